From an optimization exercise on the open Yosys and OpenROAD flow, aimed at small area; shortcuts taken in it are not production practice.
Where RTL was checked, it was by simulation tests only, not by an equivalence proof against the original.
The runs stand in the order in which they began. Some may have run side by side, so a run need not build on the results above it, and the first need not be the original design.
The series may have gaps, and a smaller design here may also do less where the tests do not look.
Function not checked in runs 12 to 14: the RTL went through the layout flow alone.
No activity file was given, so power comes from the tool's default toggle rates.

## design.v

```verilog
`timescale 1ns/1ps
module key_decode (
    input  logic       clk25,
    input  logic       rst_n,
    input  logic       key_strobe,
    input  logic [7:0] key_code,
    output logic [2:0] turn,      
    output logic       restart
);
    localparam logic [1:0] DIR_UP    = 2'd0;
    localparam logic [1:0] DIR_DOWN  = 2'd1;
    localparam logic [1:0] DIR_LEFT  = 2'd2;
    localparam logic [1:0] DIR_RIGHT = 2'd3;
    logic       is_arrow;
    logic       is_restart;
    logic [1:0] key_dir;
    always_comb begin
        is_arrow = 1'b1;
        key_dir  = DIR_UP;
        case (key_code)
            8'h75:    key_dir = DIR_UP;
            8'h72:  key_dir = DIR_DOWN;
            8'h6B:  key_dir = DIR_LEFT;
            8'h74: key_dir = DIR_RIGHT;
            default:    is_arrow = 1'b0;
        endcase
    end
    assign is_restart = (key_code == 8'h29);
    always_ff @(posedge clk25 or negedge rst_n) begin
        if (!rst_n) begin
            turn    <= {1'b0, DIR_RIGHT};
            restart <= 1'b0;
        end else begin
            restart <= key_strobe && is_restart;   
            if (key_strobe && is_arrow) begin
                turn <= {1'b1, key_dir};
            end else if (key_strobe && is_restart) begin
                turn[2] <= 1'b0;
            end
        end
    end
endmodule
`timescale 1ns/1ps
module snake_execute (
    input  logic                        clk25,
    input  logic                        rst_n,
    input  logic                        step,
    input  logic [2:0]                  turn,      
    input  logic                        restart,
    output logic [16-1:0][12:0] body,
    output logic [12:0]                 apple,
    output logic [4:0]                  length,
    output logic [6:0]                  score,
    output logic                        dead
);
    localparam logic [1:0] DIR_UP    = 2'd0;
    localparam logic [1:0] DIR_DOWN  = 2'd1;
    localparam logic [1:0] DIR_LEFT  = 2'd2;
    localparam logic [1:0] DIR_RIGHT = 2'd3;
    logic [1:0]  dir;          
    logic [1:0]  last_dir;     
    logic [5:0]  step_mod_x;   
    logic [5:0]  step_mod_y;   
    logic [12:0] head_nxt;
    logic        eat;
    logic        grow;
    logic        turn_ok;
    logic [4:0]  len_nxt;
    logic [6:0]  head_x;
    logic [5:0]  head_y;
    function automatic logic [12:0] start_cell(input integer idx);
        if (idx < 4) begin
            start_cell = {6'd0, 7'(4 - 1 - idx)};
        end else begin
            start_cell = {6'(50), 7'(64)};
        end
    endfunction
    assign head_x = body[0][6:0];
    assign head_y = body[0][12:7];
    always_comb begin
        dead = (head_x >= 7'(64)) || (head_y >= 6'(48));
        for (int i = 1; i < 16; i++) begin
            if (i < int'(length) && body[i] == body[0]) begin
                dead = 1'b1;
            end
        end
    end
    always_comb begin
        head_nxt = body[0];
        case (dir)
            DIR_UP:   head_nxt[12:7] = head_y - 6'd1;
            DIR_DOWN: head_nxt[12:7] = head_y + 6'd1;
            DIR_LEFT: head_nxt[6:0]  = head_x - 7'd1;
            default:  head_nxt[6:0]  = head_x + 7'd1;
        endcase
    end
    assign eat     = (body[0] == apple);
    assign grow    = eat && (length < 5'(16));
    assign len_nxt = grow ? length + 5'd1 : length;
    assign turn_ok = turn[2] && (turn[1] != last_dir[1]);   
    assign score   = 7'(length - 5'(4));
    always_ff @(posedge clk25 or negedge rst_n) begin
        if (!rst_n) begin
            for (int i = 0; i < 16; i++) begin
                body[i] <= start_cell(i);
            end
            length     <= 5'(4);
            dir        <= DIR_RIGHT;
            last_dir   <= DIR_RIGHT;
            apple      <= {6'(0), 7'(6)};
            step_mod_x <= '0;
            step_mod_y <= '0;
        end else if (restart) begin
            for (int i = 0; i < 16; i++) begin
                body[i] <= start_cell(i);
            end
            length     <= 5'(4);
            dir        <= DIR_RIGHT;
            last_dir   <= DIR_RIGHT;
            apple      <= {6'(0), 7'(6)};
            step_mod_x <= '0;
            step_mod_y <= '0;
        end else begin
            if (turn_ok) begin
                dir <= turn[1:0];
            end
            if (step) begin
                step_mod_x <= (step_mod_x == 6'(64 - 2)) ? 6'd0 : step_mod_x + 6'd1;
                step_mod_y <= (step_mod_y == 6'(48 - 2)) ? 6'd0 : step_mod_y + 6'd1;
                if (!dead) begin
                    for (int i = 1; i < 16; i++) begin
                        if (i < int'(len_nxt)) begin
                            body[i] <= body[i-1];
                        end
                    end
                    body[0]  <= head_nxt;
                    last_dir <= dir;
                    length   <= len_nxt;
                    if (eat) begin
                        apple <= {step_mod_y, 1'b0, step_mod_x};
                    end
                end
            end
        end
    end
endmodule
`timescale 1ns/1ps
module pixel_result (
    input  logic                        clk25,
    input  logic                        rst_n,
    input  logic [19:0]                 pix,      
    input  logic [16-1:0][12:0] body,     
    input  logic [4:0]                  length,
    input  logic [12:0]                 apple,
    output logic [11:0]                 rgb
);
    logic [9:0]  px;
    logic [9:0]  py;
    logic [12:0] pix_cell;
    logic        on_board;
    logic        hit_snake;
    logic        hit_apple;
    logic [11:0] rgb_nxt;
    assign px = pix[19:10];
    assign py = pix[9:0];
    always_comb begin
        pix_cell[6:0]  = 7'(px / 10'(10));
        pix_cell[12:7] = 6'(py / 10'(10));
    end
    assign on_board = (px < 10'(64 * 10))
                   && (py < 10'(48 * 10));
    always_comb begin
        hit_snake = 1'b0;
        for (int i = 0; i < 16; i++) begin
            if (i < int'(length) && body[i] == pix_cell) begin
                hit_snake = 1'b1;
            end
        end
    end
    assign hit_apple = (pix_cell == apple);
    always_comb begin
        if (!on_board) begin
            rgb_nxt = 12'h000;
        end else if (hit_snake) begin
            rgb_nxt = 12'h00F;   
        end else if (hit_apple) begin
            rgb_nxt = 12'h0F0;
        end else begin
            rgb_nxt = 12'hFFF;
        end
    end
    always_ff @(posedge clk25 or negedge rst_n) begin
        if (!rst_n) begin
            rgb <= 12'h000;
        end else begin
            rgb <= rgb_nxt;
        end
    end
endmodule
`timescale 1ns/1ps
module snake_top (
    input  logic        clk25,
    input  logic        rst_n,
    input  logic        key_strobe,
    input  logic [7:0]  key_code,
    input  logic        step,
    input  logic [19:0] pix,
    output logic [11:0] rgb,
    output logic [12:0] head,
    output logic [12:0] apple,
    output logic [6:0]  score,
    output logic        dead
);
    logic [2:0]                  turn;
    logic                        restart;
    logic [16-1:0][12:0] body;
    logic [4:0]                  length;   
    key_decode i_key_decode (
        .clk25      (clk25),
        .rst_n      (rst_n),
        .key_strobe (key_strobe),
        .key_code   (key_code),
        .turn       (turn),
        .restart    (restart)
    );
    snake_execute i_snake_execute (
        .clk25   (clk25),
        .rst_n   (rst_n),
        .step    (step),
        .turn    (turn),
        .restart (restart),
        .body    (body),
        .apple   (apple),
        .length  (length),
        .score   (score),
        .dead    (dead)
    );
    pixel_result i_pixel_result (
        .clk25  (clk25),
        .rst_n  (rst_n),
        .pix    (pix),
        .body   (body),
        .length (length),
        .apple  (apple),
        .rgb    (rgb)
    );
    assign head = body[0];
endmodule
```

## run.sh

```bash
#!/bin/bash
# synth_recipe.tcl (not shown) runs the flow's synth.tcl, then flattens the netlist and writes it again
# the make line also repeats each setting of config.mk as NAME=value (left out here)
make -C /OpenROAD-flow-scripts/flow DESIGN_CONFIG=/design/flow/config.mk WORK_HOME=/design/flow/orfs CLKGATE_MAP_FILE= SYNTH_SCRIPT=/design/flow/synth_recipe.tcl finish
```

## config.mk

```make
export PLATFORM = sky130hd
export DESIGN_NAME = snake_top
export DESIGN_NICKNAME = snake_top
export VERILOG_FILES = /design/flow/design.v
export SDC_FILE = /design/flow/constraint.sdc
export NUM_CORES = 4
export LEC_CHECK = 0
export CAP_MARGIN = 20
export CORE_MARGIN = 2
export CORE_UTILIZATION = 40
export PLACE_DENSITY = 0.6
export SLEW_MARGIN = 20
```

## constraint.sdc

```tcl
create_clock -name core_clock -period 10.0 [get_ports {clk25}]
set_input_delay 2.0000 -clock core_clock [delete_from_list [all_inputs] [get_ports {clk25}]]
set_output_delay 2.0000 -clock core_clock [all_outputs]
set_load 0.01 [all_outputs]
```

==> run summary, run 1 <==
Lkg Pwr - 8.68 nW
Clock share of power - 0.197
Clk latency of the worst-skew pair - 0.57 ns
Cell Area, Synth - 0.0184 mm2
Setup bufs post-CTS - 0
Final Hold Fails - 0
Busiest grt layer - met2
Vias/cell - 5.76
Sw power - 2.58 mW
Period utilisation layout - 0.742
Total number of vias - 15500
Syn_area_per_cell - 8.77 um2
Area fraction in compound gates after synthesis - 0.139
Largest family of logic cells by synthesized area - XOR/XNOR gates
Synthesis-stage register bit count - 247
Top cells by area, synth - dfrtp_1 (25%), xnor2_1 (11%), xor2_1 (9.4%)
Core Region - 0.0454 mm2
Multiplexer area fraction after synthesis - 0.0316
First-pass GRT wire length - 90600 um
Status - complete, no violations
Design Area, Final - 0.0204 mm2
Drc violations - 0
Placed inst area - 0.0193 mm2
# hold bufs at CTS - 0
Post-DP HPWL - 39600 um
XOR/XNOR Fraction of Synth Area - 0.209
Worst-path clk slew - 0.06 ns
Seq/Total Area, Yosys - 0.340
Crit path max-delay family - simple AND/OR/NAND/NOR gates
Share of power burned in registers - 0.335
Gr usage total - 0.243
Crit path time final - 7.42 ns
Crit end category - register
Grt total ovfl - 0
Slowest CP cell - clkdlybuf4s50_1
Hold Crit Class - register to register
FMAX - 135 MHz
Buf+Inv Stages, Crit Path - 2
Adder-Cell Fraction of Synth Area - 0.0151
Drt wl/cell - 21.6 um
Synth unique cells - 100
Routing usage on met1 - 0.341
Clk Tree Root Cell - clkbuf_16
MaxCap Viol Count - 0
DR pass1 iterations - 5
Share of the synthesized area in the top cell type - 0.254
IO Pins - 78
Nets@finish - 2126
Crit Path Max Fanout - 28
Setup violations, final - 0
Actual slew at the worst max-slew pin - 1.10 ns
Starting DRT DRC Count - 1547
Antenna-violating nets left - 0
Ys flop type - dfrtp_1
Area delta synth->final - 11.1%
Skew final - 0.0165 ns
GP Congestion - 0.936
Cell Pwr Density - 290 mW/mm2
Crit path DAT - 7.87 ns
WS Path Type - primary input to register
DIE WIDTH - 218 um
Crit path required time - 10.45 ns
Slew HR - 0.259
FF-to-FF Start - i_snake_execute.length[4]$_DFFE_PN0P_
GRT met3 Usage - 0.0342
YS warnings - 3
Async set-reset flop share out of synthesis - 1.00
Biggest area consumer among synthesized cells - dfrtp_1
Post-Syn Instances - 2099
H-Tree Depth - 1
CTS sink cnt - 247
Vias in the first global route - 15200
Crit path largest cell delay - 0.95 ns
Combinational cell fraction of total power - 0.469
Initial antenna violation count - 1
# resized after CTS - 0
Simple-gate share of the synthesized area - 0.206
Worst-path cell chain - clkdlybuf4s50_1 > or3b_1 > a32oi_1 > a31o_1 > a221oi_1 > a311o_1 > nor3_4 > buf_4 > xnor2_1 > or4_1 > o221ai_1 > a2111oi_1 > a21oi_1 > nor2_1 > and4b_1
Max VDD drop - 0.000197 V
Fin Setup TNS - 0 ns
Initial core utilization - 0.405
Sw frac - 0.435
Largest net degree at the start of global routing - 127
Cell Int Power - 3.35 mW
Routed WL - 58300 um
Fin Hold WS - 0.485 ns
Fin. max-slew vios - 0
Die area - 0.0477 mm2
Placed Cells - 2641
CP Launch Type - primary input
Share of layout cells above drive strength 1 - 0.106
Clock Path Buffers - 3
Port Buffers - 74
HP Start - i_key_decode.turn[1]$_DFFE_PN1P_
Die Span Y - 218 um
Final std cells w/o fill - 2696
RSZ-0062 raised after global routing - false
Critical path launch point - pix[16]
Row cnt - 78
TritonCTS clock tree - built
Grt met2 use - 0.382
Post-synth EDFFs - 0
Number of CTS-inserted buffers - 29
cell usage in the layout, fill, tap and decap left out, drive strengths merged, types with 7 or more instances in the layout:
cell type      count
inv               41
mux2i             58
nor2b             36
o21ai            132
buf               46
a31oi             19
nor4b              8
nor4              59
or2                7
a211oi            10
ha                19
nor2             139
or3                7
nand3             28
or4               11
clkdlybuf4s50     73
nand2b            18
a21oi             54
a22o              15
o211ai             7
clkinv            10
nor3              27
clkbuf            36
dfstp             60
o22ai             10
and2               8
a31o              26
xor2             197
nand2            267
dfrtp            187
a21o              12
xnor2            241
nand4             87
logic make-up (layout without fill, tap and decap cells):
family,after synthesis,count (layout)
muxes,58,58
DFF,247,247
buffers and inverters,217,213
AOI/OAI and AO/OA,369,369
xor gates and xnor gates,438,438
other,1,2
and+or+nand+nor,748,748
adders and majority gates,21,21
per-layer routing:
metal / vias to the layer above / part of all wire
met5: - / 0
met4: 0 / 0.035
met3: 126 / 0.072
met2: 593 / 0.45
met1: 7553 / 0.45
li1: 7263 / -
sequential cells by signal (all words and copies together), names as in the netlist:
register,count
i_snake_execute.apple,12
i_snake_execute.step_mod_x,6
i_snake_execute.dir,2
i_key_decode.restart,1
i_snake_execute.body,208
i_pixel_result.rgb,3
i_snake_execute.step_mod_y,6
i_snake_execute.last_dir,1
i_snake_execute.length,5
i_key_decode.turn,3
worst min-delay path, stage by stage, from the launching register on:
cell	delay, ns
dfstp_2	0.38
nand2_1	0.05
nand2_1	0.05
final timing paths:
check                                                        end  slack, ns  depth (start not counted)
max                             i_pixel_result.rgb[10]$_DFF_PN0_       2.58                         15
min in group asynchronous   i_snake_execute.body[68]$_DFFE_PN0P_       1.35                          1
max reg2reg                i_snake_execute.body[196]$_DFFE_PN0P_       3.96                         13
min                             i_key_decode.turn[1]$_DFFE_PN1P_       0.48                          2
max in group asynchronous        i_pixel_result.rgb[3]$_DFF_PN0_       6.99                          3
min reg2reg                     i_key_decode.turn[1]$_DFFE_PN1P_       0.48                          2
synthesized netlist by cell type, drive strengths merged (8+ instances only):
library cell  number
a21o              12
xor2             197
o21ai            132
mux2i             58
and2               8
dfstp             60
a211oi            10
o22ai             10
dfrtp            187
or4               11
a22o              15
a21oi             54
nand3             28
nor3              27
xnor2            241
nor4b              8
nor2b             36
a31oi             19
nor2             139
clkbuf            63
nand2            267
nand2b            18
ha                19
inv               41
nor4              59
nand4             87
a31o              26
buf              113
power groups by stage:
stage | clock (mW) | sequential, mW | combinational (mW)
3_5_place_dp | 0 | 1.99 | 2.74
2_1_floorplan | 0 | 1.78 | 2.15
6_report | 1.17 | 1.98 | 2.78
4_1_cts | 1.18 | 1.97 | 2.75
3_3_place_gp | 0 | 1.98 | 2.67
5_1_grt | 1.23 | 2.04 | 3.04
stage by stage:
stage	power (mW)	utilization	worst slack (ns)
after floorplan	3.93	-	4.88
after global placement	4.66	0.426	2.21
after detailed placement	4.73	0.426	2.11
after CTS	5.91	0.449	2.69
after global routing	6.31	0.450	2.45
final	5.93	0.450	2.58
cell type report:
cell class	instances	area (um2)
diodes	1	2.50
fillers	4429	24900
inverters	41	156
clock buffers	36	802
repair buffers	119	1100
flip-flops and latches	247	6260
well taps	600	751
clock inverters	17	249
multi-input cells	1635	11100
==> run 2, diff against run 1 <==
==> design.v (replaced) <==
`timescale 1ns/1ps
module key_decode (
    input  logic       clk25,
    input  logic       rst_n,
    input  logic       key_strobe,
    input  logic [7:0] key_code,
    output logic [2:0] turn,      
    output logic       restart
);
    localparam logic [1:0] DIR_UP    = 2'd0;
    localparam logic [1:0] DIR_DOWN  = 2'd1;
    localparam logic [1:0] DIR_LEFT  = 2'd2;
    localparam logic [1:0] DIR_RIGHT = 2'd3;
    logic       is_arrow;
    logic       is_restart;
    logic [1:0] key_dir;
    always_comb begin
        is_arrow = 1'b1;
        key_dir  = DIR_UP;
        case (key_code)
            8'h75:    key_dir = DIR_UP;
            8'h72:  key_dir = DIR_DOWN;
            8'h6B:  key_dir = DIR_LEFT;
            8'h74: key_dir = DIR_RIGHT;
            default:    is_arrow = 1'b0;
        endcase
    end
    assign is_restart = (key_code == 8'h29);
    always_ff @(posedge clk25 or negedge rst_n) begin
        if (!rst_n) begin
            turn    <= {1'b0, DIR_RIGHT};
            restart <= 1'b0;
        end else begin
            restart <= key_strobe && is_restart;   
            if (key_strobe && is_arrow) begin
                turn <= {1'b1, key_dir};
            end else if (key_strobe && is_restart) begin
                turn[2] <= 1'b0;
            end
        end
    end
endmodule
`timescale 1ns/1ps
module snake_execute (
    input  logic         clk25,
    input  logic         rst_n,
    input  logic         step,
    input  logic [2:0]   turn,      
    input  logic         restart,
    output logic [12:0]  head,
    output logic [5:0]   apple_x,
    output logic [5:0]   apple_y,
    output logic [3:0]   sc,        
    output logic [63:0]  uvec,      
    output logic [63:0]  vvec,
    output logic         dead
);
    localparam logic [1:0] DIR_UP    = 2'd0;
    localparam logic [1:0] DIR_DOWN  = 2'd1;
    localparam logic [1:0] DIR_LEFT  = 2'd2;
    localparam logic [1:0] DIR_RIGHT = 2'd3;
    logic [1:0]  dir;
    logic [1:0]  last_dir;
    logic [15:1] su, sv;        
    logic [15:2] lsu, lsv;      
    logic [5:0]  step_mod_x;
    logic [5:0]  step_mod_y;
    logic [6:0]  head_x;
    logic [5:0]  head_y;
    logic [12:0] head_nxt;
    logic        eat, grow, turn_ok, move;
    logic [15:0] cz;            
    assign su[1]      = ~last_dir[0];
    assign sv[1]      = last_dir[0] ^ last_dir[1];
    assign su[15:2]   = lsu;
    assign sv[15:2]   = lsv;
    function automatic integer wid(input integer i);
        wid = (i < 2) ? 1 : (i < 4) ? 2 : (i < 8) ? 3 : 4;
    endfunction
    assign uvec[3:0] = 4'd0;
    assign vvec[3:0] = 4'd0;
    assign cz[0]     = 1'b0;
    genvar g, k;
    generate
        for (g = 1; g < 16; g++) begin : chain
            localparam integer W = wid(g);
            logic [W-1:0] up, vp, ui, vi, cu, cv;
            assign up = uvec[4*(g-1) +: W];    
            assign vp = vvec[4*(g-1) +: W];
            for (k = 0; k < W; k++) begin : b
                if (g % 2 == 1) begin : dec
                    if (k == 0) begin : l
                        assign cu[k] = ~su[g];
                        assign cv[k] = ~sv[g];
                    end else begin : h
                        assign cu[k] = ~su[g] & ~(|up[k-1:0]);
                        assign cv[k] = ~sv[g] & ~(|vp[k-1:0]);
                    end
                end else begin : inc
                    if (k == 0) begin : l
                        assign cu[k] = su[g];
                        assign cv[k] = sv[g];
                    end else begin : h
                        assign cu[k] = su[g] & (&up[k-1:0]);
                        assign cv[k] = sv[g] & (&vp[k-1:0]);
                    end
                end
            end
            assign ui = up ^ cu;
            assign vi = vp ^ cv;
            if (W < 4) begin : ext
                assign uvec[4*g +: 4] = {{(4 - W){ui[W-1]}}, ui};
                assign vvec[4*g +: 4] = {{(4 - W){vi[W-1]}}, vi};
            end else begin : noext
                assign uvec[4*g +: 4] = ui;
                assign vvec[4*g +: 4] = vi;
            end
            if (g % 2 == 0) begin : z
                assign cz[g] = (ui == '0) && (vi == '0) && (g < 4 || sc > 4'(g - 4));
            end else begin : nz
                assign cz[g] = 1'b0;
            end
        end
    endgenerate
    assign head_x = head[6:0];
    assign head_y = head[12:7];
    assign dead = head_x[6] || (head_y[5] && head_y[4]) || (|cz);
    logic       x_en, y_en, dn;
    logic [6:0] x_c, y_c_full;
    logic [5:0] y_c;
    assign dn   = ~dir[0];
    assign x_en = dir[1];
    assign y_en = ~dir[1];
    always_comb begin
        x_c[0] = x_en;
        for (int k = 1; k < 7; k++) x_c[k] = x_c[k-1] & (head_x[k-1] ^ dn);
        y_c[0] = y_en;
        for (int k = 1; k < 6; k++) y_c[k] = y_c[k-1] & (head_y[k-1] ^ dn);
    end
    assign head_nxt = {head_y ^ y_c, head_x ^ x_c};
    assign eat     = (head_x == {1'b0, apple_x}) && (head_y == apple_y);
    assign grow    = eat && !(sc[3] && sc[2]);         
    assign turn_ok = turn[2] && (turn[1] != last_dir[1]);
    assign move    = step && !dead;
    logic x_wrap, y_wrap;
    assign x_wrap = &step_mod_x[5:1];
    assign y_wrap = step_mod_y[5] && step_mod_y[3] && step_mod_y[2] && step_mod_y[1];
    always_ff @(posedge clk25 or negedge rst_n) begin
        if (!rst_n) begin
            head       <= {6'd0, 7'd3};
            lsu[3:2]   <= 2'b00;    
            lsv[3:2]   <= 2'b00;
            sc         <= 4'd0;
            dir        <= DIR_RIGHT;
            last_dir   <= DIR_RIGHT;
            apple_x    <= 6'(6);
            apple_y    <= 6'(0);
            step_mod_x <= '0;
            step_mod_y <= '0;
        end else if (restart) begin
            head       <= {6'd0, 7'd3};
            lsu[3:2]   <= 2'b00;
            lsv[3:2]   <= 2'b00;
            sc         <= 4'd0;
            dir        <= DIR_RIGHT;
            last_dir   <= DIR_RIGHT;
            apple_x    <= 6'(6);
            apple_y    <= 6'(0);
            step_mod_x <= '0;
            step_mod_y <= '0;
        end else begin
            if (turn_ok) begin
                dir <= turn[1:0];
            end
            if (step) begin
                step_mod_x <= x_wrap ? 6'd0 : step_mod_x + 6'd1;
                step_mod_y <= y_wrap ? 6'd0 : step_mod_y + 6'd1;
            end
            if (move) begin
                head     <= head_nxt;
                last_dir <= dir;
                lsu[3:2] <= su[2:1];
                lsv[3:2] <= sv[2:1];
                if (grow) begin
                    sc <= sc + 4'd1;
                end
                if (eat) begin
                    apple_x <= step_mod_x;
                    apple_y <= step_mod_y;
                end
            end
        end
    end
    always_ff @(posedge clk25) begin
        if (move && !restart) begin
            lsu[15:4] <= su[14:3];
            lsv[15:4] <= sv[14:3];
        end
    end
endmodule
`timescale 1ns/1ps
module pixel_result (
    input  logic         clk25,
    input  logic         rst_n,
    input  logic [19:0]  pix,      
    input  logic [12:0]  head,
    input  logic [5:0]   apple_x,
    input  logic [5:0]   apple_y,
    input  logic [3:0]   sc,
    input  logic [63:0]  uvec,
    input  logic [63:0]  vvec,
    output logic [1:0]   q         
);
    logic [9:0]  px;
    logic [9:0]  py;
    logic [5:0]  cx, cy;
    logic        on_board;
    logic [6:0]  dx;
    logic [5:0]  dy;
    logic        fit;
    logic [5:0]  du, dv;
    logic [4:0]  hu, hv;         
    logic [4:1]  fu, fv;         
    logic [15:0] m;
    logic        hit_snake, hit_apple;
    assign px = pix[19:10];
    assign py = pix[9:0];
    always_comb begin
        cx = 6'(px / 10'(10));
        cy = 6'(py / 10'(10));
    end
    assign on_board = (px < 10'(64 * 10))
                   && (py < 10'(48 * 10));
    assign dx  = {1'b0, cx} - head[6:0];
    assign dy  = cy - head[12:7];
    assign fit = (dx[6:4] == 3'b000 || dx[6:4] == 3'b111)
              && (dy[5:4] == 2'b00  || dy[5:4] == 2'b11);
    assign du  = {dx[4], dx[4:0]} + {dy[4], dy[4:0]};
    assign dv  = {dx[4], dx[4:0]} - {dy[4], dy[4:0]};
    assign hu  = du[5:1];
    assign hv  = dv[5:1];
    genvar w;
    generate
        for (w = 1; w <= 4; w++) begin : fits
            assign fu[w] = (hu[4:w-1] == '0) || (hu[4:w-1] == '1);
            assign fv[w] = (hv[4:w-1] == '0) || (hv[4:w-1] == '1);
        end
    endgenerate
    function automatic integer wid(input integer i);
        wid = (i < 2) ? 1 : (i < 4) ? 2 : (i < 8) ? 3 : 4;
    endfunction
    assign m[0] = (dx == '0) && (dy == '0);
    genvar g;
    generate
        for (g = 1; g < 16; g++) begin : cmp
            localparam integer W = wid(g);
            assign m[g] = (du[0] == 1'(g % 2)) && fu[W] && fv[W]
                       && (hu[W-1:0] == uvec[4*g +: W])
                       && (hv[W-1:0] == vvec[4*g +: W])
                       && (g < 4 || sc > 4'(g - 4));
        end
    endgenerate
    assign hit_snake = fit && (|m);
    assign hit_apple = (cx == apple_x) && (cy == apple_y);
    always_ff @(posedge clk25 or negedge rst_n) begin
        if (!rst_n) begin
            q <= 2'b00;
        end else begin
            q[1] <= on_board && !hit_snake;
            q[0] <= on_board && (hit_snake || !hit_apple);
        end
    end
endmodule
`timescale 1ns/1ps
module snake_top (
    input  logic        clk25,
    input  logic        rst_n,
    input  logic        key_strobe,
    input  logic [7:0]  key_code,
    input  logic        step,
    input  logic [19:0] pix,
    output logic [11:0] rgb,
    output logic [12:0] head,
    output logic [12:0] apple,
    output logic [6:0]  score,
    output logic        dead
);
    logic [2:0]  turn;
    logic        restart;
    logic [5:0]  apple_x, apple_y;
    logic [3:0]  sc;
    logic [63:0] uvec, vvec;
    logic [1:0]  q;
    key_decode i_key_decode (
        .clk25      (clk25),
        .rst_n      (rst_n),
        .key_strobe (key_strobe),
        .key_code   (key_code),
        .turn       (turn),
        .restart    (restart)
    );
    snake_execute i_snake_execute (
        .clk25   (clk25),
        .rst_n   (rst_n),
        .step    (step),
        .turn    (turn),
        .restart (restart),
        .head    (head),
        .apple_x (apple_x),
        .apple_y (apple_y),
        .sc      (sc),
        .uvec    (uvec),
        .vvec    (vvec),
        .dead    (dead)
    );
    pixel_result i_pixel_result (
        .clk25   (clk25),
        .rst_n   (rst_n),
        .pix     (pix),
        .head    (head),
        .apple_x (apple_x),
        .apple_y (apple_y),
        .sc      (sc),
        .uvec    (uvec),
        .vvec    (vvec),
        .q       (q)
    );
    assign apple = {apple_y, 1'b0, apple_x};
    assign score = {3'b000, sc};
    assign rgb   = {{4{q[1] & q[0]}}, {4{q[1]}}, {4{q[0]}}};
endmodule
==> run summary, run 2 <==
Clock Path Buffers - 2 (-1)
Biggest area consumer among synthesized cells - dfrtp_1
WS Path Type - register to output pin
Actual slew at the worst max-slew pin - 0.753 ns (-0.349 ns)
XOR/XNOR Fraction of Synth Area - 0.184 (-0.0241)
Routed WL - 28300 um (-51%)
Most frequent cell after synthesis - xnor2_1
CP Launch Type - register
Async set-reset flop share out of synthesis - 0.696 (-0.304)
Synthesis-stage register bit count - 79 (-68%)
Filler cells - 2527 (-43%)
Most used cell, CP - inv_1
Nets@finish - 1385 (-35%)
Initial core utilization - 0.406 (about the same)
Grt total ovfl - 0 (unchanged)
Worst-path clk slew - 0.08 ns (+0.02 ns)
Crit path largest cell delay - 0.63 ns (-0.32 ns)
H-Tree Depth - 3 (+2)
Starting DRT DRC Count - 558 (-64%)
Die Span Y - 163 um (-25%)
DIE WIDTH - 163 um (-25%)
Vias in the first global route - 8617 (-43%)
Hold Crit Class - register to register
Total number of vias - 9151 (-41%)
Crit Path Max Fanout - 5 (-82%)
Crit path required time - 8.00 ns (-2.45 ns)
Inserted Diodes - 0 (-1)
Top flop regs - i_snake_execute.lsu x14, i_snake_execute.lsv x14, i_snake_execute.head x13
Clk latency of the worst-skew pair - 0.36 ns (-0.21 ns)
Period utilisation layout - 0.963 (+0.221)
Largest net degree at the start of global routing - 57 (-55%)
Post-DP HPWL - 21800 um (-45%)
Seq/Total Area, Yosys - 0.208 (-0.132)
Port Buffers - 71 (-4.1%)
Gr usage total - 0.217 (-0.0263)
Crit end category - output pin
Vias/cell - 5.63 (-2.3%)
Clk Tree Root Cell - clkbuf_16
Multiplexer area fraction after synthesis - 0.0440 (+0.0124)
Area fraction in compound gates after synthesis - 0.179 (+0.0398)
Largest family of logic cells by synthesized area - simple AND/OR/NAND/NOR gates
TritonCTS clock tree - built
Slowest CP cell - dfstp_2
Post-synth EDFFs - 24 (+24)
First-pass GRT wire length - 45700 um (-50%)
Post-Syn Instances - 1238 (-41%)
Number of CTS-inserted buffers - 9 (-69%)
Ys flop type - dfrtp_1
Placed inst area - 0.0112 mm2 (-42%)
IO Pins - 78 (unchanged)
YS warnings - 3 (unchanged)
Post-layout utilization of the core - 0.463 (+0.0130)
Share of the synthesized area in the top cell type - 0.111 (-0.143)
CTS sink cnt - 79 (-68%)
Post-synth top cells - xnor2_1 (110), nor2_1 (100), inv_1 (86), nand2_1 (79), nor3_1 (59)
Fin Hold WS - 0.502 ns (+0.0173 ns)
Adder-Cell Fraction of Synth Area - 0.0860 (+0.0709)
Simple-gate share of the synthesized area - 0.233 (+0.0267)
Setup violations, final - 0 (unchanged)
FMAX - 104 MHz (-23%)
MaxCap Viol Count - 0 (unchanged)
Core Region - 0.0250 mm2 (-45%)
Antenna-violating nets left - 0 (unchanged)
Commonest non-fill, non-tap cell in the layout - xnor2_1
Syn_area_per_cell - 8.20 um2 (-6.4%)
Fin. max-slew vios - 0 (unchanged)
DR pass1 iterations - 5 (unchanged)
Synth unique cells - 105 (+5.0%)
GP Congestion - 0.879 (-6.0%)
Cell Area, Synth - 0.0102 mm2 (-45%)
Row cnt - 58 (-26%)
Skew final - 0.0146 ns (-0.00188 ns)
Initial antenna violation count - 0 (-1)
Die area - 0.0267 mm2 (-44%)
Final Hold Fails - 0 (unchanged)
Design Area, Final - 0.0116 mm2 (-43%)
Crit path time final - 9.63 ns (+2.21 ns)
Drt wl/cell - 17.4 um (-19%)
Slew HR - 0.498 (+0.239)
Commonest cells after routing, fill and taps aside - xnor2_1 (107), nor2_1 (97), inv_1 (86)
Crit path DAT - 7.63 ns (-0.24 ns)
Top cells by area, synth - dfrtp_1 (11%), xnor2_1 (9.5%), edfxtp_1 (7.1%)
RSZ-0062 raised after global routing - true
Status - complete, no violations
Area delta synth->final - 14.2%
Share of layout cells above drive strength 1 - 0.0988 (-0.00712)
Drc violations - 0 (unchanged)
-- run 2: cell types whose count changed after synthesis, moves of 38 or more --
cell | previous run | this run
inv_1 | 40 | 86
dfstp_2 | 60 | 10
dfrtp_1 | 187 | 45
nor2_1 | 138 | 100
buf_2 | 59 | 3
xor2_1 | 197 | 52
xnor2_1 | 241 | 110
o21ai_0 | 123 | 51
nand4_1 | 87 | 18
nand2_1 | 267 | 79
ha_1 | 19 | 57
-- run 2: logic make-up (layout without fill, tap and decap cells) --
logic type,after synthesis,in the layout
xor+xnor,184,184
buf+inv,156,210
flops,79,79
compound gates,257,257
simple gates,452,452
mux,42,42
fa+ha+maj,67,67
other cells,1,4
-- run 2: final timing paths --
| path | start | to | slack, ns | depth (start not counted) |
|---|---|---|---|---|
| worst max register to register | i_snake_execute.last_dir[1]$_DFFE_PN1P_ | i_snake_execute.lsv[6]$_DFFE_PP_ | 1.88 | 33 |
| max in group asynchronous | rst_n | i_snake_execute.lsu[3]$_DFFE_PN0P_ | 7.70 | 2 |
| worst min register to register | i_snake_execute.lsu[14]$_DFFE_PP_ | i_snake_execute.lsu[15]$_DFFE_PP_ | 0.50 | 0 |
| min in group asynchronous | rst_n | i_snake_execute.step_mod_y[5]$_DFFE_PN0P_ | 1.78 | 2 |
| worst min-delay path | i_snake_execute.lsu[14]$_DFFE_PP_ | i_snake_execute.lsu[15]$_DFFE_PP_ | 0.50 | 0 |
| worst max-delay path | i_snake_execute.last_dir[1]$_DFFE_PN1P_ | dead | 0.37 | 30 |
-- run 2: area by class of cell --
type	instances	area [um2]	share of cell area
Tap cell	330	413	0.0356
Clock buffer	9	225	0.0194
Sequential cell	79	2110	0.182
Clock inverter	7	75.1	0.00647
Multi-Input combinational cell	1006	7480	0.645
Inverter	88	330	0.0285
Timing Repair Buffer	106	968	0.0835
-- run 2: routing by layer --
metal  global-route usage  up-vias  share of wire  wire (um)
li1                     -     4542              -          -
met1                0.293     4381           0.47      13300
met2                0.363      197           0.47      13200
met3               0.0353       31          0.047       1330
met4               0.0507        0          0.016        461
met5                    0        -              0          0
-- run 2: metrics by stage --
step	setup WS (ns)	TNS, ns	cells
after floorplan	1.33	0	1241
after global placement	0.353	0	1607
after detailed placement	0.351	0	1607
after CTS	0.0532	0	1623
after global routing	-0.0553	-0.0553	1625
final	0.368	0	1625
-- run 2: worst max-delay path: cells and delay by family (launching register included) --
family | cells | cell delay, ns
flip-flops | 1 | 0.63
AO/OA/AOI/OAI | 3 | 0.65
adder cells (fa/ha/maj) | 11 | 3.75
XOR/XNOR | 3 | 0.57
AND/OR/NAND/NOR | 3 | 0.64
buffers and inverters | 10 | 1.03
-- run 2: timing repair --
item	in CTS	in global routing
resized for setup	0	18
hold buffers	0	0
setup buffers	0	2
setup endpoints to repair	0	2
Power of run 2 is not shown: default switching activity piles up to over one toggle a cycle in this logic, so the estimate is an artifact.
==> run 3, diff against run 2 <==
==> flow/run.sh (new file) <==
#!/bin/bash
# ORFS layout through standard.sh, with these changes to how it is made:
#  - synthesis: ABC maps the pixel path (pix -> rgb registers) for delay and
#    everything else for area (abc_pix.script, abc_area.script, ABC_AREA 1);
#  - port buffers are buf_1 cells;
#  - CTS inserts no dummy loads.
set -uo pipefail
rm -rf scripts_mod
cp -r "$FLOW_HOME/scripts" scripts_mod
cp flow/abc_area.script flow/abc_pix.script scripts_mod/
python3 flow/patch_synth.py scripts_mod/synth.tcl > patch.log 2>&1 || exit 1
export SCRIPTS_DIR=$PWD/scripts_mod
export BUFFER_PORTS_ARGS="-buffer_cell sky130_fd_sc_hd__buf_1"
export CTS_ARGS="-sink_clustering_enable -repair_clock_nets -dont_use_dummy_load"
bash standard.sh > standard.log 2>&1
==> flow/abc_area.script (new file) <==
strash
dch
amap
topo
stime -c
==> flow/abc_pix.script (new file) <==
strash
dch
map -D 2000
topo
==> flow/patch_synth.py (new file) <==
# Patch a copy of ORFS's synth.tcl: map the logic in the pixel input's cone
# (pix -> rgb registers) with a delay-driven ABC script first, then the rest
# with the area script.
import sys
p = sys.argv[1]
s = open(p).read()
old = "  log_cmd abc {*}$abc_args\n"
new = '''  set a_pix [lreplace $abc_args 1 1 $::env(SCRIPTS_DIR)/abc_pix.script]
  select -set pixl w:pix %co* t:sky130_fd_sc_hd__* %d
  log_cmd abc {*}$a_pix @pixl
  select -clear
  log_cmd abc {*}$abc_args
'''
assert s.count(old) == 1
open(p, 'w').write(s.replace(old, new))
==> standard.sh (new file) <==
#!/bin/bash
# synth_recipe.tcl (not shown) runs the flow's synth.tcl, then flattens the netlist and writes it again
# the make line also repeats each setting of config.mk as NAME=value (left out here)
make -C /OpenROAD-flow-scripts/flow DESIGN_CONFIG=/design/flow/config.mk WORK_HOME=/design/flow/orfs CLKGATE_MAP_FILE= SYNTH_SCRIPT=/design/flow/synth_recipe.tcl "${@:-finish}"
--- a/config.mk
+++ b/config.mk
@@ -5,6 +5,7 @@
 export SDC_FILE = /design/flow/constraint.sdc
 export NUM_CORES = 4
 export LEC_CHECK = 0
+export ABC_AREA = 1
 export CAP_MARGIN = 20
 export CORE_MARGIN = 2
 export CORE_UTILIZATION = 40
removed: run.sh
==> run summary, run 3 <==
Status - complete, no violations
Fin Setup TNS - 0 ns (unchanged)
CP Launch Type - register
Crit end category - output pin
Register area - 0.00211 mm2 (unchanged)
Reg-to-Reg End - i_snake_execute.apple_x[0]$_DFFE_PN0P_
Hold Crit Class - register to register
Nets@finish - 1361 (-1.7%)
# hold bufs at CTS - 0 (unchanged)
Simple-gate share of the synthesized area - 0.228 (-0.00418)
Synth unique cells - 58 (-45%)
Largest family of logic cells by synthesized area - compound AO/OA/AOI/OAI gates
Die Span Y - 146 um (-10%)
Skew final - 0.0208 ns (+0.00615 ns)
Share of the synthesized area in the top cell type - 0.139 (+0.0280)
HP Start - i_snake_execute.lsu[7]$_DFFE_PP_
Vias in the first global route - 7555 (-12%)
Clock Path Buffers - 2 (unchanged)
Core Region - 0.0200 mm2 (-20%)
Inserted Diodes - 0 (unchanged)
First-pass GRT wire length - 37800 um (-17%)
R2R depth - 39 (+18%)
Cell Area, Synth - 0.00811 mm2 (-20%)
Adder-Cell Fraction of Synth Area - 0.103 (+0.0167)
Actual slew at the worst max-slew pin - 0.733 ns (-0.0196 ns)
Drc violations - 0 (unchanged)
Grt total ovfl - 0 (unchanged)
FF-to-FF Start - i_snake_execute.last_dir[0]$_DFFE_PN1P_
Post-DP HPWL - 18400 um (-16%)
Port Buffers - 71 (unchanged)
Crit path required time - 8.00 ns (about the same)
Area delta synth->final - 15.6%
Initial core utilization - 0.405 (-0.000877)
Post-synth top cells - clkinv_1 (199), nand2_1 (144), nor2_1 (141), a21oi_1 (74), o21ai_0 (74)
Crit path largest cell delay - 0.61 ns (-0.02 ns)
Commonest cells after routing, fill and taps aside - clkinv_1 (199), nand2_1 (143), nor2_1 (138)
TritonCTS clock tree - built
Initial antenna violation count - 0 (unchanged)
FMAX - 105 MHz (+0.69%)
Worst Hold End - i_snake_execute.lsu[8]$_DFFE_PP_
Area of the multi-input gates - 0.00527 mm2 (-30%)
Vias/cell - 5.39 (-4.3%)
Most used cell, CP - clkinv_1
Pre-CTS setup slack - 0.276 ns (-0.0751 ns)
Slew HR - 0.511 (+0.0131)
IO Pins - 78 (unchanged)
Synthesis-stage register bit count - 79 (unchanged)
Antenna-violating nets left - 0 (unchanged)
Routed WL - 23200 um (-18%)
Post-synth EDFFs - 24 (unchanged)
Ys flop type - dfrtp_1
Total number of vias - 8263 (-9.7%)
Commonest non-fill, non-tap cell in the layout - clkinv_1
Largest net degree at the start of global routing - 56 (-1.8%)
Clk Tree Root Cell - clkbuf_16
Drt wl/cell - 15.2 um (-13%)
GP Congestion - 0.849 (-3.4%)
Number of CTS-inserted buffers - 9 (unchanged)
Gr usage total - 0.216 (-0.000655)
DIE WIDTH - 146 um (-10%)
MaxCap Viol Count - 0 (unchanged)
Clk latency of the worst-skew pair - 0.35 ns (about the same)
Top cells by area, synth - dfrtp_1 (14%), clkinv_1 (9.2%), edfxtp_1 (8.9%)
Most frequent cell after synthesis - clkinv_1
Share of layout cells above drive strength 1 - 0.0839 (-0.0150)
Final Hold Fails - 0 (unchanged)
Biggest area consumer among synthesized cells - dfrtp_1
Filler cells - 2121 (-16%)
Period utilisation layout - 0.957 (-0.00660)
Worst reg-to-reg setup slack - 1.02 ns (-0.86 ns)
Top flop regs - i_snake_execute.lsu x14, i_snake_execute.lsv x14, i_snake_execute.head x13
Async set-reset flop share out of synthesis - 0.696 (unchanged)
Area fraction in compound gates after synthesis - 0.230 (+0.0512)
XOR/XNOR Fraction of Synth Area - 0.0713 (-0.113)
Crit Path Max Fanout - 7 (+2)
Row cnt - 52 (-10%)
Final setup margin - 0.434 ns (+0.0660 ns)
Worst hold path stage count - 0 (unchanged)
Design Area, Final - 0.00937 mm2 (-19%)
Placed inst area - 0.00905 mm2 (-19%)
Critical path launch point - i_snake_execute.last_dir[0]$_DFFE_PN1P_
Multiplexer area fraction after synthesis - 0.00262 (-0.0414)
Syn_area_per_cell - 7.13 um2 (-13%)
Crit path DAT - 7.57 ns (-0.06 ns)
H-Tree Depth - 3 (unchanged)
Crit path time final - 9.57 ns (-0.0660 ns)
Worst-path clk slew - 0.07 ns (about the same)
Slowest CP cell - dfstp_2
Seq/Total Area, Yosys - 0.260 (+0.0524)
Starting DRT DRC Count - 407 (-27%)
Die area - 0.0214 mm2 (-20%)
WS Path Type - register to output pin
DR pass1 iterations - 5 (unchanged)
Post-Syn Instances - 1138 (-8.1%)
Fin. max-slew vios - 0 (unchanged)
CTS sink cnt - 79 (unchanged)
Setup violations, final - 0 (unchanged)
YS warnings - 3 (unchanged)
## run 3: timing repair
item / CTS / global route
pin swaps: 0 / 3
gates cloned: 0 / 0
resized for setup: 1 / 22
setup buffers: 0 / 1
setup endpoints to repair: 1 / 5
## run 3: logic make-up (layout without fill, tap and decap cells)
kind of cell	after synthesis	in the layout
other cells	1	4
flops	79	79
xor+xnor	64	64
buf+inv	212	335
fa+ha+maj	63	63
compound gates	294	294
simple gates	423	423
mux	2	2
## run 3: worst max-delay path: cells and delay by family (launching register included)
kind,cells,cell delay (ns)
adders and majority gates,12,3.84
AOI/OAI and AO/OA,3,0.54
DFF,1,0.61
buffers and inverters,12,1.35
and+or+nand+nor,5,0.87
## run 3: worst max-delay path by stage
stage / cells past startpoint / slack [ns] / to
CTS: 31 / 0.10 / dead
finish: 32 / 0.43 / dead
detailed placement: 48 / 0.28 / i_pixel_result.q[0]$_DFF_PN0_
floorplan: 43 / 1.26 / i_pixel_result.q[0]$_DFF_PN0_
global route: 30 / -0.007 / dead
global placement: 48 / 0.33 / i_pixel_result.q[0]$_DFF_PN0_
## run 3: stage by stage
step	std cells	hold WS (ns)	util
6_report	1534	0.483	0.468
4_1_cts	1533	0.486	0.463
2_1_floorplan	1141	0.457	-
3_5_place_dp	1524	0.472	0.452
3_3_place_gp	1524	0.475	0.452
5_1_grt	1534	0.494	0.468
## run 3: layout make-up
class | instances | area share
sequential | 79 | 0.225
timing repair buffer | 127 | 0.0734
clock buffer | 9 | 0.0240
inverter | 199 | 0.0797
tap | 270 | 0.0360
multi-input combinational | 850 | 0.562
## run 3: per-layer routing
layer	track usage	up-vias	wire, um
li1	-	4244	-
met4	0.0476	0	322
met5	0	-	0
met3	0.0350	22	1220
met1	0.292	3805	10900
met2	0.366	192	10800
Power of run 3 is left out for the same reason.
==> run 4, diff against run 3 <==
--- a/design.v
+++ b/design.v
@@ -129,8 +129,8 @@
     logic [6:0] x_c, y_c_full;
     logic [5:0] y_c;
     assign dn   = ~dir[0];
-    assign x_en = dir[1];
-    assign y_en = ~dir[1];
+    assign x_en = move & dir[1];
+    assign y_en = move & ~dir[1];
     always_comb begin
         x_c[0] = x_en;
         for (int k = 1; k < 7; k++) x_c[k] = x_c[k-1] & (head_x[k-1] ^ dn);
@@ -176,8 +176,8 @@
                 step_mod_x <= x_wrap ? 6'd0 : step_mod_x + 6'd1;
                 step_mod_y <= y_wrap ? 6'd0 : step_mod_y + 6'd1;
             end
+            head <= head_nxt;             
             if (move) begin
-                head     <= head_nxt;
                 last_dir <= dir;
                 lsu[3:2] <= su[2:1];
                 lsv[3:2] <= sv[2:1];
==> run summary, run 4 <==
Status - complete, no violations
YS warnings - 3 (unchanged)
Top cells by area, synth - dfrtp_1 (14%), clkinv_1 (9.3%), edfxtp_1 (8.9%)
Post-synth top cells - clkinv_1 (201), nand2_1 (144), nor2_1 (118), o21ai_0 (66), a21oi_1 (59)
GP Congestion - 0.867 (+2.0%)
Crit path DAT - 7.65 ns (+0.08 ns)
Die Span Y - 146 um (-0.19%)
Async set-reset flop share out of synthesis - 0.696 (unchanged)
Hold Crit Class - register to register
Most frequent cell after synthesis - clkinv_1
Biggest area consumer among synthesized cells - dfrtp_1
Vias in the first global route - 7236 (-4.2%)
Nets@finish - 1307 (-4.0%)
Fin. max-slew vios - 0 (unchanged)
Core Region - 0.0197 mm2 (-1.9%)
Largest net degree at the start of global routing - 56 (unchanged)
Clk Tree Root Cell - clkbuf_16
DR pass1 iterations - 5 (unchanged)
IO Pins - 78 (unchanged)
Total number of vias - 7920 (-4.2%)
Number of CTS-inserted buffers - 9 (unchanged)
Row cnt - 51 (-1.9%)
Syn_area_per_cell - 7.30 um2 (+2.4%)
Cell Area, Synth - 0.00808 mm2 (-0.40%)
Seq/Total Area, Yosys - 0.261 (+0.00105)
Synth unique cells - 62 (+6.9%)
Antenna-violating nets left - 0 (unchanged)
Crit path max-delay family - adder cells
Share of layout cells above drive strength 1 - 0.0719 (-0.0120)
Final Hold Fails - 0 (unchanged)
Buf+Inv Stages, Crit Path - 13 (+1)
Share of the synthesized area in the top cell type - 0.139 (+0.000559)
Inserted Diodes - 0 (unchanged)
Worst-path clk slew - 0.06 ns (about the same)
Filler cells - 2050 (-3.3%)
Commonest non-fill, non-tap cell in the layout - clkinv_1
Gr usage total - 0.208 (-0.00797)
Synthesis-stage register bit count - 79 (unchanged)
DIE WIDTH - 146 um (-0.19%)
Setup violations, final - 0 (unchanged)
Crit path largest cell delay - 0.60 ns (about the same)
FMAX - 104 MHz (-0.84%)
Post-layout utilization of the core - 0.466 (-0.00184)
Post-Syn Instances - 1107 (-2.7%)
Vias/cell - 5.37 (-0.32%)
Crit path time final - 9.65 ns (+0.0809 ns)
WS Path Type - register to output pin
Commonest cells after routing, fill and taps aside - clkinv_1 (200), nand2_1 (143), nor2_1 (115)
Starting DRT DRC Count - 378 (-7.1%)
Clk latency of the worst-skew pair - 0.36 ns (about the same)
Top flop regs - i_snake_execute.lsu x14, i_snake_execute.lsv x14, i_snake_execute.head x13
Ys flop type - dfrtp_1
Skew final - 0.0231 ns (+0.00231 ns)
Slowest CP cell - dfstp_2
Crit end category - output pin
Die area - 0.0213 mm2 (-0.39%)
Post-DP HPWL - 17500 um (-4.7%)
Initial antenna violation count - 0 (unchanged)
Port Buffers - 71 (unchanged)
Drc violations - 0 (unchanged)
Routed WL - 22400 um (-3.7%)
TritonCTS clock tree - built
Clock Path Buffers - 2 (unchanged)
H-Tree Depth - 3 (unchanged)
Fin Hold WS - 0.479 ns (-0.00418 ns)
Area delta synth->final - 13.4%
Actual slew at the worst max-slew pin - 1.09 ns (+0.353 ns)
Slew HR - 0.257 (-0.254)
Drt wl/cell - 15.2 um (+0.13%)
Crit Path Max Fanout - 6 (-1)
Initial core utilization - 0.411 (+0.00628)
Post-synth EDFFs - 24 (unchanged)
CTS sink cnt - 79 (unchanged)
Period utilisation layout - 0.965 (+0.00809)
CP Launch Type - register
MaxCap Viol Count - 0 (unchanged)
Crit path required time - 8.00 ns (about the same)
First-pass GRT wire length - 36200 um (-4.2%)
Grt total ovfl - 0 (unchanged)
run 4: changes by cell type in the layout (fill, tap and decap cells not counted), moves of 6 or more:
cell | before | now
o21ai_0 | 67 | 56
nand4_1 | 36 | 29
nand3_1 | 55 | 49
a21oi_1 | 69 | 55
nor2_1 | 138 | 115
buf_4 | 56 | 33
run 4: logic make-up (layout without fill, tap and decap cells):
group           after synthesis  count (layout)  share of synthesized area
simple gates                394             394                      0.214
compound gates              286             286                      0.235
buf+inv                     214             314                      0.105
flops                        79              79                      0.261
xor+xnor                     70              70                     0.0802
fa+ha+maj                    63              63                      0.103
other cells                   1               4                   0.000464
run 4: area by class of cell:
type / instances / area (um2) / share of cell area
Clock buffer: 9 / 225 / 0.0246
Inverter: 201 / 754 / 0.0824
Multi-Input combinational cell: 817 / 5220 / 0.570
Sequential cell: 79 / 2110 / 0.230
Tap cell: 265 / 332 / 0.0362
Timing Repair Buffer: 104 / 517 / 0.0564
run 4: through the flow:
step	instance area (um2)	setup TNS, ns	setup slack, ns	cells
CTS	9040	0	0.0426	1472
global placement	8820	0	0.471	1463
detailed placement	8820	0	0.414	1463
global route	9160	-0.0927	-0.0535	1475
floorplan	8090	0	1.03	1110
finish	9160	0	0.353	1475
run 4: repair_timing:
item                       CTS  global route
hold buffers                 0             0
setup buffers                0             3
setup endpoints to repair    1             6
gates resized for setup      1            28
run 4: path summary, 6_finish.rpt:
path | slack, ns | from | cells after the start | end
worst min register to register | 0.48 | i_snake_execute.lsv[5]$_DFFE_PP_ | 0 | i_snake_execute.lsv[6]$_DFFE_PP_
max in group asynchronous | 7.71 | rst_n | 2 | i_snake_execute.head[5]$_DFF_PN0_
worst max register to register | 0.66 | i_snake_execute.last_dir[0]$_DFFE_PN1P_ | 46 | i_snake_execute.head[5]$_DFF_PN0_
min in group asynchronous | 1.77 | rst_n | 2 | i_snake_execute.step_mod_y[3]$_DFFE_PN0P_
worst max-delay path | 0.35 | i_snake_execute.last_dir[0]$_DFFE_PN1P_ | 31 | dead
worst min-delay path | 0.48 | i_snake_execute.lsv[5]$_DFFE_PP_ | 0 | i_snake_execute.lsv[6]$_DFFE_PP_
run 4: layer usage:
layer	wire (um)	global-route usage
met4	377	0.0495
met2	10700	0.362
met1	10400	0.274
met5	0	0
met3	919	0.0297
Power of run 4 is left out for the same reason.
==> run 5, diff against run 4 <==
--- a/config.mk
+++ b/config.mk
@@ -9,5 +9,7 @@
 export CAP_MARGIN = 20
 export CORE_MARGIN = 2
 export CORE_UTILIZATION = 40
+export CTS_BUF_LIST = sky130_fd_sc_hd__clkbuf_8
+export GPL_TIMING_DRIVEN = 0
 export PLACE_DENSITY = 0.6
 export SLEW_MARGIN = 20
==> run summary, run 5 <==
Actual slew at the worst max-slew pin - 1.06 ns (-0.0280 ns)
# hold bufs at CTS - 0 (unchanged)
Post-layout utilization of the core - 0.476 (+0.00968)
Starting DRT DRC Count - 379 (+0.26%)
Slew HR - 0.276 (+0.0192)
Most frequent cell after synthesis - clkinv_1
DR pass1 iterations - 5 (unchanged)
IO Pins - 78 (unchanged)
Number of CTS-inserted buffers - 9 (unchanged)
Period utilisation layout - 0.951 (-0.0142)
Total number of vias - 7951 (+0.39%)
Design Area, Final - 0.00935 mm2 (+2.1%)
Final setup margin - 0.494 ns (+0.142 ns)
Crit path time final - 9.51 ns (-0.142 ns)
Core Region - 0.0197 mm2 (unchanged)
Post-synth EDFFs - 24 (unchanged)
WS Path Type - register to output pin
Seq/Total Area, Yosys - 0.261 (unchanged)
Gr usage total - 0.211 (+0.00241)
DIE WIDTH - 146 um (unchanged)
Drc violations - 0 (unchanged)
Placed inst area - 0.00882 mm2 (about the same)
Post-Syn Instances - 1107 (unchanged)
Clk latency of the worst-skew pair - 0.35 ns (about the same)
Die Span Y - 146 um (unchanged)
Commonest non-fill, non-tap cell in the layout - clkinv_1
Port Buffers - 71 (unchanged)
Cell Area, Synth - 0.00808 mm2 (unchanged)
Worst-path clk slew - 0.06 ns (about the same)
Skew final - 0.0180 ns (-0.00514 ns)
CP Launch Type - register
Initial core utilization - 0.411 (unchanged)
Fin. max-slew vios - 0 (unchanged)
Crit end category - output pin
Hold Crit Class - register to register
Synthesis-stage register bit count - 79 (unchanged)
Pre-CTS setup slack - -0.810 ns (-1.22 ns)
Final Hold Fails - 0 (unchanged)
H-Tree Depth - 3 (unchanged)
Area delta synth->final - 15.7%
Slowest CP cell - dfstp_2
YS warnings - 3 (unchanged)
Share of layout cells above drive strength 1 - 0.0909 (+0.0190)
Post-synth top cells - clkinv_1 (201), nand2_1 (144), nor2_1 (118), o21ai_0 (66), a21oi_1 (59)
Status - complete, no violations
Share of the synthesized area in the top cell type - 0.139 (unchanged)
Top cells by area, synth - dfrtp_1 (14%), clkinv_1 (9.3%), edfxtp_1 (8.9%)
Crit path largest cell delay - 0.60 ns (about the same)
Grt total ovfl - 0 (unchanged)
FMAX - 105 MHz (+1.5%)
Row cnt - 51 (unchanged)
Nets@finish - 1296 (-0.84%)
Async set-reset flop share out of synthesis - 0.696 (unchanged)
Largest net degree at the start of global routing - 30 (-46%)
GP Congestion - 0.873 (+0.69%)
Clk Tree Root Cell - clkbuf_16
MaxCap Viol Count - 0 (unchanged)
Drt wl/cell - 15.4 um (+1.7%)
Vias in the first global route - 7475 (+3.3%)
Most used cell, CP - clkinv_1
CTS sink cnt - 79 (unchanged)
Commonest cells after routing, fill and taps aside - clkinv_1 (193), nand2_1 (143), nor2_1 (110)
Syn_area_per_cell - 7.30 um2 (unchanged)
Vias/cell - 5.43 (+1.1%)
Post-DP HPWL - 17700 um (+1.0%)
Top flop regs - i_snake_execute.lsu x14, i_snake_execute.lsv x14, i_snake_execute.head x13
Die area - 0.0213 mm2 (unchanged)
Crit path DAT - 7.51 ns (-0.14 ns)
Biggest area consumer among synthesized cells - dfrtp_1
Ys flop type - dfrtp_1
Setup violations, final - 0 (unchanged)
Routed WL - 22600 um (+0.98%)
Inserted Diodes - 0 (unchanged)
Crit Path Max Fanout - 6 (unchanged)
First-pass GRT wire length - 36600 um (+1.1%)
Clock Path Buffers - 2 (unchanged)
Initial antenna violation count - 0 (unchanged)
Synth unique cells - 62 (unchanged)
Crit path required time - 8.00 ns (about the same)
TritonCTS clock tree - built
Antenna-violating nets left - 0 (unchanged)
-- run 5: cell counts after synthesis --
Identical to the previous run, type by type.
-- run 5: layer usage --
metal  GRT usage  vias up  share of wire
li1            -     4087              -
met1       0.269     3675           0.46
met2       0.369      152           0.48
met3      0.0328       37          0.038
met4      0.0612        0          0.022
met5           0        -              0
-- run 5: cell type report --
| class | instances | area (um2) |
|---|---|---|
| Clock buffer | 9 | 225 |
| Fill cell | 1996 | 10300 |
| Inverter | 201 | 763 |
| Sequential cell | 79 | 2110 |
| Multi-Input combinational cell | 817 | 5410 |
| Buffer | 13 | 97.6 |
| Tap cell | 265 | 332 |
| Timing Repair Buffer | 80 | 404 |
-- run 5: logic make-up (layout without fill, tap and decap cells) --
| group | after synthesis | count (layout) | share of synthesized area |
|---|---|---|---|
| adders and majority gates | 63 | 63 | 0.103 |
| and+or+nand+nor | 394 | 394 | 0.214 |
| DFF | 79 | 79 | 0.261 |
| xor gates and xnor gates | 70 | 70 | 0.0802 |
| AOI/OAI and AO/OA | 286 | 286 | 0.235 |
| buffers and inverters | 214 | 303 | 0.105 |
| other | 1 | 4 | 0.000464 |
-- run 5: what timing repair did --
action                                  CTS  global route
setup buffers                             1             2
endpoints found under the setup margin    8            24
pin swaps                                 2             3
resized for setup                        10            61
-- run 5: final timing paths --
check | start | end | slack [ns] | cells after the start
setup / recovery | i_snake_execute.last_dir[0]$_DFFE_PN1P_ | dead | 0.49 | 31
hold / removal | i_snake_execute.lsv[5]$_DFFE_PP_ | i_snake_execute.lsv[6]$_DFFE_PP_ | 0.46 | 0
setup reg to reg | i_snake_execute.last_dir[0]$_DFFE_PN1P_ | i_snake_execute.head[5]$_DFF_PN0_ | 0.74 | 41
hold reg to reg | i_snake_execute.lsv[5]$_DFFE_PP_ | i_snake_execute.lsv[6]$_DFFE_PP_ | 0.46 | 0
max in group asynchronous | rst_n | i_snake_execute.dir[0]$_DFFE_PN1P_ | 7.84 | 3
min in group asynchronous | rst_n | i_snake_execute.step_mod_y[5]$_DFFE_PN0P_ | 1.48 | 1
-- run 5: through the flow --
| step | instances | hold slack [ns] | setup TNS (ns) |
|---|---|---|---|
| floorplan | 1110 | 0.435 | 0 |
| global placement | 1446 | 0.439 | -16.17 |
| detailed placement | 1452 | 0.444 | -3.01 |
| CTS | 1462 | 0.464 | 0 |
| global route | 1464 | 0.478 | -0.0835 |
| finish | 1464 | 0.459 | 0 |
-- run 5: critical path: cells and delay by family, from the launching register on --
kind            cells  cell delay, ns
compound gates      4            1.06
fa+ha+maj          12            3.80
buf+inv            12            1.42
flops               1            0.60
simple gates        3            0.29
Power of run 5 is left out for the same reason.
==> run 6, diff against run 5 <==
--- a/design.v
+++ b/design.v
@@ -51,6 +51,7 @@
     output logic [5:0]   apple_x,
     output logic [5:0]   apple_y,
     output logic [3:0]   sc,        
+    output logic [15:0]  lmask,     
     output logic [63:0]  uvec,      
     output logic [63:0]  vvec,
     output logic         dead
@@ -74,6 +75,31 @@
     assign sv[1]      = last_dir[0] ^ last_dir[1];
     assign su[15:2]   = lsu;
     assign sv[15:2]   = lsv;
+    function automatic logic [5:0] inc6(input logic [5:0] x);
+        logic c;
+        c = 1'b1;
+        for (int k = 0; k < 6; k++) begin
+            inc6[k] = x[k] ^ c;
+            c = c & x[k];
+        end
+    endfunction
+    always_comb begin
+        case (sc)
+            4'd0:    lmask = 16'h000F;
+            4'd1:    lmask = 16'h001F;
+            4'd2:    lmask = 16'h003F;
+            4'd3:    lmask = 16'h007F;
+            4'd4:    lmask = 16'h00FF;
+            4'd5:    lmask = 16'h01FF;
+            4'd6:    lmask = 16'h03FF;
+            4'd7:    lmask = 16'h07FF;
+            4'd8:    lmask = 16'h0FFF;
+            4'd9:    lmask = 16'h1FFF;
+            4'd10:   lmask = 16'h3FFF;
+            4'd11:   lmask = 16'h7FFF;
+            default: lmask = 16'hFFFF;
+        endcase
+    end
     function automatic integer wid(input integer i);
         wid = (i < 2) ? 1 : (i < 4) ? 2 : (i < 8) ? 3 : 4;
     endfunction
@@ -116,7 +142,7 @@
                 assign vvec[4*g +: 4] = vi;
             end
             if (g % 2 == 0) begin : z
-                assign cz[g] = (ui == '0) && (vi == '0) && (g < 4 || sc > 4'(g - 4));
+                assign cz[g] = (ui == '0) && (vi == '0) && lmask[g];
             end else begin : nz
                 assign cz[g] = 1'b0;
             end
@@ -173,8 +199,8 @@
                 dir <= turn[1:0];
             end
             if (step) begin
-                step_mod_x <= x_wrap ? 6'd0 : step_mod_x + 6'd1;
-                step_mod_y <= y_wrap ? 6'd0 : step_mod_y + 6'd1;
+                step_mod_x <= x_wrap ? 6'd0 : inc6(step_mod_x);
+                step_mod_y <= y_wrap ? 6'd0 : inc6(step_mod_y);
             end
             head <= head_nxt;             
             if (move) begin
@@ -182,7 +208,7 @@
                 lsu[3:2] <= su[2:1];
                 lsv[3:2] <= sv[2:1];
                 if (grow) begin
-                    sc <= sc + 4'd1;
+                    sc <= {sc[3] ^ (&sc[2:0]), sc[2] ^ (&sc[1:0]), sc[1] ^ sc[0], ~sc[0]};
                 end
                 if (eat) begin
                     apple_x <= step_mod_x;
@@ -199,46 +225,55 @@
     end
 endmodule
 `timescale 1ns/1ps
-module pixel_result (
-    input  logic         clk25,
-    input  logic         rst_n,
+module pixel_front (
     input  logic [19:0]  pix,      
     input  logic [12:0]  head,
-    input  logic [5:0]   apple_x,
-    input  logic [5:0]   apple_y,
-    input  logic [3:0]   sc,
-    input  logic [63:0]  uvec,
-    input  logic [63:0]  vvec,
-    output logic [1:0]   q         
+    output logic         on_board,
+    output logic [5:0]   cx,
+    output logic [5:0]   cy,
+    output logic         fit,      
+    output logic         z0,       
+    output logic         par,      
+    output logic [4:0]   hu,
+    output logic [4:0]   hv,
+    output logic [4:1]   fu,       
+    output logic [4:1]   fv
 );
     logic [9:0]  px;
     logic [9:0]  py;
-    logic [5:0]  cx, cy;
-    logic        on_board;
     logic [6:0]  dx;
     logic [5:0]  dy;
-    logic        fit;
     logic [5:0]  du, dv;
-    logic [4:0]  hu, hv;         
-    logic [4:1]  fu, fv;         
-    logic [15:0] m;
-    logic        hit_snake, hit_apple;
     assign px = pix[19:10];
     assign py = pix[9:0];
     always_comb begin
         cx = 6'(px / 10'(10));
         cy = 6'(py / 10'(10));
     end
-    assign on_board = (px < 10'(64 * 10))
-                   && (py < 10'(48 * 10));
-    assign dx  = {1'b0, cx} - head[6:0];
-    assign dy  = cy - head[12:7];
+    assign on_board = !(px[9] && (px[8] || px[7]))
+                   && !(py[9] || (&py[8:5]));
+    function automatic logic [6:0] radd(input logic [6:0] a, input logic [6:0] b, input logic ci);
+        logic c;
+        c = ci;
+        for (int k = 0; k < 7; k++) begin
+            radd[k] = a[k] ^ b[k] ^ c;
+            c = (a[k] & b[k]) | (c & (a[k] ^ b[k]));
+        end
+    endfunction
+    logic [6:0] dy7, du7, dv7;
+    assign dx  = radd({1'b0, cx}, ~head[6:0], 1'b1);
+    assign dy7 = radd({1'b0, cy}, {1'b1, ~head[12:7]}, 1'b1);
+    assign dy  = dy7[5:0];
     assign fit = (dx[6:4] == 3'b000 || dx[6:4] == 3'b111)
               && (dy[5:4] == 2'b00  || dy[5:4] == 2'b11);
-    assign du  = {dx[4], dx[4:0]} + {dy[4], dy[4:0]};
-    assign dv  = {dx[4], dx[4:0]} - {dy[4], dy[4:0]};
+    assign du7 = radd({2'b00, dx[4], dx[4:0]}, {2'b00, dy[4], dy[4:0]}, 1'b0);
+    assign dv7 = radd({2'b00, dx[4], dx[4:0]}, {2'b11, ~dy[4], ~dy[4:0]}, 1'b1);
+    assign du  = du7[5:0];
+    assign dv  = dv7[5:0];
     assign hu  = du[5:1];
     assign hv  = dv[5:1];
+    assign par = du[0];
+    assign z0  = (dx == '0) && (dy == '0);
     genvar w;
     generate
         for (w = 1; w <= 4; w++) begin : fits
@@ -246,18 +281,52 @@
             assign fv[w] = (hv[4:w-1] == '0) || (hv[4:w-1] == '1);
         end
     endgenerate
+endmodule
+module pixel_result (
+    input  logic         clk25,
+    input  logic         rst_n,
+    input  logic [19:0]  pix,      
+    input  logic [12:0]  head,
+    input  logic [5:0]   apple_x,
+    input  logic [5:0]   apple_y,
+    input  logic [15:0]  lmask,    
+    input  logic [63:0]  uvec,
+    input  logic [63:0]  vvec,
+    output logic [1:0]   q         
+);
+    logic        on_board;
+    logic [5:0]  cx, cy;
+    logic        fit, z0, par;
+    logic [4:0]  hu, hv;
+    logic [4:1]  fu, fv;
+    logic [15:0] m;
+    logic        hit_snake, hit_apple;
+    pixel_front i_front (
+        .pix       (pix),
+        .head      (head),
+        .on_board  (on_board),
+        .cx        (cx),
+        .cy        (cy),
+        .fit       (fit),
+        .z0        (z0),
+        .par       (par),
+        .hu        (hu),
+        .hv        (hv),
+        .fu        (fu),
+        .fv        (fv)
+    );
     function automatic integer wid(input integer i);
         wid = (i < 2) ? 1 : (i < 4) ? 2 : (i < 8) ? 3 : 4;
     endfunction
-    assign m[0] = (dx == '0) && (dy == '0);
+    assign m[0] = z0;
     genvar g;
     generate
         for (g = 1; g < 16; g++) begin : cmp
             localparam integer W = wid(g);
-            assign m[g] = (du[0] == 1'(g % 2)) && fu[W] && fv[W]
+            assign m[g] = (par == 1'(g % 2)) && fu[W] && fv[W]
                        && (hu[W-1:0] == uvec[4*g +: W])
                        && (hv[W-1:0] == vvec[4*g +: W])
-                       && (g < 4 || sc > 4'(g - 4));
+                       && lmask[g];
         end
     endgenerate
     assign hit_snake = fit && (|m);
@@ -289,6 +358,7 @@
     logic        restart;
     logic [5:0]  apple_x, apple_y;
     logic [3:0]  sc;
+    logic [15:0] lmask;
     logic [63:0] uvec, vvec;
     logic [1:0]  q;
     key_decode i_key_decode (
@@ -309,6 +379,7 @@
         .apple_x (apple_x),
         .apple_y (apple_y),
         .sc      (sc),
+        .lmask   (lmask),
         .uvec    (uvec),
         .vvec    (vvec),
         .dead    (dead)
@@ -320,7 +391,7 @@
         .head    (head),
         .apple_x (apple_x),
         .apple_y (apple_y),
-        .sc      (sc),
+        .lmask   (lmask),
         .uvec    (uvec),
         .vvec    (vvec),
         .q       (q)
--- a/config.mk
+++ b/config.mk
@@ -9,7 +9,5 @@
 export CAP_MARGIN = 20
 export CORE_MARGIN = 2
 export CORE_UTILIZATION = 40
-export CTS_BUF_LIST = sky130_fd_sc_hd__clkbuf_8
-export GPL_TIMING_DRIVEN = 0
 export PLACE_DENSITY = 0.6
 export SLEW_MARGIN = 20
==> run summary, run 6 <==
Status - complete, no violations
Hold Crit Class - register to register
Drt wl/cell - 15.3 um (-0.92%)
MaxCap Viol Count - 0 (unchanged)
Core Region - 0.0195 mm2 (-0.97%)
Crit path max-delay family - adder cells
Routed WL - 22600 um (-0.17%)
Clk latency of the worst-skew pair - 0.36 ns (about the same)
Fin Hold WS - 0.454 ns (-0.00498 ns)
Antenna-violating nets left - 0 (unchanged)
Skew final - 0.0190 ns (+0.000992 ns)
IO Pins - 78 (unchanged)
Commonest non-fill, non-tap cell in the layout - clkinv_1
Post-synth top cells - clkinv_1 (226), nand2_1 (126), nor2_1 (117), o21ai_0 (64), a21oi_1 (58)
Filler cells - 2006 (+0.50%)
FF-to-FF Start - i_snake_execute.last_dir[0]$_DFFE_PN1P_
Top cells by area, synth - dfrtp_1 (14%), clkinv_1 (11%), edfxtp_1 (9.1%)
Die Span Y - 145 um (-0.90%)
Vias in the first global route - 7353 (-1.6%)
FMAX - 106 MHz (+0.59%)
Crit path DAT - 7.45 ns (-0.06 ns)
R2R depth - 46 (+12%)
Post-Syn Instances - 1087 (-1.8%)
Initial core utilization - 0.407 (-0.00361)
Die area - 0.0210 mm2 (-1.8%)
Actual slew at the worst max-slew pin - 0.728 ns (-0.331 ns)
Crit path required time - 8.00 ns (about the same)
DIE WIDTH - 145 um (-0.90%)
YS warnings - 4 (+1)
Most frequent cell after synthesis - clkinv_1
Top flop regs - i_snake_execute.lsu x14, i_snake_execute.lsv x14, i_snake_execute.head x13
Worst hold path stage count - 0 (unchanged)
Commonest cells after routing, fill and taps aside - clkinv_1 (223), nand2_1 (123), nor2_1 (116)
Worst-path clk slew - 0.06 ns (about the same)
Share of the synthesized area in the top cell type - 0.142 (+0.00262)
CP Launch Type - register
Number of CTS-inserted buffers - 9 (unchanged)
Clock Path Buffers - 2 (unchanged)
Most used cell, CP - clkinv_1
Clk Tree Root Cell - clkbuf_16
Slowest CP cell - dfstp_2
Port Buffers - 71 (unchanged)
Biggest area consumer among synthesized cells - dfrtp_1
Fin. max-slew vios - 0 (unchanged)
Period utilisation layout - 0.945 (-0.00556)
Post-synth EDFFs - 24 (unchanged)
# hold bufs at CTS - 0 (unchanged)
Cell Area, Synth - 0.00793 mm2 (-1.8%)
Inserted Diodes - 0 (unchanged)
Worst Hold End - i_snake_execute.lsv[6]$_DFFE_PP_
HP Start - i_snake_execute.lsv[5]$_DFFE_PP_
Crit path largest cell delay - 0.59 ns (about the same)
Gr usage total - 0.220 (+0.00922)
Grt total ovfl - 0 (unchanged)
Syn_area_per_cell - 7.29 um2 (about the same)
Buf+Inv Stages, Crit Path - 9 (-3)
Setup violations, final - 0 (unchanged)
Slew HR - 0.515 (+0.239)
Drc violations - 0 (unchanged)
Synth unique cells - 50 (-19%)
Initial antenna violation count - 0 (unchanged)
Nets@finish - 1311 (+1.2%)
Ys flop type - dfrtp_1
WS Path Type - register to output pin
Starting DRT DRC Count - 522 (+38%)
Crit end category - output pin
Register area - 0.00211 mm2 (about the same)
TritonCTS clock tree - built
Async set-reset flop share out of synthesis - 0.696 (unchanged)
Vias/cell - 5.37 (-1.1%)
Post-DP HPWL - 17800 um (+0.56%)
Reg-to-Reg End - i_snake_execute.head[6]$_DFF_PN0_
Crit Path Max Fanout - 6 (unchanged)
Fin Setup TNS - 0 ns (unchanged)
Largest net degree at the start of global routing - 56 (+87%)
Final Hold Fails - 0 (unchanged)
Area of the multi-input gates - 0.00504 mm2 (-6.8%)
CTS sink cnt - 79 (unchanged)
First-pass GRT wire length - 36100 um (-1.5%)
GP Congestion - 0.896 (+2.7%)
Seq/Total Area, Yosys - 0.266 (+0.00490)
Area delta synth->final - 16.4%
H-Tree Depth - 3 (unchanged)
DR pass1 iterations - 5 (unchanged)
Share of layout cells above drive strength 1 - 0.0942 (+0.00331)
Row cnt - 51 (unchanged)
Synthesis-stage register bit count - 79 (unchanged)
Worst reg-to-reg setup slack - 0.90 ns (+0.16 ns)
Total number of vias - 7921 (-0.38%)
Crit path time final - 9.45 ns (-0.0556 ns)
[run 6: changes by cell type after synthesis, moves of 6 or more]
cell and delta:
clkinv_1 +25, nand2_1 -18, fa_1 +13, o22ai_1 +12
xor2_1 -11, xnor2_1 -10, ha_1 -9, a211oi_1 -8
a221oi_1 +8, a2111oi_0 -6, nor4_1 +6, o32ai_1 -6
[run 6: layout make-up]
cell class / instances / share of cell area
multi-input cells: 772 / 0.547
flip-flops and latches: 79 / 0.229
inverters: 226 / 0.0923
repair buffers: 124 / 0.0721
well taps: 265 / 0.0359
clock buffers: 9 / 0.0244
[run 6: cell families (layout without fill, tap and decap cells)]
kind of cell / after synthesis / count (layout) / synth area share
other: 1 / 4 / 0.000473
xor gates and xnor gates: 48 / 48 / 0.0552
buffers and inverters: 239 / 359 / 0.119
DFF: 79 / 79 / 0.266
and+or+nand+nor: 388 / 388 / 0.220
adders and majority gates: 67 / 67 / 0.124
AOI/OAI and AO/OA: 265 / 265 / 0.216
[run 6: repair_timing]
action,in CTS,in global routing
setup buffers,0,5
resized for setup,0,50
endpoints found under the setup margin,0,7
[run 6: worst reg2reg max path, delay by kind of cell, from the launching register on]
family	cells	cell delay, ns
AOI/OAI and AO/OA	13	2.81
DFF	1	0.59
and+or+nand+nor	13	1.80
adders and majority gates	7	2.24
buffers and inverters	13	1.60
[run 6: worst max-delay path by stage]
stage	cells after the start	end	slack (ns)	startpoint
4_1_cts	30	dead	0.04	i_snake_execute.last_dir[0]$_DFFE_PN1P_
3_3_place_gp	44	i_pixel_result.q[0]$_DFF_PN0_	-0.1	pix[7]
6_report	32	dead	0.55	i_snake_execute.last_dir[0]$_DFFE_PN1P_
5_1_grt	44	i_pixel_result.q[0]$_DFF_PN0_	-0.06	pix[18]
3_5_place_dp	44	i_pixel_result.q[0]$_DFF_PN0_	-0.10	pix[7]
2_1_floorplan	43	i_pixel_result.q[0]$_DFF_PN0_	0.37	pix[7]
[run 6: stage by stage]
step	cell area, um2	cells	utilization	setup slack, ns
final	9230	1475	0.474	0.550
after global routing	9230	1475	0.474	-0.0570
after CTS	9030	1470	0.464	0.0400
after detailed placement	8800	1461	0.452	-0.105
after global placement	8800	1461	0.452	-0.0958
after floorplan	7940	1090	-	0.375
[run 6: layer usage]
| layer | wire length (um) | GRT usage |
|---|---|---|
| met1 | 10200 | 0.283 |
| met2 | 10800 | 0.372 |
| met3 | 1070 | 0.0418 |
| met4 | 500 | 0.0715 |
| met5 | 0 | 0 |
Power of run 6 is left out for the same reason.
==> run 7, diff against run 6 <==
==> flow/abc_pix.script (replaced) <==
strash
dch
map -D 1800
topo
==> run summary, run 7 <==
Post-DP HPWL - 17900 um (+0.61%)
CTS sink cnt - 79 (unchanged)
Clk latency of the worst-skew pair - 0.36 ns (about the same)
Commonest cells after routing, fill and taps aside - clkinv_1 (225), nand2_1 (124), nor2_1 (116)
Die area - 0.0216 mm2 (+2.8%)
Post-synth EDFFs - 24 (unchanged)
Vias/cell - 5.45 (+1.5%)
Placed Cells - 1487 (+1.8%)
Drt wl/cell - 15.3 um (+0.16%)
YS warnings - 4 (unchanged)
GP Congestion - 0.870 (-2.9%)
Share of layout cells above drive strength 1 - 0.0685 (-0.0258)
Initial core utilization - 0.406 (-0.00156)
Period utilisation layout - 0.944 (-0.00109)
Crit end category - output pin
Crit path required time - 8.00 ns (about the same)
Row cnt - 52 (+2.0%)
Setup violations, final - 0 (unchanged)
Seq/Total Area, Yosys - 0.259 (-0.00751)
Worst-path clk slew - 0.05 ns (about the same)
Grt total ovfl - 0 (unchanged)
Final Hold Fails - 0 (unchanged)
Ys flop type - dfrtp_1
Placed inst area - 0.00891 mm2 (+1.2%)
RSZ-0062 raised after global routing - false
MaxCap Viol Count - 0 (unchanged)
R2R depth - 44 (-4.3%)
Top cells by area, synth - dfrtp_1 (14%), clkinv_1 (10%), edfxtp_1 (8.8%)
Nets@finish - 1328 (+1.3%)
Share of the synthesized area in the top cell type - 0.138 (-0.00401)
Worst reg-to-reg setup slack - 1.03 ns (+0.13 ns)
Hold Crit Class - register to register
Commonest non-fill, non-tap cell in the layout - clkinv_1
Total number of vias - 8156 (+3.0%)
Fin Setup TNS - 0 ns (unchanged)
First-pass GRT wire length - 37900 um (+5.0%)
Critical path launch point - i_snake_execute.last_dir[0]$_DFFE_PN1P_
DIE WIDTH - 147 um (+1.4%)
Antenna-violating nets left - 0 (unchanged)
Post-synth top cells - clkinv_1 (225), nand2_1 (125), nor2_1 (117), nand3_1 (68), a21oi_1 (66)
Post-Syn Instances - 1126 (+3.6%)
DR pass1 iterations - 7 (+2)
Port Buffers - 71 (unchanged)
Crit path DAT - 7.44 ns (about the same)
Top flop regs - i_snake_execute.lsu x14, i_snake_execute.lsv x14, i_snake_execute.head x13
Skew final - 0.0240 ns (+0.00507 ns)
HP Start - i_snake_execute.lsv[5]$_DFFE_PP_
Crit Path Max Fanout - 6 (unchanged)
Inserted Diodes - 0 (unchanged)
Synth unique cells - 54 (+8.0%)
Gr usage total - 0.216 (-0.00397)
Clock Path Buffers - 2 (unchanged)
Slowest CP cell - dfstp_2
Filler cells - 2105 (+4.9%)
Routed WL - 22900 um (+1.7%)
Slew HR - 0.468 (-0.0465)
Die Span Y - 147 um (+1.4%)
Area delta synth->final - 13.2%
CP Launch Type - register
WS Path Type - register to output pin
Cell Area, Synth - 0.00816 mm2 (+2.9%)
Initial antenna violation count - 0 (unchanged)
Vias in the first global route - 7651 (+4.1%)
FMAX - 106 MHz (+0.12%)
Synthesis-stage register bit count - 79 (unchanged)
TritonCTS clock tree - built
Syn_area_per_cell - 7.25 um2 (-0.66%)
Fin. max-slew vios - 0 (unchanged)
Core Region - 0.0201 mm2 (+3.3%)
IO Pins - 78 (unchanged)
Drc violations - 0 (unchanged)
Crit path largest cell delay - 0.59 ns (about the same)
Starting DRT DRC Count - 466 (-11%)
Status - complete, no violations
Clk Tree Root Cell - clkbuf_16
Crit path time final - 9.44 ns (-0.0109 ns)
Actual slew at the worst max-slew pin - 0.798 ns (+0.0698 ns)
H-Tree Depth - 3 (unchanged)
FF-to-FF Start - i_snake_execute.last_dir[0]$_DFFE_PN1P_
Design Area, Final - 0.00924 mm2 (about the same)
Largest net degree at the start of global routing - 56 (unchanged)
Async set-reset flop share out of synthesis - 0.696 (unchanged)
Final std cells w/o fill - 1497 (+1.5%)
Reg-to-Reg End - i_pixel_result.q[0]$_DFF_PN0_
Biggest area consumer among synthesized cells - dfrtp_1
Setup crit end - dead
Most frequent cell after synthesis - clkinv_1
Number of CTS-inserted buffers - 9 (unchanged)
-- run 7: changes by cell type after synthesis, sizes merged, moves of 3 or more --
cell / delta
a211oi: +3
a21o: +3
a21boi: +6
nand3: +13
o21a: -3
nand4: +9
a21oi: +8
o21bai: +4
nor3: +6
o2111ai: -5
xor2: -3
-- run 7: layer usage --
metal,track usage,part of all wire
met5,0,0
met4,0.0626,0.024
met3,0.0332,0.047
met2,0.362,0.47
met1,0.289,0.46
-- run 7: area by class of cell --
| type | count | area [um2] | share of cell area |
|---|---|---|---|
| Clock buffer | 9 | 225 | 0.0244 |
| Inverter | 225 | 845 | 0.0915 |
| Multi-Input combinational cell | 812 | 5210 | 0.565 |
| Sequential cell | 79 | 2110 | 0.228 |
| Tap cell | 270 | 338 | 0.0366 |
| Timing Repair Buffer | 102 | 504 | 0.0546 |
-- run 7: through the flow --
| step | hold slack [ns] | utilization | setup slack, ns |
|---|---|---|---|
| 2_1_floorplan | 0.435 | - | 0.569 |
| 3_3_place_gp | 0.443 | 0.443 | 0.0887 |
| 3_5_place_dp | 0.455 | 0.443 | 0.0302 |
| 4_1_cts | 0.468 | 0.454 | 0.159 |
| 5_1_grt | 0.489 | 0.459 | 0.0238 |
| 6_report | 0.465 | 0.459 | 0.561 |
-- run 7: cells by family after synthesis --
kind of cell | share of synthesized area
flops | 0.259
fa+ha+maj | 0.120
xor+xnor | 0.0547
compound gates | 0.216
buf+inv | 0.115
simple gates | 0.235
other cells | 0.000460
-- run 7: what timing repair did --
| item | CTS | global route |
|---|---|---|
| setup endpoints to repair | 0 | 5 |
| resized for setup | 0 | 33 |
| hold buffers | 0 | 0 |
| setup buffers | 0 | 1 |
-- run 7: worst min path at each step --
| stage | end | slack [ns] | cells past startpoint |
|---|---|---|---|
| floorplan | i_snake_execute.lsv[6]$_DFFE_PP_ | 0.43 | 0 |
| global placement | i_snake_execute.lsv[6]$_DFFE_PP_ | 0.44 | 0 |
| global route | i_snake_execute.lsv[6]$_DFFE_PP_ | 0.49 | 0 |
| finish | i_snake_execute.lsv[6]$_DFFE_PP_ | 0.46 | 0 |
| CTS | i_snake_execute.lsv[6]$_DFFE_PP_ | 0.47 | 0 |
| detailed placement | i_snake_execute.lsv[6]$_DFFE_PP_ | 0.46 | 0 |
-- run 7: critical path, delay by kind of cell (launching register included) --
kind / cells / cell delay, ns
adders and majority gates: 12 / 3.89
AOI/OAI and AO/OA: 2 / 0.41
buffers and inverters: 12 / 1.37
DFF: 1 / 0.59
and+or+nand+nor: 5 / 0.83
Power of run 7 is left out for the same reason.
==> run 8, diff against run 7 <==
==> flow/run.sh (replaced) <==
#!/bin/bash
# ORFS layout through standard.sh, with these changes to how it is made:
#  - synthesis: ABC maps the pixel path (pix -> rgb registers) for delay and
#    everything else for area (abc_pix.script, abc_area.script, ABC_AREA 1);
#  - port buffers are buf_1 cells;
#  - CTS inserts no dummy loads and uses clkbuf_4/clkbuf_8 buffers.
set -uo pipefail
rm -rf scripts_mod
cp -r "$FLOW_HOME/scripts" scripts_mod
cp flow/abc_area.script flow/abc_pix.script scripts_mod/
python3 flow/patch_synth.py scripts_mod/synth.tcl > patch.log 2>&1 || exit 1
export SCRIPTS_DIR=$PWD/scripts_mod
export BUFFER_PORTS_ARGS="-buffer_cell sky130_fd_sc_hd__buf_1"
export CTS_ARGS="-sink_clustering_enable -repair_clock_nets -dont_use_dummy_load -buf_list {sky130_fd_sc_hd__clkbuf_4 sky130_fd_sc_hd__clkbuf_8} -root_buf sky130_fd_sc_hd__clkbuf_8"
bash standard.sh > standard.log 2>&1
==> flow/abc_pix.script (replaced) <==
strash
dch
map -D 2000
topo
--- a/config.mk
+++ b/config.mk
@@ -6,8 +6,8 @@
 export NUM_CORES = 4
 export LEC_CHECK = 0
 export ABC_AREA = 1
-export CAP_MARGIN = 20
+export CAP_MARGIN = 0
 export CORE_MARGIN = 2
 export CORE_UTILIZATION = 40
 export PLACE_DENSITY = 0.6
-export SLEW_MARGIN = 20
+export SLEW_MARGIN = 0
==> run summary, run 8 <==
Die area - 0.0210 mm2 (-2.7%)
Busiest grt layer - met2
Synth unique cells - 50 (-7.4%)
First-pass GRT wire length - 36000 um (-5.1%)
Inserted Diodes - 0 (unchanged)
Routing usage on met1 - 0.282 (-0.00761)
Total number of vias - 7901 (-3.1%)
Final Hold Fails - 0 (unchanged)
Placed Cells - 1461 (-1.7%)
Post-synth EDFFs - 24 (unchanged)
DIE WIDTH - 145 um (-1.4%)
Antenna-violating nets left - 0 (unchanged)
Worst-path clk slew - 0.07 ns (+0.02 ns)
Fin Hold WS - 0.458 ns (-0.00729 ns)
MaxCap Viol Count - 0 (unchanged)
Crit path time final - 9.37 ns (-0.0666 ns)
Port Buffers - 71 (unchanged)
Largest net degree at the start of global routing - 56 (unchanged)
Core Region - 0.0195 mm2 (-3.2%)
YS warnings - 4 (unchanged)
Placed inst area - 0.00880 mm2 (-1.1%)
Grt total ovfl - 0 (unchanged)
Cell Area, Synth - 0.00793 mm2 (-2.8%)
Clk latency of the worst-skew pair - 0.39 ns (+0.03 ns)
Vias in the first global route - 7348 (-4.0%)
Fin Setup TNS - 0 ns (unchanged)
Starting DRT DRC Count - 563 (+21%)
Gr usage total - 0.219 (+0.00348)
Seq/Total Area, Yosys - 0.266 (+0.00751)
Area delta synth->final - 14.9%
Status - complete, no violations
Syn_area_per_cell - 7.29 um2 (+0.66%)
# hold bufs at CTS - 0 (unchanged)
Top cells by area, synth - dfrtp_1 (14%), clkinv_1 (11%), edfxtp_1 (9.1%)
Clock Path Buffers - 2 (unchanged)
Synthesis-stage register bit count - 79 (unchanged)
Slowest CP cell - fa_1
Fin. max-slew vios - 0 (unchanged)
Most frequent cell after synthesis - clkinv_1
Crit path required time - 10.25 ns (+2.25 ns)
Crit Path Max Fanout - 5 (-1)
Drt wl/cell - 15.3 um (-0.42%)
Share of layout cells above drive strength 1 - 0.0917 (+0.0233)
Nets@finish - 1311 (-1.3%)
GP Congestion - 0.896 (+3.0%)
Share of the synthesized area in the top cell type - 0.142 (+0.00401)
CTS sink cnt - 79 (unchanged)
Crit path largest cell delay - 0.50 ns (-0.09 ns)
CP Launch Type - primary input
Die Span Y - 145 um (-1.4%)
Commonest cells after routing, fill and taps aside - clkinv_1 (222), nand2_1 (124), nor2_1 (116)
Period utilisation layout - 0.937 (-0.00666)
Async set-reset flop share out of synthesis - 0.696 (unchanged)
Routed WL - 22500 um (-1.9%)
Crit path DAT - 9.62 ns (+2.18 ns)
Actual slew at the worst max-slew pin - 0.726 ns (-0.0722 ns)
WS Path Type - primary input to register
GRT met3 Usage - 0.0467 (+0.0135)
Number of CTS-inserted buffers - 9 (unchanged)
H-Tree Depth - 3 (unchanged)
Post-Syn Instances - 1087 (-3.5%)
Ys flop type - dfrtp_1
Clk Tree Root Cell - clkbuf_8
Skew final - 0.0327 ns (+0.00864 ns)
Post-DP HPWL - 17800 um (-0.60%)
Drc violations - 0 (unchanged)
FMAX - 107 MHz (+0.71%)
Initial core utilization - 0.407 (+0.00156)
Commonest non-fill, non-tap cell in the layout - clkinv_1
Top flop regs - i_snake_execute.lsu x14, i_snake_execute.lsv x14, i_snake_execute.head x13
Slew HR - 0.516 (+0.0482)
Most used cell, CP - clkinv_1
Vias/cell - 5.36 (-1.7%)
Hold Crit Class - register to register
TritonCTS clock tree - built
Biggest area consumer among synthesized cells - dfrtp_1
DR pass1 iterations - 5 (-2)
Crit end category - register
IO Pins - 78 (unchanged)
Design Area, Final - 0.00911 mm2 (-1.3%)
Setup violations, final - 0 (unchanged)
Post-synth top cells - clkinv_1 (226), nand2_1 (126), nor2_1 (117), o21ai_0 (64), a21oi_1 (58)
Row cnt - 51 (-1.9%)
Final std cells w/o fill - 1475 (-1.5%)
Initial antenna violation count - 0 (unchanged)
Grt met2 use - 0.372 (+0.0104)
==> run 8: cell count changes after synthesis, moves of 3 or more <==
cell       before  now
nand3_1        68   55
nand4_1        41   32
a21oi_1        66   58
a21boi_0        6    0
nor3_1         28   22
o2111ai_1       3    8
o21bai_1        4    0
a211oi_1       10    7
a21o_2          5    2
o21a_1          4    7
xor2_1         24   27
==> run 8: critical path: cells and delay by family <==
family / cells / cell delay [ns]
buf+inv: 8 / 1.06
simple gates: 21 / 2.69
compound gates: 7 / 1.21
fa+ha+maj: 7 / 2.65
==> run 8: metrics by stage <==
stage | setup WS [ns] | utilization
after CTS | 0.00277 | 0.459
final | 0.627 | 0.468
after global placement | -0.0958 | 0.452
after detailed placement | -0.105 | 0.452
after floorplan | 0.375 | -
after global routing | -0.0336 | 0.468
==> run 8: what timing repair did <==
action	CTS	global route
setup endpoints to repair	0	7
resized for setup	0	47
setup buffers	0	5
==> run 8: cell type report <==
cell class / instances / area, um2
multi-input cells: 772 / 5030
flip-flops and latches: 79 / 2110
repair buffers: 124 / 666
fillers: 2014 / 10400
inverters: 226 / 852
clock buffers: 9 / 124
well taps: 265 / 332
==> run 8: logic make-up (layout without fill, tap and decap cells) <==
group / after synthesis / after routing / share of synthesized area
buffers and inverters: 239 / 359 / 0.119
and+or+nand+nor: 388 / 388 / 0.220
DFF: 79 / 79 / 0.266
adders and majority gates: 67 / 67 / 0.124
AOI/OAI and AO/OA: 265 / 265 / 0.216
xor gates and xnor gates: 48 / 48 / 0.0552
other: 1 / 4 / 0.000473
==> run 8: path summary, 6_finish.rpt <==
check	startpoint	end	slack [ns]	cells after the start
worst max-delay path	pix[19]	i_pixel_result.q[0]$_DFF_PN0_	0.63	43
worst min-delay path	i_snake_execute.lsv[5]$_DFFE_PP_	i_snake_execute.lsv[6]$_DFFE_PP_	0.46	0
worst max register to register	i_snake_execute.last_dir[0]$_DFFE_PN1P_	i_snake_execute.head[6]$_DFF_PN0_	0.97	45
worst min register to register	i_snake_execute.lsv[5]$_DFFE_PP_	i_snake_execute.lsv[6]$_DFFE_PP_	0.46	0
max in group asynchronous	rst_n	i_key_decode.restart$_DFF_PN0_	7.75	2
min in group asynchronous	rst_n	i_snake_execute.step_mod_x[3]$_DFFE_PN0P_	1.74	2
==> run 8: routing by layer <==
| metal | wire length (um) | vias to the layer above |
|---|---|---|
| met5 | 0 | - |
| li1 | - | 4061 |
| met4 | 524 | 0 |
| met2 | 10700 | 179 |
| met3 | 1070 | 36 |
| met1 | 10200 | 3625 |
Power of run 8 is left out for the same reason.
==> run 9, diff against run 8 <==
--- a/config.mk
+++ b/config.mk
@@ -9,5 +9,6 @@
 export CAP_MARGIN = 0
 export CORE_MARGIN = 2
 export CORE_UTILIZATION = 40
+export GPL_TIMING_DRIVEN = 0
 export PLACE_DENSITY = 0.6
 export SLEW_MARGIN = 0
==> run summary, run 9 <==
Antenna-violating nets left - 0 (unchanged)
Pre-CTS setup slack - -1.69 ns (-1.58 ns)
Period utilisation layout - 0.958 (+0.0212)
Total number of vias - 7829 (-0.91%)
Grt total ovfl - 0 (unchanged)
Setup violations, final - 0 (unchanged)
Seq/Total Area, Yosys - 0.266 (unchanged)
CP Launch Type - primary input
Largest net degree at the start of global routing - 31 (-45%)
Crit path largest cell delay - 0.81 ns (+0.31 ns)
Crit path time final - 9.58 ns (+0.212 ns)
Synth unique cells - 50 (unchanged)
Post-synth EDFFs - 24 (unchanged)
Adder-Cell Fraction of Synth Area - 0.124 (unchanged)
Async set-reset flop share out of synthesis - 0.696 (unchanged)
Clk latency of the worst-skew pair - 0.40 ns (about the same)
Status - complete, no violations
CTS sink cnt - 79 (unchanged)
Largest family of logic cells by synthesized area - simple AND/OR/NAND/NOR gates
Post-DP HPWL - 17300 um (-2.5%)
Skew final - 0.0396 ns (+0.00693 ns)
DIE WIDTH - 145 um (unchanged)
Actual slew at the worst max-slew pin - 0.931 ns (+0.205 ns)
Clock Path Buffers - 2 (unchanged)
IO Pins - 78 (unchanged)
XOR/XNOR Fraction of Synth Area - 0.0552 (unchanged)
First-pass GRT wire length - 35300 um (-1.9%)
Multiplexer area fraction after synthesis - 0 (unchanged)
YS warnings - 4 (unchanged)
Synthesis-stage register bit count - 79 (unchanged)
RSZ-0062 raised after global routing - true
Fin Setup TNS - 0 ns (unchanged)
Area delta synth->final - 13.1%
Syn_area_per_cell - 7.29 um2 (unchanged)
H-Tree Depth - 3 (unchanged)
Die area - 0.0210 mm2 (unchanged)
Drc violations - 0 (unchanged)
Share of the synthesized area in the top cell type - 0.142 (unchanged)
Drt wl/cell - 15.3 um (+0.60%)
Share of layout cells above drive strength 1 - 0.0778 (-0.0139)
Crit Path Max Fanout - 11 (+6)
Top cells by area, synth - dfrtp_1 (14%), clkinv_1 (11%), edfxtp_1 (9.1%)
Initial antenna violation count - 0 (unchanged)
Slowest CP cell - fa_2
Initial core utilization - 0.407 (unchanged)
Crit path DAT - 9.79 ns (+0.17 ns)
Post-Syn Instances - 1087 (unchanged)
Post-synth top cells - clkinv_1 (226), nand2_1 (126), nor2_1 (117), o21ai_0 (64), a21oi_1 (58)
FMAX - 104 MHz (-2.2%)
Row cnt - 51 (unchanged)
Number of CTS-inserted buffers - 9 (unchanged)
# hold bufs at CTS - 0 (unchanged)
Commonest non-fill, non-tap cell in the layout - clkinv_1
Final Hold Fails - 0 (unchanged)
Area fraction in compound gates after synthesis - 0.216 (unchanged)
Biggest area consumer among synthesized cells - dfrtp_1
Inserted Diodes - 0 (unchanged)
Worst-path clk slew - 0.08 ns (about the same)
DR pass1 iterations - 5 (unchanged)
Crit end category - register
Hold Crit Class - register to register
Cell Area, Synth - 0.00793 mm2 (unchanged)
MaxCap Viol Count - 0 (unchanged)
Most frequent cell after synthesis - clkinv_1
Final setup margin - 0.416 ns (-0.212 ns)
Core Region - 0.0195 mm2 (unchanged)
Vias in the first global route - 7152 (-2.7%)
Commonest cells after routing, fill and taps aside - clkinv_1 (223), nand2_1 (123), nor2_1 (114)
WS Path Type - primary input to register
Routed WL - 22200 um (-1.3%)
TritonCTS clock tree - built
Simple-gate share of the synthesized area - 0.220 (unchanged)
Clk Tree Root Cell - clkbuf_8
Slew HR - 0.380 (-0.137)
GP Congestion - 0.882 (-1.5%)
Port Buffers - 71 (unchanged)
Die Span Y - 145 um (unchanged)
Fin. max-slew vios - 0 (unchanged)
Starting DRT DRC Count - 458 (-19%)
Crit path required time - 10.21 ns (-0.04 ns)
Top flop regs - i_snake_execute.lsu x14, i_snake_execute.lsv x14, i_snake_execute.head x13
Gr usage total - 0.215 (-0.00420)
Ys flop type - dfrtp_1
Nets@finish - 1283 (-2.1%)
Vias/cell - 5.41 (+1.0%)
==> run 9: cell counts after synthesis <==
Identical to the previous run, type by type.
==> run 9: layer usage <==
| layer | global-route usage | share of wire | vias up |
|---|---|---|---|
| li1 | - | - | 4001 |
| met1 | 0.282 | 0.45 | 3599 |
| met2 | 0.363 | 0.47 | 204 |
| met3 | 0.0471 | 0.061 | 25 |
| met4 | 0.0511 | 0.017 | 0 |
| met5 | 0 | 0 | - |
==> run 9: through the flow <==
stage / instances / utilization / hold slack (ns) / instance area, um2
after floorplan: 1090 / - / 0.435 / 7940
after global placement: 1426 / 0.439 / 0.440 / 8540
after detailed placement: 1427 / 0.440 / 0.449 / 8570
after CTS: 1443 / 0.452 / 0.479 / 8790
after global routing: 1447 / 0.461 / 0.508 / 8970
final: 1447 / 0.461 / 0.483 / 8970
==> run 9: what timing repair did <==
item	CTS	global route
setup endpoints to repair	3	9
cloned	0	0
pin swaps	5	6
setup buffers	7	4
resized for setup	17	44
==> run 9: path summary, 6_finish.rpt <==
path / slack [ns] / to / startpoint / cells past startpoint
worst max register to register: 0.95 / i_snake_execute.head[6]$_DFF_PN0_ / i_snake_execute.last_dir[0]$_DFFE_PN1P_ / 46
worst max-delay path: 0.42 / i_pixel_result.q[0]$_DFF_PN0_ / pix[7] / 40
min in group asynchronous: 1.61 / i_snake_execute.step_mod_x[3]$_DFFE_PN0P_ / rst_n / 1
worst min-delay path: 0.48 / i_snake_execute.lsv[6]$_DFFE_PP_ / i_snake_execute.lsv[5]$_DFFE_PP_ / 0
worst min register to register: 0.48 / i_snake_execute.lsv[6]$_DFFE_PP_ / i_snake_execute.lsv[5]$_DFFE_PP_ / 0
max in group asynchronous: 7.68 / i_key_decode.turn[0]$_DFFE_PN1P_ / rst_n / 2
==> run 9: kinds of logic (layout without fill, tap and decap cells) <==
logic type / count (synthesis) / count (layout)
and+or+nand+nor: 388 / 388
DFF: 79 / 79
buffers and inverters: 239 / 331
xor gates and xnor gates: 48 / 48
adders and majority gates: 67 / 67
other: 1 / 4
AOI/OAI and AO/OA: 265 / 265
==> run 9: critical path, delay by kind of cell <==
kind | cells | cell delay (ns)
fa+ha+maj | 5 | 2.35
simple gates | 16 | 2.03
buf+inv | 6 | 0.90
compound gates | 13 | 2.49
==> run 9: final cells by class <==
cell class	count	area, um2
Tap cell	265	332
Fill cell	2027	10500
Sequential cell	79	2110
Inverter	226	851
Multi-Input combinational cell	772	5090
Buffer	13	97.6
Clock buffer	9	124
Timing Repair Buffer	83	370
Power of run 9 is left out for the same reason.
==> run 10, diff against run 9 <==
--- a/flow/run.sh
+++ b/flow/run.sh
@@ -11,5 +11,5 @@
 python3 flow/patch_synth.py scripts_mod/synth.tcl > patch.log 2>&1 || exit 1
 export SCRIPTS_DIR=$PWD/scripts_mod
 export BUFFER_PORTS_ARGS="-buffer_cell sky130_fd_sc_hd__buf_1"
-export CTS_ARGS="-sink_clustering_enable -repair_clock_nets -dont_use_dummy_load -buf_list {sky130_fd_sc_hd__clkbuf_4 sky130_fd_sc_hd__clkbuf_8} -root_buf sky130_fd_sc_hd__clkbuf_8"
+export CTS_ARGS="-sink_clustering_enable -repair_clock_nets -dont_use_dummy_load -buf_list {sky130_fd_sc_hd__clkbuf_4 sky130_fd_sc_hd__clkbuf_8} -root_buf sky130_fd_sc_hd__clkbuf_8 -sink_clustering_size 30 -sink_clustering_max_diameter 150"
 bash standard.sh > standard.log 2>&1
==> run summary, run 10 <==
Commonest non-fill, non-tap cell in the layout - clkinv_1
Routed WL - 22200 um (unchanged)
Hold Crit Class - register to register
Fin Hold WS - 0.483 ns (unchanged)
YS warnings - 4 (unchanged)
Inserted Diodes - 0 (unchanged)
Period utilisation layout - 0.958 (unchanged)
Post-Syn Instances - 1087 (unchanged)
Drt wl/cell - 15.3 um (unchanged)
Setup violations, final - 0 (unchanged)
Synthesis-stage register bit count - 79 (unchanged)
Cell Area, Synth - 0.00793 mm2 (unchanged)
MaxCap Viol Count - 0 (unchanged)
Die area - 0.0210 mm2 (unchanged)
Skew final - 0.0396 ns (unchanged)
Crit end category - register
Fin. max-slew vios - 0 (unchanged)
Final Hold Fails - 0 (unchanged)
Gr usage total - 0.215 (unchanged)
Vias/cell - 5.41 (unchanged)
FMAX - 104 MHz (unchanged)
Actual slew at the worst max-slew pin - 0.931 ns (unchanged)
Commonest cells after routing, fill and taps aside - clkinv_1 (223), nand2_1 (123), nor2_1 (114)
Clk latency of the worst-skew pair - 0.40 ns (about the same)
IO Pins - 78 (unchanged)
Slowest CP cell - fa_2
Nets@finish - 1283 (unchanged)
Clk Tree Root Cell - clkbuf_8
CTS sink cnt - 79 (unchanged)
Core Region - 0.0195 mm2 (unchanged)
WS Path Type - primary input to register
Crit path time final - 9.58 ns (unchanged)
Crit path largest cell delay - 0.81 ns (about the same)
Post-synth top cells - clkinv_1 (226), nand2_1 (126), nor2_1 (117), o21ai_0 (64), a21oi_1 (58)
Initial antenna violation count - 0 (unchanged)
Row cnt - 51 (unchanged)
Initial core utilization - 0.407 (unchanged)
Final setup margin - 0.416 ns (unchanged)
Synth unique cells - 50 (unchanged)
Starting DRT DRC Count - 458 (unchanged)
Design Area, Final - 0.00897 mm2 (unchanged)
Die Span Y - 145 um (unchanged)
Largest net degree at the start of global routing - 31 (unchanged)
Biggest area consumer among synthesized cells - dfrtp_1
Clock Path Buffers - 2 (unchanged)
DIE WIDTH - 145 um (unchanged)
Syn_area_per_cell - 7.29 um2 (unchanged)
CP Launch Type - primary input
Async set-reset flop share out of synthesis - 0.696 (unchanged)
Area delta synth->final - 13.1% (unchanged)
Crit path DAT - 9.79 ns (about the same)
GP Congestion - 0.882 (unchanged)
Placed Cells - 1427 (unchanged)
Crit Path Max Fanout - 11 (unchanged)
Placed inst area - 0.00857 mm2 (unchanged)
Most frequent cell after synthesis - clkinv_1
Pre-CTS setup slack - -1.69 ns (unchanged)
Top cells by area, synth - dfrtp_1 (14%), clkinv_1 (11%), edfxtp_1 (9.1%)
Status - complete, no violations
Top flop regs - i_snake_execute.lsu x14, i_snake_execute.lsv x14, i_snake_execute.head x13
DR pass1 iterations - 5 (unchanged)
Share of the synthesized area in the top cell type - 0.142 (unchanged)
Ys flop type - dfrtp_1
Grt total ovfl - 0 (unchanged)
Post-synth EDFFs - 24 (unchanged)
Worst-path clk slew - 0.08 ns (about the same)
Number of CTS-inserted buffers - 9 (unchanged)
RSZ-0062 raised after global routing - true
Slew HR - 0.380 (unchanged)
Final std cells w/o fill - 1447 (unchanged)
Antenna-violating nets left - 0 (unchanged)
H-Tree Depth - 3 (unchanged)
Port Buffers - 71 (unchanged)
TritonCTS clock tree - built
Seq/Total Area, Yosys - 0.266 (unchanged)
Vias in the first global route - 7152 (unchanged)
Crit path required time - 10.21 ns (about the same)
Share of layout cells above drive strength 1 - 0.0778 (unchanged)
First-pass GRT wire length - 35300 um (unchanged)
Drc violations - 0 (unchanged)
# hold bufs at CTS - 0 (unchanged)
Post-DP HPWL - 17300 um (unchanged)
Total number of vias - 7829 (unchanged)
-- run 10: cell counts in the layout (fill, tap and decap cells not counted) --
Identical to the previous run, type by type.
-- run 10: repair_timing --
| item | CTS | global route |
|---|---|---|
| setup endpoints to repair | 3 | 9 |
| pin swaps | 5 | 6 |
| setup buffers | 7 | 4 |
| gates resized for setup | 17 | 44 |
-- run 10: cells by family (layout without fill, tap and decap cells) --
| group | Yosys count | after routing | synth area share |
|---|---|---|---|
| flip-flops | 79 | 79 | 0.266 |
| XOR/XNOR | 48 | 48 | 0.0552 |
| buffers and inverters | 239 | 331 | 0.119 |
| other | 1 | 4 | 0.000473 |
| AND/OR/NAND/NOR | 388 | 388 | 0.220 |
| adder cells (fa/ha/maj) | 67 | 67 | 0.124 |
| AO/OA/AOI/OAI | 265 | 265 | 0.216 |
-- run 10: stage by stage --
step                       util  setup TNS, ns
after global placement    0.439          -7.33
after floorplan               -              0
after global routing      0.461         -0.193
final                     0.461              0
after CTS                 0.452              0
after detailed placement  0.440          -2.66
-- run 10: final cells by class --
type                    count  area [um2]
plain buffers              13        97.6
fillers                  2027       10500
repair buffers             83         370
flip-flops and latches     79        2110
inverters                 226         851
clock buffers               9         124
multi-input cells         772        5090
well taps                 265         332
-- run 10: worst paths after layout --
path,start,slack (ns),endpoint,cells after the start
setup / recovery,pix[7],0.42,i_pixel_result.q[0]$_DFF_PN0_,40
min in group asynchronous,rst_n,1.61,i_snake_execute.step_mod_x[3]$_DFFE_PN0P_,1
max in group asynchronous,rst_n,7.68,i_key_decode.turn[0]$_DFFE_PN1P_,2
setup reg to reg,i_snake_execute.last_dir[0]$_DFFE_PN1P_,0.95,i_snake_execute.head[6]$_DFF_PN0_,46
hold / removal,i_snake_execute.lsv[5]$_DFFE_PP_,0.48,i_snake_execute.lsv[6]$_DFFE_PP_,0
hold reg to reg,i_snake_execute.lsv[5]$_DFFE_PP_,0.48,i_snake_execute.lsv[6]$_DFFE_PP_,0
-- run 10: routing by layer --
| metal | GRT usage | share of wire |
|---|---|---|
| met5 | 0 | 0 |
| met4 | 0.0511 | 0.017 |
| met3 | 0.0471 | 0.061 |
| met2 | 0.363 | 0.47 |
| met1 | 0.282 | 0.45 |
-- run 10: worst max-delay path, delay by kind of cell --
family,cells,cell delay (ns)
AND/OR/NAND/NOR,16,2.03
AO/OA/AOI/OAI,13,2.49
adder cells (fa/ha/maj),5,2.35
buffers and inverters,6,0.90
Power of run 10 is left out for the same reason.
==> run 11, diff against run 10 <==
--- a/flow/run.sh
+++ b/flow/run.sh
@@ -11,5 +11,5 @@
 python3 flow/patch_synth.py scripts_mod/synth.tcl > patch.log 2>&1 || exit 1
 export SCRIPTS_DIR=$PWD/scripts_mod
 export BUFFER_PORTS_ARGS="-buffer_cell sky130_fd_sc_hd__buf_1"
-export CTS_ARGS="-sink_clustering_enable -repair_clock_nets -dont_use_dummy_load -buf_list {sky130_fd_sc_hd__clkbuf_4 sky130_fd_sc_hd__clkbuf_8} -root_buf sky130_fd_sc_hd__clkbuf_8 -sink_clustering_size 30 -sink_clustering_max_diameter 150"
+export CTS_ARGS="-sink_clustering_enable -repair_clock_nets -dont_use_dummy_load -buf_list {sky130_fd_sc_hd__clkbuf_4 sky130_fd_sc_hd__clkbuf_8} -root_buf sky130_fd_sc_hd__clkbuf_8"
 bash standard.sh > standard.log 2>&1
--- a/config.mk
+++ b/config.mk
@@ -8,7 +8,7 @@
 export ABC_AREA = 1
 export CAP_MARGIN = 0
 export CORE_MARGIN = 2
-export CORE_UTILIZATION = 40
+export CORE_UTILIZATION = 60
 export GPL_TIMING_DRIVEN = 0
-export PLACE_DENSITY = 0.6
+export PLACE_DENSITY = 0.75
 export SLEW_MARGIN = 0
==> run summary, run 11 <==
Inserted Diodes - 0 (unchanged)
Setup violations, final - 0 (unchanged)
Largest net degree at the start of global routing - 40 (+29%)
Final Hold Fails - 0 (unchanged)
Ys flop type - dfrtp_1
Most frequent cell after synthesis - clkinv_1
YS warnings - 4 (unchanged)
Post-DP HPWL - 16500 um (-4.7%)
Status - complete, no violations
Busiest grt layer - met2
Skew final - 0.0335 ns (-0.00612 ns)
Crit Path Max Fanout - 6 (-5)
# hold bufs at CTS - 0 (unchanged)
Period utilisation layout - 0.956 (-0.00255)
Clk latency of the worst-skew pair - 0.39 ns (about the same)
Fin. max-slew vios - 0 (unchanged)
Fin Hold WS - 0.465 ns (-0.0174 ns)
IO Pins - 78 (unchanged)
Number of CTS-inserted buffers - 9 (unchanged)
Final std cells w/o fill - 1367 (-5.5%)
Crit end category - register
Cell Area, Synth - 0.00793 mm2 (unchanged)
Grt met2 use - 0.539 (+0.176)
First-pass GRT wire length - 35800 um (+1.5%)
FMAX - 105 MHz (+0.27%)
RSZ-0062 raised after global routing - true
Crit path DAT - 9.78 ns (about the same)
Row cnt - 41 (-20%)
CTS sink cnt - 79 (unchanged)
Placed inst area - 0.00847 mm2 (-1.1%)
Port Buffers - 71 (unchanged)
GRT met3 Usage - 0.0527 (+0.00563)
Initial antenna violation count - 0 (unchanged)
Syn_area_per_cell - 7.29 um2 (unchanged)
WS Path Type - primary input to register
GP Congestion - 0.902 (+2.3%)
Filler cells - 1106 (-45%)
Nets@finish - 1296 (+1.0%)
Post-Syn Instances - 1087 (unchanged)
Synthesis-stage register bit count - 79 (unchanged)
Total number of vias - 8105 (+3.5%)
Post-synth EDFFs - 24 (unchanged)
Vias in the first global route - 7463 (+4.3%)
Routing usage on met1 - 0.392 (+0.110)
Area delta synth->final - 13.6%
Die Span Y - 119 um (-18%)
Drc violations - 0 (unchanged)
Share of layout cells above drive strength 1 - 0.0962 (+0.0184)
Biggest area consumer among synthesized cells - dfrtp_1
Core Region - 0.0128 mm2 (-34%)
Post-synth top cells - clkinv_1 (226), nand2_1 (126), nor2_1 (117), o21ai_0 (64), a21oi_1 (58)
Async set-reset flop share out of synthesis - 0.696 (unchanged)
Synth unique cells - 50 (unchanged)
Hold Crit Class - register to register
Clock Path Buffers - 2 (unchanged)
Starting DRT DRC Count - 631 (+38%)
Slew HR - 0.447 (+0.0679)
Top cells by area, synth - dfrtp_1 (14%), clkinv_1 (11%), edfxtp_1 (9.1%)
H-Tree Depth - 3 (unchanged)
Clk Tree Root Cell - clkbuf_8
TritonCTS clock tree - built
Placed Cells - 1335 (-6.4%)
DR pass1 iterations - 6 (+1)
Actual slew at the worst max-slew pin - 0.828 ns (-0.103 ns)
Top flop regs - i_snake_execute.lsu x14, i_snake_execute.lsv x14, i_snake_execute.head x13
Grt total ovfl - 0 (unchanged)
Commonest non-fill, non-tap cell in the layout - clkinv_1
Most used cell, CP - nand4_1
Routed WL - 22000 um (-1.0%)
Crit path required time - 10.22 ns (about the same)
Crit path time final - 9.56 ns (-0.0255 ns)
Commonest cells after routing, fill and taps aside - clkinv_1 (220), nand2_1 (119), nor2_1 (115)
Design Area, Final - 0.00901 mm2 (+0.42%)
CP Launch Type - primary input
Gr usage total - 0.311 (+0.0958)
Share of the synthesized area in the top cell type - 0.142 (unchanged)
Worst-path clk slew - 0.09 ns (about the same)
Initial core utilization - 0.621 (+0.213)
DIE WIDTH - 119 um (-18%)
Drt wl/cell - 16.1 um (+4.8%)
Antenna-violating nets left - 0 (unchanged)
Die area - 0.0142 mm2 (-33%)
Seq/Total Area, Yosys - 0.266 (unchanged)
Slowest CP cell - fa_1
Vias/cell - 5.93 (+9.6%)
Crit path largest cell delay - 0.51 ns (-0.30 ns)
MaxCap Viol Count - 0 (unchanged)
Post-layout utilization of the core - 0.705 (+0.244)
==> run 11: critical path, delay by kind of cell <==
family | cells | cell delay [ns]
buffers and inverters | 7 | 0.81
AND/OR/NAND/NOR | 21 | 2.64
adder cells (fa/ha/maj) | 7 | 2.72
AO/OA/AOI/OAI | 10 | 1.60
==> run 11: cells by family after synthesis <==
kind of cell,count (synthesis),synth area share
buffers and inverters,239,0.119
DFF,79,0.266
AOI/OAI and AO/OA,265,0.216
xor gates and xnor gates,48,0.0552
other,1,0.000473
adders and majority gates,67,0.124
and+or+nand+nor,388,0.220
==> run 11: metrics by stage <==
step	setup WS, ns	setup TNS, ns
6_report	0.441	0
5_1_grt	-0.0632	-0.0632
4_1_cts	0.0181	0
3_5_place_dp	-1.69	-2.57
3_3_place_gp	-1.64	-3.68
2_1_floorplan	0.375	0
==> run 11: per-layer routing <==
metal | wire, um | vias to the layer above
met4 | 633 | 0
met2 | 10900 | 301
met3 | 1290 | 54
li1 | - | 4026
met5 | 0 | -
met1 | 9200 | 3724
==> run 11: cell type report <==
type | count | area [um2] | area share
multi-input cells | 772 | 5120 | 0.568
clock buffers | 9 | 124 | 0.0138
flip-flops and latches | 79 | 2110 | 0.234
plain buffers | 13 | 97.6 | 0.0108
well taps | 172 | 215 | 0.0239
inverters | 226 | 852 | 0.0946
repair buffers | 96 | 490 | 0.0544
==> run 11: worst paths after layout <==
kind | from | to | slack, ns | cells after the start
setup / recovery | pix[7] | i_pixel_result.q[0]$_DFF_PN0_ | 0.44 | 45
max in group asynchronous | rst_n | i_snake_execute.head[0]$_DFF_PN1_ | 7.84 | 2
min in group asynchronous | rst_n | i_key_decode.turn[2]$_DFFE_PN0P_ | 1.55 | 1
setup reg to reg | i_snake_execute.last_dir[0]$_DFFE_PN1P_ | i_pixel_result.q[0]$_DFF_PN0_ | 0.87 | 45
hold / removal | i_snake_execute.lsv[5]$_DFFE_PP_ | i_snake_execute.lsv[6]$_DFFE_PP_ | 0.47 | 0
hold reg to reg | i_snake_execute.lsv[5]$_DFFE_PP_ | i_snake_execute.lsv[6]$_DFFE_PP_ | 0.47 | 0
==> run 11: repair_timing <==
action,4_1_cts,5_1_grt
setup buffers,8,15
gates cloned,0,0
pin swaps,5,10
setup endpoints to repair,2,8
resized for setup,14,59
Power of run 11 is left out for the same reason.
==> run 12, diff against run 11 <==
--- a/design.v
+++ b/design.v
@@ -71,8 +71,8 @@
     logic [12:0] head_nxt;
     logic        eat, grow, turn_ok, move;
     logic [15:0] cz;            
-    assign su[1]      = ~last_dir[0];
-    assign sv[1]      = last_dir[0] ^ last_dir[1];
+    assign su[1]      = last_dir[0];
+    assign sv[1]      = ~(last_dir[0] ^ last_dir[1]);
     assign su[15:2]   = lsu;
     assign sv[15:2]   = lsv;
     function automatic logic [5:0] inc6(input logic [5:0] x);
@@ -174,8 +174,8 @@
     always_ff @(posedge clk25 or negedge rst_n) begin
         if (!rst_n) begin
             head       <= {6'd0, 7'd3};
-            lsu[3:2]   <= 2'b00;    
-            lsv[3:2]   <= 2'b00;
+            lsu[3:2]   <= 2'b11;    
+            lsv[3:2]   <= 2'b11;
             sc         <= 4'd0;
             dir        <= DIR_RIGHT;
             last_dir   <= DIR_RIGHT;
@@ -185,8 +185,8 @@
             step_mod_y <= '0;
         end else if (restart) begin
             head       <= {6'd0, 7'd3};
-            lsu[3:2]   <= 2'b00;
-            lsv[3:2]   <= 2'b00;
+            lsu[3:2]   <= 2'b11;
+            lsv[3:2]   <= 2'b11;
             sc         <= 4'd0;
             dir        <= DIR_RIGHT;
             last_dir   <= DIR_RIGHT;
@@ -261,8 +261,8 @@
         end
     endfunction
     logic [6:0] dy7, du7, dv7;
-    assign dx  = radd({1'b0, cx}, ~head[6:0], 1'b1);
-    assign dy7 = radd({1'b0, cy}, {1'b1, ~head[12:7]}, 1'b1);
+    assign dx  = radd(head[6:0], {1'b1, ~cx}, 1'b1);
+    assign dy7 = radd({1'b0, head[12:7]}, {2'b11, ~cy}, 1'b1);
     assign dy  = dy7[5:0];
     assign fit = (dx[6:4] == 3'b000 || dx[6:4] == 3'b111)
               && (dy[5:4] == 2'b00  || dy[5:4] == 2'b11);
--- a/config.mk
+++ b/config.mk
@@ -8,7 +8,7 @@
 export ABC_AREA = 1
 export CAP_MARGIN = 0
 export CORE_MARGIN = 2
-export CORE_UTILIZATION = 60
+export CORE_UTILIZATION = 40
 export GPL_TIMING_DRIVEN = 0
-export PLACE_DENSITY = 0.75
+export PLACE_DENSITY = 0.6
 export SLEW_MARGIN = 0
==> run summary, run 12 <==
Status - complete, no violations
Commonest cells after routing, fill and taps aside - clkinv_1 (214), nand2_1 (139), nor2_1 (116)
Area fraction in compound gates after synthesis - 0.224 (+0.00853)
DIE WIDTH - 146 um (+22%)
YS warnings - 4 (unchanged)
H-Tree Depth - 3 (unchanged)
Multiplexer area fraction after synthesis - 0.00249 (+0.00249)
Reg-to-Reg End - i_pixel_result.q[0]$_DFF_PN0_
Area delta synth->final - 16.8%
Crit path required time - 10.21 ns (about the same)
Fin Hold WS - 0.489 ns (+0.0235 ns)
Share of the synthesized area in the top cell type - 0.128 (-0.0142)
Highest Signal Layer - met4
Top flop regs - i_snake_execute.lsu x14, i_snake_execute.lsv x14, i_snake_execute.head x13
Post-synth top cells - clkinv_1 (222), nand2_1 (145), nor2_1 (118), a21oi_1 (70), o21ai_0 (67)
Adder-Cell Fraction of Synth Area - 0.122 (-0.00154)
Wire length on met2 - 10900 um (+0.34%)
Drt wl/cell - 15.6 um (-3.2%)
Clock Path Buffers - 2 (unchanged)
Setup violations, final - 0 (unchanged)
Routed WL - 23100 um (+5.1%)
Worst-path clk slew - 0.07 ns (-0.02 ns)
Drc violations - 0 (unchanged)
Critical path launch point - pix[18]
Most frequent cell after synthesis - clkinv_1
Die area - 0.0212 mm2 (+50%)
Inserted Diodes - 0 (unchanged)
Final std cells w/o fill - 1484 (+8.6%)
Synth unique cells - 54 (+8.0%)
Crit path time final - 9.52 ns (-0.0425 ns)
Row cnt - 51 (+24%)
GP Congestion - 0.866 (-4.0%)
DRT met1 WL - 10800 um (+17%)
Ys flop type - dfrtp_1
Commonest non-fill, non-tap cell in the layout - clkinv_1
Simple-gate share of the synthesized area - 0.220 (+0.000536)
Slowest CP cell - fa_1
Synthesis-stage register bit count - 79 (unchanged)
Grt total ovfl - 0 (unchanged)
Clk latency of the worst-skew pair - 0.41 ns (+0.02 ns)
Biggest area consumer among synthesized cells - dfrtp_1
Post-synth EDFFs - 24 (unchanged)
Core Region - 0.0196 mm2 (+53%)
Crit path DAT - 9.73 ns (-0.05 ns)
Initial core utilization - 0.410 (-0.211)
Vias in the first global route - 7320 (-1.9%)
Top cells by area, synth - dfrtp_1 (13%), clkinv_1 (10%), edfxtp_1 (9.0%)
Post-DP HPWL - 17400 um (+5.1%)
Vias/cell - 5.40 (-8.9%)
Clk Tree Root Cell - clkbuf_8
Starting DRT DRC Count - 490 (-22%)
Largest net degree at the start of global routing - 39 (-2.5%)
HP Start - i_snake_execute.lsu[5]$_DFFE_PP_
Worst reg-to-reg setup slack - 0.79 ns (-0.08 ns)
MaxCap Viol Count - 0 (unchanged)
Gr usage total - 0.212 (-0.0990)
Syn_area_per_cell - 7.23 um2 (-0.84%)
WL met3 - 1140 um (-11%)
DR pass1 iterations - 5 (-1)
Total number of vias - 8015 (-1.1%)
Crit end category - register
Async set-reset flop share out of synthesis - 0.696 (unchanged)
FF-to-FF Start - i_snake_execute.last_dir[0]$_DFFE_PN1P_
Number of CTS-inserted buffers - 9 (unchanged)
Share of layout cells above drive strength 1 - 0.123 (+0.0268)
Initial antenna violation count - 0 (unchanged)
FMAX - 105 MHz (+0.45%)
Die Span Y - 146 um (+22%)
WS Path Type - primary input to register
Nets@finish - 1320 (+1.9%)
Fin. max-slew vios - 0 (unchanged)
CTS sink cnt - 79 (unchanged)
Most used cell, CP - nand2_1
First-pass GRT wire length - 36900 um (+3.0%)
Period utilisation layout - 0.952 (-0.00425)
Actual slew at the worst max-slew pin - 1.03 ns (+0.198 ns)
Post-Syn Instances - 1110 (+2.1%)
TritonCTS clock tree - built
Crit path largest cell delay - 0.50 ns (about the same)
Seq/Total Area, Yosys - 0.263 (-0.00269)
Hold Crit Class - register to register
Skew final - 0.0306 ns (-0.00288 ns)
Cell Area, Synth - 0.00803 mm2 (+1.3%)
Antenna-violating nets left - 0 (unchanged)
Placed Cells - 1450 (+8.6%)
Worst hold path stage count - 0 (unchanged)
IO Pins - 78 (unchanged)
R2R depth - 43 (-4.4%)
Largest family of logic cells by synthesized area - compound AO/OA/AOI/OAI gates
Final Hold Fails - 0 (unchanged)
Crit Path Max Fanout - 9 (+3)
Slew HR - 0.315 (-0.132)
CP Launch Type - primary input
Worst Hold End - i_snake_execute.lsu[6]$_DFFE_PP_
Port Buffers - 71 (unchanged)
XOR/XNOR Fraction of Synth Area - 0.0513 (-0.00396)
[run 12: cell type report]
cell class	count	area [um2]
Timing Repair Buffer	97	479
Sequential cell	79	2110
Tap cell	265	332
Fill cell	2036	10200
Clock buffer	9	124
Inverter	222	846
Buffer	13	97.6
Multi-Input combinational cell	799	5380
[run 12: per-layer routing]
metal | track usage | vias up
met5 | 0 | -
met4 | 0.0505 | 0
met3 | 0.0351 | 25
met2 | 0.352 | 198
met1 | 0.289 | 3691
li1 | - | 4101
[run 12: cells by family after synthesis]
group | count (synthesis)
compound gates | 281
xor+xnor | 45
fa+ha+maj | 67
buf+inv | 235
flops | 79
mux | 2
other cells | 1
simple gates | 400
[run 12: repair_timing]
action,in CTS,in global routing
resized for setup,22,90
endpoints found under the hold margin,0,0
endpoints found under the setup margin,3,7
setup buffers,3,22
hold buffers,0,0
pin swaps,1,19
[run 12: critical path: cells and delay by family]
kind            cells  cell delay (ns)
buf+inv             6             0.64
compound gates     10             2.05
fa+ha+maj           7             2.61
simple gates       19             2.44
[run 12: how the worst max path moves through the flow]
stage               slack (ns)                       endpoint
floorplan                 0.76  i_pixel_result.q[0]$_DFF_PN0_
global placement         -1.22  i_pixel_result.q[0]$_DFF_PN0_
detailed placement       -1.27  i_pixel_result.q[0]$_DFF_PN0_
CTS                      -0.07  i_pixel_result.q[0]$_DFF_PN0_
global route             -0.05  i_pixel_result.q[0]$_DFF_PN0_
finish                    0.48  i_pixel_result.q[0]$_DFF_PN0_
[run 12: stage by stage]
step                 util  worst slack, ns  setup TNS [ns]  cell area (um2)
CTS                 0.453          -0.0688         -0.0688             8880
global route        0.479          -0.0459         -0.0459             9380
detailed placement  0.442            -1.27           -1.38             8670
finish              0.479            0.484               0             9380
floorplan               -            0.756               0             8040
global placement    0.441            -1.22           -5.76             8640
Power of run 12 is left out for the same reason.
==> run 13, diff against run 12 <==
--- a/design.v
+++ b/design.v
@@ -28,17 +28,22 @@
     assign is_restart = (key_code == 8'h29);
     always_ff @(posedge clk25 or negedge rst_n) begin
         if (!rst_n) begin
-            turn    <= {1'b0, DIR_RIGHT};
+            turn[2] <= 1'b0;
             restart <= 1'b0;
         end else begin
             restart <= key_strobe && is_restart;   
             if (key_strobe && is_arrow) begin
-                turn <= {1'b1, key_dir};
+                turn[2] <= 1'b1;
             end else if (key_strobe && is_restart) begin
                 turn[2] <= 1'b0;
             end
         end
     end
+    always_ff @(posedge clk25) begin
+        if (key_strobe && is_arrow) begin
+            turn[1:0] <= key_dir;
+        end
+    end
 endmodule
 `timescale 1ns/1ps
 module snake_execute (
@@ -71,8 +76,8 @@
     logic [12:0] head_nxt;
     logic        eat, grow, turn_ok, move;
     logic [15:0] cz;            
-    assign su[1]      = last_dir[0];
-    assign sv[1]      = ~(last_dir[0] ^ last_dir[1]);
+    assign su[1]      = ~last_dir[0];
+    assign sv[1]      = last_dir[0] ^ last_dir[1];
     assign su[15:2]   = lsu;
     assign sv[15:2]   = lsv;
     function automatic logic [5:0] inc6(input logic [5:0] x);
@@ -164,7 +169,7 @@
         for (int k = 1; k < 6; k++) y_c[k] = y_c[k-1] & (head_y[k-1] ^ dn);
     end
     assign head_nxt = {head_y ^ y_c, head_x ^ x_c};
-    assign eat     = (head_x == {1'b0, apple_x}) && (head_y == apple_y);
+    assign eat     = (head_x[5:0] == apple_x) && (head_y == apple_y);
     assign grow    = eat && !(sc[3] && sc[2]);         
     assign turn_ok = turn[2] && (turn[1] != last_dir[1]);
     assign move    = step && !dead;
@@ -174,8 +179,8 @@
     always_ff @(posedge clk25 or negedge rst_n) begin
         if (!rst_n) begin
             head       <= {6'd0, 7'd3};
-            lsu[3:2]   <= 2'b11;    
-            lsv[3:2]   <= 2'b11;
+            lsu[3:2]   <= 2'b00;    
+            lsv[3:2]   <= 2'b00;
             sc         <= 4'd0;
             dir        <= DIR_RIGHT;
             last_dir   <= DIR_RIGHT;
@@ -185,8 +190,8 @@
             step_mod_y <= '0;
         end else if (restart) begin
             head       <= {6'd0, 7'd3};
-            lsu[3:2]   <= 2'b11;
-            lsv[3:2]   <= 2'b11;
+            lsu[3:2]   <= 2'b00;
+            lsv[3:2]   <= 2'b00;
             sc         <= 4'd0;
             dir        <= DIR_RIGHT;
             last_dir   <= DIR_RIGHT;
@@ -261,8 +266,8 @@
         end
     endfunction
     logic [6:0] dy7, du7, dv7;
-    assign dx  = radd(head[6:0], {1'b1, ~cx}, 1'b1);
-    assign dy7 = radd({1'b0, head[12:7]}, {2'b11, ~cy}, 1'b1);
+    assign dx  = radd({1'b0, cx}, ~head[6:0], 1'b1);
+    assign dy7 = radd({1'b0, cy}, {1'b1, ~head[12:7]}, 1'b1);
     assign dy  = dy7[5:0];
     assign fit = (dx[6:4] == 3'b000 || dx[6:4] == 3'b111)
               && (dy[5:4] == 2'b00  || dy[5:4] == 2'b11);
==> run summary, run 13 <==
Crit path largest cell delay - 0.83 ns (+0.33 ns)
Synth unique cells - 56 (+3.7%)
FF-to-FF Start - i_snake_execute.last_dir[0]$_DFFE_PN1P_
GP Congestion - 0.860 (-0.68%)
R2R depth - 42 (-2.3%)
Commonest cells after routing, fill and taps aside - clkinv_1 (219), nand2_1 (118), nor2_1 (115)
Area delta synth->final - 13.6%
Drt wl/cell - 15.4 um (-1.1%)
Antenna-violating nets left - 0 (unchanged)
WS Path Type - primary input to register
Largest family of logic cells by synthesized area - simple AND/OR/NAND/NOR gates
Clk latency of the worst-skew pair - 0.39 ns (-0.02 ns)
Die Span Y - 145 um (-0.58%)
Vias/cell - 5.40 (about the same)
Post-synth EDFFs - 26 (+8.3%)
FMAX - 106 MHz (+0.83%)
Crit path required time - 10.29 ns (+0.08 ns)
Vias in the first global route - 7125 (-2.7%)
Commonest non-fill, non-tap cell in the layout - clkinv_1
XOR/XNOR Fraction of Synth Area - 0.0497 (-0.00159)
IO Pins - 78 (unchanged)
H-Tree Depth - 3 (unchanged)
First-pass GRT wire length - 35300 um (-4.2%)
Worst hold path stage count - 0 (unchanged)
Most frequent cell after synthesis - clkinv_1
Synthesis-stage register bit count - 79 (unchanged)
Most used cell, CP - nand3_1
Crit path time final - 9.44 ns (-0.0781 ns)
CTS sink cnt - 79 (unchanged)
Die area - 0.0210 mm2 (-1.2%)
Final Hold Fails - 0 (unchanged)
Inserted Diodes - 0 (unchanged)
DIE WIDTH - 145 um (-0.58%)
Clk Tree Root Cell - clkbuf_8
Status - complete, no violations
Cell Area, Synth - 0.00793 mm2 (-1.2%)
Ys flop type - dfrtp_1
Nets@finish - 1278 (-3.2%)
TritonCTS clock tree - built
Seq/Total Area, Yosys - 0.267 (+0.00351)
Multiplexer area fraction after synthesis - 0 (-0.00249)
Initial antenna violation count - 0 (unchanged)
Top cells by area, synth - dfrtp_1 (14%), clkinv_1 (11%), edfxtp_1 (9.8%)
Gr usage total - 0.215 (+0.00292)
Slew HR - 0.299 (-0.0163)
Adder-Cell Fraction of Synth Area - 0.124 (+0.00148)
Syn_area_per_cell - 7.32 um2 (+1.3%)
Starting DRT DRC Count - 490 (unchanged)
Placed Cells - 1424 (-1.8%)
Crit end category - register
Worst-path clk slew - 0.08 ns (about the same)
Biggest area consumer among synthesized cells - dfrtp_1
Share of layout cells above drive strength 1 - 0.0824 (-0.0406)
DR pass1 iterations - 5 (unchanged)
Largest net degree at the start of global routing - 30 (-23%)
Hold Crit Class - register to register
HP Start - i_snake_execute.lsv[5]$_DFFE_PP_
Simple-gate share of the synthesized area - 0.223 (+0.00315)
Crit Path Max Fanout - 12 (+3)
Share of the synthesized area in the top cell type - 0.142 (+0.0142)
Setup violations, final - 0 (unchanged)
YS warnings - 4 (unchanged)
Port Buffers - 71 (unchanged)
Initial core utilization - 0.408 (-0.00226)
Grt total ovfl - 0 (unchanged)
Critical path launch point - pix[17]
Total number of vias - 7784 (-2.9%)
Fin. max-slew vios - 0 (unchanged)
Clock Path Buffers - 2 (unchanged)
Drc violations - 0 (unchanged)
Top flop regs - i_snake_execute.lsu x14, i_snake_execute.lsv x14, i_snake_execute.head x13
Skew final - 0.0389 ns (+0.00828 ns)
Slowest CP cell - fa_2
Area fraction in compound gates after synthesis - 0.219 (-0.00548)
Crit path DAT - 9.72 ns (about the same)
Routed WL - 22200 um (-3.9%)
Number of CTS-inserted buffers - 9 (unchanged)
Async set-reset flop share out of synthesis - 0.671 (-0.0253)
Final std cells w/o fill - 1442 (-2.8%)
MaxCap Viol Count - 0 (unchanged)
Row cnt - 51 (unchanged)
Post-Syn Instances - 1083 (-2.4%)
CP Launch Type - primary input
Post-DP HPWL - 17000 um (-2.0%)
Actual slew at the worst max-slew pin - 1.05 ns (+0.0256 ns)
Post-synth top cells - clkinv_1 (222), nand2_1 (123), nor2_1 (116), a21oi_1 (57), o21ai_0 (56)
RSZ-0062 raised after global routing - true
Period utilisation layout - 0.944 (-0.00781)
# hold bufs at CTS - 0 (unchanged)
Core Region - 0.0195 mm2 (-0.65%)
## run 13: path summary, 6_finish.rpt
path / endpoint / slack (ns)
worst min-delay path: i_snake_execute.lsv[6]$_DFFE_PP_ / 0.47
worst max-delay path: i_pixel_result.q[0]$_DFF_PN0_ / 0.56
worst max register to register: i_snake_execute.head[6]$_DFF_PN0_ / 0.83
worst min register to register: i_snake_execute.lsv[6]$_DFFE_PP_ / 0.47
min in group asynchronous: i_snake_execute.step_mod_x[2]$_DFFE_PN0P_ / 1.64
max in group asynchronous: i_snake_execute.last_dir[0]$_DFFE_PN1P_ / 7.67
## run 13: what timing repair did
action / 4_1_cts / 5_1_grt
gates cloned: 0 / 0
endpoints found under the setup margin: 2 / 8
gates resized for setup: 20 / 54
setup buffers: 4 / 5
pin swaps: 5 / 9
## run 13: layout make-up
type / instances / area (um2)
sequential: 79 / 2120
buffer: 13 / 97.6
timing repair buffer: 82 / 372
clock buffer: 9 / 124
tap: 265 / 332
fill: 1972 / 10400
multi-input combinational: 772 / 5130
inverter: 222 / 838
## run 13: logic make-up after synthesis
| logic type | after synthesis |
|---|---|
| simple gates | 390 |
| compound gates | 266 |
| buf+inv | 235 |
| flops | 79 |
| fa+ha+maj | 67 |
| xor+xnor | 45 |
| other cells | 1 |
## run 13: routing by layer
layer	global-route usage	wire, um	up-vias
met5	0	0	-
met1	0.287	10200	3573
met4	0.0756	559	0
met2	0.354	10400	180
li1	-	-	3987
met3	0.0332	1000	44
## run 13: metrics by stage
step / area, um2 / util / setup slack (ns) / hold WS (ns) / setup TNS, ns
global route: 9010 / 0.463 / -0.0883 / 0.491 / -0.0883
finish: 9010 / 0.463 / 0.562 / 0.465 / 0
global placement: 8540 / 0.439 / -1.56 / 0.452 / -2.51
CTS: 8820 / 0.453 / 0.0630 / 0.465 / 0
floorplan: 7940 / - / 0.447 / 0.435 / 0
detailed placement: 8580 / 0.441 / -1.67 / 0.451 / -2.76
## run 13: critical path, delay by kind of cell
family,cells,cell delay [ns]
AOI/OAI and AO/OA,13,2.74
adders and majority gates,5,2.33
and+or+nand+nor,14,1.87
buffers and inverters,5,0.78
Power of run 13 is left out for the same reason.
==> run 14, diff against run 13 <==
--- a/design.v
+++ b/design.v
@@ -257,24 +257,12 @@
     end
     assign on_board = !(px[9] && (px[8] || px[7]))
                    && !(py[9] || (&py[8:5]));
-    function automatic logic [6:0] radd(input logic [6:0] a, input logic [6:0] b, input logic ci);
-        logic c;
-        c = ci;
-        for (int k = 0; k < 7; k++) begin
-            radd[k] = a[k] ^ b[k] ^ c;
-            c = (a[k] & b[k]) | (c & (a[k] ^ b[k]));
-        end
-    endfunction
-    logic [6:0] dy7, du7, dv7;
-    assign dx  = radd({1'b0, cx}, ~head[6:0], 1'b1);
-    assign dy7 = radd({1'b0, cy}, {1'b1, ~head[12:7]}, 1'b1);
-    assign dy  = dy7[5:0];
+    assign dx  = {1'b0, cx} - head[6:0];
+    assign dy  = cy - head[12:7];
     assign fit = (dx[6:4] == 3'b000 || dx[6:4] == 3'b111)
               && (dy[5:4] == 2'b00  || dy[5:4] == 2'b11);
-    assign du7 = radd({2'b00, dx[4], dx[4:0]}, {2'b00, dy[4], dy[4:0]}, 1'b0);
-    assign dv7 = radd({2'b00, dx[4], dx[4:0]}, {2'b11, ~dy[4], ~dy[4:0]}, 1'b1);
-    assign du  = du7[5:0];
-    assign dv  = dv7[5:0];
+    assign du  = {dx[4], dx[4:0]} + {dy[4], dy[4:0]};
+    assign dv  = {dx[4], dx[4:0]} - {dy[4], dy[4:0]};
     assign hu  = du[5:1];
     assign hv  = dv[5:1];
     assign par = du[0];
==> run summary, run 14 <==
Vias in the first global route - 7670 (+7.6%)
Port Buffers - 71 (unchanged)
R2R depth - 44 (+4.8%)
Clock Path Buffers - 2 (unchanged)
Period utilisation layout - 0.967 (+0.0227)
YS warnings - 4 (unchanged)
Crit path largest cell delay - 0.57 ns (-0.26 ns)
# hold bufs at CTS - 0 (unchanged)
Share of the synthesized area in the top cell type - 0.138 (-0.00413)
Vias/cell - 5.43 (+0.59%)
Routed WL - 23200 um (+4.4%)
Most used cell, CP - clkinv_1
Ys flop type - dfrtp_1
IO Pins - 78 (unchanged)
Async set-reset flop share out of synthesis - 0.671 (unchanged)
CTS sink cnt - 79 (unchanged)
Setup violations, final - 0 (unchanged)
FMAX - 103 MHz (-2.4%)
Final Hold Fails - 0 (unchanged)
Status - complete, no violations
First-pass GRT wire length - 37500 um (+6.0%)
Drc violations - 0 (unchanged)
Antenna-violating nets left - 0 (unchanged)
Drt wl/cell - 15.6 um (+1.1%)
DR pass1 iterations - 7 (+2)
Placed Cells - 1466 (+2.9%)
WS Path Type - register to output pin
Commonest cells after routing, fill and taps aside - clkinv_1 (203), nand2_1 (137), nor2_1 (86)
TritonCTS clock tree - built
Initial antenna violation count - 0 (unchanged)
Clk Tree Root Cell - clkbuf_8
Final std cells w/o fill - 1489 (+3.3%)
Die area - 0.0216 mm2 (+2.9%)
Crit path DAT - 7.67 ns (-2.05 ns)
Placed inst area - 0.00889 mm2 (+3.7%)
Top cells by area, synth - dfrtp_1 (14%), ha_1 (10%), edfxtp_1 (9.6%)
Syn_area_per_cell - 7.32 um2 (about the same)
Slew HR - 0.388 (+0.0890)
H-Tree Depth - 3 (unchanged)
Core Region - 0.0202 mm2 (+3.6%)
Fin. max-slew vios - 0 (unchanged)
Synthesis-stage register bit count - 79 (unchanged)
Post-synth top cells - clkinv_1 (206), nand2_1 (140), nor2_1 (92), a21oi_1 (79), o21ai_0 (66)
GP Congestion - 0.848 (-1.4%)
Hold Crit Class - register to register
Biggest area consumer among synthesized cells - dfrtp_1
Largest net degree at the start of global routing - 30 (unchanged)
Cell Area, Synth - 0.00817 mm2 (+3.0%)
Crit end category - output pin
DIE WIDTH - 147 um (+1.4%)
Post-Syn Instances - 1116 (+3.0%)
Actual slew at the worst max-slew pin - 0.912 ns (-0.139 ns)
Crit path time final - 9.67 ns (+0.227 ns)
Total number of vias - 8085 (+3.9%)
Commonest non-fill, non-tap cell in the layout - clkinv_1
Worst hold path stage count - 0 (unchanged)
Initial core utilization - 0.405 (-0.00250)
Post-synth EDFFs - 26 (unchanged)
Starting DRT DRC Count - 418 (-15%)
Most frequent cell after synthesis - clkinv_1
Grt total ovfl - 0 (unchanged)
Design Area, Final - 0.00933 mm2 (+3.5%)
Crit path required time - 8.00 ns (-2.29 ns)
MaxCap Viol Count - 0 (unchanged)
Nets@finish - 1324 (+3.6%)
Slowest CP cell - dfstp_2
Die Span Y - 147 um (+1.4%)
Post-DP HPWL - 17800 um (+4.5%)
Number of CTS-inserted buffers - 9 (unchanged)
Crit Path Max Fanout - 5 (-7)
Skew final - 0.0365 ns (-0.00237 ns)
Gr usage total - 0.213 (-0.00192)
Seq/Total Area, Yosys - 0.259 (-0.00777)
Top flop regs - i_snake_execute.lsu x14, i_snake_execute.lsv x14, i_snake_execute.head x13
Inserted Diodes - 0 (unchanged)
Worst-path clk slew - 0.11 ns (+0.03 ns)
Worst reg-to-reg setup slack - 0.84 ns (about the same)
CP Launch Type - register
Area delta synth->final - 14.1%
Row cnt - 52 (+2.0%)
Synth unique cells - 57 (+1.8%)
Clk latency of the worst-skew pair - 0.39 ns (about the same)
Share of layout cells above drive strength 1 - 0.0878 (+0.00536)
==> run 14: cell types whose count changed after synthesis, moves of 6 or more <==
cell      delta
nor2_1      -24
a21oi_1     +22
ha_1        +17
nand2_1     +17
clkinv_1    -16
nand4_1     -14
xor2_1      +14
fa_1        -13
nand3_1     +12
o21ai_0     +10
xnor2_1      +9
a211oi_1     -6
==> run 14: path summary, 6_finish.rpt <==
check	from	endpoint
max reg2reg	i_snake_execute.last_dir[0]$_DFFE_PN1P_	i_snake_execute.head[12]$_DFF_PN0_
min reg2reg	i_snake_execute.lsv[5]$_DFFE_PP_	i_snake_execute.lsv[6]$_DFFE_PP_
min	i_snake_execute.lsv[5]$_DFFE_PP_	i_snake_execute.lsv[6]$_DFFE_PP_
max in group asynchronous	rst_n	i_snake_execute.apple_x[2]$_DFFE_PN1P_
max	i_snake_execute.last_dir[0]$_DFFE_PN1P_	dead
min in group asynchronous	rst_n	i_snake_execute.step_mod_x[5]$_DFFE_PN0P_
==> run 14: worst max-delay path, delay by kind of cell, from the launching register on <==
kind                       cells  cell delay (ns)
buffers and inverters         13             1.50
DFF                            1             0.57
adders and majority gates     12             3.91
AOI/OAI and AO/OA              3             0.58
and+or+nand+nor                4             0.71
==> run 14: cells by family after synthesis <==
kind of cell / after synthesis / synth area share
and+or+nand+nor: 375 / 0.206
xor gates and xnor gates: 69 / 0.0761
AOI/OAI and AO/OA: 301 / 0.236
buffers and inverters: 219 / 0.107
DFF: 79 / 0.259
adders and majority gates: 71 / 0.114
other: 1 / 0.000459
muxes: 1 / 0.00123
==> run 14: stage by stage <==
| step | util | setup slack (ns) | setup TNS (ns) | hold slack [ns] |
|---|---|---|---|---|
| 2_1_floorplan | - | 0.889 | 0 | 0.435 |
| 3_3_place_gp | 0.436 | -1.25 | -7.31 | 0.456 |
| 3_5_place_dp | 0.441 | -1.34 | -2.19 | 0.471 |
| 4_1_cts | 0.449 | 0.0289 | 0 | 0.482 |
| 5_1_grt | 0.462 | -0.0708 | -0.0897 | 0.485 |
| 6_report | 0.462 | 0.335 | 0 | 0.481 |
==> run 14: cell type report <==
| class | instances | area, um2 |
|---|---|---|
| Sequential cell | 79 | 2120 |
| Inverter | 206 | 783 |
| Fill cell | 2081 | 10800 |
| Multi-Input combinational cell | 821 | 5400 |
| Buffer | 13 | 97.6 |
| Tap cell | 270 | 338 |
| Timing Repair Buffer | 91 | 465 |
| Clock buffer | 9 | 124 |
==> run 14: what timing repair did <==
| item | 4_1_cts | 5_1_grt |
|---|---|---|
| setup endpoints to repair | 3 | 7 |
| setup buffers | 0 | 14 |
| gates resized for setup | 13 | 45 |
| pin swaps | 0 | 8 |
==> run 14: metal layers <==
layer / global-route usage / share of wire / wire length [um] / vias to the layer above
li1: - / - / - / 4158
met1: 0.297 / 0.47 / 11000 / 3735
met2: 0.349 / 0.47 / 10800 / 171
met3: 0.0323 / 0.047 / 1090 / 21
met4: 0.0524 / 0.011 / 249 / 0
met5: 0 / 0 / 0 / -
Power of run 14 is left out for the same reason.
==> run 15, diff against run 14 <==
--- a/design.v
+++ b/design.v
@@ -28,22 +28,17 @@
     assign is_restart = (key_code == 8'h29);
     always_ff @(posedge clk25 or negedge rst_n) begin
         if (!rst_n) begin
-            turn[2] <= 1'b0;
+            turn    <= {1'b0, DIR_RIGHT};
             restart <= 1'b0;
         end else begin
             restart <= key_strobe && is_restart;   
             if (key_strobe && is_arrow) begin
-                turn[2] <= 1'b1;
+                turn <= {1'b1, key_dir};
             end else if (key_strobe && is_restart) begin
                 turn[2] <= 1'b0;
             end
         end
     end
-    always_ff @(posedge clk25) begin
-        if (key_strobe && is_arrow) begin
-            turn[1:0] <= key_dir;
-        end
-    end
 endmodule
 `timescale 1ns/1ps
 module snake_execute (
@@ -169,7 +164,7 @@
         for (int k = 1; k < 6; k++) y_c[k] = y_c[k-1] & (head_y[k-1] ^ dn);
     end
     assign head_nxt = {head_y ^ y_c, head_x ^ x_c};
-    assign eat     = (head_x[5:0] == apple_x) && (head_y == apple_y);
+    assign eat     = (head_x == {1'b0, apple_x}) && (head_y == apple_y);
     assign grow    = eat && !(sc[3] && sc[2]);         
     assign turn_ok = turn[2] && (turn[1] != last_dir[1]);
     assign move    = step && !dead;
@@ -257,12 +252,24 @@
     end
     assign on_board = !(px[9] && (px[8] || px[7]))
                    && !(py[9] || (&py[8:5]));
-    assign dx  = {1'b0, cx} - head[6:0];
-    assign dy  = cy - head[12:7];
+    function automatic logic [6:0] radd(input logic [6:0] a, input logic [6:0] b, input logic ci);
+        logic c;
+        c = ci;
+        for (int k = 0; k < 7; k++) begin
+            radd[k] = a[k] ^ b[k] ^ c;
+            c = (a[k] & b[k]) | (c & (a[k] ^ b[k]));
+        end
+    endfunction
+    logic [6:0] dy7, du7, dv7;
+    assign dx  = radd({1'b0, cx}, ~head[6:0], 1'b1);
+    assign dy7 = radd({1'b0, cy}, {1'b1, ~head[12:7]}, 1'b1);
+    assign dy  = dy7[5:0];
     assign fit = (dx[6:4] == 3'b000 || dx[6:4] == 3'b111)
               && (dy[5:4] == 2'b00  || dy[5:4] == 2'b11);
-    assign du  = {dx[4], dx[4:0]} + {dy[4], dy[4:0]};
-    assign dv  = {dx[4], dx[4:0]} - {dy[4], dy[4:0]};
+    assign du7 = radd({2'b00, dx[4], dx[4:0]}, {2'b00, dy[4], dy[4:0]}, 1'b0);
+    assign dv7 = radd({2'b00, dx[4], dx[4:0]}, {2'b11, ~dy[4], ~dy[4:0]}, 1'b1);
+    assign du  = du7[5:0];
+    assign dv  = dv7[5:0];
     assign hu  = du[5:1];
     assign hv  = dv[5:1];
     assign par = du[0];
--- a/config.mk
+++ b/config.mk
@@ -11,4 +11,5 @@
 export CORE_UTILIZATION = 40
 export GPL_TIMING_DRIVEN = 0
 export PLACE_DENSITY = 0.6
+export SETUP_SLACK_MARGIN = -0.2
 export SLEW_MARGIN = 0
==> run summary, run 15 <==
Worst hold path stage count - 0 (unchanged)
Actual slew at the worst max-slew pin - 0.929 ns (+0.0171 ns)
Port Buffers - 71 (unchanged)
Critical path launch point - i_snake_execute.last_dir[0]$_DFFE_PN1P_
Fin. max-slew vios - 0 (unchanged)
Post-layout utilization of the core - 0.461 (-0.00172)
Synth unique cells - 50 (-12%)
Syn_area_per_cell - 7.29 um2 (-0.37%)
Slowest CP cell - dfstp_2
Async set-reset flop share out of synthesis - 0.696 (+0.0253)
DIE WIDTH - 145 um (-1.4%)
Grt total ovfl - 0 (unchanged)
DR pass1 iterations - 7 (unchanged)
Setup violations, final - 0 (unchanged)
Number of CTS-inserted buffers - 9 (unchanged)
RSZ-0062 raised after global routing - true
Commonest cells after routing, fill and taps aside - clkinv_1 (224), nand2_1 (125), nor2_1 (115)
Post-synth EDFFs - 24 (-7.7%)
Crit path required time - 8.00 ns (about the same)
Status - complete, no violations
Cell Area, Synth - 0.00793 mm2 (-3.0%)
Final Hold Fails - 0 (unchanged)
Initial core utilization - 0.407 (+0.00231)
R2R depth - 42 (-4.5%)
Antenna-violating nets left - 0 (unchanged)
Drt wl/cell - 15.2 um (-2.0%)
MaxCap Viol Count - 0 (unchanged)
Crit end category - output pin
Row cnt - 51 (-1.9%)
CP Launch Type - register
Top flop regs - i_snake_execute.lsu x14, i_snake_execute.lsv x14, i_snake_execute.head x13
Drc violations - 0 (unchanged)
Gr usage total - 0.215 (+0.00205)
Crit Path Max Fanout - 6 (+1)
Vias/cell - 5.36 (-1.2%)
Core Region - 0.0195 mm2 (-3.5%)
Die Span Y - 145 um (-1.4%)
Skew final - 0.0416 ns (+0.00505 ns)
Largest net degree at the start of global routing - 31 (+3.3%)
YS warnings - 4 (unchanged)
Routed WL - 22200 um (-4.4%)
Clk Tree Root Cell - clkbuf_8
Initial antenna violation count - 0 (unchanged)
Buf+Inv Stages, Crit Path - 12 (-1)
Seq/Total Area, Yosys - 0.266 (+0.00694)
FF-to-FF Start - i_snake_execute.last_dir[0]$_DFFE_PN1P_
Synthesis-stage register bit count - 79 (unchanged)
Ys flop type - dfrtp_1
Crit path time final - 9.61 ns (-0.0601 ns)
Post-DP HPWL - 17300 um (-2.4%)
Share of layout cells above drive strength 1 - 0.0732 (-0.0145)
Design Area, Final - 0.00896 mm2 (-3.9%)
Commonest non-fill, non-tap cell in the layout - clkinv_1
Worst Hold End - i_snake_execute.lsv[6]$_DFFE_PP_
Post-synth top cells - clkinv_1 (226), nand2_1 (126), nor2_1 (117), o21ai_0 (64), a21oi_1 (58)
GP Congestion - 0.882 (+4.1%)
Top cells by area, synth - dfrtp_1 (14%), clkinv_1 (11%), edfxtp_1 (9.1%)
# hold bufs at CTS - 0 (unchanged)
Filler cells - 2040 (-2.0%)
Most frequent cell after synthesis - clkinv_1
Final setup margin - 0.395 ns (+0.0601 ns)
Worst-path clk slew - 0.08 ns (-0.03 ns)
CTS sink cnt - 79 (unchanged)
WS Path Type - register to output pin
Nets@finish - 1289 (-2.6%)
Crit path DAT - 7.61 ns (-0.06 ns)
Total number of vias - 7793 (-3.6%)
Reg-to-Reg End - i_snake_execute.head[6]$_DFF_PN0_
Post-Syn Instances - 1087 (-2.6%)
Fin Setup TNS - 0 ns (unchanged)
Share of the synthesized area in the top cell type - 0.142 (+0.00420)
IO Pins - 78 (unchanged)
HP Start - i_snake_execute.lsv[5]$_DFFE_PP_
Die area - 0.0210 mm2 (-2.9%)
Clock Path Buffers - 2 (unchanged)
Worst reg-to-reg setup slack - 0.64 ns (-0.20 ns)
First-pass GRT wire length - 35300 um (-5.8%)
Biggest area consumer among synthesized cells - dfrtp_1
Vias in the first global route - 7149 (-6.8%)
Inserted Diodes - 0 (unchanged)
Period utilisation layout - 0.961 (-0.00601)
Pre-CTS setup slack - -1.69 ns (-0.351 ns)
Starting DRT DRC Count - 496 (+19%)
Crit path largest cell delay - 0.59 ns (+0.02 ns)
Slew HR - 0.380 (-0.00764)
FMAX - 104 MHz (+0.63%)
Clk latency of the worst-skew pair - 0.40 ns (about the same)
H-Tree Depth - 3 (unchanged)
Placed inst area - 0.00857 mm2 (-3.7%)
Area delta synth->final - 13.1%
TritonCTS clock tree - built
Hold Crit Class - register to register
Crit path max-delay family - adder cells
[run 15: cell count changes after synthesis, moves of 9 or more]
cell,delta
xor2_1,-11
xnor2_1,-10
ha_1,-17
fa_1,+13
a21oi_1,-21
clkinv_1,+20
nor2_1,+25
nand2_1,-14
a221oi_1,+9
[run 15: cell type report]
type	count	area, um2	area share
buffer	13	97.6	0.0109
timing repair buffer	89	428	0.0477
tap	265	332	0.0370
sequential	79	2110	0.235
multi-input combinational	772	5020	0.560
inverter	226	853	0.0952
clock buffer	9	124	0.0138
[run 15: kinds of logic after synthesis]
family | share of synthesized area
AOI/OAI and AO/OA | 0.216
xor gates and xnor gates | 0.0552
adders and majority gates | 0.124
buffers and inverters | 0.119
DFF | 0.266
other | 0.000473
and+or+nand+nor | 0.220
[run 15: per-layer routing]
metal / routed length (um) / GRT usage / up-vias / part of all wire
met5: 0 / 0 / - / 0
met4: 410 / 0.0511 / 0 / 0.019
met3: 1060 / 0.0467 / 30 / 0.048
met2: 10400 / 0.362 / 170 / 0.47
met1: 10300 / 0.282 / 3585 / 0.46
li1: - / - / 4008 / -
[run 15: timing repair]
item,in CTS,in global routing
hold endpoints to repair,0,0
setup buffers,7,10
pin swaps,5,3
cloned,0,0
setup endpoints to repair,2,8
gates resized for setup,12,32
[run 15: worst max path at each step]
| stage | end | slack (ns) | cells after the start |
|---|---|---|---|
| 4_1_cts | i_pixel_result.q[0]$_DFF_PN0_ | -0.19 | 41 |
| 3_5_place_dp | i_pixel_result.q[0]$_DFF_PN0_ | -1.69 | 39 |
| 3_3_place_gp | i_pixel_result.q[0]$_DFF_PN0_ | -1.64 | 41 |
| 5_1_grt | i_pixel_result.q[0]$_DFF_PN0_ | -0.25 | 43 |
| 2_1_floorplan | i_pixel_result.q[0]$_DFF_PN0_ | 0.37 | 43 |
| 6_report | dead | 0.39 | 30 |
[run 15: metrics by stage]
| stage | hold WS (ns) | cells |
|---|---|---|
| finish | 0.482 | 1453 |
| global route | 0.508 | 1453 |
| CTS | 0.479 | 1443 |
| detailed placement | 0.449 | 1427 |
| global placement | 0.440 | 1426 |
| floorplan | 0.435 | 1090 |
Power of run 15 is left out for the same reason.
==> run 16, diff against run 15 <==
--- a/config.mk
+++ b/config.mk
@@ -11,5 +11,5 @@
 export CORE_UTILIZATION = 40
 export GPL_TIMING_DRIVEN = 0
 export PLACE_DENSITY = 0.6
-export SETUP_SLACK_MARGIN = -0.2
+export SETUP_SLACK_MARGIN = -0.35
 export SLEW_MARGIN = 0
==> run summary, run 16 <==
Status - complete, no violations
Slowest CP cell - fa_1
Area fraction in compound gates after synthesis - 0.216 (unchanged)
Post-Syn Instances - 1087 (unchanged)
Initial core utilization - 0.407 (unchanged)
Share of the synthesized area in the top cell type - 0.142 (unchanged)
Die Span Y - 145 um (unchanged)
Crit path required time - 10.21 ns (+2.21 ns)
Hold Crit Class - register to register
Crit path DAT - 9.95 ns (+2.34 ns)
DIE WIDTH - 145 um (unchanged)
Final Hold Fails - 0 (unchanged)
Post-synth top cells - clkinv_1 (226), nand2_1 (126), nor2_1 (117), o21ai_0 (64), a21oi_1 (58)
IO Pins - 78 (unchanged)
Top cells by area, synth - dfrtp_1 (14%), clkinv_1 (11%), edfxtp_1 (9.1%)
Antenna-violating nets left - 0 (unchanged)
Setup violations, final - 0 (unchanged)
Port Buffers - 71 (unchanged)
Drc violations - 0 (unchanged)
Commonest cells after routing, fill and taps aside - clkinv_1 (224), nand2_1 (125), nor2_1 (115)
XOR/XNOR Fraction of Synth Area - 0.0552 (unchanged)
Clk Tree Root Cell - clkbuf_8
Clock Path Buffers - 2 (unchanged)
CP Launch Type - primary input
Vias/cell - 5.35 (-0.23%)
Starting DRT DRC Count - 463 (-6.7%)
H-Tree Depth - 3 (unchanged)
TritonCTS clock tree - built
Biggest area consumer among synthesized cells - dfrtp_1
Post-DP HPWL - 17300 um (unchanged)
Number of CTS-inserted buffers - 9 (unchanged)
Top flop regs - i_snake_execute.lsu x14, i_snake_execute.lsv x14, i_snake_execute.head x13
First-pass GRT wire length - 35200 um (-0.18%)
Async set-reset flop share out of synthesis - 0.696 (unchanged)
Fin. max-slew vios - 0 (unchanged)
DR pass1 iterations - 5 (-2)
Area delta synth->final - 12.3%
Initial antenna violation count - 0 (unchanged)
Nets@finish - 1285 (-0.31%)
Cell Area, Synth - 0.00793 mm2 (unchanged)
MaxCap Viol Count - 0 (unchanged)
YS warnings - 4 (unchanged)
Row cnt - 51 (unchanged)
Actual slew at the worst max-slew pin - 0.918 ns (-0.0112 ns)
Worst-path clk slew - 0.08 ns (about the same)
Most frequent cell after synthesis - clkinv_1
Multiplexer area fraction after synthesis - 0 (unchanged)
Simple-gate share of the synthesized area - 0.220 (unchanged)
Ys flop type - dfrtp_1
Crit end category - register
Syn_area_per_cell - 7.29 um2 (unchanged)
Synthesis-stage register bit count - 79 (unchanged)
CTS sink cnt - 79 (unchanged)
Total number of vias - 7754 (-0.50%)
Crit Path Max Fanout - 6 (unchanged)
Grt total ovfl - 0 (unchanged)
Gr usage total - 0.215 (-0.000420)
Final setup margin - 0.258 ns (-0.137 ns)
Inserted Diodes - 0 (unchanged)
Clk latency of the worst-skew pair - 0.40 ns (about the same)
Synth unique cells - 50 (unchanged)
FMAX - 103 MHz (-1.4%)
Commonest non-fill, non-tap cell in the layout - clkinv_1
Drt wl/cell - 15.3 um (+0.26%)
Crit path time final - 9.74 ns (+0.137 ns)
Most used cell, CP - nand2_1
WS Path Type - primary input to register
Slew HR - 0.388 (+0.00745)
Period utilisation layout - 0.974 (+0.0137)
Largest family of logic cells by synthesized area - simple AND/OR/NAND/NOR gates
Largest net degree at the start of global routing - 31 (unchanged)
Pre-CTS setup slack - -1.69 ns (unchanged)
Vias in the first global route - 7126 (-0.32%)
Skew final - 0.0410 ns (-0.000612 ns)
Crit path largest cell delay - 0.57 ns (-0.02 ns)
Placed inst area - 0.00857 mm2 (unchanged)
GP Congestion - 0.882 (unchanged)
Seq/Total Area, Yosys - 0.266 (unchanged)
Share of layout cells above drive strength 1 - 0.0667 (-0.00651)
Core Region - 0.0195 mm2 (unchanged)
Routed WL - 22100 um (about the same)
Design Area, Final - 0.00890 mm2 (-0.67%)
Filler cells - 2048 (+0.39%)
Adder-Cell Fraction of Synth Area - 0.124 (unchanged)
Die area - 0.0210 mm2 (unchanged)
Post-synth EDFFs - 24 (unchanged)
==> run 16: cell counts after synthesis <==
No cell type changed its count.
==> run 16: final timing paths <==
check                                                         from                                        end  slack, ns  cells after the start
max                                                         pix[7]              i_pixel_result.q[0]$_DFF_PN0_       0.26                     47
min                               i_snake_execute.lsv[5]$_DFFE_PP_           i_snake_execute.lsv[6]$_DFFE_PP_       0.48                      0
max reg2reg                i_snake_execute.last_dir[0]$_DFFE_PN1P_          i_snake_execute.head[6]$_DFF_PN0_       0.59                     45
min reg2reg                       i_snake_execute.lsv[5]$_DFFE_PP_           i_snake_execute.lsv[6]$_DFFE_PP_       0.48                      0
max in group asynchronous                                    rst_n           i_key_decode.turn[0]$_DFFE_PN1P_       7.68                      2
min in group asynchronous                                    rst_n  i_snake_execute.step_mod_x[3]$_DFFE_PN0P_       1.61                      1
==> run 16: cell type report <==
type / count / area [um2] / share of cell area
timing repair buffer: 85 / 398 / 0.0447
sequential: 79 / 2110 / 0.237
buffer: 13 / 97.6 / 0.0110
inverter: 226 / 856 / 0.0961
tap: 265 / 332 / 0.0372
multi-input combinational: 772 / 4990 / 0.560
clock buffer: 9 / 124 / 0.0139
==> run 16: through the flow <==
stage | setup TNS [ns] | cells | utilization | hold WS [ns]
2_1_floorplan | 0 | 1090 | - | 0.435
3_3_place_gp | -7.33 | 1426 | 0.439 | 0.440
3_5_place_dp | -2.66 | 1427 | 0.440 | 0.449
4_1_cts | -0.326 | 1440 | 0.450 | 0.479
5_1_grt | -1.27 | 1449 | 0.458 | 0.508
6_report | 0 | 1449 | 0.458 | 0.482
==> run 16: metal layers <==
| metal | part of all wire | up-vias | track usage |
|---|---|---|---|
| li1 | - | 4001 | - |
| met1 | 0.46 | 3528 | 0.282 |
| met2 | 0.47 | 192 | 0.361 |
| met3 | 0.054 | 33 | 0.0467 |
| met4 | 0.019 | 0 | 0.0511 |
| met5 | 0 | - | 0 |
==> run 16: worst max-delay path, delay by kind of cell <==
family / cells / cell delay (ns)
buf+inv: 8 / 0.86
simple gates: 23 / 2.90
fa+ha+maj: 7 / 2.49
compound gates: 9 / 1.68
==> run 16: what timing repair did <==
action                                  in CTS  in global routing
setup buffers                                4                  9
pin swaps                                    2                  4
hold buffers                                 0                  0
endpoints found under the setup margin       2                  7
gates resized for setup                     10                 25
==> run 16: logic make-up after synthesis <==
logic type,Yosys count
compound gates,265
xor+xnor,48
fa+ha+maj,67
buf+inv,239
flops,79
other cells,1
simple gates,388
Power of run 16 is left out for the same reason.
==> run 17, diff against run 16 <==
--- a/flow/run.sh
+++ b/flow/run.sh
@@ -12,4 +12,5 @@
 export SCRIPTS_DIR=$PWD/scripts_mod
 export BUFFER_PORTS_ARGS="-buffer_cell sky130_fd_sc_hd__buf_1"
 export CTS_ARGS="-sink_clustering_enable -repair_clock_nets -dont_use_dummy_load -buf_list {sky130_fd_sc_hd__clkbuf_4 sky130_fd_sc_hd__clkbuf_8} -root_buf sky130_fd_sc_hd__clkbuf_8"
+export SKIP_INCREMENTAL_REPAIR=1
 bash standard.sh > standard.log 2>&1
--- a/config.mk
+++ b/config.mk
@@ -11,5 +11,4 @@
 export CORE_UTILIZATION = 40
 export GPL_TIMING_DRIVEN = 0
 export PLACE_DENSITY = 0.6
-export SETUP_SLACK_MARGIN = -0.35
 export SLEW_MARGIN = 0
==> run summary, run 17 <==
Crit path DAT - 10.25 ns (+0.30 ns)
Gr usage total - 0.215 (+0.000560)
FF-to-FF Start - i_snake_execute.last_dir[0]$_DFFE_PN1P_
Syn_area_per_cell - 7.29 um2 (unchanged)
Initial antenna violation count - 0 (unchanged)
Share of layout cells above drive strength 1 - 0.0518 (-0.0149)
H-Tree Depth - 3 (unchanged)
DIE WIDTH - 145 um (unchanged)
Setup violations, final - 1 (+1)
Commonest non-fill, non-tap cell in the layout - clkinv_1
Synth unique cells - 50 (unchanged)
Largest net degree at the start of global routing - 31 (unchanged)
Crit end category - register
Post-synth EDFFs - 24 (unchanged)
Buf+Inv Stages, Crit Path - 6 (-2)
TritonCTS clock tree - built
Period utilisation layout - 1.01 (+0.0322)
Synthesis-stage register bit count - 79 (unchanged)
Inserted Diodes - 0 (unchanged)
DR pass1 iterations - 5 (unchanged)
Seq/Total Area, Yosys - 0.266 (unchanged)
Grt total ovfl - 0 (unchanged)
Starting DRT DRC Count - 467 (+0.86%)
Clock Path Buffers - 2 (unchanged)
Vias in the first global route - 7152 (+0.36%)
Pre-CTS setup slack - -1.69 ns (unchanged)
Crit path time final - 10.06 ns (+0.322 ns)
Port Buffers - 71 (unchanged)
# hold bufs at CTS - 0 (unchanged)
Worst-path clk slew - 0.07 ns (about the same)
Area delta synth->final - 10.9%
Setup bufs post-CTS - 7 (+3)
Die area - 0.0210 mm2 (unchanged)
Skew final - 0.0406 ns (-0.000322 ns)
YS warnings - 4 (unchanged)
Final Hold Fails - 0 (unchanged)
R2R depth - 43 (-4.4%)
Register area - 0.00211 mm2 (unchanged)
CP Launch Type - primary input
Drc violations - 0 (unchanged)
IO Pins - 78 (unchanged)
WS Path Type - primary input to register
Share of the synthesized area in the top cell type - 0.142 (unchanged)
# resized after CTS - 17 (+7)
Top flop regs - i_snake_execute.lsu x14, i_snake_execute.lsv x14, i_snake_execute.head x13
Drt wl/cell - 15.3 um (about the same)
Routed WL - 22000 um (-0.50%)
Async set-reset flop share out of synthesis - 0.696 (unchanged)
Final setup margin - -0.0645 ns (-0.322 ns)
Fin Hold WS - 0.482 ns (-0.000229 ns)
Clk latency of the worst-skew pair - 0.40 ns (about the same)
Crit path max-delay family - simple AND/OR/NAND/NOR gates
Worst hold path stage count - 0 (unchanged)
Clk Tree Root Cell - clkbuf_8
Row cnt - 51 (unchanged)
Status - finished with violations
Slew HR - 0.389 (+0.000828)
Area of the multi-input gates - 0.00494 mm2 (-1.0%)
Nets@finish - 1279 (-0.47%)
Number of CTS-inserted buffers - 9 (unchanged)
Top cells by area, synth - dfrtp_1 (14%), clkinv_1 (11%), edfxtp_1 (9.1%)
Layout check faults - setup timing
CTS sink cnt - 79 (unchanged)
First-pass GRT wire length - 35300 um (+0.24%)
Core Region - 0.0195 mm2 (unchanged)
Slowest CP cell - fa_1
Hold Crit Class - register to register
HP Start - i_snake_execute.lsv[5]$_DFFE_PP_
Actual slew at the worst max-slew pin - 0.917 ns (-0.00124 ns)
Ys flop type - dfrtp_1
Commonest cells after routing, fill and taps aside - clkinv_1 (224), nand2_1 (126), nor2_1 (116)
Post-DP HPWL - 17300 um (unchanged)
Fin. max-slew vios - 0 (unchanged)
Worst reg-to-reg setup slack - 0.31 ns (-0.28 ns)
MaxCap Viol Count - 0 (unchanged)
Post-Syn Instances - 1087 (unchanged)
Most frequent cell after synthesis - clkinv_1
Antenna-violating nets left - 0 (unchanged)
Most used cell, CP - nand2_1
Crit path largest cell delay - 0.54 ns (-0.03 ns)
Crit Path Max Fanout - 6 (unchanged)
Post-synth top cells - clkinv_1 (226), nand2_1 (126), nor2_1 (117), o21ai_0 (64), a21oi_1 (58)
Filler cells - 2060 (+0.59%)
Vias/cell - 5.36 (+0.21%)
GP Congestion - 0.882 (unchanged)
Die Span Y - 145 um (unchanged)
FMAX - 99.4 MHz (-3.2%)
Reg-to-Reg End - i_snake_execute.head[6]$_DFF_PN0_
Biggest area consumer among synthesized cells - dfrtp_1
Cell Area, Synth - 0.00793 mm2 (unchanged)
Crit path required time - 10.18 ns (-0.03 ns)
Worst Hold End - i_snake_execute.lsv[6]$_DFFE_PP_
Initial core utilization - 0.407 (unchanged)
Total number of vias - 7738 (-0.21%)
==> run 17: cell counts after synthesis <==
Identical to the previous run, type by type.
==> run 17: how the worst max path moves through the flow <==
| stage | from | endpoint | slack [ns] | cells past startpoint |
|---|---|---|---|---|
| 2_1_floorplan | pix[7] | i_pixel_result.q[0]$_DFF_PN0_ | 0.37 | 43 |
| 3_3_place_gp | pix[7] | i_pixel_result.q[0]$_DFF_PN0_ | -1.64 | 41 |
| 3_5_place_dp | pix[7] | i_pixel_result.q[0]$_DFF_PN0_ | -1.69 | 39 |
| 4_1_cts | pix[7] | i_pixel_result.q[0]$_DFF_PN0_ | 0.03 | 42 |
| 5_1_grt | pix[7] | i_pixel_result.q[0]$_DFF_PN0_ | -0.85 | 47 |
| 6_report | pix[7] | i_pixel_result.q[0]$_DFF_PN0_ | -0.06 | 45 |
==> run 17: per-stage QoR <==
step | setup TNS [ns] | instance area, um2 | util | cells
floorplan | 0 | 7940 | - | 1090
global placement | -7.33 | 8540 | 0.439 | 1426
detailed placement | -2.66 | 8570 | 0.440 | 1427
CTS | 0 | 8790 | 0.452 | 1443
global route | -3.91 | 8790 | 0.452 | 1443
finish | -0.0645 | 8790 | 0.452 | 1443
==> run 17: cells by family after synthesis <==
family	after synthesis	share of synthesized area
flops	79	0.266
compound gates	265	0.216
simple gates	388	0.220
xor+xnor	48	0.0552
other cells	1	0.000473
buf+inv	239	0.119
fa+ha+maj	67	0.124
==> run 17: metal layers <==
metal	global-route usage	up-vias	share of wire
met5	0	-	0
met4	0.0511	0	0.018
met3	0.0471	29	0.060
met2	0.363	201	0.47
met1	0.282	3519	0.45
li1	-	3989	-
==> run 17: final cells by class <==
| cell class | instances | share of cell area |
|---|---|---|
| plain buffers | 13 | 0.0111 |
| clock buffers | 9 | 0.0141 |
| inverters | 226 | 0.0968 |
| multi-input cells | 772 | 0.562 |
| flip-flops and latches | 79 | 0.240 |
| well taps | 265 | 0.0377 |
| repair buffers | 79 | 0.0387 |
Power of run 17 is left out for the same reason.
==> run 18, diff against run 17 <==
--- a/flow/run.sh
+++ b/flow/run.sh
@@ -11,6 +11,5 @@
 python3 flow/patch_synth.py scripts_mod/synth.tcl > patch.log 2>&1 || exit 1
 export SCRIPTS_DIR=$PWD/scripts_mod
 export BUFFER_PORTS_ARGS="-buffer_cell sky130_fd_sc_hd__buf_1"
-export CTS_ARGS="-sink_clustering_enable -repair_clock_nets -dont_use_dummy_load -buf_list {sky130_fd_sc_hd__clkbuf_4 sky130_fd_sc_hd__clkbuf_8} -root_buf sky130_fd_sc_hd__clkbuf_8"
-export SKIP_INCREMENTAL_REPAIR=1
+export CTS_ARGS="-sink_clustering_enable -repair_clock_nets -dont_use_dummy_load -buf_list {sky130_fd_sc_hd__clkbuf_4} -root_buf sky130_fd_sc_hd__clkbuf_8"
 bash standard.sh > standard.log 2>&1
==> run summary, run 18 <==
Status - complete, no violations
CTS sink cnt - 79 (unchanged)
Most frequent cell after synthesis - clkinv_1
Worst-path clk slew - 0.08 ns (about the same)
Gr usage total - 0.215 (unchanged)
Clk Tree Root Cell - clkbuf_8
Largest net degree at the start of global routing - 31 (unchanged)
Post-DP HPWL - 17300 um (unchanged)
Slowest CP cell - fa_2
Design Area, Final - 0.00897 mm2 (+2.0%)
Top flop regs - i_snake_execute.lsu x14, i_snake_execute.lsv x14, i_snake_execute.head x13
Post-synth EDFFs - 24 (unchanged)
Top cells by area, synth - dfrtp_1 (14%), clkinv_1 (11%), edfxtp_1 (9.1%)
Fin. max-slew vios - 0 (unchanged)
Clock Path Buffers - 2 (unchanged)
# hold bufs at CTS - 0 (unchanged)
Vias/cell - 5.41 (+0.90%)
H-Tree Depth - 3 (unchanged)
Share of layout cells above drive strength 1 - 0.0778 (+0.0261)
Die area - 0.0210 mm2 (unchanged)
Crit path largest cell delay - 0.81 ns (+0.27 ns)
DIE WIDTH - 145 um (unchanged)
Actual slew at the worst max-slew pin - 0.931 ns (+0.0138 ns)
YS warnings - 4 (unchanged)
Setup violations, final - 0 (-1)
Post-synth top cells - clkinv_1 (226), nand2_1 (126), nor2_1 (117), o21ai_0 (64), a21oi_1 (58)
TritonCTS clock tree - built
Slew HR - 0.380 (-0.00919)
Drc violations - 0 (unchanged)
Inserted Diodes - 0 (unchanged)
Row cnt - 51 (unchanged)
Total number of vias - 7829 (+1.2%)
Die Span Y - 145 um (unchanged)
Commonest cells after routing, fill and taps aside - clkinv_1 (223), nand2_1 (123), nor2_1 (114)
Placed Cells - 1427 (unchanged)
Grt total ovfl - 0 (unchanged)
Placed inst area - 0.00857 mm2 (unchanged)
Hold Crit Class - register to register
Core Region - 0.0195 mm2 (unchanged)
Area delta synth->final - 13.1%
Seq/Total Area, Yosys - 0.266 (unchanged)
Syn_area_per_cell - 7.29 um2 (unchanged)
Commonest non-fill, non-tap cell in the layout - clkinv_1
MaxCap Viol Count - 0 (unchanged)
Crit path required time - 10.21 ns (+0.03 ns)
DR pass1 iterations - 5 (unchanged)
Biggest area consumer among synthesized cells - dfrtp_1
Drt wl/cell - 15.3 um (+0.50%)
Clk latency of the worst-skew pair - 0.40 ns (about the same)
Final Hold Fails - 0 (unchanged)
First-pass GRT wire length - 35300 um (unchanged)
Vias in the first global route - 7152 (unchanged)
Ys flop type - dfrtp_1
IO Pins - 78 (unchanged)
CP Launch Type - primary input
Skew final - 0.0396 ns (-0.00103 ns)
Cell Area, Synth - 0.00793 mm2 (unchanged)
Async set-reset flop share out of synthesis - 0.696 (unchanged)
Crit end category - register
GP Congestion - 0.882 (unchanged)
Number of CTS-inserted buffers - 9 (unchanged)
Share of the synthesized area in the top cell type - 0.142 (unchanged)
RSZ-0062 raised after global routing - true
Initial core utilization - 0.407 (unchanged)
Synthesis-stage register bit count - 79 (unchanged)
Routed WL - 22200 um (+0.78%)
Initial antenna violation count - 0 (unchanged)
FMAX - 104 MHz (+5.0%)
Crit Path Max Fanout - 11 (+5)
Crit path time final - 9.58 ns (-0.480 ns)
Crit path DAT - 9.79 ns (-0.46 ns)
Final std cells w/o fill - 1447 (+0.28%)
Starting DRT DRC Count - 458 (-1.9%)
Synth unique cells - 50 (unchanged)
Nets@finish - 1283 (+0.31%)
WS Path Type - primary input to register
Post-Syn Instances - 1087 (unchanged)
Period utilisation layout - 0.958 (-0.0480)
Antenna-violating nets left - 0 (unchanged)
Port Buffers - 71 (unchanged)
[run 18: cell types whose count changed in the layout (fill, tap and decap cells not counted), moves of 3 or more]
cell,before,now
a21oi_1,55,51
a21oi_4,1,4
nand2_2,0,3
nand3_2,2,6
buf_4,20,24
o21ai_2,1,5
o21ai_1,2,9
nand2_1,126,123
o21ai_0,61,49
nand3_1,53,49
[run 18: path summary, 6_finish.rpt]
check                                                       endpoint  cells after the start                                     from  slack (ns)
min                                 i_snake_execute.lsv[6]$_DFFE_PP_                      0         i_snake_execute.lsv[5]$_DFFE_PP_        0.48
min reg2reg                         i_snake_execute.lsv[6]$_DFFE_PP_                      0         i_snake_execute.lsv[5]$_DFFE_PP_        0.48
min in group asynchronous  i_snake_execute.step_mod_x[3]$_DFFE_PN0P_                      1                                    rst_n        1.61
max reg2reg                        i_snake_execute.head[6]$_DFF_PN0_                     46  i_snake_execute.last_dir[0]$_DFFE_PN1P_        0.95
max in group asynchronous           i_key_decode.turn[0]$_DFFE_PN1P_                      2                                    rst_n        7.68
max                                    i_pixel_result.q[0]$_DFF_PN0_                     40                                   pix[7]        0.42
[run 18: cell type report]
class / instances / area, um2
Sequential cell: 79 / 2110
Buffer: 13 / 97.6
Inverter: 226 / 851
Tap cell: 265 / 332
Fill cell: 2027 / 10500
Timing Repair Buffer: 83 / 370
Multi-Input combinational cell: 772 / 5090
Clock buffer: 9 / 124
[run 18: metrics by stage]
stage,util,TNS (ns),setup slack (ns),hold slack (ns)
floorplan,-,0,0.375,0.435
global placement,0.439,-7.33,-1.64,0.440
detailed placement,0.440,-2.66,-1.69,0.449
CTS,0.452,0,0.0313,0.479
global route,0.461,-0.193,-0.193,0.508
finish,0.461,0,0.416,0.483
[run 18: cells by family (layout without fill, tap and decap cells)]
group,Yosys count,in the layout,synth area share
XOR/XNOR,48,48,0.0552
flip-flops,79,79,0.266
other,1,4,0.000473
AO/OA/AOI/OAI,265,265,0.216
AND/OR/NAND/NOR,388,388,0.220
buffers and inverters,239,331,0.119
adder cells (fa/ha/maj),67,67,0.124
[run 18: layer usage]
metal | wire [um] | global-route usage | vias to the layer above
li1 | - | - | 4001
met1 | 10000 | 0.282 | 3599
met2 | 10500 | 0.363 | 204
met3 | 1350 | 0.0471 | 25
met4 | 372 | 0.0511 | 0
met5 | 0 | 0 | -
[run 18: what timing repair did]
item,4_1_cts,5_1_grt
setup buffers,7,4
endpoints found under the setup margin,3,9
pin swaps,5,6
gates resized for setup,17,44
[run 18: critical path: cells and delay by family]
kind	cells	cell delay, ns
AO/OA/AOI/OAI	13	2.49
buffers and inverters	6	0.90
AND/OR/NAND/NOR	16	2.03
adder cells (fa/ha/maj)	5	2.35
Power of run 18 is left out for the same reason.
==> run 19, diff against run 18 <==
--- a/flow/run.sh
+++ b/flow/run.sh
@@ -11,5 +11,5 @@
 python3 flow/patch_synth.py scripts_mod/synth.tcl > patch.log 2>&1 || exit 1
 export SCRIPTS_DIR=$PWD/scripts_mod
 export BUFFER_PORTS_ARGS="-buffer_cell sky130_fd_sc_hd__buf_1"
-export CTS_ARGS="-sink_clustering_enable -repair_clock_nets -dont_use_dummy_load -buf_list {sky130_fd_sc_hd__clkbuf_4} -root_buf sky130_fd_sc_hd__clkbuf_8"
+export CTS_ARGS="-sink_clustering_enable -repair_clock_nets -dont_use_dummy_load -buf_list {sky130_fd_sc_hd__clkbuf_4 sky130_fd_sc_hd__clkbuf_8} -root_buf sky130_fd_sc_hd__clkbuf_8"
 bash standard.sh > standard.log 2>&1
--- a/config.mk
+++ b/config.mk
@@ -11,4 +11,5 @@
 export CORE_UTILIZATION = 40
 export GPL_TIMING_DRIVEN = 0
 export PLACE_DENSITY = 0.6
+export SETUP_SLACK_MARGIN = -0.3
 export SLEW_MARGIN = 0
==> run summary, run 19 <==
Vias/cell - 5.34 (-1.2%)
Seq/Total Area, Yosys - 0.266 (unchanged)
Gr usage total - 0.215 (-0.000560)
Setup violations, final - 0 (unchanged)
Syn_area_per_cell - 7.29 um2 (unchanged)
Highest Signal Layer - met4
Post-synth EDFFs - 24 (unchanged)
Die area - 0.0210 mm2 (unchanged)
Synthesis-stage register bit count - 79 (unchanged)
TritonCTS clock tree - built
Grt total ovfl - 0 (unchanged)
FMAX - 103 MHz (-1.3%)
Worst-path clk slew - 0.08 ns (about the same)
CP Launch Type - primary input
Top cells by area, synth - dfrtp_1 (14%), clkinv_1 (11%), edfxtp_1 (9.1%)
Clk Tree Root Cell - clkbuf_8
Nets@finish - 1285 (+0.16%)
Area fraction in compound gates after synthesis - 0.216 (unchanged)
Period utilisation layout - 0.971 (+0.0128)
Final Hold Fails - 0 (unchanged)
Post-synth top cells - clkinv_1 (226), nand2_1 (126), nor2_1 (117), o21ai_0 (64), a21oi_1 (58)
Hold Crit Class - register to register
Share of layout cells above drive strength 1 - 0.0667 (-0.0111)
Status - complete, no violations
Actual slew at the worst max-slew pin - 0.920 ns (-0.0109 ns)
First-pass GRT wire length - 35200 um (-0.24%)
Number of CTS-inserted buffers - 9 (unchanged)
Biggest area consumer among synthesized cells - dfrtp_1
Adder-Cell Fraction of Synth Area - 0.124 (unchanged)
Area delta synth->final - 12.3%
YS warnings - 4 (unchanged)
Post-DP HPWL - 17300 um (unchanged)
RSZ-0062 raised after global routing - true
MaxCap Viol Count - 0 (unchanged)
Placed Cells - 1427 (unchanged)
Port Buffers - 71 (unchanged)
Crit path DAT - 9.92 ns (+0.13 ns)
Clock Path Buffers - 2 (unchanged)
Most used cell, CP - nand2_1
R2R depth - 45 (-2.2%)
Top flop regs - i_snake_execute.lsu x14, i_snake_execute.lsv x14, i_snake_execute.head x13
Cell Area, Synth - 0.00793 mm2 (unchanged)
Largest net degree at the start of global routing - 31 (unchanged)
Worst hold path stage count - 0 (unchanged)
Routed WL - 22100 um (-0.59%)
# hold bufs at CTS - 0 (unchanged)
Slowest CP cell - fa_1
Drc violations - 0 (unchanged)
Total number of vias - 7744 (-1.1%)
Share of the synthesized area in the top cell type - 0.142 (unchanged)
Wire length on met2 - 10300 um (-1.6%)
Commonest cells after routing, fill and taps aside - clkinv_1 (224), nand2_1 (125), nor2_1 (115)
Crit path required time - 10.21 ns (about the same)
XOR/XNOR Fraction of Synth Area - 0.0552 (unchanged)
Async set-reset flop share out of synthesis - 0.696 (unchanged)
Post-layout utilization of the core - 0.458 (-0.00341)
Multiplexer area fraction after synthesis - 0 (unchanged)
DR pass1 iterations - 5 (unchanged)
GP Congestion - 0.882 (unchanged)
Post-Syn Instances - 1087 (unchanged)
Initial antenna violation count - 0 (unchanged)
Synth unique cells - 50 (unchanged)
Skew final - 0.0407 ns (+0.00108 ns)
Vias in the first global route - 7126 (-0.36%)
WL met3 - 1260 um (-6.6%)
Largest family of logic cells by synthesized area - simple AND/OR/NAND/NOR gates
Crit Path Max Fanout - 6 (-5)
DIE WIDTH - 145 um (unchanged)
Filler cells - 2048 (+1.0%)
WS Path Type - primary input to register
Commonest non-fill, non-tap cell in the layout - clkinv_1
IO Pins - 78 (unchanged)
Drt wl/cell - 15.2 um (-0.73%)
Ys flop type - dfrtp_1
DRT met1 WL - 10100 um (+0.85%)
Antenna-violating nets left - 0 (unchanged)
Row cnt - 51 (unchanged)
CTS sink cnt - 79 (unchanged)
Most frequent cell after synthesis - clkinv_1
H-Tree Depth - 3 (unchanged)
Crit path time final - 9.71 ns (+0.128 ns)
Inserted Diodes - 0 (unchanged)
Initial core utilization - 0.407 (unchanged)
Final std cells w/o fill - 1449 (+0.14%)
Register area - 0.00211 mm2 (unchanged)
Simple-gate share of the synthesized area - 0.220 (unchanged)
Clk latency of the worst-skew pair - 0.40 ns (about the same)
Starting DRT DRC Count - 506 (+10%)
Die Span Y - 145 um (unchanged)
Core Region - 0.0195 mm2 (unchanged)
Crit path largest cell delay - 0.57 ns (-0.24 ns)
Fin. max-slew vios - 0 (unchanged)
Area of the multi-input gates - 0.00499 mm2 (-1.9%)
Crit end category - register
Slew HR - 0.387 (+0.00726)
-- run 19: cell count changes in the layout (fill, tap and decap cells not counted), sizes merged --
cell,change
buf,+2
clkinvlp,+2
clkinv,-1
inv,-1
-- run 19: worst paths after layout --
kind                                                               from                                   endpoint  slack [ns]
worst min-delay path                   i_snake_execute.lsv[5]$_DFFE_PP_           i_snake_execute.lsv[6]$_DFFE_PP_        0.48
max in group asynchronous                                         rst_n           i_key_decode.turn[0]$_DFFE_PN1P_        7.68
worst min register to register         i_snake_execute.lsv[5]$_DFFE_PP_           i_snake_execute.lsv[6]$_DFFE_PP_        0.48
worst max-delay path                                             pix[7]              i_pixel_result.q[0]$_DFF_PN0_        0.29
min in group asynchronous                                         rst_n  i_snake_execute.step_mod_x[3]$_DFFE_PN0P_        1.60
worst max register to register  i_snake_execute.last_dir[0]$_DFFE_PN1P_          i_snake_execute.head[6]$_DFF_PN0_        0.58
-- run 19: timing repair --
action                                  in CTS  in global routing
endpoints found under the setup margin       2                  7
pin swaps                                    2                  4
setup buffers                                4                  9
gates resized for setup                     10                 25
-- run 19: layout make-up --
type / count / area share
buffer: 13 / 0.0110
tap: 265 / 0.0372
multi-input combinational: 772 / 0.560
clock buffer: 9 / 0.0139
sequential: 79 / 0.237
inverter: 226 / 0.0961
timing repair buffer: 85 / 0.0447
-- run 19: layer usage --
layer  up-vias  global-route usage
li1       4009                   -
met1      3517               0.282
met2       188               0.361
met3        30              0.0467
met4         0              0.0511
met5         -                   0
-- run 19: per-stage QoR --
stage	setup WS [ns]	instance area, um2	TNS, ns	hold slack [ns]
floorplan	0.375	7940	0	0.435
global placement	-1.64	8540	-7.33	0.440
detailed placement	-1.69	8570	-2.66	0.449
CTS	-0.298	8750	-0.326	0.479
global route	-0.365	8900	-1.27	0.508
finish	0.288	8900	0	0.482
-- run 19: kinds of logic (layout without fill, tap and decap cells) --
kind of cell    count (synthesis)  count (layout)
compound gates                265             265
xor+xnor                       48              48
fa+ha+maj                      67              67
buf+inv                       239             333
flops                          79              79
other cells                     1               4
simple gates                  388             388
-- run 19: worst max-delay path, delay by kind of cell --
kind / cells / cell delay [ns]
adder cells (fa/ha/maj): 7 / 2.49
buffers and inverters: 8 / 0.86
AO/OA/AOI/OAI: 9 / 1.68
AND/OR/NAND/NOR: 23 / 2.89
Power of run 19 is left out for the same reason.
==> run 20, diff against run 19 <==
--- a/flow/run.sh
+++ b/flow/run.sh
@@ -11,5 +11,5 @@
 python3 flow/patch_synth.py scripts_mod/synth.tcl > patch.log 2>&1 || exit 1
 export SCRIPTS_DIR=$PWD/scripts_mod
 export BUFFER_PORTS_ARGS="-buffer_cell sky130_fd_sc_hd__buf_1"
-export CTS_ARGS="-sink_clustering_enable -repair_clock_nets -dont_use_dummy_load -buf_list {sky130_fd_sc_hd__clkbuf_4 sky130_fd_sc_hd__clkbuf_8} -root_buf sky130_fd_sc_hd__clkbuf_8"
+export CTS_ARGS="-sink_clustering_enable -repair_clock_nets -dont_use_dummy_load -buf_list {sky130_fd_sc_hd__clkbuf_4 sky130_fd_sc_hd__clkbuf_8} -root_buf sky130_fd_sc_hd__clkbuf_8 -sink_clustering_size 80 -sink_clustering_max_diameter 400"
 bash standard.sh > standard.log 2>&1
==> run summary, run 20 <==
Total number of vias - 7744 (unchanged)
Share of the synthesized area in the top cell type - 0.142 (unchanged)
Fin. max-slew vios - 0 (unchanged)
Vias/cell - 5.34 (unchanged)
Area delta synth->final - 12.3% (unchanged)
Actual slew at the worst max-slew pin - 0.920 ns (unchanged)
CP Launch Type - primary input
Commonest cells after routing, fill and taps aside - clkinv_1 (224), nand2_1 (125), nor2_1 (115)
Crit path DAT - 9.92 ns (about the same)
TritonCTS clock tree - built
Area fraction in compound gates after synthesis - 0.216 (unchanged)
# hold bufs at CTS - 0 (unchanged)
Crit path required time - 10.21 ns (about the same)
Initial core utilization - 0.407 (unchanged)
Post-DP HPWL - 17300 um (unchanged)
First-pass GRT wire length - 35200 um (unchanged)
Crit path time final - 9.71 ns (unchanged)
WS Path Type - primary input to register
IO Pins - 78 (unchanged)
Setup violations, final - 0 (unchanged)
Period utilisation layout - 0.971 (unchanged)
Grt total ovfl - 0 (unchanged)
Starting DRT DRC Count - 506 (unchanged)
Post-synth top cells - clkinv_1 (226), nand2_1 (126), nor2_1 (117), o21ai_0 (64), a21oi_1 (58)
Async set-reset flop share out of synthesis - 0.696 (unchanged)
Slew HR - 0.387 (unchanged)
Placed Cells - 1427 (unchanged)
Simple-gate share of the synthesized area - 0.220 (unchanged)
Commonest non-fill, non-tap cell in the layout - clkinv_1
DR pass1 iterations - 5 (unchanged)
Clk Tree Root Cell - clkbuf_8
Antenna-violating nets left - 0 (unchanged)
Skew final - 0.0407 ns (unchanged)
Clk latency of the worst-skew pair - 0.40 ns (about the same)
Crit path max-delay family - simple AND/OR/NAND/NOR gates
Die area - 0.0210 mm2 (unchanged)
Clock Path Buffers - 2 (unchanged)
Post-layout utilization of the core - 0.458 (unchanged)
XOR/XNOR Fraction of Synth Area - 0.0552 (unchanged)
Number of CTS-inserted buffers - 9 (unchanged)
Core Region - 0.0195 mm2 (unchanged)
Nets@finish - 1285 (unchanged)
Biggest area consumer among synthesized cells - dfrtp_1
Crit Path Max Fanout - 6 (unchanged)
Status - complete, no violations
Most frequent cell after synthesis - clkinv_1
Most used cell, CP - nand2_1
Slowest CP cell - fa_1
Largest family of logic cells by synthesized area - simple AND/OR/NAND/NOR gates
Hold Crit Class - register to register
Pre-CTS setup slack - -1.69 ns (unchanged)
Filler cells - 2048 (unchanged)
Multiplexer area fraction after synthesis - 0 (unchanged)
H-Tree Depth - 3 (unchanged)
Die Span Y - 145 um (unchanged)
Synth unique cells - 50 (unchanged)
MaxCap Viol Count - 0 (unchanged)
Initial antenna violation count - 0 (unchanged)
YS warnings - 4 (unchanged)
Syn_area_per_cell - 7.29 um2 (unchanged)
Seq/Total Area, Yosys - 0.266 (unchanged)
Share of layout cells above drive strength 1 - 0.0667 (unchanged)
Vias in the first global route - 7126 (unchanged)
Drt wl/cell - 15.2 um (unchanged)
Final std cells w/o fill - 1449 (unchanged)
Row cnt - 51 (unchanged)
Largest net degree at the start of global routing - 31 (unchanged)
Top flop regs - i_snake_execute.lsu x14, i_snake_execute.lsv x14, i_snake_execute.head x13
Gr usage total - 0.215 (unchanged)
Adder-Cell Fraction of Synth Area - 0.124 (unchanged)
Crit end category - register
Cell Area, Synth - 0.00793 mm2 (unchanged)
Top cells by area, synth - dfrtp_1 (14%), clkinv_1 (11%), edfxtp_1 (9.1%)
Drc violations - 0 (unchanged)
Final setup margin - 0.288 ns (unchanged)
Inserted Diodes - 0 (unchanged)
Post-synth EDFFs - 24 (unchanged)
Port Buffers - 71 (unchanged)
CTS sink cnt - 79 (unchanged)
RSZ-0062 raised after global routing - true
Ys flop type - dfrtp_1
Post-Syn Instances - 1087 (unchanged)
Buf+Inv Stages, Crit Path - 8 (unchanged)
Crit path largest cell delay - 0.57 ns (about the same)
Routed WL - 22100 um (unchanged)
Final Hold Fails - 0 (unchanged)
Worst-path clk slew - 0.08 ns (about the same)
DIE WIDTH - 145 um (unchanged)
FMAX - 103 MHz (unchanged)
Synthesis-stage register bit count - 79 (unchanged)
Fin Setup TNS - 0 ns (unchanged)
GP Congestion - 0.882 (unchanged)
## run 20: cell counts after synthesis
Identical to the previous run, type by type.
## run 20: through the flow
| step | instance area [um2] | hold slack (ns) |
|---|---|---|
| after floorplan | 7940 | 0.435 |
| after global placement | 8540 | 0.440 |
| after detailed placement | 8570 | 0.449 |
| after CTS | 8750 | 0.479 |
| after global routing | 8900 | 0.508 |
| final | 8900 | 0.482 |
## run 20: cell families (layout without fill, tap and decap cells)
group | Yosys count | in the layout
buffers and inverters | 239 | 333
and+or+nand+nor | 388 | 388
adders and majority gates | 67 | 67
other | 1 | 4
DFF | 79 | 79
AOI/OAI and AO/OA | 265 | 265
xor gates and xnor gates | 48 | 48
## run 20: final timing paths
kind,startpoint,endpoint,slack [ns],cells past startpoint
worst min-delay path,i_snake_execute.lsv[5]$_DFFE_PP_,i_snake_execute.lsv[6]$_DFFE_PP_,0.48,0
max in group asynchronous,rst_n,i_key_decode.turn[0]$_DFFE_PN1P_,7.68,2
worst max-delay path,pix[7],i_pixel_result.q[0]$_DFF_PN0_,0.29,47
min in group asynchronous,rst_n,i_snake_execute.step_mod_x[3]$_DFFE_PN0P_,1.60,1
worst min register to register,i_snake_execute.lsv[5]$_DFFE_PP_,i_snake_execute.lsv[6]$_DFFE_PP_,0.48,0
worst max register to register,i_snake_execute.last_dir[0]$_DFFE_PN1P_,i_snake_execute.head[6]$_DFF_PN0_,0.58,45
## run 20: per-layer routing
layer  up-vias  track usage  part of all wire
met2       188        0.361              0.47
li1       4009            -                 -
met4         0       0.0511             0.018
met3        30       0.0467             0.057
met1      3517        0.282              0.46
met5         -            0                 0
## run 20: area by class of cell
| type | instances | area [um2] | share of cell area |
|---|---|---|---|
| well taps | 265 | 332 | 0.0372 |
| clock buffers | 9 | 124 | 0.0139 |
| flip-flops and latches | 79 | 2110 | 0.237 |
| repair buffers | 85 | 398 | 0.0447 |
| inverters | 226 | 856 | 0.0961 |
| multi-input cells | 772 | 4990 | 0.560 |
| plain buffers | 13 | 97.6 | 0.0110 |
## run 20: timing repair
action | in CTS | in global routing
gates resized for setup | 10 | 25
pin swaps | 2 | 4
endpoints found under the setup margin | 2 | 7
endpoints found under the hold margin | 0 | 0
setup buffers | 4 | 9
Power of run 20 is left out for the same reason.
==> run 21, diff against run 20 <==
--- a/design.v
+++ b/design.v
@@ -28,17 +28,22 @@
     assign is_restart = (key_code == 8'h29);
     always_ff @(posedge clk25 or negedge rst_n) begin
         if (!rst_n) begin
-            turn    <= {1'b0, DIR_RIGHT};
+            turn[2] <= 1'b0;
             restart <= 1'b0;
         end else begin
             restart <= key_strobe && is_restart;   
             if (key_strobe && is_arrow) begin
-                turn <= {1'b1, key_dir};
+                turn[2] <= 1'b1;
             end else if (key_strobe && is_restart) begin
                 turn[2] <= 1'b0;
             end
         end
     end
+    always_ff @(posedge clk25) begin
+        if (key_strobe && is_arrow) begin
+            turn[1:0] <= key_dir;
+        end
+    end
 endmodule
 `timescale 1ns/1ps
 module snake_execute (
@@ -164,7 +169,7 @@
         for (int k = 1; k < 6; k++) y_c[k] = y_c[k-1] & (head_y[k-1] ^ dn);
     end
     assign head_nxt = {head_y ^ y_c, head_x ^ x_c};
-    assign eat     = (head_x == {1'b0, apple_x}) && (head_y == apple_y);
+    assign eat     = (head_x[5:0] == apple_x) && (head_y == apple_y);
     assign grow    = eat && !(sc[3] && sc[2]);         
     assign turn_ok = turn[2] && (turn[1] != last_dir[1]);
     assign move    = step && !dead;
@@ -218,7 +223,7 @@
         end
     end
     always_ff @(posedge clk25) begin
-        if (move && !restart) begin
+        if (move) begin
             lsu[15:4] <= su[14:3];
             lsv[15:4] <= sv[14:3];
         end
--- a/flow/run.sh
+++ b/flow/run.sh
@@ -11,5 +11,5 @@
 python3 flow/patch_synth.py scripts_mod/synth.tcl > patch.log 2>&1 || exit 1
 export SCRIPTS_DIR=$PWD/scripts_mod
 export BUFFER_PORTS_ARGS="-buffer_cell sky130_fd_sc_hd__buf_1"
-export CTS_ARGS="-sink_clustering_enable -repair_clock_nets -dont_use_dummy_load -buf_list {sky130_fd_sc_hd__clkbuf_4 sky130_fd_sc_hd__clkbuf_8} -root_buf sky130_fd_sc_hd__clkbuf_8 -sink_clustering_size 80 -sink_clustering_max_diameter 400"
+export CTS_ARGS="-sink_clustering_enable -repair_clock_nets -dont_use_dummy_load -buf_list {sky130_fd_sc_hd__clkbuf_4 sky130_fd_sc_hd__clkbuf_8} -root_buf sky130_fd_sc_hd__clkbuf_8"
 bash standard.sh > standard.log 2>&1
--- a/config.mk
+++ b/config.mk
@@ -11,5 +11,5 @@
 export CORE_UTILIZATION = 40
 export GPL_TIMING_DRIVEN = 0
 export PLACE_DENSITY = 0.6
-export SETUP_SLACK_MARGIN = -0.3
+export SETUP_SLACK_MARGIN = -0.22
 export SLEW_MARGIN = 0
==> run summary, run 21 <==
XOR/XNOR Fraction of Synth Area - 0.0625 (+0.00724)
Commonest cells after routing, fill and taps aside - clkinv_1 (201), nand2_1 (135), nor2_1 (104)
Routed WL - 22400 um (+1.3%)
Crit Path Max Fanout - 6 (unchanged)
Reg-to-Reg End - i_snake_execute.head[5]$_DFF_PN0_
Most frequent cell after synthesis - clkinv_1
YS warnings - 4 (unchanged)
Worst hold path stage count - 0 (unchanged)
Crit end category - register
Cell Area, Synth - 0.00785 mm2 (-0.98%)
CP Launch Type - primary input
Syn_area_per_cell - 7.42 um2 (+1.7%)
Multiplexer area fraction after synthesis - 0.00271 (+0.00271)
Register area - 0.00212 mm2 (+0.36%)
Area of the multi-input gates - 0.00507 mm2 (+1.7%)
H-Tree Depth - 3 (unchanged)
Core Region - 0.0193 mm2 (-0.66%)
Worst Hold End - i_snake_execute.lsu[7]$_DFFE_PP_
Largest net degree at the start of global routing - 35 (+13%)
MaxCap Viol Count - 0 (unchanged)
Post-Syn Instances - 1058 (-2.7%)
Drc violations - 0 (unchanged)
Drt wl/cell - 15.7 um (+3.2%)
Final setup margin - 0.256 ns (-0.0318 ns)
R2R depth - 39 (-13%)
Actual slew at the worst max-slew pin - 1.14 ns (+0.223 ns)
Clk Tree Root Cell - clkbuf_8
WS Path Type - primary input to register
Vias in the first global route - 7139 (+0.18%)
Skew final - 0.0421 ns (+0.00137 ns)
Crit path max-delay family - simple AND/OR/NAND/NOR gates
Share of the synthesized area in the top cell type - 0.143 (+0.00140)
Buf+Inv Stages, Crit Path - 9 (+1)
Share of layout cells above drive strength 1 - 0.0856 (+0.0188)
Gr usage total - 0.221 (+0.00625)
First-pass GRT wire length - 36000 um (+2.2%)
Ys flop type - dfrtp_1
Hold Crit Class - register to register
FF-to-FF Start - i_snake_execute.last_dir[0]$_DFFE_PN1P_
Final Hold Fails - 0 (unchanged)
CTS sink cnt - 79 (unchanged)
Grt total ovfl - 0 (unchanged)
GP Congestion - 0.876 (-0.70%)
Crit path time final - 9.74 ns (+0.0318 ns)
Crit path required time - 10.22 ns (about the same)
Die area - 0.0208 mm2 (-0.95%)
TritonCTS clock tree - built
Fin Hold WS - 0.487 ns (+0.00506 ns)
Slowest CP cell - fa_1
Most used cell, CP - clkinv_1
Crit path largest cell delay - 0.56 ns (about the same)
Simple-gate share of the synthesized area - 0.211 (-0.00835)
Initial core utilization - 0.406 (-0.00132)
Vias/cell - 5.45 (+2.0%)
Area fraction in compound gates after synthesis - 0.219 (+0.00293)
Adder-Cell Fraction of Synth Area - 0.125 (+0.00122)
Die Span Y - 144 um (-0.48%)
Post-DP HPWL - 16900 um (-2.5%)
Setup violations, final - 0 (unchanged)
Inserted Diodes - 0 (unchanged)
Post-synth EDFFs - 26 (+8.3%)
FMAX - 103 MHz (-0.33%)
Top flop regs - i_snake_execute.lsu x14, i_snake_execute.lsv x14, i_snake_execute.head x13
Worst reg-to-reg setup slack - 0.68 ns (+0.10 ns)
Seq/Total Area, Yosys - 0.270 (+0.00358)
Clock Path Buffers - 2 (unchanged)
Status - complete, no violations
Number of CTS-inserted buffers - 9 (unchanged)
Filler cells - 1964 (-4.1%)
Clk latency of the worst-skew pair - 0.39 ns (about the same)
Port Buffers - 71 (unchanged)
Starting DRT DRC Count - 419 (-17%)
Top cells by area, synth - dfrtp_1 (14%), edfxtp_1 (9.9%), clkinv_1 (9.8%)
Fin. max-slew vios - 0 (unchanged)
Synthesis-stage register bit count - 79 (unchanged)
Largest family of logic cells by synthesized area - compound AO/OA/AOI/OAI gates
Pre-CTS setup slack - -1.57 ns (+0.121 ns)
Total number of vias - 7750 (+0.077%)
Synth unique cells - 58 (+16%)
Commonest non-fill, non-tap cell in the layout - clkinv_1
Row cnt - 51 (unchanged)
Area delta synth->final - 13.5%
Worst-path clk slew - 0.08 ns (about the same)
Slew HR - 0.238 (-0.148)
DR pass1 iterations - 5 (unchanged)
HP Start - i_snake_execute.lsu[6]$_DFFE_PP_
Initial antenna violation count - 0 (unchanged)
IO Pins - 78 (unchanged)
Antenna-violating nets left - 0 (unchanged)
Nets@finish - 1258 (-2.1%)
Biggest area consumer among synthesized cells - dfrtp_1
Async set-reset flop share out of synthesis - 0.671 (-0.0253)
Period utilisation layout - 0.974 (+0.00318)
DIE WIDTH - 144 um (-0.48%)
Crit path DAT - 9.96 ns (+0.04 ns)
Post-synth top cells - clkinv_1 (204), nand2_1 (136), nor2_1 (107), a21oi_1 (72), o21ai_0 (49)
## run 21: cell types whose count changed after synthesis, moves of 5 or more
cell / delta
clkinv_1: -22
o21ai_0: -15
a21oi_1: +14
nand3_1: -14
nand2_1: +10
nor2_1: -10
a221oi_1: -7
nand4_1: -6
o2111ai_1: -5
o32ai_1: +5
## run 21: how the worst max path moves through the flow
stage | slack (ns) | depth (start not counted) | endpoint | from
final | 0.26 | 43 | i_pixel_result.q[0]$_DFF_PN0_ | pix[17]
after floorplan | 0.44 | 40 | i_pixel_result.q[0]$_DFF_PN0_ | pix[17]
after CTS | -0.22 | 40 | i_pixel_result.q[0]$_DFF_PN0_ | pix[7]
after detailed placement | -1.57 | 42 | i_pixel_result.q[0]$_DFF_PN0_ | pix[17]
after global routing | -0.29 | 40 | i_pixel_result.q[0]$_DFF_PN0_ | pix[7]
after global placement | -1.66 | 40 | i_snake_execute.head[5]$_DFF_PN0_ | i_snake_execute.last_dir[0]$_DFFE_PN1P_
## run 21: cell families after synthesis
family                   count (synthesis)
adder cells (fa/ha/maj)                 67
other                                    1
multiplexers                             2
AO/OA/AOI/OAI                          268
AND/OR/NAND/NOR                        372
XOR/XNOR                                52
buffers and inverters                  217
flip-flops                              79
## run 21: worst register-to-register path, delay by kind of cell, from the launching register on
kind	cells	cell delay, ns
AO/OA/AOI/OAI	11	3.09
adder cells (fa/ha/maj)	9	2.95
AND/OR/NAND/NOR	9	1.46
buffers and inverters	10	1.10
flip-flops	1	0.60
## run 21: metrics by stage
| stage | utilization | TNS (ns) | cell area [um2] | cells |
|---|---|---|---|---|
| finish | 0.461 | 0 | 8910 | 1422 |
| global route | 0.461 | -0.746 | 8910 | 1422 |
| CTS | 0.449 | -0.219 | 8690 | 1414 |
| detailed placement | 0.439 | -3.20 | 8490 | 1398 |
| global placement | 0.438 | -16.75 | 8460 | 1397 |
| floorplan | - | 0 | 7860 | 1061 |
## run 21: what timing repair did
item | CTS | global route
endpoints found under the hold margin | 0 | 0
cloned | 1 | 0
hold buffers | 0 | 0
setup endpoints to repair | 4 | 6
resized for setup | 11 | 43
setup buffers | 6 | 8
pin swaps | 3 | 11
## run 21: area by class of cell
class,count,area share
Multi-Input combinational cell,766,0.569
Sequential cell,79,0.238
Inverter,204,0.0865
Timing Repair Buffer,86,0.0442
Tap cell,265,0.0372
Clock buffer,9,0.0139
Buffer,13,0.0110
## run 21: routing by layer
| metal | part of all wire | global-route usage | up-vias |
|---|---|---|---|
| li1 | - | - | 3921 |
| met1 | 0.47 | 0.299 | 3608 |
| met2 | 0.47 | 0.369 | 189 |
| met3 | 0.045 | 0.0348 | 32 |
| met4 | 0.018 | 0.0557 | 0 |
| met5 | 0 | 0 | - |
Power of run 21 is left out for the same reason.
==> run 22, diff against run 21 <==
--- a/config.mk
+++ b/config.mk
@@ -11,5 +11,5 @@
 export CORE_UTILIZATION = 40
 export GPL_TIMING_DRIVEN = 0
 export PLACE_DENSITY = 0.6
-export SETUP_SLACK_MARGIN = -0.22
+export SETUP_SLACK_MARGIN = -0.15
 export SLEW_MARGIN = 0
==> run summary, run 22 <==
Crit path time final - 9.72 ns (-0.0210 ns)
Filler cells - 1966 (+0.10%)
XOR/XNOR Fraction of Synth Area - 0.0625 (unchanged)
Multiplexer area fraction after synthesis - 0.00271 (unchanged)
Clk Tree Root Cell - clkbuf_8
Vias in the first global route - 7139 (unchanged)
Final std cells w/o fill - 1422 (unchanged)
Initial core utilization - 0.406 (unchanged)
Die Span Y - 144 um (unchanged)
Antenna-violating nets left - 0 (unchanged)
Starting DRT DRC Count - 425 (+1.4%)
Ys flop type - dfrtp_1
Status - complete, no violations
Slew HR - 0.237 (-0.00135)
H-Tree Depth - 3 (unchanged)
Simple-gate share of the synthesized area - 0.211 (unchanged)
Routed WL - 22400 um (+0.17%)
Total number of vias - 7763 (+0.17%)
DIE WIDTH - 144 um (unchanged)
Share of the synthesized area in the top cell type - 0.143 (unchanged)
Setup crit end - i_pixel_result.q[0]$_DFF_PN0_
Critical path launch point - pix[17]
R2R depth - 40 (+2.6%)
FMAX - 103 MHz (+0.22%)
WS Path Type - primary input to register
Routing usage on met1 - 0.299 (unchanged)
Commonest cells after routing, fill and taps aside - clkinv_1 (201), nand2_1 (135), nor2_1 (104)
Initial antenna violation count - 0 (unchanged)
Period utilisation layout - 0.972 (-0.00210)
Synthesis-stage register bit count - 79 (unchanged)
Setup violations, final - 0 (unchanged)
Cell Area, Synth - 0.00785 mm2 (unchanged)
Largest net degree at the start of global routing - 35 (unchanged)
Gr usage total - 0.221 (unchanged)
Biggest area consumer among synthesized cells - dfrtp_1
Crit Path Max Fanout - 6 (unchanged)
Number of CTS-inserted buffers - 9 (unchanged)
Slowest CP cell - fa_1
Most used cell, CP - clkinv_1
Clock Path Buffers - 2 (unchanged)
Fin Setup TNS - 0 ns (unchanged)
Inserted Diodes - 0 (unchanged)
Grt met2 use - 0.369 (unchanged)
Fin. max-slew vios - 0 (unchanged)
Async set-reset flop share out of synthesis - 0.671 (unchanged)
Worst-path clk slew - 0.08 ns (about the same)
Crit end category - register
Adder-Cell Fraction of Synth Area - 0.125 (unchanged)
Commonest non-fill, non-tap cell in the layout - clkinv_1
Area delta synth->final - 13.5% (about the same)
Seq/Total Area, Yosys - 0.270 (unchanged)
Worst reg-to-reg setup slack - 0.80 ns (+0.12 ns)
Hold Crit Class - register to register
Skew final - 0.0421 ns (+0.0000352 ns)
YS warnings - 4 (unchanged)
Top cells by area, synth - dfrtp_1 (14%), edfxtp_1 (9.9%), clkinv_1 (9.8%)
Drt wl/cell - 15.8 um (+0.17%)
TritonCTS clock tree - built
Final Hold Fails - 0 (unchanged)
Crit path DAT - 9.94 ns (-0.02 ns)
Drc violations - 0 (unchanged)
Post-DP HPWL - 16900 um (unchanged)
Reg-to-Reg End - i_snake_execute.head[5]$_DFF_PN0_
IO Pins - 78 (unchanged)
Most frequent cell after synthesis - clkinv_1
CP Launch Type - primary input
HP Start - i_snake_execute.lsu[6]$_DFFE_PP_
Post-synth top cells - clkinv_1 (204), nand2_1 (136), nor2_1 (107), a21oi_1 (72), o21ai_0 (49)
Syn_area_per_cell - 7.42 um2 (unchanged)
Post-synth EDFFs - 26 (unchanged)
Vias/cell - 5.46 (+0.17%)
Port Buffers - 71 (unchanged)
Design Area, Final - 0.00891 mm2 (about the same)
GRT met3 Usage - 0.0348 (unchanged)
Crit path largest cell delay - 0.56 ns (about the same)
Placed Cells - 1398 (unchanged)
FF-to-FF Start - i_snake_execute.last_dir[0]$_DFFE_PN1P_
Area fraction in compound gates after synthesis - 0.219 (unchanged)
Placed inst area - 0.00849 mm2 (unchanged)
Synth unique cells - 58 (unchanged)
CTS sink cnt - 79 (unchanged)
Largest family of logic cells by synthesized area - compound AO/OA/AOI/OAI gates
Die area - 0.0208 mm2 (unchanged)
Core Region - 0.0193 mm2 (unchanged)
GP Congestion - 0.876 (unchanged)
Actual slew at the worst max-slew pin - 1.14 ns (+0.00203 ns)
Post-Syn Instances - 1058 (unchanged)
Row cnt - 51 (unchanged)
MaxCap Viol Count - 0 (unchanged)
Grt total ovfl - 0 (unchanged)
Nets@finish - 1258 (unchanged)
RSZ-0062 raised after global routing - true
DR pass1 iterations - 5 (unchanged)
Share of layout cells above drive strength 1 - 0.0864 (+0.000864)
Busiest grt layer - met2
Clk latency of the worst-skew pair - 0.39 ns (about the same)
First-pass GRT wire length - 36000 um (unchanged)
Crit path required time - 10.21 ns (about the same)
Top flop regs - i_snake_execute.lsu x14, i_snake_execute.lsv x14, i_snake_execute.head x13
## run 22: area by class of cell
| class | instances | area, um2 | share of cell area |
|---|---|---|---|
| inverter | 204 | 768 | 0.0862 |
| sequential | 79 | 2120 | 0.238 |
| tap | 265 | 332 | 0.0372 |
| multi-input combinational | 766 | 5080 | 0.570 |
| clock buffer | 9 | 124 | 0.0139 |
| timing repair buffer | 86 | 394 | 0.0442 |
| buffer | 13 | 97.6 | 0.0110 |
## run 22: through the flow
stage               utilization  setup slack, ns  hold slack (ns)
detailed placement        0.439            -1.57            0.478
finish                    0.461            0.277            0.487
CTS                       0.450           -0.123            0.494
global route              0.461           -0.277            0.519
floorplan                     -            0.440            0.445
global placement          0.438            -1.66            0.453
## run 22: cell families after synthesis
| logic type | count (synthesis) |
|---|---|
| AND/OR/NAND/NOR | 372 |
| AO/OA/AOI/OAI | 268 |
| buffers and inverters | 217 |
| flip-flops | 79 |
| adder cells (fa/ha/maj) | 67 |
| XOR/XNOR | 52 |
| multiplexers | 2 |
| other | 1 |
## run 22: layer usage
metal | up-vias | routed length, um
met1 | 3608 | 10400
met2 | 197 | 10500
met4 | 0 | 416
met5 | - | 0
li1 | 3923 | -
met3 | 35 | 1060
## run 22: worst min path at each step
| stage | to | slack (ns) | cells past startpoint |
|---|---|---|---|
| 2_1_floorplan | i_snake_execute.dir[0]$_DFFE_PN1P_ | 0.44 | 2 |
| 3_3_place_gp | i_snake_execute.dir[0]$_DFFE_PN1P_ | 0.45 | 2 |
| 3_5_place_dp | i_snake_execute.dir[0]$_DFFE_PN1P_ | 0.48 | 2 |
| 6_report | i_snake_execute.lsu[7]$_DFFE_PP_ | 0.49 | 0 |
| 5_1_grt | i_snake_execute.lsu[7]$_DFFE_PP_ | 0.52 | 0 |
| 4_1_cts | i_snake_execute.lsu[8]$_DFFE_PP_ | 0.49 | 0 |
## run 22: critical path: cells and delay by family
family,cells,cell delay [ns]
simple gates,17,2.56
buf+inv,9,1.06
fa+ha+maj,7,2.51
compound gates,10,1.82
## run 22: timing repair
item | in CTS | in global routing
setup endpoints to repair | 4 | 6
gates resized for setup | 14 | 42
pin swaps | 4 | 11
gates cloned | 1 | 0
setup buffers | 6 | 8
hold buffers | 0 | 0
Power of run 22 is left out for the same reason.
==> run 23, diff against run 22 <==
--- a/flow/run.sh
+++ b/flow/run.sh
@@ -3,7 +3,9 @@
 #  - synthesis: ABC maps the pixel path (pix -> rgb registers) for delay and
 #    everything else for area (abc_pix.script, abc_area.script, ABC_AREA 1);
 #  - port buffers are buf_1 cells;
-#  - CTS inserts no dummy loads and uses clkbuf_4/clkbuf_8 buffers.
+#  - CTS inserts no dummy loads and uses clkbuf_4/clkbuf_8 buffers;
+#  - half-adder cells are added to the platform's don't-use list, so ABC
+#    maps those sums and carries with the logic around them.
 set -uo pipefail
 rm -rf scripts_mod
 cp -r "$FLOW_HOME/scripts" scripts_mod
@@ -12,4 +14,6 @@
 export SCRIPTS_DIR=$PWD/scripts_mod
 export BUFFER_PORTS_ARGS="-buffer_cell sky130_fd_sc_hd__buf_1"
 export CTS_ARGS="-sink_clustering_enable -repair_clock_nets -dont_use_dummy_load -buf_list {sky130_fd_sc_hd__clkbuf_4 sky130_fd_sc_hd__clkbuf_8} -root_buf sky130_fd_sc_hd__clkbuf_8"
-bash standard.sh > standard.log 2>&1
+DU=$(sed -n '/DONT_USE_CELLS/,/^$/p' "$FLOW_HOME/platforms/$FLOW_PLATFORM/config.mk" | tr -d '\\' | sed 's/export DONT_USE_CELLS += //' | tr -s ' \n' ' ')
+echo "DONT_USE_CELLS=$DU" > dont_use.log
+bash standard.sh "DONT_USE_CELLS=$DU sky130_fd_sc_hd__ha_1 sky130_fd_sc_hd__ha_2 sky130_fd_sc_hd__ha_4" finish > standard.log 2>&1
--- a/config.mk
+++ b/config.mk
@@ -11,5 +11,5 @@
 export CORE_UTILIZATION = 40
 export GPL_TIMING_DRIVEN = 0
 export PLACE_DENSITY = 0.6
-export SETUP_SLACK_MARGIN = -0.15
+export SETUP_SLACK_MARGIN = 0
 export SLEW_MARGIN = 0
==> run summary, run 23 <==
Routed WL - 21500 um (-3.9%)
Crit path time final - 9.24 ns (-0.481 ns)
Status - complete, no violations
Largest net degree at the start of global routing - 33 (-5.7%)
Post-synth top cells - clkinv_1 (184), nand2_1 (113), nor2_1 (106), o21ai_0 (71), a21oi_1 (68)
Fin. max-slew vios - 0 (unchanged)
Seq/Total Area, Yosys - 0.277 (+0.00769)
Biggest area consumer among synthesized cells - dfrtp_1
Drc violations - 0 (unchanged)
CTS sink cnt - 79 (unchanged)
Pre-CTS setup slack - -0.330 ns (+1.24 ns)
Gr usage total - 0.216 (-0.00526)
IO Pins - 78 (unchanged)
DIE WIDTH - 142 um (-1.4%)
Hold Crit Class - register to register
Setup violations, final - 0 (unchanged)
Clk Tree Root Cell - clkbuf_8
Slowest CP cell - dfstp_2
DR pass1 iterations - 5 (unchanged)
Antenna-violating nets left - 0 (unchanged)
CP Launch Type - register
Vias in the first global route - 7138 (-0.014%)
Slew HR - 0.234 (-0.00300)
Cell Area, Synth - 0.00763 mm2 (-2.8%)
Top cells by area, synth - dfrtp_1 (15%), edfxtp_1 (10%), clkinv_1 (9.0%)
Most used cell, CP - clkinv_1
Most frequent cell after synthesis - clkinv_1
GP Congestion - 0.874 (-0.17%)
WS Path Type - register to output pin
Commonest non-fill, non-tap cell in the layout - clkinv_1
Port Buffers - 71 (unchanged)
First-pass GRT wire length - 35000 um (-2.6%)
Share of layout cells above drive strength 1 - 0.0847 (-0.00171)
Total number of vias - 7750 (-0.17%)
Design Area, Final - 0.00858 mm2 (-3.7%)
Synthesis-stage register bit count - 79 (unchanged)
Ys flop type - dfrtp_1
Core Region - 0.0187 mm2 (-3.3%)
Clock Path Buffers - 2 (unchanged)
Crit end category - output pin
TritonCTS clock tree - built
Clk latency of the worst-skew pair - 0.38 ns (about the same)
Die Span Y - 142 um (-1.4%)
Grt total ovfl - 0 (unchanged)
Row cnt - 50 (-2.0%)
Number of CTS-inserted buffers - 9 (unchanged)
H-Tree Depth - 3 (unchanged)
Crit path DAT - 7.24 ns (-2.70 ns)
Crit path largest cell delay - 0.60 ns (+0.04 ns)
Die area - 0.0202 mm2 (-2.7%)
Inserted Diodes - 0 (unchanged)
Post-synth EDFFs - 26 (unchanged)
Drt wl/cell - 15.6 um (-0.91%)
Post-Syn Instances - 1049 (-0.85%)
Syn_area_per_cell - 7.28 um2 (-1.9%)
Starting DRT DRC Count - 477 (+12%)
YS warnings - 4 (unchanged)
Crit path required time - 8.00 ns (-2.21 ns)
Final setup margin - 0.758 ns (+0.481 ns)
Initial core utilization - 0.408 (+0.00202)
Nets@finish - 1198 (-4.8%)
Async set-reset flop share out of synthesis - 0.671 (unchanged)
Worst-path clk slew - 0.08 ns (about the same)
Crit Path Max Fanout - 7 (+1)
Final Hold Fails - 0 (unchanged)
MaxCap Viol Count - 0 (unchanged)
Period utilisation layout - 0.924 (-0.0481)
Actual slew at the worst max-slew pin - 1.15 ns (+0.00320 ns)
Area delta synth->final - 12.4%
Commonest cells after routing, fill and taps aside - clkinv_1 (182), nand2_1 (113), nor2_1 (103)
Initial antenna violation count - 0 (unchanged)
Top flop regs - i_snake_execute.lsu x14, i_snake_execute.lsv x14, i_snake_execute.head x13
Placed inst area - 0.00824 mm2 (-2.9%)
Post-DP HPWL - 16600 um (-1.8%)
Vias/cell - 5.62 (+2.9%)
Share of the synthesized area in the top cell type - 0.148 (+0.00409)
Synth unique cells - 61 (+5.2%)
Skew final - 0.0457 ns (+0.00361 ns)
Filler cells - 1907 (-3.0%)
FMAX - 108 MHz (+5.2%)
## run 23: cell count changes in the layout (fill, tap and decap cells not counted), moves of 7 or more
cell / before / now
nand3_1: 34 / 61
ha_1: 48 / 0
nand4_1: 26 / 37
o21ai_1: 6 / 20
clkinv_1: 201 / 182
nand3_2: 7 / 0
o21ai_0: 41 / 50
o21a_1: 4 / 15
nand2_1: 135 / 113
o2111ai_1: 3 / 12
## run 23: through the flow
step | setup TNS, ns | hold slack [ns] | std cells | utilization
global route | -0.0258 | 0.491 | 1379 | 0.459
finish | 0 | 0.478 | 1379 | 0.459
floorplan | 0 | 0.444 | 1052 | -
detailed placement | -1.00 | 0.461 | 1359 | 0.441
global placement | -35.00 | 0.453 | 1357 | 0.439
CTS | 0 | 0.478 | 1368 | 0.448
## run 23: kinds of logic after synthesis
logic type | count (synthesis) | share of synthesized area
other | 1 | 0.000491
buffers and inverters | 197 | 0.103
XOR/XNOR | 44 | 0.0574
flip-flops | 79 | 0.277
AND/OR/NAND/NOR | 388 | 0.235
AO/OA/AOI/OAI | 320 | 0.275
adder cells (fa/ha/maj) | 19 | 0.0498
multiplexers | 1 | 0.00131
## run 23: worst paths after layout
path	startpoint	to	slack, ns	cells after the start
setup / recovery	i_snake_execute.last_dir[0]$_DFFE_PN1P_	dead	0.76	31
hold / removal	i_snake_execute.lsu[6]$_DFFE_PP_	i_snake_execute.lsu[7]$_DFFE_PP_	0.48	0
setup reg to reg	i_snake_execute.last_dir[0]$_DFFE_PN1P_	i_snake_execute.head[5]$_DFF_PN0_	1.03	43
hold reg to reg	i_snake_execute.lsu[6]$_DFFE_PP_	i_snake_execute.lsu[7]$_DFFE_PP_	0.48	0
max in group asynchronous	rst_n	i_snake_execute.apple_x[1]$_DFFE_PN1P_	7.73	2
min in group asynchronous	rst_n	i_snake_execute.head[11]$_DFF_PN0_	1.61	1
## run 23: routing by layer
layer  GRT usage  vias to the layer above  share of wire
met2       0.351                      191           0.45
met4      0.0663                        0          0.019
met5           0                        -              0
li1            -                     3979              -
met3      0.0303                       31          0.042
met1       0.298                     3549           0.49
## run 23: layout make-up
class	count	area (um2)	share of cell area
multi-input cells	776	4870	0.567
flip-flops and latches	79	2120	0.247
inverters	184	698	0.0814
repair buffers	84	385	0.0449
well taps	234	293	0.0341
clock buffers	9	124	0.0144
plain buffers	13	97.6	0.0114
## run 23: what timing repair did
action | CTS | global route
gates resized for setup | 4 | 48
cloned | 0 | 0
endpoints found under the setup margin | 4 | 27
setup buffers | 0 | 11
pin swaps | 0 | 3
hold buffers | 0 | 0
## run 23: critical path, delay by kind of cell, from the launching register on
family	cells	cell delay [ns]
adders and majority gates	1	0.49
AOI/OAI and AO/OA	14	3.37
DFF	1	0.60
buffers and inverters	11	1.64
and+or+nand+nor	5	0.78
Power of run 23 is left out for the same reason.
==> run 24, diff against run 23 <==
--- a/config.mk
+++ b/config.mk
@@ -11,5 +11,5 @@
 export CORE_UTILIZATION = 40
 export GPL_TIMING_DRIVEN = 0
 export PLACE_DENSITY = 0.6
-export SETUP_SLACK_MARGIN = 0
+export SETUP_SLACK_MARGIN = -0.15
 export SLEW_MARGIN = 0
==> run summary, run 24 <==
GP Congestion - 0.874 (unchanged)
Synth unique cells - 61 (unchanged)
Crit end category - output pin
Post-synth top cells - clkinv_1 (184), nand2_1 (113), nor2_1 (106), o21ai_0 (71), a21oi_1 (68)
Grt total ovfl - 0 (unchanged)
YS warnings - 4 (unchanged)
Hold Crit Class - register to register
Routed WL - 21500 um (-0.13%)
Share of layout cells above drive strength 1 - 0.0694 (-0.0153)
Seq/Total Area, Yosys - 0.277 (unchanged)
Antenna-violating nets left - 0 (unchanged)
Die area - 0.0202 mm2 (unchanged)
H-Tree Depth - 3 (unchanged)
Actual slew at the worst max-slew pin - 1.18 ns (+0.0348 ns)
Crit path largest cell delay - 0.61 ns (about the same)
Async set-reset flop share out of synthesis - 0.671 (unchanged)
Commonest non-fill, non-tap cell in the layout - clkinv_1
Final Hold Fails - 0 (unchanged)
Status - complete, no violations
HP Start - i_snake_execute.lsu[9]$_DFFE_PP_
Biggest area consumer among synthesized cells - dfrtp_1
Worst reg-to-reg setup slack - 0.91 ns (-0.12 ns)
Wire length on met2 - 9740 um (about the same)
Post-synth EDFFs - 26 (unchanged)
Initial antenna violation count - 0 (unchanged)
Fin Hold WS - 0.479 ns (+0.00130 ns)
Most used cell, CP - clkinv_1
Worst-path clk slew - 0.07 ns (about the same)
Row cnt - 50 (unchanged)
Ys flop type - dfrtp_1
Area delta synth->final - 11.1%
Drc violations - 0 (unchanged)
First-pass GRT wire length - 35000 um (unchanged)
DRT met1 WL - 10400 um (-0.70%)
Total number of vias - 7717 (-0.43%)
WS Path Type - register to output pin
MaxCap Viol Count - 0 (unchanged)
Commonest cells after routing, fill and taps aside - clkinv_1 (182), nand2_1 (113), nor2_1 (105)
Die Span Y - 142 um (unchanged)
Nets@finish - 1191 (-0.58%)
Reg-to-Reg End - i_snake_execute.head[5]$_DFF_PN0_
Crit path time final - 9.37 ns (+0.130 ns)
Crit path DAT - 7.37 ns (+0.13 ns)
Number of CTS-inserted buffers - 9 (unchanged)
Post-Syn Instances - 1049 (unchanged)
R2R depth - 43 (unchanged)
Core Region - 0.0187 mm2 (unchanged)
WL met3 - 974 um (+8.0%)
Fin. max-slew vios - 0 (unchanged)
IO Pins - 78 (unchanged)
Gr usage total - 0.216 (unchanged)
FMAX - 107 MHz (-1.4%)
CP Launch Type - register
Post-DP HPWL - 16600 um (unchanged)
DIE WIDTH - 142 um (unchanged)
Period utilisation layout - 0.937 (+0.0130)
Slew HR - 0.211 (-0.0232)
TritonCTS clock tree - built
CTS sink cnt - 79 (unchanged)
Initial core utilization - 0.408 (unchanged)
Slowest CP cell - dfstp_2
Syn_area_per_cell - 7.28 um2 (unchanged)
Top flop regs - i_snake_execute.lsu x14, i_snake_execute.lsv x14, i_snake_execute.head x13
Synthesis-stage register bit count - 79 (unchanged)
Clk latency of the worst-skew pair - 0.38 ns (about the same)
Vias in the first global route - 7138 (unchanged)
Crit Path Max Fanout - 7 (unchanged)
Setup violations, final - 0 (unchanged)
Clock Path Buffers - 2 (unchanged)
Share of the synthesized area in the top cell type - 0.148 (unchanged)
Largest net degree at the start of global routing - 33 (unchanged)
Inserted Diodes - 0 (unchanged)
Top cells by area, synth - dfrtp_1 (15%), edfxtp_1 (10%), clkinv_1 (9.0%)
Setup crit end - dead
Starting DRT DRC Count - 467 (-2.1%)
Most frequent cell after synthesis - clkinv_1
DR pass1 iterations - 5 (unchanged)
Highest Signal Layer - met4
Crit path required time - 8.00 ns (about the same)
Clk Tree Root Cell - clkbuf_8
Cell Area, Synth - 0.00763 mm2 (unchanged)
Port Buffers - 71 (unchanged)
FF-to-FF Start - i_snake_execute.last_dir[0]$_DFFE_PN1P_
Vias/cell - 5.62 (about the same)
Drt wl/cell - 15.7 um (+0.38%)
Skew final - 0.0446 ns (-0.00107 ns)
Critical path launch point - i_snake_execute.last_dir[0]$_DFFE_PN1P_
-- run 24: final cells by class --
type / count / area, um2
well taps: 234 / 293
clock buffers: 9 / 124
flip-flops and latches: 79 / 2120
inverters: 184 / 698
multi-input cells: 776 / 4820
plain buffers: 13 / 97.6
repair buffers: 77 / 333
fillers: 1917 / 10200
-- run 24: how the worst min path moves through the flow --
stage	endpoint	slack, ns	cells after the start
finish	i_snake_execute.lsu[10]$_DFFE_PP_	0.48	0
detailed placement	i_snake_execute.lsu[9]$_DFFE_PP_	0.46	0
floorplan	i_snake_execute.lsu[11]$_DFFE_PP_	0.44	0
global route	i_snake_execute.lsu[10]$_DFFE_PP_	0.49	0
global placement	i_snake_execute.dir[0]$_DFFE_PN1P_	0.45	2
CTS	i_snake_execute.lsu[9]$_DFFE_PP_	0.48	0
-- run 24: metrics by stage --
| stage | setup TNS [ns] | cells | util | setup WS (ns) | instance area, um2 |
|---|---|---|---|---|---|
| after CTS | -0.123 | 1368 | 0.448 | -0.0717 | 8380 |
| after global routing | -0.621 | 1372 | 0.454 | -0.150 | 8480 |
| final | 0 | 1372 | 0.454 | 0.628 | 8480 |
| after floorplan | 0 | 1052 | - | 0.383 | 7640 |
| after detailed placement | -1.00 | 1359 | 0.441 | -0.330 | 8240 |
| after global placement | -35.00 | 1357 | 0.439 | -1.98 | 8200 |
-- run 24: kinds of logic (layout without fill, tap and decap cells) --
group                      Yosys count  after routing  share of synthesized area
xor gates and xnor gates            44             44                     0.0574
and+or+nand+nor                    388            388                      0.235
DFF                                 79             79                      0.277
other                                1              4                   0.000491
muxes                                1              1                    0.00131
buffers and inverters              197            283                      0.103
adders and majority gates           19             19                     0.0498
AOI/OAI and AO/OA                  320            320                      0.275
-- run 24: critical path, delay by kind of cell, from the launching register on --
family,cells,cell delay (ns)
buffers and inverters,10,1.59
adders and majority gates,1,0.59
DFF,1,0.61
AOI/OAI and AO/OA,13,3.24
and+or+nand+nor,7,0.98
-- run 24: layer usage --
| metal | vias to the layer above | global-route usage |
|---|---|---|
| li1 | 3965 | - |
| met1 | 3520 | 0.298 |
| met2 | 203 | 0.351 |
| met3 | 29 | 0.0303 |
| met4 | 0 | 0.0663 |
| met5 | - | 0 |
-- run 24: what timing repair did --
| action | 4_1_cts | 5_1_grt |
|---|---|---|
| pin swaps | 0 | 1 |
| setup endpoints to repair | 3 | 28 |
| hold buffers | 0 | 0 |
| setup buffers | 0 | 4 |
| resized for setup | 2 | 37 |
Power of run 24 is left out for the same reason.
==> run 25, diff against run 24 <==
--- a/config.mk
+++ b/config.mk
@@ -11,5 +11,5 @@
 export CORE_UTILIZATION = 40
 export GPL_TIMING_DRIVEN = 0
 export PLACE_DENSITY = 0.6
-export SETUP_SLACK_MARGIN = -0.15
+export SETUP_SLACK_MARGIN = -0.25
 export SLEW_MARGIN = 0
==> run summary, run 25 <==
Status - complete, no violations
Share of layout cells above drive strength 1 - 0.0668 (-0.00264)
Number of CTS-inserted buffers - 9 (unchanged)
Crit path time final - 9.44 ns (+0.0677 ns)
Initial core utilization - 0.408 (unchanged)
Cell Area, Synth - 0.00763 mm2 (unchanged)
Routed WL - 21500 um (-0.14%)
Nets@finish - 1191 (unchanged)
Setup violations, final - 0 (unchanged)
Syn_area_per_cell - 7.28 um2 (unchanged)
Slowest CP cell - dfstp_2
TritonCTS clock tree - built
Vias in the first global route - 7131 (-0.098%)
FMAX - 106 MHz (-0.72%)
Placed inst area - 0.00824 mm2 (unchanged)
Initial antenna violation count - 0 (unchanged)
Worst reg-to-reg setup slack - 0.85 ns (-0.06 ns)
Period utilisation layout - 0.944 (+0.00677)
Crit Path Max Fanout - 7 (unchanged)
YS warnings - 4 (unchanged)
DIE WIDTH - 142 um (unchanged)
Die Span Y - 142 um (unchanged)
Actual slew at the worst max-slew pin - 1.16 ns (-0.0226 ns)
Post-synth EDFFs - 26 (unchanged)
Post-synth top cells - clkinv_1 (184), nand2_1 (113), nor2_1 (106), o21ai_0 (71), a21oi_1 (68)
Starting DRT DRC Count - 468 (+0.21%)
First-pass GRT wire length - 35000 um (about the same)
Crit path max-delay family - compound AO/OA/AOI/OAI gates
Worst-path clk slew - 0.08 ns (about the same)
Drc violations - 0 (unchanged)
Buf+Inv Stages, Crit Path - 10 (unchanged)
Commonest cells after routing, fill and taps aside - clkinv_1 (182), nand2_1 (113), nor2_1 (106)
Top cells by area, synth - dfrtp_1 (15%), edfxtp_1 (10%), clkinv_1 (9.0%)
Total number of vias - 7746 (+0.38%)
Filler cells - 1919 (+0.10%)
Final std cells w/o fill - 1372 (unchanged)
Ys flop type - dfrtp_1
Most frequent cell after synthesis - clkinv_1
Crit path DAT - 7.44 ns (+0.07 ns)
Placed Cells - 1359 (unchanged)
Core Region - 0.0187 mm2 (unchanged)
Gr usage total - 0.215 (about the same)
Worst hold path stage count - 0 (unchanged)
WS Path Type - register to output pin
MaxCap Viol Count - 0 (unchanged)
Die area - 0.0202 mm2 (unchanged)
Antenna-violating nets left - 0 (unchanged)
Seq/Total Area, Yosys - 0.277 (unchanged)
Biggest area consumer among synthesized cells - dfrtp_1
Drt wl/cell - 15.6 um (-0.14%)
Clk Tree Root Cell - clkbuf_8
DR pass1 iterations - 5 (unchanged)
Clk latency of the worst-skew pair - 0.38 ns (about the same)
Largest net degree at the start of global routing - 33 (unchanged)
Design Area, Final - 0.00847 mm2 (-0.12%)
# hold bufs at CTS - 0 (unchanged)
Synth unique cells - 61 (unchanged)
Fin. max-slew vios - 0 (unchanged)
Synthesis-stage register bit count - 79 (unchanged)
H-Tree Depth - 3 (unchanged)
Share of the synthesized area in the top cell type - 0.148 (unchanged)
Skew final - 0.0467 ns (+0.00202 ns)
Clock Path Buffers - 2 (unchanged)
CP Launch Type - register
Post-Syn Instances - 1049 (unchanged)
Async set-reset flop share out of synthesis - 0.671 (unchanged)
Row cnt - 50 (unchanged)
Slew HR - 0.226 (+0.0151)
Inserted Diodes - 0 (unchanged)
Commonest non-fill, non-tap cell in the layout - clkinv_1
Vias/cell - 5.65 (+0.38%)
Grt total ovfl - 0 (unchanged)
Final Hold Fails - 0 (unchanged)
Critical path depth in cells - 31 (unchanged)
Hold Crit Class - register to register
Crit end category - output pin
Crit path required time - 8.00 ns (about the same)
GP Congestion - 0.874 (unchanged)
Crit path largest cell delay - 0.61 ns (about the same)
Port Buffers - 71 (unchanged)
CTS sink cnt - 79 (unchanged)
Area delta synth->final - 11.0%
Most used cell, CP - clkinv_1
Post-DP HPWL - 16600 um (unchanged)
Top flop regs - i_snake_execute.lsu x14, i_snake_execute.lsv x14, i_snake_execute.head x13
IO Pins - 78 (unchanged)
Post-layout utilization of the core - 0.453 (-0.000536)
R2R depth - 43 (unchanged)
-- run 25: cell counts after synthesis --
No cell type changed its count.
-- run 25: kinds of logic (layout without fill, tap and decap cells) --
group	after synthesis	count (layout)	share of synthesized area
compound gates	320	320	0.275
xor+xnor	44	44	0.0574
fa+ha+maj	19	19	0.0498
buf+inv	197	283	0.103
flops	79	79	0.277
mux	1	1	0.00131
other cells	1	4	0.000491
simple gates	388	388	0.235
-- run 25: worst register-to-register path: cells and delay by family (launching register included) --
| kind | cells | cell delay, ns |
|---|---|---|
| flip-flops | 1 | 0.61 |
| AND/OR/NAND/NOR | 9 | 1.26 |
| buffers and inverters | 13 | 1.77 |
| adder cells (fa/ha/maj) | 1 | 0.49 |
| AO/OA/AOI/OAI | 20 | 4.94 |
-- run 25: worst paths after layout --
kind | startpoint | to
max | i_snake_execute.last_dir[0]$_DFFE_PN1P_ | dead
min | i_snake_execute.lsu[6]$_DFFE_PP_ | i_snake_execute.lsu[7]$_DFFE_PP_
max reg2reg | i_snake_execute.last_dir[0]$_DFFE_PN1P_ | i_snake_execute.head[5]$_DFF_PN0_
min reg2reg | i_snake_execute.lsu[6]$_DFFE_PP_ | i_snake_execute.lsu[7]$_DFFE_PP_
max in group asynchronous | rst_n | i_snake_execute.apple_x[1]$_DFFE_PN1P_
min in group asynchronous | rst_n | i_snake_execute.head[11]$_DFF_PN0_
-- run 25: what timing repair did --
action / CTS / global route
pin swaps: 0 / 1
setup buffers: 0 / 4
hold endpoints to repair: 0 / 0
endpoints found under the setup margin: 1 / 29
resized for setup: 1 / 34
-- run 25: per-layer routing --
| layer | up-vias | GRT usage | wire [um] |
|---|---|---|---|
| li1 | 3974 | - | - |
| met1 | 3536 | 0.298 | 10400 |
| met2 | 204 | 0.351 | 9690 |
| met3 | 32 | 0.0303 | 958 |
| met4 | 0 | 0.0653 | 448 |
| met5 | - | 0 | 0 |
-- run 25: layout make-up --
type,instances,area (um2),area share
clock buffer,9,124,0.0146
timing repair buffer,77,333,0.0393
tap,234,293,0.0345
multi-input combinational,776,4810,0.568
sequential,79,2120,0.250
inverter,184,698,0.0824
buffer,13,97.6,0.0115
-- run 25: through the flow --
stage               TNS [ns]  worst slack [ns]  hold slack [ns]
floorplan                  0             0.383            0.444
global placement      -35.00             -1.98            0.453
detailed placement     -1.00            -0.330            0.461
CTS                   -0.545            -0.200            0.478
global route          -0.906            -0.214            0.491
finish                     0             0.560            0.478
Power of run 25 is left out for the same reason.
==> run 26, diff against run 25 <==
==> flow/abc_pix.script (replaced) <==
strash
dch
map -D 2400
topo
--- a/config.mk
+++ b/config.mk
@@ -11,5 +11,5 @@
 export CORE_UTILIZATION = 40
 export GPL_TIMING_DRIVEN = 0
 export PLACE_DENSITY = 0.6
-export SETUP_SLACK_MARGIN = -0.25
+export SETUP_SLACK_MARGIN = -0.15
 export SLEW_MARGIN = 0
==> run summary, run 26 <==
Nets@finish - 1173 (-1.5%)
Filler cells - 1884 (-1.8%)
Buf+Inv Stages, Crit Path - 12 (+2)
Row cnt - 49 (-2.0%)
Die area - 0.0197 mm2 (-2.7%)
Biggest area consumer among synthesized cells - dfrtp_1
Ys flop type - dfrtp_1
# hold bufs at CTS - 0 (unchanged)
Initial core utilization - 0.410 (+0.00221)
Clk latency of the worst-skew pair - 0.40 ns (+0.02 ns)
Initial antenna violation count - 1 (+1)
Fin Setup TNS - 0 ns (unchanged)
IO Pins - 78 (unchanged)
Final Hold Fails - 0 (unchanged)
Crit path max-delay family - compound AO/OA/AOI/OAI gates
Post-synth top cells - clkinv_1 (187), nand2_1 (124), nor2_1 (106), a21oi_1 (67), o21ai_0 (66)
TritonCTS clock tree - built
Commonest cells after routing, fill and taps aside - clkinv_1 (184), nand2_1 (124), nor2_1 (104)
Clock Path Buffers - 2 (unchanged)
Fin. max-slew vios - 0 (unchanged)
First-pass GRT wire length - 34400 um (-1.7%)
YS warnings - 4 (unchanged)
FMAX - 106 MHz (+0.22%)
Vias in the first global route - 6846 (-4.0%)
Crit path required time - 8.00 ns (about the same)
Gr usage total - 0.216 (+0.000657)
Share of layout cells above drive strength 1 - 0.0723 (+0.00554)
Top flop regs - i_snake_execute.lsu x14, i_snake_execute.lsv x14, i_snake_execute.head x13
Grt total ovfl - 0 (unchanged)
Largest net degree at the start of global routing - 32 (-3.0%)
Async set-reset flop share out of synthesis - 0.671 (unchanged)
Skew final - 0.0382 ns (-0.00843 ns)
Die Span Y - 140 um (-1.4%)
Period utilisation layout - 0.942 (-0.00210)
Synthesis-stage register bit count - 79 (unchanged)
Drt wl/cell - 15.8 um (+0.89%)
Hold Crit Class - register to register
Worst-path clk slew - 0.06 ns (-0.02 ns)
Cell Area, Synth - 0.00742 mm2 (-2.8%)
Crit path largest cell delay - 0.60 ns (about the same)
Vias/cell - 5.67 (+0.36%)
DR pass1 iterations - 5 (unchanged)
WS Path Type - register to output pin
Crit path DAT - 7.42 ns (-0.02 ns)
Most frequent cell after synthesis - clkinv_1
Post-synth EDFFs - 26 (unchanged)
Status - complete, no violations
Setup violations, final - 0 (unchanged)
CTS sink cnt - 79 (unchanged)
Top cells by area, synth - dfrtp_1 (15%), edfxtp_1 (11%), clkinv_1 (9.5%)
DIE WIDTH - 140 um (-1.4%)
Crit end category - output pin
Crit path time final - 9.42 ns (-0.0210 ns)
Fin Hold WS - 0.478 ns (-0.000592 ns)
Area delta synth->final - 12.0%
Antenna-violating nets left - 0 (unchanged)
Slowest CP cell - dfstp_2
Core Region - 0.0181 mm2 (-3.3%)
Starting DRT DRC Count - 442 (-5.6%)
Clk Tree Root Cell - clkbuf_8
Synth unique cells - 60 (-1.6%)
Post-DP HPWL - 16100 um (-2.9%)
Actual slew at the worst max-slew pin - 1.18 ns (+0.0212 ns)
Most used cell, CP - clkinv_1
MaxCap Viol Count - 0 (unchanged)
Share of the synthesized area in the top cell type - 0.152 (+0.00423)
Syn_area_per_cell - 7.21 um2 (-0.90%)
GP Congestion - 0.827 (-5.4%)
Total number of vias - 7649 (-1.3%)
Commonest non-fill, non-tap cell in the layout - clkinv_1
CP Launch Type - register
Crit Path Max Fanout - 7 (unchanged)
Drc violations - 0 (unchanged)
Slew HR - 0.212 (-0.0142)
Port Buffers - 71 (unchanged)
Number of CTS-inserted buffers - 9 (unchanged)
Post-Syn Instances - 1029 (-1.9%)
Seq/Total Area, Yosys - 0.285 (+0.00795)
Routed WL - 21300 um (-0.73%)
H-Tree Depth - 3 (unchanged)
## run 26: cell count changes in the layout (fill, tap and decap cells not counted), sizes merged, moves of 3 or more
cell   previous run  this run
a21o             10         7
and2              5         2
nand2           113       124
nand3            61        52
nand4            37        34
o21ai            71        66
## run 26: layout make-up
type / count / area (um2) / share of cell area
Sequential cell: 79 / 2120 / 0.255
Tap cell: 229 / 287 / 0.0345
Antenna cell: 1 / 2.50 / 0.000301
Multi-Input combinational cell: 754 / 4640 / 0.559
Timing Repair Buffer: 78 / 333 / 0.0400
Clock buffer: 9 / 124 / 0.0149
Inverter: 187 / 709 / 0.0853
Buffer: 13 / 97.6 / 0.0117
## run 26: cell families after synthesis
logic type | Yosys count | share of synthesized area
AOI/OAI and AO/OA | 304 | 0.267
xor gates and xnor gates | 42 | 0.0519
adders and majority gates | 19 | 0.0513
buffers and inverters | 200 | 0.108
DFF | 79 | 0.285
muxes | 1 | 0.00135
other | 1 | 0.000505
and+or+nand+nor | 383 | 0.235
## run 26: through the flow
stage / utilization / std cells / worst slack, ns / instance area, um2
2_1_floorplan: - / 1032 / 0.383 / 7430
3_3_place_gp: 0.442 / 1332 / -2.22 / 7990
3_5_place_dp: 0.443 / 1333 / -0.709 / 8010
4_1_cts: 0.451 / 1344 / -0.117 / 8160
5_1_grt: 0.459 / 1349 / -0.156 / 8310
6_report: 0.460 / 1350 / 0.581 / 8310
## run 26: routing by layer
metal,track usage,wire length (um),up-vias
met5,0,0,-
met4,0.0457,285,0
met3,0.0345,949,19
met2,0.363,10100,187
met1,0.296,9940,3591
li1,-,-,3852
## run 26: worst paths after layout
| check | start | to | slack (ns) | cells after the start |
|---|---|---|---|---|
| worst max-delay path | i_snake_execute.last_dir[0]$_DFFE_PN1P_ | dead | 0.58 | 34 |
| worst min-delay path | i_snake_execute.lsu[4]$_DFFE_PP_ | i_snake_execute.lsu[5]$_DFFE_PP_ | 0.48 | 0 |
| worst max register to register | i_snake_execute.last_dir[0]$_DFFE_PN1P_ | i_snake_execute.head[12]$_DFF_PN0_ | 0.87 | 46 |
| worst min register to register | i_snake_execute.lsu[4]$_DFFE_PP_ | i_snake_execute.lsu[5]$_DFFE_PP_ | 0.48 | 0 |
| max in group asynchronous | rst_n | i_snake_execute.apple_x[1]$_DFFE_PN1P_ | 7.76 | 2 |
| min in group asynchronous | rst_n | i_snake_execute.head[11]$_DFF_PN0_ | 1.59 | 1 |
## run 26: timing repair
action,CTS,global route
pin swaps,0,2
setup endpoints to repair,5,26
setup buffers,1,5
gates cloned,1,0
resized for setup,3,43
Power of run 26 is left out for the same reason.
==> run 27, diff against run 26 <==
--- a/design.v
+++ b/design.v
@@ -76,8 +76,8 @@
     logic [12:0] head_nxt;
     logic        eat, grow, turn_ok, move;
     logic [15:0] cz;            
-    assign su[1]      = ~last_dir[0];
-    assign sv[1]      = last_dir[0] ^ last_dir[1];
+    assign su[1]      = last_dir[0];
+    assign sv[1]      = ~(last_dir[0] ^ last_dir[1]);
     assign su[15:2]   = lsu;
     assign sv[15:2]   = lsv;
     function automatic logic [5:0] inc6(input logic [5:0] x);
@@ -179,8 +179,8 @@
     always_ff @(posedge clk25 or negedge rst_n) begin
         if (!rst_n) begin
             head       <= {6'd0, 7'd3};
-            lsu[3:2]   <= 2'b00;    
-            lsv[3:2]   <= 2'b00;
+            lsu[3:2]   <= 2'b11;    
+            lsv[3:2]   <= 2'b11;
             sc         <= 4'd0;
             dir        <= DIR_RIGHT;
             last_dir   <= DIR_RIGHT;
@@ -190,8 +190,8 @@
             step_mod_y <= '0;
         end else if (restart) begin
             head       <= {6'd0, 7'd3};
-            lsu[3:2]   <= 2'b00;
-            lsv[3:2]   <= 2'b00;
+            lsu[3:2]   <= 2'b11;
+            lsv[3:2]   <= 2'b11;
             sc         <= 4'd0;
             dir        <= DIR_RIGHT;
             last_dir   <= DIR_RIGHT;
@@ -266,8 +266,8 @@
         end
     endfunction
     logic [6:0] dy7, du7, dv7;
-    assign dx  = radd({1'b0, cx}, ~head[6:0], 1'b1);
-    assign dy7 = radd({1'b0, cy}, {1'b1, ~head[12:7]}, 1'b1);
+    assign dx  = radd(head[6:0], {1'b1, ~cx}, 1'b1);
+    assign dy7 = radd({1'b0, head[12:7]}, {2'b11, ~cy}, 1'b1);
     assign dy  = dy7[5:0];
     assign fit = (dx[6:4] == 3'b000 || dx[6:4] == 3'b111)
               && (dy[5:4] == 2'b00  || dy[5:4] == 2'b11);
==> run summary, run 27 <==
CTS sink cnt - 79 (unchanged)
Total number of vias - 7411 (-3.1%)
IO Pins - 78 (unchanged)
Commonest cells after routing, fill and taps aside - clkinv_1 (191), nand2_1 (120), nor2_1 (103)
Period utilisation layout - 0.954 (+0.0121)
Wire length on met2 - 10200 um (+0.37%)
Starting DRT DRC Count - 415 (-6.1%)
Synthesis-stage register bit count - 79 (unchanged)
DR pass1 iterations - 5 (unchanged)
Share of layout cells above drive strength 1 - 0.0710 (-0.00128)
Ys flop type - dfrtp_1
Buf+Inv Stages, Crit Path - 12 (unchanged)
Pre-CTS setup slack - -0.958 ns (-0.249 ns)
Top cells by area, synth - dfrtp_1 (14%), edfxtp_1 (10%), clkinv_1 (9.8%)
Largest net degree at the start of global routing - 34 (+6.3%)
Fin Setup TNS - 0 ns (unchanged)
FF-to-FF Start - i_snake_execute.last_dir[0]$_DFFE_PN1P_
Syn_area_per_cell - 7.26 um2 (+0.64%)
Register area - 0.00212 mm2 (+0.24%)
DRT met1 WL - 9750 um (-1.9%)
Number of CTS-inserted buffers - 9 (unchanged)
Most used cell, CP - clkinv_1
Fin. max-slew vios - 0 (unchanged)
Antenna-violating nets left - 0 (unchanged)
Status - complete, no violations
Filler cells - 1807 (-4.1%)
Final Hold Fails - 0 (unchanged)
Post-Syn Instances - 1025 (-0.39%)
Crit end category - output pin
H-Tree Depth - 3 (unchanged)
Actual slew at the worst max-slew pin - 0.963 ns (-0.218 ns)
Port Buffers - 71 (unchanged)
Post-synth EDFFs - 26 (unchanged)
WS Path Type - register to output pin
Area delta synth->final - 11.8%
HP Start - i_snake_execute.step_mod_x[5]$_DFFE_PN0P_
Setup violations, final - 0 (unchanged)
Vias in the first global route - 6817 (-0.42%)
Clk Tree Root Cell - clkbuf_8
Drc violations - 0 (unchanged)
Crit path max-delay family - compound AO/OA/AOI/OAI gates
MaxCap Viol Count - 0 (unchanged)
Hold Crit Class - register to register
Highest Signal Layer - met4
TritonCTS clock tree - built
Clk latency of the worst-skew pair - 0.37 ns (-0.03 ns)
Initial core utilization - 0.411 (+0.00104)
Share of the synthesized area in the top cell type - 0.138 (-0.0138)
GP Congestion - 0.857 (+3.6%)
Crit path largest cell delay - 0.64 ns (+0.04 ns)
Routed WL - 21300 um (+0.10%)
Post-layout utilization of the core - 0.460 (about the same)
Placed inst area - 0.00803 mm2 (+0.23%)
Initial antenna violation count - 0 (-1)
DIE WIDTH - 140 um (+0.12%)
Crit path time final - 9.54 ns (+0.121 ns)
Worst reg-to-reg setup slack - 0.80 ns (-0.07 ns)
Async set-reset flop share out of synthesis - 0.671 (unchanged)
Synth unique cells - 52 (-13%)
Crit path DAT - 7.54 ns (+0.12 ns)
FMAX - 105 MHz (-1.3%)
WL met3 - 988 um (+4.1%)
Row cnt - 49 (unchanged)
Worst-path clk slew - 0.09 ns (+0.03 ns)
Final setup margin - 0.460 ns (-0.121 ns)
Seq/Total Area, Yosys - 0.285 (about the same)
Design Area, Final - 0.00832 mm2 (about the same)
Commonest non-fill, non-tap cell in the layout - clkinv_1
Gr usage total - 0.215 (-0.00107)
Top flop regs - i_snake_execute.lsu x14, i_snake_execute.lsv x14, i_snake_execute.head x13
Cell Area, Synth - 0.00744 mm2 (+0.25%)
Slew HR - 0.341 (+0.129)
Die area - 0.0197 mm2 (+0.25%)
First-pass GRT wire length - 33900 um (-1.4%)
Core Region - 0.0181 mm2 (unchanged)
Grt total ovfl - 0 (unchanged)
Reg-to-Reg End - i_snake_execute.head[5]$_DFF_PN0_
Die Span Y - 140 um (+0.12%)
Skew final - 0.0244 ns (-0.0139 ns)
Biggest area consumer among synthesized cells - dfrtp_1
Slowest CP cell - dfstp_2
Inserted Diodes - 0 (-1)
R2R depth - 47 (+2.2%)
Vias/cell - 5.53 (-2.5%)
Drt wl/cell - 15.9 um (+0.78%)
CP Launch Type - register
Post-synth top cells - clkinv_1 (195), nand2_1 (120), nor2_1 (105), o21ai_0 (66), a21oi_1 (65)
Crit path required time - 8.00 ns (about the same)
Area of the multi-input gates - 0.00464 mm2 (about the same)
Post-DP HPWL - 16100 um (-0.29%)
Most frequent cell after synthesis - clkinv_1
Crit Path Max Fanout - 6 (-1)
YS warnings - 4 (unchanged)
Worst hold path stage count - 1 (+1)
Clock Path Buffers - 2 (unchanged)
Worst Hold End - i_snake_execute.step_mod_x[5]$_DFFE_PN0P_
Nets@finish - 1165 (-0.68%)
[run 27: changes by cell type after synthesis, moves of 4 or more]
cell	change
o2111ai_1	-9
a2111oi_0	+4
nand3_1	-10
nor4_1	-4
xnor2_1	+10
dfstp_2	+4
clkinv_1	+8
dfrtp_1	-4
nand2_1	-4
or2_2	-5
a211oi_1	-4
[run 27: logic make-up (layout without fill, tap and decap cells)]
logic type      count (synthesis)  count (layout)  share of synthesized area
xor+xnor                       56              56                     0.0706
other cells                     1               4                   0.000504
simple gates                  358             359                      0.215
flops                          79              79                      0.285
compound gates                304             304                      0.266
fa+ha+maj                      19              19                     0.0511
buf+inv                       208             291                      0.112
[run 27: cell type report]
| class | instances | share of cell area |
|---|---|---|
| flip-flops and latches | 79 | 0.255 |
| inverters | 195 | 0.0898 |
| repair buffers | 74 | 0.0364 |
| plain buffers | 13 | 0.0117 |
| well taps | 229 | 0.0344 |
| multi-input cells | 742 | 0.558 |
| clock buffers | 9 | 0.0149 |
[run 27: through the flow]
step / hold WS [ns] / std cells
detailed placement: 0.459 / 1329
CTS: 0.476 / 1340
global placement: 0.460 / 1328
finish: 0.480 / 1341
floorplan: 0.444 / 1028
global route: 0.497 / 1341
[run 27: worst max path at each step]
| stage | depth (start not counted) | endpoint | from | slack [ns] |
|---|---|---|---|---|
| 2_1_floorplan | 45 | i_snake_execute.head[5]$_DFF_PN0_ | i_snake_execute.last_dir[0]$_DFFE_PN1P_ | 0.41 |
| 3_3_place_gp | 44 | i_snake_execute.head[5]$_DFF_PN0_ | i_snake_execute.last_dir[0]$_DFFE_PN1P_ | -2.45 |
| 3_5_place_dp | 44 | i_snake_execute.head[5]$_DFF_PN0_ | i_snake_execute.last_dir[0]$_DFFE_PN1P_ | -0.96 |
| 4_1_cts | 33 | dead | i_snake_execute.last_dir[0]$_DFFE_PN1P_ | -0.06 |
| 5_1_grt | 35 | dead | i_snake_execute.last_dir[0]$_DFFE_PN1P_ | -0.17 |
| 6_report | 35 | dead | i_snake_execute.last_dir[0]$_DFFE_PN1P_ | 0.46 |
[run 27: repair_timing]
item	in CTS	in global routing
setup buffers	1	1
gates cloned	1	0
setup endpoints to repair	8	26
pin swaps	1	2
hold buffers	0	0
gates resized for setup	5	43
[run 27: worst register-to-register path: cells and delay by family, from the launching register on]
| family | cells | cell delay [ns] |
|---|---|---|
| AOI/OAI and AO/OA | 20 | 4.40 |
| and+or+nand+nor | 11 | 1.65 |
| buffers and inverters | 15 | 1.92 |
| DFF | 1 | 0.64 |
| adders and majority gates | 1 | 0.48 |
[run 27: metal layers]
metal,vias to the layer above,global-route usage
met5,-,0
met4,0,0.0670
met3,34,0.0438
met2,171,0.365
met1,3393,0.277
li1,3813,-
Power of run 27 is left out for the same reason.
==> run 28, diff against run 27 <==
==> flow/abc_pix.script (replaced) <==
strash
dch
map -D 2800
topo
==> run summary, run 28 <==
Setup crit end - i_pixel_result.q[1]$_DFF_PN0_
Vias/cell - 5.55 (+0.47%)
Clock Path Buffers - 2 (unchanged)
Initial core utilization - 0.405 (-0.00605)
Critical path launch point - pix[9]
YS warnings - 4 (unchanged)
Busiest grt layer - met2
GP Congestion - 0.883 (+3.1%)
Slew HR - 0.185 (-0.156)
IO Pins - 78 (unchanged)
Drt wl/cell - 16.1 um (+0.92%)
Commonest cells after routing, fill and taps aside - clkinv_1 (181), nand2_1 (116), nor2_1 (110)
Largest net degree at the start of global routing - 31 (-8.8%)
Crit path required time - 10.27 ns (+2.27 ns)
Async set-reset flop share out of synthesis - 0.671 (unchanged)
Post-synth EDFFs - 26 (unchanged)
Inserted Diodes - 0 (unchanged)
Filler cells - 1848 (+2.3%)
Final Hold Fails - 0 (unchanged)
Crit Path Max Fanout - 8 (+2)
Top cells by area, synth - dfrtp_1 (14%), edfxtp_1 (11%), clkinv_1 (9.6%)
Crit path time final - 9.49 ns (-0.0499 ns)
Syn_area_per_cell - 7.24 um2 (-0.23%)
FMAX - 105 MHz (+0.53%)
Die Span Y - 139 um (-1.2%)
Initial antenna violation count - 0 (unchanged)
Synth unique cells - 50 (-3.8%)
Clk latency of the worst-skew pair - 0.38 ns (about the same)
Fin. max-slew vios - 0 (unchanged)
Hold Crit Class - register to register
Actual slew at the worst max-slew pin - 1.19 ns (+0.228 ns)
Cell Area, Synth - 0.00726 mm2 (-2.5%)
CP Launch Type - primary input
Routing usage on met1 - 0.306 (+0.0290)
TritonCTS clock tree - built
Commonest non-fill, non-tap cell in the layout - clkinv_1
FF-to-FF Start - i_snake_execute.last_dir[0]$_DFFE_PN1P_
Post-Syn Instances - 1002 (-2.2%)
Synthesis-stage register bit count - 79 (unchanged)
Biggest area consumer among synthesized cells - dfrtp_1
Die area - 0.0192 mm2 (-2.4%)
MaxCap Viol Count - 0 (unchanged)
DR pass1 iterations - 5 (unchanged)
Share of layout cells above drive strength 1 - 0.0841 (+0.0131)
Starting DRT DRC Count - 550 (+33%)
Skew final - 0.0312 ns (+0.00686 ns)
Number of CTS-inserted buffers - 9 (unchanged)
Vias in the first global route - 6783 (-0.50%)
First-pass GRT wire length - 34400 um (+1.4%)
Most frequent cell after synthesis - clkinv_1
Period utilisation layout - 0.949 (-0.00499)
Crit end category - register
Area delta synth->final - 13.3%
Grt met2 use - 0.359 (-0.00525)
Status - complete, no violations
Final setup margin - 0.510 ns (+0.0499 ns)
Crit path DAT - 9.75 ns (+2.21 ns)
Post-synth top cells - clkinv_1 (185), nand2_1 (116), nor2_1 (111), o21ai_0 (75), a21oi_1 (62)
Row cnt - 49 (unchanged)
Reg-to-Reg End - i_snake_execute.head[5]$_DFF_PN0_
Routed WL - 21200 um (-0.44%)
Crit path largest cell delay - 0.54 ns (-0.10 ns)
Port Buffers - 71 (unchanged)
Fin Setup TNS - 0 ns (unchanged)
Antenna-violating nets left - 0 (unchanged)
GRT met3 Usage - 0.0345 (-0.00923)
R2R depth - 48 (+2.1%)
DIE WIDTH - 139 um (-1.2%)
Gr usage total - 0.220 (+0.00504)
Clk Tree Root Cell - clkbuf_8
Nets@finish - 1147 (-1.5%)
H-Tree Depth - 3 (unchanged)
Worst reg-to-reg setup slack - 0.92 ns (+0.12 ns)
Worst-path clk slew - 0.08 ns (about the same)
Share of the synthesized area in the top cell type - 0.141 (+0.00350)
Pre-CTS setup slack - -1.60 ns (-0.639 ns)
Slowest CP cell - fa_2
Post-DP HPWL - 15800 um (-1.8%)
Drc violations - 0 (unchanged)
Setup violations, final - 0 (unchanged)
Ys flop type - dfrtp_1
WS Path Type - primary input to register
Core Region - 0.0179 mm2 (-1.0%)
Total number of vias - 7346 (-0.88%)
Top flop regs - i_snake_execute.lsu x14, i_snake_execute.lsv x14, i_snake_execute.head x13
Seq/Total Area, Yosys - 0.292 (+0.00723)
CTS sink cnt - 79 (unchanged)
Fin Hold WS - 0.475 ns (-0.00490 ns)
Grt total ovfl - 0 (unchanged)
-- run 28: changes by cell type after synthesis, sizes merged, moves of 4 or more --
cell and delta:
clkinv -10, nor2 +6, nand4 -5, or2 +4, nand3 -8, a21o -6, o21ai +9, nand2 -4
-- run 28: how the worst min path moves through the flow --
stage | cells past startpoint | slack, ns | from | end
floorplan | 0 | 0.44 | i_snake_execute.lsu[10]$_DFFE_PP_ | i_snake_execute.lsu[11]$_DFFE_PP_
global placement | 0 | 0.45 | i_snake_execute.lsu[6]$_DFFE_PP_ | i_snake_execute.lsu[7]$_DFFE_PP_
detailed placement | 0 | 0.46 | i_snake_execute.lsu[6]$_DFFE_PP_ | i_snake_execute.lsu[7]$_DFFE_PP_
CTS | 0 | 0.48 | i_snake_execute.lsu[5]$_DFFE_PP_ | i_snake_execute.lsu[6]$_DFFE_PP_
global route | 0 | 0.49 | i_snake_execute.lsv[5]$_DFFE_PP_ | i_snake_execute.lsv[6]$_DFFE_PP_
finish | 0 | 0.48 | i_snake_execute.lsv[5]$_DFFE_PP_ | i_snake_execute.lsv[6]$_DFFE_PP_
-- run 28: repair_timing --
action / in CTS / in global routing
setup buffers: 1 / 6
resized for setup: 13 / 56
setup endpoints to repair: 7 / 25
cloned: 1 / 0
pin swaps: 0 / 7
hold buffers: 0 / 0
-- run 28: per-layer routing --
metal	vias to the layer above	wire, um
met5	-	0
met4	0	407
met3	26	1030
met2	207	9720
met1	3392	10100
li1	3721	-
-- run 28: logic make-up after synthesis --
logic type | share of synthesized area
XOR/XNOR | 0.0664
buffers and inverters | 0.109
AND/OR/NAND/NOR | 0.215
adder cells (fa/ha/maj) | 0.0524
other | 0.000517
flip-flops | 0.292
AO/OA/AOI/OAI | 0.264
-- run 28: final cells by class --
class,count,area (um2),share of cell area
plain buffers,13,97.6,0.0119
clock buffers,9,124,0.0151
inverters,185,703,0.0855
multi-input cells,729,4550,0.553
flip-flops and latches,79,2120,0.258
well taps,229,287,0.0348
repair buffers,79,340,0.0414
-- run 28: worst max-delay path, delay by kind of cell --
| kind | cells | cell delay [ns] |
|---|---|---|
| compound gates | 13 | 2.79 |
| fa+ha+maj | 5 | 2.23 |
| buf+inv | 4 | 0.57 |
| simple gates | 13 | 2.16 |
-- run 28: per-stage QoR --
step	util	area (um2)	std cells
final	0.459	8220	1323
after global routing	0.459	8220	1323
after CTS	0.447	8010	1317
after detailed placement	0.438	7850	1306
after global placement	0.437	7820	1305
after floorplan	-	7270	1005
Power of run 28 is left out for the same reason.
==> run 29, diff against run 28 <==
==> flow/abc_pix.script (replaced) <==
strash
dch
map -D 4500
topo
==> run summary, run 29 <==
Status - complete, no violations
Antenna-violating nets left - 0 (unchanged)
FMAX - 105 MHz (-0.64%)
Drt wl/cell - 15.7 um (-2.0%)
Core Region - 0.0172 mm2 (-3.7%)
Cell Area, Synth - 0.00701 mm2 (-3.4%)
Reg-to-Reg End - i_snake_execute.head[5]$_DFF_PN0_
Final std cells w/o fill - 1288 (-2.6%)
Commonest cells after routing, fill and taps aside - clkinv_1 (185), nor2_1 (121), nand2_1 (91)
Area delta synth->final - 16.9%
Hold Crit Class - register to register
Post-Syn Instances - 957 (-4.5%)
Crit path DAT - 9.78 ns (+0.03 ns)
Worst reg-to-reg setup slack - 0.82 ns (-0.10 ns)
Largest net degree at the start of global routing - 39 (+26%)
R2R depth - 49 (+2.1%)
Gr usage total - 0.223 (+0.00311)
Post-synth top cells - clkinv_1 (195), nor2_1 (128), nand2_1 (91), a21oi_1 (63), o21ai_0 (62)
Clk latency of the worst-skew pair - 0.38 ns (about the same)
Setup violations, final - 0 (unchanged)
Routed WL - 20300 um (-4.6%)
IO Pins - 78 (unchanged)
Biggest area consumer among synthesized cells - dfrtp_1
Crit path largest cell delay - 0.51 ns (-0.03 ns)
Syn_area_per_cell - 7.32 um2 (+1.1%)
MaxCap Viol Count - 0 (unchanged)
GP Congestion - 0.868 (-1.7%)
Skew final - 0.0262 ns (-0.00504 ns)
CP Launch Type - primary input
DIE WIDTH - 136 um (-1.7%)
Top cells by area, synth - dfrtp_1 (15%), edfxtp_1 (11%), clkinv_1 (10%)
Most frequent cell after synthesis - clkinv_1
Share of the synthesized area in the top cell type - 0.146 (+0.00502)
Port Buffers - 71 (unchanged)
Die Span Y - 136 um (-1.7%)
Critical path launch point - pix[9]
FF-to-FF Start - i_snake_execute.last_dir[0]$_DFFE_PN1P_
CTS sink cnt - 79 (unchanged)
Slowest CP cell - fa_2
Crit end category - register
Number of CTS-inserted buffers - 9 (unchanged)
Row cnt - 48 (-2.0%)
Vias/cell - 5.42 (-2.4%)
Seq/Total Area, Yosys - 0.303 (+0.0104)
Grt total ovfl - 0 (unchanged)
Post-synth EDFFs - 26 (unchanged)
Final Hold Fails - 0 (unchanged)
Top flop regs - i_snake_execute.lsu x14, i_snake_execute.lsv x14, i_snake_execute.head x13
Nets@finish - 1115 (-2.8%)
Crit path time final - 9.55 ns (+0.0615 ns)
TritonCTS clock tree - built
Placed inst area - 0.00759 mm2 (-3.2%)
Fin. max-slew vios - 0 (unchanged)
Initial core utilization - 0.407 (+0.00121)
Vias in the first global route - 6380 (-5.9%)
YS warnings - 4 (unchanged)
H-Tree Depth - 3 (unchanged)
Starting DRT DRC Count - 376 (-32%)
Synthesis-stage register bit count - 79 (unchanged)
Die area - 0.0186 mm2 (-3.3%)
Share of layout cells above drive strength 1 - 0.121 (+0.0364)
Placed Cells - 1257 (-3.8%)
Total number of vias - 6982 (-5.0%)
Worst-path clk slew - 0.07 ns (about the same)
DR pass1 iterations - 5 (unchanged)
Ys flop type - dfrtp_1
First-pass GRT wire length - 32500 um (-5.5%)
Drc violations - 0 (unchanged)
Setup crit end - i_pixel_result.q[0]$_DFF_PN0_
Period utilisation layout - 0.955 (+0.00615)
Commonest non-fill, non-tap cell in the layout - clkinv_1
Crit Path Max Fanout - 10 (+2)
Async set-reset flop share out of synthesis - 0.671 (unchanged)
Design Area, Final - 0.00819 mm2 (-0.37%)
Slew HR - 0.215 (+0.0298)
WS Path Type - primary input to register
Synth unique cells - 50 (unchanged)
Crit path required time - 10.23 ns (-0.04 ns)
Initial antenna violation count - 1 (+1)
Most used cell, CP - clkinv_1
Actual slew at the worst max-slew pin - 1.15 ns (-0.0435 ns)
Clock Path Buffers - 2 (unchanged)
Post-DP HPWL - 15000 um (-5.1%)
Fin Hold WS - 0.475 ns (+0.0000540 ns)
Clk Tree Root Cell - clkbuf_8
-- run 29: changes by cell type in the layout (fill, tap and decap cells not counted), moves of 8 or more --
cell	before	now
o21ai_0	52	41
xor2_1	24	32
nand3_1	31	16
nand2_1	116	91
buf_4	19	31
nand4_1	28	14
a21oi_1	54	46
nor2_1	110	121
-- run 29: kinds of logic (layout without fill, tap and decap cells) --
logic type                 count (synthesis)  after routing  synth area share
DFF                                       79             79             0.303
AOI/OAI and AO/OA                        276            276             0.253
other                                      1              5          0.000535
buffers and inverters                    208            309             0.118
muxes                                      1              1           0.00143
and+or+nand+nor                          314            315             0.195
adders and majority gates                 19             19            0.0543
xor gates and xnor gates                  59             59            0.0738
-- run 29: cell type report --
cell class                 count  area [um2]
multi-input combinational    674        4360
timing repair buffer          92         454
antenna                        1        2.50
inverter                     195         749
buffer                        13        97.6
tap                          225         282
sequential                    79        2120
fill                        1753        9040
clock buffer                   9         124
-- run 29: how the worst min path moves through the flow --
stage                                                          from                                         to  slack (ns)  cells past startpoint
after floorplan                   i_snake_execute.lsu[10]$_DFFE_PP_          i_snake_execute.lsu[11]$_DFFE_PP_        0.44                      0
after global placement             i_snake_execute.lsu[8]$_DFFE_PP_           i_snake_execute.lsu[9]$_DFFE_PP_        0.45                      0
after CTS                          i_snake_execute.lsu[6]$_DFFE_PP_           i_snake_execute.lsu[7]$_DFFE_PP_        0.48                      0
after detailed placement           i_snake_execute.lsu[6]$_DFFE_PP_           i_snake_execute.lsu[7]$_DFFE_PP_        0.46                      0
after global routing      i_snake_execute.step_mod_x[5]$_DFFE_PN0P_  i_snake_execute.step_mod_x[5]$_DFFE_PN0P_        0.50                      1
final                              i_snake_execute.lsv[4]$_DFFE_PP_           i_snake_execute.lsv[5]$_DFFE_PP_        0.48                      0
-- run 29: metal layers --
metal,vias to the layer above,part of all wire,GRT usage
li1,3528,-,-
met1,3240,0.45,0.295
met2,176,0.47,0.370
met3,38,0.048,0.0406
met4,0,0.025,0.0694
met5,-,0,0
-- run 29: what timing repair did --
item,in CTS,in global routing
setup endpoints to repair,9,27
resized for setup,25,70
hold buffers,0,0
cloned,1,0
pin swaps,2,9
setup buffers,3,17
-- run 29: critical path: cells and delay by family --
kind	cells	cell delay, ns
and+or+nand+nor	18	2.25
adders and majority gates	5	2.22
AOI/OAI and AO/OA	14	2.20
buffers and inverters	11	1.07
-- run 29: metrics by stage --
step | worst slack (ns) | utilization | TNS [ns]
floorplan | 0.214 | - | 0
global placement | -2.28 | 0.439 | -54.43
detailed placement | -1.91 | 0.441 | -6.94
CTS | -0.139 | 0.454 | -0.375
global route | -0.180 | 0.475 | -0.800
finish | 0.449 | 0.475 | 0
Power of run 29 is left out for the same reason.
==> run 30, diff against run 29 <==
==> flow/abc_pix.script (replaced) <==
strash
dch
map -D 3300
topo
==> run summary, run 30 <==
Inserted Diodes - 0 (-1)
Register area - 0.00212 mm2 (unchanged)
Most used cell, CP - clkinv_1
Initial antenna violation count - 0 (-1)
Post-Syn Instances - 968 (+1.1%)
WS Path Type - register to output pin
Gr usage total - 0.222 (-0.00117)
YS warnings - 4 (unchanged)
Worst-path clk slew - 0.08 ns (about the same)
Top flop regs - i_snake_execute.lsu x14, i_snake_execute.lsv x14, i_snake_execute.head x13
Commonest non-fill, non-tap cell in the layout - clkinv_1
Largest net degree at the start of global routing - 38 (-2.6%)
Post-synth top cells - clkinv_1 (183), nor2_1 (120), nand2_1 (111), o21ai_0 (69), a21oi_1 (56)
Post-synth EDFFs - 26 (unchanged)
GP Congestion - 0.875 (+0.75%)
Area of the multi-input gates - 0.00435 mm2 (-0.29%)
Drc violations - 0 (unchanged)
Die area - 0.0188 mm2 (+1.2%)
Commonest cells after routing, fill and taps aside - clkinv_1 (180), nor2_1 (117), nand2_1 (111)
HP Start - i_snake_execute.lsu[4]$_DFFE_PP_
First-pass GRT wire length - 32500 um (unchanged)
Period utilisation layout - 0.948 (-0.00670)
Hold Crit Class - register to register
Area delta synth->final - 13.4%
Row cnt - 48 (unchanged)
Drt wl/cell - 15.6 um (-0.86%)
Core Region - 0.0173 mm2 (+0.35%)
Fin. max-slew vios - 0 (unchanged)
FF-to-FF Start - i_snake_execute.last_dir[0]$_DFFE_PN1P_
Initial core utilization - 0.410 (+0.00358)
Actual slew at the worst max-slew pin - 1.36 ns (+0.208 ns)
Crit path required time - 8.00 ns (-2.23 ns)
Synth unique cells - 52 (+4.0%)
FMAX - 105 MHz (+0.71%)
Design Area, Final - 0.00804 mm2 (-1.9%)
Port Buffers - 71 (unchanged)
Async set-reset flop share out of synthesis - 0.671 (unchanged)
CTS sink cnt - 79 (unchanged)
Final Hold Fails - 0 (unchanged)
Clk latency of the worst-skew pair - 0.39 ns (about the same)
Skew final - 0.0428 ns (+0.0166 ns)
Grt total ovfl - 0 (unchanged)
Routed WL - 20100 um (-0.78%)
# hold bufs at CTS - 0 (unchanged)
Worst Hold End - i_snake_execute.lsu[5]$_DFFE_PP_
Ys flop type - dfrtp_1
Crit end category - output pin
Seq/Total Area, Yosys - 0.299 (-0.00369)
Biggest area consumer among synthesized cells - dfrtp_1
Number of CTS-inserted buffers - 9 (unchanged)
Worst hold path stage count - 0 (unchanged)
Post-DP HPWL - 15400 um (+2.5%)
Synthesis-stage register bit count - 79 (unchanged)
MaxCap Viol Count - 0 (unchanged)
Filler cells - 1815 (+3.5%)
Share of the synthesized area in the top cell type - 0.145 (-0.00178)
Crit Path Max Fanout - 6 (-4)
Syn_area_per_cell - 7.33 um2 (about the same)
Die Span Y - 137 um (+0.60%)
Vias/cell - 5.40 (-0.45%)
DR pass1 iterations - 5 (unchanged)
Crit path time final - 9.48 ns (-0.0670 ns)
Worst reg-to-reg setup slack - 0.91 ns (+0.09 ns)
Cell Area, Synth - 0.00709 mm2 (+1.2%)
H-Tree Depth - 3 (unchanged)
Status - complete, no violations
R2R depth - 45 (-8.2%)
Post-layout utilization of the core - 0.465 (-0.0105)
Reg-to-Reg End - i_snake_execute.head[5]$_DFF_PN0_
Clock Path Buffers - 2 (unchanged)
Clk Tree Root Cell - clkbuf_8
Nets@finish - 1117 (+0.18%)
Slew HR - 0.0723 (-0.142)
Total number of vias - 6956 (-0.37%)
Share of layout cells above drive strength 1 - 0.0808 (-0.0397)
Antenna-violating nets left - 0 (unchanged)
Slowest CP cell - dfstp_2
Starting DRT DRC Count - 344 (-8.5%)
Top cells by area, synth - dfrtp_1 (14%), edfxtp_1 (11%), clkinv_1 (9.7%)
CP Launch Type - register
Fin Hold WS - 0.467 ns (-0.00847 ns)
Vias in the first global route - 6543 (+2.6%)
Crit path DAT - 7.48 ns (-2.30 ns)
TritonCTS clock tree - built
Placed inst area - 0.00768 mm2 (+1.1%)
Setup violations, final - 0 (unchanged)
IO Pins - 78 (unchanged)
Most frequent cell after synthesis - clkinv_1
DIE WIDTH - 137 um (+0.60%)
Crit path largest cell delay - 0.59 ns (+0.08 ns)
## run 30: cell count changes in the layout (fill, tap and decap cells not counted), moves of 7 or more
cell     change
a21oi_2      -8
xnor2_1      +9
nand2_1     +20
o21ai_1      +7
buf_4        -7
## run 30: worst max-delay path: cells and delay by family, from the launching register on
kind	cells	cell delay, ns
adders and majority gates	1	0.51
and+or+nand+nor	8	0.94
AOI/OAI and AO/OA	14	3.53
DFF	1	0.59
buffers and inverters	10	1.57
## run 30: logic make-up after synthesis
logic type	count (synthesis)	synth area share
xor+xnor	62	0.0766
flops	79	0.299
buf+inv	196	0.111
compound gates	285	0.259
fa+ha+maj	19	0.0536
simple gates	325	0.199
mux	1	0.00159
other cells	1	0.000529
## run 30: layer usage
| metal | vias up | track usage | routed length (um) |
|---|---|---|---|
| met3 | 30 | 0.0407 | 1040 |
| met4 | 0 | 0.0607 | 393 |
| met1 | 3193 | 0.301 | 9370 |
| li1 | 3563 | - | - |
| met5 | - | 0 | 0 |
| met2 | 170 | 0.363 | 9300 |
## run 30: stage by stage
step / setup TNS (ns) / cells / worst slack, ns
after floorplan: 0 / 971 / 0.415
after global placement: -47.22 / 1267 / -2.17
after detailed placement: -7.23 / 1268 / -2.36
after CTS: -0.285 / 1281 / -0.137
after global routing: -0.500 / 1289 / -0.161
final: 0 / 1289 / 0.516
## run 30: area by class of cell
type                            instances  area share
Sequential cell                        79       0.264
Multi-Input combinational cell        697       0.541
Buffer                                 13      0.0121
Timing Repair Buffer                   83      0.0461
Inverter                              183      0.0864
Clock buffer                            9      0.0154
Tap cell                              225      0.0350
## run 30: how the worst max path moves through the flow
stage / start / slack [ns] / to / cells past startpoint
6_report: i_snake_execute.last_dir[0]$_DFFE_PN1P_ / 0.52 / dead / 33
5_1_grt: pix[19] / -0.16 / i_pixel_result.q[0]$_DFF_PN0_ / 40
4_1_cts: i_snake_execute.last_dir[0]$_DFFE_PN1P_ / -0.14 / dead / 30
3_5_place_dp: pix[17] / -2.36 / i_pixel_result.q[0]$_DFF_PN0_ / 40
3_3_place_gp: i_snake_execute.last_dir[0]$_DFFE_PN1P_ / -2.17 / i_snake_execute.head[5]$_DFF_PN0_ / 44
2_1_floorplan: i_snake_execute.last_dir[0]$_DFFE_PN1P_ / 0.41 / i_snake_execute.head[5]$_DFF_PN0_ / 45
## run 30: what timing repair did
| action | CTS | global route |
|---|---|---|
| setup endpoints to repair | 8 | 22 |
| pin swaps | 1 | 4 |
| cloned | 1 | 0 |
| gates resized for setup | 14 | 49 |
| setup buffers | 3 | 8 |
Power of run 30 is left out for the same reason.
==> run 31, diff against run 30 <==
==> flow/abc_pix.script (replaced) <==
strash
dch
map -D 3000
topo
==> run summary, run 31 <==
# hold bufs at CTS - 0 (unchanged)
Starting DRT DRC Count - 455 (+32%)
Simple-gate share of the synthesized area - 0.203 (+0.00409)
Crit end category - output pin
Setup violations, final - 0 (unchanged)
Clk Tree Root Cell - clkbuf_8
MaxCap Viol Count - 0 (unchanged)
YS warnings - 4 (unchanged)
Placed Cells - 1293 (+2.0%)
Crit path time final - 9.47 ns (-0.0166 ns)
Largest net degree at the start of global routing - 30 (-21%)
First-pass GRT wire length - 33600 um (+3.5%)
Area of the multi-input gates - 0.00449 mm2 (+3.3%)
Drc violations - 0 (unchanged)
Adder-Cell Fraction of Synth Area - 0.0529 (-0.000774)
Gr usage total - 0.217 (-0.00492)
WS Path Type - register to output pin
Post-synth top cells - clkinv_1 (182), nor2_1 (116), nand2_1 (115), o21ai_0 (75), a21oi_1 (63)
CP Launch Type - register
Fin. max-slew vios - 0 (unchanged)
Ys flop type - dfrtp_1
Die area - 0.0191 mm2 (+1.4%)
Number of CTS-inserted buffers - 9 (unchanged)
Antenna-violating nets left - 0 (unchanged)
IO Pins - 78 (unchanged)
Row cnt - 49 (+2.1%)
Grt total ovfl - 0 (unchanged)
Multiplexer area fraction after synthesis - 0 (-0.00159)
Initial core utilization - 0.405 (-0.00530)
TritonCTS clock tree - built
Placed inst area - 0.00779 mm2 (+1.4%)
Slowest CP cell - dfstp_2
DR pass1 iterations - 5 (unchanged)
Crit path required time - 8.00 ns (about the same)
Area delta synth->final - 13.2%
Final Hold Fails - 0 (unchanged)
Post-synth EDFFs - 26 (unchanged)
Slew HR - 0.250 (+0.178)
Clock Path Buffers - 2 (unchanged)
Most used cell, CP - clkinv_1
Crit path DAT - 7.47 ns (about the same)
Largest family of logic cells by synthesized area - compound AO/OA/AOI/OAI gates
Register area - 0.00212 mm2 (unchanged)
Most frequent cell after synthesis - clkinv_1
Drt wl/cell - 15.8 um (+1.5%)
Skew final - 0.0286 ns (-0.0142 ns)
Worst hold path stage count - 2 (+2)
Worst-path clk slew - 0.08 ns (about the same)
Core Region - 0.0178 mm2 (+2.8%)
Async set-reset flop share out of synthesis - 0.671 (unchanged)
Synth unique cells - 52 (unchanged)
Initial antenna violation count - 0 (unchanged)
Fin Setup TNS - 0 ns (unchanged)
Vias/cell - 5.51 (+2.1%)
Port Buffers - 71 (unchanged)
Clk latency of the worst-skew pair - 0.39 ns (about the same)
Post-DP HPWL - 15600 um (+1.6%)
Period utilisation layout - 0.947 (-0.00166)
Top cells by area, synth - dfrtp_1 (14%), edfxtp_1 (11%), clkinv_1 (9.5%)
Seq/Total Area, Yosys - 0.295 (-0.00432)
Total number of vias - 7209 (+3.6%)
Share of layout cells above drive strength 1 - 0.0852 (+0.00436)
XOR/XNOR Fraction of Synth Area - 0.0694 (-0.00719)
Actual slew at the worst max-slew pin - 1.10 ns (-0.260 ns)
Routed WL - 20700 um (+3.0%)
Vias in the first global route - 6709 (+2.5%)
Filler cells - 1866 (+2.8%)
Commonest non-fill, non-tap cell in the layout - clkinv_1
CTS sink cnt - 79 (unchanged)
Crit Path Max Fanout - 6 (unchanged)
Design Area, Final - 0.00815 mm2 (+1.3%)
H-Tree Depth - 3 (unchanged)
Crit path largest cell delay - 0.59 ns (about the same)
Area fraction in compound gates after synthesis - 0.271 (+0.0119)
Nets@finish - 1133 (+1.4%)
Die Span Y - 138 um (+0.71%)
Syn_area_per_cell - 7.28 um2 (-0.69%)
Fin Hold WS - 0.459 ns (-0.00781 ns)
GP Congestion - 0.858 (-1.9%)
R2R depth - 43 (-4.4%)
Final std cells w/o fill - 1309 (+1.6%)
Synthesis-stage register bit count - 79 (unchanged)
Status - complete, no violations
Hold Crit Class - register to register
Share of the synthesized area in the top cell type - 0.143 (-0.00209)
Inserted Diodes - 0 (unchanged)
Top flop regs - i_snake_execute.lsu x14, i_snake_execute.lsv x14, i_snake_execute.head x13
Commonest cells after routing, fill and taps aside - clkinv_1 (179), nand2_1 (114), nor2_1 (112)
Biggest area consumer among synthesized cells - dfrtp_1
FMAX - 106 MHz (+0.18%)
Cell Area, Synth - 0.00720 mm2 (+1.5%)
Post-Syn Instances - 989 (+2.2%)
DIE WIDTH - 138 um (+0.71%)
## run 31: changes by cell type after synthesis, sizes merged, moves of 2 or more
cell	previous run	this run
nand3	18	23
a21oi	56	63
o211ai	4	7
o21a	15	18
xnor2	35	30
o21bai	5	3
o21ai	69	75
nor2	120	116
o2111ai	3	6
nand2	111	115
## run 31: repair_timing
item	in CTS	in global routing
gates cloned	1	0
setup endpoints to repair	7	26
pin swaps	0	4
setup buffers	1	5
gates resized for setup	13	55
## run 31: metal layers
metal | GRT usage | wire [um] | vias up
li1 | - | - | 3655
met1 | 0.284 | 9220 | 3329
met2 | 0.370 | 9970 | 194
met3 | 0.0412 | 1110 | 31
met4 | 0.0585 | 418 | 0
met5 | 0 | 0 | -
## run 31: critical path, delay by kind of cell, from the launching register on
kind / cells / cell delay, ns
flip-flops: 1 / 0.59
buffers and inverters: 12 / 1.74
AO/OA/AOI/OAI: 13 / 3.44
adder cells (fa/ha/maj): 1 / 0.58
AND/OR/NAND/NOR: 5 / 0.73
## run 31: cells by family after synthesis
family                     count (synthesis)
other                                      1
adders and majority gates                 19
DFF                                       79
xor gates and xnor gates                  57
buffers and inverters                    195
AOI/OAI and AO/OA                        304
and+or+nand+nor                          334
## run 31: final timing paths
path	start	endpoint	slack, ns
worst max-delay path	i_snake_execute.last_dir[0]$_DFFE_PN1P_	dead	0.53
worst min-delay path	i_key_decode.turn[0]$_DFFE_PP_	i_snake_execute.dir[0]$_DFFE_PN1P_	0.46
worst max register to register	i_snake_execute.last_dir[0]$_DFFE_PN1P_	i_snake_execute.head[5]$_DFF_PN0_	0.87
worst min register to register	i_key_decode.turn[0]$_DFFE_PP_	i_snake_execute.dir[0]$_DFFE_PN1P_	0.46
max in group asynchronous	rst_n	i_snake_execute.apple_x[1]$_DFFE_PN1P_	7.72
min in group asynchronous	rst_n	i_snake_execute.head[11]$_DFF_PN0_	1.64
## run 31: layout make-up
type / instances / share of cell area
Multi-Input combinational cell: 719 / 0.552
Sequential cell: 79 / 0.260
Timing Repair Buffer: 78 / 0.0408
Buffer: 13 / 0.0120
Clock buffer: 9 / 0.0152
Tap cell: 229 / 0.0352
Inverter: 182 / 0.0848
## run 31: metrics by stage
step / util / setup WS [ns]
final: 0.458 / 0.532
after global routing: 0.458 / -0.202
after CTS: 0.448 / -0.131
after detailed placement: 0.438 / -2.18
after global placement: 0.437 / -2.18
after floorplan: - / 0.415
Power of run 31 is left out for the same reason.
==> run 32, diff against run 31 <==
==> flow/abc_pix.script (replaced) <==
strash
dch
map -D 3300
topo
--- a/config.mk
+++ b/config.mk
@@ -11,5 +11,5 @@
 export CORE_UTILIZATION = 40
 export GPL_TIMING_DRIVEN = 0
 export PLACE_DENSITY = 0.6
-export SETUP_SLACK_MARGIN = -0.15
+export SETUP_SLACK_MARGIN = -0.25
 export SLEW_MARGIN = 0
==> run summary, run 32 <==
Crit Path Max Fanout - 11 (+5)
Hold Crit Class - register to register
Placed Cells - 1268 (-1.9%)
Clk Tree Root Cell - clkbuf_8
Ys flop type - dfrtp_1
Final setup margin - 0.455 ns (-0.0773 ns)
Share of the synthesized area in the top cell type - 0.145 (+0.00209)
Clock Path Buffers - 2 (unchanged)
Starting DRT DRC Count - 323 (-29%)
Pre-CTS setup slack - -2.36 ns (-0.177 ns)
Final Hold Fails - 0 (unchanged)
Core Region - 0.0173 mm2 (-2.7%)
Area delta synth->final - 13.0%
Fin. max-slew vios - 0 (unchanged)
Most frequent cell after synthesis - clkinv_1
R2R depth - 45 (+4.7%)
Routed WL - 20100 um (-3.1%)
Final std cells w/o fill - 1287 (-1.7%)
Syn_area_per_cell - 7.33 um2 (+0.70%)
HP Start - i_snake_execute.lsv[4]$_DFFE_PP_
Crit path DAT - 9.79 ns (+2.32 ns)
Initial antenna violation count - 0 (unchanged)
Synth unique cells - 52 (unchanged)
Post-layout utilization of the core - 0.463 (+0.00513)
Crit path time final - 9.54 ns (+0.0773 ns)
FMAX - 105 MHz (-0.81%)
Top cells by area, synth - dfrtp_1 (14%), edfxtp_1 (11%), clkinv_1 (9.7%)
TritonCTS clock tree - built
Vias in the first global route - 6511 (-3.0%)
Drt wl/cell - 15.6 um (-1.4%)
Top flop regs - i_snake_execute.lsu x14, i_snake_execute.lsv x14, i_snake_execute.head x13
Area of the multi-input gates - 0.00434 mm2 (-3.4%)
First-pass GRT wire length - 32400 um (-3.6%)
Share of layout cells above drive strength 1 - 0.0763 (-0.00891)
Actual slew at the worst max-slew pin - 1.29 ns (+0.189 ns)
FF-to-FF Start - i_snake_execute.last_dir[0]$_DFFE_PN1P_
Row cnt - 48 (-2.0%)
Total number of vias - 6947 (-3.6%)
Most used cell, CP - nor2_1
Post-synth top cells - clkinv_1 (183), nor2_1 (120), nand2_1 (111), o21ai_0 (69), a21oi_1 (56)
Grt total ovfl - 0 (unchanged)
Slowest CP cell - fa_2
Worst reg-to-reg setup slack - 0.86 ns (about the same)
# hold bufs at CTS - 0 (unchanged)
Clk latency of the worst-skew pair - 0.40 ns (about the same)
DR pass1 iterations - 5 (unchanged)
Post-Syn Instances - 968 (-2.1%)
Slew HR - 0.121 (-0.129)
Reg-to-Reg End - i_snake_execute.head[5]$_DFF_PN0_
Port Buffers - 71 (unchanged)
WS Path Type - primary input to register
DIE WIDTH - 137 um (-0.70%)
Synthesis-stage register bit count - 79 (unchanged)
Commonest non-fill, non-tap cell in the layout - clkinv_1
Biggest area consumer among synthesized cells - dfrtp_1
Status - complete, no violations
Antenna-violating nets left - 0 (unchanged)
Setup violations, final - 0 (unchanged)
Placed inst area - 0.00768 mm2 (-1.4%)
Number of CTS-inserted buffers - 9 (unchanged)
Worst-path clk slew - 0.07 ns (about the same)
Commonest cells after routing, fill and taps aside - clkinv_1 (180), nor2_1 (118), nand2_1 (111)
Crit path max-delay family - compound AO/OA/AOI/OAI gates
Seq/Total Area, Yosys - 0.299 (+0.00432)
Cell Area, Synth - 0.00709 mm2 (-1.4%)
Die area - 0.0188 mm2 (-1.4%)
Post-synth EDFFs - 26 (unchanged)
CP Launch Type - primary input
Worst Hold End - i_snake_execute.lsv[5]$_DFFE_PP_
Filler cells - 1820 (-2.5%)
Design Area, Final - 0.00802 mm2 (-1.6%)
YS warnings - 4 (unchanged)
Die Span Y - 137 um (-0.70%)
Skew final - 0.0447 ns (+0.0161 ns)
IO Pins - 78 (unchanged)
Register area - 0.00212 mm2 (unchanged)
H-Tree Depth - 3 (unchanged)
Buf+Inv Stages, Crit Path - 6 (-6)
Gr usage total - 0.222 (+0.00453)
Crit path largest cell delay - 0.53 ns (-0.06 ns)
Post-DP HPWL - 15400 um (-1.6%)
Drc violations - 0 (unchanged)
MaxCap Viol Count - 0 (unchanged)
Worst hold path stage count - 0 (-2)
Vias/cell - 5.40 (-2.0%)
CTS sink cnt - 79 (unchanged)
Period utilisation layout - 0.954 (+0.00773)
Initial core utilization - 0.410 (+0.00530)
Async set-reset flop share out of synthesis - 0.671 (unchanged)
Crit path required time - 10.24 ns (+2.24 ns)
Nets@finish - 1115 (-1.6%)
Crit end category - register
Inserted Diodes - 0 (unchanged)
Largest net degree at the start of global routing - 38 (+27%)
GP Congestion - 0.875 (+1.9%)
[run 32: cell count changes in the layout (fill, tap and decap cells not counted), sizes merged, moves of 4 or more]
cell	change
nand3	-5
o21ai	-6
xnor2	+5
a21oi	-7
nor2	+4
nand2	-4
[run 32: worst max path at each step]
stage	end	startpoint	cells after the start
after detailed placement	i_pixel_result.q[0]$_DFF_PN0_	pix[17]	40
after CTS	i_pixel_result.q[0]$_DFF_PN0_	pix[18]	40
final	i_pixel_result.q[0]$_DFF_PN0_	pix[19]	38
after floorplan	i_snake_execute.head[5]$_DFF_PN0_	i_snake_execute.last_dir[0]$_DFFE_PN1P_	45
after global placement	i_snake_execute.head[5]$_DFF_PN0_	i_snake_execute.last_dir[0]$_DFFE_PN1P_	44
after global routing	i_pixel_result.q[0]$_DFF_PN0_	pix[19]	40
[run 32: what timing repair did]
| action | 4_1_cts | 5_1_grt |
|---|---|---|
| cloned | 1 | 0 |
| gates resized for setup | 13 | 46 |
| endpoints found under the hold margin | 0 | 0 |
| endpoints found under the setup margin | 7 | 14 |
| pin swaps | 1 | 4 |
| setup buffers | 1 | 8 |
[run 32: area by class of cell]
cell class,instances,share of cell area
Multi-Input combinational cell,697,0.542
Inverter,183,0.0866
Buffer,13,0.0122
Timing Repair Buffer,81,0.0443
Tap cell,225,0.0351
Clock buffer,9,0.0155
Sequential cell,79,0.265
[run 32: worst register-to-register path: cells and delay by family (launching register included)]
family          cells  cell delay, ns
fa+ha+maj           1            0.51
compound gates     20            4.76
simple gates        9            1.26
flops               1            0.59
buf+inv            15            1.97
[run 32: per-layer routing]
layer / GRT usage / vias to the layer above / routed length, um
li1: - / 3563 / -
met1: 0.301 / 3199 / 9490
met2: 0.362 / 162 / 9360
met3: 0.0407 / 23 / 919
met4: 0.0607 / 0 / 304
met5: 0 / - / 0
[run 32: through the flow]
step | hold WS [ns] | TNS (ns)
floorplan | 0.444 | 0
global placement | 0.455 | -47.22
detailed placement | 0.457 | -7.23
CTS | 0.466 | -0.644
global route | 0.491 | -0.720
finish | 0.469 | 0
[run 32: logic make-up (layout without fill, tap and decap cells)]
| kind of cell | after synthesis | after routing | synth area share |
|---|---|---|---|
| AOI/OAI and AO/OA | 285 | 285 | 0.259 |
| xor gates and xnor gates | 62 | 62 | 0.0766 |
| adders and majority gates | 19 | 19 | 0.0536 |
| buffers and inverters | 196 | 286 | 0.111 |
| DFF | 79 | 79 | 0.299 |
| muxes | 1 | 1 | 0.00159 |
| other | 1 | 4 | 0.000529 |
| and+or+nand+nor | 325 | 326 | 0.199 |
Power of run 32 is left out for the same reason.
==> run 33, diff against run 32 <==
--- a/config.mk
+++ b/config.mk
@@ -11,5 +11,5 @@
 export CORE_UTILIZATION = 40
 export GPL_TIMING_DRIVEN = 0
 export PLACE_DENSITY = 0.6
-export SETUP_SLACK_MARGIN = -0.25
+export SETUP_SLACK_MARGIN = -0.4
 export SLEW_MARGIN = 0
==> run summary, run 33 <==
Status - complete, no violations
Vias in the first global route - 6503 (-0.12%)
Cell Area, Synth - 0.00709 mm2 (unchanged)
TritonCTS clock tree - built
GP Congestion - 0.875 (unchanged)
Clk latency of the worst-skew pair - 0.39 ns (about the same)
Ys flop type - dfrtp_1
Share of the synthesized area in the top cell type - 0.145 (unchanged)
Crit path DAT - 7.74 ns (-2.05 ns)
Initial core utilization - 0.410 (unchanged)
HP Start - i_snake_execute.lsv[4]$_DFFE_PP_
Setup violations, final - 0 (unchanged)
First-pass GRT wire length - 32400 um (-0.11%)
Post-Syn Instances - 968 (unchanged)
YS warnings - 4 (unchanged)
Critical path launch point - i_snake_execute.last_dir[0]$_DFFE_PN1P_
FF-to-FF Start - i_snake_execute.last_dir[0]$_DFFE_PN1P_
Async set-reset flop share out of synthesis - 0.671 (unchanged)
Clk Tree Root Cell - clkbuf_8
Vias/cell - 5.40 (+0.12%)
Syn_area_per_cell - 7.33 um2 (unchanged)
WS Path Type - register to output pin
DR pass1 iterations - 5 (unchanged)
Total number of vias - 6955 (+0.12%)
Clock Path Buffers - 2 (unchanged)
Setup crit end - dead
Area delta synth->final - 12.8%
Antenna-violating nets left - 0 (unchanged)
Inserted Diodes - 0 (unchanged)
Reg-to-Reg End - i_snake_execute.head[5]$_DFF_PN0_
Share of layout cells above drive strength 1 - 0.0734 (-0.00282)
Area of the multi-input gates - 0.00433 mm2 (-0.29%)
Largest net degree at the start of global routing - 38 (unchanged)
Synthesis-stage register bit count - 79 (unchanged)
Synth unique cells - 52 (unchanged)
CTS sink cnt - 79 (unchanged)
Fin. max-slew vios - 0 (unchanged)
Slowest CP cell - dfstp_2
Grt total ovfl - 0 (unchanged)
MaxCap Viol Count - 0 (unchanged)
Most frequent cell after synthesis - clkinv_1
Port Buffers - 71 (unchanged)
H-Tree Depth - 3 (unchanged)
Actual slew at the worst max-slew pin - 1.23 ns (-0.0580 ns)
Initial antenna violation count - 0 (unchanged)
Post-synth EDFFs - 26 (unchanged)
Design Area, Final - 0.00800 mm2 (-0.16%)
Critical path depth in cells - 33 (-13%)
Register area - 0.00212 mm2 (unchanged)
Crit path time final - 9.74 ns (+0.190 ns)
Post-DP HPWL - 15400 um (unchanged)
Row cnt - 48 (unchanged)
Core Region - 0.0173 mm2 (unchanged)
Starting DRT DRC Count - 329 (+1.9%)
Worst reg-to-reg setup slack - 0.66 ns (-0.20 ns)
Crit path required time - 8.00 ns (-2.24 ns)
Number of CTS-inserted buffers - 9 (unchanged)
Period utilisation layout - 0.974 (+0.0190)
Drc violations - 0 (unchanged)
Top flop regs - i_snake_execute.lsu x14, i_snake_execute.lsv x14, i_snake_execute.head x13
IO Pins - 78 (unchanged)
Skew final - 0.0400 ns (-0.00472 ns)
DIE WIDTH - 137 um (unchanged)
Filler cells - 1816 (-0.22%)
Drt wl/cell - 15.6 um (about the same)
Most used cell, CP - clkinv_1
Post-synth top cells - clkinv_1 (183), nor2_1 (120), nand2_1 (111), o21ai_0 (69), a21oi_1 (56)
Crit Path Max Fanout - 6 (-5)
Routed WL - 20100 um (about the same)
Hold Crit Class - register to register
Buf+Inv Stages, Crit Path - 12 (+6)
Commonest non-fill, non-tap cell in the layout - clkinv_1
Commonest cells after routing, fill and taps aside - clkinv_1 (180), nor2_1 (118), nand2_1 (111)
Slew HR - 0.160 (+0.0397)
Seq/Total Area, Yosys - 0.299 (unchanged)
Top cells by area, synth - dfrtp_1 (14%), edfxtp_1 (11%), clkinv_1 (9.7%)
R2R depth - 45 (unchanged)
Worst-path clk slew - 0.07 ns (about the same)
Placed inst area - 0.00768 mm2 (unchanged)
Gr usage total - 0.222 (about the same)
Biggest area consumer among synthesized cells - dfrtp_1
Final Hold Fails - 0 (unchanged)
Die Span Y - 137 um (unchanged)
Pre-CTS setup slack - -2.36 ns (unchanged)
Crit path largest cell delay - 0.60 ns (+0.07 ns)
Nets@finish - 1115 (unchanged)
Crit end category - output pin
FMAX - 103 MHz (-2.0%)
Die area - 0.0188 mm2 (unchanged)
Final setup margin - 0.265 ns (-0.190 ns)
Crit path max-delay family - compound AO/OA/AOI/OAI gates
CP Launch Type - register
[run 33: kinds of logic after synthesis]
group | synth area share
xor gates and xnor gates | 0.0766
muxes | 0.00159
adders and majority gates | 0.0536
and+or+nand+nor | 0.199
DFF | 0.299
AOI/OAI and AO/OA | 0.259
buffers and inverters | 0.111
other | 0.000529
[run 33: how the worst min path moves through the flow]
stage | slack (ns) | cells past startpoint | endpoint
after floorplan | 0.44 | 0 | i_snake_execute.lsu[11]$_DFFE_PP_
after global placement | 0.46 | 0 | i_snake_execute.lsu[9]$_DFFE_PP_
after detailed placement | 0.46 | 0 | i_snake_execute.lsu[5]$_DFFE_PP_
after CTS | 0.47 | 0 | i_snake_execute.lsu[5]$_DFFE_PP_
after global routing | 0.49 | 1 | i_snake_execute.step_mod_x[5]$_DFFE_PN0P_
final | 0.47 | 0 | i_snake_execute.lsv[5]$_DFFE_PP_
[run 33: cell type report]
| class | count | area share |
|---|---|---|
| Timing Repair Buffer | 81 | 0.0444 |
| Clock buffer | 9 | 0.0155 |
| Buffer | 13 | 0.0122 |
| Tap cell | 225 | 0.0352 |
| Sequential cell | 79 | 0.265 |
| Multi-Input combinational cell | 697 | 0.541 |
| Inverter | 183 | 0.0868 |
[run 33: repair_timing]
action | in CTS | in global routing
cloned | 1 | 0
setup buffers | 1 | 8
hold buffers | 0 | 0
resized for setup | 9 | 40
pin swaps | 0 | 4
endpoints found under the setup margin | 5 | 22
[run 33: worst register-to-register path, delay by kind of cell (launching register included)]
| kind | cells | cell delay (ns) |
|---|---|---|
| AOI/OAI and AO/OA | 20 | 4.94 |
| adders and majority gates | 1 | 0.51 |
| buffers and inverters | 15 | 1.98 |
| DFF | 1 | 0.60 |
| and+or+nand+nor | 9 | 1.25 |
[run 33: metrics by stage]
stage | hold WS [ns] | cells | util | TNS [ns]
2_1_floorplan | 0.444 | 971 | - | 0
4_1_cts | 0.466 | 1279 | 0.454 | -1.30
5_1_grt | 0.491 | 1287 | 0.463 | -1.76
3_5_place_dp | 0.457 | 1268 | 0.444 | -7.23
3_3_place_gp | 0.455 | 1267 | 0.442 | -47.22
6_report | 0.469 | 1287 | 0.463 | 0
[run 33: routing by layer]
layer / GRT usage / vias to the layer above / share of wire
met3: 0.0407 / 23 / 0.048
met4: 0.0607 / 0 / 0.015
met5: 0 / - / 0
met1: 0.300 / 3213 / 0.47
met2: 0.362 / 158 / 0.46
li1: - / 3561 / -
Power of run 33 is left out for the same reason.
==> run 34, diff against run 33 <==
--- a/config.mk
+++ b/config.mk
@@ -8,8 +8,8 @@
 export ABC_AREA = 1
 export CAP_MARGIN = 0
 export CORE_MARGIN = 2
-export CORE_UTILIZATION = 40
+export CORE_UTILIZATION = 50
 export GPL_TIMING_DRIVEN = 0
-export PLACE_DENSITY = 0.6
-export SETUP_SLACK_MARGIN = -0.4
+export PLACE_DENSITY = 0.65
+export SETUP_SLACK_MARGIN = -0.25
 export SLEW_MARGIN = 0
==> run summary, run 34 <==
Row cnt - 43 (-10%)
Commonest non-fill, non-tap cell in the layout - clkinv_1
Vias/cell - 5.63 (+4.3%)
DR pass1 iterations - 7 (+2)
YS warnings - 4 (unchanged)
H-Tree Depth - 3 (unchanged)
Clk Tree Root Cell - clkbuf_8
Cell Area, Synth - 0.00709 mm2 (unchanged)
First-pass GRT wire length - 30200 um (-6.8%)
Number of CTS-inserted buffers - 9 (unchanged)
Share of layout cells above drive strength 1 - 0.0766 (+0.00311)
Post-Syn Instances - 968 (unchanged)
Share of the synthesized area in the top cell type - 0.145 (unchanged)
Fin Setup TNS - 0 ns (unchanged)
Top cells by area, synth - dfrtp_1 (14%), edfxtp_1 (11%), clkinv_1 (9.7%)
Die area - 0.0152 mm2 (-19%)
FMAX - 104 MHz (+1.0%)
Largest net degree at the start of global routing - 42 (+11%)
Crit path required time - 8.00 ns (about the same)
GP Congestion - 0.859 (-1.8%)
Synthesis-stage register bit count - 79 (unchanged)
CTS sink cnt - 79 (unchanged)
Final Hold Fails - 0 (unchanged)
Initial antenna violation count - 0 (unchanged)
Total number of vias - 6976 (+0.30%)
Synth unique cells - 52 (unchanged)
Drt wl/cell - 15.5 um (-0.25%)
Slew HR - 0.183 (+0.0230)
Commonest cells after routing, fill and taps aside - clkinv_1 (179), nor2_1 (117), nand2_1 (111)
Port Buffers - 71 (unchanged)
DIE WIDTH - 123 um (-10%)
Syn_area_per_cell - 7.33 um2 (unchanged)
Area delta synth->final - 11.9%
Crit path time final - 9.64 ns (-0.0971 ns)
Crit end category - output pin
# hold bufs at CTS - 0 (unchanged)
Period utilisation layout - 0.964 (-0.00971)
CP Launch Type - register
Status - complete, no violations
Ys flop type - dfrtp_1
Pre-CTS setup slack - -1.72 ns (+0.637 ns)
Fin. max-slew vios - 0 (unchanged)
IO Pins - 78 (unchanged)
Biggest area consumer among synthesized cells - dfrtp_1
Async set-reset flop share out of synthesis - 0.671 (unchanged)
Clk latency of the worst-skew pair - 0.39 ns (about the same)
Die Span Y - 123 um (-10%)
Crit Path Max Fanout - 6 (unchanged)
Clock Path Buffers - 2 (unchanged)
Gr usage total - 0.259 (+0.0379)
Setup violations, final - 0 (unchanged)
Top flop regs - i_snake_execute.lsu x14, i_snake_execute.lsv x14, i_snake_execute.head x13
Slowest CP cell - dfstp_2
Inserted Diodes - 0 (unchanged)
Post-DP HPWL - 14600 um (-4.8%)
Post-synth top cells - clkinv_1 (183), nor2_1 (120), nand2_1 (111), o21ai_0 (69), a21oi_1 (56)
Grt total ovfl - 0 (unchanged)
MaxCap Viol Count - 0 (unchanged)
Nets@finish - 1111 (-0.36%)
Worst-path clk slew - 0.08 ns (about the same)
Starting DRT DRC Count - 587 (+78%)
Core Region - 0.0139 mm2 (-20%)
Most used cell, CP - clkinv_1
Antenna-violating nets left - 0 (unchanged)
Skew final - 0.0272 ns (-0.0127 ns)
Initial core utilization - 0.511 (+0.101)
Actual slew at the worst max-slew pin - 1.19 ns (-0.0336 ns)
Hold Crit Class - register to register
Crit path largest cell delay - 0.64 ns (+0.04 ns)
Drc violations - 0 (unchanged)
Most frequent cell after synthesis - clkinv_1
Routed WL - 19200 um (-4.0%)
Post-synth EDFFs - 26 (unchanged)
Seq/Total Area, Yosys - 0.299 (unchanged)
Vias in the first global route - 5978 (-8.1%)
Crit path DAT - 7.64 ns (-0.10 ns)
WS Path Type - register to output pin
TritonCTS clock tree - built
Final setup margin - 0.362 ns (+0.0971 ns)
run 34: cell counts after synthesis:
Identical to the previous run, type by type.
run 34: path summary, 6_finish.rpt:
check	slack, ns	startpoint	endpoint	cells past startpoint
hold reg to reg	0.48	i_snake_execute.lsv[12]$_DFFE_PP_	i_snake_execute.lsv[13]$_DFFE_PP_	0
setup / recovery	0.36	i_snake_execute.last_dir[0]$_DFFE_PN1P_	dead	32
min in group asynchronous	1.54	rst_n	i_pixel_result.q[0]$_DFF_PN0_	1
setup reg to reg	0.60	i_snake_execute.last_dir[0]$_DFFE_PN1P_	i_snake_execute.head[5]$_DFF_PN0_	44
max in group asynchronous	7.86	rst_n	i_snake_execute.lsv[3]$_DFFE_PN1P_	2
hold / removal	0.48	i_snake_execute.lsv[12]$_DFFE_PP_	i_snake_execute.lsv[13]$_DFFE_PP_	0
run 34: layout make-up:
| class | instances | area, um2 |
|---|---|---|
| Buffer | 13 | 97.6 |
| Clock buffer | 9 | 124 |
| Fill cell | 1358 | 5940 |
| Inverter | 183 | 698 |
| Multi-Input combinational cell | 697 | 4340 |
| Sequential cell | 79 | 2120 |
| Tap cell | 180 | 225 |
| Timing Repair Buffer | 77 | 325 |
run 34: per-layer routing:
layer | wire, um | global-route usage | share of wire
met4 | 393 | 0.0902 | 0.020
met5 | 0 | 0 | 0
met1 | 9030 | 0.376 | 0.47
met2 | 8610 | 0.396 | 0.45
met3 | 1210 | 0.0387 | 0.063
run 34: repair_timing:
action                     in CTS  in global routing
pin swaps                       0                  5
gates cloned                    1                  0
setup endpoints to repair       8                  8
setup buffers                   1                  4
gates resized for setup        14                 45
run 34: cells by family (layout without fill, tap and decap cells):
kind of cell | count (synthesis) | in the layout | synth area share
AND/OR/NAND/NOR | 325 | 326 | 0.199
AO/OA/AOI/OAI | 285 | 285 | 0.259
buffers and inverters | 196 | 282 | 0.111
flip-flops | 79 | 79 | 0.299
XOR/XNOR | 62 | 62 | 0.0766
adder cells (fa/ha/maj) | 19 | 19 | 0.0536
other | 1 | 4 | 0.000529
multiplexers | 1 | 1 | 0.00159
run 34: through the flow:
stage,cell area [um2],std cells,utilization,hold WS [ns]
2_1_floorplan,7100,971,-,0.444
3_5_place_dp,7620,1223,0.549,0.463
5_1_grt,7940,1238,0.572,0.493
6_report,7940,1238,0.572,0.477
4_1_cts,7800,1234,0.562,0.478
3_3_place_gp,7600,1222,0.547,0.457
run 34: worst max-delay path: cells and delay by family, from the launching register on:
family	cells	cell delay, ns
AO/OA/AOI/OAI	13	3.65
buffers and inverters	13	1.88
AND/OR/NAND/NOR	5	0.51
adder cells (fa/ha/maj)	1	0.57
flip-flops	1	0.64
Power of run 34 is left out for the same reason.
==> run 35, diff against run 34 <==
--- a/config.mk
+++ b/config.mk
@@ -8,8 +8,8 @@
 export ABC_AREA = 1
 export CAP_MARGIN = 0
 export CORE_MARGIN = 2
-export CORE_UTILIZATION = 50
+export CORE_UTILIZATION = 30
 export GPL_TIMING_DRIVEN = 0
-export PLACE_DENSITY = 0.65
+export PLACE_DENSITY = 0.55
 export SETUP_SLACK_MARGIN = -0.25
 export SLEW_MARGIN = 0
==> run summary, run 35 <==
Status - complete, no violations
Reg-to-Reg End - i_snake_execute.head[5]$_DFF_PN0_
Period utilisation layout - 0.960 (-0.00398)
Fin Setup TNS - 0 ns (unchanged)
FF-to-FF Start - i_snake_execute.last_dir[0]$_DFFE_PN1P_
Skew final - 0.0221 ns (-0.00515 ns)
# hold bufs at CTS - 0 (unchanged)
TritonCTS clock tree - built
Worst Hold End - i_snake_execute.lsu[5]$_DFFE_PP_
Crit path max-delay family - compound AO/OA/AOI/OAI gates
Routed WL - 20700 um (+7.7%)
Drt wl/cell - 15.0 um (-3.4%)
First-pass GRT wire length - 33500 um (+11%)
YS warnings - 4 (unchanged)
HP Start - i_snake_execute.lsu[4]$_DFFE_PP_
Biggest area consumer among synthesized cells - dfrtp_1
Inserted Diodes - 0 (unchanged)
Synth unique cells - 52 (unchanged)
Clk Tree Root Cell - clkbuf_8
Post-synth EDFFs - 26 (unchanged)
R2R depth - 45 (+2.3%)
Final Hold Fails - 0 (unchanged)
Most frequent cell after synthesis - clkinv_1
Syn_area_per_cell - 7.33 um2 (unchanged)
Crit Path Max Fanout - 14 (+8)
Setup violations, final - 0 (unchanged)
Clk latency of the worst-skew pair - 0.38 ns (about the same)
Total number of vias - 7005 (+0.42%)
DIE WIDTH - 158 um (+28%)
Cell Area, Synth - 0.00709 mm2 (unchanged)
Wire length on met2 - 9600 um (+12%)
CP Launch Type - primary input
Crit path DAT - 9.85 ns (+2.21 ns)
Post-Syn Instances - 968 (unchanged)
Commonest cells after routing, fill and taps aside - clkinv_1 (179), nor2_1 (118), nand2_1 (111)
Worst hold path stage count - 0 (unchanged)
Crit path time final - 9.60 ns (-0.0398 ns)
Initial core utilization - 0.304 (-0.207)
Post-layout utilization of the core - 0.348 (-0.224)
Commonest non-fill, non-tap cell in the layout - clkinv_1
Crit end category - register
Area delta synth->final - 14.5%
Slew HR - 0.272 (+0.0885)
H-Tree Depth - 3 (unchanged)
Top flop regs - i_snake_execute.lsu x14, i_snake_execute.lsv x14, i_snake_execute.head x13
WL met3 - 1020 um (-16%)
Async set-reset flop share out of synthesis - 0.671 (unchanged)
MaxCap Viol Count - 0 (unchanged)
Nets@finish - 1114 (+0.27%)
Worst reg-to-reg setup slack - 0.81 ns (+0.21 ns)
Die Span Y - 158 um (+28%)
IO Pins - 78 (unchanged)
Actual slew at the worst max-slew pin - 1.06 ns (-0.129 ns)
Highest Signal Layer - met4
Synthesis-stage register bit count - 79 (unchanged)
Drc violations - 0 (unchanged)
Ys flop type - dfrtp_1
Hold Crit Class - register to register
Vias/cell - 5.08 (-9.9%)
FMAX - 104 MHz (+0.42%)
Post-synth top cells - clkinv_1 (183), nor2_1 (120), nand2_1 (111), o21ai_0 (69), a21oi_1 (56)
Grt total ovfl - 0 (unchanged)
Core Region - 0.0233 mm2 (+68%)
Initial antenna violation count - 0 (unchanged)
DRT met1 WL - 9760 um (+8.1%)
Row cnt - 56 (+30%)
WS Path Type - primary input to register
Gr usage total - 0.170 (-0.0889)
Top cells by area, synth - dfrtp_1 (14%), edfxtp_1 (11%), clkinv_1 (9.7%)
Crit path largest cell delay - 0.59 ns (-0.05 ns)
Fin. max-slew vios - 0 (unchanged)
Starting DRT DRC Count - 380 (-35%)
Share of the synthesized area in the top cell type - 0.145 (unchanged)
Slowest CP cell - a2111oi_0
Share of layout cells above drive strength 1 - 0.0773 (+0.000726)
GP Congestion - 0.856 (-0.36%)
CTS sink cnt - 79 (unchanged)
Most used cell, CP - nand2_1
Antenna-violating nets left - 0 (unchanged)
DR pass1 iterations - 7 (unchanged)
Port Buffers - 71 (unchanged)
Vias in the first global route - 6571 (+9.9%)
Seq/Total Area, Yosys - 0.299 (unchanged)
Buf+Inv Stages, Crit Path - 6 (-7)
Number of CTS-inserted buffers - 9 (unchanged)
Post-DP HPWL - 15800 um (+7.9%)
Clock Path Buffers - 2 (unchanged)
Worst-path clk slew - 0.08 ns (about the same)
Largest net degree at the start of global routing - 33 (-21%)
Crit path required time - 10.25 ns (+2.25 ns)
Die area - 0.0249 mm2 (+64%)
[run 35: cell counts after synthesis]
No cell type changed its count.
[run 35: timing repair]
| action | CTS | global route |
|---|---|---|
| cloned | 1 | 0 |
| setup buffers | 1 | 7 |
| endpoints found under the setup margin | 7 | 27 |
| gates resized for setup | 11 | 44 |
| endpoints found under the hold margin | 0 | 0 |
| pin swaps | 0 | 5 |
[run 35: logic make-up after synthesis]
logic type	after synthesis	synth area share
other cells	1	0.000529
fa+ha+maj	19	0.0536
compound gates	285	0.259
buf+inv	196	0.111
xor+xnor	62	0.0766
simple gates	325	0.199
mux	1	0.00159
flops	79	0.299
[run 35: per-stage QoR]
stage	instances	cell area [um2]	hold slack, ns	setup slack [ns]
finish	1380	8120	0.464	0.402
global route	1380	8120	0.497	-0.288
CTS	1373	7960	0.463	-0.246
detailed placement	1362	7800	0.458	-1.72
global placement	1361	7770	0.456	-2.29
floorplan	971	7100	0.444	0.415
[run 35: worst max-delay path by stage]
stage	startpoint	to	cells past startpoint
2_1_floorplan	i_snake_execute.last_dir[0]$_DFFE_PN1P_	i_snake_execute.head[5]$_DFF_PN0_	45
3_3_place_gp	i_snake_execute.last_dir[0]$_DFFE_PN1P_	i_snake_execute.head[5]$_DFF_PN0_	44
3_5_place_dp	pix[18]	i_pixel_result.q[1]$_DFF_PN0_	40
4_1_cts	i_snake_execute.last_dir[0]$_DFFE_PN1P_	dead	31
5_1_grt	i_snake_execute.last_dir[0]$_DFFE_PN1P_	dead	33
6_report	pix[18]	i_pixel_result.q[1]$_DFF_PN0_	38
[run 35: final cells by class]
class / instances / area, um2
Tap cell: 319 / 399
Sequential cell: 79 / 2120
Buffer: 13 / 97.6
Clock buffer: 9 / 124
Fill cell: 2498 / 15200
Inverter: 183 / 698
Timing Repair Buffer: 80 / 348
Multi-Input combinational cell: 697 / 4330
[run 35: routing by layer]
metal	global-route usage	up-vias
met2	0.277	141
met1	0.227	3266
met3	0.0381	24
met4	0.0485	0
li1	-	3574
met5	0	-
Power of run 35 is left out for the same reason.

-- separate check: timing with driven ports --
The flow's constraints put no driver on any port. The routed layouts listed below were extracted and timed again, unchanged, in two steps.
Step 1, drivers: a clkbuf_16 drives clk25 and a buf_2 each remaining input, both assumed.
Step 2 moves the port delays by t, midway between the first and last clock arrival at a register: inputs arrive t later, outputs are due t later. That takes back most of the time a late clock gives input paths.
Three values: ideal, step 1, step 2; two values: the first two.
| run | shift t [ns] | setup WS [ns] | hold slack, ns | worst slew at a driven data input, ns | cell pins on the clock port's net |
|---|---|---|---|---|---|
| run 1 | 0.612 | 2.575 / 2.597 / 1.985 | 0.485 / 0.485 / 0.485 | 0.06 | 1 |
| run 2 | 0.399 | 0.368 / 0.321 / 0.343 | 0.502 / 0.502 / 0.502 | 0.03 | 1 |
| run 3 | 0.389 | 0.434 / 0.388 / 0.350 | 0.483 / 0.483 / 0.483 | 0.04 | 1 |
| run 4 | 0.389 | 0.353 / 0.310 / 0.550 | 0.479 / 0.479 / 0.479 | 0.03 | 1 |
| run 5 | 0.381 | 0.494 / 0.453 / 0.395 | 0.459 / 0.459 / 0.459 | 0.04 | 1 |
| run 6 | 0.390 | 0.550 / 0.509 / 0.202 | 0.454 / 0.454 / 0.454 | 0.03 | 1 |
| run 7 | 0.391 | 0.561 / 0.514 / 0.308 | 0.465 / 0.465 / 0.465 | 0.04 | 1 |
| run 8 | 0.417 | 0.627 / 0.584 / 0.231 | 0.458 / 0.458 / 0.458 | 0.04 | 1 |
| run 9 | 0.419 | 0.416 / 0.434 / 0.015 | 0.483 / 0.483 / 0.483 | 0.03 | 1 |
| run 10 | 0.419 | 0.416 / 0.434 / 0.015 | 0.483 / 0.483 / 0.483 | 0.03 | 1 |
| run 11 | 0.411 | 0.441 / 0.460 / 0.049 | 0.465 / 0.465 / 0.465 | 0.04 | 1 |
| run 12 | 0.427 | 0.484 / 0.491 / 0.068 | 0.489 / 0.489 / 0.489 | 0.04 | 1 |
| run 13 | 0.415 | 0.562 / 0.558 / 0.163 | 0.465 / 0.465 / 0.465 | 0.05 | 1 |
| run 14 | 0.411 | 0.335 / 0.294 / 0.152 | 0.481 / 0.481 / 0.481 | 0.05 | 1 |
| run 15 | 0.421 | 0.395 / 0.356 / -0.007 | 0.482 / 0.482 / 0.482 | 0.03 | 1 |
| run 16 | 0.419 | 0.258 / 0.276 / -0.144 | 0.482 / 0.482 / 0.482 | 0.03 | 1 |
| run 17 | 0.420 | -0.065 / -0.046 / -0.467 | 0.482 / 0.482 / 0.482 | 0.03 | 1 |
| run 18 | 0.419 | 0.416 / 0.434 / 0.015 | 0.483 / 0.483 / 0.483 | 0.03 | 1 |
| run 19 | 0.420 | 0.288 / 0.284 / -0.114 | 0.482 / 0.482 / 0.482 | 0.03 | 1 |
| run 20 | 0.420 | 0.288 / 0.284 / -0.114 | 0.482 / 0.482 / 0.482 | 0.03 | 1 |
| run 21 | 0.412 | 0.256 / 0.274 / -0.138 | 0.487 / 0.487 / 0.487 | 0.04 | 1 |
| run 22 | 0.410 | 0.277 / 0.295 / -0.115 | 0.487 / 0.487 / 0.487 | 0.04 | 1 |
| run 23 | 0.400 | 0.758 / 0.721 / 0.438 | 0.478 / 0.478 / 0.478 | 0.04 | 1 |
| run 24 | 0.396 | 0.628 / 0.591 / 0.305 | 0.479 / 0.479 / 0.479 | 0.04 | 1 |
| run 25 | 0.397 | 0.560 / 0.524 / 0.314 | 0.478 / 0.478 / 0.478 | 0.04 | 1 |
| run 26 | 0.413 | 0.581 / 0.546 / 0.181 | 0.478 / 0.478 / 0.478 | 0.04 | 1 |
| run 27 | 0.403 | 0.460 / 0.419 / 0.276 | 0.480 / 0.480 / 0.480 | 0.03 | 1 |
| run 28 | 0.409 | 0.510 / 0.517 / 0.120 | 0.475 / 0.475 / 0.475 | 0.04 | 1 |
| run 29 | 0.410 | 0.449 / 0.464 / 0.053 | 0.475 / 0.475 / 0.475 | 0.04 | 1 |
| run 30 | 0.411 | 0.516 / 0.477 / 0.120 | 0.467 / 0.467 / 0.467 | 0.04 | 1 |
| run 31 | 0.417 | 0.532 / 0.494 / 0.190 | 0.459 / 0.459 / 0.459 | 0.03 | 1 |
| run 32 | 0.415 | 0.455 / 0.427 / 0.047 | 0.469 / 0.469 / 0.469 | 0.04 | 1 |
| run 33 | 0.411 | 0.265 / 0.226 / -0.087 | 0.469 / 0.469 / 0.469 | 0.04 | 1 |
| run 34 | 0.413 | 0.362 / 0.321 / 0.099 | 0.477 / 0.477 / 0.477 | 0.03 | 1 |
| run 35 | 0.409 | 0.402 / 0.423 / 0.014 | 0.464 / 0.464 / 0.464 | 0.04 | 1 |
With both steps, setup timing fails in 7 of these runs, where it was met with ideal ports. The setup slack of run 1, which loses most, moves by +0.022 ns with the drivers and by -0.590 ns with both steps.
